What follows belongs to an exercise in optimizing a design on an open flow for a short achievable clock period and few clock cycles per item; a production flow would make more cautious choices. RTL that was checked went through simulation tests only; none was proved equivalent to the original. The runs stand in the order in which they began. Some may have run side by side, so a run need not build on the results above it, and the first need not be the original design. The series may have gaps, and a smaller design here may also do less where the tests do not look. No functional check of the RTL was part of runs 1 to 7, 10, 16 to 22, 26, 31 to 38 and 41. In runs 14 to 42 the design's own scripts or RTL, not TritonCTS, make the clock network. The clock port is modelled as an ideal driver, which makes a skipped or thinned clock tree look cheaper than it is; a real chip needs a root buffer or a tree. Power is estimated from default activity; no workload was simulated.

File: design/flow/run.sh
#!/bin/bash
# synth_recipe.tcl (not shown) runs the flow's synth.tcl, then flattens the netlist and writes it again
# the make line also repeats each setting of config.mk as NAME=value (left out here)
make -C /OpenROAD-flow-scripts/flow DESIGN_CONFIG=/design/flow/config.mk WORK_HOME=/design/flow/orfs CLKGATE_MAP_FILE= SYNTH_SCRIPT=/design/flow/synth_recipe.tcl finish
File: design/flow/config.mk
export PLATFORM = sky130hd
export DESIGN_NAME = axi_wr_slave
export DESIGN_NICKNAME = axi_wr_slave
export VERILOG_FILES = /design/flow/design.v
export SDC_FILE = /design/flow/constraint.sdc
export NUM_CORES = 4
export LEC_CHECK = 0
export CAP_MARGIN = 20
export CORE_MARGIN = 2
export CORE_UTILIZATION = 40
export SLEW_MARGIN = 20
File: design/flow/constraint.sdc
create_clock -name core_clock -period 5.5 [get_ports {clk}]
set_input_delay 1.1000 -clock core_clock [delete_from_list [all_inputs] [get_ports {clk}]]
set_output_delay 1.1000 -clock core_clock [all_outputs]
set_load 0.01 [all_outputs]
File: design/flow/design.v
`default_nettype none
package axi_wr_pkg;
    localparam int ADDR_W   = 32;
    localparam int DATA_W   = 32;
    localparam int STRB_W   = DATA_W / 8;
    localparam int ID_W     = 4;
    localparam int LEN_W    = 8;
    localparam int SIZE_W   = 3;
    localparam int MAX_SIZE = 2;
    localparam int PAGE_BIT = 12;
    localparam int AW_DEPTH = 2;
    localparam int W_DEPTH  = 4;
    localparam int B_DEPTH  = 4;
    localparam int AW_W  = ID_W + ADDR_W + LEN_W + SIZE_W + 2;
    localparam int W_W   = DATA_W + STRB_W + 1;
    localparam int B_W   = ID_W + 2;
    localparam int MEM_W = ID_W + ADDR_W + DATA_W + STRB_W + 1;
    typedef enum logic [1:0] {
        FIXED = 2'b00,
        INCR  = 2'b01,
        WRAP  = 2'b10,
        RSVD  = 2'b11
    } burst_e;
    typedef enum logic [1:0] {
        OKAY   = 2'b00,
        SLVERR = 2'b10
    } resp_e;
    typedef struct packed {
        logic [ID_W-1:0]   id;
        logic [ADDR_W-1:0] addr;
        logic [LEN_W-1:0]  len;
        logic [SIZE_W-1:0] size;
        burst_e            burst;
    } aw_cmd_t;
    typedef struct packed {
        logic [DATA_W-1:0] data;
        logic [STRB_W-1:0] strb;
        logic              last;
    } w_beat_t;
    typedef struct packed {
        logic [ID_W-1:0] id;
        resp_e           resp;
    } b_resp_t;
    typedef struct packed {
        logic [ID_W-1:0]   id;
        logic [ADDR_W-1:0] addr;
        logic [DATA_W-1:0] data;
        logic [STRB_W-1:0] strb;
        logic              last;
    } mem_wr_t;
endpackage
`default_nettype wire
`timescale 1ns/1ps
`default_nettype none
module sync_fifo #(
    parameter int WIDTH = 8,
    parameter int DEPTH = 4
) (
    input  wire logic             clk,
    input  wire logic             rst_n,
    input  wire logic             push,
    input  wire logic [WIDTH-1:0] din,
    output logic                  ready,
    input  wire logic             pop,
    output logic      [WIDTH-1:0] dout,
    output logic                  nempty
);
    localparam int PW = (DEPTH > 1) ? $clog2(DEPTH) : 1;
    localparam int CW = $clog2(DEPTH + 1);
    logic [WIDTH-1:0] mem [DEPTH];
    logic [PW-1:0]    wr_ptr;
    logic [PW-1:0]    rd_ptr;
    logic [CW-1:0]    count;
    logic             ready_q;
    logic             nempty_q;
    assign ready  = ready_q;
    assign nempty = nempty_q;
    assign dout   = mem[rd_ptr];
    always_ff @(posedge clk) begin
        if (push) mem[wr_ptr] <= din;
    end
    always_ff @(posedge clk or negedge rst_n) begin
        if (!rst_n) begin
            wr_ptr   <= '0;
            rd_ptr   <= '0;
            count    <= '0;
            ready_q  <= 1'b1;
            nempty_q <= 1'b0;
        end else begin
            if (push) wr_ptr <= (wr_ptr == PW'(DEPTH - 1)) ? '0 : wr_ptr + 1'b1;
            if (pop)  rd_ptr <= (rd_ptr == PW'(DEPTH - 1)) ? '0 : rd_ptr + 1'b1;
            case ({push, pop})
                2'b10:   count <= count + 1'b1;
                2'b01:   count <= count - 1'b1;
                default: count <= count;
            endcase
            ready_q  <= (count <= CW'(DEPTH - 2)) ||
                        ((count == CW'(DEPTH - 1)) && (!push || pop)) ||
                        ((count == CW'(DEPTH)) && pop);
            nempty_q <= (count >= CW'(2)) ||
                        ((count == CW'(1)) && (!pop || push)) ||
                        ((count == CW'(0)) && push);
        end
    end
endmodule
`default_nettype wire
`timescale 1ns/1ps
`default_nettype none
module aw_decode (
    input  wire axi_wr_pkg::aw_cmd_t            cmd,
    output logic [axi_wr_pkg::PAGE_BIT-1:0]     lo1,
    output logic [7:0]                          incr,
    output logic                                size_err
);
    logic [axi_wr_pkg::PAGE_BIT-1:0] aligned_lo;
    logic [axi_wr_pkg::PAGE_BIT:0]   sum;
    always_comb begin
        aligned_lo = cmd.addr[axi_wr_pkg::PAGE_BIT-1:0] &
                     ({axi_wr_pkg::PAGE_BIT{1'b1}} << cmd.size);
        incr       = (cmd.burst == axi_wr_pkg::FIXED) ? 8'd0 : (8'd1 << cmd.size);
        sum        = {1'b0, aligned_lo} + {5'd0, incr};
        lo1        = sum[axi_wr_pkg::PAGE_BIT] ? cmd.addr[axi_wr_pkg::PAGE_BIT-1:0]
                                               : sum[axi_wr_pkg::PAGE_BIT-1:0];
    end
    assign size_err = (cmd.size > axi_wr_pkg::SIZE_W'(axi_wr_pkg::MAX_SIZE));
endmodule
`default_nettype wire
`timescale 1ns/1ps
`default_nettype none
module burst_engine (
    input  wire logic                      clk,
    input  wire logic                      rst_n,
    input  wire axi_wr_pkg::aw_cmd_t       cmd,
    input  wire logic                      cmd_nempty,
    output logic                           cmd_pop,
    input  wire axi_wr_pkg::w_beat_t       beat,
    input  wire logic                      beat_nempty,
    output logic                           beat_pop,
    output axi_wr_pkg::mem_wr_t            mem,
    output logic                           mem_we,
    input  wire logic                      mem_ready,
    input  wire logic                      can_start,
    output logic                           start,
    output logic                           resp_push,
    output logic                           resp_size_err,
    output logic [axi_wr_pkg::ID_W-1:0]    resp_id
);
    localparam int PB = axi_wr_pkg::PAGE_BIT;
    localparam int AW = axi_wr_pkg::ADDR_W;
    logic                              nc_v;
    logic [axi_wr_pkg::ID_W-1:0]       nc_id;
    logic [AW-1:0]                     nc_addr;
    logic                              nc_len0;
    logic                              nc_len1;
    logic [axi_wr_pkg::LEN_W-1:0]      nc_lenm1;
    logic [PB-1:0]                     nc_lo1;
    logic [7:0]                        nc_incr;
    logic                              nc_serr;
    logic [PB-1:0]                     dec_lo1;
    logic [7:0]                        dec_incr;
    logic                              dec_serr;
    logic                              act_q;
    logic [axi_wr_pkg::ID_W-1:0]       id_q;
    logic [AW-1:PB]                    hi_q;
    logic [PB-1:0]                     lo_q;
    logic [axi_wr_pkg::LEN_W-1:0]      rem_q;
    logic                              rz_q;
    logic [7:0]                        incr_q;
    logic                              serr_q;
    axi_wr_pkg::mem_wr_t               mem_q;
    logic                              mem_we_q;
    logic                              mlast_q;
    logic                              mserr_q;
    logic                              adv;
    logic                              avail;
    logic                              issue;
    logic                              nc_load;
    logic [PB:0]                       sum;
    aw_decode u_aw_decode (
        .cmd      (cmd),
        .lo1      (dec_lo1),
        .incr     (dec_incr),
        .size_err (dec_serr)
    );
    assign adv      = !mem_we_q || mem_ready;
    assign avail    = beat_nempty && (act_q || (nc_v && can_start));
    assign issue    = adv && avail;
    assign start    = issue && !act_q;
    assign nc_load  = cmd_nempty && (!nc_v || start);
    assign cmd_pop  = nc_load;
    assign beat_pop = issue;
    assign mem           = mem_q;
    assign mem_we        = mem_we_q;
    assign resp_push     = mem_we_q && mem_ready && mlast_q;
    assign resp_size_err = mserr_q;
    assign resp_id       = mem_q.id;
    always_ff @(posedge clk or negedge rst_n) begin
        if (!rst_n) nc_v <= 1'b0;
        else if (nc_load) nc_v <= 1'b1;
        else if (start) nc_v <= 1'b0;
    end
    always_ff @(posedge clk) begin
        if (nc_load) begin
            nc_id    <= cmd.id;
            nc_addr  <= cmd.addr;
            nc_len0  <= (cmd.len == 8'd0);
            nc_len1  <= (cmd.len == 8'd1);
            nc_lenm1 <= cmd.len - 1'b1;
            nc_lo1   <= dec_lo1;
            nc_incr  <= dec_incr;
            nc_serr  <= dec_serr;
        end
    end
    assign sum = {1'b0, lo_q} + {5'd0, incr_q};
    always_ff @(posedge clk or negedge rst_n) begin
        if (!rst_n) act_q <= 1'b0;
        else if (issue) act_q <= act_q ? !rz_q : !nc_len0;
    end
    always_ff @(posedge clk) begin
        if (issue) begin
            if (act_q) begin
                if (!sum[PB]) lo_q <= sum[PB-1:0];
                rem_q <= rem_q - 1'b1;
                rz_q  <= (rem_q == 8'd1);
            end else begin
                id_q   <= nc_id;
                hi_q   <= nc_addr[AW-1:PB];
                lo_q   <= nc_lo1;
                rem_q  <= nc_lenm1;
                rz_q   <= nc_len1;
                incr_q <= nc_incr;
                serr_q <= nc_serr;
            end
        end
    end
    always_ff @(posedge clk or negedge rst_n) begin
        if (!rst_n) mem_we_q <= 1'b0;
        else if (adv) mem_we_q <= avail;
    end
    always_ff @(posedge clk) begin
        if (adv) begin
            mem_q.id   <= act_q ? id_q : nc_id;
            mem_q.addr <= act_q ? {hi_q, lo_q} : nc_addr;
            mem_q.data <= beat.data;
            mem_q.strb <= beat.strb;
            mem_q.last <= beat.last;
            mlast_q    <= act_q ? rz_q : nc_len0;
            mserr_q    <= act_q ? serr_q : nc_serr;
        end
    end
endmodule
`default_nettype wire
`timescale 1ns/1ps
`default_nettype none
module wresp_gen (
    input  wire logic                        clk,
    input  wire logic                        rst_n,
    input  wire logic                        start,
    output logic                             can_start,
    input  wire logic                        push,
    input  wire logic                        size_err,
    input  wire logic [axi_wr_pkg::ID_W-1:0] id,
    output axi_wr_pkg::b_resp_t              b,
    output logic                             b_valid,
    input  wire logic                        b_ready
);
    localparam int CAP = axi_wr_pkg::B_DEPTH + 1;
    localparam int OW  = $clog2(CAP + 1);
    axi_wr_pkg::b_resp_t new_resp;
    axi_wr_pkg::b_resp_t q_head;
    axi_wr_pkg::b_resp_t b_q;
    logic                b_valid_q;
    logic                q_nempty;
    logic                q_push;
    logic                q_pop;
    logic                take;
    logic                b_pop;
    logic [OW-1:0]       out_q;
    always_comb begin
        new_resp.id   = id;
        new_resp.resp = size_err ? axi_wr_pkg::SLVERR : axi_wr_pkg::OKAY;
    end
    assign b         = b_q;
    assign b_valid   = b_valid_q;
    assign b_pop     = b_valid_q && b_ready;
    assign take      = !b_valid_q || b_ready;
    assign q_pop     = take && q_nempty;
    assign q_push    = push && (q_nempty || !take);
    assign can_start = (out_q < OW'(CAP));
    sync_fifo #(
        .WIDTH (axi_wr_pkg::B_W),
        .DEPTH (axi_wr_pkg::B_DEPTH)
    ) u_b_fifo (
        .clk    (clk),
        .rst_n  (rst_n),
        .push   (q_push),
        .din    (new_resp),
        .ready  (),
        .pop    (q_pop),
        .dout   (q_head),
        .nempty (q_nempty)
    );
    always_ff @(posedge clk or negedge rst_n) begin
        if (!rst_n) begin
            b_valid_q <= 1'b0;
            out_q     <= '0;
        end else begin
            if (take) b_valid_q <= q_nempty || push;
            case ({start, b_pop})
                2'b10:   out_q <= out_q + 1'b1;
                2'b01:   out_q <= out_q - 1'b1;
                default: out_q <= out_q;
            endcase
        end
    end
    always_ff @(posedge clk) begin
        if (take) b_q <= q_nempty ? q_head : new_resp;
    end
endmodule
`default_nettype wire
`timescale 1ns/1ps
`default_nettype none
module axi_wr_slave (
    input  wire logic                  clk,
    input  wire logic                  rst_n,
    input  wire axi_wr_pkg::aw_cmd_t   aw,
    input  wire logic                  aw_valid,
    output logic                       aw_ready,
    input  wire axi_wr_pkg::w_beat_t   w,
    input  wire logic                  w_valid,
    output logic                       w_ready,
    output axi_wr_pkg::b_resp_t        b,
    output logic                       b_valid,
    input  wire logic                  b_ready,
    output axi_wr_pkg::mem_wr_t        mem,
    output logic                       mem_we,
    input  wire logic                  mem_ready
);
    axi_wr_pkg::aw_cmd_t           aw_head;
    axi_wr_pkg::w_beat_t           w_head;
    logic                          aw_nempty;
    logic                          aw_pop;
    logic                          w_nempty;
    logic                          w_pop;
    logic                          can_start;
    logic                          start;
    logic                          resp_push;
    logic                          resp_size_err;
    logic [axi_wr_pkg::ID_W-1:0]   resp_id;
    sync_fifo #(
        .WIDTH (axi_wr_pkg::AW_W),
        .DEPTH (axi_wr_pkg::AW_DEPTH)
    ) u_aw_fifo (
        .clk    (clk),
        .rst_n  (rst_n),
        .push   (aw_valid && aw_ready),
        .din    (aw),
        .ready  (aw_ready),
        .pop    (aw_pop),
        .dout   (aw_head),
        .nempty (aw_nempty)
    );
    sync_fifo #(
        .WIDTH (axi_wr_pkg::W_W),
        .DEPTH (axi_wr_pkg::W_DEPTH)
    ) u_w_fifo (
        .clk    (clk),
        .rst_n  (rst_n),
        .push   (w_valid && w_ready),
        .din    (w),
        .ready  (w_ready),
        .pop    (w_pop),
        .dout   (w_head),
        .nempty (w_nempty)
    );
    burst_engine u_burst_engine (
        .clk           (clk),
        .rst_n         (rst_n),
        .cmd           (aw_head),
        .cmd_nempty    (aw_nempty),
        .cmd_pop       (aw_pop),
        .beat          (w_head),
        .beat_nempty   (w_nempty),
        .beat_pop      (w_pop),
        .mem           (mem),
        .mem_we        (mem_we),
        .mem_ready     (mem_ready),
        .can_start     (can_start),
        .start         (start),
        .resp_push     (resp_push),
        .resp_size_err (resp_size_err),
        .resp_id       (resp_id)
    );
    wresp_gen u_wresp_gen (
        .clk       (clk),
        .rst_n     (rst_n),
        .start     (start),
        .can_start (can_start),
        .push      (resp_push),
        .size_err  (resp_size_err),
        .id        (resp_id),
        .b         (b),
        .b_valid   (b_valid),
        .b_ready   (b_ready)
    );
endmodule
`default_nettype wire
==> results of run 1 <==
-- critical path, delay by kind of cell (launching register included) --
kind / cells / cell delay, ns
adder cells (fa/ha/maj): 2 / 0.62
buffers and inverters: 1 / 0.05
multiplexers: 2 / 0.82
flip-flops: 1 / 0.99
AO/OA/AOI/OAI: 3 / 0.80
AND/OR/NAND/NOR: 3 / 0.53
-- power by group through the flow --
stage | combinational (uW) | clock, uW | sequential [uW]
floorplan | 2500 | 0 | 6240
global placement | 3980 | 0 | 6270
detailed placement | 4030 | 0 | 6310
CTS | 4040 | 3400 | 6240
global route | 4360 | 3540 | 6340
finish | 3950 | 3290 | 6210
-- metrics by stage --
step	total power, uW	utilization (%)
2_1_floorplan	8745	-
3_3_place_gp	10260	45.50
3_5_place_dp	10340	45.50
4_1_cts	13670	48.79
5_1_grt	14250	48.79
6_report	13450	48.79
-- state kept, by name (all words and copies together) (netlist names), 3 cells and up --
name,cells
u_aw_fifo.mem,98
u_burst_engine.nc_lo1,12
u_burst_engine.rem_q,8
u_wresp_gen.b_q,5
u_w_fifo.count,3
u_burst_engine.mem_q,73
u_burst_engine.nc_lenm1,8
u_w_fifo.mem,148
u_burst_engine.id_q,4
u_burst_engine.incr_q,8
u_burst_engine.hi_q,20
u_burst_engine.nc_incr,8
u_wresp_gen.u_b_fifo.mem,20
u_burst_engine.lo_q,12
u_burst_engine.nc_id,4
u_wresp_gen.u_b_fifo.count,3
u_wresp_gen.out_q,3
u_burst_engine.nc_addr,32
-- cell families (layout without fill, tap and decap cells) --
group,count (synthesis),count (layout),share of synthesized area [%]
XOR/XNOR,33,33,1.471
AO/OA/AOI/OAI,93,93,3.306
AND/OR/NAND/NOR,156,156,3.834
other,1,1,0.01909
adder cells (fa/ha/maj),53,53,3.490
buffers and inverters,84,335,1.752
flip-flops,497,497,75.22
multiplexers,150,150,10.90
-- cell type report --
class / instances / area [sq um] / share of cell area, %
Multi-Input combinational cell: 486 / 4552 / 19.14
Sequential cell: 497 / 14780 / 62.15
Tap cell: 664 / 830.8 / 3.493
Timing Repair Buffer: 184 / 1814 / 7.628
Clock buffer: 63 / 1343 / 5.645
Clock inverter: 34 / 259.0 / 1.089
Inverter: 54 / 202.7 / 0.8523
-- path summary, 6_finish.rpt --
kind	end	slack (ns)	cells past startpoint
worst max-delay path	u_burst_engine.nc_lo1[0]$_DFFE_PP_	1.37	11
worst min-delay path	u_burst_engine.incr_q[5]$_DFFE_PP_	0.43	0
worst max register to register	u_burst_engine.nc_lo1[0]$_DFFE_PP_	1.37	11
worst min register to register	u_burst_engine.incr_q[5]$_DFFE_PP_	0.43	0
max in group asynchronous	u_w_fifo.ready_q$_DFF_PN1_	4.23	2
min in group asynchronous	u_wresp_gen.u_b_fifo.rd_ptr[0]$_DFFE_PN0P_	0.92	2
-- metal layers --
| metal | GRT usage, % | wire (um) |
|---|---|---|
| met2 | 23.99 | 17670 |
| met1 | 19.17 | 16140 |
| met4 | 4.144 | 826 |
| met3 | 3.110 | 1791 |
| met5 | 0 | 0 |
-- cell usage in the layout (no fill, tap or decap), drive strengths merged, types with 4 or more instances in the layout --
cell / count
mux4: 42
o21ai: 20
buf: 11
mux2i: 26
nand2: 46
nor3: 11
edfxtp: 467
inv: 55
and2: 5
o211ai: 4
clkbuf: 63
xnor2: 24
dfrtp: 28
nor2: 43
ha: 50
a21oi: 25
a31oi: 4
o2111ai: 4
a21o: 7
nor2b: 8
mux2: 82
xor2: 9
clkdlybuf4s50: 173
nand2b: 12
nand3: 9
and3: 6
clkinv: 27
==> flow_summary.toml, run 1 <==
[sta]
slew_viol_final = 0
fin_tns_setup_ns = 0
setup_ws_ns = 1.373
hold_viol = 0
period_needed_ns = 4.127
hold_slack_ns = 0.4320
fin_crit_sh_pct = 75.05
rsz0062_at_grt = "false"
finalSetupViolCount = 0
worstMarginPinSlew_ns = 1.054
relSlewSlack_pct = 29.74
timing.fmax_mhz = 242.3
fin_skew_ns = 0.01805

[clock_network]
cts_resized = 0
clk_path_buf_depth = 3
clkTransAtPathRegs_ns = 0.06
numCtsBuffers = 52
insertion_delay_ns = 0.59
cts_hold_buffers = 0
tritoncts = "done"
cts_root_buf = "clkbuf_16"
post-cts-setup-buffer-count = 0
cts.sinks = 497
htreeDepth = 2

[place]
dpl.hpwl_um = 22940
pre_cts_ws_ns = 1.321
dpl-instance-area_sq_mm = 0.02218
io_buffer_count = 173
dp.cells = 1885
place.gp.congestion = 0.8378

[run]
drv_cap = 0

[synthesis]
synthFlopType = "edfxtp_1"
synth-edff-count = 467
syn_area_sq_mm = 0.01964
synthCells = 1067
synth_commonest_cells = "edfxtp_1 (467), mux2_2 (82), inv_1 (53), ha_1 (50), nand2_1 (46)"
syn_area_per_cell_sq_um = 18.41
synth_largest_area_cell = "edfxtp_1"
seq_area_frac_synth_pct = 75.22
synthesis.nets = 1212
synth-async-reset-ratio_pct = 6.036
synth_most_common_cell = "edfxtp_1"
synth_warnings = 6
netlist.area_leader.share_pct = 71.39
synth-seq-cells = 497
synth.distinct_cells = 67
ys_top_cells_by_area = "edfxtp_1 (71%), mux4_2 (4.8%), mux2_2 (4.7%)"

[setup_path]
r2r_start = "u_aw_fifo.rd_ptr$_DFFE_PN0P_"
critPathKind = "reg -> reg"
cp_common_cell = "mux2_2"
critPathSlowestCell = "dfrtp_2"
worst-path-max-fanout = 41
required_ns = 5.83
crit_chain = "mux2_2 -> nand2b_1 -> nor2_1 -> ha_1 -> inv_1 -> fa_1 -> nor2b_4 -> o2111ai_2 -> a311oi_2 -> o21a_4 -> mux2_2"
slowest_delay_ns = 0.99
crit_arrival_ns = 4.46
cp-start-kind = "flip-flop"
endpoint_kind = "flip-flop"
crit_path_start = "u_aw_fifo.rd_ptr$_DFFE_PN0P_"

[layout]
stdcell_count = 1982
nets = 1420
num_antenna_cells = 0
drive_gt1_share_pct = 17.45
syn2layout_area_growth_pct = 21.07
fill_cells = 4043
final_area_sq_mm = 0.02378

[hold_path]
min-delay-path-class = "reg -> reg"
min_from = "u_burst_engine.nc_incr[5]$_DFFE_PP_"

[pwr]
powerDensity_mw_per_mm2 = 565.5
p_leak_uw = 0.008239
seqPwrFrac_pct = 46.2
clkPwrFrac_pct = 24.5
switching_power_uw = 3989
combPwrFrac_pct = 29.4
max-vdd-ir-drop_mv = 0.2857
intPower_uw = 9460
switching_share_pct = 29.66

[floorplan]
rows = 81
io_pins = 175
core-area_sq_mm = 0.04875
die_h_um = 225.6
die_w_um = 225.6
start_util_pct = 40.30
die_area_sq_mm = 0.05090

[routing]
route.detailed.drc = 0
ant_nets = 0
avgRoutedWirePerCell_um = 18.38
drt-vias-per-instance = 4.856
drt-pass1-iter-count = 5
totalWireLength_um = 36420
first_iter_violations = 583
num_vias = 9625

[global_route]
grt_util_all_layers_pct = 14.43
first_global_vias = 9857
grt-ovfl-total = 0
grt_antenna_before_repair = 0
grt_max_degree = 72
grt_pass1_wl_um = 55880

[status]
status = "finished clean"
==> run 2: changes to the inputs <==
--- a/design/flow/config.mk
+++ b/design/flow/config.mk
@@ -5,7 +5,10 @@
 export SDC_FILE = /design/flow/constraint.sdc
 export NUM_CORES = 4
 export LEC_CHECK = 0
+export ABC_CLOCK_PERIOD_IN_PS = 2000
 export CAP_MARGIN = 20
 export CORE_MARGIN = 2
-export CORE_UTILIZATION = 40
+export CORE_UTILIZATION = 65
+export PLACE_DENSITY = 0.75
+export SETUP_SLACK_MARGIN = 3.4
 export SLEW_MARGIN = 20
==> run 2 against run 1 <==
Compared with the run above:
- still clean
- largest power group unchanged
- sequential power barely moved
- fmax rose by 32%
- clock skew rose by 0.010 ns
==> flow_summary.toml, run 2 <==
[clock_network]
cts_root_buf = "clkbuf_16"
cts.sinks = 497
tritoncts = "done"
numCtsBuffers = 48
htreeDepth = 2
clkTransAtPathRegs_ns = 0.06
clk_path_buf_depth = 3
insertion_delay_ns = 0.56

[pwr]
max-vdd-ir-drop_mv = 0.4791
powerDensity_mw_per_mm2 = 584.0
p_total_uw = 14110
p_leak_uw = 0.008698

[synthesis]
synth_largest_area_cell = "edfxtp_1"
syn_area_sq_mm = 0.01964
syn_area_per_cell_sq_um = 18.41
synth-async-reset-ratio_pct = 6.036
synthFlopType = "edfxtp_1"
synth.distinct_cells = 67
synth-edff-count = 467
synthesis.nets = 1212
seq_area_frac_synth_pct = 75.22
synth-seq-cells = 497
synthCells = 1067
netlist.area_leader.share_pct = 71.39
synth_commonest_cells = "edfxtp_1 (467), mux2_2 (82), inv_1 (53), ha_1 (50), nand2_1 (46)"
synth_most_common_cell = "edfxtp_1"
ys_top_cells_by_area = "edfxtp_1 (71%), mux4_2 (4.8%), mux2_2 (4.7%)"
synth_warnings = 6

[layout]
fill_cells = 1458
largest_register_ffs = 148
top_register = "u_w_fifo.mem"
syn2layout_area_growth_pct = 23.01
reg_top3 = "u_w_fifo.mem (148), u_aw_fifo.mem (98), u_burst_engine.mem_q (73)"
multi_input_area_sq_mm = 0.005054
drive_gt1_share_pct = 32.46
layout_commonest_cell = "edfxtp_1"
nets = 1481
final_cell_mix = "edfxtp_1 (467), clkdlybuf4s50_1 (87), mux2_2 (80), buf_2 (76), buf_4 (49)"
seqCellArea_sq_mm = 0.01478

[setup_path]
required_ns = 5.78
endpoint_kind = "flip-flop"
crit_arrival_ns = 3.41
worst-path-max-fanout = 5
crit_path_start = "u_aw_fifo.rd_ptr$_DFFE_PN0P_"
critPathKind = "reg -> reg"
cp-start-kind = "flip-flop"
r2r_start = "u_aw_fifo.rd_ptr$_DFFE_PN0P_"

[global_route]
grt_pass1_wl_um = 60140
grt_max_degree = 68
grt_util_all_layers_pct = 25.63
first_global_vias = 10470
grt_antenna_before_repair = 0
grt-ovfl-total = 0

[place]
place.gp.congestion = 0.8716
dpl.hpwl_um = 22210
io_buffer_count = 173

[sta]
timing.fmax_mhz = 319.6
rsz0062_at_grt = "true"
fin_tns_setup_ns = 0
worstMarginPinSlew_ns = 0.8404
fin_skew_ns = 0.02847
fin_crit_sh_pct = 56.88
relSlewSlack_pct = 43.98
period_needed_ns = 3.129
finalSetupViolCount = 0
slew_viol_final = 0
hold_viol = 0

[floorplan]
rows = 63
start_util_pct = 66.10
die_w_um = 177.8
io_pins = 175
die_h_um = 177.8
core-area_sq_mm = 0.02972
die_area_sq_mm = 0.03163

[hold_path]
min-delay-path-class = "reg -> reg"
min_from = "u_burst_engine.nc_incr[1]$_DFFE_PP_"

[routing]
drt-vias-per-instance = 5.792
num_vias = 10220
totalWireLength_um = 40720
ant_nets = 0
drt-pass1-iter-count = 5
first_iter_violations = 798
avgRoutedWirePerCell_um = 23.07
route.detailed.drc = 0

[status]
status = "finished clean"

[run]
drv_cap = 0
-- run 2: metrics by stage --
step                hold slack [ns]  utilization, %  worst slack [ns]  std cells  cell area [sq um]
finish                       0.4205           81.31             2.371       1765              24160
global route                 0.4291           81.30             2.275       1764              24160
CTS                          0.4182           80.22             2.391       1743              23840
detailed placement           0.4045           73.99             1.538       1610              21990
global placement             0.4088           73.99             1.637       1610              21990
floorplan                    0.4003               -             1.748       1067              19860
-- run 2: timing repair --
item | 4_1_cts | 5_1_grt
gates cloned | 8 | 4
setup buffers | 37 | 17
hold buffers | 0 | 0
pin swaps | 23 | 18
endpoints found under the setup margin | 567 | 359
gates resized for setup | 395 | 37
-- run 2: logic make-up after synthesis --
logic type / count (synthesis) / synth area share (%)
simple gates: 156 / 3.834
buf+inv: 84 / 1.752
mux: 150 / 10.90
flops: 497 / 75.22
xor+xnor: 33 / 1.471
fa+ha+maj: 53 / 3.490
other cells: 1 / 0.01909
compound gates: 93 / 3.306
-- run 2: cell type report --
type                    instances  share of cell area [%]
diodes                          1                 0.01036
clock buffers                  58                   5.209
clock inverters                30                   1.496
inverters                      54                  0.9217
multi-input cells             495                   20.91
flip-flops and latches        497                   61.18
well taps                     390                   2.019
repair buffers                238                   8.176
repair inverters                2                 0.06732
-- run 2: critical path, stage by stage (launching register included) --
cell	delay, ns
dfrtp_4	0.51
mux2_4	0.35
buf_12	0.14
nor3b_4	0.17
ha_2	0.21
inv_2	0.04
fa_2	0.36
nor2b_4	0.16
o2111ai_4	0.16
a311oi_4	0.29
o21a_4	0.20
mux2_4	0.30
-- run 2: path summary, 6_finish.rpt --
path,end,slack [ns],depth (start not counted)
worst max-delay path,u_burst_engine.nc_lo1[0]$_DFFE_PP_,2.37,11
worst min-delay path,u_burst_engine.incr_q[1]$_DFFE_PP_,0.42,0
worst max register to register,u_burst_engine.nc_lo1[0]$_DFFE_PP_,2.37,11
worst min register to register,u_burst_engine.incr_q[1]$_DFFE_PP_,0.42,0
max in group asynchronous,u_aw_fifo.rd_ptr$_DFFE_PN0P_,4.17,2
min in group asynchronous,u_w_fifo.wr_ptr[1]$_DFFE_PN0P_,0.98,2
-- run 2: power by group --
group / switching [uW] / internal [uW] / total [uW]
combinational: 2450 / 2080 / 4530
clock: 1350 / 2010 / 3360
sequential: 545 / 5680 / 6220
total: 4350 / 9770 / 14100
-- run 2: per-layer routing --
layer  global-route usage (%)  part of all wire (%)  vias up
met4                    7.548                   2.5        0
met5                        0                     0        -
met2                    44.59                    52      347
met1                    34.00                    40     5127
li1                         -                     -     4682
met3                    3.706                   4.7       66
==> run 3: changes to the inputs <==
--- a/design/flow/config.mk
+++ b/design/flow/config.mk
@@ -8,7 +8,6 @@
 export ABC_CLOCK_PERIOD_IN_PS = 2000
 export CAP_MARGIN = 20
 export CORE_MARGIN = 2
-export CORE_UTILIZATION = 65
-export PLACE_DENSITY = 0.75
+export CORE_UTILIZATION = 40
 export SETUP_SLACK_MARGIN = 3.4
 export SLEW_MARGIN = 20
==> run 3 against run 2 <==
Compared with the run above:
- worst hold slack got worse by 0.0038 ns
- sequential share of layout area fell by 2.1 points
- synthesized cell count unchanged
- final area increased by 3.7%
- register-to-register slack lost 0.03 ns
- critical endpoint unchanged
==> flow_summary.toml, run 3 <==
[synthesis]
synth.distinct_cells = 67
syn_area_sq_mm = 0.01964
synthFlopType = "edfxtp_1"
synth_most_common_cell = "edfxtp_1"
synthCells = 1067
synth_largest_area_cell = "edfxtp_1"
synthesis.nets = 1212
netlist.area_leader.share_pct = 71.39
synth-edff-count = 467
synth-seq-cells = 497
synth_commonest_cells = "edfxtp_1 (467), mux2_2 (82), inv_1 (53), ha_1 (50), nand2_1 (46)"
seq_area_frac_synth_pct = 75.22
synth-async-reset-ratio_pct = 6.036
synth_warnings = 6
ys_top_cells_by_area = "edfxtp_1 (71%), mux4_2 (4.8%), mux2_2 (4.7%)"
syn_area_per_cell_sq_um = 18.41

[setup_path]
crit_arrival_ns = 3.50
required_ns = 5.83
cp-start-kind = "flip-flop"
cp_common_cell = "mux2_4"
crit_chain = "mux2_4 -> nand2b_4 -> nor2_4 -> ha_4 -> inv_4 -> fa_2 -> nor2b_4 -> o2111ai_4 -> a311oi_4 -> o21a_4 -> mux2_4"
critPathSlowestCell = "dfrtp_4"
endpoint_kind = "flip-flop"
critPathKind = "reg -> reg"
slowest_delay_ns = 0.56
worst-path-max-fanout = 6

[sta]
hold_slack_ns = 0.4168
finalSetupViolCount = 0
rsz0062_at_grt = "true"
fin_crit_sh_pct = 57.51
timing.fmax_mhz = 316.2
hold_viol = 0
worstMarginPinSlew_ns = 1.063
fin_skew_ns = 0.01308
fin_tns_setup_ns = 0
slew_viol_final = 0
setup_ws_ns = 2.337
period_needed_ns = 3.163
relSlewSlack_pct = 29.12

[clock_network]
cts_hold_buffers = 0
insertion_delay_ns = 0.59
cts.sinks = 497
cts_root_buf = "clkbuf_16"
numCtsBuffers = 52
clk_path_buf_depth = 3
tritoncts = "done"
htreeDepth = 2
clkTransAtPathRegs_ns = 0.06

[routing]
drt-pass1-iter-count = 5
avgRoutedWirePerCell_um = 20.44
totalWireLength_um = 42100
first_iter_violations = 749
num_vias = 10260
route.detailed.drc = 0
drt-vias-per-instance = 4.981
ant_nets = 0

[status]
status = "finished clean"

[layout]
final_area_sq_mm = 0.02505
drive_gt1_share_pct = 34.60
syn2layout_area_growth_pct = 27.50
reg_top3 = "u_w_fifo.mem (148), u_aw_fifo.mem (98), u_burst_engine.mem_q (73)"
nets = 1498
largest_register_ffs = 148
num_antenna_cells = 0
top_register = "u_w_fifo.mem"
final_cell_mix = "edfxtp_1 (467), clkdlybuf4s50_1 (88), mux2_2 (79), buf_2 (75)"
layout_commonest_cell = "edfxtp_1"

[place]
dpl-instance-area_sq_mm = 0.02233
pre_cts_ws_ns = 1.292
place.gp.congestion = 0.7901
dpl.hpwl_um = 23440
io_buffer_count = 173

[pwr]
powerDensity_mw_per_mm2 = 578.6
p_leak_uw = 0.008866
max-vdd-ir-drop_mv = 0.2558

[global_route]
grt-ovfl-total = 0
grt_max_degree = 40
grt_antenna_before_repair = 0
first_global_vias = 10370
grt_pass1_wl_um = 61090
grt_util_all_layers_pct = 16.11

[floorplan]
io_pins = 175
start_util_pct = 40.30
die_h_um = 225.6
die_area_sq_mm = 0.05090
rows = 81
core-area_sq_mm = 0.04875
die_w_um = 225.6

[run]
drv_cap = 0

[hold_path]
min-delay-path-class = "reg -> reg"
run 3: changes by cell type in the layout (fill, tap and decap cells not counted), sizes merged:
cell	change
clkinv	+17
buf	+9
bufinv	-4
clkinvlp	-4
bufbuf	+3
clkbuf	-1
clkdlybuf4s50	+1
diode	-1
dlygate4sd2	+1
dlymetal6s2s	-1
nand2b	+1
run 3: timing repair:
item                       CTS  global route
setup endpoints to repair  559           198
resized for setup          437            52
gates cloned                11             5
pin swaps                   23            18
setup buffers               50            16
run 3: logic make-up (layout without fill, tap and decap cells):
family | Yosys count | count (layout) | synth area share, %
compound gates | 93 | 93 | 3.306
xor+xnor | 33 | 33 | 1.471
fa+ha+maj | 53 | 53 | 3.490
buf+inv | 84 | 403 | 1.752
flops | 497 | 497 | 75.22
mux | 150 | 150 | 10.90
other cells | 1 | 1 | 0.01909
simple gates | 156 | 166 | 3.834
run 3: worst max-delay path, delay by kind of cell, from the launching register on:
kind                       cells  cell delay [ns]
adders and majority gates      2             0.56
muxes                          2             0.66
buffers and inverters          1             0.03
AOI/OAI and AO/OA              3             0.64
DFF                            1             0.56
and+or+nand+nor                3             0.45
run 3: power breakdown:
group / internal, uW / switching (uW) / leakage, uW
Clock: 1920 / 1430 / 0.000804
Combinational: 2360 / 2450 / 0.00337
Sequential: 5680 / 653 / 0.00470
run 3: layer usage:
layer  share of wire (%)  up-vias  GRT usage [%]
li1                    -     4724              -
met1                  42     5228          20.98
met2                  51      246          27.46
met3                 4.8       62          3.240
met4                 2.3        0          4.572
met5                   0        -              0
run 3: path summary, 6_finish.rpt:
check	from	slack [ns]	cells past startpoint	endpoint
max	u_aw_fifo.rd_ptr$_DFFE_PN0P_	2.34	11	u_burst_engine.nc_lo1[0]$_DFFE_PP_
min reg2reg	u_burst_engine.nc_incr[7]$_DFFE_PP_	0.42	0	u_burst_engine.incr_q[7]$_DFFE_PP_
max in group asynchronous	rst_n	4.21	2	u_w_fifo.rd_ptr[0]$_DFFE_PN0P_
min	u_burst_engine.nc_incr[7]$_DFFE_PP_	0.42	0	u_burst_engine.incr_q[7]$_DFFE_PP_
max reg2reg	u_aw_fifo.rd_ptr$_DFFE_PN0P_	2.34	11	u_burst_engine.nc_lo1[0]$_DFFE_PP_
min in group asynchronous	rst_n	0.93	2	u_aw_fifo.wr_ptr$_DFFE_PN0P_
run 3: cell type report:
| cell class | instances | area, sq um |
|---|---|---|
| flip-flops and latches | 497 | 14790 |
| well taps | 664 | 830.8 |
| inverters | 54 | 225.2 |
| clock inverters | 40 | 311.5 |
| repair buffers | 251 | 2258 |
| multi-input cells | 496 | 5304 |
| fillers | 3975 | 23700 |
| clock buffers | 57 | 1320 |
| repair inverters | 1 | 8.758 |
run 3: stage by stage:
step / utilization (%) / cells / power [uW]
6_report: 51.38 / 2060 / 14490
3_3_place_gp: 45.80 / 1881 / 10340
4_1_cts: 50.52 / 2039 / 14360
2_1_floorplan: - / 1067 / 8844
3_5_place_dp: 45.80 / 1881 / 10430
5_1_grt: 51.38 / 2060 / 15240
==> run 4: changes to the inputs <==
--- a/design/flow/design.v
+++ b/design/flow/design.v
@@ -9,7 +9,7 @@
     localparam int MAX_SIZE = 2;
     localparam int PAGE_BIT = 12;
     localparam int AW_DEPTH = 2;
-    localparam int W_DEPTH  = 4;
+    localparam int W_DEPTH  = 2;
     localparam int B_DEPTH  = 4;
     localparam int AW_W  = ID_W + ADDR_W + LEN_W + SIZE_W + 2;
     localparam int W_W   = DATA_W + STRB_W + 1;
@@ -42,6 +42,18 @@
         resp_e           resp;
     } b_resp_t;
     typedef struct packed {
+        logic [ID_W-1:0]     id;
+        logic [ADDR_W-1:0]   addr;
+        logic                len0;
+        logic                len1;
+        logic [LEN_W-1:0]    lenm1;
+        logic [PAGE_BIT-1:0] lo1;
+        logic [6:0]          mask;
+        logic                fixed;
+        logic                serr;
+    } cmd_dec_t;
+    localparam int DEC_W = ID_W + ADDR_W + 2 + LEN_W + PAGE_BIT + 7 + 2;
+    typedef struct packed {
         logic [ID_W-1:0]   id;
         logic [ADDR_W-1:0] addr;
         logic [DATA_W-1:0] data;
@@ -84,7 +96,7 @@
             wr_ptr   <= '0;
             rd_ptr   <= '0;
             count    <= '0;
-            ready_q  <= 1'b1;
+            ready_q  <= 1'b0;
             nempty_q <= 1'b0;
         end else begin
             if (push) wr_ptr <= (wr_ptr == PW'(DEPTH - 1)) ? '0 : wr_ptr + 1'b1;
@@ -108,21 +120,28 @@
 `default_nettype none
 module aw_decode (
     input  wire axi_wr_pkg::aw_cmd_t            cmd,
-    output logic [axi_wr_pkg::PAGE_BIT-1:0]     lo1,
-    output logic [7:0]                          incr,
-    output logic                                size_err
+    output axi_wr_pkg::cmd_dec_t                dec
 );
-    logic [axi_wr_pkg::PAGE_BIT-1:0] aligned_lo;
-    logic [axi_wr_pkg::PAGE_BIT:0]   sum;
+    localparam int PB = axi_wr_pkg::PAGE_BIT;
+    logic [PB-1:0] low_mask;
+    logic [PB-1:0] filled;
+    logic [PB:0]   stepped;
     always_comb begin
-        aligned_lo = cmd.addr[axi_wr_pkg::PAGE_BIT-1:0] &
-                     ({axi_wr_pkg::PAGE_BIT{1'b1}} << cmd.size);
-        incr       = (cmd.burst == axi_wr_pkg::FIXED) ? 8'd0 : (8'd1 << cmd.size);
-        sum        = {1'b0, aligned_lo} + {5'd0, incr};
-        lo1        = sum[axi_wr_pkg::PAGE_BIT] ? cmd.addr[axi_wr_pkg::PAGE_BIT-1:0]
-                                               : sum[axi_wr_pkg::PAGE_BIT-1:0];
+        low_mask = ~({PB{1'b1}} << cmd.size);
+        filled   = cmd.addr[PB-1:0] | low_mask;
+        stepped  = {1'b0, filled} + 1'b1;
+        dec.id    = cmd.id;
+        dec.addr  = cmd.addr;
+        dec.len0  = (cmd.len == 8'd0);
+        dec.len1  = (cmd.len == 8'd1);
+        dec.lenm1 = cmd.len - 1'b1;
+        dec.mask  = low_mask[6:0];
+        dec.fixed = (cmd.burst == axi_wr_pkg::FIXED);
+        dec.serr  = (cmd.size > axi_wr_pkg::SIZE_W'(axi_wr_pkg::MAX_SIZE));
+        if (dec.fixed)        dec.lo1 = cmd.addr[PB-1:0] & ~low_mask;
+        else if (stepped[PB]) dec.lo1 = cmd.addr[PB-1:0];
+        else                  dec.lo1 = stepped[PB-1:0];
     end
-    assign size_err = (cmd.size > axi_wr_pkg::SIZE_W'(axi_wr_pkg::MAX_SIZE));
 endmodule
 `default_nettype wire
 `timescale 1ns/1ps
@@ -130,7 +149,7 @@
 module burst_engine (
     input  wire logic                      clk,
     input  wire logic                      rst_n,
-    input  wire axi_wr_pkg::aw_cmd_t       cmd,
+    input  wire axi_wr_pkg::cmd_dec_t      cmd,
     input  wire logic                      cmd_nempty,
     output logic                           cmd_pop,
     input  wire axi_wr_pkg::w_beat_t       beat,
@@ -147,25 +166,14 @@
 );
     localparam int PB = axi_wr_pkg::PAGE_BIT;
     localparam int AW = axi_wr_pkg::ADDR_W;
-    logic                              nc_v;
-    logic [axi_wr_pkg::ID_W-1:0]       nc_id;
-    logic [AW-1:0]                     nc_addr;
-    logic                              nc_len0;
-    logic                              nc_len1;
-    logic [axi_wr_pkg::LEN_W-1:0]      nc_lenm1;
-    logic [PB-1:0]                     nc_lo1;
-    logic [7:0]                        nc_incr;
-    logic                              nc_serr;
-    logic [PB-1:0]                     dec_lo1;
-    logic [7:0]                        dec_incr;
-    logic                              dec_serr;
     logic                              act_q;
     logic [axi_wr_pkg::ID_W-1:0]       id_q;
     logic [AW-1:PB]                    hi_q;
     logic [PB-1:0]                     lo_q;
     logic [axi_wr_pkg::LEN_W-1:0]      rem_q;
     logic                              rz_q;
-    logic [7:0]                        incr_q;
+    logic [6:0]                        mask_q;
+    logic                              fixed_q;
     logic                              serr_q;
     axi_wr_pkg::mem_wr_t               mem_q;
     logic                              mem_we_q;
@@ -174,62 +182,40 @@
     logic                              adv;
     logic                              avail;
     logic                              issue;
-    logic                              nc_load;
-    logic [PB:0]                       sum;
-    aw_decode u_aw_decode (
-        .cmd      (cmd),
-        .lo1      (dec_lo1),
-        .incr     (dec_incr),
-        .size_err (dec_serr)
-    );
+    logic [PB-1:0]                     filled;
+    logic [PB:0]                       stepped;
     assign adv      = !mem_we_q || mem_ready;
-    assign avail    = beat_nempty && (act_q || (nc_v && can_start));
+    assign avail    = beat_nempty && (act_q || (cmd_nempty && can_start));
     assign issue    = adv && avail;
     assign start    = issue && !act_q;
-    assign nc_load  = cmd_nempty && (!nc_v || start);
-    assign cmd_pop  = nc_load;
+    assign cmd_pop  = start;
     assign beat_pop = issue;
     assign mem           = mem_q;
     assign mem_we        = mem_we_q;
     assign resp_push     = mem_we_q && mem_ready && mlast_q;
     assign resp_size_err = mserr_q;
     assign resp_id       = mem_q.id;
-    always_ff @(posedge clk or negedge rst_n) begin
-        if (!rst_n) nc_v <= 1'b0;
-        else if (nc_load) nc_v <= 1'b1;
-        else if (start) nc_v <= 1'b0;
-    end
-    always_ff @(posedge clk) begin
-        if (nc_load) begin
-            nc_id    <= cmd.id;
-            nc_addr  <= cmd.addr;
-            nc_len0  <= (cmd.len == 8'd0);
-            nc_len1  <= (cmd.len == 8'd1);
-            nc_lenm1 <= cmd.len - 1'b1;
-            nc_lo1   <= dec_lo1;
-            nc_incr  <= dec_incr;
-            nc_serr  <= dec_serr;
-        end
-    end
-    assign sum = {1'b0, lo_q} + {5'd0, incr_q};
+    assign filled  = lo_q | {5'd0, mask_q};
+    assign stepped = {1'b0, filled} + 1'b1;
     always_ff @(posedge clk or negedge rst_n) begin
         if (!rst_n) act_q <= 1'b0;
-        else if (issue) act_q <= act_q ? !rz_q : !nc_len0;
+        else if (issue) act_q <= act_q ? !rz_q : !cmd.len0;
     end
     always_ff @(posedge clk) begin
         if (issue) begin
             if (act_q) begin
-                if (!sum[PB]) lo_q <= sum[PB-1:0];
+                if (!fixed_q && !stepped[PB]) lo_q <= stepped[PB-1:0];
                 rem_q <= rem_q - 1'b1;
                 rz_q  <= (rem_q == 8'd1);
             end else begin
-                id_q   <= nc_id;
-                hi_q   <= nc_addr[AW-1:PB];
-                lo_q   <= nc_lo1;
-                rem_q  <= nc_lenm1;
-                rz_q   <= nc_len1;
-                incr_q <= nc_incr;
-                serr_q <= nc_serr;
+                id_q    <= cmd.id;
+                hi_q    <= cmd.addr[AW-1:PB];
+                lo_q    <= cmd.lo1;
+                rem_q   <= cmd.lenm1;
+                rz_q    <= cmd.len1;
+                mask_q  <= cmd.mask;
+                fixed_q <= cmd.fixed;
+                serr_q  <= cmd.serr;
             end
         end
     end
@@ -239,13 +225,13 @@
     end
     always_ff @(posedge clk) begin
         if (adv) begin
-            mem_q.id   <= act_q ? id_q : nc_id;
-            mem_q.addr <= act_q ? {hi_q, lo_q} : nc_addr;
+            mem_q.id   <= act_q ? id_q : cmd.id;
+            mem_q.addr <= act_q ? {hi_q, lo_q} : cmd.addr;
             mem_q.data <= beat.data;
             mem_q.strb <= beat.strb;
             mem_q.last <= beat.last;
-            mlast_q    <= act_q ? rz_q : nc_len0;
-            mserr_q    <= act_q ? serr_q : nc_serr;
+            mlast_q    <= act_q ? rz_q : cmd.len0;
+            mserr_q    <= act_q ? serr_q : cmd.serr;
         end
     end
 endmodule
@@ -336,7 +322,15 @@
     output logic                       mem_we,
     input  wire logic                  mem_ready
 );
-    axi_wr_pkg::aw_cmd_t           aw_head;
+    axi_wr_pkg::aw_cmd_t           aw_q;
+    axi_wr_pkg::cmd_dec_t          aw_dec;
+    axi_wr_pkg::cmd_dec_t          aw_head;
+    logic                          aw_v;
+    logic                          aw_v_nxt;
+    logic                          aw_ready_q;
+    logic                          aw_push;
+    logic                          aw_move;
+    logic                          dec_ready;
     axi_wr_pkg::w_beat_t           w_head;
     logic                          aw_nempty;
     logic                          aw_pop;
@@ -347,15 +341,35 @@
     logic                          resp_push;
     logic                          resp_size_err;
     logic [axi_wr_pkg::ID_W-1:0]   resp_id;
+    assign aw_ready = aw_ready_q;
+    assign aw_push  = aw_valid && aw_ready_q;
+    assign aw_move  = aw_v && dec_ready;
+    assign aw_v_nxt = aw_push || (aw_v && !aw_move);
+    always_ff @(posedge clk or negedge rst_n) begin
+        if (!rst_n) begin
+            aw_v       <= 1'b0;
+            aw_ready_q <= 1'b0;
+        end else begin
+            aw_v       <= aw_v_nxt;
+            aw_ready_q <= !aw_v_nxt;
+        end
+    end
+    always_ff @(posedge clk) begin
+        if (aw_push) aw_q <= aw;
+    end
+    aw_decode u_aw_decode (
+        .cmd (aw_q),
+        .dec (aw_dec)
+    );
     sync_fifo #(
-        .WIDTH (axi_wr_pkg::AW_W),
+        .WIDTH (axi_wr_pkg::DEC_W),
         .DEPTH (axi_wr_pkg::AW_DEPTH)
     ) u_aw_fifo (
         .clk    (clk),
         .rst_n  (rst_n),
-        .push   (aw_valid && aw_ready),
-        .din    (aw),
-        .ready  (aw_ready),
+        .push   (aw_move),
+        .din    (aw_dec),
+        .ready  (dec_ready),
         .pop    (aw_pop),
         .dout   (aw_head),
         .nempty (aw_nempty)
==> design/flow/config.mk (replaced) <==
export PLATFORM = sky130hd
export DESIGN_NAME = axi_wr_slave
export DESIGN_NICKNAME = axi_wr_slave
export VERILOG_FILES = /design/flow/design.v
export SDC_FILE = /design/flow/constraint.sdc
export NUM_CORES = 4
export LEC_CHECK = 0
export ABC_CLOCK_PERIOD_IN_PS = 1800
export CAP_MARGIN = 20
export CORE_MARGIN = 2
export CORE_UTILIZATION = 40
export SETUP_SLACK_MARGIN = 3.5
export SLEW_MARGIN = 20
==> run 4 against run 3 <==
Compared with the run above:
- total power decreased by 16%
- sequential power down 12%
- clock power shrank 8.1%
- first-iteration DRC count down 13%
- non-clock buffer count down 2
- global-route usage shrank 1.2 points
- wire length down 23%
- synthesized cell count fell by 11%
- sequential cell count fell by 58
- still clean on timing, DRC and antenna
- die area is 14% lower
- setup slack gained 0.87 ns
- fmax rose by 38%
==> flow_summary.toml, run 4 <==
[sta]
fin_crit_sh_pct = 41.62
fin_tns_setup_ns = 0
fin_skew_ns = 0.01829
hold_viol = 0
setup_ws_ns = 3.211
worstMarginPinSlew_ns = 0.7907
rsz0062_at_grt = "true"
slew_viol_final = 0
period_needed_ns = 2.289
relSlewSlack_pct = 47.28
finalSetupViolCount = 0
timing.fmax_mhz = 436.9

[synthesis]
ys_top_cells_by_area = "edfxtp_1 (73%), mux2_2 (6.4%), dfrtp_1 (4.1%)"
seq_area_frac_synth_pct = 77.17
synth_commonest_cells = "edfxtp_1 (411), mux2_2 (96), nand2_1 (52), o21ai_0 (50), inv_1 (35)"
syn_area_per_cell_sq_um = 17.71
netlist.area_leader.share_pct = 73.03
synthCells = 954
synthFlopType = "edfxtp_1"
synth_largest_area_cell = "edfxtp_1"
synth.distinct_cells = 57
synth-seq-cells = 439
syn_area_sq_mm = 0.01690
synthesis.nets = 1075
synth_warnings = 7
synth-edff-count = 411
synth_most_common_cell = "edfxtp_1"
synth-async-reset-ratio_pct = 6.378

[clock_network]
cts_root_buf = "clkbuf_16"
cts.sinks = 439
insertion_delay_ns = 0.56
clk_path_buf_depth = 3
numCtsBuffers = 46
htreeDepth = 2
tritoncts = "done"
clkTransAtPathRegs_ns = 0.06

[hold_path]
min_from = "aw_q[36]$_DFFE_PP_"
holdPathStages = 0
min-delay-path-class = "reg -> reg"
worstHoldEndpoint = "u_aw_fifo.mem[0][54]$_DFFE_PP_"

[routing]
first_iter_violations = 650
ant_nets = 0
drt-pass1-iter-count = 5
route.detailed.drc = 0
totalWireLength_um = 32360
num_vias = 8730
drt-vias-per-instance = 4.869
avgRoutedWirePerCell_um = 18.05

[setup_path]
critPathBufInv = 1
worst-path-max-fanout = 1
crit_family = "flip-flops"
cp-start-kind = "flip-flop"
reg2reg_slack_ns = 3.36
critPathSlowestCell = "edfxtp_1"
r2r-end = "u_wresp_gen.out_q[2]$_DFFE_PN0P_"
crit_arrival_ns = 1.19
required_ns = 4.40
r2r_start = "u_wresp_gen.out_q[0]$_DFFE_PN0P_"
crit_chain = "buf_2"
slowest_delay_ns = 0.45
endpoint_kind = "output pin"
reg2reg_depth = 11
critPathKind = "reg -> out"

[layout]
stdcell_count = 1793
nets = 1344
reg_top3 = "u_aw_fifo.mem (134), u_w_fifo.mem (74), u_burst_engine.mem_q (73)"
num_antenna_cells = 0
syn2layout_area_growth_pct = 27.35
drive_gt1_share_pct = 31.98
final_area_sq_mm = 0.02152
largest_register_ffs = 134
layout_commonest_cell = "edfxtp_1"
final_cell_mix = "edfxtp_1 (411), mux2_2 (92), clkdlybuf4s50_1 (88), buf_2 (79), buf_4 (54)"
top_register = "u_aw_fifo.mem"

[pwr]
powerDensity_mw_per_mm2 = 563.8
max-vdd-ir-drop_mv = 0.2443
p_leak_uw = 0.007732

[place]
dpl-instance-area_sq_mm = 0.01946
io_buffer_count = 173
dp.cells = 1645
dpl.hpwl_um = 19380
place.gp.congestion = 0.7605
pre_cts_ws_ns = 1.879

[floorplan]
start_util_pct = 40.38
io_pins = 175
core-area_sq_mm = 0.04185
die_h_um = 209.5
die_area_sq_mm = 0.04391
die_w_um = 209.5
rows = 75

[global_route]
grt_pass1_wl_um = 50480
grt_antenna_before_repair = 0
grt-ovfl-total = 0
first_global_vias = 9022
grt_max_degree = 83
grt_util_all_layers_pct = 14.90

[status]
status = "finished clean"

[run]
drv_cap = 0
[run 4: cell types whose count changed in the layout (fill, tap and decap cells not counted), sizes merged, moves of 12 or more]
cell    previous run  this run
clkinv            37        11
a21oi             25        13
mux4              42         5
mux2              82        96
nor2              45        28
inv               52        36
o21ai             20        51
ha                50        28
edfxtp           467       411
[run 4: how the worst max path moves through the flow]
stage,startpoint,to,slack [ns],cells past startpoint
floorplan,mem_ready,u_wresp_gen.out_q[2]$_DFFE_PN0P_,1.87,9
global placement,mem_ready,u_wresp_gen.out_q[2]$_DFFE_PN0P_,1.94,11
detailed placement,mem_ready,u_wresp_gen.out_q[2]$_DFFE_PN0P_,1.88,11
CTS,u_burst_engine.mem_q[38]$_DFFE_PP_,mem[38],3.16,1
global route,u_burst_engine.mem_q[38]$_DFFE_PP_,mem[38],3.16,1
finish,u_burst_engine.mem_q[38]$_DFFE_PP_,mem[38],3.21,1
[run 4: what timing repair did]
| action | CTS | global route |
|---|---|---|
| setup buffers | 51 | 14 |
| hold buffers | 0 | 0 |
| gates cloned | 4 | 0 |
| pin swaps | 25 | 16 |
| resized for setup | 393 | 24 |
| setup endpoints to repair | 491 | 266 |
[run 4: metrics by stage]
stage	total power (uW)	utilization (%)	hold WS, ns
floorplan	7541	-	0.4215
detailed placement	8913	46.51	0.4325
global placement	8820	46.43	0.4232
CTS	12210	50.91	0.4463
finish	12140	51.42	0.4440
global route	12840	51.42	0.4556
[run 4: kinds of logic (layout without fill, tap and decap cells)]
| kind of cell | Yosys count | after routing | share of synthesized area, % |
|---|---|---|---|
| DFF | 439 | 439 | 77.17 |
| muxes | 133 | 133 | 8.958 |
| xor gates and xnor gates | 34 | 34 | 1.762 |
| adders and majority gates | 29 | 29 | 2.191 |
| other | 1 | 1 | 0.02219 |
| buffers and inverters | 67 | 365 | 1.658 |
| AOI/OAI and AO/OA | 101 | 101 | 3.739 |
| and+or+nand+nor | 150 | 152 | 4.494 |
[run 4: routing by layer]
metal / part of all wire [%] / vias to the layer above / track usage, %
li1: - / 4175 / -
met1: 45 / 4304 / 20.03
met2: 49 / 209 / 24.55
met3: 4.9 / 42 / 3.008
met4: 1.9 / 0 / 4.696
met5: 0 / - / 0
[run 4: final cells by class]
class	instances	area (sq um)
Clock buffer	55	1216
Tap cell	539	674.4
Timing Repair inverter	1	7.507
Sequential cell	439	13050
Multi-Input combinational cell	450	4016
Fill cell	3457	20330
Timing Repair Buffer	249	2120
Inverter	36	151.4
Clock inverter	24	286.5
[run 4: power by group]
part           switching [uW]  internal, uW
sequential                488          5080
clock                    1220          1860
combinational            1870          1620
total                    3580          8550
==> run 5: changes to the inputs <==
--- a/design/flow/config.mk
+++ b/design/flow/config.mk
@@ -9,5 +9,7 @@
 export CAP_MARGIN = 20
 export CORE_MARGIN = 2
 export CORE_UTILIZATION = 40
+export CTS_CLUSTER_DIAMETER = 100
+export CTS_CLUSTER_SIZE = 25
 export SETUP_SLACK_MARGIN = 3.5
 export SLEW_MARGIN = 20
==> run 5 against run 4 <==
Compared with the run above:
- synthesized cell count unchanged
- core utilization shrank 2.2 points
- global-route usage is 0.56 points lower
- clock power shrank 44%
- sequential power decreased by 0.7%
- clock skew is 0.0023 ns lower
- sequential share of layout area rose by 2.7 points
- area after synthesis unchanged
- via count down 2.3%
- critical path depth is the same
- non-clock buffer count rose by 3
- critical endpoint unchanged
==> flow_summary.toml, run 5 <==
[sta]
slew_viol_final = 0
setup_ws_ns = 3.223
hold_viol = 0
relSlewSlack_pct = 46.64
worstMarginPinSlew_ns = 0.8004
rsz0062_at_grt = "true"
fin_tns_setup_ns = 0
fin_skew_ns = 0.01603
timing.fmax_mhz = 439.2
finalSetupViolCount = 0
fin_crit_sh_pct = 41.40
period_needed_ns = 2.277

[floorplan]
die_h_um = 209.5
die_w_um = 209.5
start_util_pct = 40.38
rows = 75
core-area_sq_mm = 0.04185
die_area_sq_mm = 0.04391
io_pins = 175

[layout]
final_area_sq_mm = 0.02060
stdcell_count = 1755
syn2layout_area_growth_pct = 21.92
drive_gt1_share_pct = 29.28
fill_cells = 3538
top_register = "u_aw_fifo.mem"
final_cell_mix = "edfxtp_1 (411), mux2_2 (93), clkdlybuf4s50_1 (88), buf_2 (79), buf_4 (59)"
num_antenna_cells = 0
multi_input_area_sq_mm = 0.003984
layout_commonest_cell = "edfxtp_1"
reg_top3 = "u_aw_fifo.mem (134), u_w_fifo.mem (74), u_burst_engine.mem_q (73)"
seqCellArea_sq_mm = 0.01305
nets = 1322
largest_register_ffs = 134

[synthesis]
ys_top_cells_by_area = "edfxtp_1 (73%), mux2_2 (6.4%), dfrtp_1 (4.1%)"
synth_commonest_cells = "edfxtp_1 (411), mux2_2 (96), nand2_1 (52), o21ai_0 (50), inv_1 (35)"
synthFlopType = "edfxtp_1"
netlist.area_leader.share_pct = 73.03
synth-async-reset-ratio_pct = 6.378
seq_area_frac_synth_pct = 77.17
synthesis.nets = 1075
syn_area_sq_mm = 0.01690
synth-edff-count = 411
synth.distinct_cells = 57
synth_largest_area_cell = "edfxtp_1"
synth-seq-cells = 439
synth_most_common_cell = "edfxtp_1"
synthCells = 954
syn_area_per_cell_sq_um = 17.71
synth_warnings = 7

[setup_path]
r2r-end = "u_wresp_gen.out_q[2]$_DFFE_PN0P_"
critPathKind = "reg -> out"
path_depth = 1
crit_family = "flip-flops"
reg2reg_depth = 11
critPathBufInv = 1
crit_end = "mem[38]"
cp-start-kind = "flip-flop"
endpoint_kind = "output pin"
crit_path_start = "u_burst_engine.mem_q[38]$_DFFE_PP_"
r2r_start = "u_wresp_gen.out_q[0]$_DFFE_PN0P_"
crit_chain = "buf_2"
crit_arrival_ns = 1.18
critPathSlowestCell = "edfxtp_1"
required_ns = 4.40
slowest_delay_ns = 0.46
reg2reg_slack_ns = 3.34
worst-path-max-fanout = 1

[global_route]
grt_antenna_before_repair = 0
grt-ovfl-total = 0
grt_util_all_layers_pct = 14.34
grt_pass1_wl_um = 49360
first_global_vias = 8771
grt_max_degree = 83

[routing]
totalWireLength_um = 31840
route.detailed.drc = 0
avgRoutedWirePerCell_um = 18.14
ant_nets = 0
drt-pass1-iter-count = 6
first_iter_violations = 643
num_vias = 8530
drt-vias-per-instance = 4.860

[clock_network]
clk_path_buf_depth = 3
numCtsBuffers = 21
insertion_delay_ns = 0.54
tritoncts = "done"
clkTransAtPathRegs_ns = 0.10
htreeDepth = 1
cts_hold_buffers = 0
cts.sinks = 439
cts_root_buf = "clkbuf_16"

[place]
io_buffer_count = 173
place.gp.congestion = 0.7605
dp.cells = 1645
pre_cts_ws_ns = 1.879
dpl-instance-area_sq_mm = 0.01946
dpl.hpwl_um = 19380

[pwr]
p_total_uw = 10770
max-vdd-ir-drop_mv = 0.2595
p_leak_uw = 0.007300
powerDensity_mw_per_mm2 = 522.6

[run]
drv_cap = 0

[status]
status = "finished clean"

[hold_path]
min-delay-path-class = "reg -> reg"
[run 5: cell types whose count changed in the layout (fill, tap and decap cells not counted), sizes merged]
cell / previous run / this run
buf: 158 / 160
bufinv: 6 / 0
clkbuf: 55 / 37
clkinv: 11 / 1
clkinvlp: 8 / 4
inv: 36 / 34
[run 5: stage by stage]
stage          util (%)  hold slack [ns]
5_1_grt           49.23           0.4657
4_1_cts           48.67           0.4551
2_1_floorplan         -           0.4215
3_5_place_dp      46.51           0.4325
6_report          49.23           0.4535
3_3_place_gp      46.43           0.4232
[run 5: final cells by class]
| class | count | share of cell area (%) |
|---|---|---|
| repair buffers | 252 | 10.34 |
| clock inverters | 2 | 0.1214 |
| multi-input cells | 450 | 19.33 |
| flip-flops and latches | 439 | 63.33 |
| well taps | 539 | 3.273 |
| repair inverters | 1 | 0.03643 |
| inverters | 36 | 0.7348 |
| clock buffers | 36 | 2.824 |
[run 5: power breakdown]
group	switching [uW]	internal, uW	leakage, uW
registers	457	5070	0.00419
clock network	985	738	0.000288
logic	1900	1620	0.00282
[run 5: cell families (layout without fill, tap and decap cells)]
kind of cell	count (synthesis)	in the layout	share of synthesized area (%)
flip-flops	439	439	77.17
AND/OR/NAND/NOR	150	152	4.494
multiplexers	133	133	8.958
AO/OA/AOI/OAI	101	101	3.739
buffers and inverters	67	327	1.658
XOR/XNOR	34	34	1.762
adder cells (fa/ha/maj)	29	29	2.191
other	1	1	0.02219
[run 5: worst min-delay path by stage]
stage	from	to	slack, ns	cells after the start
after floorplan	aw_q[25]$_DFFE_PP_	u_aw_fifo.mem[0][43]$_DFFE_PP_	0.42	0
after global placement	aw_q[39]$_DFFE_PP_	u_aw_fifo.mem[0][57]$_DFFE_PP_	0.42	0
after detailed placement	aw_q[36]$_DFFE_PP_	u_aw_fifo.mem[1][54]$_DFFE_PP_	0.43	0
after CTS	aw_q[39]$_DFFE_PP_	u_aw_fifo.mem[0][57]$_DFFE_PP_	0.46	0
after global routing	aw_q[44]$_DFFE_PP_	u_aw_fifo.mem[0][62]$_DFFE_PP_	0.47	0
final	aw_q[48]$_DFFE_PP_	u_aw_fifo.mem[1][66]$_DFFE_PP_	0.45	0
[run 5: per-layer routing]
layer  part of all wire, %  track usage, %
met5                     0               0
met1                    45           19.96
met4                   1.1           2.348
met2                    49           24.48
met3                   4.5           2.125
[run 5: repair_timing]
action | 4_1_cts | 5_1_grt
resized for setup | 390 | 18
setup endpoints to repair | 491 | 228
setup buffers | 50 | 18
cloned | 4 | 0
pin swaps | 20 | 19
==> run 6: changes to the inputs <==
--- a/design/flow/config.mk
+++ b/design/flow/config.mk
@@ -8,8 +8,8 @@
 export ABC_CLOCK_PERIOD_IN_PS = 1800
 export CAP_MARGIN = 20
 export CORE_MARGIN = 2
-export CORE_UTILIZATION = 40
-export CTS_CLUSTER_DIAMETER = 100
-export CTS_CLUSTER_SIZE = 25
+export CORE_UTILIZATION = 60
+export CTS_CLUSTER_DIAMETER = 60
+export CTS_CLUSTER_SIZE = 30
 export SETUP_SLACK_MARGIN = 3.5
 export SLEW_MARGIN = 20
==> run 6 against run 5 <==
Compared with the run above:
- still clean
- cell count fell by 8.2%
- total power rose by 6.6%
- fmax fell by 0.85%
- sequential share of layout area fell by 0.56 points
- first-iteration DRC count rose by 7.2%
- clock power rose by 45%
- clock-buffer cell count fell by 4
- via count rose by 3.1%
- setup slack got worse by 0.019 ns
- critical path depth did not move
- synthesized cell count did not move
- sequential cell count did not move
==> flow_summary.toml, run 6 <==
[synthesis]
synth.distinct_cells = 57
netlist.area_leader.share_pct = 73.03
ys_top_cells_by_area = "edfxtp_1 (73%), mux2_2 (6.4%), dfrtp_1 (4.1%)"
synthCells = 954
synth-async-reset-ratio_pct = 6.378
syn_area_per_cell_sq_um = 17.71
synth_warnings = 7
synth_commonest_cells = "edfxtp_1 (411), mux2_2 (96), nand2_1 (52), o21ai_0 (50), inv_1 (35)"
synth-edff-count = 411
synth-seq-cells = 439
synthesis.nets = 1075
seq_area_frac_synth_pct = 77.17
syn_area_sq_mm = 0.01690
synth_largest_area_cell = "edfxtp_1"
synth_most_common_cell = "edfxtp_1"
synthFlopType = "edfxtp_1"

[routing]
drt-pass1-iter-count = 5
drt-vias-per-instance = 5.458
ant_nets = 0
first_iter_violations = 689
totalWireLength_um = 31380
avgRoutedWirePerCell_um = 19.48
route.detailed.drc = 0
num_vias = 8793

[sta]
period_needed_ns = 2.297
fin_crit_sh_pct = 41.75
relSlewSlack_pct = 37.30
rsz0062_at_grt = "true"
hold_viol = 0
worstMarginPinSlew_ns = 0.9405
fin_tns_setup_ns = 0
finalSetupViolCount = 0
fin_skew_ns = 0.02779
slew_viol_final = 0
timing.fmax_mhz = 435.4

[pwr]
p_leak_uw = 0.007504
max-vdd-ir-drop_mv = 0.4132
powerDensity_mw_per_mm2 = 552.4
p_total_uw = 11480

[setup_path]
crit_chain = "buf_2"
cp-start-kind = "flip-flop"
slowest_delay_ns = 0.44
endpoint_kind = "output pin"
worst-path-max-fanout = 1
critPathBufInv = 1
required_ns = 4.40
crit_family = "flip-flops"
crit_arrival_ns = 1.20
critPathSlowestCell = "edfxtp_1"
critPathKind = "reg -> out"

[clock_network]
htreeDepth = 1
clk_path_buf_depth = 3
tritoncts = "done"
insertion_delay_ns = 0.59
cts_hold_buffers = 0
numCtsBuffers = 31
clkTransAtPathRegs_ns = 0.10
cts.sinks = 439
cts_root_buf = "clkbuf_16"

[global_route]
grt_pass1_wl_um = 47120
grt_antenna_before_repair = 0
grt-ovfl-total = 0
grt_max_degree = 78
grt_util_all_layers_pct = 20.99
first_global_vias = 8669

[place]
dpl.hpwl_um = 17910
place.gp.congestion = 0.7489
io_buffer_count = 173
dp.cells = 1483

[floorplan]
die_h_um = 171.8
die_area_sq_mm = 0.02953
io_pins = 175
core-area_sq_mm = 0.02778
rows = 61
start_util_pct = 60.83
die_w_um = 171.8

[layout]
layout_commonest_cell = "edfxtp_1"
largest_register_ffs = 134
top_register = "u_aw_fifo.mem"
nets = 1329
stdcell_count = 1611
final_core_util_pct = 74.82
fill_cells = 1692
reg_top3 = "u_aw_fifo.mem (134), u_w_fifo.mem (74), u_burst_engine.mem_q (73)"
drive_gt1_share_pct = 30.82
multi_input_area_sq_mm = 0.003924
syn2layout_area_growth_pct = 23.00
final_cell_mix = "edfxtp_1 (411), mux2_2 (93), clkdlybuf4s50_1 (88), buf_2 (78), buf_4 (60)"
seqCellArea_sq_mm = 0.01305
num_antenna_cells = 0

[hold_path]
min-delay-path-class = "reg -> reg"

[status]
status = "finished clean"

[run]
drv_cap = 0
run 6: cell counts after synthesis:
Identical to the previous run, type by type.
run 6: through the flow:
step | setup WS, ns | hold WS (ns) | instance area, sq um
2_1_floorplan | 1.869 | 0.4215 | 17100
3_3_place_gp | 1.982 | 0.4224 | 19230
3_5_place_dp | 1.935 | 0.4306 | 19230
4_1_cts | 3.168 | 0.4488 | 20570
5_1_grt | 3.167 | 0.4511 | 20790
6_report | 3.203 | 0.4451 | 20790
run 6: power by group:
group	switching (uW)	leakage [uW]	internal (uW)
Combinational	1860	0.00276	1560
Clock	1300	0.000555	1200
Sequential	491	0.00419	5070
run 6: cell type report:
cell class,instances,share of cell area (%)
Clock buffer,32,3.750
Multi-Input combinational cell,450,18.88
Timing Repair inverter,3,0.1083
Clock inverter,26,1.800
Timing Repair Buffer,247,9.703
Sequential cell,439,62.78
Tap cell,378,2.275
Inverter,36,0.7102
run 6: per-layer routing:
layer  part of all wire, %  routed length, um  GRT usage [%]  vias up
li1                      -                  -              -     4147
met3                   5.9               1839          3.359       52
met1                    42              13330          28.74     4344
met4                   3.0                936          6.759        0
met2                    49              15270          35.01      250
met5                     0                  0              0        -
run 6: cell families (layout without fill, tap and decap cells):
kind of cell	after synthesis	after routing	synth area share (%)
XOR/XNOR	34	34	1.762
AND/OR/NAND/NOR	150	152	4.494
multiplexers	133	133	8.958
other	1	1	0.02219
AO/OA/AOI/OAI	101	101	3.739
buffers and inverters	67	344	1.658
flip-flops	439	439	77.17
adder cells (fa/ha/maj)	29	29	2.191
run 6: repair_timing:
item                       CTS  global route
setup endpoints to repair  422           143
setup buffers               50            13
cloned                       7             0
pin swaps                   15            11
resized for setup          365            24
run 6: path summary, 6_finish.rpt:
path / end / depth (start not counted) / slack [ns] / from
setup / recovery: mem[39] / 1 / 3.20 / u_burst_engine.mem_q[39]$_DFFE_PP_
hold / removal: u_aw_fifo.mem[0][66]$_DFFE_PP_ / 0 / 0.45 / aw_q[48]$_DFFE_PP_
setup reg to reg: u_aw_fifo.mem[0][9]$_DFFE_PP_ / 8 / 3.33 / aw_q[4]$_DFFE_PP_
hold reg to reg: u_aw_fifo.mem[0][66]$_DFFE_PP_ / 0 / 0.45 / aw_q[48]$_DFFE_PP_
max in group asynchronous: u_burst_engine.act_q$_DFFE_PN0P_ / 2 / 4.27 / rst_n
min in group asynchronous: u_aw_fifo.rd_ptr$_DFFE_PN0P_ / 2 / 0.92 / rst_n
==> run 7: changes to the inputs <==
--- a/design/flow/design.v
+++ b/design/flow/design.v
@@ -42,18 +42,6 @@
         resp_e           resp;
     } b_resp_t;
     typedef struct packed {
-        logic [ID_W-1:0]     id;
-        logic [ADDR_W-1:0]   addr;
-        logic                len0;
-        logic                len1;
-        logic [LEN_W-1:0]    lenm1;
-        logic [PAGE_BIT-1:0] lo1;
-        logic [6:0]          mask;
-        logic                fixed;
-        logic                serr;
-    } cmd_dec_t;
-    localparam int DEC_W = ID_W + ADDR_W + 2 + LEN_W + PAGE_BIT + 7 + 2;
-    typedef struct packed {
         logic [ID_W-1:0]   id;
         logic [ADDR_W-1:0] addr;
         logic [DATA_W-1:0] data;
@@ -120,27 +108,14 @@
 `default_nettype none
 module aw_decode (
     input  wire axi_wr_pkg::aw_cmd_t            cmd,
-    output axi_wr_pkg::cmd_dec_t                dec
+    output logic [6:0]                          mask,
+    output logic                                fixed,
+    output logic                                size_err
 );
-    localparam int PB = axi_wr_pkg::PAGE_BIT;
-    logic [PB-1:0] low_mask;
-    logic [PB-1:0] filled;
-    logic [PB:0]   stepped;
     always_comb begin
-        low_mask = ~({PB{1'b1}} << cmd.size);
-        filled   = cmd.addr[PB-1:0] | low_mask;
-        stepped  = {1'b0, filled} + 1'b1;
-        dec.id    = cmd.id;
-        dec.addr  = cmd.addr;
-        dec.len0  = (cmd.len == 8'd0);
-        dec.len1  = (cmd.len == 8'd1);
-        dec.lenm1 = cmd.len - 1'b1;
-        dec.mask  = low_mask[6:0];
-        dec.fixed = (cmd.burst == axi_wr_pkg::FIXED);
-        dec.serr  = (cmd.size > axi_wr_pkg::SIZE_W'(axi_wr_pkg::MAX_SIZE));
-        if (dec.fixed)        dec.lo1 = cmd.addr[PB-1:0] & ~low_mask;
-        else if (stepped[PB]) dec.lo1 = cmd.addr[PB-1:0];
-        else                  dec.lo1 = stepped[PB-1:0];
+        mask     = ~(7'h7f << cmd.size);
+        fixed    = (cmd.burst == axi_wr_pkg::FIXED);
+        size_err = (cmd.size > axi_wr_pkg::SIZE_W'(axi_wr_pkg::MAX_SIZE));
     end
 endmodule
 `default_nettype wire
@@ -149,7 +124,7 @@
 module burst_engine (
     input  wire logic                      clk,
     input  wire logic                      rst_n,
-    input  wire axi_wr_pkg::cmd_dec_t      cmd,
+    input  wire axi_wr_pkg::aw_cmd_t       cmd,
     input  wire logic                      cmd_nempty,
     output logic                           cmd_pop,
     input  wire axi_wr_pkg::w_beat_t       beat,
@@ -166,73 +141,88 @@
 );
     localparam int PB = axi_wr_pkg::PAGE_BIT;
     localparam int AW = axi_wr_pkg::ADDR_W;
+    localparam int MW = axi_wr_pkg::MEM_W;
     logic                              act_q;
     logic [axi_wr_pkg::ID_W-1:0]       id_q;
-    logic [AW-1:PB]                    hi_q;
-    logic [PB-1:0]                     lo_q;
+    logic [AW-1:0]                     addr_q;
     logic [axi_wr_pkg::LEN_W-1:0]      rem_q;
     logic                              rz_q;
     logic [6:0]                        mask_q;
     logic                              fixed_q;
     logic                              serr_q;
+    logic [6:0]                        dec_mask;
+    logic                              dec_fixed;
+    logic                              dec_serr;
     axi_wr_pkg::mem_wr_t               mem_q;
+    axi_wr_pkg::mem_wr_t               mem_nxt;
     logic                              mem_we_q;
     logic                              mlast_q;
     logic                              mserr_q;
     logic                              adv;
-    logic                              avail;
     logic                              issue;
+    logic                              load;
     logic [PB-1:0]                     filled;
     logic [PB:0]                       stepped;
+    logic [PB-1:0]                     lo_nxt;
+    aw_decode u_aw_decode (
+        .cmd      (cmd),
+        .mask     (dec_mask),
+        .fixed    (dec_fixed),
+        .size_err (dec_serr)
+    );
     assign adv      = !mem_we_q || mem_ready;
-    assign avail    = beat_nempty && (act_q || (cmd_nempty && can_start));
-    assign issue    = adv && avail;
-    assign start    = issue && !act_q;
-    assign cmd_pop  = start;
+    assign issue    = adv && act_q && beat_nempty;
+    assign load     = cmd_nempty && can_start && (!act_q || (issue && rz_q));
+    assign start    = load;
+    assign cmd_pop  = load;
     assign beat_pop = issue;
     assign mem           = mem_q;
     assign mem_we        = mem_we_q;
     assign resp_push     = mem_we_q && mem_ready && mlast_q;
     assign resp_size_err = mserr_q;
     assign resp_id       = mem_q.id;
-    assign filled  = lo_q | {5'd0, mask_q};
+    assign filled  = addr_q[PB-1:0] | {5'd0, mask_q};
     assign stepped = {1'b0, filled} + 1'b1;
+    always_comb begin
+        if (fixed_q)          lo_nxt = addr_q[PB-1:0] & ~{5'd0, mask_q};
+        else if (stepped[PB]) lo_nxt = addr_q[PB-1:0];
+        else                  lo_nxt = stepped[PB-1:0];
+    end
     always_ff @(posedge clk or negedge rst_n) begin
         if (!rst_n) act_q <= 1'b0;
-        else if (issue) act_q <= act_q ? !rz_q : !cmd.len0;
+        else if (load) act_q <= 1'b1;
+        else if (issue && rz_q) act_q <= 1'b0;
     end
     always_ff @(posedge clk) begin
-        if (issue) begin
-            if (act_q) begin
-                if (!fixed_q && !stepped[PB]) lo_q <= stepped[PB-1:0];
-                rem_q <= rem_q - 1'b1;
-                rz_q  <= (rem_q == 8'd1);
-            end else begin
-                id_q    <= cmd.id;
-                hi_q    <= cmd.addr[AW-1:PB];
-                lo_q    <= cmd.lo1;
-                rem_q   <= cmd.lenm1;
-                rz_q    <= cmd.len1;
-                mask_q  <= cmd.mask;
-                fixed_q <= cmd.fixed;
-                serr_q  <= cmd.serr;
-            end
+        if (load) begin
+            id_q    <= cmd.id;
+            addr_q  <= cmd.addr;
+            rem_q   <= cmd.len;
+            rz_q    <= (cmd.len == 8'd0);
+            mask_q  <= dec_mask;
+            fixed_q <= dec_fixed;
+            serr_q  <= dec_serr;
+        end else if (issue) begin
+            addr_q[PB-1:0] <= lo_nxt;
+            rem_q          <= rem_q - 1'b1;
+            rz_q           <= (rem_q == 8'd1);
         end
     end
+    always_comb begin
+        mem_nxt.id   = id_q;
+        mem_nxt.addr = addr_q;
+        mem_nxt.data = beat.data;
+        mem_nxt.strb = beat.strb;
+        mem_nxt.last = beat.last;
+    end
     always_ff @(posedge clk or negedge rst_n) begin
         if (!rst_n) mem_we_q <= 1'b0;
-        else if (adv) mem_we_q <= avail;
+        else if (adv) mem_we_q <= act_q && beat_nempty;
     end
     always_ff @(posedge clk) begin
-        if (adv) begin
-            mem_q.id   <= act_q ? id_q : cmd.id;
-            mem_q.addr <= act_q ? {hi_q, lo_q} : cmd.addr;
-            mem_q.data <= beat.data;
-            mem_q.strb <= beat.strb;
-            mem_q.last <= beat.last;
-            mlast_q    <= act_q ? rz_q : cmd.len0;
-            mserr_q    <= act_q ? serr_q : cmd.serr;
-        end
+        mem_q   <= ({MW{adv}} & mem_nxt) | ({MW{!adv}} & mem_q);
+        mlast_q <= (adv & rz_q) | (!adv & mlast_q);
+        mserr_q <= (adv & serr_q) | (!adv & mserr_q);
     end
 endmodule
 `default_nettype wire
@@ -255,6 +245,7 @@
     axi_wr_pkg::b_resp_t new_resp;
     axi_wr_pkg::b_resp_t q_head;
     axi_wr_pkg::b_resp_t b_q;
+    axi_wr_pkg::b_resp_t b_nxt;
     logic                b_valid_q;
     logic                q_nempty;
     logic                q_push;
@@ -299,8 +290,9 @@
             endcase
         end
     end
+    assign b_nxt = q_nempty ? q_head : new_resp;
     always_ff @(posedge clk) begin
-        if (take) b_q <= q_nempty ? q_head : new_resp;
+        b_q <= ({axi_wr_pkg::B_W{take}} & b_nxt) | ({axi_wr_pkg::B_W{!take}} & b_q);
     end
 endmodule
 `default_nettype wire
@@ -322,15 +314,7 @@
     output logic                       mem_we,
     input  wire logic                  mem_ready
 );
-    axi_wr_pkg::aw_cmd_t           aw_q;
-    axi_wr_pkg::cmd_dec_t          aw_dec;
-    axi_wr_pkg::cmd_dec_t          aw_head;
-    logic                          aw_v;
-    logic                          aw_v_nxt;
-    logic                          aw_ready_q;
-    logic                          aw_push;
-    logic                          aw_move;
-    logic                          dec_ready;
+    axi_wr_pkg::aw_cmd_t           aw_head;
     axi_wr_pkg::w_beat_t           w_head;
     logic                          aw_nempty;
     logic                          aw_pop;
@@ -341,35 +325,15 @@
     logic                          resp_push;
     logic                          resp_size_err;
     logic [axi_wr_pkg::ID_W-1:0]   resp_id;
-    assign aw_ready = aw_ready_q;
-    assign aw_push  = aw_valid && aw_ready_q;
-    assign aw_move  = aw_v && dec_ready;
-    assign aw_v_nxt = aw_push || (aw_v && !aw_move);
-    always_ff @(posedge clk or negedge rst_n) begin
-        if (!rst_n) begin
-            aw_v       <= 1'b0;
-            aw_ready_q <= 1'b0;
-        end else begin
-            aw_v       <= aw_v_nxt;
-            aw_ready_q <= !aw_v_nxt;
-        end
-    end
-    always_ff @(posedge clk) begin
-        if (aw_push) aw_q <= aw;
-    end
-    aw_decode u_aw_decode (
-        .cmd (aw_q),
-        .dec (aw_dec)
-    );
     sync_fifo #(
-        .WIDTH (axi_wr_pkg::DEC_W),
+        .WIDTH (axi_wr_pkg::AW_W),
         .DEPTH (axi_wr_pkg::AW_DEPTH)
     ) u_aw_fifo (
         .clk    (clk),
         .rst_n  (rst_n),
-        .push   (aw_move),
-        .din    (aw_dec),
-        .ready  (dec_ready),
+        .push   (aw_valid && aw_ready),
+        .din    (aw),
+        .ready  (aw_ready),
         .pop    (aw_pop),
         .dout   (aw_head),
         .nempty (aw_nempty)
--- a/design/flow/config.mk
+++ b/design/flow/config.mk
@@ -8,8 +8,6 @@
 export ABC_CLOCK_PERIOD_IN_PS = 1800
 export CAP_MARGIN = 20
 export CORE_MARGIN = 2
-export CORE_UTILIZATION = 60
-export CTS_CLUSTER_DIAMETER = 60
-export CTS_CLUSTER_SIZE = 30
+export CORE_UTILIZATION = 40
 export SETUP_SLACK_MARGIN = 3.5
 export SLEW_MARGIN = 20
==> run 7 against run 6 <==
Compared with the run above:
- clock-buffer cell count increased by 20
- worst hold slack got worse by 0.027 ns
- first-iteration DRC count shrank 41%
- critical path depth unchanged
- cell count decreased by 11%
- area after synthesis fell by 21%
- global-route usage is 5.8 points lower
- final area down 17%
- via count down 20%
- highest routed layer is now met5
==> flow_summary.toml, run 7 <==
[synthesis]
synth_most_common_cell = "edfxtp_1"
synth.distinct_cells = 56
synth-edff-count = 326
synth_commonest_cells = "edfxtp_1 (326), mux2_2 (70), mux2i_1 (30), dfrtp_1 (26)"
synthCells = 711
ys_top_cells_by_area = "edfxtp_1 (73%), mux2_2 (5.9%), dfrtp_1 (4.9%)"
synth-async-reset-ratio_pct = 7.365
synth-seq-cells = 353
netlist.area_leader.share_pct = 73.34
synthesis.nets = 829
synth_warnings = 6
syn_area_sq_mm = 0.01335
seq_area_frac_synth_pct = 78.37
synth_largest_area_cell = "edfxtp_1"
syn_area_per_cell_sq_um = 18.77
synthFlopType = "edfxtp_1"

[setup_path]
crit_family = "flip-flops"
crit_chain = "buf_2"
required_ns = 4.40
critPathKind = "reg -> out"
cp-start-kind = "flip-flop"
worst-path-max-fanout = 2
endpoint_kind = "output pin"
crit_arrival_ns = 1.11
critPathSlowestCell = "edfxtp_1"
slowest_delay_ns = 0.43
critPathBufInv = 1

[floorplan]
die_area_sq_mm = 0.03485
die_w_um = 186.7
start_util_pct = 40.82
core-area_sq_mm = 0.03270
die_h_um = 186.7
io_pins = 175
rows = 66

[global_route]
grt_antenna_before_repair = 1
grt-ovfl-total = 0
grt_util_all_layers_pct = 15.16
first_global_vias = 7157
grt_max_degree = 40
grt.busiest_layer = "met2"
met3_usage_pct = 3.536
met2_usage_pct = 24.01
met1_usage_pct = 20.99
grt_pass1_wl_um = 40850

[status]
status = "finished clean"

[sta]
finalSetupViolCount = 0
period_needed_ns = 2.208
fin_skew_ns = 0.01393
hold_slack_ns = 0.4181
rsz0062_at_grt = "true"
relSlewSlack_pct = 54.86
setup_ws_ns = 3.292
timing.fmax_mhz = 452.9
worstMarginPinSlew_ns = 0.6771
fin_crit_sh_pct = 40.14
fin_tns_setup_ns = 0
hold_viol = 0
slew_viol_final = 0

[routing]
ant_nets = 0
first_iter_violations = 409
route.detailed.drc = 0
drt-vias-per-instance = 4.931
avgRoutedWirePerCell_um = 18.70
num_vias = 7076
totalWireLength_um = 26830
drt-pass1-iter-count = 4

[clock_network]
clkTransAtPathRegs_ns = 0.06
cts_hold_buffers = 0
htreeDepth = 2
cts_root_buf = "clkbuf_16"
tritoncts = "done"
cts.sinks = 353
insertion_delay_ns = 0.51
clk_path_buf_depth = 3
numCtsBuffers = 39

[layout]
nets = 1083
final_cell_mix = "edfxtp_1 (326), clkdlybuf4s50_1 (87), buf_2 (76), mux2_2 (70), clkbuf_16 (40)"
layout_commonest_cell = "edfxtp_1"
syn2layout_area_growth_pct = 29.46
num_antenna_cells = 0
drive_gt1_share_pct = 31.72

[hold_path]
min-delay-path-class = "reg -> reg"

[pwr]
p_total_uw = 9873
powerDensity_mw_per_mm2 = 571.4
max-vdd-ir-drop_mv = 0.2534
p_leak_uw = 0.006229

[run]
drv_cap = 0

[place]
dpl.hpwl_um = 15420
pre_cts_ws_ns = 1.323
place.gp.congestion = 0.7702
io_buffer_count = 174
[run 7: metal layers]
metal	part of all wire, %	routed length [um]	vias to the layer above
li1	-	-	3284
met1	45	12050	3509
met3	5.9	1572	46
met5	0.048	13	-
met2	47	12580	235
met4	2.3	612	2
[run 7: final timing paths]
path                            depth (start not counted)                                          to                                start  slack [ns]
worst max register to register                         11            u_wresp_gen.out_q[2]$_DFFE_PN0P_  u_burst_engine.mem_we_q$_DFFE_PN0N_        3.50
worst max-delay path                                    1                                     mem[69]                            flip-flop        3.29
max in group asynchronous                               2                u_aw_fifo.rd_ptr$_DFFE_PN0N_                                rst_n        4.21
min in group asynchronous                               2  u_wresp_gen.u_b_fifo.rd_ptr[0]$_DFFE_PN0P_                                rst_n        0.98
worst min-delay path                                    0                                   flip-flop  u_burst_engine.addr_q[27]$_DFFE_PN_        0.42
worst min register to register                          0                                   flip-flop  u_burst_engine.addr_q[27]$_DFFE_PN_        0.42
[run 7: cell type report]
cell class	instances	area [sq um]
Timing Repair Buffer	224	1874
Tap cell	442	553.0
Clock inverter	17	289.0
Clock buffer	52	1045
Fill cell	2675	15420
Multi-Input combinational cell	320	2942
Inverter	27	108.9
Sequential cell	353	10470
[run 7: timing repair]
item | 4_1_cts | 5_1_grt
resized for setup | 376 | 20
gates cloned | 7 | 2
endpoints found under the setup margin | 466 | 228
setup buffers | 28 | 12
pin swaps | 14 | 13
[run 7: cells by family after synthesis]
group                      after synthesis  synth area share [%]
and+or+nand+nor                        105                 4.199
muxes                                  105                 8.999
AOI/OAI and AO/OA                       52                 2.878
buffers and inverters                   45                 1.425
xor gates and xnor gates                25                 1.640
DFF                                    353                 78.37
adders and majority gates               26                 2.493
[run 7: stage by stage]
step,util [%],cell area (sq um),cells
floorplan,-,13470,711
global placement,48.10,15730,1317
detailed placement,48.10,15730,1317
CTS,52.28,17100,1421
global route,52.84,17280,1435
finish,52.84,17280,1435
[run 7: report_power, final]
group / switching [uW] / internal (uW)
clock: 1000 / 1710
combinational: 1430 / 1290
sequential: 459 / 3980
==> run 8: changes to the inputs <==
--- a/design/flow/design.v
+++ b/design/flow/design.v
@@ -70,14 +70,20 @@
     logic [WIDTH-1:0] mem [DEPTH];
     logic [PW-1:0]    wr_ptr;
     logic [PW-1:0]    rd_ptr;
+    logic [PW-1:0]    wr_inc;
+    logic [PW-1:0]    rd_inc;
     logic [CW-1:0]    count;
     logic             ready_q;
     logic             nempty_q;
     assign ready  = ready_q;
     assign nempty = nempty_q;
     assign dout   = mem[rd_ptr];
+    assign wr_inc = (wr_ptr == PW'(DEPTH - 1)) ? '0 : wr_ptr + 1'b1;
+    assign rd_inc = (rd_ptr == PW'(DEPTH - 1)) ? '0 : rd_ptr + 1'b1;
     always_ff @(posedge clk) begin
-        if (push) mem[wr_ptr] <= din;
+        for (int i = 0; i < DEPTH; i++) begin
+            if (push && wr_ptr == PW'(i)) mem[i] <= din;
+        end
     end
     always_ff @(posedge clk or negedge rst_n) begin
         if (!rst_n) begin
@@ -87,19 +93,24 @@
             ready_q  <= 1'b0;
             nempty_q <= 1'b0;
         end else begin
-            if (push) wr_ptr <= (wr_ptr == PW'(DEPTH - 1)) ? '0 : wr_ptr + 1'b1;
-            if (pop)  rd_ptr <= (rd_ptr == PW'(DEPTH - 1)) ? '0 : rd_ptr + 1'b1;
+            if (push) wr_ptr <= wr_inc;
+            if (pop)  rd_ptr <= rd_inc;
             case ({push, pop})
-                2'b10:   count <= count + 1'b1;
-                2'b01:   count <= count - 1'b1;
-                default: count <= count;
+                2'b10: begin
+                    count    <= count + 1'b1;
+                    ready_q  <= (count <= CW'(DEPTH - 2));
+                    nempty_q <= 1'b1;
+                end
+                2'b01: begin
+                    count    <= count - 1'b1;
+                    ready_q  <= 1'b1;
+                    nempty_q <= (count >= CW'(2));
+                end
+                default: begin
+                    ready_q  <= (count <= CW'(DEPTH - 1));
+                    nempty_q <= (count >= CW'(1));
+                end
             endcase
-            ready_q  <= (count <= CW'(DEPTH - 2)) ||
-                        ((count == CW'(DEPTH - 1)) && (!push || pop)) ||
-                        ((count == CW'(DEPTH)) && pop);
-            nempty_q <= (count >= CW'(2)) ||
-                        ((count == CW'(1)) && (!pop || push)) ||
-                        ((count == CW'(0)) && push);
         end
     end
 endmodule
@@ -157,10 +168,14 @@
     axi_wr_pkg::mem_wr_t               mem_nxt;
     logic                              mem_we_q;
     logic                              mlast_q;
-    logic                              mserr_q;
     logic                              adv;
     logic                              issue;
     logic                              load;
+    logic                              can_issue;
+    logic                              load_idle;
+    logic                              load_next;
+    logic [axi_wr_pkg::ID_W-1:0]       rid_q;
+    logic                              rserr_q;
     logic [PB-1:0]                     filled;
     logic [PB:0]                       stepped;
     logic [PB-1:0]                     lo_nxt;
@@ -170,17 +185,20 @@
         .fixed    (dec_fixed),
         .size_err (dec_serr)
     );
-    assign adv      = !mem_we_q || mem_ready;
-    assign issue    = adv && act_q && beat_nempty;
-    assign load     = cmd_nempty && can_start && (!act_q || (issue && rz_q));
+    assign can_issue = act_q && beat_nempty;
+    assign load_idle = cmd_nempty && can_start && !act_q;
+    assign load_next = cmd_nempty && can_start && can_issue && rz_q;
+    assign adv       = !mem_we_q || mem_ready;
+    assign issue     = adv && can_issue;
+    assign load      = load_idle || (adv && load_next);
     assign start    = load;
     assign cmd_pop  = load;
     assign beat_pop = issue;
     assign mem           = mem_q;
     assign mem_we        = mem_we_q;
     assign resp_push     = mem_we_q && mem_ready && mlast_q;
-    assign resp_size_err = mserr_q;
-    assign resp_id       = mem_q.id;
+    assign resp_size_err = rserr_q;
+    assign resp_id       = rid_q;
     assign filled  = addr_q[PB-1:0] | {5'd0, mask_q};
     assign stepped = {1'b0, filled} + 1'b1;
     always_comb begin
@@ -217,12 +235,17 @@
     end
     always_ff @(posedge clk or negedge rst_n) begin
         if (!rst_n) mem_we_q <= 1'b0;
-        else if (adv) mem_we_q <= act_q && beat_nempty;
+        else mem_we_q <= (mem_we_q && !mem_ready) || can_issue;
     end
     always_ff @(posedge clk) begin
-        mem_q   <= ({MW{adv}} & mem_nxt) | ({MW{!adv}} & mem_q);
-        mlast_q <= (adv & rz_q) | (!adv & mlast_q);
-        mserr_q <= (adv & serr_q) | (!adv & mserr_q);
+        if (adv) begin
+            mem_q   <= mem_nxt;
+            mlast_q <= rz_q;
+        end
+        if (adv && rz_q) begin
+            rid_q   <= id_q;
+            rserr_q <= serr_q;
+        end
     end
 endmodule
 `default_nettype wire
@@ -241,18 +264,16 @@
     input  wire logic                        b_ready
 );
     localparam int CAP = axi_wr_pkg::B_DEPTH + 1;
-    localparam int OW  = $clog2(CAP + 1);
     axi_wr_pkg::b_resp_t new_resp;
     axi_wr_pkg::b_resp_t q_head;
     axi_wr_pkg::b_resp_t b_q;
-    axi_wr_pkg::b_resp_t b_nxt;
     logic                b_valid_q;
     logic                q_nempty;
     logic                q_push;
     logic                q_pop;
     logic                take;
     logic                b_pop;
-    logic [OW-1:0]       out_q;
+    logic [CAP-1:0]      out_q;
     always_comb begin
         new_resp.id   = id;
         new_resp.resp = size_err ? axi_wr_pkg::SLVERR : axi_wr_pkg::OKAY;
@@ -263,7 +284,7 @@
     assign take      = !b_valid_q || b_ready;
     assign q_pop     = take && q_nempty;
     assign q_push    = push && (q_nempty || !take);
-    assign can_start = (out_q < OW'(CAP));
+    assign can_start = !out_q[CAP-1];
     sync_fifo #(
         .WIDTH (axi_wr_pkg::B_W),
         .DEPTH (axi_wr_pkg::B_DEPTH)
@@ -282,17 +303,16 @@
             b_valid_q <= 1'b0;
             out_q     <= '0;
         end else begin
-            if (take) b_valid_q <= q_nempty || push;
+            b_valid_q <= (b_valid_q && !b_ready) || q_nempty || push;
             case ({start, b_pop})
-                2'b10:   out_q <= out_q + 1'b1;
-                2'b01:   out_q <= out_q - 1'b1;
+                2'b10:   out_q <= {out_q[CAP-2:0], 1'b1};
+                2'b01:   out_q <= {1'b0, out_q[CAP-1:1]};
                 default: out_q <= out_q;
             endcase
         end
     end
-    assign b_nxt = q_nempty ? q_head : new_resp;
     always_ff @(posedge clk) begin
-        b_q <= ({axi_wr_pkg::B_W{take}} & b_nxt) | ({axi_wr_pkg::B_W{!take}} & b_q);
+        if (take) b_q <= q_nempty ? q_head : new_resp;
     end
 endmodule
 `default_nettype wire
==> run 8 against run 7 <==
Compared with the run above:
- first-iteration DRC count up 25%
- clock power is 7.7% lower
- sequential power increased by 3%
- global-route usage shrank 0.087 points
- highest routed layer is now met4
- non-clock buffer count down 10
- wire length increased by 1.4%
- area after synthesis rose by 2.1%
- critical path type unchanged
==> flow_summary.toml, run 8 <==
[clock_network]
htreeDepth = 2
cts.sinks = 358
clk_path_buf_depth = 3
cts_root_buf = "clkbuf_16"
insertion_delay_ns = 0.53
numCtsBuffers = 39
clkTransAtPathRegs_ns = 0.06
cts_hold_buffers = 0
tritoncts = "done"

[synthesis]
syn_area_per_cell_sq_um = 18.13
synth_most_common_cell = "edfxtp_1"
synth-seq-cells = 358
synthesis.nets = 873
synth-async-reset-ratio_pct = 7.821
synth_largest_area_cell = "edfxtp_1"
synth_compound_area_share_pct = 3.828
synth.area.mux_share_pct = 8.069
synthCells = 752
synth_commonest_cells = "edfxtp_1 (330), mux2_2 (71), mux2i_1 (30), nand2_1 (30), ha_1 (29)"
synthXorXnorAreaFrac_pct = 1.221
synth.distinct_cells = 61
synthFlopType = "edfxtp_1"
netlist.area_leader.share_pct = 72.70
ys_top_cells_by_area = "edfxtp_1 (73%), mux2_2 (5.9%), dfrtp_1 (5.1%)"
synthAdderAreaFrac_pct = 2.662
synth-simple-area-share_pct = 4.865
synth_comb_area_leader = "multiplexers"
seq_area_frac_synth_pct = 77.84
synth-edff-count = 330
syn_area_sq_mm = 0.01363
synth_warnings = 9

[pwr]
intPower_uw = 6812
seqPwrFrac_pct = 46.9
p_total_uw = 9772
switching_power_uw = 2960
clkPwrFrac_pct = 25.6
max-vdd-ir-drop_mv = 0.2940
p_leak_uw = 0.006223
switching_share_pct = 30.29
combPwrFrac_pct = 27.5
powerDensity_mw_per_mm2 = 561.3

[global_route]
grt_max_degree = 42
grt_antenna_before_repair = 0
grt-ovfl-total = 0
first_global_vias = 7389
grt_util_all_layers_pct = 15.07
grt_pass1_wl_um = 41480

[hold_path]
min-delay-path-class = "reg -> reg"
min_from = "u_burst_engine.addr_q[14]$_DFFE_PN_"
holdPathStages = 0

[setup_path]
crit_arrival_ns = 1.12
worst-path-max-fanout = 1
cp-start-kind = "flip-flop"
crit_family = "flip-flops"
critPathSlowestCell = "edfxtp_1"
endpoint_kind = "output pin"
r2r_start = "u_burst_engine.mask_q[0]$_DFFE_PN_"
critPathBufInv = 1
path_depth = 1
required_ns = 4.40
reg2reg_depth = 6
crit_path_start = "u_burst_engine.mem_q[43]$_DFFE_PP_"
slowest_delay_ns = 0.43
critPathKind = "reg -> out"
crit_chain = "buf_2"

[floorplan]
core-area_sq_mm = 0.03353
die_w_um = 188.6
die_h_um = 188.6
die_area_sq_mm = 0.03557
start_util_pct = 40.65
rows = 67
io_pins = 175

[status]
status = "finished clean"

[place]
dp.cells = 1359
dpl.hpwl_um = 15910
io_buffer_count = 173
place.gp.congestion = 0.8116

[sta]
period_needed_ns = 2.222
finalSetupViolCount = 0
hold_viol = 0
relSlewSlack_pct = 34.86
worstMarginPinSlew_ns = 0.9771
fin_skew_ns = 0.02638
fin_crit_sh_pct = 40.41
timing.fmax_mhz = 450.0
fin_tns_setup_ns = 0
rsz0062_at_grt = "true"
slew_viol_final = 0

[layout]
layout_commonest_cell = "edfxtp_1"
fill_cells = 2807
num_antenna_cells = 0
reg_top3 = "u_aw_fifo.mem (98), u_w_fifo.mem (74), u_burst_engine.mem_q (73)"
nets = 1111
top_register = "u_aw_fifo.mem"
final_cell_mix = "edfxtp_1 (330), clkdlybuf4s50_1 (87), buf_2 (79), mux2_2 (69), clkbuf_16 (40)"
syn2layout_area_growth_pct = 27.73
stdcell_count = 1467
drive_gt1_share_pct = 30.23
largest_register_ffs = 98

[routing]
route.detailed.drc = 0
avgRoutedWirePerCell_um = 18.55
ant_nets = 0
first_iter_violations = 510
drt-pass1-iter-count = 5
totalWireLength_um = 27220
num_vias = 7193
drt-vias-per-instance = 4.903

[run]
drv_cap = 0
## run 8: path summary, 6_finish.rpt
path                                                        endpoint  slack, ns
max                                                          mem[43]       3.28
min                               u_burst_engine.mem_q[51]$_DFFE_PP_       0.41
max reg2reg                       u_burst_engine.addr_q[1]$_DFFE_PP_       3.56
min reg2reg                       u_burst_engine.mem_q[51]$_DFFE_PP_       0.41
max in group asynchronous               u_aw_fifo.rd_ptr$_DFFE_PN0N_       4.19
min in group asynchronous  u_wresp_gen.u_b_fifo.count[2]$_DFFE_PN0P_       0.97
## run 8: cells by family (layout without fill, tap and decap cells)
group	Yosys count	after routing
other cells	1	1
flops	358	358
mux	101	101
simple gates	123	127
xor+xnor	19	19
fa+ha+maj	29	29
compound gates	75	75
buf+inv	46	309
## run 8: power by group through the flow
stage / registers (uW) / logic [uW] / clock network, uW
3_3_place_gp: 4660 / 2520 / 0
5_1_grt: 4670 / 2950 / 2680
4_1_cts: 4610 / 2630 / 2570
2_1_floorplan: 4530 / 1590 / 0
3_5_place_dp: 4660 / 2560 / 0
6_report: 4580 / 2690 / 2500
## run 8: per-layer routing
| metal | track usage, % | wire [um] | vias up | share of wire [%] |
|---|---|---|---|---|
| li1 | - | - | 3403 | - |
| met1 | 20.11 | 11870 | 3520 | 44 |
| met2 | 24.93 | 13270 | 226 | 49 |
| met5 | 0 | 0 | - | 0 |
| met4 | 4.928 | 564 | 0 | 2.1 |
| met3 | 2.906 | 1517 | 44 | 5.6 |
## run 8: area by class of cell
| cell class | count | area, sq um | share of cell area [%] |
|---|---|---|---|
| repair buffers | 214 | 1780 | 10.23 |
| flip-flops and latches | 358 | 10620 | 60.99 |
| clock inverters | 23 | 207.7 | 1.193 |
| multi-input cells | 352 | 3117 | 17.90 |
| inverters | 25 | 98.84 | 0.5677 |
| clock buffers | 47 | 1027 | 5.900 |
| well taps | 448 | 560.5 | 3.220 |
## run 8: repair_timing
action / in CTS / in global routing
hold endpoints to repair: 0 / 0
setup buffers: 24 / 7
resized for setup: 366 / 13
cloned: 7 / 0
pin swaps: 11 / 9
endpoints found under the setup margin: 427 / 125
## run 8: through the flow
stage,setup WS [ns],utilization [%],hold slack [ns],area [sq um]
after floorplan,2.720,-,0.4003,13860
after global placement,1.595,47.89,0.4016,16060
after detailed placement,1.549,47.89,0.4045,16060
after CTS,3.271,51.60,0.4133,17300
after global routing,3.257,51.92,0.4190,17410
final,3.278,51.92,0.4119,17410
## run 8: worst register-to-register path, stage by stage (launching register included)
cell and delay, ns:
edfxtp_1 0.42, or2_2 0.33, ha_2 0.21, nor2b_1 0.16
and4_1 0.23, o21ai_4 0.17, buf_12 0.14
Testbench counts for the RTL of run 8, summed over its fixed seeds: cycles 14,349, beats 13,386.
==> run 9: changes to the inputs <==
--- a/design/flow/config.mk
+++ b/design/flow/config.mk
@@ -9,5 +9,6 @@
 export CAP_MARGIN = 20
 export CORE_MARGIN = 2
 export CORE_UTILIZATION = 40
+export GPL_TIMING_DRIVEN = 1
 export SETUP_SLACK_MARGIN = 3.5
 export SLEW_MARGIN = 20
==> run 9 against run 8 <==
Compared with the run above:
- still clean
- register-to-register slack is essentially flat
- critical path depth did not move
- cell count unchanged
- area after synthesis did not move
- wire length stayed put
- sequential cell count stayed put
- fmax did not move
- die area is the same
- critical endpoint unchanged
- highest routed layer unchanged
==> flow_summary.toml, run 9 <==
[synthesis]
netlist.area_leader.share_pct = 72.70
synth-seq-cells = 358
seq_area_frac_synth_pct = 77.84
synth.distinct_cells = 61
synth-edff-count = 330
ys_top_cells_by_area = "edfxtp_1 (73%), mux2_2 (5.9%), dfrtp_1 (5.1%)"
synthesis.nets = 873
synth_warnings = 9
synth_largest_area_cell = "edfxtp_1"
synth-async-reset-ratio_pct = 7.821
synth_most_common_cell = "edfxtp_1"
synth_commonest_cells = "edfxtp_1 (330), mux2_2 (71), mux2i_1 (30), nand2_1 (30), ha_1 (29)"
syn_area_per_cell_sq_um = 18.13
syn_area_sq_mm = 0.01363
synthCells = 752
synthFlopType = "edfxtp_1"

[setup_path]
critPathBufInv = 1
crit_path_start = "u_burst_engine.mem_q[43]$_DFFE_PP_"
r2r-end = "u_burst_engine.addr_q[1]$_DFFE_PP_"
crit_chain = "buf_2"
crit_arrival_ns = 1.12
crit_family = "flip-flops"
r2r_start = "u_burst_engine.mask_q[0]$_DFFE_PN_"
critPathSlowestCell = "edfxtp_1"
crit_end = "mem[43]"
slowest_delay_ns = 0.43
critPathKind = "reg -> out"
endpoint_kind = "output pin"
reg2reg_slack_ns = 3.56
path_depth = 1
reg2reg_depth = 6
worst-path-max-fanout = 1
required_ns = 4.40
cp-start-kind = "flip-flop"

[layout]
reg_top3 = "u_aw_fifo.mem (98), u_w_fifo.mem (74), u_burst_engine.mem_q (73)"
nets = 1111
largest_register_ffs = 98
layout_commonest_cell = "edfxtp_1"
drive_gt1_share_pct = 30.23
num_antenna_cells = 0
top_register = "u_aw_fifo.mem"
final_cell_mix = "edfxtp_1 (330), clkdlybuf4s50_1 (87), buf_2 (79), mux2_2 (69), clkbuf_16 (40)"
syn2layout_area_growth_pct = 27.73

[clock_network]
clk_path_buf_depth = 3
clkTransAtPathRegs_ns = 0.06
numCtsBuffers = 39
cts_hold_buffers = 0
htreeDepth = 2
cts.sinks = 358
tritoncts = "done"
cts_root_buf = "clkbuf_16"
insertion_delay_ns = 0.53

[floorplan]
core-area_sq_mm = 0.03353
die_w_um = 188.6
die_h_um = 188.6
rows = 67
start_util_pct = 40.65
die_area_sq_mm = 0.03557
io_pins = 175

[sta]
fin_crit_sh_pct = 40.41
slew_viol_final = 0
timing.fmax_mhz = 450.0
worstMarginPinSlew_ns = 0.9771
hold_viol = 0
fin_tns_setup_ns = 0
rsz0062_at_grt = "true"
period_needed_ns = 2.222
fin_skew_ns = 0.02638
hold_slack_ns = 0.4119
finalSetupViolCount = 0
relSlewSlack_pct = 34.86

[global_route]
grt_util_all_layers_pct = 15.07
grt_max_degree = 42
first_global_vias = 7389
grt-ovfl-total = 0
grt_pass1_wl_um = 41480
grt_antenna_before_repair = 0

[hold_path]
holdPathStages = 0
min_from = "u_burst_engine.addr_q[14]$_DFFE_PN_"
min-delay-path-class = "reg -> reg"

[pwr]
p_leak_uw = 0.006223
powerDensity_mw_per_mm2 = 561.3
max-vdd-ir-drop_mv = 0.2940

[routing]
num_vias = 7193
first_iter_violations = 510
ant_nets = 0
totalWireLength_um = 27220
drt-pass1-iter-count = 5
avgRoutedWirePerCell_um = 18.55
route.detailed.drc = 0
drt-vias-per-instance = 4.903

[status]
status = "finished clean"

[place]
dpl.hpwl_um = 15910
io_buffer_count = 173
place.gp.congestion = 0.8116

[run]
drv_cap = 0
## run 9: cell counts after synthesis
No cell type changed its count.
## run 9: repair_timing
item                                    CTS  global route
resized for setup                       366            13
gates cloned                              7             0
pin swaps                                11             9
setup buffers                            24             7
endpoints found under the setup margin  427           125
## run 9: cell families after synthesis
logic type                 count (synthesis)  share of synthesized area (%)
and+or+nand+nor                          123                          4.865
adders and majority gates                 29                          2.662
AOI/OAI and AO/OA                         75                          3.828
other                                      1                        0.02751
xor gates and xnor gates                  19                          1.221
buffers and inverters                     46                          1.487
DFF                                      358                          77.84
muxes                                    101                          8.069
## run 9: report_power, final
part,switching (uW),internal (uW)
clock,1030,1480
sequential,514,4060
combinational,1420,1270
## run 9: area by class of cell
cell class	instances	area, sq um
Inverter	25	98.84
Tap cell	448	560.5
Multi-Input combinational cell	352	3117
Clock buffer	47	1027
Timing Repair Buffer	214	1780
Sequential cell	358	10620
Clock inverter	23	207.7
Fill cell	2807	16120
## run 9: metrics by stage
stage / instance area, sq um / setup WS [ns] / utilization, % / instances / power, uW
finish: 17410 / 3.278 / 51.92 / 1467 / 9772
global route: 17410 / 3.257 / 51.92 / 1467 / 10300
CTS: 17300 / 3.271 / 51.60 / 1460 / 9805
detailed placement: 16060 / 1.549 / 47.89 / 1359 / 7221
global placement: 16060 / 1.595 / 47.89 / 1359 / 7181
floorplan: 13860 / 2.720 / - / 752 / 6128
## run 9: how the worst min path moves through the flow
stage                                                    end  slack, ns
final                     u_burst_engine.mem_q[51]$_DFFE_PP_       0.41
after global routing      u_burst_engine.mem_q[56]$_DFFE_PP_       0.42
after CTS                 u_burst_engine.mem_q[56]$_DFFE_PP_       0.41
after detailed placement  u_burst_engine.mem_q[52]$_DFFE_PP_       0.40
after global placement    u_burst_engine.mem_q[58]$_DFFE_PP_       0.40
after floorplan           u_burst_engine.mem_q[49]$_DFFE_PP_       0.40
## run 9: per-layer routing
metal | track usage [%] | wire length [um] | up-vias
met5 | 0 | 0 | -
li1 | - | - | 3403
met2 | 24.93 | 13270 | 226
met4 | 4.928 | 564 | 0
met1 | 20.11 | 11870 | 3520
met3 | 2.906 | 1517 | 44
==> run 10: changes to the inputs <==
--- a/design/flow/design.v
+++ b/design/flow/design.v
@@ -166,6 +166,7 @@
     logic                              dec_serr;
     axi_wr_pkg::mem_wr_t               mem_q;
     axi_wr_pkg::mem_wr_t               mem_nxt;
+    axi_wr_pkg::mem_wr_t               mem_hold_q;
     logic                              mem_we_q;
     logic                              mlast_q;
     logic                              adv;
@@ -238,9 +239,12 @@
         else mem_we_q <= (mem_we_q && !mem_ready) || can_issue;
     end
     always_ff @(posedge clk) begin
+        mem_q <= adv ? mem_nxt : mem_hold_q;
+    end
+    always_ff @(posedge clk) begin
         if (adv) begin
-            mem_q   <= mem_nxt;
-            mlast_q <= rz_q;
+            mem_hold_q <= mem_nxt;
+            mlast_q    <= rz_q;
         end
         if (adv && rz_q) begin
             rid_q   <= id_q;
@@ -267,6 +271,8 @@
     axi_wr_pkg::b_resp_t new_resp;
     axi_wr_pkg::b_resp_t q_head;
     axi_wr_pkg::b_resp_t b_q;
+    axi_wr_pkg::b_resp_t b_nxt;
+    axi_wr_pkg::b_resp_t b_hold_q;
     logic                b_valid_q;
     logic                q_nempty;
     logic                q_push;
@@ -311,8 +317,10 @@
             endcase
         end
     end
+    assign b_nxt = q_nempty ? q_head : new_resp;
     always_ff @(posedge clk) begin
-        if (take) b_q <= q_nempty ? q_head : new_resp;
+        b_q <= take ? b_nxt : b_hold_q;
+        if (take) b_hold_q <= b_nxt;
     end
 endmodule
 `default_nettype wire
--- a/design/flow/config.mk
+++ b/design/flow/config.mk
@@ -8,7 +8,7 @@
 export ABC_CLOCK_PERIOD_IN_PS = 1800
 export CAP_MARGIN = 20
 export CORE_MARGIN = 2
-export CORE_UTILIZATION = 40
-export GPL_TIMING_DRIVEN = 1
+export CORE_UTILIZATION = 55
+export PLACE_DENSITY = 0.7
 export SETUP_SLACK_MARGIN = 3.5
 export SLEW_MARGIN = 20
==> run 10 against run 9 <==
Compared with the run above:
- core utilization grew 18 points
- sequential share of layout area grew 1.1 points
- area after synthesis is the same
- via count grew 2.2%
- setup slack gained 0.027 ns
- largest power group unchanged
- highest routed layer unchanged
==> flow_summary.toml, run 10 <==
[setup_path]
reg2reg_slack_ns = 3.54
r2r-end = "u_burst_engine.addr_q[4]$_DFFE_PP_"
cp-start-kind = "flip-flop"
critPathSlowestCell = "edfxtp_1"
crit_arrival_ns = 1.09
critPathBufInv = 1
required_ns = 4.40
reg2reg_depth = 6
worst-path-max-fanout = 1
slowest_delay_ns = 0.42
r2r_start = "u_burst_engine.mask_q[1]$_DFFE_PN_"
endpoint_kind = "output pin"
crit_family = "flip-flops"
critPathKind = "reg -> out"
crit_chain = "buf_2"

[synthesis]
synth_most_common_cell = "edfxtp_1"
synthCells = 752
synth-simple-area-share_pct = 4.865
synth-async-reset-ratio_pct = 7.821
synth_comb_area_leader = "multiplexers"
synth_warnings = 9
synth-seq-cells = 358
synthAdderAreaFrac_pct = 2.662
synth-edff-count = 330
synthXorXnorAreaFrac_pct = 1.221
synth.distinct_cells = 61
synth_commonest_cells = "edfxtp_1 (330), mux2_2 (71), mux2i_1 (30), nand2_1 (30), ha_1 (29)"
seq_area_frac_synth_pct = 77.84
syn_area_per_cell_sq_um = 18.13
synth_compound_area_share_pct = 3.828
syn_area_sq_mm = 0.01363
netlist.area_leader.share_pct = 72.70
synth.area.mux_share_pct = 8.069
synthesis.nets = 873
synth_largest_area_cell = "edfxtp_1"
ys_top_cells_by_area = "edfxtp_1 (73%), mux2_2 (5.9%), dfrtp_1 (5.1%)"
synthFlopType = "edfxtp_1"

[sta]
fin_crit_sh_pct = 39.91
rsz0062_at_grt = "true"
fin_tns_setup_ns = 0
hold_viol = 0
fin_skew_ns = 0.01564
slew_viol_final = 0
finalSetupViolCount = 0
worstMarginPinSlew_ns = 0.5714
hold_slack_ns = 0.4178
period_needed_ns = 2.195
timing.fmax_mhz = 455.6
relSlewSlack_pct = 60.82

[routing]
first_iter_violations = 564
ant_nets = 0
route.detailed.drc = 0
avgRoutedWirePerCell_um = 19.89
drt-pass1-iter-count = 6
num_vias = 7354
drt-vias-per-instance = 5.529
totalWireLength_um = 26450

[global_route]
grt_util_all_layers_pct = 20.06
grt_antenna_before_repair = 0
grt_pass1_wl_um = 40520
grt-ovfl-total = 0
grt_max_degree = 45
first_global_vias = 7464

[place]
io_buffer_count = 173
dpl.hpwl_um = 16050
place.gp.congestion = 0.8019

[clock_network]
insertion_delay_ns = 0.52
cts_root_buf = "clkbuf_16"
cts_hold_buffers = 0
htreeDepth = 2
clkTransAtPathRegs_ns = 0.06
tritoncts = "done"
numCtsBuffers = 37
cts.sinks = 358
clk_path_buf_depth = 3

[floorplan]
die_h_um = 161.4
start_util_pct = 56.05
die_area_sq_mm = 0.02606
rows = 57
die_w_um = 161.4
core-area_sq_mm = 0.02432
io_pins = 175

[layout]
final_cell_mix = "edfxtp_1 (330), clkdlybuf4s50_1 (87), buf_2 (77), mux2_2 (68), clkbuf_16 (39)"
multi_input_area_sq_mm = 0.003134
reg_top3 = "u_aw_fifo.mem (98), u_w_fifo.mem (74), u_burst_engine.mem_hold_q (73)"
nets = 1098
seqCellArea_sq_mm = 0.01062
top_register = "u_aw_fifo.mem"
layout_commonest_cell = "edfxtp_1"
largest_register_ffs = 98
drive_gt1_share_pct = 29.03
syn2layout_area_growth_pct = 25.49
num_antenna_cells = 0
fill_cells = 1558

[pwr]
powerDensity_mw_per_mm2 = 561.3
p_leak_uw = 0.006139
max-vdd-ir-drop_mv = 0.3293

[hold_path]
worstHoldEndpoint = "u_burst_engine.mem_hold_q[55]$_DFFE_PP_"
min_from = "u_burst_engine.addr_q[18]$_DFFE_PN_"
min-delay-path-class = "reg -> reg"
holdPathStages = 0

[run]
drv_cap = 0

[status]
status = "finished clean"
==> run 10: cell counts after synthesis <==
Identical to the previous run, type by type.
==> run 10: per-layer routing <==
layer	routed length, um	global-route usage [%]	up-vias
met5	0	0	-
met4	607	5.804	0
met3	1855	3.441	49
met2	13070	33.88	310
met1	10920	27.16	3625
li1	-	-	3370
==> run 10: cell families (layout without fill, tap and decap cells) <==
family          count (synthesis)  in the layout
compound gates                 75             75
simple gates                  123            127
flops                         358            358
other cells                     1              1
mux                           101            101
fa+ha+maj                      29             29
buf+inv                        46            296
xor+xnor                       19             19
==> run 10: report_power, final <==
part	internal [uW]	switching [uW]	total, uW
Clock	1370	974	2350
Combinational	1230	1480	2710
Sequential	4060	482	4540
Total	6660	2940	9600
==> run 10: repair_timing <==
item	CTS	global route
gates resized for setup	370	17
setup endpoints to repair	458	116
cloned	5	0
pin swaps	12	7
setup buffers	19	4
==> run 10: through the flow <==
| step | cells | setup WS, ns | utilization [%] | total power, uW | instance area, sq um |
|---|---|---|---|---|---|
| floorplan | 752 | 2.720 | - | 6128 | 13860 |
| global placement | 1234 | 1.804 | 65.35 | 7080 | 15890 |
| detailed placement | 1234 | 1.694 | 65.35 | 7227 | 15890 |
| CTS | 1326 | 3.290 | 69.91 | 9576 | 17000 |
| global route | 1330 | 3.262 | 70.33 | 10070 | 17110 |
| finish | 1330 | 3.305 | 70.33 | 9601 | 17110 |
==> run 10: area by class of cell <==
cell class              count  share of cell area, %
multi-input cells         352                  18.32
repair buffers            203                  9.941
clock buffers              51                  6.086
flip-flops and latches    358                  62.07
clock inverters            17                 0.6364
well taps                 324                  2.370
inverters                  25                 0.5779
==> run 10: how the worst max path moves through the flow <==
stage,startpoint,end,cells after the start
after floorplan,mem_ready,u_aw_fifo.count[0]$_DFFE_PN0N_,9
after detailed placement,mem_ready,u_burst_engine.rem_q[6]$_DFFE_PP_,6
after global placement,mem_ready,u_burst_engine.rem_q[3]$_DFFE_PP_,6
after CTS,u_burst_engine.mem_hold_q[57]$_DFFE_PP_,mem[57],1
after global routing,u_burst_engine.mem_hold_q[42]$_DFFE_PP_,mem[42],1
final,u_burst_engine.mem_hold_q[42]$_DFFE_PP_,mem[42],1
==> run 11: changes to the inputs <==
--- a/design/flow/design.v
+++ b/design/flow/design.v
@@ -166,7 +166,6 @@
     logic                              dec_serr;
     axi_wr_pkg::mem_wr_t               mem_q;
     axi_wr_pkg::mem_wr_t               mem_nxt;
-    axi_wr_pkg::mem_wr_t               mem_hold_q;
     logic                              mem_we_q;
     logic                              mlast_q;
     logic                              adv;
@@ -239,12 +238,9 @@
         else mem_we_q <= (mem_we_q && !mem_ready) || can_issue;
     end
     always_ff @(posedge clk) begin
-        mem_q <= adv ? mem_nxt : mem_hold_q;
-    end
-    always_ff @(posedge clk) begin
         if (adv) begin
-            mem_hold_q <= mem_nxt;
-            mlast_q    <= rz_q;
+            mem_q   <= mem_nxt;
+            mlast_q <= rz_q;
         end
         if (adv && rz_q) begin
             rid_q   <= id_q;
@@ -271,8 +267,6 @@
     axi_wr_pkg::b_resp_t new_resp;
     axi_wr_pkg::b_resp_t q_head;
     axi_wr_pkg::b_resp_t b_q;
-    axi_wr_pkg::b_resp_t b_nxt;
-    axi_wr_pkg::b_resp_t b_hold_q;
     logic                b_valid_q;
     logic                q_nempty;
     logic                q_push;
@@ -317,10 +311,8 @@
             endcase
         end
     end
-    assign b_nxt = q_nempty ? q_head : new_resp;
     always_ff @(posedge clk) begin
-        b_q <= take ? b_nxt : b_hold_q;
-        if (take) b_hold_q <= b_nxt;
+        if (take) b_q <= q_nempty ? q_head : new_resp;
     end
 endmodule
 `default_nettype wire
--- a/design/flow/config.mk
+++ b/design/flow/config.mk
@@ -8,7 +8,7 @@
 export ABC_CLOCK_PERIOD_IN_PS = 1800
 export CAP_MARGIN = 20
 export CORE_MARGIN = 2
-export CORE_UTILIZATION = 55
-export PLACE_DENSITY = 0.7
+export CORE_UTILIZATION = 70
+export PLACE_DENSITY = 0.85
 export SETUP_SLACK_MARGIN = 3.5
 export SLEW_MARGIN = 20
==> run 11 against run 10 <==
Compared with the run above:
- cell count decreased by 1.9%
- first-iteration DRC count rose by 120%
- via count up 19%
- final area increased by 2.7%
- core utilization rose by 21 points
==> flow_summary.toml, run 11 <==
[synthesis]
synth.distinct_cells = 61
synthCells = 752
seq_area_frac_synth_pct = 77.84
synth-edff-count = 330
netlist.area_leader.share_pct = 72.70
synth_most_common_cell = "edfxtp_1"
syn_area_per_cell_sq_um = 18.13
ys_top_cells_by_area = "edfxtp_1 (73%), mux2_2 (5.9%), dfrtp_1 (5.1%)"
syn_area_sq_mm = 0.01363
synth-async-reset-ratio_pct = 7.821
synth-seq-cells = 358
synthFlopType = "edfxtp_1"
synthesis.nets = 873
synth_warnings = 9
synth_largest_area_cell = "edfxtp_1"
synth_commonest_cells = "edfxtp_1 (330), mux2_2 (71), mux2i_1 (30), nand2_1 (30), ha_1 (29)"

[global_route]
grt_max_degree = 61
first_global_vias = 8648
grt-ovfl-total = 0
grt_antenna_before_repair = 0
grt_util_all_layers_pct = 35.18
grt_pass1_wl_um = 52440

[routing]
drt-pass1-iter-count = 7
totalWireLength_um = 40570
first_iter_violations = 1260
num_vias = 8760
avgRoutedWirePerCell_um = 31.09
ant_nets = 0
route.detailed.drc = 0
drt-vias-per-instance = 6.713

[place]
place.gp.congestion = 0.8704
pre_cts_ws_ns = 1.396
dpl.hpwl_um = 16900
io_buffer_count = 173

[sta]
fin_tns_setup_ns = 0
setup_ws_ns = 3.256
fin_skew_ns = 0.02188
rsz0062_at_grt = "true"
hold_viol = 0
timing.fmax_mhz = 445.6
finalSetupViolCount = 0
period_needed_ns = 2.244
relSlewSlack_pct = 43.56
worstMarginPinSlew_ns = 0.8448
fin_crit_sh_pct = 40.80
slew_viol_final = 0

[clock_network]
cts_hold_buffers = 0
insertion_delay_ns = 0.54
numCtsBuffers = 35
htreeDepth = 2
clkTransAtPathRegs_ns = 0.06
clk_path_buf_depth = 3
cts_root_buf = "clkbuf_16"
tritoncts = "done"
cts.sinks = 358

[run]
drv_cap = 0

[layout]
syn2layout_area_growth_pct = 28.86
drive_gt1_share_pct = 33.49
fill_cells = 662
largest_register_ffs = 98
final_cell_mix = "edfxtp_1 (330), clkdlybuf4s50_1 (87), buf_2 (74), mux2_2 (69), buf_4 (44)"
nets = 1136
layout_commonest_cell = "edfxtp_1"
top_register = "u_aw_fifo.mem"
reg_top3 = "u_aw_fifo.mem (98), u_w_fifo.mem (74), u_burst_engine.mem_q (73)"

[setup_path]
critPathBufInv = 1
endpoint_kind = "output pin"
crit_arrival_ns = 1.14
crit_chain = "buf_6"
worst-path-max-fanout = 1
crit_family = "flip-flops"
cp-start-kind = "flip-flop"
required_ns = 4.40
critPathSlowestCell = "edfxtp_1"
slowest_delay_ns = 0.46
critPathKind = "reg -> out"

[pwr]
p_leak_uw = 0.006401
max-vdd-ir-drop_mv = 0.4738
powerDensity_mw_per_mm2 = 599.7

[floorplan]
die_h_um = 143.5
start_util_pct = 70.73
io_pins = 175
rows = 51
core-area_sq_mm = 0.01927
die_area_sq_mm = 0.02060
die_w_um = 143.5

[status]
status = "finished clean"

[hold_path]
min-delay-path-class = "reg -> reg"
==> run 11: cell counts after synthesis <==
Identical to the previous run, type by type.
==> run 11: final timing paths <==
kind,from,endpoint,slack (ns),cells after the start
setup / recovery,u_burst_engine.mem_q[31]$_DFFE_PP_,mem[31],3.26,1
hold / removal,u_burst_engine.addr_q[15]$_DFFE_PN_,u_burst_engine.mem_q[52]$_DFFE_PP_,0.42,0
setup reg to reg,u_burst_engine.addr_q[3]$_DFFE_PP_,u_burst_engine.addr_q[7]$_DFFE_PP_,3.40,4
hold reg to reg,u_burst_engine.addr_q[15]$_DFFE_PN_,u_burst_engine.mem_q[52]$_DFFE_PP_,0.42,0
max in group asynchronous,rst_n,u_aw_fifo.ready_q$_DFF_PN0_,4.18,2
min in group asynchronous,rst_n,u_wresp_gen.u_b_fifo.nempty_q$_DFF_PN0_,1.00,2
==> run 11: area by class of cell <==
cell class / instances / area (sq um) / area share [%]
Inverter: 25 / 111.4 / 0.6340
Antenna cell: 1 / 2.502 / 0.01425
Clock buffer: 43 / 927.1 / 5.279
Tap cell: 265 / 331.6 / 1.888
Clock inverter: 18 / 118.9 / 0.6767
Sequential cell: 358 / 10610 / 60.43
Timing Repair Buffer: 242 / 2162 / 12.31
Multi-Input combinational cell: 353 / 3297 / 18.77
==> run 11: timing repair <==
item / in CTS / in global routing
gates resized for setup: 393 / 45
setup buffers: 46 / 12
endpoints found under the setup margin: 456 / 120
pin swaps: 22 / 16
cloned: 9 / 1
==> run 11: through the flow <==
step	hold WS, ns	cells	area [sq um]	total power [uW]	util (%)
final	0.4200	1305	17560	10530	91.14
after global routing	0.4246	1304	17560	10790	91.13
after CTS	0.4179	1291	17240	9769	89.44
after detailed placement	0.4045	1175	15820	7243	82.09
after global placement	0.4006	1175	15820	7021	82.09
after floorplan	0.4003	752	13860	6128	-
==> run 11: power breakdown <==
group / total (uW) / switching [uW] / internal [uW] / leakage (uW)
clock network: 2320 / 1070 / 1250 / 0.000515
registers: 4660 / 595 / 4060 / 0.00344
logic: 3560 / 2020 / 1530 / 0.00245
==> run 11: cell families after synthesis <==
family          Yosys count  share of synthesized area, %
compound gates           75                         3.828
xor+xnor                 19                         1.221
fa+ha+maj                29                         2.662
buf+inv                  46                         1.487
flops                   358                         77.84
mux                     101                         8.069
other cells               1                       0.02751
simple gates            123                         4.865
==> run 11: metal layers <==
layer | vias up | GRT usage [%] | part of all wire, %
met1 | 4236 | 42.83 | 31
li1 | 3450 | - | -
met5 | - | 0 | 0
met2 | 845 | 60.60 | 50
met4 | 0 | 16.10 | 7.0
met3 | 229 | 7.864 | 11
Testbench counts for the RTL of run 11, summed over its fixed seeds: cycles 14,349, beats 13,386.
==> run 12: changes to the inputs <==
--- a/design/flow/config.mk
+++ b/design/flow/config.mk
@@ -8,7 +8,8 @@
 export ABC_CLOCK_PERIOD_IN_PS = 1800
 export CAP_MARGIN = 20
 export CORE_MARGIN = 2
-export CORE_UTILIZATION = 70
-export PLACE_DENSITY = 0.85
+export CORE_UTILIZATION = 55
+export GPL_TIMING_DRIVEN = 1
+export PLACE_DENSITY = 0.7
 export SETUP_SLACK_MARGIN = 3.5
 export SLEW_MARGIN = 20
==> run 12 against run 11 <==
Compared with the run above:
- non-clock buffer count shrank 25
- first-iteration DRC count down 58%
- cell count up 2.9%
- total power down 4.8%
- via count is 15% lower
- critical path depth did not move
- global-route usage fell by 14 points
- sequential power shrank 3%
- sequential share of layout area grew 0.40 points
- combinational power shrank 19%
- die area rose by 26%
- sequential cell count unchanged
- still clean on timing, DRC and antenna
==> flow_summary.toml, run 12 <==
[synthesis]
synthAdderAreaFrac_pct = 2.662
netlist.area_leader.share_pct = 72.70
synth_compound_area_share_pct = 3.828
synthCells = 752
synth_commonest_cells = "edfxtp_1 (330), mux2_2 (71), mux2i_1 (30), nand2_1 (30), ha_1 (29)"
synth_most_common_cell = "edfxtp_1"
synth.distinct_cells = 61
synthXorXnorAreaFrac_pct = 1.221
synth_warnings = 9
synth_comb_area_leader = "multiplexers"
synthesis.nets = 873
synthFlopType = "edfxtp_1"
seq_area_frac_synth_pct = 77.84
synth.area.mux_share_pct = 8.069
synth-simple-area-share_pct = 4.865
synth-edff-count = 330
syn_area_sq_mm = 0.01363
synth-async-reset-ratio_pct = 7.821
synth_largest_area_cell = "edfxtp_1"
syn_area_per_cell_sq_um = 18.13
synth-seq-cells = 358
ys_top_cells_by_area = "edfxtp_1 (73%), mux2_2 (5.9%), dfrtp_1 (5.1%)"

[hold_path]
min-delay-path-class = "reg -> reg"

[routing]
num_vias = 7425
route.detailed.drc = 0
ant_nets = 0
totalWireLength_um = 27170
avgRoutedWirePerCell_um = 20.23
drt-vias-per-instance = 5.529
drt-pass1-iter-count = 5
first_iter_violations = 523

[floorplan]
start_util_pct = 56.05
core-area_sq_mm = 0.02432
io_pins = 175
die_w_um = 161.4
die_h_um = 161.4
rows = 57
die_area_sq_mm = 0.02606

[sta]
worstMarginPinSlew_ns = 0.5883
slew_viol_final = 0
relSlewSlack_pct = 60.78
period_needed_ns = 2.180
timing.fmax_mhz = 458.6
hold_viol = 0
fin_skew_ns = 0.02540
fin_crit_sh_pct = 39.64
finalSetupViolCount = 0
fin_tns_setup_ns = 0
rsz0062_at_grt = "true"

[place]
dpl.hpwl_um = 16260
place.gp.congestion = 0.8362
io_buffer_count = 173
dp.cells = 1234
dpl-instance-area_sq_mm = 0.01589

[setup_path]
crit_chain = "buf_2"
required_ns = 4.40
critPathSlowestCell = "edfxtp_1"
worst-path-max-fanout = 1
endpoint_kind = "output pin"
slowest_delay_ns = 0.40
crit_arrival_ns = 1.08
crit_family = "flip-flops"
cp-start-kind = "flip-flop"
critPathBufInv = 1
critPathKind = "reg -> out"

[layout]
reg_top3 = "u_aw_fifo.mem (98), u_w_fifo.mem (74), u_burst_engine.mem_q (73)"
multi_input_area_sq_mm = 0.003164
largest_register_ffs = 98
final_cell_mix = "edfxtp_1 (330), clkdlybuf4s50_1 (87), buf_2 (76), mux2_2 (68), clkbuf_16 (39)"
drive_gt1_share_pct = 30.62
layout_commonest_cell = "edfxtp_1"
nets = 1112
syn2layout_area_growth_pct = 28.02
stdcell_count = 1343
top_register = "u_aw_fifo.mem"
num_antenna_cells = 0
fill_cells = 1515
seqCellArea_sq_mm = 0.01061
final_area_sq_mm = 0.01745

[run]
drv_cap = 0

[clock_network]
cts_root_buf = "clkbuf_16"
numCtsBuffers = 36
cts_hold_buffers = 0
htreeDepth = 2
insertion_delay_ns = 0.52
clk_path_buf_depth = 3
tritoncts = "done"
clkTransAtPathRegs_ns = 0.06
cts.sinks = 358

[global_route]
grt_util_all_layers_pct = 20.75
grt_antenna_before_repair = 0
first_global_vias = 7800
grt_max_degree = 78
grt-ovfl-total = 0
grt_pass1_wl_um = 42010

[pwr]
seqPwrFrac_pct = 44.9
switching_share_pct = 29.95
max-vdd-ir-drop_mv = 0.4229
combPwrFrac_pct = 28.9
clkPwrFrac_pct = 26.3
p_leak_uw = 0.006307
switching_power_uw = 3003
powerDensity_mw_per_mm2 = 574.5
intPower_uw = 7023

[status]
status = "finished clean"
-- run 12: what timing repair did --
action / 4_1_cts / 5_1_grt
pin swaps: 11 / 8
setup buffers: 27 / 9
gates resized for setup: 379 / 17
endpoints found under the setup margin: 453 / 138
cloned: 6 / 1
-- run 12: worst paths after layout --
kind                                                            to  slack, ns                                 from  cells after the start
max                                                        mem[52]       3.32   u_burst_engine.mem_q[52]$_DFFE_PP_                      1
min                             u_burst_engine.mem_q[60]$_DFFE_PP_       0.42  u_burst_engine.addr_q[23]$_DFFE_PN_                      0
max reg2reg                     u_burst_engine.addr_q[4]$_DFFE_PP_       3.54   u_burst_engine.mask_q[1]$_DFFE_PN_                      5
min reg2reg                     u_burst_engine.mem_q[60]$_DFFE_PP_       0.42  u_burst_engine.addr_q[23]$_DFFE_PN_                      0
max in group asynchronous             u_aw_fifo.rd_ptr$_DFFE_PN0N_       4.18                                rst_n                      2
min in group asynchronous  u_wresp_gen.u_b_fifo.nempty_q$_DFF_PN0_       1.01                                rst_n                      2
-- run 12: per-stage QoR --
stage	util [%]	power (uW)	setup WS, ns	hold WS, ns
6_report	71.75	10030	3.320	0.4151
5_1_grt	71.75	10500	3.268	0.4220
4_1_cts	70.99	9955	3.303	0.4175
3_5_place_dp	65.35	7230	1.590	0.4054
3_3_place_gp	65.35	7069	1.712	0.4023
2_1_floorplan	-	6128	2.720	0.4003
-- run 12: area by class of cell --
class	count	area share [%]
repair buffers	217	10.73
clock inverters	21	1.821
multi-input cells	353	18.13
inverters	25	0.5665
well taps	324	2.323
flip-flops and latches	358	60.83
clock buffers	45	5.600
-- run 12: cell families after synthesis --
kind of cell,Yosys count
flops,358
simple gates,123
mux,101
compound gates,75
buf+inv,46
fa+ha+maj,29
xor+xnor,19
other cells,1
-- run 12: per-layer routing --
metal	vias up	wire length (um)	track usage [%]	share of wire [%]
met2	255	13690	36.31	50
met1	3722	11430	27.34	42
met4	0	451	4.992	1.7
met3	46	1595	3.621	5.9
li1	3402	-	-	-
met5	-	0	0	0
-- run 12: power by group through the flow --
stage / clock network [uW] / logic (uW) / registers [uW]
detailed placement: 0 / 2680 / 4550
global route: 2790 / 3140 / 4570
CTS: 2680 / 2780 / 4500
finish: 2630 / 2890 / 4500
floorplan: 0 / 1590 / 4530
global placement: 0 / 2550 / 4510
==> run 13: changes to the inputs <==
--- a/design/flow/design.v
+++ b/design/flow/design.v
@@ -9,6 +9,7 @@
     localparam int MAX_SIZE = 2;
     localparam int PAGE_BIT = 12;
     localparam int AW_DEPTH = 2;
+    localparam int D_DEPTH  = 2;
     localparam int W_DEPTH  = 2;
     localparam int B_DEPTH  = 4;
     localparam int AW_W  = ID_W + ADDR_W + LEN_W + SIZE_W + 2;
@@ -44,6 +45,13 @@
     typedef struct packed {
         logic [ID_W-1:0]   id;
         logic [ADDR_W-1:0] addr;
+        logic              last;
+        logic              serr;
+    } beat_desc_t;
+    localparam int DESC_W = ID_W + ADDR_W + 2;
+    typedef struct packed {
+        logic [ID_W-1:0]   id;
+        logic [ADDR_W-1:0] addr;
         logic [DATA_W-1:0] data;
         logic [STRB_W-1:0] strb;
         logic              last;
@@ -66,20 +74,34 @@
     output logic                  nempty
 );
     localparam int PW = (DEPTH > 1) ? $clog2(DEPTH) : 1;
-    localparam int CW = $clog2(DEPTH + 1);
     logic [WIDTH-1:0] mem [DEPTH];
     logic [PW-1:0]    wr_ptr;
     logic [PW-1:0]    rd_ptr;
     logic [PW-1:0]    wr_inc;
     logic [PW-1:0]    rd_inc;
-    logic [CW-1:0]    count;
+    logic [DEPTH-1:0] occ;
+    logic [DEPTH-1:0] occ_up;
+    logic [DEPTH-1:0] occ_dn;
     logic             ready_q;
-    logic             nempty_q;
+    logic             up;
+    logic             dn;
     assign ready  = ready_q;
-    assign nempty = nempty_q;
-    assign dout   = mem[rd_ptr];
-    assign wr_inc = (wr_ptr == PW'(DEPTH - 1)) ? '0 : wr_ptr + 1'b1;
-    assign rd_inc = (rd_ptr == PW'(DEPTH - 1)) ? '0 : rd_ptr + 1'b1;
+    assign nempty = occ[0];
+    assign wr_inc = (DEPTH == 1 || wr_ptr == PW'(DEPTH - 1)) ? '0 : wr_ptr + 1'b1;
+    assign rd_inc = (DEPTH == 1 || rd_ptr == PW'(DEPTH - 1)) ? '0 : rd_ptr + 1'b1;
+    assign up     = push && !pop;
+    assign dn     = pop && !push;
+    generate
+        if (DEPTH == 1) begin : g_one
+            assign dout   = mem[0];
+            assign occ_up = 1'b1;
+            assign occ_dn = 1'b0;
+        end else begin : g_many
+            assign dout   = mem[rd_ptr];
+            assign occ_up = {occ[DEPTH-2:0], 1'b1};
+            assign occ_dn = {1'b0, occ[DEPTH-1:1]};
+        end
+    endgenerate
     always_ff @(posedge clk) begin
         for (int i = 0; i < DEPTH; i++) begin
             if (push && wr_ptr == PW'(i)) mem[i] <= din;
@@ -87,30 +109,22 @@
     end
     always_ff @(posedge clk or negedge rst_n) begin
         if (!rst_n) begin
-            wr_ptr   <= '0;
-            rd_ptr   <= '0;
-            count    <= '0;
-            ready_q  <= 1'b0;
-            nempty_q <= 1'b0;
+            wr_ptr  <= '0;
+            rd_ptr  <= '0;
+            occ     <= '0;
+            ready_q <= 1'b0;
         end else begin
             if (push) wr_ptr <= wr_inc;
             if (pop)  rd_ptr <= rd_inc;
-            case ({push, pop})
-                2'b10: begin
-                    count    <= count + 1'b1;
-                    ready_q  <= (count <= CW'(DEPTH - 2));
-                    nempty_q <= 1'b1;
-                end
-                2'b01: begin
-                    count    <= count - 1'b1;
-                    ready_q  <= 1'b1;
-                    nempty_q <= (count >= CW'(2));
-                end
-                default: begin
-                    ready_q  <= (count <= CW'(DEPTH - 1));
-                    nempty_q <= (count >= CW'(1));
-                end
-            endcase
+            if (up) begin
+                occ     <= occ_up;
+                ready_q <= !occ_up[DEPTH-1];
+            end else if (dn) begin
+                occ     <= occ_dn;
+                ready_q <= 1'b1;
+            end else begin
+                ready_q <= !occ[DEPTH-1];
+            end
         end
     end
 endmodule
@@ -152,7 +166,7 @@
 );
     localparam int PB = axi_wr_pkg::PAGE_BIT;
     localparam int AW = axi_wr_pkg::ADDR_W;
-    localparam int MW = axi_wr_pkg::MEM_W;
+    localparam int DW = axi_wr_pkg::DESC_W;
     logic                              act_q;
     logic [axi_wr_pkg::ID_W-1:0]       id_q;
     logic [AW-1:0]                     addr_q;
@@ -164,18 +178,21 @@
     logic [6:0]                        dec_mask;
     logic                              dec_fixed;
     logic                              dec_serr;
+    axi_wr_pkg::beat_desc_t            desc_in;
+    axi_wr_pkg::beat_desc_t            desc;
+    logic                              desc_ready;
+    logic                              desc_nempty;
     axi_wr_pkg::mem_wr_t               mem_q;
     axi_wr_pkg::mem_wr_t               mem_nxt;
     logic                              mem_we_q;
     logic                              mlast_q;
-    logic                              adv;
-    logic                              issue;
-    logic                              load;
-    logic                              can_issue;
-    logic                              load_idle;
-    logic                              load_next;
     logic [axi_wr_pkg::ID_W-1:0]       rid_q;
     logic                              rserr_q;
+    logic                              gen;
+    logic                              load;
+    logic                              can_issue;
+    logic                              adv;
+    logic                              issue;
     logic [PB-1:0]                     filled;
     logic [PB:0]                       stepped;
     logic [PB-1:0]                     lo_nxt;
@@ -185,20 +202,10 @@
         .fixed    (dec_fixed),
         .size_err (dec_serr)
     );
-    assign can_issue = act_q && beat_nempty;
-    assign load_idle = cmd_nempty && can_start && !act_q;
-    assign load_next = cmd_nempty && can_start && can_issue && rz_q;
-    assign adv       = !mem_we_q || mem_ready;
-    assign issue     = adv && can_issue;
-    assign load      = load_idle || (adv && load_next);
-    assign start    = load;
-    assign cmd_pop  = load;
-    assign beat_pop = issue;
-    assign mem           = mem_q;
-    assign mem_we        = mem_we_q;
-    assign resp_push     = mem_we_q && mem_ready && mlast_q;
-    assign resp_size_err = rserr_q;
-    assign resp_id       = rid_q;
+    assign gen     = act_q && desc_ready;
+    assign load    = cmd_nempty && can_start && (!act_q || (gen && rz_q));
+    assign start   = load;
+    assign cmd_pop = load;
     assign filled  = addr_q[PB-1:0] | {5'd0, mask_q};
     assign stepped = {1'b0, filled} + 1'b1;
     always_comb begin
@@ -209,7 +216,7 @@
     always_ff @(posedge clk or negedge rst_n) begin
         if (!rst_n) act_q <= 1'b0;
         else if (load) act_q <= 1'b1;
-        else if (issue && rz_q) act_q <= 1'b0;
+        else if (gen && rz_q) act_q <= 1'b0;
     end
     always_ff @(posedge clk) begin
         if (load) begin
@@ -220,15 +227,43 @@
             mask_q  <= dec_mask;
             fixed_q <= dec_fixed;
             serr_q  <= dec_serr;
-        end else if (issue) begin
+        end else if (gen) begin
             addr_q[PB-1:0] <= lo_nxt;
             rem_q          <= rem_q - 1'b1;
             rz_q           <= (rem_q == 8'd1);
         end
     end
     always_comb begin
-        mem_nxt.id   = id_q;
-        mem_nxt.addr = addr_q;
+        desc_in.id   = id_q;
+        desc_in.addr = addr_q;
+        desc_in.last = rz_q;
+        desc_in.serr = serr_q;
+    end
+    sync_fifo #(
+        .WIDTH (DW),
+        .DEPTH (axi_wr_pkg::D_DEPTH)
+    ) u_desc_fifo (
+        .clk    (clk),
+        .rst_n  (rst_n),
+        .push   (gen),
+        .din    (desc_in),
+        .ready  (desc_ready),
+        .pop    (issue),
+        .dout   (desc),
+        .nempty (desc_nempty)
+    );
+    assign can_issue = desc_nempty && beat_nempty;
+    assign adv       = !mem_we_q || mem_ready;
+    assign issue     = adv && can_issue;
+    assign beat_pop  = issue;
+    assign mem           = mem_q;
+    assign mem_we        = mem_we_q;
+    assign resp_push     = mem_we_q && mem_ready && mlast_q;
+    assign resp_size_err = rserr_q;
+    assign resp_id       = rid_q;
+    always_comb begin
+        mem_nxt.id   = desc.id;
+        mem_nxt.addr = desc.addr;
         mem_nxt.data = beat.data;
         mem_nxt.strb = beat.strb;
         mem_nxt.last = beat.last;
@@ -240,11 +275,11 @@
     always_ff @(posedge clk) begin
         if (adv) begin
             mem_q   <= mem_nxt;
-            mlast_q <= rz_q;
+            mlast_q <= desc.last;
         end
-        if (adv && rz_q) begin
-            rid_q   <= id_q;
-            rserr_q <= serr_q;
+        if (adv && desc.last) begin
+            rid_q   <= desc.id;
+            rserr_q <= desc.serr;
         end
     end
 endmodule
==> run 13 against run 12 <==
Compared with the run above:
- setup slack worse by 0.018 ns
- critical endpoint is now mem[30]
- final area is 15% higher
- clock-buffer cell count grew 8
- still clean
- wire length up 7.2%
==> flow_summary.toml, run 13 <==
[global_route]
grt-ovfl-total = 0
grt_antenna_before_repair = 2
grt_pass1_wl_um = 44010
grt_util_all_layers_pct = 18.43
first_global_vias = 7957
grt_max_degree = 50

[floorplan]
io_pins = 175
die_area_sq_mm = 0.03082
core-area_sq_mm = 0.02886
rows = 62
start_util_pct = 56.10
die_h_um = 175.6
die_w_um = 175.6

[synthesis]
synthFlopType = "edfxtp_1"
synth.distinct_cells = 56
syn_area_per_cell_sq_um = 18.80
synth_most_common_cell = "edfxtp_1"
synthCells = 861
netlist.area_leader.share_pct = 75.31
synth-edff-count = 406
synth-async-reset-ratio_pct = 7.094
synth_commonest_cells = "edfxtp_1 (406), mux2_2 (108), nand2_1 (42), dfrtp_1 (31)"
syn_area_sq_mm = 0.01619
synth_warnings = 11
seq_area_frac_synth_pct = 80.10
synthesis.nets = 972
synth_largest_area_cell = "edfxtp_1"
ys_top_cells_by_area = "edfxtp_1 (75%), mux2_2 (7.5%), dfrtp_1 (4.8%)"
synth-seq-cells = 437

[setup_path]
endpoint_kind = "output pin"
critPathSlowestCell = "edfxtp_1"
crit_chain = "buf_2"
critPathBufInv = 1
required_ns = 4.40
critPathKind = "reg -> out"
crit_family = "flip-flops"
crit_arrival_ns = 1.10
reg2reg_slack_ns = 3.54
slowest_delay_ns = 0.41
cp-start-kind = "flip-flop"
worst-path-max-fanout = 1

[layout]
final_core_util_pct = 69.26
layout_commonest_cell = "edfxtp_1"
nets = 1211
drive_gt1_share_pct = 30.30
syn2layout_area_growth_pct = 23.46
top_register = "u_aw_fifo.mem"
reg_top3 = "u_aw_fifo.mem (98), u_burst_engine.u_desc_fifo.mem (76), u_w_fifo.mem (74)"
fill_cells = 1877
final_cell_mix = "edfxtp_1 (406), mux2_2 (106), clkdlybuf4s50_1 (88), buf_2 (80), clkbuf_16 (43)"
largest_register_ffs = 98

[clock_network]
clkTransAtPathRegs_ns = 0.06
htreeDepth = 2
insertion_delay_ns = 0.53
cts.sinks = 437
cts_root_buf = "clkbuf_16"
clk_path_buf_depth = 3
numCtsBuffers = 43
cts_hold_buffers = 0
tritoncts = "done"

[pwr]
powerDensity_mw_per_mm2 = 567.3
p_leak_uw = 0.007146
max-vdd-ir-drop_mv = 0.3261

[sta]
fin_skew_ns = 0.008686
fin_crit_sh_pct = 39.98
slew_viol_final = 0
worstMarginPinSlew_ns = 1.003
finalSetupViolCount = 0
relSlewSlack_pct = 33.13
hold_slack_ns = 0.4413
rsz0062_at_grt = "true"
fin_tns_setup_ns = 0
timing.fmax_mhz = 454.8
period_needed_ns = 2.199
hold_viol = 0

[routing]
drt-vias-per-instance = 5.372
totalWireLength_um = 29130
num_vias = 8149
ant_nets = 0
avgRoutedWirePerCell_um = 19.20
drt-pass1-iter-count = 7
first_iter_violations = 621
route.detailed.drc = 0

[place]
place.gp.congestion = 0.7717
io_buffer_count = 173
dpl.hpwl_um = 16690

[hold_path]
min-delay-path-class = "reg -> reg"

[run]
drv_cap = 0

[status]
status = "finished clean"
[run 13: changes by cell type after synthesis, moves of 10 or more]
cell      change
nand2_1      +12
mux2i_1      -10
ha_1         -10
edfxtp_1     +76
mux2_2       +37
[run 13: path summary, 6_finish.rpt]
path                                                          start                                         endpoint  depth (start not counted)
max in group asynchronous                                     rst_n                     u_aw_fifo.rd_ptr$_DFFE_PN0P_                          2
worst min register to register  u_burst_engine.addr_q[12]$_DFFE_PP_  u_burst_engine.u_desc_fifo.mem[1][14]$_DFFE_PP_                          0
worst max-delay path             u_burst_engine.mem_q[30]$_DFFE_PP_                                          mem[30]                          1
worst min-delay path            u_burst_engine.addr_q[12]$_DFFE_PP_  u_burst_engine.u_desc_fifo.mem[1][14]$_DFFE_PP_                          0
min in group asynchronous                                     rst_n       u_wresp_gen.u_b_fifo.rd_ptr[1]$_DFFE_PN0P_                          2
worst max register to register   u_burst_engine.mask_q[3]$_DFFE_PP_               u_burst_engine.addr_q[0]$_DFFE_PP_                          5
[run 13: cells by family (layout without fill, tap and decap cells)]
kind of cell | after synthesis | count (layout) | share of synthesized area, %
compound gates | 84 | 84 | 3.540
xor+xnor | 13 | 13 | 0.7033
fa+ha+maj | 19 | 19 | 1.468
buf+inv | 45 | 309 | 1.198
flops | 437 | 437 | 80.10
mux | 128 | 128 | 8.749
other cells | 1 | 2 | 0.02316
simple gates | 134 | 141 | 4.220
[run 13: metrics by stage]
stage	setup slack, ns	total power, uW	std cells	area (sq um)
global placement	2.362	8496	1399	18510
finish	3.301	11340	1517	19990
global route	3.267	11920	1517	19990
detailed placement	2.299	8599	1399	18510
floorplan	2.912	7344	861	16370
CTS	3.134	11320	1498	19820
[run 13: metal layers]
metal / vias up / wire length, um / GRT usage [%]
li1: 3845 / - / -
met4: 2 / 733 / 4.821
met3: 57 / 1557 / 3.506
met2: 246 / 13780 / 29.99
met5: - / 13 / 0
met1: 3999 / 13040 / 26.01
[run 13: cell type report]
type	count	area [sq um]	share of cell area, %
repair inverters	1	7.507	0.03756
multi-input cells	386	3343	16.73
inverters	20	78.83	0.3944
clock inverters	24	222.7	1.114
well taps	384	480.5	2.404
diodes	1	2.502	0.01252
flip-flops and latches	437	12980	64.94
clock buffers	53	1114	5.572
repair buffers	211	1758	8.796
[run 13: timing repair]
action / CTS / global route
setup endpoints to repair: 420 / 208
pin swaps: 6 / 4
cloned: 5 / 4
setup buffers: 17 / 14
endpoints found under the hold margin: 0 / 0
resized for setup: 358 / 11
[run 13: power by group]
part           internal, uW  leakage [uW]  switching, uW
Combinational          1290       0.00222           1490
Sequential             5170       0.00426            611
Clock                  1630      0.000662           1150
Total                  8090       0.00715           3250
Testbench counts for the RTL of run 13, summed over its fixed seeds: cycles 14,359, beats 13,386.
==> run 14: changes to the inputs <==
==> design/flow/flow/run.sh (new file) <==
#!/bin/bash
# Standard layout, except the clock tree: the clock port feeds four
# first-level clock buffers, each feeding a share of 24 leaf buffers placed
# at the centres of flip-flop clusters, so every flip-flop sees two
# clock buffers (balanced, lower insertion delay than the stock H-tree).
set -euo pipefail
here=$(pwd)
bash standard.sh synth floorplan place > "$here/log_1_place.log" 2>&1
bash standard.sh PRE_CTS_TCL="$here/flow/cts_tree.tcl" cts > "$here/log_2_cts.log" 2>&1
bash standard.sh finish > "$here/log_3_finish.log" 2>&1
==> design/flow/flow/cts_tree.tcl (new file) <==
# Manual two-level clock tree: the clock port feeds NROOT first-level
# buffers, each feeding its share of NLEAF leaf buffers, each leaf feeding
# a cluster of flip-flop clock pins (k-means on pin location).
proc kmeans {pts k iters} {
  # pts: list of {x y}; returns list of cluster index per point and centroids
  set n [llength $pts]
  set cents {}
  # seed: sort by x then pick evenly spaced
  set sorted [lsort -real -index 0 $pts]
  for {set i 0} {$i < $k} {incr i} { lappend cents [lindex $sorted [expr {int(($i + 0.5) * $n / $k)}]] }
  set asg [lrepeat $n 0]
  for {set it 0} {$it < $iters} {incr it} {
    set asg {}
    foreach p $pts {
      lassign $p x y
      set best 0; set bd 1e18; set ci 0
      foreach c $cents { lassign $c cx cy; set d [expr {($x-$cx)*($x-$cx)+($y-$cy)*($y-$cy)}]; if {$d < $bd} {set bd $d; set best $ci}; incr ci }
      lappend asg $best
    }
    set sx [lrepeat $k 0.0]; set sy [lrepeat $k 0.0]; set sn [lrepeat $k 0]
    foreach p $pts a $asg { lassign $p x y; lset sx $a [expr {[lindex $sx $a]+$x}]; lset sy $a [expr {[lindex $sy $a]+$y}]; lset sn $a [expr {[lindex $sn $a]+1}] }
    set nc {}
    for {set i 0} {$i < $k} {incr i} { if {[lindex $sn $i] > 0} { lappend nc [list [expr {[lindex $sx $i]/[lindex $sn $i]}] [expr {[lindex $sy $i]/[lindex $sn $i]}]] } else { lappend nc [lindex $cents $i] } }
    set cents $nc
  }
  return [list $asg $cents]
}

proc build_tree {nroot nleaf bufname} {
  set block [ord::get_db_block]
  set master [[ord::get_db] findMaster $bufname]
  set clknet [$block findNet clk]
  # sinks
  set sinks {}; set pts {}
  foreach it [$clknet getITerms] {
    set inst [$it getInst]
    if {[[$inst getMaster] isSequential] || [string match "*df*" [[$inst getMaster] getName]]} {
      lassign [$inst getLocation] x y
      lappend sinks $it; lappend pts [list $x $y]
    }
  }
  puts "sinks [llength $sinks]"
  lassign [kmeans $pts $nleaf 20] asg cents
  # leaf buffers
  set leaves {}
  for {set i 0} {$i < $nleaf} {incr i} {
    set b [odb::dbInst_create $block $master "clkleaf_$i"]
    set n [odb::dbNet_create $block "clknet_leaf_$i"]
    $n setSigType CLOCK
    lassign [lindex $cents $i] cx cy
    $b setLocation [expr {int($cx)}] [expr {int($cy)}]
    $b setPlacementStatus PLACED
    [$b findITerm X] connect $n
    lappend leaves $b
  }
  foreach it $sinks a $asg { $it disconnect; $it connect [$block findNet "clknet_leaf_$a"] }
  # first level: cluster the leaves
  set lpts {}
  foreach c $cents { lappend lpts $c }
  lassign [kmeans $lpts $nroot 20] rasg rcents
  for {set r 0} {$r < $nroot} {incr r} {
    set b [odb::dbInst_create $block $master "clkroot_$r"]
    set n [odb::dbNet_create $block "clknet_root_$r"]
    $n setSigType CLOCK
    lassign [lindex $rcents $r] cx cy
    $b setLocation [expr {int($cx)}] [expr {int($cy)}]
    $b setPlacementStatus PLACED
    [$b findITerm X] connect $n
    [$b findITerm A] connect $clknet
  }
  foreach l $leaves a $rasg { [$l findITerm A] connect [$block findNet "clknet_root_$a"] }
  $clknet setSigType CLOCK
}

# Run from cts.tcl's PRE_CTS hook: build the tree here and leave
# clock_tree_synthesis with nothing to do. The rest of the CTS step
# (legalisation, timing repair, checks) runs as usual.
build_tree 4 24 sky130_fd_sc_hd__clkbuf_16
rename clock_tree_synthesis ""
proc clock_tree_synthesis {args} { puts "manual clock tree in place; clock_tree_synthesis skipped" }
==> design/flow/standard.sh (new file) <==
#!/bin/bash
# synth_recipe.tcl (not shown) runs the flow's synth.tcl, then flattens the netlist and writes it again
# the make line also repeats each setting of config.mk as NAME=value (left out here)
make -C /OpenROAD-flow-scripts/flow DESIGN_CONFIG=/design/flow/config.mk WORK_HOME=/design/flow/orfs CLKGATE_MAP_FILE= SYNTH_SCRIPT=/design/flow/synth_recipe.tcl "${@:-finish}"
removed: design/flow/run.sh
==> run 14 against run 13 <==
Compared with the run above:
- wire length is 1.1% higher
- cell count down 1.4%
- total power down 6.2%
- core utilization up 0.052 points
==> flow_summary.toml, run 14 <==
[setup_path]
crit_family = "flip-flops"
critPathSlowestCell = "edfxtp_1"
slowest_delay_ns = 0.37
crit_chain = "dlymetal6s2s_1"
crit_arrival_ns = 0.92
cp-start-kind = "flip-flop"
critPathKind = "reg -> out"
worst-path-max-fanout = 1
critPathBufInv = 1
endpoint_kind = "output pin"
required_ns = 4.40

[routing]
wl_met2_um = 14400
drt-vias-per-instance = 5.443
first_iter_violations = 711
totalWireLength_um = 29440
drt-pass1-iter-count = 7
ant_nets = 0
route.detailed.drc = 0
wl_met1_um = 12710
wl_met3_um = 1778
avgRoutedWirePerCell_um = 19.68
num_vias = 8142
top_layer = "met4"

[synthesis]
synth.distinct_cells = 56
synthesis.nets = 972
syn_area_sq_mm = 0.01619
seq_area_frac_synth_pct = 80.10
synth-edff-count = 406
netlist.area_leader.share_pct = 75.31
synth_commonest_cells = "edfxtp_1 (406), mux2_2 (108), nand2_1 (42), dfrtp_1 (31)"
synthCells = 861
ys_top_cells_by_area = "edfxtp_1 (75%), mux2_2 (7.5%), dfrtp_1 (4.8%)"
synth-async-reset-ratio_pct = 7.094
syn_area_per_cell_sq_um = 18.80
synth_warnings = 11
synth-seq-cells = 437
synth_most_common_cell = "edfxtp_1"
synthFlopType = "edfxtp_1"
synth_largest_area_cell = "edfxtp_1"

[layout]
final_cell_mix = "edfxtp_1 (406), mux2_2 (106), clkdlybuf4s50_1 (87), clkbuf_2 (58), nand2_1 (36)"
fill_cells = 1843
reg_top3 = "u_aw_fifo.mem (98), u_burst_engine.u_desc_fifo.mem (76), u_w_fifo.mem (74)"
nets = 1225
final_core_util_pct = 69.31
largest_register_ffs = 98
layout_commonest_cell = "edfxtp_1"
seqCellArea_sq_mm = 0.01298
stdcell_count = 1496
multi_input_area_sq_mm = 0.003372
top_register = "u_aw_fifo.mem"
syn2layout_area_growth_pct = 23.55
drive_gt1_share_pct = 29.59
num_antenna_cells = 0

[place]
io_buffer_count = 173
dpl.hpwl_um = 16690
place.gp.congestion = 0.7717
dp.cells = 1399

[status]
status = "finished clean"

[sta]
relSlewSlack_pct = 31.82
fin_crit_sh_pct = 36.78
rsz0062_at_grt = "true"
worstMarginPinSlew_ns = 1.023
slew_viol_final = 0
fin_tns_setup_ns = 0
period_needed_ns = 2.023
fin_skew_ns = 0.03405
finalSetupViolCount = 0
timing.fmax_mhz = 494.3
hold_viol = 0

[pwr]
powerDensity_mw_per_mm2 = 531.9
p_leak_uw = 0.007269
max-vdd-ir-drop_mv = 0.2985

[hold_path]
min-delay-path-class = "reg -> reg"

[global_route]
grt_util_all_layers_pct = 18.46
grt_antenna_before_repair = 0
grt-ovfl-total = 0
grt_pass1_wl_um = 44480
first_global_vias = 7974
grt_max_degree = 40

[floorplan]
die_w_um = 175.6
rows = 62
io_pins = 175
start_util_pct = 56.10
core-area_sq_mm = 0.02886
die_h_um = 175.6
die_area_sq_mm = 0.03082

[clock_network]
insertion_delay_ns = 0.34
clkTransAtPathRegs_ns = 0.07

[run]
drv_cap = 0
## run 14: cell counts after synthesis
No cell type changed its count.
## run 14: what timing repair did
action | 4_1_cts | 5_1_grt
pin swaps | 17 | 4
endpoints found under the setup margin | 382 | 97
endpoints found under the hold margin | 0 | 0
gates cloned | 17 | 0
gates resized for setup | 96 | 156
setup buffers | 34 | 18
hold buffers | 0 | 0
## run 14: power by group
group | leakage [uW] | total [uW] | switching [uW] | internal [uW]
logic | 0.00266 | 3030 | 1540 | 1490
registers | 0.00426 | 5790 | 624 | 5160
clock network | 0.000345 | 1820 | 911 | 907
## run 14: metrics by stage
step	area (sq um)	hold WS, ns	power (uW)	setup slack, ns
floorplan	16370	0.4215	7344	2.912
global placement	18510	0.4228	8496	2.362
detailed placement	18510	0.4290	8599	2.299
CTS	20080	0.4290	10510	3.251
global route	20000	0.4419	11190	3.447
finish	20000	0.4316	10640	3.477
## run 14: cell families after synthesis
| logic type | after synthesis | synth area share, % |
|---|---|---|
| AOI/OAI and AO/OA | 84 | 3.540 |
| buffers and inverters | 45 | 1.198 |
| adders and majority gates | 19 | 1.468 |
| DFF | 437 | 80.10 |
| other | 1 | 0.02316 |
| muxes | 128 | 8.749 |
| and+or+nand+nor | 134 | 4.220 |
| xor gates and xnor gates | 13 | 0.7033 |
## run 14: final timing paths
kind	from	to	slack [ns]	cells past startpoint
max reg2reg	u_burst_engine.addr_q[4]$_DFFE_PP_	u_burst_engine.addr_q[11]$_DFFE_PP_	3.51	6
max in group asynchronous	rst_n	u_aw_fifo.rd_ptr$_DFFE_PN0P_	3.99	2
min	u_burst_engine.addr_q[21]$_DFFE_PP_	u_burst_engine.u_desc_fifo.mem[1][23]$_DFFE_PP_	0.43	0
min reg2reg	u_burst_engine.addr_q[21]$_DFFE_PP_	u_burst_engine.u_desc_fifo.mem[1][23]$_DFFE_PP_	0.43	0
min in group asynchronous	rst_n	u_wresp_gen.u_b_fifo.rd_ptr[0]$_DFFE_PN0P_	1.16	2
max	u_burst_engine.mem_q[39]$_DFFE_PP_	mem[39]	3.48	1
## run 14: cell type report
| cell class | count | area share (%) |
|---|---|---|
| repair inverters | 1 | 0.03753 |
| well taps | 384 | 2.402 |
| multi-input cells | 386 | 16.86 |
| inverters | 20 | 0.3941 |
| plain buffers | 28 | 3.503 |
| repair buffers | 240 | 11.92 |
| flip-flops and latches | 437 | 64.88 |
## run 14: metal layers
layer	up-vias	track usage, %
met4	0	3.375
met2	259	31.20
met5	-	0
met1	4011	26.42
li1	3839	-
met3	33	2.359
==> run 15: changes to the inputs <==
==> design/flow/flow/run.sh (replaced) <==
#!/bin/bash
# Standard layout with two changes:
# - the clock tree: the clock port feeds four first-level clock buffers,
#   each feeding a share of 24 leaf buffers placed at the centres of
#   flip-flop clusters, so every flip-flop sees two clock buffers
#   (balanced, lower insertion delay than the stock H-tree);
# - sizing may change a cell's footprint (MATCH_CELL_FOOTPRINT=0), so the
#   port buffers and gates can be sized for speed.
set -euo pipefail
here=$(pwd)
knobs=(MATCH_CELL_FOOTPRINT=0)
bash standard.sh "${knobs[@]}" synth floorplan place > "$here/log_1_place.log" 2>&1
bash standard.sh "${knobs[@]}" PRE_CTS_TCL="$here/flow/cts_tree.tcl" cts > "$here/log_2_cts.log" 2>&1
bash standard.sh "${knobs[@]}" finish > "$here/log_3_finish.log" 2>&1
==> run 15 against run 14 <==
Compared with the run above:
- area after synthesis is the same
- clock power is essentially flat
- clock skew shrank 0.00097 ns
- sequential share of layout area grew 0.54 points
- critical endpoint is now mem[30]
- largest power group unchanged
- highest routed layer unchanged
==> flow_summary.toml, run 15 <==
[status]
status = "finished clean"

[pwr]
clkPwrFrac_pct = 17.2
intPower_uw = 7510
switching_share_pct = 28.91
powerDensity_mw_per_mm2 = 532.6
switching_power_uw = 3055
combPwrFrac_pct = 28.1
max-vdd-ir-drop_mv = 0.2983
p_leak_uw = 0.007193
p_total_uw = 10570
seqPwrFrac_pct = 54.7

[floorplan]
core-area_sq_mm = 0.02886
die_w_um = 175.6
start_util_pct = 56.10
die_area_sq_mm = 0.03082
die_h_um = 175.6
rows = 62
io_pins = 175

[layout]
seqCellArea_sq_mm = 0.01298
fill_cells = 1874
syn2layout_area_growth_pct = 22.52
drive_gt1_share_pct = 28.92
largest_register_ffs = 98
final_area_sq_mm = 0.01984
layout_commonest_cell = "edfxtp_1"
multi_input_area_sq_mm = 0.003364
final_cell_mix = "edfxtp_1 (406), mux2_2 (106), clkdlybuf4s50_1 (87), clkbuf_2 (57), nand2_1 (36)"
top_register = "u_aw_fifo.mem"
reg_top3 = "u_aw_fifo.mem (98), u_burst_engine.u_desc_fifo.mem (76), u_w_fifo.mem (74)"
num_antenna_cells = 0
nets = 1216

[synthesis]
ys_top_cells_by_area = "edfxtp_1 (75%), mux2_2 (7.5%), dfrtp_1 (4.8%)"
synth-edff-count = 406
synthesis.nets = 972
synth-async-reset-ratio_pct = 7.094
synthCells = 861
synth.distinct_cells = 56
synth-seq-cells = 437
syn_area_sq_mm = 0.01619
synth_most_common_cell = "edfxtp_1"
synth_largest_area_cell = "edfxtp_1"
synthFlopType = "edfxtp_1"
netlist.area_leader.share_pct = 75.31
synth_commonest_cells = "edfxtp_1 (406), mux2_2 (108), nand2_1 (42), dfrtp_1 (31)"
syn_area_per_cell_sq_um = 18.80
seq_area_frac_synth_pct = 80.10
synth_warnings = 11

[setup_path]
critPathKind = "reg -> out"
reg2reg_slack_ns = 3.52
crit_arrival_ns = 0.95
required_ns = 4.40
path_depth = 1
critPathSlowestCell = "edfxtp_1"
critPathBufInv = 1
cp-start-kind = "flip-flop"
crit_family = "flip-flops"
reg2reg_depth = 6
endpoint_kind = "output pin"
crit_chain = "dlymetal6s2s_1"
slowest_delay_ns = 0.42
worst-path-max-fanout = 1

[global_route]
grt_antenna_before_repair = 0
grt_max_degree = 40
first_global_vias = 7865
grt_util_all_layers_pct = 18.22
grt_pass1_wl_um = 43930
grt-ovfl-total = 0

[sta]
timing.fmax_mhz = 487.4
worstMarginPinSlew_ns = 1.010
fin_crit_sh_pct = 37.30
relSlewSlack_pct = 32.70
period_needed_ns = 2.052
finalSetupViolCount = 0
hold_viol = 0
hold_slack_ns = 0.4335
fin_skew_ns = 0.03308
fin_tns_setup_ns = 0
slew_viol_final = 0
rsz0062_at_grt = "true"

[clock_network]
cts_hold_buffers = 0
clkTransAtPathRegs_ns = 0.07
insertion_delay_ns = 0.34

[hold_path]
holdPathStages = 0
min-delay-path-class = "reg -> reg"

[routing]
avgRoutedWirePerCell_um = 19.61
first_iter_violations = 653
drt-vias-per-instance = 5.442
drt-pass1-iter-count = 5
num_vias = 8092
totalWireLength_um = 29160
ant_nets = 0
route.detailed.drc = 0

[place]
dpl.hpwl_um = 16690
dpl-instance-area_sq_mm = 0.01851
io_buffer_count = 173
place.gp.congestion = 0.7717

[run]
drv_cap = 0
==> run 15: cell counts after synthesis <==
Identical to the previous run, type by type.
==> run 15: final cells by class <==
cell class | count | share of cell area (%)
timing repair inverter | 1 | 0.03785
sequential | 437 | 65.43
timing repair buffer | 231 | 11.22
buffer | 28 | 3.532
inverter | 20 | 0.3974
tap | 384 | 2.422
multi-input combinational | 386 | 16.96
==> run 15: logic make-up (layout without fill, tap and decap cells) <==
family | Yosys count | after routing | synth area share, %
mux | 128 | 128 | 8.749
xor+xnor | 13 | 13 | 0.7033
simple gates | 134 | 141 | 4.220
compound gates | 84 | 84 | 3.540
buf+inv | 45 | 280 | 1.198
other cells | 1 | 1 | 0.02316
flops | 437 | 437 | 80.10
fa+ha+maj | 19 | 19 | 1.468
==> run 15: metal layers <==
metal  up-vias  routed length [um]  GRT usage (%)  share of wire (%)
met5         -                   0              0                  0
met4         0                 559          3.340                1.9
met3        35                1666          2.359                5.7
met2       239               14110          30.61                 48
met1      3989               12820          26.22                 44
li1       3829                   -              -                  -
==> run 15: power by group through the flow <==
stage | combinational, uW | clock [uW] | sequential [uW]
final | 2960 | 1820 | 5780
after global routing | 3220 | 1980 | 5910
after CTS | 3080 | 1490 | 5880
after detailed placement | 2710 | 0 | 5890
after global placement | 2660 | 0 | 5840
after floorplan | 1620 | 0 | 5730
==> run 15: final timing paths <==
path	from	endpoint
min reg2reg	u_burst_engine.addr_q[21]$_DFFE_PP_	u_burst_engine.u_desc_fifo.mem[0][23]$_DFFE_PP_
max reg2reg	u_burst_engine.addr_q[4]$_DFFE_PP_	u_burst_engine.addr_q[7]$_DFFE_PP_
min in group asynchronous	rst_n	u_wresp_gen.u_b_fifo.rd_ptr[0]$_DFFE_PN0P_
max in group asynchronous	rst_n	u_aw_fifo.ready_q$_DFF_PN0_
max	u_burst_engine.mem_q[30]$_DFFE_PP_	mem[30]
min	u_burst_engine.addr_q[21]$_DFFE_PP_	u_burst_engine.u_desc_fifo.mem[0][23]$_DFFE_PP_
==> run 15: timing repair <==
| action | 4_1_cts | 5_1_grt |
|---|---|---|
| setup buffers | 25 | 17 |
| gates resized for setup | 80 | 150 |
| endpoints found under the setup margin | 382 | 100 |
| gates cloned | 18 | 0 |
| pin swaps | 16 | 4 |
==> run 15: per-stage QoR <==
stage / worst slack, ns / cells / util, %
2_1_floorplan: 2.912 / 861 / -
3_3_place_gp: 2.362 / 1399 / 64.15
3_5_place_dp: 2.299 / 1399 / 64.15
4_1_cts: 3.251 / 1470 / 69.09
5_1_grt: 3.430 / 1487 / 68.73
6_report: 3.448 / 1487 / 68.73
==> run 16: changes to the inputs <==
--- a/design/flow/design.v
+++ b/design/flow/design.v
@@ -194,8 +194,11 @@
     logic                              adv;
     logic                              issue;
     logic [PB-1:0]                     filled;
-    logic [PB:0]                       stepped;
-    logic [PB-1:0]                     lo_nxt;
+    logic [PB-1:0]                     stepped;
+    logic [7:0]                        size_bit;
+    logic                              next_carry;
+    logic                              load_carry;
+    logic                              carry_q;
     aw_decode u_aw_decode (
         .cmd      (cmd),
         .mask     (dec_mask),
@@ -206,13 +209,12 @@
     assign load    = cmd_nempty && can_start && (!act_q || (gen && rz_q));
     assign start   = load;
     assign cmd_pop = load;
-    assign filled  = addr_q[PB-1:0] | {5'd0, mask_q};
-    assign stepped = {1'b0, filled} + 1'b1;
-    always_comb begin
-        if (fixed_q)          lo_nxt = addr_q[PB-1:0] & ~{5'd0, mask_q};
-        else if (stepped[PB]) lo_nxt = addr_q[PB-1:0];
-        else                  lo_nxt = stepped[PB-1:0];
-    end
+    assign filled     = addr_q[PB-1:0] | {5'd0, mask_q};
+    assign stepped    = filled + 1'b1;
+    assign size_bit   = {1'b0, mask_q} ^ {mask_q, 1'b1};
+    assign next_carry = (&(addr_q[PB-1:0] | {4'd0, mask_q, 1'b1})) &&
+                        !(|(addr_q[7:0] & size_bit));
+    assign load_carry = &(cmd.addr[PB-1:0] | {5'd0, dec_mask});
     always_ff @(posedge clk or negedge rst_n) begin
         if (!rst_n) act_q <= 1'b0;
         else if (load) act_q <= 1'b1;
@@ -227,10 +229,16 @@
             mask_q  <= dec_mask;
             fixed_q <= dec_fixed;
             serr_q  <= dec_serr;
+            carry_q <= load_carry;
         end else if (gen) begin
-            addr_q[PB-1:0] <= lo_nxt;
-            rem_q          <= rem_q - 1'b1;
-            rz_q           <= (rem_q == 8'd1);
+            rem_q <= rem_q - 1'b1;
+            rz_q  <= (rem_q == 8'd1);
+            if (fixed_q) begin
+                addr_q[PB-1:0] <= addr_q[PB-1:0] & ~{5'd0, mask_q};
+            end else if (!carry_q) begin
+                addr_q[PB-1:0] <= stepped;
+                carry_q        <= next_carry;
+            end
         end
     end
     always_comb begin
==> design/flow/flow/run.sh (replaced) <==
#!/bin/bash
# Standard synthesis and layout with three changes:
# - the clock tree: the clock port feeds four first-level clock buffers,
#   each feeding a share of 24 leaf buffers placed at the centres of
#   flip-flop clusters, so every flip-flop sees two clock buffers
#   (balanced, lower insertion delay than the stock H-tree);
# - sizing may change a cell's footprint (MATCH_CELL_FOOTPRINT=0);
# - port buffering and timing repair do not use delay cells (nodly.tcl).
# Each step's full output goes to a log of its own here.
set -euo pipefail
here=$(pwd)
nd="$here/flow/nodly.tcl"
hooks=(MATCH_CELL_FOOTPRINT=0 PRE_FLOORPLAN_TCL="$nd" PRE_GLOBAL_PLACE_TCL="$nd"
       PRE_RESIZE_TCL="$nd" PRE_REPAIR_TIMING_POST_PLACE_TCL="$nd" PRE_DETAIL_PLACE_TCL="$nd"
       PRE_GLOBAL_ROUTE_TCL="$nd" PRE_DETAIL_ROUTE_TCL="$nd")
bash standard.sh synth > "$here/log_1_synth.log" 2>&1
bash standard.sh "${hooks[@]}" floorplan place > "$here/log_2_place.log" 2>&1
bash standard.sh "${hooks[@]}" PRE_CTS_TCL="$here/flow/cts_tree.tcl" cts > "$here/log_3_cts.log" 2>&1
bash standard.sh "${hooks[@]}" finish > "$here/log_4_finish.log" 2>&1
--- a/design/flow/flow/cts_tree.tcl
+++ b/design/flow/flow/cts_tree.tcl
@@ -75,6 +75,7 @@
 # Run from cts.tcl's PRE_CTS hook: build the tree here and leave
 # clock_tree_synthesis with nothing to do. The rest of the CTS step
 # (legalisation, timing repair, checks) runs as usual.
+source [file join [file dirname [info script]] nodly.tcl]
 build_tree 4 24 sky130_fd_sc_hd__clkbuf_16
 rename clock_tree_synthesis ""
 proc clock_tree_synthesis {args} { puts "manual clock tree in place; clock_tree_synthesis skipped" }
==> design/flow/flow/nodly.tcl (new file) <==
# Keep delay cells out of port buffering and timing repair: sizing picks
# them as "larger" buffers although they are slow. Hold is met without them.
set_dont_use [get_lib_cells {sky130_fd_sc_hd__clkdlybuf4s* sky130_fd_sc_hd__dlygate* sky130_fd_sc_hd__dlymetal*}]
==> run 16 against run 15 <==
Compared with the run above:
- core utilization shrank 3.9 points
- total power is 1.9% lower
- area after synthesis is 1.1% higher
- register-to-register slack improved by 0.07 ns
- first-iteration DRC count down 2.6%
- clock skew rose by 0.013 ns
- via count up 2.0%
- wire length is 0.26% higher
==> flow_summary.toml, run 16 <==
[status]
status = "finished clean"

[routing]
drt-pass1-iter-count = 5
avgRoutedWirePerCell_um = 19.04
route.detailed.drc = 0
wl_met1_um = 12100
ant_nets = 0
wl_met3_um = 1662
drt-vias-per-instance = 5.378
totalWireLength_um = 29230
num_vias = 8255
wl_met2_um = 14880
top_layer = "met4"
first_iter_violations = 636

[synthesis]
synth_largest_area_cell = "edfxtp_1"
synth-async-reset-ratio_pct = 7.078
netlist.area_leader.share_pct = 74.66
synth.distinct_cells = 54
synthCells = 889
seq_area_frac_synth_pct = 79.39
synth_warnings = 11
ys_top_cells_by_area = "edfxtp_1 (75%), mux2_2 (7.2%), dfrtp_1 (4.7%)"
synth-edff-count = 407
synth_most_common_cell = "edfxtp_1"
synthFlopType = "edfxtp_1"
synthesis.nets = 1000
synth_commonest_cells = "edfxtp_1 (407), mux2_2 (105), nand2_1 (43), o21ai_0 (33), dfrtp_1 (31)"
syn_area_per_cell_sq_um = 18.41
syn_area_sq_mm = 0.01637
synth-seq-cells = 438

[layout]
top_register = "u_aw_fifo.mem"
fill_cells = 2090
drive_gt1_share_pct = 23.08
syn2layout_area_growth_pct = 16.81
nets = 1257
reg_top3 = "u_aw_fifo.mem (98), u_burst_engine.u_desc_fifo.mem (76), u_w_fifo.mem (74)"
final_cell_mix = "edfxtp_1 (407), buf_1 (171), mux2_2 (105), nand2_1 (40), clkbuf_16 (33)"
stdcell_count = 1535
largest_register_ffs = 98
layout_commonest_cell = "edfxtp_1"

[floorplan]
core-area_sq_mm = 0.02948
start_util_pct = 55.53
die_h_um = 176.5
io_pins = 175
die_w_um = 176.5
rows = 63
die_area_sq_mm = 0.03116

[pwr]
intPower_uw = 7302
combPwrFrac_pct = 27.1
powerDensity_mw_per_mm2 = 541.9
switching_power_uw = 3061
clkPwrFrac_pct = 17.5
p_leak_uw = 0.006597
switching_share_pct = 29.54
max-vdd-ir-drop_mv = 0.3405
seqPwrFrac_pct = 55.4

[global_route]
grt_pass1_wl_um = 44790
first_global_vias = 8077
grt_max_degree = 42
grt_antenna_before_repair = 1
grt-ovfl-total = 0
grt_util_all_layers_pct = 18.51

[run]
drv_cap = 0

[setup_path]
critPathKind = "reg -> out"
cp-start-kind = "flip-flop"
slowest_delay_ns = 0.43
critPathBufInv = 1
critPathSlowestCell = "edfxtp_1"
crit_family = "flip-flops"
crit_arrival_ns = 0.93
crit_chain = "clkbuf_2"
endpoint_kind = "output pin"
worst-path-max-fanout = 1
required_ns = 4.40

[sta]
worstMarginPinSlew_ns = 0.9480
fin_tns_setup_ns = 0
timing.fmax_mhz = 492.0
slew_viol_final = 0
finalSetupViolCount = 0
fin_skew_ns = 0.04570
period_needed_ns = 2.033
rsz0062_at_grt = "true"
relSlewSlack_pct = 36.80
fin_crit_sh_pct = 36.96
hold_viol = 0

[place]
io_buffer_count = 173
place.gp.congestion = 0.8666
dpl.hpwl_um = 17610
dp.cells = 1433

[clock_network]
clkTransAtPathRegs_ns = 0.08
insertion_delay_ns = 0.34

[hold_path]
min-delay-path-class = "reg -> reg"
[run 16: cell types whose count changed after synthesis, moves of 5 or more]
cell      before  now
buf_1          8    0
o21ai_0       24   33
buf_2          3   10
xor2_1         5   11
a21oi_1       11   26
o22ai_1        1    7
nand2b_1       4    9
[run 16: final timing paths]
check	start	end	slack (ns)	cells past startpoint
min	u_burst_engine.addr_q[14]$_DFFE_PP_	u_burst_engine.u_desc_fifo.mem[0][16]$_DFFE_PP_	0.44	0
max	u_burst_engine.mem_q[44]$_DFFE_PP_	mem[44]	3.47	1
max in group asynchronous	rst_n	u_aw_fifo.rd_ptr$_DFFE_PN0P_	3.97	1
min reg2reg	u_burst_engine.addr_q[14]$_DFFE_PP_	u_burst_engine.u_desc_fifo.mem[0][16]$_DFFE_PP_	0.44	0
max reg2reg	u_burst_engine.u_desc_fifo.rd_ptr$_DFFE_PN0P_	u_burst_engine.rserr_q$_DFFE_PP_	3.59	2
min in group asynchronous	rst_n	u_wresp_gen.u_b_fifo.wr_ptr[1]$_DFFE_PN0P_	0.87	1
[run 16: cell families (layout without fill, tap and decap cells)]
family | count (synthesis) | after routing | synth area share [%]
AO/OA/AOI/OAI | 99 | 99 | 3.791
XOR/XNOR | 20 | 20 | 1.070
adder cells (fa/ha/maj) | 19 | 19 | 1.452
buffers and inverters | 45 | 292 | 1.223
flip-flops | 438 | 438 | 79.39
multiplexers | 129 | 129 | 8.690
other | 1 | 2 | 0.02291
AND/OR/NAND/NOR | 138 | 146 | 4.356
[run 16: power by group through the flow]
stage	clock [uW]	combinational, uW	sequential, uW
2_1_floorplan	0	1640	5720
3_3_place_gp	0	2330	5800
3_5_place_dp	0	2370	5850
4_1_cts	1490	2700	5850
5_1_grt	1980	3090	5870
6_report	1810	2810	5740
[run 16: what timing repair did]
item	4_1_cts	5_1_grt
endpoints found under the setup margin	390	87
hold buffers	0	0
resized for setup	70	46
hold endpoints to repair	0	0
cloned	15	0
pin swaps	17	1
setup buffers	31	27
[run 16: per-layer routing]
layer  GRT usage, %  vias up
met5              0        -
met4          3.547        0
met3          2.519       40
met2          32.54      217
met1          25.03     4055
li1               -     3943
[run 16: area by class of cell]
cell class,count,area (sq um),share of cell area [%]
Sequential cell,438,13010,68.01
Multi-Input combinational cell,414,3497,18.29
Antenna cell,1,2.502,0.01309
Tap cell,390,488.0,2.552
Inverter,19,76.32,0.3991
Buffer,28,700.7,3.664
Timing Repair Buffer,245,1353,7.073
[run 16: stage by stage]
step	hold WS [ns]	total power, uW	setup slack, ns	utilization [%]	cell area, sq um
floorplan	0.4215	7357	2.911	-	16510
global placement	0.4239	8128	2.404	59.56	17560
detailed placement	0.4304	8226	2.328	59.56	17560
CTS	0.4304	10040	3.279	64.14	18910
global route	0.4525	10940	3.418	64.86	19120
finish	0.4370	10360	3.467	64.87	19120
==> run 17: changes to the inputs <==
--- a/design/flow/flow/cts_tree.tcl
+++ b/design/flow/flow/cts_tree.tcl
@@ -76,6 +76,8 @@
 # clock_tree_synthesis with nothing to do. The rest of the CTS step
 # (legalisation, timing repair, checks) runs as usual.
 source [file join [file dirname [info script]] nodly.tcl]
+source [file join [file dirname [info script]] outfix.tcl]
+fix_outputs sky130_fd_sc_hd__buf_4 sky130_fd_sc_hd__buf_2
 build_tree 4 24 sky130_fd_sc_hd__clkbuf_16
 rename clock_tree_synthesis ""
 proc clock_tree_synthesis {args} { puts "manual clock tree in place; clock_tree_synthesis skipped" }
==> design/flow/flow/outfix.tcl (new file) <==
# For each output port: the port buffer, and the flip-flop that drives it.
proc out_pairs {} {
  set block [ord::get_db_block]
  set pairs {}
  foreach bt [$block getBTerms] {
    if {[$bt getIoType] ne "OUTPUT"} continue
    set net [$bt getNet]
    set drv ""
    foreach it [$net getITerms] { if {[$it isOutputSignal]} { set drv $it } }
    if {$drv eq ""} continue
    set buf [$drv getInst]
    set ain ""
    foreach it [$buf getITerms] { if {[$it isInputSignal]} { set ain $it } }
    if {$ain eq ""} continue
    set ff ""
    foreach it [[$ain getNet] getITerms] { if {[$it isOutputSignal]} { set ff [$it getInst] } }
    if {$ff eq "" || ![[$ff getMaster] isSequential]} continue
    lappend pairs [list $buf $ff $ain]
  }
  return $pairs
}

# Move each output flip-flop next to its port buffer, give the port buffer
# more drive, and hang the flip-flop's other loads off a buffer of their own
# so the flip-flop output sees only the port buffer and that one buffer.
proc fix_outputs {bufcell splitcell} {
  set block [ord::get_db_block]
  set db [ord::get_db]
  set bm [$db findMaster $bufcell]
  set sm [$db findMaster $splitcell]
  set n 0; set s 0
  foreach p [out_pairs] {
    lassign $p buf ff ain
    lassign [$buf getLocation] x y
    $ff setLocation $x $y
    if {$bufcell ne ""} { $buf swapMaster $bm }
    set qnet [$ain getNet]
    set others {}
    foreach it [$qnet getITerms] {
      if {[$it isInputSignal] && [$it getInst] ne $buf} { lappend others $it }
    }
    if {[llength $others] > 0} {
      set sb [odb::dbInst_create $block $sm "outsplit_$s"]
      set sn [odb::dbNet_create $block "outsplit_net_$s"]
      $sb setLocation $x $y
      $sb setPlacementStatus PLACED
      foreach it $others { $it disconnect; $it connect $sn }
      foreach it [$sb getITerms] {
        if {[$it isInputSignal]} { $it connect $qnet }
        if {[$it isOutputSignal]} { $it connect $sn }
      }
      incr s
    }
    incr n
  }
  puts "fixed $n output flip-flops, split $s"
}
==> run 17 against run 16 <==
Compared with the run above:
- still clean
- synthesized cell count stayed put
- clock skew is 0.0022 ns higher
- clock power hardly changed
- first-iteration DRC count is 16% higher
- via count is 0.85% higher
- fmax is 0.16% lower
- critical path depth stayed put
- die area stayed put
- sequential share of layout area is 1.3 points lower
- sequential cell count stayed put
- final area is 2.0% higher
- setup slack worse by 0.0033 ns
- critical path type unchanged
- critical endpoint is now mem[43]
- largest power group unchanged
==> flow_summary.toml, run 17 <==
[setup_path]
critPathSlowestCell = "edfxtp_1"
crit_family = "flip-flops"
crit_chain = "buf_6"
critPathKind = "reg -> out"
slowest_delay_ns = 0.44
crit_arrival_ns = 0.94
critPathBufInv = 1
endpoint_kind = "output pin"
worst-path-max-fanout = 1
required_ns = 4.40
cp-start-kind = "flip-flop"

[synthesis]
netlist.area_leader.share_pct = 74.66
synthesis.nets = 1000
ys_top_cells_by_area = "edfxtp_1 (75%), mux2_2 (7.2%), dfrtp_1 (4.7%)"
syn_area_per_cell_sq_um = 18.41
synth.area.mux_share_pct = 8.690
synth-seq-cells = 438
syn_area_sq_mm = 0.01637
synthFlopType = "edfxtp_1"
synth_warnings = 11
synth-edff-count = 407
synthAdderAreaFrac_pct = 1.452
seq_area_frac_synth_pct = 79.39
synthXorXnorAreaFrac_pct = 1.070
synthCells = 889
synth_largest_area_cell = "edfxtp_1"
synth_comb_area_leader = "multiplexers"
synth.distinct_cells = 54
synth-async-reset-ratio_pct = 7.078
synth_compound_area_share_pct = 3.791
synth_commonest_cells = "edfxtp_1 (407), mux2_2 (105), nand2_1 (43), o21ai_0 (33), dfrtp_1 (31)"
synth_most_common_cell = "edfxtp_1"
synth-simple-area-share_pct = 4.356

[layout]
final_area_sq_mm = 0.01950
layout_commonest_cell = "edfxtp_1"
largest_register_ffs = 98
drive_gt1_share_pct = 27.97
top_register = "u_aw_fifo.mem"
reg_top3 = "u_aw_fifo.mem (98), u_burst_engine.u_desc_fifo.mem (76), u_w_fifo.mem (74)"
final_cell_mix = "edfxtp_1 (407), buf_1 (107), mux2_2 (105), buf_6 (60), nand2_1 (40)"
syn2layout_area_growth_pct = 19.14
num_antenna_cells = 0
stdcell_count = 1527
nets = 1250
final_core_util_pct = 66.16

[sta]
fin_tns_setup_ns = 0
timing.fmax_mhz = 491.2
fin_crit_sh_pct = 37.02
rsz0062_at_grt = "true"
hold_viol = 0
finalSetupViolCount = 0
period_needed_ns = 2.036
fin_skew_ns = 0.04790
slew_viol_final = 0
worstMarginPinSlew_ns = 0.9482
relSlewSlack_pct = 36.78

[routing]
ant_nets = 0
route.detailed.drc = 0
first_iter_violations = 739
drt-pass1-iter-count = 5
num_vias = 8325
avgRoutedWirePerCell_um = 20.82
totalWireLength_um = 31790
drt-vias-per-instance = 5.452

[global_route]
grt_pass1_wl_um = 48140
grt_util_all_layers_pct = 20.17
grt_antenna_before_repair = 1
first_global_vias = 8273
grt_max_degree = 42
grt-ovfl-total = 0

[status]
status = "finished clean"

[floorplan]
start_util_pct = 55.53
die_area_sq_mm = 0.03116
die_w_um = 176.5
core-area_sq_mm = 0.02948
io_pins = 175
die_h_um = 176.5
rows = 63

[clock_network]
insertion_delay_ns = 0.35
cts_hold_buffers = 0
clkTransAtPathRegs_ns = 0.09

[pwr]
p_leak_uw = 0.006864
p_total_uw = 10830
max-vdd-ir-drop_mv = 0.3429
powerDensity_mw_per_mm2 = 555.2

[hold_path]
min-delay-path-class = "reg -> reg"

[place]
place.gp.congestion = 0.8666
dp.cells = 1433
dpl.hpwl_um = 17610
dpl-instance-area_sq_mm = 0.01756
io_buffer_count = 173

[run]
drv_cap = 0
-- run 17: cell counts after synthesis --
No cell type changed its count.
-- run 17: cell type report --
class                      instances  area [sq um]
tap                              390         488.0
fill                            1982          9977
inverter                          19         78.83
timing repair buffer             233          1725
multi-input combinational        415          3488
buffer                            32         720.7
sequential                       438         13000
-- run 17: cell families (layout without fill, tap and decap cells) --
| family | count (synthesis) | count (layout) |
|---|---|---|
| xor gates and xnor gates | 20 | 20 |
| muxes | 129 | 129 |
| other | 1 | 1 |
| DFF | 438 | 438 |
| adders and majority gates | 19 | 19 |
| AOI/OAI and AO/OA | 99 | 99 |
| and+or+nand+nor | 138 | 147 |
| buffers and inverters | 45 | 284 |
-- run 17: metrics by stage --
stage / setup slack, ns / hold slack [ns]
after global placement: 2.404 / 0.4239
final: 3.464 / 0.4407
after floorplan: 2.911 / 0.4215
after CTS: 3.262 / 0.4304
after detailed placement: 2.328 / 0.4304
after global routing: 3.443 / 0.4568
-- run 17: worst register-to-register path: stages (launching register included) --
cell      delay [ns]
edfxtp_1        0.52
nor2_2          0.12
or4_4           0.57
nor3_2          0.16
xnor2_1         0.19
o22ai_2         0.10
-- run 17: routing by layer --
metal | track usage (%) | vias up | part of all wire (%) | wire length, um
met5 | 0 | - | 0 | 0
met2 | 34.78 | 226 | 50 | 15870
met3 | 2.735 | 43 | 5.6 | 1776
met1 | 27.70 | 4133 | 42 | 13340
met4 | 4.304 | 0 | 2.5 | 807
li1 | - | 3923 | - | -
-- run 17: repair_timing --
| item | CTS | global route |
|---|---|---|
| pin swaps | 18 | 2 |
| setup buffers | 29 | 18 |
| gates cloned | 15 | 0 |
| resized for setup | 72 | 61 |
| endpoints found under the setup margin | 389 | 110 |
-- run 17: final timing paths --
check	from	to	slack [ns]	cells past startpoint
setup / recovery	u_burst_engine.mem_q[43]$_DFFE_PP_	mem[43]	3.46	1
hold / removal	u_burst_engine.addr_q[14]$_DFFE_PP_	u_burst_engine.u_desc_fifo.mem[0][16]$_DFFE_PP_	0.44	0
setup reg to reg	u_burst_engine.addr_q[2]$_DFFE_PP_	u_burst_engine.addr_q[7]$_DFFE_PP_	3.58	5
hold reg to reg	u_burst_engine.addr_q[14]$_DFFE_PP_	u_burst_engine.u_desc_fifo.mem[0][16]$_DFFE_PP_	0.44	0
max in group asynchronous	rst_n	u_aw_fifo.rd_ptr$_DFFE_PN0P_	3.93	1
min in group asynchronous	rst_n	u_w_fifo.wr_ptr$_DFFE_PN0P_	0.86	1
-- run 17: report_power, final --
| group | internal, uW | switching [uW] | total (uW) |
|---|---|---|---|
| Clock | 907 | 927 | 1830 |
| Combinational | 1540 | 1660 | 3200 |
| Sequential | 5160 | 638 | 5790 |
==> run 18: changes to the inputs <==
--- a/design/flow/config.mk
+++ b/design/flow/config.mk
@@ -8,8 +8,8 @@
 export ABC_CLOCK_PERIOD_IN_PS = 1800
 export CAP_MARGIN = 20
 export CORE_MARGIN = 2
-export CORE_UTILIZATION = 55
+export CORE_UTILIZATION = 70
 export GPL_TIMING_DRIVEN = 1
-export PLACE_DENSITY = 0.7
+export PLACE_DENSITY = 0.8
 export SETUP_SLACK_MARGIN = 3.5
 export SLEW_MARGIN = 20
==> run 18 against run 17 <==
Compared with the run above:
- largest power group unchanged
- highest routed layer unchanged
- wire length increased by 11%
- clock skew increased by 0.014 ns
- sequential share of layout area increased by 0.61 points
- critical path depth increased by 4
- core utilization increased by 19 points
- worst hold slack improved by 0.0043 ns
- die area decreased by 21%
- cell count decreased by 6.1%
- first-iteration DRC count increased by 23%
- fmax decreased by 4.1%
- global-route usage increased by 7.1 points
==> flow_summary.toml, run 18 <==
[setup_path]
required_ns = 5.55
cp-start-kind = "flip-flop"
endpoint_kind = "flip-flop"
critPathKind = "reg -> reg"
reg2reg_slack_ns = 3.38
crit_arrival_ns = 2.18
worst-path-max-fanout = 5

[layout]
drive_gt1_share_pct = 28.10
syn2layout_area_growth_pct = 18.08
final_area_sq_mm = 0.01933
final_cell_mix = "edfxtp_1 (407), mux2_2 (105), buf_1 (99), buf_6 (58), nand2_1 (40)"
nets = 1234
top_register = "u_aw_fifo.mem"
largest_register_ffs = 98
num_antenna_cells = 0
layout_commonest_cell = "edfxtp_1"
reg_top3 = "u_aw_fifo.mem (98), u_burst_engine.u_desc_fifo.mem (76), u_w_fifo.mem (74)"

[global_route]
grt-ovfl-total = 0
first_global_vias = 8838
grt_max_degree = 43
grt_pass1_wl_um = 50710
grt_antenna_before_repair = 0
grt_util_all_layers_pct = 27.24

[sta]
relSlewSlack_pct = 36.85
fin_crit_sh_pct = 38.60
fin_tns_setup_ns = 0
setup_ws_ns = 3.377
rsz0062_at_grt = "true"
fin_skew_ns = 0.06230
hold_viol = 0
worstMarginPinSlew_ns = 0.9473
finalSetupViolCount = 0
hold_slack_ns = 0.4450
period_needed_ns = 2.123
slew_viol_final = 0
timing.fmax_mhz = 471.0

[synthesis]
synth.area.mux_share_pct = 8.690
synth.distinct_cells = 54
synth_warnings = 11
synth-async-reset-ratio_pct = 7.078
synthesis.nets = 1000
synthAdderAreaFrac_pct = 1.452
synth_commonest_cells = "edfxtp_1 (407), mux2_2 (105), nand2_1 (43), o21ai_0 (33), dfrtp_1 (31)"
synthCells = 889
synth_most_common_cell = "edfxtp_1"
synth-seq-cells = 438
synth-edff-count = 407
seq_area_frac_synth_pct = 79.39
syn_area_sq_mm = 0.01637
syn_area_per_cell_sq_um = 18.41
synth_largest_area_cell = "edfxtp_1"
ys_top_cells_by_area = "edfxtp_1 (75%), mux2_2 (7.2%), dfrtp_1 (4.7%)"
netlist.area_leader.share_pct = 74.66
synth-simple-area-share_pct = 4.356
synth_comb_area_leader = "multiplexers"
synthXorXnorAreaFrac_pct = 1.070
synth_compound_area_share_pct = 3.791
synthFlopType = "edfxtp_1"

[routing]
wl_met2_um = 18830
drt-pass1-iter-count = 5
totalWireLength_um = 35440
drt-vias-per-instance = 6.160
ant_nets = 0
first_iter_violations = 906
avgRoutedWirePerCell_um = 24.72
wl_met1_um = 12570
wl_met3_um = 2873
route.detailed.drc = 0
top_layer = "met4"
num_vias = 8833

[clock_network]
insertion_delay_ns = 0.36
cts_hold_buffers = 0
clkTransAtPathRegs_ns = 0.08

[floorplan]
rows = 55
die_area_sq_mm = 0.02463
start_util_pct = 71.87
die_w_um = 156.9
io_pins = 175
core-area_sq_mm = 0.02278
die_h_um = 156.9

[pwr]
powerDensity_mw_per_mm2 = 567.6
p_total_uw = 10970
p_leak_uw = 0.006818
max-vdd-ir-drop_mv = 0.3255

[place]
dpl-instance-area_sq_mm = 0.01748
place.gp.congestion = 0.8354
pre_cts_ws_ns = 2.407
io_buffer_count = 173
dpl.hpwl_um = 18160

[run]
drv_cap = 0

[hold_path]
min-delay-path-class = "reg -> reg"

[status]
status = "finished clean"
run 18: cell counts after synthesis:
Identical to the previous run, type by type.
run 18: critical path, cell delays in order, from the launching register on:
cell and delay (ns):
dfrtp_1 0.47, inv_1 0.12, ha_1 0.30, a222oi_1 0.45, o21ai_0 0.19, mux2_2 0.32
run 18: metal layers:
layer / up-vias / GRT usage (%)
met3: 76 / 3.524
met4: 0 / 6.772
met5: - / 0
li1: 3879 / -
met2: 466 / 49.16
met1: 4412 / 35.60
run 18: layout make-up:
type / count / area, sq um
multi-input combinational: 415 / 3502
inverter: 19 / 90.09
tap: 313 / 391.6
fill: 979 / 3448
timing repair buffer: 217 / 1620
buffer: 32 / 720.7
sequential: 438 / 13010
run 18: path summary, 6_finish.rpt:
path,startpoint,end,cells after the start
min in group asynchronous,rst_n,u_burst_engine.mem_we_q$_DFF_PN0_,1
max,u_wresp_gen.u_b_fifo.rd_ptr[0]$_DFFE_PN0P_,u_wresp_gen.b_q[2]$_DFFE_PN_,5
min,u_burst_engine.addr_q[29]$_DFFE_PP_,u_burst_engine.u_desc_fifo.mem[1][31]$_DFFE_PP_,0
min reg2reg,u_burst_engine.addr_q[29]$_DFFE_PP_,u_burst_engine.u_desc_fifo.mem[1][31]$_DFFE_PP_,0
max in group asynchronous,rst_n,u_aw_fifo.rd_ptr$_DFFE_PN0P_,1
max reg2reg,u_wresp_gen.u_b_fifo.rd_ptr[0]$_DFFE_PN0P_,u_wresp_gen.b_q[2]$_DFFE_PN_,5
run 18: repair_timing:
action                     4_1_cts  5_1_grt
cloned                          12        1
setup buffers                   29        4
pin swaps                       20        3
gates resized for setup         72       58
setup endpoints to repair      381       88
run 18: per-stage QoR:
step                      std cells  util (%)
after global placement         1355     76.64
after CTS                      1429     83.84
after global routing           1434     84.86
final                          1434     84.86
after floorplan                 889         -
after detailed placement       1356     76.73
run 18: report_power, final:
| group | total, uW | internal [uW] | switching [uW] |
|---|---|---|---|
| Clock | 1880 | 909 | 968 |
| Sequential | 5870 | 5160 | 713 |
| Combinational | 3220 | 1500 | 1710 |
run 18: logic make-up (layout without fill, tap and decap cells):
group	after synthesis	in the layout
flops	438	438
simple gates	138	147
mux	129	129
compound gates	99	99
buf+inv	45	268
xor+xnor	20	20
fa+ha+maj	19	19
other cells	1	1
==> run 19: changes to the inputs <==
--- a/design/flow/config.mk
+++ b/design/flow/config.mk
@@ -8,8 +8,8 @@
 export ABC_CLOCK_PERIOD_IN_PS = 1800
 export CAP_MARGIN = 20
 export CORE_MARGIN = 2
-export CORE_UTILIZATION = 70
-export GPL_TIMING_DRIVEN = 1
-export PLACE_DENSITY = 0.8
-export SETUP_SLACK_MARGIN = 3.5
+export CORE_UTILIZATION = 45
+export GPL_TIMING_DRIVEN = 0
+export PLACE_DENSITY = 0.6
+export SETUP_SLACK_MARGIN = 3.6
 export SLEW_MARGIN = 20
==> run 19 against run 18 <==
Compared with the run above:
- fmax increased by 5.3%
- total power is 3.3% higher
- global-route usage fell by 9.1 points
- clock skew shrank 0.024 ns
- final area up 6.0%
- die area is 54% higher
- cell count grew 15%
- sequential share of layout area fell by 3.8 points
- synthesized cell count unchanged
- clock power is essentially flat
- first-iteration DRC count down 47%
- area after synthesis did not move
- critical endpoint is now mem[43]
- largest power group unchanged
==> flow_summary.toml, run 19 <==
[status]
status = "finished clean"

[synthesis]
synth_warnings = 11
synth-edff-count = 407
seq_area_frac_synth_pct = 79.39
synth.distinct_cells = 54
ys_top_cells_by_area = "edfxtp_1 (75%), mux2_2 (7.2%), dfrtp_1 (4.7%)"
netlist.area_leader.share_pct = 74.66
synth_commonest_cells = "edfxtp_1 (407), mux2_2 (105), nand2_1 (43), o21ai_0 (33), dfrtp_1 (31)"
syn_area_per_cell_sq_um = 18.41
synthesis.nets = 1000
synth_largest_area_cell = "edfxtp_1"
synth-async-reset-ratio_pct = 7.078
synth-seq-cells = 438
syn_area_sq_mm = 0.01637
synthFlopType = "edfxtp_1"
synth_most_common_cell = "edfxtp_1"
synthCells = 889

[sta]
setup_ws_ns = 3.484
fin_skew_ns = 0.03852
hold_viol = 0
fin_tns_setup_ns = 0
relSlewSlack_pct = 57.84
slew_viol_final = 0
fin_crit_sh_pct = 36.66
finalSetupViolCount = 0
rsz0062_at_grt = "true"
period_needed_ns = 2.016
timing.fmax_mhz = 496.0
worstMarginPinSlew_ns = 0.6325
hold_slack_ns = 0.4157

[layout]
layout_commonest_cell = "edfxtp_1"
final_cell_mix = "edfxtp_1 (407), buf_1 (110), mux2_2 (104), buf_6 (86), clkbuf_16 (41)"
final_area_sq_mm = 0.02048
largest_register_ffs = 98
reg_top3 = "u_aw_fifo.mem (98), u_burst_engine.u_desc_fifo.mem (76), u_w_fifo.mem (74)"
stdcell_count = 1656
nets = 1307
top_register = "u_aw_fifo.mem"
syn2layout_area_growth_pct = 25.12
fill_cells = 2713
drive_gt1_share_pct = 32.66

[place]
place.gp.congestion = 0.8476
dpl-instance-area_sq_mm = 0.01792
pre_cts_ws_ns = 2.407
dp.cells = 1530
io_buffer_count = 173
dpl.hpwl_um = 19650

[pwr]
p_leak_uw = 0.007254
powerDensity_mw_per_mm2 = 553.5
max-vdd-ir-drop_mv = 0.3622

[global_route]
grt_pass1_wl_um = 53270
grt-ovfl-total = 0
grt_max_degree = 44
first_global_vias = 8785
grt_antenna_before_repair = 1
grt_util_all_layers_pct = 18.11

[setup_path]
critPathBufInv = 1
critPathKind = "reg -> out"
required_ns = 4.40
crit_family = "flip-flops"
critPathSlowestCell = "edfxtp_1"
crit_chain = "buf_6"
cp-start-kind = "flip-flop"
worst-path-max-fanout = 1
crit_arrival_ns = 0.92
slowest_delay_ns = 0.41
endpoint_kind = "output pin"

[routing]
first_iter_violations = 482
totalWireLength_um = 34920
ant_nets = 0
avgRoutedWirePerCell_um = 21.09
num_vias = 8555
drt-pass1-iter-count = 5
route.detailed.drc = 0
drt-vias-per-instance = 5.166

[floorplan]
rows = 69
start_util_pct = 45.91
io_pins = 175
core-area_sq_mm = 0.03566
die_w_um = 194.7
die_h_um = 194.7
die_area_sq_mm = 0.03792

[clock_network]
insertion_delay_ns = 0.36
cts_hold_buffers = 0
clkTransAtPathRegs_ns = 0.09

[hold_path]
min-delay-path-class = "reg -> reg"

[run]
drv_cap = 0
==> run 19: final cells by class <==
| type | count | area [sq um] | share of cell area, % |
|---|---|---|---|
| Antenna cell | 1 | 2.502 | 0.01222 |
| Tap cell | 461 | 576.8 | 2.816 |
| Buffer | 58 | 909.6 | 4.441 |
| Inverter | 19 | 75.07 | 0.3665 |
| Sequential cell | 438 | 13000 | 63.45 |
| Multi-Input combinational cell | 413 | 3606 | 17.60 |
| Timing Repair Buffer | 266 | 2316 | 11.31 |
==> run 19: cells by family after synthesis <==
group / Yosys count / synth area share, %
XOR/XNOR: 20 / 1.070
other: 1 / 0.02291
adder cells (fa/ha/maj): 19 / 1.452
AO/OA/AOI/OAI: 99 / 3.791
flip-flops: 438 / 79.39
AND/OR/NAND/NOR: 138 / 4.356
buffers and inverters: 45 / 1.223
multiplexers: 129 / 8.690
==> run 19: power breakdown <==
part	internal, uW	switching (uW)
Clock	908	950
Sequential	5150	532
Combinational	1870	1920
==> run 19: worst paths after layout <==
| check | startpoint | to | slack [ns] | depth (start not counted) |
|---|---|---|---|---|
| min | u_burst_engine.serr_q$_DFFE_PP_ | u_burst_engine.u_desc_fifo.mem[1][0]$_DFFE_PP_ | 0.42 | 0 |
| max reg2reg | u_burst_engine.mask_q[2]$_DFFE_PP_ | u_burst_engine.addr_q[7]$_DFFE_PP_ | 3.68 | 5 |
| max | u_burst_engine.mem_q[43]$_DFFE_PP_ | mem[43] | 3.48 | 1 |
| max in group asynchronous | rst_n | u_burst_engine.u_desc_fifo.occ[1]$_DFFE_PN0P_ | 4.36 | 2 |
| min reg2reg | u_burst_engine.serr_q$_DFFE_PP_ | u_burst_engine.u_desc_fifo.mem[1][0]$_DFFE_PP_ | 0.42 | 0 |
| min in group asynchronous | rst_n | u_wresp_gen.out_q[4]$_DFFE_PN0P_ | 0.65 | 1 |
==> run 19: what timing repair did <==
action,4_1_cts,5_1_grt
cloned,24,1
setup endpoints to repair,384,175
setup buffers,41,27
resized for setup,126,96
pin swaps,23,8
==> run 19: metrics by stage <==
stage	total power, uW	util (%)
after global routing	11930	57.44
after floorplan	7373	-
after CTS	10780	56.09
after global placement	8277	49.84
after detailed placement	8422	50.26
final	11340	57.45
==> run 19: layer usage <==
layer | up-vias | wire length [um] | GRT usage (%)
met2 | 212 | 17800 | 32.23
met3 | 46 | 1811 | 2.186
met4 | 0 | 813 | 3.930
li1 | 4045 | - | -
met5 | - | 0 | 0
met1 | 4252 | 14490 | 24.01
==> run 20: changes to the inputs <==
--- a/design/flow/config.mk
+++ b/design/flow/config.mk
@@ -8,8 +8,8 @@
 export ABC_CLOCK_PERIOD_IN_PS = 1800
 export CAP_MARGIN = 20
 export CORE_MARGIN = 2
-export CORE_UTILIZATION = 45
-export GPL_TIMING_DRIVEN = 0
-export PLACE_DENSITY = 0.6
+export CORE_UTILIZATION = 55
+export GPL_TIMING_DRIVEN = 1
+export PLACE_DENSITY = 0.55
 export SETUP_SLACK_MARGIN = 3.6
 export SLEW_MARGIN = 20
==> run 20 against run 19 <==
Compared with the run above:
- cell count down 7.2%
- synthesized cell count is the same
- sequential power increased by 2%
- area after synthesis did not move
- final area fell by 2.9%
- largest cell class unchanged
- combinational power shrank 9.5%
- worst hold slack gained 0.021 ns
- critical path type unchanged
- first-iteration DRC count rose by 28%
==> flow_summary.toml, run 20 <==
[setup_path]
slowest_delay_ns = 0.43
crit_family = "flip-flops"
required_ns = 4.40
crit_arrival_ns = 0.92
critPathSlowestCell = "edfxtp_1"
endpoint_kind = "output pin"
cp-start-kind = "flip-flop"
crit_chain = "buf_6"
reg2reg_slack_ns = 3.70
worst-path-max-fanout = 1
critPathKind = "reg -> out"
critPathBufInv = 1

[synthesis]
synth_commonest_cells = "edfxtp_1 (407), mux2_2 (105), nand2_1 (43), o21ai_0 (33), dfrtp_1 (31)"
synth-simple-area-share_pct = 4.356
synth_largest_area_cell = "edfxtp_1"
synth-async-reset-ratio_pct = 7.078
synth_compound_area_share_pct = 3.791
synth_comb_area_leader = "multiplexers"
synthesis.nets = 1000
ys_top_cells_by_area = "edfxtp_1 (75%), mux2_2 (7.2%), dfrtp_1 (4.7%)"
synth.area.mux_share_pct = 8.690
synth_warnings = 11
syn_area_sq_mm = 0.01637
synth-edff-count = 407
synth_most_common_cell = "edfxtp_1"
seq_area_frac_synth_pct = 79.39
synthFlopType = "edfxtp_1"
syn_area_per_cell_sq_um = 18.41
synthXorXnorAreaFrac_pct = 1.070
synth.distinct_cells = 54
synth-seq-cells = 438
synthAdderAreaFrac_pct = 1.452
netlist.area_leader.share_pct = 74.66
synthCells = 889

[place]
place.gp.congestion = 0.7710
dpl.hpwl_um = 17160
dp.cells = 1434
io_buffer_count = 173
dpl-instance-area_sq_mm = 0.01762

[pwr]
p_leak_uw = 0.006987
powerDensity_mw_per_mm2 = 555.7
max-vdd-ir-drop_mv = 0.3404

[global_route]
grt-ovfl-total = 0
grt_pass1_wl_um = 48210
first_global_vias = 8490
grt_max_degree = 55
grt_util_all_layers_pct = 20.07
grt_antenna_before_repair = 0

[routing]
drt-vias-per-instance = 5.502
totalWireLength_um = 32020
num_vias = 8451
ant_nets = 0
drt-pass1-iter-count = 5
avgRoutedWirePerCell_um = 20.85
route.detailed.drc = 0
first_iter_violations = 615

[sta]
timing.fmax_mhz = 496.2
finalSetupViolCount = 0
fin_tns_setup_ns = 0
relSlewSlack_pct = 35.31
hold_viol = 0
hold_slack_ns = 0.4368
slew_viol_final = 0
fin_crit_sh_pct = 36.64
fin_skew_ns = 0.03276
rsz0062_at_grt = "true"
worstMarginPinSlew_ns = 0.9703
period_needed_ns = 2.015

[clock_network]
cts_hold_buffers = 0
insertion_delay_ns = 0.34
clkTransAtPathRegs_ns = 0.07

[layout]
drive_gt1_share_pct = 29.67
seqCellArea_sq_mm = 0.01301
final_cell_mix = "edfxtp_1 (407), buf_1 (110), mux2_2 (105), buf_6 (93), nand2_1 (38)"
num_antenna_cells = 0
top_register = "u_aw_fifo.mem"
syn2layout_area_growth_pct = 21.53
fill_cells = 1947
stdcell_count = 1536
nets = 1259
final_area_sq_mm = 0.01990
layout_commonest_cell = "edfxtp_1"
reg_top3 = "u_aw_fifo.mem (98), u_burst_engine.u_desc_fifo.mem (76), u_w_fifo.mem (74)"
multi_input_area_sq_mm = 0.003597
largest_register_ffs = 98

[floorplan]
start_util_pct = 55.53
io_pins = 175
rows = 63
die_w_um = 176.5
die_h_um = 176.5
core-area_sq_mm = 0.02948
die_area_sq_mm = 0.03116

[run]
drv_cap = 0

[hold_path]
min-delay-path-class = "reg -> reg"

[status]
status = "finished clean"
-- run 20: final cells by class --
type                    instances  area share, %
flip-flops and latches        438          65.37
well taps                     390          2.453
repair buffers                241          10.07
multi-input cells             416          18.08
inverters                      19         0.4088
plain buffers                  32          3.622
-- run 20: stage by stage --
| stage | total power, uW | utilization (%) | setup slack [ns] |
|---|---|---|---|
| global placement | 8174 | 59.61 | 2.377 |
| CTS | 10560 | 66.16 | 3.264 |
| finish | 11060 | 67.49 | 3.485 |
| global route | 11610 | 67.49 | 3.457 |
| detailed placement | 8278 | 59.77 | 2.358 |
| floorplan | 7373 | - | 2.911 |
-- run 20: kinds of logic after synthesis --
kind of cell | after synthesis
AO/OA/AOI/OAI | 99
XOR/XNOR | 20
adder cells (fa/ha/maj) | 19
buffers and inverters | 45
flip-flops | 438
multiplexers | 129
other | 1
AND/OR/NAND/NOR | 138
-- run 20: timing repair --
action,CTS,global route
gates cloned,15,0
pin swaps,23,2
endpoints found under the setup margin,418,147
gates resized for setup,132,92
setup buffers,43,12
-- run 20: worst paths after layout --
| kind | startpoint | end | depth (start not counted) |
|---|---|---|---|
| worst max-delay path | u_burst_engine.mem_q[31]$_DFFE_PP_ | mem[31] | 1 |
| worst min-delay path | u_burst_engine.addr_q[21]$_DFFE_PP_ | u_burst_engine.u_desc_fifo.mem[0][23]$_DFFE_PP_ | 0 |
| worst max register to register | u_burst_engine.mask_q[1]$_DFFE_PP_ | u_burst_engine.addr_q[6]$_DFFE_PP_ | 7 |
| worst min register to register | u_burst_engine.addr_q[21]$_DFFE_PP_ | u_burst_engine.u_desc_fifo.mem[0][23]$_DFFE_PP_ | 0 |
| max in group asynchronous | rst_n | u_burst_engine.u_desc_fifo.rd_ptr$_DFFE_PN0P_ | 1 |
| min in group asynchronous | rst_n | u_aw_fifo.wr_ptr$_DFFE_PN0P_ | 1 |
-- run 20: report_power, final --
part	internal [uW]	switching [uW]
combinational	1700	1740
sequential	5160	624
clock	907	922
-- run 20: layer usage --
layer	wire length, um	GRT usage [%]	up-vias
met2	15440	33.24	248
met5	0	0	-
met4	923	5.372	0
li1	-	-	3946
met1	13800	28.30	4201
met3	1866	2.842	56
==> run 21: changes to the inputs <==
--- a/design/flow/design.v
+++ b/design/flow/design.v
@@ -188,6 +188,10 @@
     logic                              mlast_q;
     logic [axi_wr_pkg::ID_W-1:0]       rid_q;
     logic                              rserr_q;
+    logic                              fire;
+    logic                              fire_q;
+    logic [axi_wr_pkg::ID_W-1:0]       pid_q;
+    logic                              pserr_q;
     logic                              gen;
     logic                              load;
     logic                              can_issue;
@@ -266,9 +270,9 @@
     assign beat_pop  = issue;
     assign mem           = mem_q;
     assign mem_we        = mem_we_q;
-    assign resp_push     = mem_we_q && mem_ready && mlast_q;
-    assign resp_size_err = rserr_q;
-    assign resp_id       = rid_q;
+    assign resp_push     = fire_q;
+    assign resp_size_err = pserr_q;
+    assign resp_id       = pid_q;
     always_comb begin
         mem_nxt.id   = desc.id;
         mem_nxt.addr = desc.addr;
@@ -276,9 +280,15 @@
         mem_nxt.strb = beat.strb;
         mem_nxt.last = beat.last;
     end
+    assign fire = mem_we_q && mem_ready && mlast_q;
     always_ff @(posedge clk or negedge rst_n) begin
-        if (!rst_n) mem_we_q <= 1'b0;
-        else mem_we_q <= (mem_we_q && !mem_ready) || can_issue;
+        if (!rst_n) begin
+            mem_we_q <= 1'b0;
+            fire_q   <= 1'b0;
+        end else begin
+            mem_we_q <= (mem_we_q && !mem_ready) || can_issue;
+            fire_q   <= fire;
+        end
     end
     always_ff @(posedge clk) begin
         if (adv) begin
@@ -289,6 +299,10 @@
             rid_q   <= desc.id;
             rserr_q <= desc.serr;
         end
+        if (fire) begin
+            pid_q   <= rid_q;
+            pserr_q <= rserr_q;
+        end
     end
 endmodule
 `default_nettype wire
==> run 21 against run 20 <==
Compared with the run above:
- highest routed layer unchanged
- total power is 0.66% higher
- combinational power hardly changed
- setup slack worse by 0.011 ns
- first-iteration DRC count is 17% higher
- still clean
- synthesized cell count is 1.3% higher
- die area is 1.4% higher
- clock power hardly changed
- register-to-register slack worse by 0.02 ns
- core utilization is 0.38 points higher
- final area is 1.4% higher
- fmax is 0.55% lower
==> flow_summary.toml, run 21 <==
[sta]
hold_viol = 0
relSlewSlack_pct = 59.57
finalSetupViolCount = 0
rsz0062_at_grt = "true"
fin_crit_sh_pct = 36.85
slew_viol_final = 0
period_needed_ns = 2.027
fin_tns_setup_ns = 0
fin_skew_ns = 0.03389
worstMarginPinSlew_ns = 0.6028
timing.fmax_mhz = 493.5

[floorplan]
core-area_sq_mm = 0.02972
start_util_pct = 55.89
die_area_sq_mm = 0.03160
rows = 63
die_h_um = 177.8
io_pins = 175
die_w_um = 177.8

[setup_path]
slowest_delay_ns = 0.44
crit_family = "flip-flops"
crit_arrival_ns = 0.93
reg2reg_slack_ns = 3.68
crit_path_start = "u_burst_engine.mem_q[54]$_DFFE_PP_"
r2r-end = "u_burst_engine.id_q[3]$_DFFE_PP_"
reg2reg_depth = 4
r2r_start = "u_aw_fifo.occ[0]$_DFFE_PN0P_"
crit_chain = "buf_6"
cp-start-kind = "flip-flop"
worst-path-max-fanout = 1
endpoint_kind = "output pin"
critPathBufInv = 1
critPathSlowestCell = "edfxtp_1"
critPathKind = "reg -> out"
required_ns = 4.40

[synthesis]
synthXorXnorAreaFrac_pct = 1.160
synth_warnings = 11
synth.distinct_cells = 61
syn_area_per_cell_sq_um = 18.43
synthCells = 901
synth_compound_area_share_pct = 4.121
ys_top_cells_by_area = "edfxtp_1 (74%), mux2_2 (7.2%), dfrtp_1 (4.8%)"
synth-edff-count = 412
synthAdderAreaFrac_pct = 1.431
synth-simple-area-share_pct = 4.264
synth_comb_area_leader = "multiplexers"
synthFlopType = "edfxtp_1"
synth_largest_area_cell = "edfxtp_1"
synth-seq-cells = 444
synthesis.nets = 1012
synth_most_common_cell = "edfxtp_1"
synth.area.mux_share_pct = 8.332
syn_area_sq_mm = 0.01661
synth-async-reset-ratio_pct = 7.207
seq_area_frac_synth_pct = 79.31
netlist.area_leader.share_pct = 74.49
synth_commonest_cells = "edfxtp_1 (412), mux2_2 (106), nand2_1 (47), dfrtp_1 (32), o21ai_0 (32)"

[global_route]
grt.busiest_layer = "met2"
grt-ovfl-total = 0
grt_max_degree = 45
grt_util_all_layers_pct = 21.24
met3_usage_pct = 2.935
met2_usage_pct = 35.95
grt_antenna_before_repair = 0
first_global_vias = 8696
grt_pass1_wl_um = 51270
met1_usage_pct = 29.98

[pwr]
switching_power_uw = 3363
p_leak_uw = 0.007054
clkPwrFrac_pct = 16.7
max-vdd-ir-drop_mv = 0.3296
combPwrFrac_pct = 30.6
intPower_uw = 7766
switching_share_pct = 30.22
seqPwrFrac_pct = 52.6
powerDensity_mw_per_mm2 = 551.8

[routing]
route.detailed.drc = 0
first_iter_violations = 718
num_vias = 8569
totalWireLength_um = 33960
ant_nets = 0
drt-vias-per-instance = 5.550
avgRoutedWirePerCell_um = 22.00
drt-pass1-iter-count = 5

[layout]
syn2layout_area_growth_pct = 21.43
reg_top3 = "u_aw_fifo.mem (98), u_burst_engine.u_desc_fifo.mem (76), u_w_fifo.mem (74)"
multi_input_area_sq_mm = 0.003637
seqCellArea_sq_mm = 0.01318
drive_gt1_share_pct = 30.88
largest_register_ffs = 98
final_core_util_pct = 67.86
stdcell_count = 1544
layout_commonest_cell = "edfxtp_1"
nets = 1266
fill_cells = 1933
top_register = "u_aw_fifo.mem"
final_cell_mix = "edfxtp_1 (412), mux2_2 (106), buf_1 (99), buf_6 (99), nand2_1 (39)"

[place]
io_buffer_count = 173
place.gp.congestion = 0.7999
dp.cells = 1447
dpl.hpwl_um = 18400

[hold_path]
worstHoldEndpoint = "u_burst_engine.pid_q[2]$_DFFE_PP_"
holdPathStages = 0
min_from = "u_burst_engine.rid_q[2]$_DFFE_PP_"
min-delay-path-class = "reg -> reg"

[clock_network]
clkTransAtPathRegs_ns = 0.08
insertion_delay_ns = 0.35
cts_hold_buffers = 0

[status]
status = "finished clean"

[run]
drv_cap = 0
==> run 21: cell types whose count changed after synthesis, sizes merged, moves of 5 or more <==
cell | previous run | this run
mux2i | 24 | 19
nand3 | 6 | 11
edfxtp | 407 | 412
nand2 | 43 | 48
nand2b | 9 | 3
==> run 21: final cells by class <==
type	instances	share of cell area (%)
Buffer	32	3.574
Timing Repair Buffer	234	10.14
Inverter	20	0.4591
Antenna cell	1	0.01241
Tap cell	390	2.420
Multi-Input combinational cell	423	18.04
Sequential cell	444	65.36
==> run 21: routing by layer <==
layer	vias to the layer above	routed length (um)
li1	3989	-
met1	4287	14720
met2	247	16700
met3	46	1864
met4	0	675
met5	-	0
==> run 21: timing repair <==
| item | 4_1_cts | 5_1_grt |
|---|---|---|
| setup buffers | 43 | 1 |
| resized for setup | 136 | 92 |
| gates cloned | 20 | 0 |
| pin swaps | 21 | 2 |
| setup endpoints to repair | 436 | 169 |
==> run 21: worst max-delay path by stage <==
stage          cells past startpoint                                  to  slack, ns
2_1_floorplan                      6          u_w_fifo.ready_q$_DFF_PN0_       2.91
3_3_place_gp                       4      u_aw_fifo.mem[0][34]$_DFFE_PP_       2.34
3_5_place_dp                       3  u_burst_engine.mem_q[67]$_DFFE_PP_       2.51
4_1_cts                            8          u_w_fifo.ready_q$_DFF_PN0_       3.29
5_1_grt                            1                             mem[69]       3.44
6_report                           1                             mem[54]       3.47
==> run 21: cells by family (layout without fill, tap and decap cells) <==
| family | after synthesis | in the layout |
|---|---|---|
| xor gates and xnor gates | 22 | 22 |
| muxes | 125 | 125 |
| other | 1 | 2 |
| DFF | 444 | 444 |
| AOI/OAI and AO/OA | 103 | 103 |
| buffers and inverters | 45 | 286 |
| and+or+nand+nor | 142 | 153 |
| adders and majority gates | 19 | 19 |
==> run 21: per-stage QoR <==
stage / instance area [sq um] / power, uW / worst slack, ns / hold slack [ns]
5_1_grt: 20160 / 11670 / 3.439 / 0.4375
2_1_floorplan: 16780 / 7409 / 2.911 / 0.4003
4_1_cts: 19810 / 10620 / 3.289 / 0.4056
3_5_place_dp: 17810 / 8280 / 2.507 / 0.4056
3_3_place_gp: 17790 / 8213 / 2.339 / 0.4003
6_report: 20170 / 11130 / 3.473 / 0.4240
==> run 21: power groups by stage <==
stage	logic, uW	registers (uW)	clock network (uW)
after floorplan	1670	5740	0
after global placement	2330	5880	0
after detailed placement	2360	5920	0
after CTS	3220	5900	1500
after global routing	3680	5980	2010
final	3410	5860	1860
==> run 22: changes to the inputs <==
--- a/design/flow/config.mk
+++ b/design/flow/config.mk
@@ -8,8 +8,8 @@
 export ABC_CLOCK_PERIOD_IN_PS = 1800
 export CAP_MARGIN = 20
 export CORE_MARGIN = 2
-export CORE_UTILIZATION = 55
-export GPL_TIMING_DRIVEN = 1
-export PLACE_DENSITY = 0.55
+export CORE_UTILIZATION = 45
+export GPL_TIMING_DRIVEN = 0
+export PLACE_DENSITY = 0.6
 export SETUP_SLACK_MARGIN = 3.6
 export SLEW_MARGIN = 20
==> run 22 against run 21 <==
Compared with the run above:
- still clean
- via count decreased by 1.0%
- cell count increased by 5.8%
- worst hold slack got worse by 0.00083 ns
- sequential cell count unchanged
- clock power about the same
- sequential share of layout area decreased by 0.47 points
- die area increased by 22%
- fmax decreased by 0.51%
- synthesized cell count unchanged
- first-iteration DRC count decreased by 25%
- largest power group unchanged
==> flow_summary.toml, run 22 <==
[synthesis]
synth-async-reset-ratio_pct = 7.207
synth-edff-count = 412
seq_area_frac_synth_pct = 79.31
synth_most_common_cell = "edfxtp_1"
synth-seq-cells = 444
synth_warnings = 11
synth_commonest_cells = "edfxtp_1 (412), mux2_2 (106), nand2_1 (47), dfrtp_1 (32), o21ai_0 (32)"
synthCells = 901
synthFlopType = "edfxtp_1"
syn_area_per_cell_sq_um = 18.43
synthesis.nets = 1012
synth_largest_area_cell = "edfxtp_1"
netlist.area_leader.share_pct = 74.49
ys_top_cells_by_area = "edfxtp_1 (74%), mux2_2 (7.2%), dfrtp_1 (4.8%)"
syn_area_sq_mm = 0.01661
synth.distinct_cells = 61

[global_route]
grt_antenna_before_repair = 3
grt_pass1_wl_um = 50030
grt.busiest_layer = "met2"
grt_max_degree = 44
met1_usage_pct = 21.58
grt_util_all_layers_pct = 16.81
grt-ovfl-total = 0
first_global_vias = 8601
met2_usage_pct = 29.99
met3_usage_pct = 2.819

[setup_path]
r2r-end = "u_wresp_gen.out_q[0]$_DFFE_PN0P_"
endpoint_kind = "output pin"
worst-path-max-fanout = 1
crit_arrival_ns = 0.94
crit_chain = "buf_6"
reg2reg_slack_ns = 3.67
slowest_delay_ns = 0.43
critPathKind = "reg -> out"
critPathSlowestCell = "edfxtp_1"
r2r_start = "u_burst_engine.rz_q$_DFFE_PP_"
crit_family = "flip-flops"
reg2reg_depth = 7
critPathBufInv = 1
required_ns = 4.40
cp-start-kind = "flip-flop"

[clock_network]
cts_hold_buffers = 0
clkTransAtPathRegs_ns = 0.10
insertion_delay_ns = 0.37

[place]
place.gp.congestion = 0.8159
io_buffer_count = 173
dp.cells = 1549
dpl.hpwl_um = 19480
pre_cts_ws_ns = 2.756

[hold_path]
min_from = "u_burst_engine.rid_q[0]$_DFFE_PP_"
holdPathStages = 0
worstHoldEndpoint = "u_burst_engine.pid_q[0]$_DFFE_PP_"
min-delay-path-class = "reg -> reg"

[sta]
relSlewSlack_pct = 55.16
period_needed_ns = 2.037
slew_viol_final = 0
rsz0062_at_grt = "true"
finalSetupViolCount = 0
fin_skew_ns = 0.04959
fin_tns_setup_ns = 0
worstMarginPinSlew_ns = 0.6726
hold_slack_ns = 0.4232
setup_ws_ns = 3.463
fin_crit_sh_pct = 37.04
timing.fmax_mhz = 490.9
hold_viol = 0

[pwr]
switching_power_uw = 3315
max-vdd-ir-drop_mv = 0.2987
p_total_uw = 11160
switching_share_pct = 29.72
p_leak_uw = 0.007094
powerDensity_mw_per_mm2 = 549.5
seqPwrFrac_pct = 51.0
intPower_uw = 7841
clkPwrFrac_pct = 16.7
combPwrFrac_pct = 32.3

[floorplan]
io_pins = 175
start_util_pct = 45.58
core-area_sq_mm = 0.03643
rows = 70
die_w_um = 196.1
die_h_um = 196.1
die_area_sq_mm = 0.03846

[routing]
drt-pass1-iter-count = 5
drt-vias-per-instance = 5.190
num_vias = 8480
ant_nets = 0
first_iter_violations = 535
avgRoutedWirePerCell_um = 20.35
totalWireLength_um = 33250
route.detailed.drc = 0

[layout]
reg_top3 = "u_aw_fifo.mem (98), u_burst_engine.u_desc_fifo.mem (76), u_w_fifo.mem (74)"
largest_register_ffs = 98
layout_commonest_cell = "edfxtp_1"
syn2layout_area_growth_pct = 22.24
stdcell_count = 1634
drive_gt1_share_pct = 30.04
fill_cells = 2855
nets = 1278
top_register = "u_aw_fifo.mem"
final_cell_mix = "edfxtp_1 (412), mux2_2 (105), buf_1 (102), buf_6 (93), nand2_1 (40)"

[run]
drv_cap = 0

[status]
status = "finished clean"
run 22: cell count changes in the layout (fill, tap and decap cells not counted), sizes merged:
cell	previous run	this run
nand2b	6	4
clkbuf	43	41
nor2	29	27
buf	223	242
and3	12	11
run 22: timing repair:
item,CTS,global route
setup buffers,34,3
hold endpoints to repair,0,0
pin swaps,23,1
resized for setup,77,91
endpoints found under the setup margin,318,113
cloned,15,0
run 22: power by group through the flow:
stage / registers, uW / clock network, uW / logic, uW
6_report: 5690 / 1870 / 3600
5_1_grt: 5800 / 2030 / 3900
4_1_cts: 5720 / 1500 / 3470
3_5_place_dp: 5720 / 0 / 2710
3_3_place_gp: 5690 / 0 / 2600
2_1_floorplan: 5740 / 0 / 1670
run 22: kinds of logic after synthesis:
| group | synth area share (%) |
|---|---|
| mux | 8.332 |
| fa+ha+maj | 1.431 |
| xor+xnor | 1.160 |
| flops | 79.31 |
| compound gates | 4.121 |
| simple gates | 4.264 |
| other cells | 0.02258 |
| buf+inv | 1.356 |
run 22: final cells by class:
cell class                 instances  area, sq um  area share [%]
antenna                            1        2.502         0.01233
buffer                            57        898.4           4.425
inverter                          20        77.57          0.3821
multi-input combinational        418         3567           17.57
sequential                       444        13170           64.89
tap                              468        585.6           2.884
timing repair buffer             226         1997           9.836
run 22: routing by layer:
layer | part of all wire (%) | vias to the layer above
li1 | - | 4006
met1 | 42 | 4212
met2 | 50 | 212
met3 | 5.7 | 46
met4 | 2.5 | 4
met5 | 0.081 | -
run 22: per-stage QoR:
stage | area, sq um | utilization, %
floorplan | 16780 | -
global placement | 18010 | 49.44
detailed placement | 18160 | 49.86
CTS | 19950 | 54.76
global route | 20300 | 55.72
finish | 20300 | 55.72
run 22: worst max path at each step:
stage                                       startpoint                                           end  slack [ns]  depth (start not counted)
detailed placement                           mem_ready  u_burst_engine.u_desc_fifo.ready_q$_DFF_PN0_        2.76                          7
finish              u_burst_engine.mem_q[55]$_DFFE_PP_                                       mem[55]        3.46                          1
CTS                                          mem_ready  u_burst_engine.u_desc_fifo.ready_q$_DFF_PN0_        3.39                          7
global placement                             mem_ready  u_burst_engine.u_desc_fifo.ready_q$_DFF_PN0_        2.31                          7
global route        u_burst_engine.mem_q[54]$_DFFE_PP_                                       mem[54]        3.43                          1
floorplan                                    mem_ready                    u_w_fifo.ready_q$_DFF_PN0_        2.91                          6
==> run 23: changes to the inputs <==
--- a/design/flow/design.v
+++ b/design/flow/design.v
@@ -9,9 +9,9 @@
     localparam int MAX_SIZE = 2;
     localparam int PAGE_BIT = 12;
     localparam int AW_DEPTH = 2;
-    localparam int D_DEPTH  = 2;
-    localparam int W_DEPTH  = 2;
-    localparam int B_DEPTH  = 4;
+    localparam int D_DEPTH  = 3;
+    localparam int W_DEPTH  = 3;
+    localparam int B_DEPTH  = 5;
     localparam int AW_W  = ID_W + ADDR_W + LEN_W + SIZE_W + 2;
     localparam int W_W   = DATA_W + STRB_W + 1;
     localparam int B_W   = ID_W + 2;
@@ -129,6 +129,70 @@
     end
 endmodule
 `default_nettype wire
+`default_nettype none
+module peek_fifo #(
+    parameter int WIDTH = 8,
+    parameter int DEPTH = 3
+) (
+    input  wire logic             clk,
+    input  wire logic             rst_n,
+    input  wire logic             push,
+    input  wire logic [WIDTH-1:0] din,
+    output logic                  ready,
+    input  wire logic             pop,
+    output logic      [WIDTH-1:0] head,
+    output logic      [WIDTH-1:0] head2,
+    output logic      [DEPTH-1:0] occ
+);
+    localparam int PW = $clog2(DEPTH);
+    logic [WIDTH-1:0] mem [DEPTH];
+    logic [PW-1:0]    wr_ptr;
+    logic [PW-1:0]    rd_ptr;
+    logic [PW-1:0]    wr_inc;
+    logic [PW-1:0]    rd_inc;
+    logic [DEPTH-1:0] occ_q;
+    logic [DEPTH-1:0] occ_up;
+    logic [DEPTH-1:0] occ_dn;
+    logic             ready_q;
+    logic             up;
+    logic             dn;
+    assign ready  = ready_q;
+    assign occ    = occ_q;
+    assign wr_inc = (wr_ptr == PW'(DEPTH - 1)) ? '0 : wr_ptr + 1'b1;
+    assign rd_inc = (rd_ptr == PW'(DEPTH - 1)) ? '0 : rd_ptr + 1'b1;
+    assign head   = mem[rd_ptr];
+    assign head2  = mem[rd_inc];
+    assign occ_up = {occ_q[DEPTH-2:0], 1'b1};
+    assign occ_dn = {1'b0, occ_q[DEPTH-1:1]};
+    assign up     = push && !pop;
+    assign dn     = pop && !push;
+    always_ff @(posedge clk) begin
+        for (int i = 0; i < DEPTH; i++) begin
+            if (push && wr_ptr == PW'(i)) mem[i] <= din;
+        end
+    end
+    always_ff @(posedge clk or negedge rst_n) begin
+        if (!rst_n) begin
+            wr_ptr  <= '0;
+            rd_ptr  <= '0;
+            occ_q   <= '0;
+            ready_q <= 1'b0;
+        end else begin
+            if (push) wr_ptr <= wr_inc;
+            if (pop)  rd_ptr <= rd_inc;
+            if (up) begin
+                occ_q   <= occ_up;
+                ready_q <= !occ_up[DEPTH-1];
+            end else if (dn) begin
+                occ_q   <= occ_dn;
+                ready_q <= 1'b1;
+            end else begin
+                ready_q <= !occ_q[DEPTH-1];
+            end
+        end
+    end
+endmodule
+`default_nettype wire
 `timescale 1ns/1ps
 `default_nettype none
 module aw_decode (
@@ -153,7 +217,8 @@
     input  wire logic                      cmd_nempty,
     output logic                           cmd_pop,
     input  wire axi_wr_pkg::w_beat_t       beat,
-    input  wire logic                      beat_nempty,
+    input  wire axi_wr_pkg::w_beat_t       beat2,
+    input  wire logic [1:0]                beat_occ,
     output logic                           beat_pop,
     output axi_wr_pkg::mem_wr_t            mem,
     output logic                           mem_we,
@@ -180,23 +245,20 @@
     logic                              dec_serr;
     axi_wr_pkg::beat_desc_t            desc_in;
     axi_wr_pkg::beat_desc_t            desc;
+    axi_wr_pkg::beat_desc_t            desc2;
+    logic [axi_wr_pkg::D_DEPTH-1:0]    desc_occ;
     logic                              desc_ready;
-    logic                              desc_nempty;
     axi_wr_pkg::mem_wr_t               mem_q;
-    axi_wr_pkg::mem_wr_t               mem_nxt;
+    axi_wr_pkg::mem_wr_t               mem_cur;
+    axi_wr_pkg::mem_wr_t               mem_next;
     logic                              mem_we_q;
-    logic                              mlast_q;
-    logic [axi_wr_pkg::ID_W-1:0]       rid_q;
-    logic                              rserr_q;
+    logic                              write;
     logic                              fire;
     logic                              fire_q;
     logic [axi_wr_pkg::ID_W-1:0]       pid_q;
     logic                              pserr_q;
     logic                              gen;
     logic                              load;
-    logic                              can_issue;
-    logic                              adv;
-    logic                              issue;
     logic [PB-1:0]                     filled;
     logic [PB-1:0]                     stepped;
     logic [7:0]                        size_bit;
@@ -251,7 +313,7 @@
         desc_in.last = rz_q;
         desc_in.serr = serr_q;
     end
-    sync_fifo #(
+    peek_fifo #(
         .WIDTH (DW),
         .DEPTH (axi_wr_pkg::D_DEPTH)
     ) u_desc_fifo (
@@ -260,48 +322,45 @@
         .push   (gen),
         .din    (desc_in),
         .ready  (desc_ready),
-        .pop    (issue),
-        .dout   (desc),
-        .nempty (desc_nempty)
+        .pop    (write),
+        .head   (desc),
+        .head2  (desc2),
+        .occ    (desc_occ)
     );
-    assign can_issue = desc_nempty && beat_nempty;
-    assign adv       = !mem_we_q || mem_ready;
-    assign issue     = adv && can_issue;
-    assign beat_pop  = issue;
+    assign write    = mem_we_q && mem_ready;
+    assign beat_pop = write;
+    assign fire     = write && desc.last;
     assign mem           = mem_q;
     assign mem_we        = mem_we_q;
     assign resp_push     = fire_q;
     assign resp_size_err = pserr_q;
     assign resp_id       = pid_q;
     always_comb begin
-        mem_nxt.id   = desc.id;
-        mem_nxt.addr = desc.addr;
-        mem_nxt.data = beat.data;
-        mem_nxt.strb = beat.strb;
-        mem_nxt.last = beat.last;
+        mem_cur.id    = desc.id;
+        mem_cur.addr  = desc.addr;
+        mem_cur.data  = beat.data;
+        mem_cur.strb  = beat.strb;
+        mem_cur.last  = beat.last;
+        mem_next.id   = desc2.id;
+        mem_next.addr = desc2.addr;
+        mem_next.data = beat2.data;
+        mem_next.strb = beat2.strb;
+        mem_next.last = beat2.last;
     end
-    assign fire = mem_we_q && mem_ready && mlast_q;
     always_ff @(posedge clk or negedge rst_n) begin
         if (!rst_n) begin
             mem_we_q <= 1'b0;
             fire_q   <= 1'b0;
         end else begin
-            mem_we_q <= (mem_we_q && !mem_ready) || can_issue;
+            mem_we_q <= write ? (desc_occ[1] && beat_occ[1]) : (desc_occ[0] && beat_occ[0]);
             fire_q   <= fire;
         end
     end
     always_ff @(posedge clk) begin
-        if (adv) begin
-            mem_q   <= mem_nxt;
-            mlast_q <= desc.last;
-        end
-        if (adv && desc.last) begin
-            rid_q   <= desc.id;
-            rserr_q <= desc.serr;
-        end
+        mem_q <= write ? mem_next : mem_cur;
         if (fire) begin
-            pid_q   <= rid_q;
-            pserr_q <= rserr_q;
+            pid_q   <= desc.id;
+            pserr_q <= desc.serr;
         end
     end
 endmodule
@@ -320,17 +379,15 @@
     output logic                             b_valid,
     input  wire logic                        b_ready
 );
-    localparam int CAP = axi_wr_pkg::B_DEPTH + 1;
-    axi_wr_pkg::b_resp_t new_resp;
-    axi_wr_pkg::b_resp_t q_head;
-    axi_wr_pkg::b_resp_t b_q;
-    logic                b_valid_q;
-    logic                q_nempty;
-    logic                q_push;
-    logic                q_pop;
-    logic                take;
-    logic                b_pop;
-    logic [CAP-1:0]      out_q;
+    localparam int CAP = axi_wr_pkg::B_DEPTH;
+    axi_wr_pkg::b_resp_t         new_resp;
+    axi_wr_pkg::b_resp_t         q_head;
+    axi_wr_pkg::b_resp_t         q_head2;
+    logic [axi_wr_pkg::B_DEPTH-1:0] q_occ;
+    axi_wr_pkg::b_resp_t         b_q;
+    logic                        b_valid_q;
+    logic                        b_pop;
+    logic [CAP-1:0]              out_q;
     always_comb begin
         new_resp.id   = id;
         new_resp.resp = size_err ? axi_wr_pkg::SLVERR : axi_wr_pkg::OKAY;
@@ -338,29 +395,27 @@
     assign b         = b_q;
     assign b_valid   = b_valid_q;
     assign b_pop     = b_valid_q && b_ready;
-    assign take      = !b_valid_q || b_ready;
-    assign q_pop     = take && q_nempty;
-    assign q_push    = push && (q_nempty || !take);
     assign can_start = !out_q[CAP-1];
-    sync_fifo #(
+    peek_fifo #(
         .WIDTH (axi_wr_pkg::B_W),
         .DEPTH (axi_wr_pkg::B_DEPTH)
     ) u_b_fifo (
         .clk    (clk),
         .rst_n  (rst_n),
-        .push   (q_push),
+        .push   (push),
         .din    (new_resp),
         .ready  (),
-        .pop    (q_pop),
-        .dout   (q_head),
-        .nempty (q_nempty)
+        .pop    (b_pop),
+        .head   (q_head),
+        .head2  (q_head2),
+        .occ    (q_occ)
     );
     always_ff @(posedge clk or negedge rst_n) begin
         if (!rst_n) begin
             b_valid_q <= 1'b0;
             out_q     <= '0;
         end else begin
-            b_valid_q <= (b_valid_q && !b_ready) || q_nempty || push;
+            b_valid_q <= b_pop ? q_occ[1] : q_occ[0];
             case ({start, b_pop})
                 2'b10:   out_q <= {out_q[CAP-2:0], 1'b1};
                 2'b01:   out_q <= {1'b0, out_q[CAP-1:1]};
@@ -369,7 +424,7 @@
         end
     end
     always_ff @(posedge clk) begin
-        if (take) b_q <= q_nempty ? q_head : new_resp;
+        b_q <= b_pop ? q_head2 : q_head;
     end
 endmodule
 `default_nettype wire
@@ -393,9 +448,10 @@
 );
     axi_wr_pkg::aw_cmd_t           aw_head;
     axi_wr_pkg::w_beat_t           w_head;
+    axi_wr_pkg::w_beat_t           w_head2;
+    logic [axi_wr_pkg::W_DEPTH-1:0] w_occ;
     logic                          aw_nempty;
     logic                          aw_pop;
-    logic                          w_nempty;
     logic                          w_pop;
     logic                          can_start;
     logic                          start;
@@ -415,7 +471,7 @@
         .dout   (aw_head),
         .nempty (aw_nempty)
     );
-    sync_fifo #(
+    peek_fifo #(
         .WIDTH (axi_wr_pkg::W_W),
         .DEPTH (axi_wr_pkg::W_DEPTH)
     ) u_w_fifo (
@@ -425,8 +481,9 @@
         .din    (w),
         .ready  (w_ready),
         .pop    (w_pop),
-        .dout   (w_head),
-        .nempty (w_nempty)
+        .head   (w_head),
+        .head2  (w_head2),
+        .occ    (w_occ)
     );
     burst_engine u_burst_engine (
         .clk           (clk),
@@ -435,7 +492,8 @@
         .cmd_nempty    (aw_nempty),
         .cmd_pop       (aw_pop),
         .beat          (w_head),
-        .beat_nempty   (w_nempty),
+        .beat2         (w_head2),
+        .beat_occ      (w_occ[1:0]),
         .beat_pop      (w_pop),
         .mem           (mem),
         .mem_we        (mem_we),
==> run 23 against run 22 <==
Compared with the run above:
- sequential power grew 17%
- die area up 25%
- sequential share of layout area down 9.1 points
- fmax rose by 1.1%
- via count increased by 63%
- wire length is 57% higher
- area after synthesis increased by 26%
- critical path type unchanged
==> flow_summary.toml, run 23 <==
[setup_path]
slowest_delay_ns = 0.41
critPathSlowestCell = "dfrtp_1"
crit_family = "flip-flops"
crit_arrival_ns = 0.91
crit_path_start = "u_aw_fifo.ready_q$_DFF_PN0_"
r2r_start = "u_burst_engine.u_desc_fifo.rd_ptr[0]$_DFFE_PN0P_"
critPathBufInv = 1
cp-start-kind = "flip-flop"
endpoint_kind = "output pin"
required_ns = 4.40
critPathKind = "reg -> out"
crit_chain = "buf_6"
worst-path-max-fanout = 2

[synthesis]
synthCells = 1490
synth-simple-area-share_pct = 5.339
synth-edff-count = 408
synthesis.nets = 1611
synth_comb_area_leader = "compound AO/OA/AOI/OAI gates"
synth-seq-cells = 527
synth_most_common_cell = "edfxtp_1"
synthXorXnorAreaFrac_pct = 0.7114
synth_largest_area_cell = "edfxtp_1"
synth_warnings = 11
synth-async-reset-ratio_pct = 7.780
synth.distinct_cells = 67
synthAdderAreaFrac_pct = 1.734
syn_area_per_cell_sq_um = 14.05
seq_area_frac_synth_pct = 70.90
synth_commonest_cells = "edfxtp_1 (408), nand2_1 (128), o21ai_0 (120), a21oi_1 (106), a22oi_1 (91)"
synthFlopType = "edfxtp_1"
netlist.area_leader.share_pct = 58.54
synth.area.mux_share_pct = 2.571
ys_top_cells_by_area = "edfxtp_1 (59%), dfxtp_1 (7.5%), dfrtp_1 (4.9%)"
syn_area_sq_mm = 0.02093
synth_compound_area_share_pct = 16.45

[sta]
fin_tns_setup_ns = 0
fin_skew_ns = 0.06437
slew_viol_final = 0
hold_viol = 0
timing.fmax_mhz = 496.5
fin_crit_sh_pct = 36.62
worstMarginPinSlew_ns = 0.7192
relSlewSlack_pct = 52.06
finalSetupViolCount = 0
rsz0062_at_grt = "true"
period_needed_ns = 2.014

[global_route]
grt_pass1_wl_um = 78120
grt_util_all_layers_pct = 20.82
grt_max_degree = 44
first_global_vias = 13740
grt-ovfl-total = 0
grt_antenna_before_repair = 1

[floorplan]
io_pins = 175
start_util_pct = 45.24
rows = 79
die_w_um = 219.7
die_h_um = 219.7
core-area_sq_mm = 0.04626
die_area_sq_mm = 0.04825

[routing]
ant_nets = 0
drt-pass1-iter-count = 5
first_iter_violations = 1257
avgRoutedWirePerCell_um = 21.63
route.detailed.drc = 0
num_vias = 13800
drt-vias-per-instance = 5.702
totalWireLength_um = 52350

[run]
drv_cap = 0

[layout]
num_antenna_cells = 0
layout_commonest_cell = "edfxtp_1"
largest_register_ffs = 114
final_cell_mix = "edfxtp_1 (408), nand2_1 (118), buf_1 (112), buf_6 (107)"
reg_top3 = "u_burst_engine.u_desc_fifo.mem (114), u_w_fifo.mem (111), u_aw_fifo.mem (98)"
fill_cells = 3561
syn2layout_area_growth_pct = 27.81
top_register = "u_burst_engine.u_desc_fifo.mem"
nets = 1936
drive_gt1_share_pct = 32.49
final_area_sq_mm = 0.02675

[status]
status = "finished clean"

[place]
io_buffer_count = 173
dpl-instance-area_sq_mm = 0.02296
place.gp.congestion = 0.8153
dpl.hpwl_um = 32400

[pwr]
switching_power_uw = 6328
combPwrFrac_pct = 47.9
max-vdd-ir-drop_mv = 0.4458
switching_share_pct = 37.88
p_leak_uw = 0.009357
powerDensity_mw_per_mm2 = 624.4
clkPwrFrac_pct = 12.2
intPower_uw = 10380
seqPwrFrac_pct = 40.0

[clock_network]
cts_hold_buffers = 0
insertion_delay_ns = 0.38
clkTransAtPathRegs_ns = 0.11

[hold_path]
min-delay-path-class = "reg -> reg"
min_from = "u_burst_engine.addr_q[13]$_DFFE_PP_"
## run 23: worst paths after layout
check / to / cells after the start / slack, ns
max: aw_ready / 1 / 3.49
max reg2reg: u_burst_engine.mem_q[53]$_DFF_P_ / 8 / 3.61
min reg2reg: u_burst_engine.u_desc_fifo.mem[1][15]$_DFFE_PP_ / 0 / 0.46
min: u_burst_engine.u_desc_fifo.mem[1][15]$_DFFE_PP_ / 0 / 0.46
min in group asynchronous: u_aw_fifo.occ[1]$_DFFE_PN0P_ / 1 / 0.78
max in group asynchronous: u_wresp_gen.u_b_fifo.rd_ptr[0]$_DFFE_PN0P_ / 1 / 4.12
## run 23: cell type report
cell class | count | area (sq um) | area share (%)
flip-flops and latches | 527 | 14920 | 55.80
inverters | 28 | 122.6 | 0.4584
plain buffers | 122 | 1465 | 5.478
multi-input cells | 849 | 6812 | 25.47
well taps | 607 | 759.5 | 2.839
repair buffers | 287 | 2665 | 9.964
## run 23: metal layers
metal  vias up  global-route usage (%)  wire [um]
met4         2                   5.481       1501
met3        88                   2.788       3110
met2       453                   37.55      26700
li1       6410                       -          -
met5         -                       0         11
met1      6846                   26.37      21030
## run 23: power groups by stage
stage	registers, uW	logic, uW	clock network, uW
6_report	6680	8000	2030
5_1_grt	6800	8590	2190
4_1_cts	6650	7530	1600
3_5_place_dp	6650	5680	0
3_3_place_gp	6630	5330	0
2_1_floorplan	6620	3550	0
## run 23: kinds of logic after synthesis
kind of cell,after synthesis
compound gates,511
flops,527
other cells,1
fa+ha+maj,29
xor+xnor,17
buf+inv,118
simple gates,237
mux,50
## run 23: repair_timing
action / CTS / global route
resized for setup: 460 / 273
gates cloned: 22 / 0
endpoints found under the setup margin: 424 / 200
setup buffers: 60 / 16
pin swaps: 30 / 8
## run 23: metrics by stage
stage	hold slack [ns]	worst slack, ns	power, uW	instances	utilization (%)
2_1_floorplan	0.4401	2.889	10170	1490	-
3_3_place_gp	0.4456	1.810	11960	2270	48.82
3_5_place_dp	0.4565	2.856	12320	2290	49.64
4_1_cts	0.4565	3.326	15780	2404	56.36
5_1_grt	0.4788	3.450	17590	2420	57.82
6_report	0.4560	3.486	16700	2420	57.82
Testbench counts for the RTL of run 23, summed over its fixed seeds: cycles 14,376, beats 13,386.
==> run 24: changes to the inputs <==
--- a/design/flow/flow/cts_tree.tcl
+++ b/design/flow/flow/cts_tree.tcl
@@ -40,6 +40,9 @@
     }
   }
   puts "sinks [llength $sinks]"
+  # About 18 flip-flops per leaf buffer at most
+  set nleaf [expr {max($nleaf, ([llength $sinks] + 17) / 18)}]
+  puts "leaf buffers $nleaf"
   lassign [kmeans $pts $nleaf 20] asg cents
   # leaf buffers
   set leaves {}
--- a/design/flow/flow/outfix.tcl
+++ b/design/flow/flow/outfix.tcl
@@ -40,7 +40,9 @@
       if {[$it isInputSignal] && [$it getInst] ne $buf} { lappend others $it }
     }
     if {[llength $others] > 0} {
-      set sb [odb::dbInst_create $block $sm "outsplit_$s"]
+      # A wide internal fanout gets a strong buffer
+      set m [expr {[llength $others] > 4 ? [$db findMaster sky130_fd_sc_hd__buf_12] : $sm}]
+      set sb [odb::dbInst_create $block $m "outsplit_$s"]
       set sn [odb::dbNet_create $block "outsplit_net_$s"]
       $sb setLocation $x $y
       $sb setPlacementStatus PLACED
--- a/design/flow/config.mk
+++ b/design/flow/config.mk
@@ -8,8 +8,8 @@
 export ABC_CLOCK_PERIOD_IN_PS = 1800
 export CAP_MARGIN = 20
 export CORE_MARGIN = 2
-export CORE_UTILIZATION = 45
-export GPL_TIMING_DRIVEN = 0
-export PLACE_DENSITY = 0.6
+export CORE_UTILIZATION = 55
+export GPL_TIMING_DRIVEN = 1
+export PLACE_DENSITY = 0.55
 export SETUP_SLACK_MARGIN = 3.6
 export SLEW_MARGIN = 20
==> run 24 against run 23 <==
Compared with the run above:
- clock power increased by 11%
- worst hold slack got worse by 0.0068 ns
- die area decreased by 18%
- clock skew increased by 0.0088 ns
- via count increased by 2.4%
- area after synthesis unchanged
- sequential share of layout area increased by 0.38 points
- wire length increased by 6.7%
- setup slack got worse by 0.017 ns
==> flow_summary.toml, run 24 <==
[setup_path]
worst-path-max-fanout = 2
r2r-end = "u_w_fifo.occ_q[1]$_DFFE_PN0P_"
crit_chain = "buf_6"
endpoint_kind = "output pin"
path_depth = 1
r2r_start = "u_burst_engine.mem_we_q$_DFF_PN0_"
crit_family = "flip-flops"
required_ns = 4.40
slowest_delay_ns = 0.44
crit_arrival_ns = 0.93
critPathSlowestCell = "dfrtp_1"
reg2reg_slack_ns = 3.52
critPathBufInv = 1
critPathKind = "reg -> out"
cp-start-kind = "flip-flop"
reg2reg_depth = 7

[routing]
route.detailed.drc = 0
ant_nets = 0
first_iter_violations = 1027
totalWireLength_um = 55830
avgRoutedWirePerCell_um = 24.00
drt-vias-per-instance = 6.076
drt-pass1-iter-count = 5
num_vias = 14130

[synthesis]
seq_area_frac_synth_pct = 70.90
synth_warnings = 11
synth-seq-cells = 527
synth_largest_area_cell = "edfxtp_1"
synth_most_common_cell = "edfxtp_1"
synth-async-reset-ratio_pct = 7.780
synthFlopType = "edfxtp_1"
synth.distinct_cells = 67
synth-edff-count = 408
netlist.area_leader.share_pct = 58.54
syn_area_sq_mm = 0.02093
ys_top_cells_by_area = "edfxtp_1 (59%), dfxtp_1 (7.5%), dfrtp_1 (4.9%)"
synthCells = 1490
synth_commonest_cells = "edfxtp_1 (408), nand2_1 (128), o21ai_0 (120), a21oi_1 (106), a22oi_1 (91)"
synthesis.nets = 1611
syn_area_per_cell_sq_um = 14.05

[global_route]
grt-ovfl-total = 0
grt_util_all_layers_pct = 27.29
first_global_vias = 13770
grt_pass1_wl_um = 81370
grt_antenna_before_repair = 0
grt_max_degree = 35

[floorplan]
start_util_pct = 55.70
die_area_sq_mm = 0.03963
core-area_sq_mm = 0.03758
die_h_um = 199.1
rows = 71
die_w_um = 199.1
io_pins = 175

[layout]
num_antenna_cells = 0
drive_gt1_share_pct = 32.01
largest_register_ffs = 114
top_register = "u_burst_engine.u_desc_fifo.mem"
fill_cells = 2481
seqCellArea_sq_mm = 0.01493
layout_commonest_cell = "edfxtp_1"
final_cell_mix = "edfxtp_1 (408), buf_1 (138), nand2_1 (121), o21ai_0 (99), buf_6 (96)"
reg_top3 = "u_burst_engine.u_desc_fifo.mem (114), u_w_fifo.mem (111), u_aw_fifo.mem (98)"
syn2layout_area_growth_pct = 26.96
multi_input_area_sq_mm = 0.007081
nets = 1938

[clock_network]
insertion_delay_ns = 0.39
clkTransAtPathRegs_ns = 0.08
cts_hold_buffers = 0

[pwr]
p_leak_uw = 0.009198
powerDensity_mw_per_mm2 = 626.9
max-vdd-ir-drop_mv = 0.3496

[place]
dpl.hpwl_um = 25850
pre_cts_ws_ns = 2.303
io_buffer_count = 173
place.gp.congestion = 0.8095

[sta]
period_needed_ns = 2.032
finalSetupViolCount = 0
fin_skew_ns = 0.07315
hold_viol = 0
setup_ws_ns = 3.468
fin_tns_setup_ns = 0
timing.fmax_mhz = 492.2
worstMarginPinSlew_ns = 0.6927
slew_viol_final = 0
hold_slack_ns = 0.4492
rsz0062_at_grt = "true"
relSlewSlack_pct = 53.77
fin_crit_sh_pct = 36.94

[status]
status = "finished clean"

[hold_path]
worstHoldEndpoint = "u_burst_engine.u_desc_fifo.mem[1][21]$_DFFE_PP_"
holdPathStages = 0
min-delay-path-class = "reg -> reg"
min_from = "u_burst_engine.addr_q[19]$_DFFE_PP_"

[run]
drv_cap = 0
run 24: cell counts after synthesis:
No cell type changed its count.
run 24: metal layers:
| layer | share of wire, % | routed length [um] | track usage (%) |
|---|---|---|---|
| met1 | 39 | 21830 | 35.18 |
| met4 | 3.7 | 2038 | 8.596 |
| met5 | 0 | 0 | 0 |
| met2 | 51 | 28360 | 48.50 |
| met3 | 6.4 | 3597 | 3.156 |
run 24: cells by family (layout without fill, tap and decap cells):
family | Yosys count | after routing | share of synthesized area [%]
AOI/OAI and AO/OA | 511 | 511 | 16.45
xor gates and xnor gates | 17 | 17 | 0.7115
adders and majority gates | 29 | 29 | 1.734
buffers and inverters | 118 | 418 | 2.272
DFF | 527 | 527 | 70.90
muxes | 50 | 50 | 2.571
other | 1 | 1 | 0.01792
and+or+nand+nor | 237 | 262 | 5.339
run 24: layout make-up:
type,instances,share of cell area (%)
repair buffers,351,10.93
flip-flops and latches,527,56.17
well taps,511,2.406
plain buffers,38,3.315
repair inverters,1,0.03296
inverters,28,0.4944
multi-input cells,870,26.65
run 24: how the worst max path moves through the flow:
stage / from / endpoint / slack (ns)
after floorplan: w_valid / u_w_fifo.mem[1][0]$_DFFE_PP_ / 2.89
final: u_burst_engine.mem_we_q$_DFF_PN0_ / mem_we / 3.47
after detailed placement: w_valid / u_w_fifo.mem[1][4]$_DFFE_PP_ / 2.30
after global routing: u_wresp_gen.b_valid_q$_DFF_PN0_ / b_valid / 3.44
after global placement: w_valid / u_w_fifo.mem[1][1]$_DFFE_PP_ / 2.31
after CTS: w_valid / u_w_fifo.mem[2][32]$_DFFE_PP_ / 3.34
run 24: what timing repair did:
item                                    CTS  global route
resized for setup                       363           190
endpoints found under the setup margin  554           252
setup buffers                            82            62
gates cloned                             39             1
pin swaps                                48            10
run 24: where the power goes:
part,internal [uW],leakage [uW],switching [uW]
clock,1100,0.000419,1150
combinational,3190,0.00384,4460
sequential,5950,0.00494,803
run 24: stage by stage:
stage / utilization [%] / area (sq um) / total power, uW / instances
floorplan: - / 21180 / 10170 / 1490
global placement: 58.95 / 22150 / 11530 / 2103
detailed placement: 59.01 / 22170 / 11660 / 2104
CTS: 68.54 / 25750 / 15540 / 2263
global route: 70.71 / 26570 / 17520 / 2326
finish: 70.71 / 26570 / 16660 / 2326
==> run 25: changes to the inputs <==
--- a/design/flow/flow/cts_tree.tcl
+++ b/design/flow/flow/cts_tree.tcl
@@ -40,9 +40,6 @@
     }
   }
   puts "sinks [llength $sinks]"
-  # About 18 flip-flops per leaf buffer at most
-  set nleaf [expr {max($nleaf, ([llength $sinks] + 17) / 18)}]
-  puts "leaf buffers $nleaf"
   lassign [kmeans $pts $nleaf 20] asg cents
   # leaf buffers
   set leaves {}
--- a/design/flow/flow/outfix.tcl
+++ b/design/flow/flow/outfix.tcl
@@ -40,9 +40,7 @@
       if {[$it isInputSignal] && [$it getInst] ne $buf} { lappend others $it }
     }
     if {[llength $others] > 0} {
-      # A wide internal fanout gets a strong buffer
-      set m [expr {[llength $others] > 4 ? [$db findMaster sky130_fd_sc_hd__buf_12] : $sm}]
-      set sb [odb::dbInst_create $block $m "outsplit_$s"]
+      set sb [odb::dbInst_create $block $sm "outsplit_$s"]
       set sn [odb::dbNet_create $block "outsplit_net_$s"]
       $sb setLocation $x $y
       $sb setPlacementStatus PLACED
==> run 25 against run 24 <==
Compared with the run above:
- setup slack better by 0.025 ns
- worst hold slack better by 0.026 ns
- largest power group unchanged
- combinational power decreased by 1%
- core utilization is 0.47 points lower
- largest cell class unchanged
- clock skew fell by 0.022 ns
- sequential cell count unchanged
- still clean on timing, DRC and antenna
==> flow_summary.toml, run 25 <==
[status]
status = "finished clean"

[layout]
layout_commonest_cell = "edfxtp_1"
reg_top3 = "u_burst_engine.u_desc_fifo.mem (114), u_w_fifo.mem (111), u_aw_fifo.mem (98)"
largest_register_ffs = 114
final_cell_mix = "edfxtp_1 (408), buf_1 (127), nand2_1 (118), o21ai_0 (99), buf_6 (96)"
drive_gt1_share_pct = 30.25
num_antenna_cells = 0
final_core_util_pct = 70.25
stdcell_count = 2306
nets = 1918
syn2layout_area_growth_pct = 26.13
top_register = "u_burst_engine.u_desc_fifo.mem"
fill_cells = 2506

[global_route]
first_global_vias = 13850
grt_util_all_layers_pct = 27.03
grt_max_degree = 38
grt_antenna_before_repair = 0
grt-ovfl-total = 0
grt_pass1_wl_um = 80850

[setup_path]
critPathSlowestCell = "dfrtp_1"
required_ns = 4.40
crit_arrival_ns = 0.91
critPathBufInv = 1
critPathKind = "reg -> out"
crit_family = "flip-flops"
crit_chain = "buf_4"
cp-start-kind = "flip-flop"
endpoint_kind = "output pin"
worst-path-max-fanout = 2
slowest_delay_ns = 0.41

[clock_network]
cts_hold_buffers = 0
clkTransAtPathRegs_ns = 0.08
insertion_delay_ns = 0.39

[routing]
num_vias = 13990
totalWireLength_um = 54330
drt-pass1-iter-count = 5
ant_nets = 0
first_iter_violations = 984
route.detailed.drc = 0
drt-vias-per-instance = 6.065
avgRoutedWirePerCell_um = 23.56

[synthesis]
seq_area_frac_synth_pct = 70.90
syn_area_per_cell_sq_um = 14.05
synthFlopType = "edfxtp_1"
netlist.area_leader.share_pct = 58.54
synth-async-reset-ratio_pct = 7.780
synth.distinct_cells = 67
synth_warnings = 11
ys_top_cells_by_area = "edfxtp_1 (59%), dfxtp_1 (7.5%), dfrtp_1 (4.9%)"
synth_largest_area_cell = "edfxtp_1"
synth_commonest_cells = "edfxtp_1 (408), nand2_1 (128), o21ai_0 (120), a21oi_1 (106), a22oi_1 (91)"
synth_most_common_cell = "edfxtp_1"
synth-seq-cells = 527
synth-edff-count = 408
syn_area_sq_mm = 0.02093
synthesis.nets = 1611
synthCells = 1490

[pwr]
p_leak_uw = 0.009109
powerDensity_mw_per_mm2 = 618.0
max-vdd-ir-drop_mv = 0.3602

[sta]
fin_skew_ns = 0.05124
hold_viol = 0
setup_ws_ns = 3.494
slew_viol_final = 0
period_needed_ns = 2.006
fin_tns_setup_ns = 0
fin_crit_sh_pct = 36.48
rsz0062_at_grt = "true"
relSlewSlack_pct = 45.37
worstMarginPinSlew_ns = 0.8124
hold_slack_ns = 0.4750
finalSetupViolCount = 0
timing.fmax_mhz = 498.4

[floorplan]
core-area_sq_mm = 0.03758
die_h_um = 199.1
io_pins = 175
die_w_um = 199.1
start_util_pct = 55.70
rows = 71
die_area_sq_mm = 0.03963

[hold_path]
min-delay-path-class = "reg -> reg"

[place]
place.gp.congestion = 0.8095
io_buffer_count = 173
dp.cells = 2104
pre_cts_ws_ns = 2.303
dpl.hpwl_um = 25850

[run]
drv_cap = 0
run 25: per-stage QoR:
step	cell area, sq um	total power [uW]
finish	26400	16310
global route	26400	17190
CTS	25820	15440
detailed placement	22170	11660
global placement	22150	11530
floorplan	21180	10170
run 25: cell type report:
type	count	area (sq um)	share of cell area, %
Sequential cell	527	14920	56.52
Multi-Input combinational cell	872	7146	27.07
Timing Repair Buffer	336	2836	10.75
Buffer	32	729.5	2.763
Tap cell	511	639.4	2.422
Inverter	28	126.4	0.4787
run 25: where the power goes:
group	internal, uW	switching (uW)	total [uW]
clock network	915	1110	2020
logic	3130	4420	7550
registers	5940	805	6750
total	9980	6330	16300
run 25: per-layer routing:
metal,wire length (um),share of wire (%),global-route usage (%)
met1,21650,40,35.22
met2,27640,51,48.34
met3,3348,6.2,2.616
met4,1696,3.1,7.739
met5,0,0,0
run 25: final timing paths:
kind | from | to | slack [ns] | cells after the start
max | u_burst_engine.mem_we_q$_DFF_PN0_ | mem_we | 3.49 | 1
min | u_burst_engine.addr_q[19]$_DFFE_PP_ | u_burst_engine.u_desc_fifo.mem[2][21]$_DFFE_PP_ | 0.48 | 0
max reg2reg | u_burst_engine.mem_we_q$_DFF_PN0_ | u_w_fifo.occ_q[2]$_DFFE_PN0P_ | 3.57 | 7
min reg2reg | u_burst_engine.addr_q[19]$_DFFE_PP_ | u_burst_engine.u_desc_fifo.mem[2][21]$_DFFE_PP_ | 0.48 | 0
max in group asynchronous | rst_n | u_w_fifo.ready_q$_DFF_PN0_ | 4.04 | 2
min in group asynchronous | rst_n | u_aw_fifo.wr_ptr$_DFFE_PN0P_ | 0.70 | 1
run 25: timing repair:
action	CTS	global route
setup buffers	97	32
gates resized for setup	371	162
cloned	41	0
endpoints found under the setup margin	554	271
pin swaps	42	5
run 25: logic make-up after synthesis:
kind of cell               after synthesis  synth area share [%]
buffers and inverters                  118                 2.272
DFF                                    527                 70.90
adders and majority gates               29                 1.734
and+or+nand+nor                        237                 5.339
xor gates and xnor gates                17                0.7115
AOI/OAI and AO/OA                      511                 16.45
muxes                                   50                 2.571
other                                    1               0.01792
==> run 26: changes to the inputs <==
--- a/design/flow/design.v
+++ b/design/flow/design.v
@@ -144,12 +144,10 @@
     output logic      [WIDTH-1:0] head2,
     output logic      [DEPTH-1:0] occ
 );
-    localparam int PW = $clog2(DEPTH);
     logic [WIDTH-1:0] mem [DEPTH];
-    logic [PW-1:0]    wr_ptr;
-    logic [PW-1:0]    rd_ptr;
-    logic [PW-1:0]    wr_inc;
-    logic [PW-1:0]    rd_inc;
+    logic [DEPTH-1:0] wr_oh;
+    logic [DEPTH-1:0] rd_oh;
+    logic [DEPTH-1:0] rd_oh2;
     logic [DEPTH-1:0] occ_q;
     logic [DEPTH-1:0] occ_up;
     logic [DEPTH-1:0] occ_dn;
@@ -158,28 +156,33 @@
     logic             dn;
     assign ready  = ready_q;
     assign occ    = occ_q;
-    assign wr_inc = (wr_ptr == PW'(DEPTH - 1)) ? '0 : wr_ptr + 1'b1;
-    assign rd_inc = (rd_ptr == PW'(DEPTH - 1)) ? '0 : rd_ptr + 1'b1;
-    assign head   = mem[rd_ptr];
-    assign head2  = mem[rd_inc];
+    assign rd_oh2 = {rd_oh[DEPTH-2:0], rd_oh[DEPTH-1]};
     assign occ_up = {occ_q[DEPTH-2:0], 1'b1};
     assign occ_dn = {1'b0, occ_q[DEPTH-1:1]};
     assign up     = push && !pop;
     assign dn     = pop && !push;
+    always_comb begin
+        head  = '0;
+        head2 = '0;
+        for (int i = 0; i < DEPTH; i++) begin
+            head  = head  | (mem[i] & {WIDTH{rd_oh[i]}});
+            head2 = head2 | (mem[i] & {WIDTH{rd_oh2[i]}});
+        end
+    end
     always_ff @(posedge clk) begin
         for (int i = 0; i < DEPTH; i++) begin
-            if (push && wr_ptr == PW'(i)) mem[i] <= din;
+            if (push && wr_oh[i]) mem[i] <= din;
         end
     end
     always_ff @(posedge clk or negedge rst_n) begin
         if (!rst_n) begin
-            wr_ptr  <= '0;
-            rd_ptr  <= '0;
+            wr_oh   <= DEPTH'(1);
+            rd_oh   <= DEPTH'(1);
             occ_q   <= '0;
             ready_q <= 1'b0;
         end else begin
-            if (push) wr_ptr <= wr_inc;
-            if (pop)  rd_ptr <= rd_inc;
+            if (push) wr_oh <= {wr_oh[DEPTH-2:0], wr_oh[DEPTH-1]};
+            if (pop)  rd_oh <= rd_oh2;
             if (up) begin
                 occ_q   <= occ_up;
                 ready_q <= !occ_up[DEPTH-1];
--- a/design/flow/flow/cts_tree.tcl
+++ b/design/flow/flow/cts_tree.tcl
@@ -40,6 +40,9 @@
     }
   }
   puts "sinks [llength $sinks]"
+  # About 18 flip-flops per leaf buffer at most
+  set nleaf [expr {max($nleaf, ([llength $sinks] + 17) / 18)}]
+  puts "leaf buffers $nleaf"
   lassign [kmeans $pts $nleaf 20] asg cents
   # leaf buffers
   set leaves {}
--- a/design/flow/flow/outfix.tcl
+++ b/design/flow/flow/outfix.tcl
@@ -40,7 +40,9 @@
       if {[$it isInputSignal] && [$it getInst] ne $buf} { lappend others $it }
     }
     if {[llength $others] > 0} {
-      set sb [odb::dbInst_create $block $sm "outsplit_$s"]
+      # A wide internal fanout gets a strong buffer
+      set m [expr {[llength $others] > 4 ? [$db findMaster sky130_fd_sc_hd__buf_12] : $sm}]
+      set sb [odb::dbInst_create $block $m "outsplit_$s"]
       set sn [odb::dbNet_create $block "outsplit_net_$s"]
       $sb setLocation $x $y
       $sb setPlacementStatus PLACED
==> run 26 against run 25 <==
Compared with the run above:
- clock power up 12%
- combinational power down 68%
- critical path depth up 7
- clock skew up 0.023 ns
- sequential cell count up 8
- setup slack worse by 0.092 ns
- critical path type is now in -> reg
- critical endpoint is now u_burst_engine.mem_q[41]$_DFF_P_
- highest routed layer unchanged
==> flow_summary.toml, run 26 <==
[global_route]
grt_pass1_wl_um = 76490
first_global_vias = 12630
grt_max_degree = 45
grt_antenna_before_repair = 2
grt-ovfl-total = 0
grt_util_all_layers_pct = 26.33

[place]
place.gp.congestion = 0.7896
io_buffer_count = 173
dpl.hpwl_um = 23970
dp.cells = 1995

[synthesis]
netlist.area_leader.share_pct = 61.17
synth-async-reset-ratio_pct = 9.159
synth-seq-cells = 535
synthesis.nets = 1533
synth_commonest_cells = "edfxtp_1 (408), nand2_1 (401), a222oi_1 (78), dfxtp_1 (78), clkbuf_1 (64)"
ys_top_cells_by_area = "edfxtp_1 (61%), dfxtp_1 (7.8%), nand2_1 (7.5%)"
synth.distinct_cells = 56
synth_warnings = 11
synth_most_common_cell = "edfxtp_1"
synthFlopType = "edfxtp_1"
syn_area_sq_mm = 0.02003
seq_area_frac_synth_pct = 75.13
synth_largest_area_cell = "edfxtp_1"
synth-edff-count = 408
synthCells = 1430
syn_area_per_cell_sq_um = 14.01

[sta]
hold_slack_ns = 0.4601
period_needed_ns = 2.098
fin_tns_setup_ns = 0
timing.fmax_mhz = 476.5
rsz0062_at_grt = "true"
fin_skew_ns = 0.07447
fin_crit_sh_pct = 38.15
hold_viol = 0
slew_viol_final = 0
finalSetupViolCount = 0
worstMarginPinSlew_ns = 1.111
relSlewSlack_pct = 25.91

[routing]
num_vias = 13000
drt-vias-per-instance = 5.922
totalWireLength_um = 51100
route.detailed.drc = 0
drt-pass1-iter-count = 9
ant_nets = 0
first_iter_violations = 1458
avgRoutedWirePerCell_um = 23.28

[hold_path]
holdPathStages = 2
min-delay-path-class = "reg -> reg"
worstHoldEndpoint = "u_burst_engine.mem_q[4]$_DFF_P_"
min_from = "u_w_fifo.mem[2][4]$_DFFE_PP_"

[pwr]
max-vdd-ir-drop_mv = 0.3643
powerDensity_mw_per_mm2 = 402.6
p_leak_uw = 0.009377
p_total_uw = 9991

[setup_path]
endpoint_kind = "flip-flop"
cp-start-kind = "input pin"
critPathKind = "in -> reg"
worst-path-max-fanout = 8
r2r_start = "u_burst_engine.mem_we_q$_DFF_PN0_"
r2r-end = "u_burst_engine.mem_q[41]$_DFF_P_"
crit_arrival_ns = 2.33
crit_path_start = "mem_ready"
reg2reg_slack_ns = 3.48
reg2reg_depth = 8
required_ns = 5.73

[status]
status = "finished clean"

[floorplan]
rows = 69
core-area_sq_mm = 0.03574
die_w_um = 194.8
die_h_um = 194.8
start_util_pct = 56.04
io_pins = 175
die_area_sq_mm = 0.03796

[layout]
layout_commonest_cell = "edfxtp_1"
fill_cells = 2421
top_register = "u_burst_engine.u_desc_fifo.mem"
final_cell_mix = "edfxtp_1 (408), nand2_1 (388), buf_1 (139), buf_6 (94), a222oi_1 (78)"
nets = 1837
syn2layout_area_growth_pct = 23.91
stdcell_count = 2195
reg_top3 = "u_burst_engine.u_desc_fifo.mem (114), u_w_fifo.mem (111), u_aw_fifo.mem (98)"
largest_register_ffs = 114
drive_gt1_share_pct = 23.15

[clock_network]
cts_hold_buffers = 0
insertion_delay_ns = 0.40
clkTransAtPathRegs_ns = 0.10

[run]
drv_cap = 0
## run 26: report_power, final
group	total, uW	leakage [uW]	switching, uW	internal [uW]
combinational	2380	0.00399	1400	982
sequential	5350	0.00497	354	5000
clock	2260	0.000419	1160	1100
## run 26: kinds of logic (layout without fill, tap and decap cells)
logic type,count (synthesis),count (layout),synth area share [%]
compound gates,198,198,7.740
xor+xnor,15,15,0.6560
fa+ha+maj,11,11,0.6872
buf+inv,93,368,1.849
flops,535,535,75.13
mux,61,61,3.267
other cells,1,3,0.01872
simple gates,516,543,10.65
## run 26: worst max path at each step
stage / endpoint / slack, ns / depth (start not counted)
after global routing: u_burst_engine.mem_q[39]$_DFF_P_ / 3.37 / 8
after floorplan: u_aw_fifo.mem[0][0]$_DFFE_PP_ / 3.18 / 2
after CTS: u_burst_engine.mem_q[42]$_DFF_P_ / 3.09 / 7
final: u_burst_engine.mem_q[41]$_DFF_P_ / 3.40 / 8
after global placement: u_burst_engine.mem_q[10]$_DFF_P_ / 1.92 / 7
after detailed placement: u_burst_engine.mem_q[15]$_DFF_P_ / 1.85 / 7
## run 26: cell type report
type | instances | area (sq um) | share of cell area (%)
well taps | 461 | 576.8 | 2.324
flip-flops and latches | 535 | 15130 | 60.98
plain buffers | 38 | 870.8 | 3.509
repair inverters | 5 | 77.57 | 0.3126
repair buffers | 308 | 2496 | 10.06
multi-input cells | 829 | 5548 | 22.35
diodes | 2 | 5.005 | 0.02017
inverters | 17 | 110.1 | 0.4437
## run 26: critical path: stages
cell	delay (ns)
buf_16	0.09
nand2_8	0.11
buf_6	0.17
nand2_8	0.13
nand2_8	0.10
buf_2	0.15
a222oi_1	0.32
nand2_1	0.14
## run 26: timing repair
| action | in CTS | in global routing |
|---|---|---|
| pin swaps | 73 | 35 |
| endpoints found under the setup margin | 427 | 177 |
| gates cloned | 39 | 2 |
| setup buffers | 82 | 37 |
| gates resized for setup | 209 | 179 |
## run 26: metrics by stage
step / utilization, % / cell area, sq um / setup WS (ns)
2_1_floorplan: - / 20410 / 3.182
3_3_place_gp: 59.27 / 21190 / 1.918
3_5_place_dp: 59.27 / 21190 / 1.849
4_1_cts: 67.30 / 24050 / 3.086
5_1_grt: 69.42 / 24810 / 3.371
6_report: 69.44 / 24820 / 3.402
## run 26: per-layer routing
metal / up-vias / track usage, % / routed length, um
met5: - / 0 / 0
met4: 0 / 5.174 / 1141
met3: 62 / 3.002 / 3200
met2: 472 / 45.97 / 25800
met1: 6530 / 36.16 / 20960
li1: 5935 / - / -
==> run 27: changes to the inputs <==
--- a/design/flow/design.v
+++ b/design/flow/design.v
@@ -144,10 +144,12 @@
     output logic      [WIDTH-1:0] head2,
     output logic      [DEPTH-1:0] occ
 );
+    localparam int PW = $clog2(DEPTH);
     logic [WIDTH-1:0] mem [DEPTH];
-    logic [DEPTH-1:0] wr_oh;
-    logic [DEPTH-1:0] rd_oh;
-    logic [DEPTH-1:0] rd_oh2;
+    logic [PW-1:0]    wr_ptr;
+    logic [PW-1:0]    rd_ptr;
+    logic [PW-1:0]    wr_inc;
+    logic [PW-1:0]    rd_inc;
     logic [DEPTH-1:0] occ_q;
     logic [DEPTH-1:0] occ_up;
     logic [DEPTH-1:0] occ_dn;
@@ -156,33 +158,28 @@
     logic             dn;
     assign ready  = ready_q;
     assign occ    = occ_q;
-    assign rd_oh2 = {rd_oh[DEPTH-2:0], rd_oh[DEPTH-1]};
+    assign wr_inc = (wr_ptr == PW'(DEPTH - 1)) ? '0 : wr_ptr + 1'b1;
+    assign rd_inc = (rd_ptr == PW'(DEPTH - 1)) ? '0 : rd_ptr + 1'b1;
+    assign head   = mem[rd_ptr];
+    assign head2  = mem[rd_inc];
     assign occ_up = {occ_q[DEPTH-2:0], 1'b1};
     assign occ_dn = {1'b0, occ_q[DEPTH-1:1]};
     assign up     = push && !pop;
     assign dn     = pop && !push;
-    always_comb begin
-        head  = '0;
-        head2 = '0;
-        for (int i = 0; i < DEPTH; i++) begin
-            head  = head  | (mem[i] & {WIDTH{rd_oh[i]}});
-            head2 = head2 | (mem[i] & {WIDTH{rd_oh2[i]}});
-        end
-    end
     always_ff @(posedge clk) begin
         for (int i = 0; i < DEPTH; i++) begin
-            if (push && wr_oh[i]) mem[i] <= din;
+            if (push && wr_ptr == PW'(i)) mem[i] <= din;
         end
     end
     always_ff @(posedge clk or negedge rst_n) begin
         if (!rst_n) begin
-            wr_oh   <= DEPTH'(1);
-            rd_oh   <= DEPTH'(1);
+            wr_ptr  <= '0;
+            rd_ptr  <= '0;
             occ_q   <= '0;
             ready_q <= 1'b0;
         end else begin
-            if (push) wr_oh <= {wr_oh[DEPTH-2:0], wr_oh[DEPTH-1]};
-            if (pop)  rd_oh <= rd_oh2;
+            if (push) wr_ptr <= wr_inc;
+            if (pop)  rd_ptr <= rd_inc;
             if (up) begin
                 occ_q   <= occ_up;
                 ready_q <= !occ_up[DEPTH-1];
--- a/design/flow/flow/cts_tree.tcl
+++ b/design/flow/flow/cts_tree.tcl
@@ -40,9 +40,6 @@
     }
   }
   puts "sinks [llength $sinks]"
-  # About 18 flip-flops per leaf buffer at most
-  set nleaf [expr {max($nleaf, ([llength $sinks] + 17) / 18)}]
-  puts "leaf buffers $nleaf"
   lassign [kmeans $pts $nleaf 20] asg cents
   # leaf buffers
   set leaves {}
--- a/design/flow/flow/outfix.tcl
+++ b/design/flow/flow/outfix.tcl
@@ -40,9 +40,7 @@
       if {[$it isInputSignal] && [$it getInst] ne $buf} { lappend others $it }
     }
     if {[llength $others] > 0} {
-      # A wide internal fanout gets a strong buffer
-      set m [expr {[llength $others] > 4 ? [$db findMaster sky130_fd_sc_hd__buf_12] : $sm}]
-      set sb [odb::dbInst_create $block $m "outsplit_$s"]
+      set sb [odb::dbInst_create $block $sm "outsplit_$s"]
       set sn [odb::dbNet_create $block "outsplit_net_$s"]
       $sb setLocation $x $y
       $sb setPlacementStatus PLACED
--- a/design/flow/config.mk
+++ b/design/flow/config.mk
@@ -5,7 +5,7 @@
 export SDC_FILE = /design/flow/constraint.sdc
 export NUM_CORES = 4
 export LEC_CHECK = 0
-export ABC_CLOCK_PERIOD_IN_PS = 1800
+export ABC_CLOCK_PERIOD_IN_PS = 1000
 export CAP_MARGIN = 20
 export CORE_MARGIN = 2
 export CORE_UTILIZATION = 55
==> run 27 against run 26 <==
Compared with the run above:
- highest routed layer unchanged
- largest power group is now combinational logic
- still clean
- first-iteration DRC count is 33% lower
- clock skew is 0.023 ns lower
- area after synthesis increased by 4.5%
- total power grew 63%
- fmax increased by 4.6%
- combinational power grew to 3.2 times the previous value
- wire length up 6.3%
- core utilization up 0.81 points
- global-route usage is 0.70 points higher
- cell count grew 5.1%
- via count up 7.6%
- die area rose by 4.4%
==> flow_summary.toml, run 27 <==
[global_route]
grt-ovfl-total = 0
grt_util_all_layers_pct = 27.03
first_global_vias = 13850
grt_antenna_before_repair = 0
grt_pass1_wl_um = 80850
grt_max_degree = 38

[setup_path]
slowest_delay_ns = 0.41
crit_arrival_ns = 0.91
crit_chain = "buf_4"
required_ns = 4.40
cp-start-kind = "flip-flop"
worst-path-max-fanout = 2
endpoint_kind = "output pin"
crit_family = "flip-flops"
critPathBufInv = 1
critPathSlowestCell = "dfrtp_1"
critPathKind = "reg -> out"

[floorplan]
start_util_pct = 55.70
die_area_sq_mm = 0.03963
rows = 71
die_w_um = 199.1
core-area_sq_mm = 0.03758
die_h_um = 199.1
io_pins = 175

[layout]
drive_gt1_share_pct = 30.25
reg_top3 = "u_burst_engine.u_desc_fifo.mem (114), u_w_fifo.mem (111), u_aw_fifo.mem (98)"
final_cell_mix = "edfxtp_1 (408), buf_1 (127), nand2_1 (118), o21ai_0 (99), buf_6 (96)"
syn2layout_area_growth_pct = 26.13
num_antenna_cells = 0
largest_register_ffs = 114
final_core_util_pct = 70.25
layout_commonest_cell = "edfxtp_1"
nets = 1918
top_register = "u_burst_engine.u_desc_fifo.mem"
final_area_sq_mm = 0.02640

[run]
drv_cap = 0

[sta]
fin_crit_sh_pct = 36.48
setup_ws_ns = 3.494
slew_viol_final = 0
hold_slack_ns = 0.4750
worstMarginPinSlew_ns = 0.8124
relSlewSlack_pct = 45.37
rsz0062_at_grt = "true"
timing.fmax_mhz = 498.4
hold_viol = 0
fin_skew_ns = 0.05124
fin_tns_setup_ns = 0
period_needed_ns = 2.006
finalSetupViolCount = 0

[clock_network]
clkTransAtPathRegs_ns = 0.08
insertion_delay_ns = 0.39
cts_hold_buffers = 0

[routing]
avgRoutedWirePerCell_um = 23.56
num_vias = 13990
first_iter_violations = 984
route.detailed.drc = 0
ant_nets = 0
drt-pass1-iter-count = 5
totalWireLength_um = 54330
drt-vias-per-instance = 6.065

[place]
dpl.hpwl_um = 25850
pre_cts_ws_ns = 2.303
io_buffer_count = 173
place.gp.congestion = 0.8095
dpl-instance-area_sq_mm = 0.02217

[synthesis]
ys_top_cells_by_area = "edfxtp_1 (59%), dfxtp_1 (7.5%), dfrtp_1 (4.9%)"
synthCells = 1490
netlist.area_leader.share_pct = 58.54
synth-seq-cells = 527
synthesis.nets = 1611
syn_area_per_cell_sq_um = 14.05
synth_commonest_cells = "edfxtp_1 (408), nand2_1 (128), o21ai_0 (120), a21oi_1 (106), a22oi_1 (91)"
synth_warnings = 11
syn_area_sq_mm = 0.02093
synthFlopType = "edfxtp_1"
seq_area_frac_synth_pct = 70.90
synth_most_common_cell = "edfxtp_1"
synth-async-reset-ratio_pct = 7.780
synth.distinct_cells = 67
synth-edff-count = 408
synth_largest_area_cell = "edfxtp_1"

[status]
status = "finished clean"

[pwr]
powerDensity_mw_per_mm2 = 618.0
max-vdd-ir-drop_mv = 0.3602
p_leak_uw = 0.009109

[hold_path]
min-delay-path-class = "reg -> reg"
==> run 27: cell type report <==
| cell class | count | area [sq um] |
|---|---|---|
| plain buffers | 32 | 729.5 |
| flip-flops and latches | 527 | 14920 |
| multi-input cells | 872 | 7146 |
| well taps | 511 | 639.4 |
| inverters | 28 | 126.4 |
| repair buffers | 336 | 2836 |
| fillers | 2506 | 11180 |
==> run 27: timing repair <==
| item | 4_1_cts | 5_1_grt |
|---|---|---|
| resized for setup | 371 | 162 |
| pin swaps | 42 | 5 |
| setup buffers | 97 | 32 |
| gates cloned | 41 | 0 |
| setup endpoints to repair | 554 | 271 |
==> run 27: report_power, final <==
group | internal (uW) | switching [uW] | leakage [uW]
clock network | 915 | 1110 | 0.000345
registers | 5940 | 805 | 0.00494
logic | 3130 | 4420 | 0.00382
total | 9980 | 6330 | 0.00911
==> run 27: cells by family after synthesis <==
group | synth area share [%]
flip-flops | 70.90
AND/OR/NAND/NOR | 5.339
other | 0.01792
AO/OA/AOI/OAI | 16.45
multiplexers | 2.571
buffers and inverters | 2.272
adder cells (fa/ha/maj) | 1.734
XOR/XNOR | 0.7115
==> run 27: through the flow <==
stage                     std cells  total power (uW)
after global placement         2103             11530
after CTS                      2274             15440
after detailed placement       2104             11660
after floorplan                1490             10170
final                          2306             16310
after global routing           2306             17190
==> run 27: path summary, 6_finish.rpt <==
path / startpoint / to / slack (ns) / depth (start not counted)
min in group asynchronous: rst_n / u_aw_fifo.wr_ptr$_DFFE_PN0P_ / 0.70 / 1
worst min register to register: u_burst_engine.addr_q[19]$_DFFE_PP_ / u_burst_engine.u_desc_fifo.mem[2][21]$_DFFE_PP_ / 0.48 / 0
max in group asynchronous: rst_n / u_w_fifo.ready_q$_DFF_PN0_ / 4.04 / 2
worst max register to register: u_burst_engine.mem_we_q$_DFF_PN0_ / u_w_fifo.occ_q[2]$_DFFE_PN0P_ / 3.57 / 7
worst max-delay path: u_burst_engine.mem_we_q$_DFF_PN0_ / mem_we / 3.49 / 1
worst min-delay path: u_burst_engine.addr_q[19]$_DFFE_PP_ / u_burst_engine.u_desc_fifo.mem[2][21]$_DFFE_PP_ / 0.48 / 0
==> run 27: routing by layer <==
layer	routed length [um]	GRT usage [%]	share of wire, %	vias up
met3	3348	2.616	6.2	104
li1	-	-	-	6396
met5	0	0	0	-
met4	1696	7.739	3.1	0
met1	21650	35.22	40	6991
met2	27640	48.34	51	496
Testbench counts for the RTL of run 27, summed over its fixed seeds: cycles 14,376, beats 13,386.
==> run 28: changes to the inputs <==
--- a/design/flow/config.mk
+++ b/design/flow/config.mk
@@ -5,7 +5,7 @@
 export SDC_FILE = /design/flow/constraint.sdc
 export NUM_CORES = 4
 export LEC_CHECK = 0
-export ABC_CLOCK_PERIOD_IN_PS = 1000
+export ABC_CLOCK_PERIOD_IN_PS = 1400
 export CAP_MARGIN = 20
 export CORE_MARGIN = 2
 export CORE_UTILIZATION = 55
==> run 28 against run 27 <==
Compared with the run above:
- still clean on timing, DRC and antenna
- synthesized cell count unchanged
- cell count unchanged
- clock power about the same
- global-route usage unchanged
- core utilization unchanged
- worst hold slack unchanged
- clock skew unchanged
- fmax unchanged
- die area unchanged
- area after synthesis unchanged
- first-iteration DRC count unchanged
- setup slack unchanged
- critical path type unchanged
- highest routed layer unchanged
==> flow_summary.toml, run 28 <==
[global_route]
first_global_vias = 13850
grt-ovfl-total = 0
grt_pass1_wl_um = 80850
grt_util_all_layers_pct = 27.03
grt_max_degree = 38
grt_antenna_before_repair = 0

[pwr]
combPwrFrac_pct = 46.3
p_total_uw = 16310
switching_share_pct = 38.80
seqPwrFrac_pct = 41.4
p_leak_uw = 0.009109
powerDensity_mw_per_mm2 = 618.0
max-vdd-ir-drop_mv = 0.3602
clkPwrFrac_pct = 12.4
switching_power_uw = 6330
intPower_uw = 9984

[synthesis]
synth_largest_area_cell = "edfxtp_1"
netlist.area_leader.share_pct = 58.54
synth.distinct_cells = 67
synthesis.nets = 1611
synth_commonest_cells = "edfxtp_1 (408), nand2_1 (128), o21ai_0 (120), a21oi_1 (106), a22oi_1 (91)"
synth-edff-count = 408
synth-seq-cells = 527
synth_most_common_cell = "edfxtp_1"
ys_top_cells_by_area = "edfxtp_1 (59%), dfxtp_1 (7.5%), dfrtp_1 (4.9%)"
synthFlopType = "edfxtp_1"
syn_area_per_cell_sq_um = 14.05
synth-async-reset-ratio_pct = 7.780
synth_warnings = 11
syn_area_sq_mm = 0.02093
synthCells = 1490
seq_area_frac_synth_pct = 70.90

[sta]
timing.fmax_mhz = 498.4
fin_tns_setup_ns = 0
slew_viol_final = 0
fin_skew_ns = 0.05124
relSlewSlack_pct = 45.37
rsz0062_at_grt = "true"
period_needed_ns = 2.006
finalSetupViolCount = 0
fin_crit_sh_pct = 36.48
hold_viol = 0
worstMarginPinSlew_ns = 0.8124

[place]
dpl.hpwl_um = 25850
dp.cells = 2104
dpl-instance-area_sq_mm = 0.02217
io_buffer_count = 173
place.gp.congestion = 0.8095

[layout]
nets = 1918
final_cell_mix = "edfxtp_1 (408), buf_1 (127), nand2_1 (118), o21ai_0 (99), buf_6 (96)"
drive_gt1_share_pct = 30.25
stdcell_count = 2306
layout_commonest_cell = "edfxtp_1"
syn2layout_area_growth_pct = 26.13
fill_cells = 2506
final_area_sq_mm = 0.02640
largest_register_ffs = 114
reg_top3 = "u_burst_engine.u_desc_fifo.mem (114), u_w_fifo.mem (111), u_aw_fifo.mem (98)"
num_antenna_cells = 0
top_register = "u_burst_engine.u_desc_fifo.mem"

[clock_network]
insertion_delay_ns = 0.39
cts_hold_buffers = 0
clkTransAtPathRegs_ns = 0.08

[setup_path]
critPathKind = "reg -> out"
crit_arrival_ns = 0.91
r2r_start = "u_burst_engine.mem_we_q$_DFF_PN0_"
critPathBufInv = 1
crit_chain = "buf_4"
cp-start-kind = "flip-flop"
crit_path_start = "u_burst_engine.mem_we_q$_DFF_PN0_"
required_ns = 4.40
worst-path-max-fanout = 2
slowest_delay_ns = 0.41
critPathSlowestCell = "dfrtp_1"
crit_family = "flip-flops"
endpoint_kind = "output pin"

[routing]
drt-pass1-iter-count = 5
drt-vias-per-instance = 6.065
totalWireLength_um = 54330
num_vias = 13990
avgRoutedWirePerCell_um = 23.56
ant_nets = 0
route.detailed.drc = 0
first_iter_violations = 984

[floorplan]
die_area_sq_mm = 0.03963
start_util_pct = 55.70
die_h_um = 199.1
io_pins = 175
rows = 71
die_w_um = 199.1
core-area_sq_mm = 0.03758

[hold_path]
min_from = "u_burst_engine.addr_q[19]$_DFFE_PP_"
min-delay-path-class = "reg -> reg"

[status]
status = "finished clean"

[run]
drv_cap = 0
## run 28: cell counts after synthesis
No cell type changed its count.
## run 28: cell type report
class / instances / area, sq um / area share (%)
sequential: 527 / 14920 / 56.52
multi-input combinational: 872 / 7146 / 27.07
timing repair buffer: 336 / 2836 / 10.75
buffer: 32 / 729.5 / 2.763
tap: 511 / 639.4 / 2.422
inverter: 28 / 126.4 / 0.4787
## run 28: logic make-up after synthesis
| family | count (synthesis) | synth area share (%) |
|---|---|---|
| compound gates | 511 | 16.45 |
| mux | 50 | 2.571 |
| simple gates | 237 | 5.339 |
| xor+xnor | 17 | 0.7115 |
| buf+inv | 118 | 2.272 |
| other cells | 1 | 0.01792 |
| flops | 527 | 70.90 |
| fa+ha+maj | 29 | 1.734 |
## run 28: what timing repair did
action	4_1_cts	5_1_grt
gates resized for setup	371	162
setup buffers	97	32
gates cloned	41	0
setup endpoints to repair	554	271
pin swaps	42	5
## run 28: power by group through the flow
stage               combinational (uW)  clock [uW]  sequential [uW]
finish                            7550        2020             6750
global route                      8130        2190             6880
CTS                               7100        1600             6740
detailed placement                4920           0             6740
global placement                  4830           0             6710
floorplan                         3550           0             6620
## run 28: metrics by stage
step | hold WS (ns) | util [%] | setup slack (ns)
6_report | 0.4750 | 70.25 | 3.494
5_1_grt | 0.5041 | 70.25 | 3.468
4_1_cts | 0.4534 | 68.71 | 3.321
3_5_place_dp | 0.4534 | 59.01 | 2.303
3_3_place_gp | 0.4483 | 58.95 | 2.311
2_1_floorplan | 0.4401 | - | 2.889
## run 28: path summary, 6_finish.rpt
kind                                                                        end  slack (ns)  cells past startpoint
worst max-delay path                                                     mem_we        3.49                      1
min in group asynchronous                          u_aw_fifo.wr_ptr$_DFFE_PN0P_        0.70                      1
max in group asynchronous                            u_w_fifo.ready_q$_DFF_PN0_        4.04                      2
worst min-delay path            u_burst_engine.u_desc_fifo.mem[2][21]$_DFFE_PP_        0.48                      0
worst max register to register                    u_w_fifo.occ_q[2]$_DFFE_PN0P_        3.57                      7
worst min register to register  u_burst_engine.u_desc_fifo.mem[2][21]$_DFFE_PP_        0.48                      0
## run 28: metal layers
metal	track usage (%)	share of wire [%]
met5	0	0
met4	7.739	3.1
met3	2.616	6.2
met2	48.34	51
met1	35.22	40
==> run 29: changes to the inputs <==
--- a/design/flow/design.v
+++ b/design/flow/design.v
@@ -112,21 +112,18 @@
             wr_ptr  <= '0;
             rd_ptr  <= '0;
             occ     <= '0;
-            ready_q <= 1'b0;
         end else begin
             if (push) wr_ptr <= wr_inc;
             if (pop)  rd_ptr <= rd_inc;
-            if (up) begin
-                occ     <= occ_up;
-                ready_q <= !occ_up[DEPTH-1];
-            end else if (dn) begin
-                occ     <= occ_dn;
-                ready_q <= 1'b1;
-            end else begin
-                ready_q <= !occ[DEPTH-1];
-            end
+            if (up)      occ <= occ_up;
+            else if (dn) occ <= occ_dn;
         end
     end
+    always_ff @(posedge clk) begin
+        if (up)      ready_q <= !occ_up[DEPTH-1];
+        else if (dn) ready_q <= 1'b1;
+        else         ready_q <= !occ[DEPTH-1];
+    end
 endmodule
 `default_nettype wire
 `default_nettype none
@@ -176,21 +173,18 @@
             wr_ptr  <= '0;
             rd_ptr  <= '0;
             occ_q   <= '0;
-            ready_q <= 1'b0;
         end else begin
             if (push) wr_ptr <= wr_inc;
             if (pop)  rd_ptr <= rd_inc;
-            if (up) begin
-                occ_q   <= occ_up;
-                ready_q <= !occ_up[DEPTH-1];
-            end else if (dn) begin
-                occ_q   <= occ_dn;
-                ready_q <= 1'b1;
-            end else begin
-                ready_q <= !occ_q[DEPTH-1];
-            end
+            if (up)      occ_q <= occ_up;
+            else if (dn) occ_q <= occ_dn;
         end
     end
+    always_ff @(posedge clk) begin
+        if (up)      ready_q <= !occ_up[DEPTH-1];
+        else if (dn) ready_q <= 1'b1;
+        else         ready_q <= !occ_q[DEPTH-1];
+    end
 endmodule
 `default_nettype wire
 `timescale 1ns/1ps
@@ -253,6 +247,9 @@
     axi_wr_pkg::mem_wr_t               mem_next;
     logic                              mem_we_q;
     logic                              write;
+    logic                              pres_q;
+    logic                              we_nxt;
+    logic                              desc_pop;
     logic                              fire;
     logic                              fire_q;
     logic [axi_wr_pkg::ID_W-1:0]       pid_q;
@@ -322,14 +319,15 @@
         .push   (gen),
         .din    (desc_in),
         .ready  (desc_ready),
-        .pop    (write),
+        .pop    (desc_pop),
         .head   (desc),
         .head2  (desc2),
         .occ    (desc_occ)
     );
-    assign write    = mem_we_q && mem_ready;
-    assign beat_pop = write;
-    assign fire     = write && desc.last;
+    assign write    = pres_q && mem_ready;
+    assign beat_pop = write && beat_occ[0];
+    assign desc_pop = write && desc_occ[0];
+    assign fire     = desc_pop && desc.last;
     assign mem           = mem_q;
     assign mem_we        = mem_we_q;
     assign resp_push     = fire_q;
@@ -352,12 +350,14 @@
             mem_we_q <= 1'b0;
             fire_q   <= 1'b0;
         end else begin
-            mem_we_q <= write ? (desc_occ[1] && beat_occ[1]) : (desc_occ[0] && beat_occ[0]);
+            mem_we_q <= we_nxt;
             fire_q   <= fire;
         end
     end
+    assign we_nxt = write ? (desc_occ[1] && beat_occ[1]) : (desc_occ[0] && beat_occ[0]);
     always_ff @(posedge clk) begin
-        mem_q <= write ? mem_next : mem_cur;
+        pres_q <= we_nxt;
+        mem_q  <= write ? mem_next : mem_cur;
         if (fire) begin
             pid_q   <= desc.id;
             pserr_q <= desc.serr;
@@ -386,6 +386,8 @@
     logic [axi_wr_pkg::B_DEPTH-1:0] q_occ;
     axi_wr_pkg::b_resp_t         b_q;
     logic                        b_valid_q;
+    logic                        bv_q;
+    logic                        bv_nxt;
     logic                        b_pop;
     logic [CAP-1:0]              out_q;
     always_comb begin
@@ -394,7 +396,7 @@
     end
     assign b         = b_q;
     assign b_valid   = b_valid_q;
-    assign b_pop     = b_valid_q && b_ready;
+    assign b_pop     = bv_q && b_ready && q_occ[0];
     assign can_start = !out_q[CAP-1];
     peek_fifo #(
         .WIDTH (axi_wr_pkg::B_W),
@@ -415,7 +417,7 @@
             b_valid_q <= 1'b0;
             out_q     <= '0;
         end else begin
-            b_valid_q <= b_pop ? q_occ[1] : q_occ[0];
+            b_valid_q <= bv_nxt;
             case ({start, b_pop})
                 2'b10:   out_q <= {out_q[CAP-2:0], 1'b1};
                 2'b01:   out_q <= {1'b0, out_q[CAP-1:1]};
@@ -423,8 +425,10 @@
             endcase
         end
     end
+    assign bv_nxt = b_pop ? q_occ[1] : q_occ[0];
     always_ff @(posedge clk) begin
-        b_q <= b_pop ? q_head2 : q_head;
+        bv_q <= bv_nxt;
+        b_q  <= b_pop ? q_head2 : q_head;
     end
 endmodule
 `default_nettype wire
--- a/design/flow/config.mk
+++ b/design/flow/config.mk
@@ -5,7 +5,7 @@
 export SDC_FILE = /design/flow/constraint.sdc
 export NUM_CORES = 4
 export LEC_CHECK = 0
-export ABC_CLOCK_PERIOD_IN_PS = 1400
+export ABC_CLOCK_PERIOD_IN_PS = 1800
 export CAP_MARGIN = 20
 export CORE_MARGIN = 2
 export CORE_UTILIZATION = 55
==> run 29 against run 28 <==
Compared with the run above:
- setup slack worse by 0.0015 ns
- global-route usage rose by 0.19 points
- worst hold slack got worse by 0.034 ns
- sequential power decreased by 1%
- final area rose by 1.5%
==> flow_summary.toml, run 29 <==
[status]
status = "finished clean"

[place]
pre_cts_ws_ns = 2.403
io_buffer_count = 173
dpl.hpwl_um = 26370
dpl-instance-area_sq_mm = 0.02212
place.gp.congestion = 0.7837

[pwr]
clkPwrFrac_pct = 12.6
max-vdd-ir-drop_mv = 0.4011
intPower_uw = 10010
switching_share_pct = 38.01
seqPwrFrac_pct = 41.3
powerDensity_mw_per_mm2 = 602.7
combPwrFrac_pct = 46.2
switching_power_uw = 6141
p_leak_uw = 0.009447

[setup_path]
endpoint_kind = "output pin"
critPathKind = "reg -> out"
critPathBufInv = 1
slowest_delay_ns = 0.39
crit_arrival_ns = 0.91
cp-start-kind = "flip-flop"
critPathSlowestCell = "dfrtp_1"
required_ns = 4.40
crit_chain = "buf_6"
worst-path-max-fanout = 1
crit_family = "flip-flops"

[floorplan]
rows = 71
core-area_sq_mm = 0.03758
die_area_sq_mm = 0.03960
die_w_um = 199
die_h_um = 199
start_util_pct = 55.66
io_pins = 175

[layout]
layout_commonest_cell = "edfxtp_1"
reg_top3 = "u_burst_engine.u_desc_fifo.mem (114), u_w_fifo.mem (111), u_aw_fifo.mem (98)"
drive_gt1_share_pct = 30.53
final_cell_mix = "edfxtp_1 (408), buf_1 (134), buf_6 (117), nand2_1 (115), o21ai_0 (104)"
fill_cells = 2490
largest_register_ffs = 114
top_register = "u_burst_engine.u_desc_fifo.mem"
nets = 1944
final_area_sq_mm = 0.02680
syn2layout_area_growth_pct = 28.16
final_core_util_pct = 71.33

[synthesis]
synth.distinct_cells = 59
syn_area_per_cell_sq_um = 14.04
netlist.area_leader.share_pct = 58.58
synth_most_common_cell = "edfxtp_1"
ys_top_cells_by_area = "edfxtp_1 (59%), dfxtp_1 (7.9%), dfrtp_1 (4.5%)"
seq_area_frac_synth_pct = 71.07
synth_warnings = 11
synth-seq-cells = 529
syn_area_sq_mm = 0.02091
synth_commonest_cells = "edfxtp_1 (408), nand2_1 (121), o21ai_0 (121), a21oi_1 (104), a22oi_1 (85)"
synthFlopType = "edfxtp_1"
synthesis.nets = 1611
synth-edff-count = 408
synth_largest_area_cell = "edfxtp_1"
synthCells = 1490
synth-async-reset-ratio_pct = 7.183

[sta]
hold_viol = 0
fin_crit_sh_pct = 36.51
fin_tns_setup_ns = 0
finalSetupViolCount = 0
fin_skew_ns = 0.09580
period_needed_ns = 2.008
rsz0062_at_grt = "true"
setup_ws_ns = 3.492
timing.fmax_mhz = 498.0
slew_viol_final = 0
worstMarginPinSlew_ns = 0.8492
relSlewSlack_pct = 42.90

[clock_network]
insertion_delay_ns = 0.39
clkTransAtPathRegs_ns = 0.10

[global_route]
grt_antenna_before_repair = 3
grt_max_degree = 58
grt_util_all_layers_pct = 27.22
grt_pass1_wl_um = 81510
first_global_vias = 13850
grt-ovfl-total = 0

[routing]
route.detailed.drc = 0
drt-pass1-iter-count = 5
avgRoutedWirePerCell_um = 24.21
drt-vias-per-instance = 6.084
num_vias = 14200
ant_nets = 0
first_iter_violations = 1169
totalWireLength_um = 56500

[run]
drv_cap = 0

[hold_path]
min-delay-path-class = "reg -> reg"
==> run 29: changes by cell type in the layout (fill, tap and decap cells not counted), sizes merged, moves of 6 or more <==
cell / delta
nand2: -19
buf: +32
a22oi: -6
mux2i: +7
o2111ai: -7
clkbuf: +7
==> run 29: path summary, 6_finish.rpt <==
| kind | start | to | slack [ns] | cells after the start |
|---|---|---|---|---|
| worst min register to register | u_burst_engine.addr_q[15]$_DFFE_PP_ | u_burst_engine.u_desc_fifo.mem[1][17]$_DFFE_PP_ | 0.44 | 0 |
| worst min-delay path | u_burst_engine.addr_q[15]$_DFFE_PP_ | u_burst_engine.u_desc_fifo.mem[1][17]$_DFFE_PP_ | 0.44 | 0 |
| max in group asynchronous | rst_n | u_aw_fifo.rd_ptr$_DFFE_PN0P_ | 4.30 | 1 |
| worst max-delay path | u_burst_engine.mem_we_q$_DFF_PN0_ | mem_we | 3.49 | 1 |
| min in group asynchronous | rst_n | u_w_fifo.rd_ptr[0]$_DFFE_PN0P_ | 0.72 | 1 |
| worst max register to register | u_burst_engine.addr_q[5]$_DFFE_PP_ | u_burst_engine.addr_q[9]$_DFFE_PP_ | 3.59 | 5 |
==> run 29: repair_timing <==
| item | 4_1_cts | 5_1_grt |
|---|---|---|
| gates cloned | 51 | 2 |
| setup buffers | 96 | 52 |
| hold buffers | 0 | 0 |
| gates resized for setup | 354 | 191 |
| pin swaps | 26 | 11 |
| setup endpoints to repair | 572 | 286 |
==> run 29: layout make-up <==
type	count	area, sq um	share of cell area (%)
buffer	30	710.7	2.651
sequential	529	14960	55.82
inverter	29	121.4	0.4528
tap	511	639.4	2.385
antenna	2	5.005	0.01867
timing repair buffer	377	3542	13.22
multi-input combinational	856	6824	25.46
==> run 29: power groups by stage <==
stage	clock, uW	sequential, uW	combinational, uW
2_1_floorplan	0	6580	3280
3_3_place_gp	0	6670	4480
3_5_place_dp	0	6700	4590
4_1_cts	1600	6710	6680
5_1_grt	2190	6780	7980
6_report	2030	6670	7460
==> run 29: metal layers <==
layer / GRT usage, % / wire length [um] / vias to the layer above
met4: 7.352 / 1753 / 4
met5: 0 / 26 / -
met1: 35.81 / 22810 / 7153
li1: - / - / 6431
met3: 3.425 / 3426 / 115
met2: 47.90 / 28490 / 496
==> run 29: logic make-up after synthesis <==
group,synth area share (%)
XOR/XNOR,0.7119
adder cells (fa/ha/maj),1.735
AND/OR/NAND/NOR,5.193
other,0.01793
buffers and inverters,2.315
multiplexers,2.943
flip-flops,71.07
AO/OA/AOI/OAI,16.01
==> run 29: per-stage QoR <==
stage	hold slack [ns]	cells	total power, uW
after global routing	0.4503	2332	16950
final	0.4408	2334	16160
after CTS	0.4542	2278	14990
after global placement	0.4445	2101	11140
after floorplan	0.4401	1490	9855
after detailed placement	0.4542	2101	11300
Testbench counts for the RTL of run 29, summed over its fixed seeds: cycles 14,376, beats 13,386.
==> run 30: changes to the inputs <==
--- a/design/flow/flow/cts_tree.tcl
+++ b/design/flow/flow/cts_tree.tcl
@@ -40,6 +40,9 @@
     }
   }
   puts "sinks [llength $sinks]"
+  # About 18 flip-flops per leaf buffer at most
+  set nleaf [expr {max($nleaf, ([llength $sinks] + 17) / 18)}]
+  puts "leaf buffers $nleaf"
   lassign [kmeans $pts $nleaf 20] asg cents
   # leaf buffers
   set leaves {}
--- a/design/flow/flow/outfix.tcl
+++ b/design/flow/flow/outfix.tcl
@@ -40,7 +40,9 @@
       if {[$it isInputSignal] && [$it getInst] ne $buf} { lappend others $it }
     }
     if {[llength $others] > 0} {
-      set sb [odb::dbInst_create $block $sm "outsplit_$s"]
+      # A wide internal fanout gets a strong buffer
+      set m [expr {[llength $others] > 4 ? [$db findMaster sky130_fd_sc_hd__buf_12] : $sm}]
+      set sb [odb::dbInst_create $block $m "outsplit_$s"]
       set sn [odb::dbNet_create $block "outsplit_net_$s"]
       $sb setLocation $x $y
       $sb setPlacementStatus PLACED
==> run 30 against run 29 <==
Compared with the run above:
- highest routed layer unchanged
- via count shrank 0.63%
- largest cell class unchanged
- combinational power shrank 2%
- register-to-register slack lost 0.04 ns
- setup slack gained 0.034 ns
- die area is the same
- first-iteration DRC count shrank 10%
- sequential cell count is the same
- sequential share of layout area shrank 0.19 points
- final area grew 0.34%
- clock skew shrank 0.058 ns
==> flow_summary.toml, run 30 <==
[synthesis]
synth_commonest_cells = "edfxtp_1 (408), nand2_1 (121), o21ai_0 (121), a21oi_1 (104), a22oi_1 (85)"
synth-edff-count = 408
synthFlopType = "edfxtp_1"
synth.distinct_cells = 59
synth_most_common_cell = "edfxtp_1"
synth_warnings = 11
seq_area_frac_synth_pct = 71.07
ys_top_cells_by_area = "edfxtp_1 (59%), dfxtp_1 (7.9%), dfrtp_1 (4.5%)"
synth_largest_area_cell = "edfxtp_1"
synthesis.nets = 1611
synthCells = 1490
synth-async-reset-ratio_pct = 7.183
synth-seq-cells = 529
netlist.area_leader.share_pct = 58.58
syn_area_per_cell_sq_um = 14.04
syn_area_sq_mm = 0.02091

[floorplan]
die_w_um = 199
die_area_sq_mm = 0.03960
start_util_pct = 55.66
die_h_um = 199
io_pins = 175
core-area_sq_mm = 0.03758
rows = 71

[global_route]
grt_antenna_before_repair = 2
grt_pass1_wl_um = 82140
grt_max_degree = 40
first_global_vias = 13940
grt_util_all_layers_pct = 27.37
grt-ovfl-total = 0

[sta]
rsz0062_at_grt = "true"
fin_tns_setup_ns = 0
relSlewSlack_pct = 42.72
hold_viol = 0
slew_viol_final = 0
worstMarginPinSlew_ns = 0.8520
finalSetupViolCount = 0
timing.fmax_mhz = 506.5
period_needed_ns = 1.975
fin_skew_ns = 0.03824
fin_crit_sh_pct = 35.90
setup_ws_ns = 3.526

[layout]
largest_register_ffs = 114
reg_top3 = "u_burst_engine.u_desc_fifo.mem (114), u_w_fifo.mem (111), u_aw_fifo.mem (98)"
drive_gt1_share_pct = 31.17
nets = 1929
layout_commonest_cell = "edfxtp_1"
syn2layout_area_growth_pct = 28.59
top_register = "u_burst_engine.u_desc_fifo.mem"
final_cell_mix = "edfxtp_1 (408), buf_1 (120), nand2_1 (114), buf_6 (114), o21ai_0 (101)"
fill_cells = 2456
stdcell_count = 2320
seqCellArea_sq_mm = 0.01496
multi_input_area_sq_mm = 0.006797

[status]
status = "finished clean"

[routing]
drt-vias-per-instance = 6.082
drt-pass1-iter-count = 5
ant_nets = 0
avgRoutedWirePerCell_um = 24.20
num_vias = 14110
route.detailed.drc = 0
first_iter_violations = 1052
totalWireLength_um = 56130

[clock_network]
cts_hold_buffers = 0
insertion_delay_ns = 0.37
clkTransAtPathRegs_ns = 0.09

[place]
pre_cts_ws_ns = 2.403
io_buffer_count = 173
dpl.hpwl_um = 26370
dp.cells = 2101
place.gp.congestion = 0.7837

[pwr]
switching_share_pct = 37.57
switching_power_uw = 6136
intPower_uw = 10200
clkPwrFrac_pct = 13.8
combPwrFrac_pct = 45.0
seqPwrFrac_pct = 41.2
p_leak_uw = 0.009498
powerDensity_mw_per_mm2 = 607.3
max-vdd-ir-drop_mv = 0.3950

[setup_path]
endpoint_kind = "output pin"
worst-path-max-fanout = 1
crit_family = "flip-flops"
critPathKind = "reg -> out"
critPathSlowestCell = "dfrtp_1"
crit_chain = "buf_6"
crit_arrival_ns = 0.87
cp-start-kind = "flip-flop"
slowest_delay_ns = 0.39
critPathBufInv = 1
required_ns = 4.40

[hold_path]
min-delay-path-class = "reg -> reg"

[run]
drv_cap = 0
## run 30: worst paths after layout
path,startpoint,end,slack [ns],cells past startpoint
setup / recovery,u_burst_engine.mem_we_q$_DFF_PN0_,mem_we,3.53,1
hold / removal,u_burst_engine.addr_q[18]$_DFFE_PP_,u_burst_engine.u_desc_fifo.mem[1][20]$_DFFE_PP_,0.46,0
setup reg to reg,u_burst_engine.addr_q[5]$_DFFE_PP_,u_burst_engine.addr_q[9]$_DFFE_PP_,3.55,5
hold reg to reg,u_burst_engine.addr_q[18]$_DFFE_PP_,u_burst_engine.u_desc_fifo.mem[1][20]$_DFFE_PP_,0.46,0
max in group asynchronous,rst_n,u_wresp_gen.u_b_fifo.rd_ptr[0]$_DFFE_PN0P_,4.30,1
min in group asynchronous,rst_n,u_aw_fifo.wr_ptr$_DFFE_PN0P_,0.72,1
## run 30: cells by family after synthesis
family / after synthesis / share of synthesized area, %
buffers and inverters: 120 / 2.315
XOR/XNOR: 17 / 0.7119
AND/OR/NAND/NOR: 234 / 5.193
flip-flops: 529 / 71.07
AO/OA/AOI/OAI: 502 / 16.01
adder cells (fa/ha/maj): 29 / 1.735
other: 1 / 0.01793
multiplexers: 58 / 2.943
## run 30: power by group through the flow
| stage | Clock [uW] | Combinational [uW] | Sequential [uW] |
|---|---|---|---|
| final | 2260 | 7340 | 6730 |
| after global routing | 2430 | 7870 | 6840 |
| after CTS | 1810 | 6810 | 6700 |
| after floorplan | 0 | 3280 | 6580 |
| after global placement | 0 | 4480 | 6670 |
| after detailed placement | 0 | 4590 | 6700 |
## run 30: layout make-up
class / count / share of cell area (%)
sequential: 529 / 55.63
multi-input combinational: 852 / 25.27
tap: 511 / 2.377
antenna: 3 / 0.02791
buffer: 36 / 3.201
timing repair buffer: 360 / 13.01
inverter: 29 / 0.4792
## run 30: metrics by stage
stage / util [%] / instance area (sq um) / hold WS (ns) / total power (uW)
2_1_floorplan: - / 21130 / 0.4401 / 9855
3_5_place_dp: 58.87 / 22120 / 0.4542 / 11300
5_1_grt: 71.55 / 26890 / 0.4855 / 17140
6_report: 71.57 / 26890 / 0.4640 / 16330
4_1_cts: 69.74 / 26210 / 0.4542 / 15330
3_3_place_gp: 58.87 / 22120 / 0.4445 / 11140
## run 30: timing repair
action                                  4_1_cts  5_1_grt
hold endpoints to repair                      0        0
setup buffers                               101       30
pin swaps                                    29        8
resized for setup                           365      183
endpoints found under the setup margin      572      253
cloned                                       47        2
## run 30: per-layer routing
metal / vias up / wire length [um] / global-route usage (%)
met5: - / 13 / 0
met4: 2 / 1841 / 8.181
met3: 117 / 3668 / 3.086
met2: 534 / 27890 / 47.88
met1: 7060 / 22720 / 36.18
li1: 6397 / - / -
==> run 31: changes to the inputs <==
--- a/design/flow/design.v
+++ b/design/flow/design.v
@@ -273,7 +273,11 @@
     assign start   = load;
     assign cmd_pop = load;
     assign filled     = addr_q[PB-1:0] | {5'd0, mask_q};
-    assign stepped    = filled + 1'b1;
+    always_comb begin
+        for (int i = 0; i < PB; i++) begin
+            stepped[i] = filled[i] ^ (&(filled | ~PB'((1 << i) - 1)));
+        end
+    end
     assign size_bit   = {1'b0, mask_q} ^ {mask_q, 1'b1};
     assign next_carry = (&(addr_q[PB-1:0] | {4'd0, mask_q, 1'b1})) &&
                         !(|(addr_q[7:0] & size_bit));
--- a/design/flow/flow/cts_tree.tcl
+++ b/design/flow/flow/cts_tree.tcl
@@ -26,6 +26,41 @@
   return [list $asg $cents]
 }
 
+# Capacity-limited k-means: no cluster gets more than cap points.
+proc balanced_kmeans {pts k iters cap} {
+  lassign [kmeans $pts $k $iters] asg cents
+  set n [llength $pts]
+  for {set it 0} {$it < $iters} {incr it} {
+    set pairs {}
+    set i 0
+    foreach p $pts {
+      lassign $p x y
+      set ci 0
+      foreach c $cents {
+        lassign $c cx cy
+        lappend pairs [list [expr {abs($x-$cx)+abs($y-$cy)}] $i $ci]
+        incr ci
+      }
+      incr i
+    }
+    set pairs [lsort -real -index 0 $pairs]
+    set asg [lrepeat $n -1]
+    set cnt [lrepeat $k 0]
+    foreach pr $pairs {
+      lassign $pr d i ci
+      if {[lindex $asg $i] >= 0 || [lindex $cnt $ci] >= $cap} continue
+      lset asg $i $ci
+      lset cnt $ci [expr {[lindex $cnt $ci] + 1}]
+    }
+    set sx [lrepeat $k 0.0]; set sy [lrepeat $k 0.0]; set sn [lrepeat $k 0]
+    foreach p $pts a $asg { lassign $p x y; lset sx $a [expr {[lindex $sx $a]+$x}]; lset sy $a [expr {[lindex $sy $a]+$y}]; lset sn $a [expr {[lindex $sn $a]+1}] }
+    set nc {}
+    for {set c 0} {$c < $k} {incr c} { if {[lindex $sn $c] > 0} { lappend nc [list [expr {[lindex $sx $c]/[lindex $sn $c]}] [expr {[lindex $sy $c]/[lindex $sn $c]}]] } else { lappend nc [lindex $cents $c] } }
+    set cents $nc
+  }
+  return [list $asg $cents]
+}
+
 proc build_tree {nroot nleaf bufname} {
   set block [ord::get_db_block]
   set master [[ord::get_db] findMaster $bufname]
@@ -43,7 +78,8 @@
   # About 18 flip-flops per leaf buffer at most
   set nleaf [expr {max($nleaf, ([llength $sinks] + 17) / 18)}]
   puts "leaf buffers $nleaf"
-  lassign [kmeans $pts $nleaf 20] asg cents
+  set cap [expr {([llength $sinks] + $nleaf - 1) / $nleaf + 1}]
+  lassign [balanced_kmeans $pts $nleaf 8 $cap] asg cents
   # leaf buffers
   set leaves {}
   for {set i 0} {$i < $nleaf} {incr i} {
@@ -60,7 +96,8 @@
   # first level: cluster the leaves
   set lpts {}
   foreach c $cents { lappend lpts $c }
-  lassign [kmeans $lpts $nroot 20] rasg rcents
+  set rcap [expr {($nleaf + $nroot - 1) / $nroot}]
+  lassign [balanced_kmeans $lpts $nroot 8 $rcap] rasg rcents
   for {set r 0} {$r < $nroot} {incr r} {
     set b [odb::dbInst_create $block $master "clkroot_$r"]
     set n [odb::dbNet_create $block "clknet_root_$r"]
@@ -81,6 +118,6 @@
 source [file join [file dirname [info script]] nodly.tcl]
 source [file join [file dirname [info script]] outfix.tcl]
 fix_outputs sky130_fd_sc_hd__buf_4 sky130_fd_sc_hd__buf_2
-build_tree 4 24 sky130_fd_sc_hd__clkbuf_16
+build_tree 4 32 sky130_fd_sc_hd__clkbuf_16
 rename clock_tree_synthesis ""
 proc clock_tree_synthesis {args} { puts "manual clock tree in place; clock_tree_synthesis skipped" }
==> run 31 against run 30 <==
Compared with the run above:
- still clean on timing, DRC and antenna
- sequential cell count unchanged
- clock skew decreased by 0.00054 ns
- total power decreased by 3.3%
- register-to-register slack improved by 0.09 ns
- area after synthesis decreased by 1.2%
- die area decreased by 1.2%
- sequential power about the same
==> flow_summary.toml, run 31 <==
[setup_path]
worst-path-max-fanout = 1
reg2reg_depth = 6
r2r-end = "u_burst_engine.pid_q[1]$_DFFE_PP_"
cp-start-kind = "flip-flop"
reg2reg_slack_ns = 3.64
slowest_delay_ns = 0.39
endpoint_kind = "output pin"
crit_chain = "buf_6"
critPathKind = "reg -> out"
crit_arrival_ns = 0.87
crit_family = "flip-flops"
critPathSlowestCell = "dfrtp_1"
path_depth = 1
required_ns = 4.40
r2r_start = "u_burst_engine.u_desc_fifo.rd_ptr[1]$_DFFE_PN0P_"
critPathBufInv = 1

[global_route]
grt_pass1_wl_um = 74670
grt-ovfl-total = 0
met3_usage_pct = 2.385
grt_util_all_layers_pct = 24.79
grt_antenna_before_repair = 0
met1_usage_pct = 33.98
met2_usage_pct = 43.78
grt_max_degree = 75
grt.busiest_layer = "met2"
first_global_vias = 13060

[clock_network]
clkTransAtPathRegs_ns = 0.08
insertion_delay_ns = 0.36

[routing]
num_vias = 13350
drt-vias-per-instance = 6.051
ant_nets = 0
drt-pass1-iter-count = 5
route.detailed.drc = 0
totalWireLength_um = 50940
first_iter_violations = 956
avgRoutedWirePerCell_um = 23.09

[floorplan]
die_area_sq_mm = 0.03914
die_w_um = 197.8
rows = 70
core-area_sq_mm = 0.03679
die_h_um = 197.8
start_util_pct = 56.18
io_pins = 175

[pwr]
switching_share_pct = 36.96
clkPwrFrac_pct = 14.7
max-vdd-ir-drop_mv = 0.3426
combPwrFrac_pct = 42.8
p_leak_uw = 0.009209
powerDensity_mw_per_mm2 = 603.3
switching_power_uw = 5836
intPower_uw = 9952
seqPwrFrac_pct = 42.5

[hold_path]
min_from = "u_burst_engine.addr_q[29]$_DFFE_PP_"
holdPathStages = 0
min-delay-path-class = "reg -> reg"
worstHoldEndpoint = "u_burst_engine.u_desc_fifo.mem[1][31]$_DFFE_PP_"

[synthesis]
syn_area_per_cell_sq_um = 14.14
syn_area_sq_mm = 0.02066
synth.distinct_cells = 57
synth-edff-count = 408
synthCells = 1461
netlist.area_leader.share_pct = 59.29
ys_top_cells_by_area = "edfxtp_1 (59%), dfxtp_1 (8.0%), dfrtp_1 (4.6%)"
synth_commonest_cells = "edfxtp_1 (408), nand2_1 (133), o21ai_0 (113), a21oi_1 (99), a22oi_1 (91)"
synth_largest_area_cell = "edfxtp_1"
synth-seq-cells = 529
synthFlopType = "edfxtp_1"
synth_most_common_cell = "edfxtp_1"
synth_warnings = 11
synth-async-reset-ratio_pct = 7.183
synthesis.nets = 1581
seq_area_frac_synth_pct = 71.93

[layout]
top_register = "u_burst_engine.u_desc_fifo.mem"
largest_register_ffs = 114
final_cell_mix = "edfxtp_1 (408), nand2_1 (126), buf_6 (118), buf_1 (105)"
drive_gt1_share_pct = 31.01
fill_cells = 2407
layout_commonest_cell = "edfxtp_1"
syn2layout_area_growth_pct = 26.64
final_area_sq_mm = 0.02617
reg_top3 = "u_burst_engine.u_desc_fifo.mem (114), u_w_fifo.mem (111), u_aw_fifo.mem (98)"
nets = 1860
num_antenna_cells = 0

[sta]
relSlewSlack_pct = 53.99
fin_tns_setup_ns = 0
timing.fmax_mhz = 506.3
period_needed_ns = 1.975
slew_viol_final = 0
finalSetupViolCount = 0
rsz0062_at_grt = "true"
fin_skew_ns = 0.03771
worstMarginPinSlew_ns = 0.6901
hold_viol = 0
fin_crit_sh_pct = 35.91

[status]
status = "finished clean"

[place]
place.gp.congestion = 0.7822
dpl-instance-area_sq_mm = 0.02185
dpl.hpwl_um = 25270
io_buffer_count = 173

[run]
drv_cap = 0
[run 31: power by group through the flow]
stage | logic (uW) | clock network, uW | registers, uW
floorplan | 3120 | 0 | 6510
global placement | 4360 | 0 | 6560
detailed placement | 4440 | 0 | 6600
CTS | 6280 | 1890 | 6690
global route | 7280 | 2520 | 6830
finish | 6760 | 2320 | 6710
[run 31: per-stage QoR]
step | instances | hold WS, ns | util (%) | power, uW | worst slack (ns)
after floorplan | 1461 | 0.4401 | - | 9630 | 2.888
after detailed placement | 2032 | 0.4558 | 59.39 | 11030 | 2.248
after CTS | 2173 | 0.4558 | 69.29 | 14860 | 3.358
final | 2206 | 0.4662 | 71.14 | 15790 | 3.525
after global routing | 2206 | 0.4855 | 71.14 | 16620 | 3.481
after global placement | 2032 | 0.4450 | 59.35 | 10920 | 2.299
[run 31: worst max path at each step]
stage	start	end	slack, ns
global route	u_wresp_gen.b_valid_q$_DFF_PN0_	b_valid	3.48
finish	u_wresp_gen.b_valid_q$_DFF_PN0_	b_valid	3.53
global placement	w_valid	u_w_fifo.mem[1][11]$_DFFE_PP_	2.30
floorplan	w_valid	u_w_fifo.mem[1][0]$_DFFE_PP_	2.89
detailed placement	w_valid	u_w_fifo.mem[1][8]$_DFFE_PP_	2.25
CTS	b_ready	u_wresp_gen.b_q[4]$_DFF_P_	3.36
[run 31: area by class of cell]
type                    instances  area, sq um  share of cell area [%]
repair buffers                309         2917                   11.14
flip-flops and latches        529        14970                   57.19
multi-input cells             831         6666                   25.47
plain buffers                  38        910.9                   3.481
inverters                      31        123.9                  0.4733
well taps                     468        585.6                   2.238
[run 31: logic make-up (layout without fill, tap and decap cells)]
group	count (synthesis)	count (layout)	share of synthesized area (%)
mux	51	51	2.640
xor+xnor	8	8	0.3391
buf+inv	119	378	2.283
fa+ha+maj	28	28	1.695
simple gates	229	247	4.971
compound gates	496	496	16.12
other cells	1	1	0.01815
flops	529	529	71.93
[run 31: routing by layer]
metal  routed length (um)  vias to the layer above
met3                 2549                       62
met2                25720                      418
met1                21830                     6666
li1                     -                     6203
met5                    0                        -
met4                  841                        0
[run 31: what timing repair did]
action,in CTS,in global routing
pin swaps,35,9
hold buffers,0,0
resized for setup,350,182
gates cloned,36,1
setup buffers,67,32
setup endpoints to repair,518,235
==> run 32: changes to the inputs <==
--- a/design/flow/flow/cts_tree.tcl
+++ b/design/flow/flow/cts_tree.tcl
@@ -1,6 +1,7 @@
 # Manual two-level clock tree: the clock port feeds NROOT first-level
 # buffers, each feeding its share of NLEAF leaf buffers, each leaf feeding
-# a cluster of flip-flop clock pins (k-means on pin location).
+# a cluster of flip-flop clock pins (k-means on pin location, with a cap
+# on the cluster size so every leaf carries about the same load).
 proc kmeans {pts k iters} {
   # pts: list of {x y}; returns list of cluster index per point and centroids
   set n [llength $pts]
@@ -61,9 +62,11 @@
   return [list $asg $cents]
 }
 
-proc build_tree {nroot nleaf bufname} {
+proc build_tree {nroot nleaf bufname {leafname ""}} {
+  if {$leafname eq ""} { set leafname $bufname }
   set block [ord::get_db_block]
-  set master [[ord::get_db] findMaster $bufname]
+  set master [[ord::get_db] findMaster $leafname]
+  set rmaster [[ord::get_db] findMaster $bufname]
   set clknet [$block findNet clk]
   # sinks
   set sinks {}; set pts {}
@@ -99,7 +102,7 @@
   set rcap [expr {($nleaf + $nroot - 1) / $nroot}]
   lassign [balanced_kmeans $lpts $nroot 8 $rcap] rasg rcents
   for {set r 0} {$r < $nroot} {incr r} {
-    set b [odb::dbInst_create $block $master "clkroot_$r"]
+    set b [odb::dbInst_create $block $rmaster "clkroot_$r"]
     set n [odb::dbNet_create $block "clknet_root_$r"]
     $n setSigType CLOCK
     lassign [lindex $rcents $r] cx cy
@@ -118,6 +121,6 @@
 source [file join [file dirname [info script]] nodly.tcl]
 source [file join [file dirname [info script]] outfix.tcl]
 fix_outputs sky130_fd_sc_hd__buf_4 sky130_fd_sc_hd__buf_2
-build_tree 4 32 sky130_fd_sc_hd__clkbuf_16
+build_tree 4 40 sky130_fd_sc_hd__clkbuf_16 sky130_fd_sc_hd__clkbuf_8
 rename clock_tree_synthesis ""
 proc clock_tree_synthesis {args} { puts "manual clock tree in place; clock_tree_synthesis skipped" }
==> run 32 against run 31 <==
Compared with the run above:
- clock power decreased by 18%
- cell count about the same
- largest power group unchanged
- global-route usage decreased by 0.34 points
==> flow_summary.toml, run 32 <==
[status]
status = "finished clean"

[setup_path]
r2r-end = "u_burst_engine.mem_q[31]$_DFF_P_"
critPathBufInv = 1
endpoint_kind = "output pin"
reg2reg_slack_ns = 3.63
slowest_delay_ns = 0.39
required_ns = 4.40
crit_chain = "buf_6"
critPathKind = "reg -> out"
cp-start-kind = "flip-flop"
r2r_start = "u_w_fifo.rd_ptr[0]$_DFFE_PN0P_"
reg2reg_depth = 7
crit_family = "flip-flops"
critPathSlowestCell = "dfrtp_1"
crit_arrival_ns = 0.85
worst-path-max-fanout = 1

[floorplan]
io_pins = 175
start_util_pct = 56.18
core-area_sq_mm = 0.03679
die_w_um = 197.8
rows = 70
die_area_sq_mm = 0.03914
die_h_um = 197.8

[synthesis]
synth-edff-count = 408
synth.distinct_cells = 57
seq_area_frac_synth_pct = 71.93
ys_top_cells_by_area = "edfxtp_1 (59%), dfxtp_1 (8.0%), dfrtp_1 (4.6%)"
synth_most_common_cell = "edfxtp_1"
synth_largest_area_cell = "edfxtp_1"
synthFlopType = "edfxtp_1"
netlist.area_leader.share_pct = 59.29
synth_commonest_cells = "edfxtp_1 (408), nand2_1 (133), o21ai_0 (113), a21oi_1 (99), a22oi_1 (91)"
syn_area_sq_mm = 0.02066
synth-seq-cells = 529
synthesis.nets = 1581
synth_warnings = 11
syn_area_per_cell_sq_um = 14.14
synthCells = 1461
synth-async-reset-ratio_pct = 7.183

[sta]
timing.fmax_mhz = 512.0
relSlewSlack_pct = 54.34
period_needed_ns = 1.953
slew_viol_final = 0
hold_viol = 0
fin_crit_sh_pct = 35.51
fin_skew_ns = 0.03624
finalSetupViolCount = 0
worstMarginPinSlew_ns = 0.6849
rsz0062_at_grt = "true"
fin_tns_setup_ns = 0

[hold_path]
worstHoldEndpoint = "u_burst_engine.u_desc_fifo.mem[2][20]$_DFFE_PP_"
holdPathStages = 0
min_from = "u_burst_engine.addr_q[18]$_DFFE_PP_"
min-delay-path-class = "reg -> reg"

[global_route]
grt-ovfl-total = 0
grt_util_all_layers_pct = 24.46
grt_max_degree = 75
grt_antenna_before_repair = 0
first_global_vias = 12990
grt_pass1_wl_um = 73410

[routing]
avgRoutedWirePerCell_um = 23.03
num_vias = 13450
ant_nets = 0
first_iter_violations = 998
route.detailed.drc = 0
drt-vias-per-instance = 6.090
totalWireLength_um = 50850
drt-pass1-iter-count = 5

[pwr]
switching_power_uw = 5792
max-vdd-ir-drop_mv = 0.3346
switching_share_pct = 37.77
p_leak_uw = 0.009030
seqPwrFrac_pct = 43.6
clkPwrFrac_pct = 12.4
intPower_uw = 9542
p_total_uw = 15330
combPwrFrac_pct = 44.0
powerDensity_mw_per_mm2 = 594.7

[layout]
final_area_sq_mm = 0.02578
layout_commonest_cell = "edfxtp_1"
num_antenna_cells = 0
reg_top3 = "u_burst_engine.u_desc_fifo.mem (114), u_w_fifo.mem (111), u_aw_fifo.mem (98)"
stdcell_count = 2208
drive_gt1_share_pct = 30.46
nets = 1862
largest_register_ffs = 114
top_register = "u_burst_engine.u_desc_fifo.mem"
final_cell_mix = "edfxtp_1 (408), nand2_1 (125), buf_6 (112), buf_1 (110), o21ai_0 (91)"
fill_cells = 2445
final_core_util_pct = 70.10
syn2layout_area_growth_pct = 24.78

[clock_network]
insertion_delay_ns = 0.36
clkTransAtPathRegs_ns = 0.08
cts_hold_buffers = 0

[place]
dpl.hpwl_um = 25270
dp.cells = 2032
place.gp.congestion = 0.7822
io_buffer_count = 173
dpl-instance-area_sq_mm = 0.02185

[run]
drv_cap = 0
## run 32: cell types whose count changed in the layout (fill, tap and decap cells not counted), sizes merged
cell | before | now
clkbuf | 61 | 71
buf | 286 | 279
nand2 | 145 | 144
## run 32: worst max path at each step
stage | start | to | slack, ns | depth (start not counted)
3_3_place_gp | w_valid | u_w_fifo.mem[1][11]$_DFFE_PP_ | 2.30 | 4
6_report | u_wresp_gen.b_valid_q$_DFF_PN0_ | b_valid | 3.55 | 1
3_5_place_dp | w_valid | u_w_fifo.mem[1][8]$_DFFE_PP_ | 2.25 | 4
2_1_floorplan | w_valid | u_w_fifo.mem[1][0]$_DFFE_PP_ | 2.89 | 2
4_1_cts | w_valid | u_w_fifo.mem[2][33]$_DFFE_PP_ | 3.38 | 5
5_1_grt | u_wresp_gen.b_valid_q$_DFF_PN0_ | b_valid | 3.50 | 1
## run 32: what timing repair did
item / in CTS / in global routing
endpoints found under the setup margin: 518 / 237
pin swaps: 33 / 10
setup buffers: 60 / 35
gates cloned: 34 / 1
resized for setup: 351 / 174
## run 32: cell type report
| class | instances | area (sq um) | share of cell area (%) |
|---|---|---|---|
| Inverter | 31 | 123.9 | 0.4804 |
| Buffer | 46 | 660.6 | 2.562 |
| Tap cell | 468 | 585.6 | 2.271 |
| Sequential cell | 529 | 14960 | 58.04 |
| Timing Repair Buffer | 304 | 2808 | 10.89 |
| Multi-Input combinational cell | 830 | 6643 | 25.76 |
## run 32: through the flow
stage,hold slack (ns),setup WS (ns)
6_report,0.4609,3.547
5_1_grt,0.4724,3.497
4_1_cts,0.4558,3.375
3_5_place_dp,0.4558,2.248
3_3_place_gp,0.4450,2.299
2_1_floorplan,0.4401,2.888
## run 32: power by group through the flow
stage          clock, uW  sequential [uW]  combinational (uW)
2_1_floorplan          0             6510                3120
3_3_place_gp           0             6560                4360
3_5_place_dp           0             6600                4440
4_1_cts             1460             6680                6190
5_1_grt             2100             6810                7260
6_report            1900             6690                6740
## run 32: worst register-to-register path, delay by kind of cell (launching register included)
family / cells / cell delay (ns)
simple gates: 1 / 0.08
compound gates: 2 / 0.32
buf+inv: 3 / 0.61
fa+ha+maj: 1 / 0.31
flops: 1 / 0.45
## run 32: cell families (layout without fill, tap and decap cells)
logic type               Yosys count  in the layout  synth area share (%)
AO/OA/AOI/OAI                    496            496                 16.12
flip-flops                       529            529                 71.93
XOR/XNOR                           8              8                0.3391
adder cells (fa/ha/maj)           28             28                 1.695
AND/OR/NAND/NOR                  229            246                 4.971
multiplexers                      51             51                 2.640
other                              1              1               0.01815
buffers and inverters            119            381                 2.283
## run 32: routing by layer
metal	track usage [%]	share of wire [%]	up-vias
met2	42.78	50	461
met4	6.238	2.6	0
met1	32.85	42	6700
met3	2.742	6.0	85
li1	-	-	6200
met5	0	0	-
==> run 33: changes to the inputs <==
--- a/design/flow/design.v
+++ b/design/flow/design.v
@@ -251,13 +251,11 @@
     logic                              we_nxt;
     logic                              desc_pop;
     logic                              fire;
-    logic                              fire_q;
-    logic [axi_wr_pkg::ID_W-1:0]       pid_q;
-    logic                              pserr_q;
     logic                              gen;
     logic                              load;
     logic [PB-1:0]                     filled;
     logic [PB-1:0]                     stepped;
+    logic [PB-1:0]                     ones_below;
     logic [7:0]                        size_bit;
     logic                              next_carry;
     logic                              load_carry;
@@ -274,9 +272,11 @@
     assign cmd_pop = load;
     assign filled     = addr_q[PB-1:0] | {5'd0, mask_q};
     always_comb begin
-        for (int i = 0; i < PB; i++) begin
-            stepped[i] = filled[i] ^ (&(filled | ~PB'((1 << i) - 1)));
+        ones_below[0] = 1'b1;
+        for (int i = 1; i < PB; i++) begin
+            ones_below[i] = ones_below[i-1] & filled[i-1];
         end
+        stepped = filled ^ ones_below;
     end
     assign size_bit   = {1'b0, mask_q} ^ {mask_q, 1'b1};
     assign next_carry = (&(addr_q[PB-1:0] | {4'd0, mask_q, 1'b1})) &&
@@ -334,9 +334,9 @@
     assign fire     = desc_pop && desc.last;
     assign mem           = mem_q;
     assign mem_we        = mem_we_q;
-    assign resp_push     = fire_q;
-    assign resp_size_err = pserr_q;
-    assign resp_id       = pid_q;
+    assign resp_push     = fire;
+    assign resp_size_err = desc.serr;
+    assign resp_id       = desc.id;
     always_comb begin
         mem_cur.id    = desc.id;
         mem_cur.addr  = desc.addr;
@@ -352,20 +352,14 @@
     always_ff @(posedge clk or negedge rst_n) begin
         if (!rst_n) begin
             mem_we_q <= 1'b0;
-            fire_q   <= 1'b0;
         end else begin
             mem_we_q <= we_nxt;
-            fire_q   <= fire;
         end
     end
     assign we_nxt = write ? (desc_occ[1] && beat_occ[1]) : (desc_occ[0] && beat_occ[0]);
     always_ff @(posedge clk) begin
         pres_q <= we_nxt;
         mem_q  <= write ? mem_next : mem_cur;
-        if (fire) begin
-            pid_q   <= desc.id;
-            pserr_q <= desc.serr;
-        end
     end
 endmodule
 `default_nettype wire
@@ -392,6 +386,8 @@
     logic                        b_valid_q;
     logic                        bv_q;
     logic                        bv_nxt;
+    axi_wr_pkg::b_resp_t         b_at0;
+    axi_wr_pkg::b_resp_t         b_at1;
     logic                        b_pop;
     logic [CAP-1:0]              out_q;
     always_comb begin
@@ -429,10 +425,12 @@
             endcase
         end
     end
-    assign bv_nxt = b_pop ? q_occ[1] : q_occ[0];
+    assign bv_nxt = b_pop ? (q_occ[1] || push) : (q_occ[0] || push);
+    assign b_at0  = q_occ[0] ? q_head : new_resp;
+    assign b_at1  = q_occ[1] ? q_head2 : new_resp;
     always_ff @(posedge clk) begin
         bv_q <= bv_nxt;
-        b_q  <= b_pop ? q_head2 : q_head;
+        b_q  <= b_pop ? b_at1 : b_at0;
     end
 endmodule
 `default_nettype wire
==> run 33 against run 32 <==
Compared with the run above:
- worst hold slack better by 0.0044 ns
- setup slack worse by 1.1 ns
- die area up 0.75%
- first-iteration DRC count down 2.6%
- via count up 5.3%
- cell count up 8.1%
==> flow_summary.toml, run 33 <==
[layout]
largest_register_ffs = 114
seqCellArea_sq_mm = 0.01479
nets = 2006
drive_gt1_share_pct = 32.23
fill_cells = 2475
syn2layout_area_growth_pct = 29.60
final_area_sq_mm = 0.02699
layout_commonest_cell = "edfxtp_1"
multi_input_area_sq_mm = 0.007276
top_register = "u_burst_engine.u_desc_fifo.mem"
final_cell_mix = "edfxtp_1 (403), buf_1 (159), buf_6 (112), nand2_1 (105), a22oi_1 (82)"
reg_top3 = "u_burst_engine.u_desc_fifo.mem (114), u_w_fifo.mem (111), u_aw_fifo.mem (98)"

[routing]
ant_nets = 0
totalWireLength_um = 55550
drt-pass1-iter-count = 5
num_vias = 14150
first_iter_violations = 972
avgRoutedWirePerCell_um = 23.27
route.detailed.drc = 0
drt-vias-per-instance = 5.929

[hold_path]
min_from = "u_burst_engine.addr_q[24]$_DFFE_PP_"
min-delay-path-class = "reg -> reg"
holdPathStages = 0
worstHoldEndpoint = "u_burst_engine.u_desc_fifo.mem[2][26]$_DFFE_PP_"

[setup_path]
critPathKind = "reg -> reg"
r2r-end = "u_burst_engine.carry_q$_DFFE_PP_"
required_ns = 5.58
r2r_start = "u_burst_engine.mask_q[1]$_DFFE_PP_"
reg2reg_slack_ns = 2.42
crit_arrival_ns = 3.16
worst-path-max-fanout = 4
reg2reg_depth = 22
cp-start-kind = "flip-flop"
endpoint_kind = "flip-flop"

[global_route]
grt_pass1_wl_um = 81180
first_global_vias = 14030
grt_antenna_before_repair = 3
grt_max_degree = 40
grt_util_all_layers_pct = 27.02
grt-ovfl-total = 0

[floorplan]
die_w_um = 198.6
die_area_sq_mm = 0.03943
rows = 71
die_h_um = 198.6
start_util_pct = 55.55
core-area_sq_mm = 0.03749
io_pins = 175

[status]
status = "finished clean"

[place]
place.gp.congestion = 0.8625
dpl-instance-area_sq_mm = 0.02223
io_buffer_count = 173
dpl.hpwl_um = 26870

[synthesis]
synth_warnings = 11
synth_largest_area_cell = "edfxtp_1"
synthesis.nets = 1626
synth_most_common_cell = "edfxtp_1"
synth_commonest_cells = "edfxtp_1 (403), nand2_1 (116), a21oi_1 (100), a22oi_1 (83), dfxtp_1 (83)"
seq_area_frac_synth_pct = 70.54
syn_area_sq_mm = 0.02082
synth-seq-cells = 523
synthFlopType = "edfxtp_1"
ys_top_cells_by_area = "edfxtp_1 (58%), dfxtp_1 (8.0%), dfrtp_1 (4.4%)"
synth.distinct_cells = 58
synthCells = 1496
synth-async-reset-ratio_pct = 7.075
syn_area_per_cell_sq_um = 13.92
synth-edff-count = 403
netlist.area_leader.share_pct = 58.11

[clock_network]
insertion_delay_ns = 0.36
clkTransAtPathRegs_ns = 0.09

[sta]
fin_crit_sh_pct = 56.00
hold_viol = 0
finalSetupViolCount = 0
slew_viol_final = 0
period_needed_ns = 3.080
relSlewSlack_pct = 40.93
fin_skew_ns = 0.03294
fin_tns_setup_ns = 0
rsz0062_at_grt = "true"
worstMarginPinSlew_ns = 0.8785
timing.fmax_mhz = 324.7

[run]
drv_cap = 0

[pwr]
p_total_uw = 16390
powerDensity_mw_per_mm2 = 607.3
max-vdd-ir-drop_mv = 0.3371
p_leak_uw = 0.009440
==> run 33: cell type report <==
type,count,share of cell area (%)
flip-flops and latches,523,54.80
repair buffers,407,12.92
multi-input cells,869,26.96
well taps,511,2.369
plain buffers,46,2.448
diodes,2,0.01855
inverters,29,0.4822
==> run 33: stage by stage <==
step,instances,worst slack (ns),util [%],hold slack (ns)
final,2387,2.420,71.99,0.4652
after global routing,2386,2.294,71.98,0.4802
after CTS,2318,2.766,69.18,0.4533
after detailed placement,2106,2.328,59.31,0.4533
after global placement,2106,2.294,59.31,0.4439
after floorplan,1496,2.770,-,0.4401
==> run 33: layer usage <==
| layer | track usage (%) | wire length (um) | vias to the layer above |
|---|---|---|---|
| met5 | 0 | 17 | - |
| met4 | 6.606 | 1666 | 2 |
| met3 | 3.425 | 3245 | 108 |
| met2 | 48.85 | 28390 | 438 |
| met1 | 34.62 | 22230 | 7047 |
| li1 | - | - | 6558 |
==> run 33: timing repair <==
item,CTS,global route
resized for setup,355,262
setup buffers,122,67
setup endpoints to repair,591,310
hold buffers,0,0
gates cloned,44,0
pin swaps,43,30
endpoints found under the hold margin,0,0
==> run 33: how the worst max path moves through the flow <==
stage                                        from                             endpoint  slack (ns)  depth (start not counted)
2_1_floorplan  u_burst_engine.addr_q[0]$_DFFE_PP_  u_burst_engine.addr_q[11]$_DFFE_PP_        2.77                         14
3_3_place_gp                              w_valid        u_w_fifo.mem[1][23]$_DFFE_PP_        2.29                          4
3_5_place_dp                             aw_valid        u_aw_fifo.mem[0][4]$_DFFE_PP_        2.33                          4
4_1_cts        u_burst_engine.mask_q[1]$_DFFE_PP_  u_burst_engine.addr_q[11]$_DFFE_PP_        2.77                         14
5_1_grt        u_burst_engine.mask_q[1]$_DFFE_PP_     u_burst_engine.carry_q$_DFFE_PP_        2.29                         22
6_report       u_burst_engine.mask_q[1]$_DFFE_PP_     u_burst_engine.carry_q$_DFFE_PP_        2.42                         22
==> run 33: report_power, final <==
group / internal [uW] / total, uW / switching, uW
Sequential: 5970 / 6780 / 812
Combinational: 3280 / 7670 / 4390
Clock: 787 / 1930 / 1140
==> run 33: cells by family (layout without fill, tap and decap cells) <==
kind of cell | after synthesis | after routing | share of synthesized area [%]
adder cells (fa/ha/maj) | 38 | 38 | 2.283
buffers and inverters | 122 | 482 | 2.313
AO/OA/AOI/OAI | 507 | 507 | 16.25
multiplexers | 55 | 55 | 2.818
other | 1 | 3 | 0.01801
XOR/XNOR | 10 | 10 | 0.4206
flip-flops | 523 | 523 | 70.54
AND/OR/NAND/NOR | 240 | 258 | 5.354
==> run 33: worst max-delay path, cell delays in order, from the launching register on <==
cell and delay, ns:
edfxtp_1 0.40, buf_1 0.11, buf_1 0.08, buf_2 0.12, buf_1 0.08, buf_2 0.11, buf_1 0.08, buf_1 0.09
buf_2 0.12, buf_1 0.09, buf_2 0.12, buf_1 0.08, buf_1 0.09, buf_2 0.12, buf_1 0.08, buf_1 0.08
buf_1 0.09, buf_2 0.13, buf_6 0.12, o2111ai_1 0.19, a221oi_1 0.08, o211ai_1 0.25, o41ai_2 0.12
==> run 34: changes to the inputs <==
--- a/design/flow/design.v
+++ b/design/flow/design.v
@@ -251,6 +251,9 @@
     logic                              we_nxt;
     logic                              desc_pop;
     logic                              fire;
+    logic                              fire_q;
+    logic [axi_wr_pkg::ID_W-1:0]       pid_q;
+    logic                              pserr_q;
     logic                              gen;
     logic                              load;
     logic [PB-1:0]                     filled;
@@ -334,9 +337,9 @@
     assign fire     = desc_pop && desc.last;
     assign mem           = mem_q;
     assign mem_we        = mem_we_q;
-    assign resp_push     = fire;
-    assign resp_size_err = desc.serr;
-    assign resp_id       = desc.id;
+    assign resp_push     = fire_q;
+    assign resp_size_err = pserr_q;
+    assign resp_id       = pid_q;
     always_comb begin
         mem_cur.id    = desc.id;
         mem_cur.addr  = desc.addr;
@@ -352,14 +355,20 @@
     always_ff @(posedge clk or negedge rst_n) begin
         if (!rst_n) begin
             mem_we_q <= 1'b0;
+            fire_q   <= 1'b0;
         end else begin
             mem_we_q <= we_nxt;
+            fire_q   <= fire;
         end
     end
     assign we_nxt = write ? (desc_occ[1] && beat_occ[1]) : (desc_occ[0] && beat_occ[0]);
     always_ff @(posedge clk) begin
         pres_q <= we_nxt;
         mem_q  <= write ? mem_next : mem_cur;
+        if (fire) begin
+            pid_q   <= desc.id;
+            pserr_q <= desc.serr;
+        end
     end
 endmodule
 `default_nettype wire
@@ -386,8 +395,6 @@
     logic                        b_valid_q;
     logic                        bv_q;
     logic                        bv_nxt;
-    axi_wr_pkg::b_resp_t         b_at0;
-    axi_wr_pkg::b_resp_t         b_at1;
     logic                        b_pop;
     logic [CAP-1:0]              out_q;
     always_comb begin
@@ -425,12 +432,10 @@
             endcase
         end
     end
-    assign bv_nxt = b_pop ? (q_occ[1] || push) : (q_occ[0] || push);
-    assign b_at0  = q_occ[0] ? q_head : new_resp;
-    assign b_at1  = q_occ[1] ? q_head2 : new_resp;
+    assign bv_nxt = b_pop ? q_occ[1] : q_occ[0];
     always_ff @(posedge clk) begin
         bv_q <= bv_nxt;
-        b_q  <= b_pop ? b_at1 : b_at0;
+        b_q  <= b_pop ? q_head2 : q_head;
     end
 endmodule
 `default_nettype wire
==> run 34 against run 33 <==
Compared with the run above:
- still clean on timing, DRC and antenna
- fmax up 9.0%
- sequential power is essentially flat
- clock power hardly changed
- sequential share of layout area up 2.0 points
- synthesized cell count decreased by 1.0%
==> flow_summary.toml, run 34 <==
[setup_path]
cp-start-kind = "flip-flop"
worst-path-max-fanout = 2
reg2reg_slack_ns = 2.67
r2r-end = "u_burst_engine.addr_q[11]$_DFFE_PP_"
r2r_start = "u_burst_engine.addr_q[1]$_DFFE_PP_"
critPathSlowestCell = "edfxtp_1"
reg2reg_depth = 15
slowest_delay_ns = 0.39
crit_family = "adder cells"
crit_arrival_ns = 2.92
path_depth = 15
critPathKind = "reg -> reg"
cp_common_cell = "ha_4"
endpoint_kind = "flip-flop"
critPathBufInv = 1
crit_chain = "buf_1 -> or2_4 -> ha_4 -> ha_4 -> ha_4 -> ha_4 -> ha_4 -> ha_4 -> ha_4 -> ha_4 -> ha_4 -> ha_4 -> xor2_1 -> nand3_1 -> o21ai_1"
required_ns = 5.59

[floorplan]
start_util_pct = 55.66
die_h_um = 199.0
rows = 71
die_area_sq_mm = 0.03961
die_w_um = 199.0
core-area_sq_mm = 0.03758
io_pins = 175

[layout]
reg_top3 = "u_burst_engine.u_desc_fifo.mem (114), u_w_fifo.mem (111), u_aw_fifo.mem (98)"
multi_input_area_sq_mm = 0.007228
nets = 1905
layout_commonest_cell = "edfxtp_1"
stdcell_count = 2285
final_area_sq_mm = 0.02634
drive_gt1_share_pct = 32.15
final_cell_mix = "edfxtp_1 (408), buf_1 (124), buf_6 (111), nand2_1 (109), o21ai_0 (89)"
final_core_util_pct = 70.10
top_register = "u_burst_engine.u_desc_fifo.mem"
fill_cells = 2554
seqCellArea_sq_mm = 0.01496
syn2layout_area_growth_pct = 25.94
largest_register_ffs = 114

[sta]
fin_tns_setup_ns = 0
timing.fmax_mhz = 353.9
worstMarginPinSlew_ns = 0.7581
finalSetupViolCount = 0
relSlewSlack_pct = 49.03
period_needed_ns = 2.825
hold_viol = 0
rsz0062_at_grt = "true"
slew_viol_final = 0
hold_slack_ns = 0.4577
fin_crit_sh_pct = 51.37
fin_skew_ns = 0.05886

[synthesis]
synth_warnings = 11
synth_most_common_cell = "edfxtp_1"
syn_area_sq_mm = 0.02092
seq_area_frac_synth_pct = 71.07
synthFlopType = "edfxtp_1"
synth_commonest_cells = "edfxtp_1 (408), o21ai_0 (120), nand2_1 (117), a21oi_1 (103), a22oi_1 (86)"
synthCells = 1481
synthesis.nets = 1611
synth-async-reset-ratio_pct = 7.183
synth.distinct_cells = 54
synth-seq-cells = 529
syn_area_per_cell_sq_um = 14.12
synth-edff-count = 408
netlist.area_leader.share_pct = 58.58
ys_top_cells_by_area = "edfxtp_1 (59%), dfxtp_1 (7.9%), dfrtp_1 (4.5%)"
synth_largest_area_cell = "edfxtp_1"

[routing]
first_iter_violations = 949
num_vias = 13730
route.detailed.drc = 0
avgRoutedWirePerCell_um = 22.82
drt-vias-per-instance = 6.009
ant_nets = 0
totalWireLength_um = 52140
drt-pass1-iter-count = 5

[pwr]
max-vdd-ir-drop_mv = 0.4342
seqPwrFrac_pct = 42.9
clkPwrFrac_pct = 12.1
powerDensity_mw_per_mm2 = 601.2
combPwrFrac_pct = 44.9
p_leak_uw = 0.009131
intPower_uw = 9750
switching_power_uw = 6087
switching_share_pct = 38.44

[global_route]
met2_usage_pct = 44.74
met1_usage_pct = 33.21
grt_max_degree = 51
grt-ovfl-total = 0
met3_usage_pct = 4.154
grt_util_all_layers_pct = 25.80
grt_antenna_before_repair = 1
grt_pass1_wl_um = 78010
grt.busiest_layer = "met2"
first_global_vias = 13710

[clock_network]
cts_hold_buffers = 0
insertion_delay_ns = 0.38
clkTransAtPathRegs_ns = 0.10

[hold_path]
holdPathStages = 1
min-delay-path-class = "reg -> reg"
worstHoldEndpoint = "u_aw_fifo.ready_q$_DFF_P_"
min_from = "u_aw_fifo.occ[0]$_DFFE_PN0P_"

[place]
dpl-instance-area_sq_mm = 0.02228
place.gp.congestion = 0.8065
dp.cells = 2092
dpl.hpwl_um = 26410
io_buffer_count = 173

[run]
drv_cap = 0

[status]
status = "finished clean"
==> run 34: cell count changes after synthesis, sizes merged, moves of 5 or more <==
cell    before  now
buf         19   40
clkbuf      74   52
and2        11    5
o221a        0    5
edfxtp     403  408
a211o        5    0
a211oi      79   74
nand3       20   15
==> run 34: worst max path at each step <==
stage | slack, ns | start | endpoint
final | 2.67 | u_burst_engine.addr_q[1]$_DFFE_PP_ | u_burst_engine.addr_q[11]$_DFFE_PP_
after global routing | 2.55 | u_burst_engine.addr_q[1]$_DFFE_PP_ | u_burst_engine.carry_q$_DFFE_PP_
after CTS | 2.74 | u_burst_engine.addr_q[1]$_DFFE_PP_ | u_burst_engine.addr_q[11]$_DFFE_PP_
after detailed placement | 2.26 | w_valid | u_w_fifo.mem[0][21]$_DFFE_PP_
after global placement | 2.26 | w_valid | u_w_fifo.mem[0][21]$_DFFE_PP_
after floorplan | 2.78 | u_burst_engine.addr_q[1]$_DFFE_PP_ | u_burst_engine.addr_q[11]$_DFFE_PP_
==> run 34: cells by family after synthesis <==
group                      after synthesis  share of synthesized area [%]
DFF                                    529                          71.07
AOI/OAI and AO/OA                      496                          15.76
and+or+nand+nor                        228                          5.001
buffers and inverters                  117                          2.279
muxes                                   61                          3.141
adders and majority gates               38                          2.273
xor gates and xnor gates                11                         0.4606
other                                    1                        0.01793
==> run 34: stage by stage <==
step | power, uW | setup WS, ns
floorplan | 9894 | 2.775
global placement | 11290 | 2.260
detailed placement | 11430 | 2.261
CTS | 14940 | 2.745
global route | 16750 | 2.554
finish | 15840 | 2.675
==> run 34: power by group through the flow <==
stage / clock network [uW] / registers, uW / logic [uW]
after global placement: 0 / 6640 / 4650
after floorplan: 0 / 6570 / 3320
after global routing: 2120 / 6920 / 7710
after CTS: 1460 / 6770 / 6710
after detailed placement: 0 / 6680 / 4750
final: 1920 / 6800 / 7120
==> run 34: metal layers <==
metal / vias up / routed length [um]
met5: - / 0
met4: 0 / 1703
met3: 92 / 3232
met2: 442 / 26380
met1: 6873 / 20820
li1: 6324 / -
==> run 34: final cells by class <==
| type | instances | area share (%) |
|---|---|---|
| well taps | 511 | 2.427 |
| repair buffers | 318 | 10.39 |
| multi-input cells | 855 | 27.44 |
| diodes | 1 | 0.009500 |
| inverters | 25 | 0.4180 |
| plain buffers | 46 | 2.508 |
| flip-flops and latches | 529 | 56.81 |
==> run 34: what timing repair did <==
action                                  4_1_cts  5_1_grt
gates cloned                                 32        0
endpoints found under the setup margin      549      288
resized for setup                           372      187
setup buffers                                92       22
pin swaps                                    42       10
==> run 35: changes to the inputs <==
--- a/design/flow/design.v
+++ b/design/flow/design.v
@@ -251,14 +251,10 @@
     logic                              we_nxt;
     logic                              desc_pop;
     logic                              fire;
-    logic                              fire_q;
-    logic [axi_wr_pkg::ID_W-1:0]       pid_q;
-    logic                              pserr_q;
     logic                              gen;
     logic                              load;
     logic [PB-1:0]                     filled;
     logic [PB-1:0]                     stepped;
-    logic [PB-1:0]                     ones_below;
     logic [7:0]                        size_bit;
     logic                              next_carry;
     logic                              load_carry;
@@ -274,13 +270,7 @@
     assign start   = load;
     assign cmd_pop = load;
     assign filled     = addr_q[PB-1:0] | {5'd0, mask_q};
-    always_comb begin
-        ones_below[0] = 1'b1;
-        for (int i = 1; i < PB; i++) begin
-            ones_below[i] = ones_below[i-1] & filled[i-1];
-        end
-        stepped = filled ^ ones_below;
-    end
+    assign stepped    = filled + 1'b1;
     assign size_bit   = {1'b0, mask_q} ^ {mask_q, 1'b1};
     assign next_carry = (&(addr_q[PB-1:0] | {4'd0, mask_q, 1'b1})) &&
                         !(|(addr_q[7:0] & size_bit));
@@ -337,9 +327,9 @@
     assign fire     = desc_pop && desc.last;
     assign mem           = mem_q;
     assign mem_we        = mem_we_q;
-    assign resp_push     = fire_q;
-    assign resp_size_err = pserr_q;
-    assign resp_id       = pid_q;
+    assign resp_push     = fire;
+    assign resp_size_err = desc.serr;
+    assign resp_id       = desc.id;
     always_comb begin
         mem_cur.id    = desc.id;
         mem_cur.addr  = desc.addr;
@@ -355,20 +345,14 @@
     always_ff @(posedge clk or negedge rst_n) begin
         if (!rst_n) begin
             mem_we_q <= 1'b0;
-            fire_q   <= 1'b0;
         end else begin
             mem_we_q <= we_nxt;
-            fire_q   <= fire;
         end
     end
     assign we_nxt = write ? (desc_occ[1] && beat_occ[1]) : (desc_occ[0] && beat_occ[0]);
     always_ff @(posedge clk) begin
         pres_q <= we_nxt;
         mem_q  <= write ? mem_next : mem_cur;
-        if (fire) begin
-            pid_q   <= desc.id;
-            pserr_q <= desc.serr;
-        end
     end
 endmodule
 `default_nettype wire
@@ -395,6 +379,8 @@
     logic                        b_valid_q;
     logic                        bv_q;
     logic                        bv_nxt;
+    axi_wr_pkg::b_resp_t         b_at0;
+    axi_wr_pkg::b_resp_t         b_at1;
     logic                        b_pop;
     logic [CAP-1:0]              out_q;
     always_comb begin
@@ -432,10 +418,12 @@
             endcase
         end
     end
-    assign bv_nxt = b_pop ? q_occ[1] : q_occ[0];
+    assign bv_nxt = b_pop ? (q_occ[1] || push) : (q_occ[0] || push);
+    assign b_at0  = q_occ[0] ? q_head : new_resp;
+    assign b_at1  = q_occ[1] ? q_head2 : new_resp;
     always_ff @(posedge clk) begin
         bv_q <= bv_nxt;
-        b_q  <= b_pop ? q_head2 : q_head;
+        b_q  <= b_pop ? b_at1 : b_at0;
     end
 endmodule
 `default_nettype wire
==> run 35 against run 34 <==
Compared with the run above:
- still clean
- clock power barely moved
- worst hold slack improved by 0.011 ns
- synthesized cell count rose by 2.7%
- critical path depth fell by 14
- wire length rose by 6.9%
- final area rose by 1.7%
- sequential cell count fell by 6
- setup slack improved by 0.84 ns
==> flow_summary.toml, run 35 <==
[setup_path]
worst-path-max-fanout = 1
critPathKind = "reg -> out"
required_ns = 4.40
crit_path_start = "u_burst_engine.mem_we_q$_DFF_PN0_"
crit_arrival_ns = 0.89
critPathSlowestCell = "dfrtp_1"
endpoint_kind = "output pin"
crit_family = "flip-flops"
slowest_delay_ns = 0.39
critPathBufInv = 1
r2r_start = "u_burst_engine.mask_q[2]$_DFFE_PP_"
cp-start-kind = "flip-flop"
crit_chain = "buf_6"

[synthesis]
synth-edff-count = 403
synth-seq-cells = 523
synthFlopType = "edfxtp_1"
synth_commonest_cells = "edfxtp_1 (403), nand2_1 (130), o21ai_0 (117), a21oi_1 (103)"
syn_area_per_cell_sq_um = 13.75
synthesis.nets = 1642
synth_warnings = 11
seq_area_frac_synth_pct = 70.25
synth-async-reset-ratio_pct = 7.075
syn_area_sq_mm = 0.02091
ys_top_cells_by_area = "edfxtp_1 (58%), dfxtp_1 (7.9%), dfrtp_1 (4.4%)"
synthCells = 1521
synth_largest_area_cell = "edfxtp_1"
synth.distinct_cells = 62
synth_most_common_cell = "edfxtp_1"
netlist.area_leader.share_pct = 57.87

[floorplan]
rows = 71
start_util_pct = 55.65
die_h_um = 199.0
io_pins = 175
die_w_um = 199.0
core-area_sq_mm = 0.03758
die_area_sq_mm = 0.03959

[sta]
fin_crit_sh_pct = 36.17
fin_skew_ns = 0.05305
relSlewSlack_pct = 47.18
rsz0062_at_grt = "true"
fin_tns_setup_ns = 0
setup_ws_ns = 3.510
timing.fmax_mhz = 502.6
worstMarginPinSlew_ns = 0.7856
finalSetupViolCount = 0
hold_slack_ns = 0.4690
slew_viol_final = 0
period_needed_ns = 1.990
hold_viol = 0

[hold_path]
min_from = "u_burst_engine.addr_q[20]$_DFFE_PP_"
min-delay-path-class = "reg -> reg"

[global_route]
grt_antenna_before_repair = 1
grt-ovfl-total = 0
first_global_vias = 14420
grt_util_all_layers_pct = 27.43
grt_pass1_wl_um = 82680
grt_max_degree = 45

[routing]
num_vias = 14560
totalWireLength_um = 55730
drt-vias-per-instance = 6.075
ant_nets = 0
avgRoutedWirePerCell_um = 23.25
route.detailed.drc = 0
first_iter_violations = 1166
drt-pass1-iter-count = 5

[run]
drv_cap = 0

[layout]
syn2layout_area_growth_pct = 28.08
reg_top3 = "u_burst_engine.u_desc_fifo.mem (114), u_w_fifo.mem (111), u_aw_fifo.mem (98)"
layout_commonest_cell = "edfxtp_1"
final_cell_mix = "edfxtp_1 (403), buf_1 (140), buf_6 (127), nand2_1 (120), o21ai_0 (89)"
stdcell_count = 2397
multi_input_area_sq_mm = 0.007030
seqCellArea_sq_mm = 0.01479
nets = 2008
top_register = "u_burst_engine.u_desc_fifo.mem"
fill_cells = 2515
largest_register_ffs = 114
drive_gt1_share_pct = 32.20

[pwr]
max-vdd-ir-drop_mv = 0.3562
p_total_uw = 16090
powerDensity_mw_per_mm2 = 601.0
p_leak_uw = 0.009420

[clock_network]
clkTransAtPathRegs_ns = 0.10
cts_hold_buffers = 0
insertion_delay_ns = 0.37

[place]
place.gp.congestion = 0.8265
dpl.hpwl_um = 26860
pre_cts_ws_ns = 2.354
io_buffer_count = 173
dp.cells = 2132

[status]
status = "finished clean"
-- run 35: area by class of cell --
class	instances	share of cell area, %
repair inverters	1	0.03270
repair buffers	394	13.08
well taps	511	2.387
multi-input cells	890	26.25
plain buffers	46	2.467
inverters	31	0.5559
diodes	1	0.009344
flip-flops and latches	523	55.22
-- run 35: logic make-up (layout without fill, tap and decap cells) --
logic type      Yosys count  count (layout)  share of synthesized area, %
compound gates          513             513                         16.32
xor+xnor                 17              17                        0.7120
fa+ha+maj                29              29                         1.735
buf+inv                 124             472                         2.447
flops                   523             523                         70.25
mux                      53              53                         2.711
other cells               1               2                       0.01793
simple gates            261             277                         5.804
-- run 35: final timing paths --
check	to	slack (ns)	depth (start not counted)
max in group asynchronous	u_burst_engine.u_desc_fifo.rd_ptr[0]$_DFFE_PN0P_	4.13	2
setup reg to reg	u_burst_engine.addr_q[5]$_DFFE_PP_	3.55	5
hold / removal	u_burst_engine.u_desc_fifo.mem[2][22]$_DFFE_PP_	0.47	0
setup / recovery	mem_we	3.51	1
hold reg to reg	u_burst_engine.u_desc_fifo.mem[2][22]$_DFFE_PP_	0.47	0
min in group asynchronous	u_wresp_gen.u_b_fifo.occ_q[1]$_DFFE_PN0P_	0.65	1
-- run 35: metrics by stage --
| step | cell area [sq um] | util [%] |
|---|---|---|
| 2_1_floorplan | 21150 | - |
| 3_3_place_gp | 22120 | 58.88 |
| 3_5_place_dp | 22140 | 58.93 |
| 4_1_cts | 25880 | 68.88 |
| 5_1_grt | 26780 | 71.26 |
| 6_report | 26780 | 71.27 |
-- run 35: power breakdown --
group	internal, uW	switching, uW
clock	787	1130
sequential	5990	813
combinational	3170	4200
-- run 35: timing repair --
| item | in CTS | in global routing |
|---|---|---|
| cloned | 53 | 0 |
| pin swaps | 42 | 20 |
| setup endpoints to repair | 563 | 277 |
| setup buffers | 110 | 55 |
| gates resized for setup | 371 | 218 |
-- run 35: routing by layer --
layer / wire [um] / share of wire [%] / GRT usage [%] / vias to the layer above
met5: 16 / 0.029 / 0 / -
met1: 22250 / 40 / 35.86 / 7287
met3: 3769 / 6.8 / 3.764 / 126
met2: 28020 / 50 / 48.51 / 535
li1: - / - / - / 6611
met4: 1670 / 3.0 / 6.827 / 2
==> run 36: changes to the inputs <==
--- a/design/flow/design.v
+++ b/design/flow/design.v
@@ -255,6 +255,12 @@
     logic                              load;
     logic [PB-1:0]                     filled;
     logic [PB-1:0]                     stepped;
+    logic [PB-1:0]                     ones_below;
+    logic [PB-1:0]                     pre1;
+    logic [PB-1:0]                     pre2;
+    logic [PB-1:0]                     pre4;
+    logic [PB-1:0]                     pre8;
+    logic [PB-1:0]                     pre16;
     logic [7:0]                        size_bit;
     logic                              next_carry;
     logic                              load_carry;
@@ -270,7 +276,15 @@
     assign start   = load;
     assign cmd_pop = load;
     assign filled     = addr_q[PB-1:0] | {5'd0, mask_q};
-    assign stepped    = filled + 1'b1;
+    always_comb begin
+        pre1 = filled;
+        for (int i = 0; i < PB; i++) pre2[i] = (i >= 1) ? (pre1[i] & pre1[i-1]) : pre1[i];
+        for (int i = 0; i < PB; i++) pre4[i] = (i >= 2) ? (pre2[i] & pre2[i-2]) : pre2[i];
+        for (int i = 0; i < PB; i++) pre8[i] = (i >= 4) ? (pre4[i] & pre4[i-4]) : pre4[i];
+        for (int i = 0; i < PB; i++) pre16[i] = (i >= 8) ? (pre8[i] & pre8[i-8]) : pre8[i];
+        ones_below = {pre16[PB-2:0], 1'b1};
+        stepped    = filled ^ ones_below;
+    end
     assign size_bit   = {1'b0, mask_q} ^ {mask_q, 1'b1};
     assign next_carry = (&(addr_q[PB-1:0] | {4'd0, mask_q, 1'b1})) &&
                         !(|(addr_q[7:0] & size_bit));
==> run 36 against run 35 <==
Compared with the run above:
- still clean on timing, DRC and antenna
- sequential power decreased by 0.6%
- fmax increased by 0.40%
- sequential share of layout area up 0.68 points
- synthesized cell count shrank 1.2%
- register-to-register slack gained 0.04 ns
- critical path depth is the same
- largest power group unchanged
- highest routed layer is now met4
==> flow_summary.toml, run 36 <==
[status]
status = "finished clean"

[synthesis]
syn_area_sq_mm = 0.02083
ys_top_cells_by_area = "edfxtp_1 (58%), dfxtp_1 (8.0%), dfrtp_1 (4.4%)"
synth_compound_area_share_pct = 16.12
synthXorXnorAreaFrac_pct = 0.7567
synth.area.mux_share_pct = 3.129
synth-seq-cells = 523
syn_area_per_cell_sq_um = 13.86
synth_comb_area_leader = "compound AO/OA/AOI/OAI gates"
synth.distinct_cells = 58
seq_area_frac_synth_pct = 70.50
synthCells = 1503
synth-edff-count = 403
synthesis.nets = 1624
synthFlopType = "edfxtp_1"
synth_commonest_cells = "edfxtp_1 (403), nand2_1 (121), o21ai_0 (116), a21oi_1 (105), dfxtp_1 (83)"
synth_largest_area_cell = "edfxtp_1"
netlist.area_leader.share_pct = 58.08
synthAdderAreaFrac_pct = 1.742
synth-simple-area-share_pct = 5.429
synth_warnings = 11
synth-async-reset-ratio_pct = 7.075
synth_most_common_cell = "edfxtp_1"

[setup_path]
critPathKind = "reg -> out"
endpoint_kind = "output pin"
crit_chain = "buf_6"
reg2reg_depth = 6
required_ns = 4.40
crit_family = "flip-flops"
r2r_start = "u_aw_fifo.rd_ptr$_DFFE_PN0P_"
slowest_delay_ns = 0.39
crit_arrival_ns = 0.88
critPathSlowestCell = "dfrtp_1"
cp-start-kind = "flip-flop"
r2r-end = "u_burst_engine.carry_q$_DFFE_PP_"
reg2reg_slack_ns = 3.59
critPathBufInv = 1
worst-path-max-fanout = 1

[layout]
syn2layout_area_growth_pct = 26.90
fill_cells = 2543
stdcell_count = 2330
drive_gt1_share_pct = 31.79
nets = 1941
largest_register_ffs = 114
final_cell_mix = "edfxtp_1 (403), buf_1 (128), nand2_1 (115), buf_6 (93), o21ai_0 (88)"
multi_input_area_sq_mm = 0.007243
layout_commonest_cell = "edfxtp_1"
reg_top3 = "u_burst_engine.u_desc_fifo.mem (114), u_w_fifo.mem (111), u_aw_fifo.mem (98)"
seqCellArea_sq_mm = 0.01478
top_register = "u_burst_engine.u_desc_fifo.mem"

[floorplan]
start_util_pct = 55.58
die_h_um = 198.6
rows = 71
io_pins = 175
die_w_um = 198.6
die_area_sq_mm = 0.03945
core-area_sq_mm = 0.03749

[pwr]
clkPwrFrac_pct = 11.8
combPwrFrac_pct = 46.4
switching_share_pct = 38.81
p_leak_uw = 0.009263
powerDensity_mw_per_mm2 = 611.4
max-vdd-ir-drop_mv = 0.3373
seqPwrFrac_pct = 41.8
switching_power_uw = 6275
intPower_uw = 9892

[routing]
drt-vias-per-instance = 6.065
route.detailed.drc = 0
ant_nets = 0
num_vias = 14130
avgRoutedWirePerCell_um = 23.27
totalWireLength_um = 54210
first_iter_violations = 1115
drt-pass1-iter-count = 7

[global_route]
grt_antenna_before_repair = 1
grt_pass1_wl_um = 79920
grt_util_all_layers_pct = 26.36
grt_max_degree = 75
grt-ovfl-total = 0
first_global_vias = 13890

[hold_path]
worstHoldEndpoint = "u_burst_engine.u_desc_fifo.mem[2][33]$_DFFE_PP_"
min_from = "u_burst_engine.addr_q[31]$_DFFE_PP_"
min-delay-path-class = "reg -> reg"
holdPathStages = 0

[sta]
fin_tns_setup_ns = 0
period_needed_ns = 1.982
slew_viol_final = 0
fin_crit_sh_pct = 36.03
relSlewSlack_pct = 44.10
finalSetupViolCount = 0
worstMarginPinSlew_ns = 0.8385
timing.fmax_mhz = 504.6
hold_viol = 0
fin_skew_ns = 0.04921
rsz0062_at_grt = "true"

[place]
place.gp.congestion = 0.8716
dp.cells = 2113
dpl.hpwl_um = 26970
io_buffer_count = 173

[run]
drv_cap = 0

[clock_network]
cts_hold_buffers = 0
clkTransAtPathRegs_ns = 0.09
insertion_delay_ns = 0.37
==> run 36: kinds of logic (layout without fill, tap and decap cells) <==
kind of cell,after synthesis,after routing
AND/OR/NAND/NOR,243,260
multiplexers,61,61
flip-flops,523,523
buffers and inverters,121,419
other,1,2
XOR/XNOR,18,18
adder cells (fa/ha/maj),29,29
AO/OA/AOI/OAI,507,507
==> run 36: cell type report <==
| type | instances | share of cell area [%] |
|---|---|---|
| Antenna cell | 1 | 0.009464 |
| Buffer | 46 | 2.499 |
| Inverter | 29 | 0.4969 |
| Multi-Input combinational cell | 876 | 27.39 |
| Sequential cell | 523 | 55.90 |
| Tap cell | 511 | 2.418 |
| Timing Repair Buffer | 343 | 11.25 |
| Timing Repair inverter | 1 | 0.03313 |
==> run 36: worst max path at each step <==
stage / startpoint / to / slack, ns / cells past startpoint
2_1_floorplan: w_valid / u_w_fifo.mem[1][0]$_DFFE_PP_ / 2.89 / 2
3_5_place_dp: w_valid / u_w_fifo.mem[1][9]$_DFFE_PP_ / 2.30 / 4
3_3_place_gp: w_valid / u_w_fifo.mem[1][7]$_DFFE_PP_ / 2.31 / 4
5_1_grt: u_wresp_gen.b_valid_q$_DFF_PN0_ / b_valid / 3.48 / 1
4_1_cts: mem_ready / u_burst_engine.mem_q[60]$_DFF_P_ / 3.24 / 8
6_report: u_wresp_gen.b_valid_q$_DFF_PN0_ / b_valid / 3.52 / 1
==> run 36: power by group through the flow <==
stage	Sequential (uW)	Combinational (uW)	Clock (uW)
3_3_place_gp	6740	4720	0
6_report	6760	7500	1900
2_1_floorplan	6620	3370	0
4_1_cts	6780	6840	1450
5_1_grt	6880	8090	2090
3_5_place_dp	6770	4800	0
==> run 36: routing by layer <==
layer	routed length (um)	up-vias	part of all wire, %	track usage (%)
li1	-	6452	-	-
met1	22560	7047	42	35.86
met2	26760	527	49	45.26
met3	3479	105	6.4	3.323
met4	1421	0	2.6	6.689
met5	0	-	0	0
==> run 36: per-stage QoR <==
step / power [uW] / area (sq um) / setup slack, ns / utilization [%] / hold WS, ns
4_1_cts: 15080 / 25590 / 3.236 / 68.25 / 0.4567
3_5_place_dp: 11570 / 22070 / 2.303 / 58.86 / 0.4567
3_3_place_gp: 11450 / 22050 / 2.314 / 58.83 / 0.4458
6_report: 16170 / 26440 / 3.518 / 70.53 / 0.4739
2_1_floorplan: 9992 / 21060 / 2.888 / - / 0.4401
5_1_grt: 17060 / 26440 / 3.476 / 70.53 / 0.4912
==> run 36: what timing repair did <==
action                                  CTS  global route
endpoints found under the setup margin  588           296
cloned                                   37             0
pin swaps                                46            22
setup buffers                            80            53
resized for setup                       364           186
==> run 37: changes to the inputs <==
--- a/design/flow/flow/cts_tree.tcl
+++ b/design/flow/flow/cts_tree.tcl
@@ -1,7 +1,6 @@
 # Manual two-level clock tree: the clock port feeds NROOT first-level
 # buffers, each feeding its share of NLEAF leaf buffers, each leaf feeding
-# a cluster of flip-flop clock pins (k-means on pin location, with a cap
-# on the cluster size so every leaf carries about the same load).
+# a cluster of flip-flop clock pins (k-means on pin location).
 proc kmeans {pts k iters} {
   # pts: list of {x y}; returns list of cluster index per point and centroids
   set n [llength $pts]
@@ -62,11 +61,9 @@
   return [list $asg $cents]
 }
 
-proc build_tree {nroot nleaf bufname {leafname ""}} {
-  if {$leafname eq ""} { set leafname $bufname }
+proc build_tree {nroot nleaf bufname} {
   set block [ord::get_db_block]
-  set master [[ord::get_db] findMaster $leafname]
-  set rmaster [[ord::get_db] findMaster $bufname]
+  set master [[ord::get_db] findMaster $bufname]
   set clknet [$block findNet clk]
   # sinks
   set sinks {}; set pts {}
@@ -102,7 +99,7 @@
   set rcap [expr {($nleaf + $nroot - 1) / $nroot}]
   lassign [balanced_kmeans $lpts $nroot 8 $rcap] rasg rcents
   for {set r 0} {$r < $nroot} {incr r} {
-    set b [odb::dbInst_create $block $rmaster "clkroot_$r"]
+    set b [odb::dbInst_create $block $master "clkroot_$r"]
     set n [odb::dbNet_create $block "clknet_root_$r"]
     $n setSigType CLOCK
     lassign [lindex $rcents $r] cx cy
@@ -121,6 +118,6 @@
 source [file join [file dirname [info script]] nodly.tcl]
 source [file join [file dirname [info script]] outfix.tcl]
 fix_outputs sky130_fd_sc_hd__buf_4 sky130_fd_sc_hd__buf_2
-build_tree 4 40 sky130_fd_sc_hd__clkbuf_16 sky130_fd_sc_hd__clkbuf_8
+build_tree 4 32 sky130_fd_sc_hd__clkbuf_16
 rename clock_tree_synthesis ""
 proc clock_tree_synthesis {args} { puts "manual clock tree in place; clock_tree_synthesis skipped" }
==> run 37 against run 36 <==
Compared with the run above:
- wire length is 2.7% higher
- clock skew is 0.0064 ns lower
- die area stayed put
- critical endpoint unchanged
- clock power is 23% higher
- still clean
- critical path depth stayed put
- sequential cell count stayed put
- synthesized cell count stayed put
- largest power group unchanged
- via count is 1.3% higher
- fmax is 0.25% lower
==> flow_summary.toml, run 37 <==
[sta]
period_needed_ns = 1.987
fin_skew_ns = 0.04280
fin_crit_sh_pct = 36.12
rsz0062_at_grt = "true"
slew_viol_final = 0
worstMarginPinSlew_ns = 0.8178
fin_tns_setup_ns = 0
hold_viol = 0
finalSetupViolCount = 0
timing.fmax_mhz = 503.4
relSlewSlack_pct = 45.48

[floorplan]
io_pins = 175
core-area_sq_mm = 0.03749
die_w_um = 198.6
die_area_sq_mm = 0.03945
rows = 71
die_h_um = 198.6
start_util_pct = 55.58

[layout]
fill_cells = 2460
final_core_util_pct = 72.33
reg_top3 = "u_burst_engine.u_desc_fifo.mem (114), u_w_fifo.mem (111), u_aw_fifo.mem (98)"
syn2layout_area_growth_pct = 30.14
largest_register_ffs = 114
top_register = "u_burst_engine.u_desc_fifo.mem"
nets = 1954
final_cell_mix = "edfxtp_1 (403), buf_1 (140), nand2_1 (115), buf_6 (112), o21ai_0 (88)"
final_area_sq_mm = 0.02711
drive_gt1_share_pct = 33.10
layout_commonest_cell = "edfxtp_1"

[synthesis]
netlist.area_leader.share_pct = 58.08
synth-edff-count = 403
synth.distinct_cells = 58
synthFlopType = "edfxtp_1"
ys_top_cells_by_area = "edfxtp_1 (58%), dfxtp_1 (8.0%), dfrtp_1 (4.4%)"
synth-seq-cells = 523
synthesis.nets = 1624
seq_area_frac_synth_pct = 70.50
synth_commonest_cells = "edfxtp_1 (403), nand2_1 (121), o21ai_0 (116), a21oi_1 (105), dfxtp_1 (83)"
syn_area_per_cell_sq_um = 13.86
synth_most_common_cell = "edfxtp_1"
syn_area_sq_mm = 0.02083
synth_warnings = 11
synth-async-reset-ratio_pct = 7.075
synthCells = 1503
synth_largest_area_cell = "edfxtp_1"

[setup_path]
crit_family = "flip-flops"
critPathSlowestCell = "dfrtp_1"
endpoint_kind = "output pin"
required_ns = 4.40
cp-start-kind = "flip-flop"
crit_arrival_ns = 0.89
critPathBufInv = 1
crit_chain = "buf_6"
worst-path-max-fanout = 1
critPathKind = "reg -> out"
slowest_delay_ns = 0.38

[global_route]
grt_antenna_before_repair = 2
grt_pass1_wl_um = 80810
grt-ovfl-total = 0
grt_max_degree = 75
grt_util_all_layers_pct = 26.73
first_global_vias = 13910

[run]
drv_cap = 0

[routing]
avgRoutedWirePerCell_um = 23.76
drt-vias-per-instance = 6.104
ant_nets = 0
route.detailed.drc = 0
num_vias = 14310
first_iter_violations = 1207
drt-pass1-iter-count = 8
totalWireLength_um = 55680

[place]
dpl-instance-area_sq_mm = 0.02207
io_buffer_count = 173
dpl.hpwl_um = 26970
place.gp.congestion = 0.8716

[pwr]
powerDensity_mw_per_mm2 = 624.3
max-vdd-ir-drop_mv = 0.4521
p_total_uw = 16930
switching_power_uw = 6502
clkPwrFrac_pct = 13.7
switching_share_pct = 38.41
combPwrFrac_pct = 46.1
intPower_uw = 10430
p_leak_uw = 0.009454
seqPwrFrac_pct = 40.2

[clock_network]
insertion_delay_ns = 0.38
cts_hold_buffers = 0
clkTransAtPathRegs_ns = 0.08

[status]
status = "finished clean"

[hold_path]
min-delay-path-class = "reg -> reg"
run 37: cell counts after synthesis:
Identical to the previous run, type by type.
run 37: metrics by stage:
stage / hold slack [ns] / setup slack (ns) / instances
3_5_place_dp: 0.4567 / 2.303 / 2113
6_report: 0.4489 / 3.513 / 2344
5_1_grt: 0.4619 / 3.479 / 2344
2_1_floorplan: 0.4401 / 2.888 / 1503
4_1_cts: 0.4567 / 3.230 / 2283
3_3_place_gp: 0.4458 / 2.314 / 2113
run 37: logic make-up (layout without fill, tap and decap cells):
logic type / Yosys count / count (layout) / synth area share [%]
DFF: 523 / 523 / 70.50
AOI/OAI and AO/OA: 507 / 507 / 16.12
and+or+nand+nor: 243 / 262 / 5.429
buffers and inverters: 121 / 430 / 2.300
muxes: 61 / 61 / 3.129
adders and majority gates: 29 / 29 / 1.742
xor gates and xnor gates: 18 / 18 / 0.7567
other: 1 / 3 / 0.01800
run 37: worst paths after layout:
kind,slack (ns),start,endpoint,cells after the start
worst max-delay path,3.51,u_wresp_gen.b_valid_q$_DFF_PN0_,b_valid,1
worst min-delay path,0.45,u_burst_engine.addr_q[28]$_DFFE_PP_,u_burst_engine.u_desc_fifo.mem[1][30]$_DFFE_PP_,0
worst max register to register,3.57,u_wresp_gen.u_b_fifo.rd_ptr[0]$_DFFE_PN0P_,u_wresp_gen.b_q[3]$_DFF_P_,6
worst min register to register,0.45,u_burst_engine.addr_q[28]$_DFFE_PP_,u_burst_engine.u_desc_fifo.mem[1][30]$_DFFE_PP_,0
max in group asynchronous,4.29,rst_n,u_aw_fifo.rd_ptr$_DFFE_PN0P_,1
min in group asynchronous,0.76,rst_n,u_aw_fifo.wr_ptr$_DFFE_PN0P_,1
run 37: cell type report:
class / instances / area [sq um] / share of cell area [%]
repair inverters: 1 / 8.758 / 0.03230
inverters: 29 / 126.4 / 0.4661
plain buffers: 38 / 910.9 / 3.359
repair buffers: 362 / 3162 / 11.66
flip-flops and latches: 523 / 14800 / 54.57
diodes: 2 / 5.005 / 0.01846
well taps: 511 / 639.4 / 2.358
multi-input cells: 878 / 7465 / 27.53
run 37: power groups by stage:
stage / sequential (uW) / combinational [uW] / clock (uW)
after floorplan: 6620 / 3370 / 0
after global placement: 6740 / 4720 / 0
after detailed placement: 6770 / 4800 / 0
after CTS: 6810 / 6980 / 1880
after global routing: 6920 / 8370 / 2510
final: 6800 / 7800 / 2330
run 37: metal layers:
metal / track usage (%) / up-vias / wire length (um)
li1: - / 6481 / -
met1: 36.84 / 7200 / 22930
met2: 46.30 / 536 / 27670
met3: 2.425 / 91 / 3535
met4: 6.302 / 0 / 1541
met5: 0 / - / 0
run 37: what timing repair did:
action	4_1_cts	5_1_grt
gates resized for setup	396	226
gates cloned	39	1
pin swaps	53	25
endpoints found under the setup margin	589	319
setup buffers	93	58
==> run 38: changes to the inputs <==
--- a/design/flow/design.v
+++ b/design/flow/design.v
@@ -255,12 +255,6 @@
     logic                              load;
     logic [PB-1:0]                     filled;
     logic [PB-1:0]                     stepped;
-    logic [PB-1:0]                     ones_below;
-    logic [PB-1:0]                     pre1;
-    logic [PB-1:0]                     pre2;
-    logic [PB-1:0]                     pre4;
-    logic [PB-1:0]                     pre8;
-    logic [PB-1:0]                     pre16;
     logic [7:0]                        size_bit;
     logic                              next_carry;
     logic                              load_carry;
@@ -276,15 +270,7 @@
     assign start   = load;
     assign cmd_pop = load;
     assign filled     = addr_q[PB-1:0] | {5'd0, mask_q};
-    always_comb begin
-        pre1 = filled;
-        for (int i = 0; i < PB; i++) pre2[i] = (i >= 1) ? (pre1[i] & pre1[i-1]) : pre1[i];
-        for (int i = 0; i < PB; i++) pre4[i] = (i >= 2) ? (pre2[i] & pre2[i-2]) : pre2[i];
-        for (int i = 0; i < PB; i++) pre8[i] = (i >= 4) ? (pre4[i] & pre4[i-4]) : pre4[i];
-        for (int i = 0; i < PB; i++) pre16[i] = (i >= 8) ? (pre8[i] & pre8[i-8]) : pre8[i];
-        ones_below = {pre16[PB-2:0], 1'b1};
-        stepped    = filled ^ ones_below;
-    end
+    assign stepped    = filled + 1'b1;
     assign size_bit   = {1'b0, mask_q} ^ {mask_q, 1'b1};
     assign next_carry = (&(addr_q[PB-1:0] | {4'd0, mask_q, 1'b1})) &&
                         !(|(addr_q[7:0] & size_bit));
==> run 38 against run 37 <==
Compared with the run above:
- largest cell class unchanged
- global-route usage grew 1.0 points
- register-to-register slack is essentially flat
- final area grew 0.74%
- critical path type unchanged
- highest routed layer is now met5
- first-iteration DRC count grew 6.5%
- critical endpoint is now mem_we
- synthesized cell count grew 1.2%
- die area grew 0.35%
- combinational power shrank 1%
==> flow_summary.toml, run 38 <==
[global_route]
first_global_vias = 14280
grt_max_degree = 45
grt-ovfl-total = 0
grt_antenna_before_repair = 3
grt_util_all_layers_pct = 27.72
grt_pass1_wl_um = 83380

[clock_network]
cts_hold_buffers = 0
insertion_delay_ns = 0.37
clkTransAtPathRegs_ns = 0.08

[routing]
ant_nets = 0
drt-pass1-iter-count = 5
route.detailed.drc = 0
avgRoutedWirePerCell_um = 23.76
totalWireLength_um = 56590
num_vias = 14510
drt-vias-per-instance = 6.092
first_iter_violations = 1285

[floorplan]
die_w_um = 199.0
die_h_um = 199.0
core-area_sq_mm = 0.03758
rows = 71
io_pins = 175
die_area_sq_mm = 0.03959
start_util_pct = 55.65

[setup_path]
critPathKind = "reg -> out"
critPathBufInv = 1
endpoint_kind = "output pin"
crit_family = "flip-flops"
cp-start-kind = "flip-flop"
crit_chain = "buf_6"
critPathSlowestCell = "dfrtp_1"
slowest_delay_ns = 0.39
required_ns = 4.40
worst-path-max-fanout = 1
crit_arrival_ns = 0.89

[layout]
nets = 1994
layout_commonest_cell = "edfxtp_1"
drive_gt1_share_pct = 33.94
final_core_util_pct = 72.69
num_antenna_cells = 0
syn2layout_area_growth_pct = 30.63
top_register = "u_burst_engine.u_desc_fifo.mem"
stdcell_count = 2382
largest_register_ffs = 114
final_cell_mix = "edfxtp_1 (403), buf_6 (135), buf_1 (135), nand2_1 (117), o21ai_0 (88)"
reg_top3 = "u_burst_engine.u_desc_fifo.mem (114), u_w_fifo.mem (111), u_aw_fifo.mem (98)"

[synthesis]
synth-async-reset-ratio_pct = 7.075
synth.distinct_cells = 62
syn_area_sq_mm = 0.02091
netlist.area_leader.share_pct = 57.87
seq_area_frac_synth_pct = 70.25
synth-edff-count = 403
ys_top_cells_by_area = "edfxtp_1 (58%), dfxtp_1 (7.9%), dfrtp_1 (4.4%)"
synthCells = 1521
synth_warnings = 11
synthFlopType = "edfxtp_1"
synth-seq-cells = 523
synthesis.nets = 1642
synth_commonest_cells = "edfxtp_1 (403), nand2_1 (130), o21ai_0 (117), a21oi_1 (103)"
synth_most_common_cell = "edfxtp_1"
synth_largest_area_cell = "edfxtp_1"
syn_area_per_cell_sq_um = 13.75

[pwr]
p_total_uw = 16890
switching_power_uw = 6354
max-vdd-ir-drop_mv = 0.4119
clkPwrFrac_pct = 13.8
switching_share_pct = 37.61
p_leak_uw = 0.009595
intPower_uw = 10540
seqPwrFrac_pct = 40.7
powerDensity_mw_per_mm2 = 618.5
combPwrFrac_pct = 45.5

[sta]
relSlewSlack_pct = 46.69
worstMarginPinSlew_ns = 0.7928
fin_tns_setup_ns = 0
fin_crit_sh_pct = 36.27
period_needed_ns = 1.995
slew_viol_final = 0
timing.fmax_mhz = 501.3
rsz0062_at_grt = "true"
finalSetupViolCount = 0
hold_viol = 0
fin_skew_ns = 0.03162

[place]
dp.cells = 2132
place.gp.congestion = 0.8265
dpl.hpwl_um = 26860
io_buffer_count = 173

[status]
status = "finished clean"

[hold_path]
min-delay-path-class = "reg -> reg"

[run]
drv_cap = 0
## run 38: cell count changes after synthesis, moves of 4 or more
cell     before  now
mux2i_1      30   24
nor3_1        8   14
buf_2         8    4
buf_1        13   18
nand2_1     121  130
inv_1        27   31
## run 38: per-stage QoR
| step | area [sq um] | worst slack [ns] | hold WS, ns |
|---|---|---|---|
| 2_1_floorplan | 21150 | 2.888 | 0.4401 |
| 3_3_place_gp | 22120 | 2.370 | 0.4430 |
| 3_5_place_dp | 22140 | 2.354 | 0.4563 |
| 4_1_cts | 26250 | 3.232 | 0.4565 |
| 5_1_grt | 27310 | 3.466 | 0.4915 |
| 6_report | 27310 | 3.505 | 0.4714 |
## run 38: per-layer routing
metal  wire length [um]  part of all wire [%]  global-route usage [%]
met3               3842                   6.8                   3.425
met5                 29                 0.051                       0
met1              22880                    40                   37.64
met4               1181                   2.1                   5.445
met2              28660                    51                   48.46
## run 38: final cells by class
| type | count | area (sq um) |
|---|---|---|
| Timing Repair inverter | 1 | 8.758 |
| Sequential cell | 523 | 14800 |
| Multi-Input combinational cell | 887 | 7138 |
| Tap cell | 511 | 639.4 |
| Inverter | 31 | 148.9 |
| Buffer | 38 | 910.9 |
| Fill cell | 2383 | 10260 |
| Timing Repair Buffer | 391 | 3666 |
## run 38: final timing paths
check / startpoint / end / slack, ns / depth (start not counted)
max in group asynchronous: rst_n / u_burst_engine.u_desc_fifo.rd_ptr[0]$_DFFE_PN0P_ / 4.12 / 2
setup reg to reg: u_burst_engine.mask_q[2]$_DFFE_PP_ / u_burst_engine.addr_q[5]$_DFFE_PP_ / 3.56 / 5
min in group asynchronous: rst_n / u_wresp_gen.out_q[0]$_DFFE_PN0P_ / 0.66 / 1
setup / recovery: u_burst_engine.mem_we_q$_DFF_PN0_ / mem_we / 3.51 / 1
hold reg to reg: u_burst_engine.addr_q[17]$_DFFE_PP_ / u_burst_engine.u_desc_fifo.mem[0][19]$_DFFE_PP_ / 0.47 / 0
hold / removal: u_burst_engine.addr_q[17]$_DFFE_PP_ / u_burst_engine.u_desc_fifo.mem[0][19]$_DFFE_PP_ / 0.47 / 0
## run 38: what timing repair did
| action | CTS | global route |
|---|---|---|
| gates cloned | 54 | 1 |
| pin swaps | 36 | 32 |
| setup buffers | 108 | 49 |
| hold endpoints to repair | 0 | 0 |
| resized for setup | 375 | 270 |
| endpoints found under the setup margin | 563 | 288 |
## run 38: cell families after synthesis
kind of cell,count (synthesis),share of synthesized area [%]
simple gates,261,5.804
flops,523,70.25
xor+xnor,17,0.7120
mux,53,2.711
fa+ha+maj,29,1.735
other cells,1,0.01793
compound gates,513,16.32
buf+inv,124,2.447
## run 38: power by group through the flow
stage                     registers [uW]  clock network, uW  logic [uW]
after global placement              6740                  0        4710
final                               6870               2340        7690
after detailed placement            6780                  0        4820
after global routing                7000               2500        8250
after CTS                           6800               1880        6920
after floorplan                     6650                  0        3380
## run 38: worst reg2reg max path: cells and delay by family, from the launching register on
family	cells	cell delay [ns]
AOI/OAI and AO/OA	2	0.27
and+or+nand+nor	3	1.06
DFF	1	0.47
==> run 39: changes to the inputs <==
--- a/design/flow/design.v
+++ b/design/flow/design.v
@@ -251,6 +251,9 @@
     logic                              we_nxt;
     logic                              desc_pop;
     logic                              fire;
+    logic                              fire_q;
+    logic [axi_wr_pkg::ID_W-1:0]       pid_q;
+    logic                              pserr_q;
     logic                              gen;
     logic                              load;
     logic [PB-1:0]                     filled;
@@ -327,9 +330,9 @@
     assign fire     = desc_pop && desc.last;
     assign mem           = mem_q;
     assign mem_we        = mem_we_q;
-    assign resp_push     = fire;
-    assign resp_size_err = desc.serr;
-    assign resp_id       = desc.id;
+    assign resp_push     = fire_q;
+    assign resp_size_err = pserr_q;
+    assign resp_id       = pid_q;
     always_comb begin
         mem_cur.id    = desc.id;
         mem_cur.addr  = desc.addr;
@@ -345,14 +348,20 @@
     always_ff @(posedge clk or negedge rst_n) begin
         if (!rst_n) begin
             mem_we_q <= 1'b0;
+            fire_q   <= 1'b0;
         end else begin
             mem_we_q <= we_nxt;
+            fire_q   <= fire;
         end
     end
     assign we_nxt = write ? (desc_occ[1] && beat_occ[1]) : (desc_occ[0] && beat_occ[0]);
     always_ff @(posedge clk) begin
         pres_q <= we_nxt;
         mem_q  <= write ? mem_next : mem_cur;
+        if (fire) begin
+            pid_q   <= desc.id;
+            pserr_q <= desc.serr;
+        end
     end
 endmodule
 `default_nettype wire
@@ -379,8 +388,6 @@
     logic                        b_valid_q;
     logic                        bv_q;
     logic                        bv_nxt;
-    axi_wr_pkg::b_resp_t         b_at0;
-    axi_wr_pkg::b_resp_t         b_at1;
     logic                        b_pop;
     logic [CAP-1:0]              out_q;
     always_comb begin
@@ -418,12 +425,10 @@
             endcase
         end
     end
-    assign bv_nxt = b_pop ? (q_occ[1] || push) : (q_occ[0] || push);
-    assign b_at0  = q_occ[0] ? q_head : new_resp;
-    assign b_at1  = q_occ[1] ? q_head2 : new_resp;
+    assign bv_nxt = b_pop ? q_occ[1] : q_occ[0];
     always_ff @(posedge clk) begin
         bv_q <= bv_nxt;
-        b_q  <= b_pop ? b_at1 : b_at0;
+        b_q  <= b_pop ? q_head2 : q_head;
     end
 endmodule
 `default_nettype wire
==> run 39 against run 38 <==
Compared with the run above:
- still clean on timing, DRC and antenna
- sequential share of layout area is 1.0 points higher
- die area barely moved
- clock skew down 0.0032 ns
- worst hold slack barely moved
- critical path depth unchanged
- final area fell by 0.74%
- fmax increased by 1.5%
- area after synthesis hardly changed
- clock power barely moved
- largest power group unchanged
==> flow_summary.toml, run 39 <==
[status]
status = "finished clean"

[global_route]
grt_max_degree = 58
met3_usage_pct = 3.374
first_global_vias = 14050
grt-ovfl-total = 0
grt_antenna_before_repair = 2
grt_util_all_layers_pct = 27.36
grt.busiest_layer = "met2"
met1_usage_pct = 35.70
grt_pass1_wl_um = 82280
met2_usage_pct = 48.34

[floorplan]
die_area_sq_mm = 0.03960
core-area_sq_mm = 0.03758
start_util_pct = 55.66
io_pins = 175
die_w_um = 199
rows = 71
die_h_um = 199

[pwr]
p_total_uw = 16500
p_leak_uw = 0.009564
max-vdd-ir-drop_mv = 0.4732
powerDensity_mw_per_mm2 = 608.6

[setup_path]
slowest_delay_ns = 0.38
crit_family = "flip-flops"
worst-path-max-fanout = 1
required_ns = 4.40
cp-start-kind = "flip-flop"
critPathKind = "reg -> out"
critPathSlowestCell = "dfrtp_1"
crit_arrival_ns = 0.87
endpoint_kind = "output pin"
critPathBufInv = 1
crit_chain = "buf_6"

[sta]
fin_crit_sh_pct = 35.73
hold_viol = 0
fin_skew_ns = 0.02844
worstMarginPinSlew_ns = 0.8463
rsz0062_at_grt = "true"
finalSetupViolCount = 0
fin_tns_setup_ns = 0
timing.fmax_mhz = 508.8
slew_viol_final = 0
period_needed_ns = 1.965
relSlewSlack_pct = 43.10

[routing]
drt-pass1-iter-count = 5
totalWireLength_um = 56460
ant_nets = 0
drt-vias-per-instance = 6.094
num_vias = 14200
first_iter_violations = 1064
avgRoutedWirePerCell_um = 24.22
route.detailed.drc = 0

[synthesis]
synth_warnings = 11
netlist.area_leader.share_pct = 58.58
synth.distinct_cells = 59
synth_most_common_cell = "edfxtp_1"
ys_top_cells_by_area = "edfxtp_1 (59%), dfxtp_1 (7.9%), dfrtp_1 (4.5%)"
syn_area_per_cell_sq_um = 14.04
synthesis.nets = 1611
synthCells = 1490
synth_largest_area_cell = "edfxtp_1"
synth_commonest_cells = "edfxtp_1 (408), nand2_1 (121), o21ai_0 (121), a21oi_1 (104), a22oi_1 (85)"
synth-async-reset-ratio_pct = 7.183
synth-edff-count = 408
synthFlopType = "edfxtp_1"
seq_area_frac_synth_pct = 71.07
synth-seq-cells = 529
syn_area_sq_mm = 0.02091

[layout]
top_register = "u_burst_engine.u_desc_fifo.mem"
drive_gt1_share_pct = 31.48
layout_commonest_cell = "edfxtp_1"
largest_register_ffs = 114
final_core_util_pct = 72.15
final_cell_mix = "edfxtp_1 (408), buf_1 (128), buf_6 (118), nand2_1 (110), o21ai_0 (100)"
nets = 1940
reg_top3 = "u_burst_engine.u_desc_fifo.mem (114), u_w_fifo.mem (111), u_aw_fifo.mem (98)"
stdcell_count = 2331
fill_cells = 2408
syn2layout_area_growth_pct = 29.64

[place]
io_buffer_count = 173
place.gp.congestion = 0.7837
dp.cells = 2101
dpl.hpwl_um = 26370

[clock_network]
insertion_delay_ns = 0.37
clkTransAtPathRegs_ns = 0.07
cts_hold_buffers = 0

[hold_path]
min-delay-path-class = "reg -> reg"

[run]
drv_cap = 0
## run 39: changes by cell type after synthesis, moves of 6 or more
cell / before / now
a211oi_1: 82 / 74
nand2_1: 130 / 121
o22ai_1: 12 / 6
nand3_1: 18 / 11
mux2i_1: 24 / 30
nor3_1: 14 / 8
## run 39: where the power goes
| group | switching, uW | internal, uW |
|---|---|---|
| registers | 796 | 5950 |
| logic | 4210 | 3200 |
| clock network | 1180 | 1160 |
## run 39: layout make-up
cell class	instances	area [sq um]	share of cell area (%)
Tap cell	511	639.4	2.358
Buffer	38	910.9	3.359
Inverter	29	121.4	0.4476
Antenna cell	3	7.507	0.02769
Sequential cell	529	14970	55.21
Timing Repair Buffer	368	3608	13.31
Multi-Input combinational cell	853	6857	25.29
## run 39: what timing repair did
action                                  4_1_cts  5_1_grt
pin swaps                                    29        6
endpoints found under the setup margin      571      276
setup buffers                               113       27
resized for setup                           376      192
endpoints found under the hold margin         0        0
cloned                                       48        1
## run 39: worst paths after layout
check | to | slack, ns | cells after the start | startpoint
hold / removal | u_burst_engine.u_desc_fifo.mem[0][27]$_DFFE_PP_ | 0.47 | 0 | u_burst_engine.addr_q[25]$_DFFE_PP_
max in group asynchronous | u_burst_engine.u_desc_fifo.rd_ptr[0]$_DFFE_PN0P_ | 4.32 | 1 | rst_n
min in group asynchronous | u_aw_fifo.wr_ptr$_DFFE_PN0P_ | 0.73 | 1 | rst_n
hold reg to reg | u_burst_engine.u_desc_fifo.mem[0][27]$_DFFE_PP_ | 0.47 | 0 | u_burst_engine.addr_q[25]$_DFFE_PP_
setup reg to reg | u_burst_engine.addr_q[9]$_DFFE_PP_ | 3.57 | 5 | u_burst_engine.mask_q[5]$_DFFE_PP_
setup / recovery | b_valid | 3.53 | 1 | u_wresp_gen.b_valid_q$_DFF_PN0_
## run 39: worst register-to-register path, stage by stage, from the launching register on
cell and delay (ns):
edfxtp_1 0.41, o22ai_2 0.13, or4_4 0.55, or3_4 0.36, xor2_2 0.15, o22ai_2 0.09
## run 39: routing by layer
metal	up-vias	wire length, um
met2	538	28390
met1	7122	22670
li1	6430	-
met3	112	3616
met5	-	9
met4	2	1769
## run 39: kinds of logic (layout without fill, tap and decap cells)
kind of cell    after synthesis  after routing  share of synthesized area (%)
xor+xnor                     17             17                         0.7119
compound gates              502            502                          16.01
flops                       529            529                          71.07
simple gates                234            246                          5.193
mux                          58             58                          2.943
fa+ha+maj                    29             29                          1.735
other cells                   1              4                        0.01793
buf+inv                     120            435                          2.315
## run 39: metrics by stage
stage,hold slack [ns],setup slack (ns),area (sq um)
floorplan,0.4401,2.888,21130
global placement,0.4445,2.422,22120
detailed placement,0.4542,2.403,22120
CTS,0.4542,3.319,26420
global route,0.4844,3.505,27110
finish,0.4709,3.535,27110
Testbench counts for the RTL of run 39, summed over its fixed seeds: cycles 14,376, beats 13,386.
==> run 40: changes to the inputs <==
--- a/design/flow/flow/cts_tree.tcl
+++ b/design/flow/flow/cts_tree.tcl
@@ -117,6 +117,7 @@
 # (legalisation, timing repair, checks) runs as usual.
 source [file join [file dirname [info script]] nodly.tcl]
 source [file join [file dirname [info script]] outfix.tcl]
+pin_pull
 fix_outputs sky130_fd_sc_hd__buf_4 sky130_fd_sc_hd__buf_2
 build_tree 4 32 sky130_fd_sc_hd__clkbuf_16
 rename clock_tree_synthesis ""
--- a/design/flow/flow/outfix.tcl
+++ b/design/flow/flow/outfix.tcl
@@ -57,3 +57,24 @@
   }
   puts "fixed $n output flip-flops, split $s"
 }
+
+# Move each output port buffer into the core next to its pin, and its
+# flip-flop with it (fix_outputs then puts the flip-flop by the buffer
+# again); legalisation settles them into free sites.
+proc pin_pull {} {
+  set block [ord::get_db_block]
+  set core [$block getCoreArea]
+  set cx0 [$core xMin]; set cy0 [$core yMin]; set cx1 [$core xMax]; set cy1 [$core yMax]
+  foreach p [out_pairs] {
+    lassign $p buf ff ain
+    set bt ""
+    foreach it [[[$buf findITerm X] getNet] getBTerms] { set bt $it }
+    set bb [$bt getBBox]
+    set px [expr {([$bb xMin] + [$bb xMax]) / 2}]
+    set py [expr {([$bb yMin] + [$bb yMax]) / 2}]
+    set x [expr {min(max($px, $cx0), $cx1 - 5000)}]
+    set y [expr {min(max($py, $cy0), $cy1 - 3000)}]
+    $buf setLocation $x $y
+    $ff setLocation $x $y
+  }
+}
==> run 40 against run 39 <==
Compared with the run above:
- clock skew is 0.0065 ns higher
- worst hold slack improved by 0.0039 ns
- sequential share of layout area is 0.89 points higher
- register-to-register slack about the same
- via count fell by 0.58%
- combinational power is 2% lower
- fmax shrank 1.8%
- critical path depth is the same
- sequential power decreased by 0.7%
- area after synthesis unchanged
==> flow_summary.toml, run 40 <==
[status]
status = "finished clean"

[synthesis]
synth-edff-count = 408
syn_area_sq_mm = 0.02091
synth.distinct_cells = 59
netlist.area_leader.share_pct = 58.58
syn_area_per_cell_sq_um = 14.04
synth_largest_area_cell = "edfxtp_1"
synthesis.nets = 1611
synth_warnings = 11
synth_commonest_cells = "edfxtp_1 (408), nand2_1 (121), o21ai_0 (121), a21oi_1 (104), a22oi_1 (85)"
synthCells = 1490
seq_area_frac_synth_pct = 71.07
synthFlopType = "edfxtp_1"
synth-async-reset-ratio_pct = 7.183
ys_top_cells_by_area = "edfxtp_1 (59%), dfxtp_1 (7.9%), dfrtp_1 (4.5%)"
synth_most_common_cell = "edfxtp_1"
synth-seq-cells = 529

[sta]
fin_crit_sh_pct = 36.40
relSlewSlack_pct = 41.84
slew_viol_final = 0
fin_skew_ns = 0.03490
worstMarginPinSlew_ns = 0.8651
fin_tns_setup_ns = 0
period_needed_ns = 2.002
hold_viol = 0
finalSetupViolCount = 0
setup_ws_ns = 3.498
timing.fmax_mhz = 499.5
rsz0062_at_grt = "true"

[setup_path]
crit_chain = "buf_6"
endpoint_kind = "output pin"
worst-path-max-fanout = 1
slowest_delay_ns = 0.40
crit_arrival_ns = 0.90
crit_path_start = "u_burst_engine.mem_we_q$_DFF_PN0_"
critPathBufInv = 1
critPathKind = "reg -> out"
r2r_start = "u_burst_engine.addr_q[5]$_DFFE_PP_"
critPathSlowestCell = "dfrtp_1"
cp-start-kind = "flip-flop"
crit_family = "flip-flops"
required_ns = 4.40

[layout]
fill_cells = 2434
reg_top3 = "u_burst_engine.u_desc_fifo.mem (114), u_w_fifo.mem (111), u_aw_fifo.mem (98)"
syn2layout_area_growth_pct = 27.60
nets = 1930
layout_commonest_cell = "edfxtp_1"
multi_input_area_sq_mm = 0.006770
top_register = "u_burst_engine.u_desc_fifo.mem"
drive_gt1_share_pct = 29.83
largest_register_ffs = 114
seqCellArea_sq_mm = 0.01497
final_cell_mix = "edfxtp_1 (408), buf_1 (127), buf_6 (117), nand2_1 (115), o21ai_0 (98)"

[floorplan]
start_util_pct = 55.66
die_h_um = 199
die_area_sq_mm = 0.03960
core-area_sq_mm = 0.03758
die_w_um = 199
io_pins = 175
rows = 71

[pwr]
powerDensity_mw_per_mm2 = 612.7
p_leak_uw = 0.009396
p_total_uw = 16350
max-vdd-ir-drop_mv = 0.3886

[place]
pre_cts_ws_ns = 2.403
io_buffer_count = 173
place.gp.congestion = 0.7837
dpl.hpwl_um = 26370

[hold_path]
min-delay-path-class = "reg -> reg"
min_from = "u_burst_engine.addr_q[26]$_DFFE_PP_"

[global_route]
grt_pass1_wl_um = 81770
grt_max_degree = 40
first_global_vias = 13860
grt-ovfl-total = 0
grt_antenna_before_repair = 2
grt_util_all_layers_pct = 27.17

[routing]
first_iter_violations = 1117
ant_nets = 0
drt-pass1-iter-count = 5
num_vias = 14120
drt-vias-per-instance = 6.090
route.detailed.drc = 0
totalWireLength_um = 56900
avgRoutedWirePerCell_um = 24.54

[clock_network]
cts_hold_buffers = 0
clkTransAtPathRegs_ns = 0.09
insertion_delay_ns = 0.37

[run]
drv_cap = 0
run 40: changes by cell type in the layout (fill, tap and decap cells not counted), moves of 6 or more:
cell,previous run,this run
buf_8,24,18
a211oi_2,38,27
a211oi_1,26,43
a211oi_4,10,4
buf_12,23,17
a21oi_1,67,75
run 40: area by class of cell:
| type | instances | share of cell area, % |
|---|---|---|
| antenna | 1 | 0.009377 |
| buffer | 38 | 3.413 |
| inverter | 29 | 0.4642 |
| multi-input combinational | 860 | 25.37 |
| sequential | 529 | 56.10 |
| tap | 511 | 2.396 |
| timing repair buffer | 351 | 12.25 |
run 40: routing by layer:
| layer | wire (um) | vias to the layer above | track usage (%) | share of wire (%) |
|---|---|---|---|---|
| li1 | - | 6422 | - | - |
| met1 | 22510 | 7064 | 35.09 | 40 |
| met2 | 29230 | 525 | 48.64 | 51 |
| met3 | 3367 | 109 | 2.933 | 5.9 |
| met4 | 1786 | 2 | 7.933 | 3.1 |
| met5 | 13 | - | 0 | 0.023 |
run 40: through the flow:
stage / hold WS (ns) / util, % / cell area (sq um) / std cells
3_5_place_dp: 0.4542 / 58.87 / 22120 / 2101
3_3_place_gp: 0.4445 / 58.87 / 22120 / 2101
2_1_floorplan: 0.4401 / - / 21130 / 1490
4_1_cts: 0.4542 / 68.66 / 25800 / 2269
6_report: 0.4748 / 71.02 / 26690 / 2319
5_1_grt: 0.4849 / 71.01 / 26680 / 2318
run 40: cell families (layout without fill, tap and decap cells):
logic type	after synthesis	count (layout)	share of synthesized area, %
AO/OA/AOI/OAI	502	502	16.01
XOR/XNOR	17	17	0.7119
adder cells (fa/ha/maj)	29	29	1.735
buffers and inverters	120	418	2.315
flip-flops	529	529	71.07
multiplexers	58	58	2.943
other	1	2	0.01793
AND/OR/NAND/NOR	234	253	5.193
run 40: path summary, 6_finish.rpt:
kind / cells past startpoint / slack (ns) / endpoint
min reg2reg: 0 / 0.47 / u_burst_engine.u_desc_fifo.mem[2][28]$_DFFE_PP_
max: 1 / 3.50 / mem_we
min: 0 / 0.47 / u_burst_engine.u_desc_fifo.mem[2][28]$_DFFE_PP_
min in group asynchronous: 1 / 0.74 / u_wresp_gen.out_q[3]$_DFFE_PN0P_
max in group asynchronous: 1 / 4.31 / u_burst_engine.u_desc_fifo.rd_ptr[0]$_DFFE_PN0P_
max reg2reg: 5 / 3.56 / u_burst_engine.addr_q[9]$_DFFE_PP_
run 40: what timing repair did:
item                       CTS  global route
pin swaps                   35            10
setup buffers               86            47
resized for setup          319           216
setup endpoints to repair  572           267
cloned                      44             2
run 40: worst reg2reg max path, cell delays in order (launching register included):
cell      delay (ns)
edfxtp_1        0.41
o22ai_2         0.11
or4_4           0.57
or3_4           0.36
xor2_2          0.15
o22ai_2         0.09
run 40: power breakdown:
| part | leakage [uW] | total, uW | internal (uW) | switching, uW |
|---|---|---|---|---|
| Clock | 0.000444 | 2360 | 1160 | 1200 |
| Combinational | 0.00400 | 7280 | 3060 | 4220 |
| Sequential | 0.00495 | 6700 | 5950 | 752 |
| Total | 0.00940 | 16300 | 10200 | 6180 |
==> run 41: changes to the inputs <==
--- a/design/flow/design.v
+++ b/design/flow/design.v
@@ -251,9 +251,6 @@
     logic                              we_nxt;
     logic                              desc_pop;
     logic                              fire;
-    logic                              fire_q;
-    logic [axi_wr_pkg::ID_W-1:0]       pid_q;
-    logic                              pserr_q;
     logic                              gen;
     logic                              load;
     logic [PB-1:0]                     filled;
@@ -330,9 +327,9 @@
     assign fire     = desc_pop && desc.last;
     assign mem           = mem_q;
     assign mem_we        = mem_we_q;
-    assign resp_push     = fire_q;
-    assign resp_size_err = pserr_q;
-    assign resp_id       = pid_q;
+    assign resp_push     = fire;
+    assign resp_size_err = desc.serr;
+    assign resp_id       = desc.id;
     always_comb begin
         mem_cur.id    = desc.id;
         mem_cur.addr  = desc.addr;
@@ -348,20 +345,14 @@
     always_ff @(posedge clk or negedge rst_n) begin
         if (!rst_n) begin
             mem_we_q <= 1'b0;
-            fire_q   <= 1'b0;
         end else begin
             mem_we_q <= we_nxt;
-            fire_q   <= fire;
         end
     end
     assign we_nxt = write ? (desc_occ[1] && beat_occ[1]) : (desc_occ[0] && beat_occ[0]);
     always_ff @(posedge clk) begin
         pres_q <= we_nxt;
         mem_q  <= write ? mem_next : mem_cur;
-        if (fire) begin
-            pid_q   <= desc.id;
-            pserr_q <= desc.serr;
-        end
     end
 endmodule
 `default_nettype wire
@@ -388,6 +379,8 @@
     logic                        b_valid_q;
     logic                        bv_q;
     logic                        bv_nxt;
+    axi_wr_pkg::b_resp_t         b_at0;
+    axi_wr_pkg::b_resp_t         b_at1;
     logic                        b_pop;
     logic [CAP-1:0]              out_q;
     always_comb begin
@@ -425,10 +418,12 @@
             endcase
         end
     end
-    assign bv_nxt = b_pop ? q_occ[1] : q_occ[0];
+    assign bv_nxt = b_pop ? (q_occ[1] || push) : (q_occ[0] || push);
+    assign b_at0  = q_occ[0] ? q_head : new_resp;
+    assign b_at1  = q_occ[1] ? q_head2 : new_resp;
     always_ff @(posedge clk) begin
         bv_q <= bv_nxt;
-        b_q  <= b_pop ? q_head2 : q_head;
+        b_q  <= b_pop ? b_at1 : b_at0;
     end
 endmodule
 `default_nettype wire
==> run 41 against run 40 <==
Compared with the run above:
- cell count rose by 2.9%
- via count up 3.1%
- still clean
- highest routed layer unchanged
- combinational power is 8.0% higher
- sequential share of layout area decreased by 2.4 points
==> flow_summary.toml, run 41 <==
[status]
status = "finished clean"

[sta]
fin_skew_ns = 0.03043
worstMarginPinSlew_ns = 0.8043
finalSetupViolCount = 0
relSlewSlack_pct = 45.92
period_needed_ns = 1.973
fin_tns_setup_ns = 0
slew_viol_final = 0
hold_viol = 0
timing.fmax_mhz = 506.7
rsz0062_at_grt = "true"
fin_crit_sh_pct = 35.88

[synthesis]
netlist.area_leader.share_pct = 57.87
synthFlopType = "edfxtp_1"
synthesis.nets = 1642
synth_largest_area_cell = "edfxtp_1"
ys_top_cells_by_area = "edfxtp_1 (58%), dfxtp_1 (7.9%), dfrtp_1 (4.4%)"
synthCells = 1521
syn_area_per_cell_sq_um = 13.75
seq_area_frac_synth_pct = 70.25
syn_area_sq_mm = 0.02091
synth-seq-cells = 523
synth_commonest_cells = "edfxtp_1 (403), nand2_1 (130), o21ai_0 (117), a21oi_1 (103)"
synth_warnings = 11
synth_most_common_cell = "edfxtp_1"
synth.distinct_cells = 62
synth-async-reset-ratio_pct = 7.075
synth-edff-count = 403

[setup_path]
critPathSlowestCell = "dfrtp_1"
cp-start-kind = "flip-flop"
slowest_delay_ns = 0.39
r2r_start = "u_burst_engine.u_desc_fifo.rd_ptr[1]$_DFFE_PN0P_"
critPathKind = "reg -> out"
required_ns = 4.40
crit_arrival_ns = 0.87
crit_path_start = "u_burst_engine.mem_we_q$_DFF_PN0_"
endpoint_kind = "output pin"
crit_chain = "buf_6"
worst-path-max-fanout = 1
crit_family = "flip-flops"
critPathBufInv = 1

[routing]
num_vias = 14560
totalWireLength_um = 57150
drt-pass1-iter-count = 6
ant_nets = 0
drt-vias-per-instance = 6.100
avgRoutedWirePerCell_um = 23.94
route.detailed.drc = 0
first_iter_violations = 1193

[hold_path]
min_from = "u_burst_engine.addr_q[17]$_DFFE_PP_"
min-delay-path-class = "reg -> reg"

[run]
drv_cap = 0

[global_route]
grt_max_degree = 45
grt_antenna_before_repair = 2
grt_util_all_layers_pct = 27.58
grt-ovfl-total = 0
grt_pass1_wl_um = 83290
first_global_vias = 14430

[layout]
syn2layout_area_growth_pct = 31.59
layout_commonest_cell = "edfxtp_1"
nets = 1995
largest_register_ffs = 114
seqCellArea_sq_mm = 0.01479
fill_cells = 2405
reg_top3 = "u_burst_engine.u_desc_fifo.mem (114), u_w_fifo.mem (111), u_aw_fifo.mem (98)"
drive_gt1_share_pct = 33.97
final_cell_mix = "edfxtp_1 (403), buf_1 (135), nand2_1 (120), buf_6 (112), o21ai_0 (89)"
top_register = "u_burst_engine.u_desc_fifo.mem"
multi_input_area_sq_mm = 0.007492
final_area_sq_mm = 0.02752

[floorplan]
die_h_um = 199.0
io_pins = 175
start_util_pct = 55.65
die_area_sq_mm = 0.03959
core-area_sq_mm = 0.03758
rows = 71
die_w_um = 199.0

[pwr]
p_total_uw = 17030
p_leak_uw = 0.009577
powerDensity_mw_per_mm2 = 619.1
max-vdd-ir-drop_mv = 0.4131

[clock_network]
insertion_delay_ns = 0.37
cts_hold_buffers = 0
clkTransAtPathRegs_ns = 0.07

[place]
place.gp.congestion = 0.8265
dpl.hpwl_um = 26860
dpl-instance-area_sq_mm = 0.02214
io_buffer_count = 173
[run 41: changes by cell type after synthesis, sizes merged, moves of 4 or more]
cell / before / now
o22ai: 8 / 12
o211ai: 0 / 5
nor2b: 8 / 12
mux2i: 30 / 24
nand2: 121 / 130
nor3: 8 / 14
nand3: 11 / 18
o221a: 5 / 0
a211oi: 74 / 82
and2: 6 / 10
edfxtp: 408 / 403
[run 41: metrics by stage]
step                      instances  util, %  hold slack (ns)  worst slack (ns)
after floorplan                1521        -           0.4401             2.888
after global placement         2131    58.88           0.4430             2.370
after detailed placement       2132    58.93           0.4563             2.354
after CTS                      2329    70.79           0.4563             3.233
after global routing           2383    73.20           0.4773             3.499
final                          2387    73.22           0.4701             3.527
[run 41: logic make-up after synthesis]
family | synth area share [%]
xor+xnor | 0.7120
mux | 2.711
buf+inv | 2.447
compound gates | 16.32
flops | 70.25
other cells | 0.01793
fa+ha+maj | 1.735
simple gates | 5.804
[run 41: worst reg2reg max path: stages (launching register included)]
cell and delay (ns):
dfrtp_2 0.44, inv_4 0.09, ha_4 0.17, buf_8 0.11, buf_1 0.13, buf_1 0.21
a22oi_1 0.09, a21o_1 0.27, a221oi_2 0.33
[run 41: final cells by class]
type / instances / share of cell area (%)
repair buffers: 388 / 12.78
multi-input cells: 891 / 27.23
inverters: 31 / 0.5411
well taps: 511 / 2.324
repair inverters: 1 / 0.03183
diodes: 4 / 0.03638
plain buffers: 38 / 3.310
flip-flops and latches: 523 / 53.75
[run 41: what timing repair did]
action | 4_1_cts | 5_1_grt
setup buffers | 102 | 54
cloned | 57 | 0
pin swaps | 46 | 29
resized for setup | 448 | 224
endpoints found under the setup margin | 563 | 278
[run 41: power breakdown]
part,switching (uW),total (uW),internal [uW]
Combinational,4510,7860,3350
Clock,1180,2340,1160
Sequential,841,6840,6000
Total,6520,17000,10500
[run 41: final timing paths]
check                           depth (start not counted)                                                to  slack [ns]
worst max-delay path                                    1                                            mem_we        3.53
worst min-delay path                                    0   u_burst_engine.u_desc_fifo.mem[0][19]$_DFFE_PP_        0.47
worst max register to register                          8                        u_wresp_gen.b_q[1]$_DFF_P_        3.57
worst min register to register                          0   u_burst_engine.u_desc_fifo.mem[0][19]$_DFFE_PP_        0.47
max in group asynchronous                               2  u_burst_engine.u_desc_fifo.rd_ptr[1]$_DFFE_PN0P_        4.13
min in group asynchronous                               1                      u_aw_fifo.occ[1]$_DFFE_PN0P_        0.66
[run 41: layer usage]
layer,up-vias,track usage [%],wire length [um]
met4,2,6.357,1557
met5,-,0,18
li1,6573,-,-
met2,576,49.03,29030
met3,116,3.001,3709
met1,7293,36.61,22830
==> run 42: changes to the inputs <==
--- a/design/flow/design.v
+++ b/design/flow/design.v
@@ -251,6 +251,9 @@
     logic                              we_nxt;
     logic                              desc_pop;
     logic                              fire;
+    logic                              fire_q;
+    logic [axi_wr_pkg::ID_W-1:0]       pid_q;
+    logic                              pserr_q;
     logic                              gen;
     logic                              load;
     logic [PB-1:0]                     filled;
@@ -327,9 +330,9 @@
     assign fire     = desc_pop && desc.last;
     assign mem           = mem_q;
     assign mem_we        = mem_we_q;
-    assign resp_push     = fire;
-    assign resp_size_err = desc.serr;
-    assign resp_id       = desc.id;
+    assign resp_push     = fire_q;
+    assign resp_size_err = pserr_q;
+    assign resp_id       = pid_q;
     always_comb begin
         mem_cur.id    = desc.id;
         mem_cur.addr  = desc.addr;
@@ -345,14 +348,20 @@
     always_ff @(posedge clk or negedge rst_n) begin
         if (!rst_n) begin
             mem_we_q <= 1'b0;
+            fire_q   <= 1'b0;
         end else begin
             mem_we_q <= we_nxt;
+            fire_q   <= fire;
         end
     end
     assign we_nxt = write ? (desc_occ[1] && beat_occ[1]) : (desc_occ[0] && beat_occ[0]);
     always_ff @(posedge clk) begin
         pres_q <= we_nxt;
         mem_q  <= write ? mem_next : mem_cur;
+        if (fire) begin
+            pid_q   <= desc.id;
+            pserr_q <= desc.serr;
+        end
     end
 endmodule
 `default_nettype wire
@@ -379,8 +388,6 @@
     logic                        b_valid_q;
     logic                        bv_q;
     logic                        bv_nxt;
-    axi_wr_pkg::b_resp_t         b_at0;
-    axi_wr_pkg::b_resp_t         b_at1;
     logic                        b_pop;
     logic [CAP-1:0]              out_q;
     always_comb begin
@@ -418,12 +425,10 @@
             endcase
         end
     end
-    assign bv_nxt = b_pop ? (q_occ[1] || push) : (q_occ[0] || push);
-    assign b_at0  = q_occ[0] ? q_head : new_resp;
-    assign b_at1  = q_occ[1] ? q_head2 : new_resp;
+    assign bv_nxt = b_pop ? q_occ[1] : q_occ[0];
     always_ff @(posedge clk) begin
         bv_q <= bv_nxt;
-        b_q  <= b_pop ? b_at1 : b_at0;
+        b_q  <= b_pop ? q_head2 : q_head;
     end
 endmodule
 `default_nettype wire
--- a/design/flow/flow/run.sh
+++ b/design/flow/flow/run.sh
@@ -1,9 +1,13 @@
 #!/bin/bash
-# Standard synthesis and layout with three changes:
+# Standard synthesis and layout with these changes (cts_tree.tcl runs
+# in place of clock_tree_synthesis, from the CTS step's PRE hook):
 # - the clock tree: the clock port feeds four first-level clock buffers,
-#   each feeding a share of 24 leaf buffers placed at the centres of
-#   flip-flop clusters, so every flip-flop sees two clock buffers
-#   (balanced, lower insertion delay than the stock H-tree);
+#   each feeding a share of at least 32 leaf buffers placed at the centres
+#   of equal-sized flip-flop clusters, so every flip-flop sees exactly two
+#   clock buffers (balanced, lower insertion delay than the stock H-tree);
+# - each flip-flop that drives an output port is placed by that port's
+#   buffer, the buffer is sized up, and the flip-flop's other loads hang
+#   off a buffer of their own (outfix.tcl);
 # - sizing may change a cell's footprint (MATCH_CELL_FOOTPRINT=0);
 # - port buffering and timing repair do not use delay cells (nodly.tcl).
 # Each step's full output goes to a log of its own here.
--- a/design/flow/flow/cts_tree.tcl
+++ b/design/flow/flow/cts_tree.tcl
@@ -117,7 +117,6 @@
 # (legalisation, timing repair, checks) runs as usual.
 source [file join [file dirname [info script]] nodly.tcl]
 source [file join [file dirname [info script]] outfix.tcl]
-pin_pull
 fix_outputs sky130_fd_sc_hd__buf_4 sky130_fd_sc_hd__buf_2
 build_tree 4 32 sky130_fd_sc_hd__clkbuf_16
 rename clock_tree_synthesis ""
--- a/design/flow/flow/outfix.tcl
+++ b/design/flow/flow/outfix.tcl
@@ -57,24 +57,3 @@
   }
   puts "fixed $n output flip-flops, split $s"
 }
-
-# Move each output port buffer into the core next to its pin, and its
-# flip-flop with it (fix_outputs then puts the flip-flop by the buffer
-# again); legalisation settles them into free sites.
-proc pin_pull {} {
-  set block [ord::get_db_block]
-  set core [$block getCoreArea]
-  set cx0 [$core xMin]; set cy0 [$core yMin]; set cx1 [$core xMax]; set cy1 [$core yMax]
-  foreach p [out_pairs] {
-    lassign $p buf ff ain
-    set bt ""
-    foreach it [[[$buf findITerm X] getNet] getBTerms] { set bt $it }
-    set bb [$bt getBBox]
-    set px [expr {([$bb xMin] + [$bb xMax]) / 2}]
-    set py [expr {([$bb yMin] + [$bb yMax]) / 2}]
-    set x [expr {min(max($px, $cx0), $cx1 - 5000)}]
-    set y [expr {min(max($py, $cy0), $cy1 - 3000)}]
-    $buf setLocation $x $y
-    $ff setLocation $x $y
-  }
-}
==> run 42 against run 41 <==
Compared with the run above:
- still clean
- via count fell by 2.4%
- worst hold slack improved by 0.00080 ns
- core utilization fell by 1.1 points
- area after synthesis is essentially flat
- first-iteration DRC count shrank 11%
- cell count shrank 2.3%
- largest power group unchanged
- highest routed layer unchanged
==> flow_summary.toml, run 42 <==
[status]
status = "finished clean"

[setup_path]
slowest_delay_ns = 0.38
worst-path-max-fanout = 1
critPathKind = "reg -> out"
cp-start-kind = "flip-flop"
crit_chain = "buf_6"
required_ns = 4.40
endpoint_kind = "output pin"
crit_family = "flip-flops"
critPathBufInv = 1
crit_path_start = "u_wresp_gen.b_valid_q$_DFF_PN0_"
r2r_start = "u_burst_engine.mask_q[5]$_DFFE_PP_"
crit_arrival_ns = 0.87
critPathSlowestCell = "dfrtp_1"

[routing]
drt-pass1-iter-count = 5
num_vias = 14200
totalWireLength_um = 56460
first_iter_violations = 1064
ant_nets = 0
avgRoutedWirePerCell_um = 24.22
route.detailed.drc = 0
drt-vias-per-instance = 6.094

[synthesis]
synth.area.mux_share_pct = 2.943
synth-edff-count = 408
syn_area_sq_mm = 0.02091
synth_warnings = 11
synth_compound_area_share_pct = 16.01
synth-seq-cells = 529
syn_area_per_cell_sq_um = 14.04
synth-async-reset-ratio_pct = 7.183
synthAdderAreaFrac_pct = 1.735
ys_top_cells_by_area = "edfxtp_1 (59%), dfxtp_1 (7.9%), dfrtp_1 (4.5%)"
synth.distinct_cells = 59
synthesis.nets = 1611
synthFlopType = "edfxtp_1"
seq_area_frac_synth_pct = 71.07
synthCells = 1490
synth_commonest_cells = "edfxtp_1 (408), nand2_1 (121), o21ai_0 (121), a21oi_1 (104), a22oi_1 (85)"
synth_largest_area_cell = "edfxtp_1"
synthXorXnorAreaFrac_pct = 0.7119
synth_comb_area_leader = "compound AO/OA/AOI/OAI gates"
synth_most_common_cell = "edfxtp_1"
netlist.area_leader.share_pct = 58.58
synth-simple-area-share_pct = 5.193

[pwr]
powerDensity_mw_per_mm2 = 608.6
p_leak_uw = 0.009564
max-vdd-ir-drop_mv = 0.4732

[global_route]
grt-ovfl-total = 0
grt_max_degree = 58
first_global_vias = 14050
grt_util_all_layers_pct = 27.36
grt_pass1_wl_um = 82280
grt_antenna_before_repair = 2

[sta]
timing.fmax_mhz = 508.8
worstMarginPinSlew_ns = 0.8463
rsz0062_at_grt = "true"
relSlewSlack_pct = 43.10
hold_slack_ns = 0.4709
fin_tns_setup_ns = 0
hold_viol = 0
finalSetupViolCount = 0
slew_viol_final = 0
fin_skew_ns = 0.02844
fin_crit_sh_pct = 35.73
period_needed_ns = 1.965

[layout]
stdcell_count = 2331
nets = 1940
reg_top3 = "u_burst_engine.u_desc_fifo.mem (114), u_w_fifo.mem (111), u_aw_fifo.mem (98)"
final_core_util_pct = 72.15
drive_gt1_share_pct = 31.48
final_cell_mix = "edfxtp_1 (408), buf_1 (128), buf_6 (118), nand2_1 (110), o21ai_0 (100)"
layout_commonest_cell = "edfxtp_1"
syn2layout_area_growth_pct = 29.64
top_register = "u_burst_engine.u_desc_fifo.mem"
largest_register_ffs = 114

[hold_path]
min_from = "u_burst_engine.addr_q[25]$_DFFE_PP_"
min-delay-path-class = "reg -> reg"

[place]
dpl.hpwl_um = 26370
dp.cells = 2101
io_buffer_count = 173
place.gp.congestion = 0.7837

[run]
drv_cap = 0

[floorplan]
die_h_um = 199
die_area_sq_mm = 0.03960
io_pins = 175
rows = 71
die_w_um = 199
core-area_sq_mm = 0.03758
start_util_pct = 55.66

[clock_network]
insertion_delay_ns = 0.37
clkTransAtPathRegs_ns = 0.07
cts_hold_buffers = 0
## run 42: cell types whose count changed after synthesis, sizes merged, moves of 4 or more
cell	before	now
o211ai	5	0
nand3	18	11
o22ai	12	8
nand2	130	121
nor2b	12	8
nor3	14	8
and2	10	6
a211oi	82	74
mux2i	24	30
edfxtp	403	408
o221a	0	5
## run 42: logic make-up (layout without fill, tap and decap cells)
family                     Yosys count  in the layout
DFF                                529            529
AOI/OAI and AO/OA                  502            502
and+or+nand+nor                    234            246
buffers and inverters              120            435
muxes                               58             58
adders and majority gates           29             29
xor gates and xnor gates            17             17
other                                1              4
## run 42: through the flow
stage / total power (uW) / cell area [sq um] / setup slack, ns
after floorplan: 9855 / 21130 / 2.888
after global placement: 11140 / 22120 / 2.422
after detailed placement: 11300 / 22120 / 2.403
after CTS: 15470 / 26420 / 3.319
after global routing: 17310 / 27110 / 3.505
final: 16500 / 27110 / 3.535
## run 42: layout make-up
cell class	count	area, sq um
diodes	3	7.507
plain buffers	38	910.9
fillers	2408	10460
inverters	29	121.4
multi-input cells	853	6857
flip-flops and latches	529	14970
well taps	511	639.4
repair buffers	368	3608
## run 42: routing by layer
| layer | wire length (um) | global-route usage, % | part of all wire (%) | vias to the layer above |
|---|---|---|---|---|
| li1 | - | - | - | 6430 |
| met1 | 22670 | 35.70 | 40 | 7122 |
| met2 | 28390 | 48.34 | 50 | 538 |
| met3 | 3616 | 3.374 | 6.4 | 112 |
| met4 | 1769 | 7.739 | 3.1 | 2 |
| met5 | 9 | 0 | 0.016 | - |
## run 42: power breakdown
part           internal (uW)  switching, uW
clock                   1160           1180
combinational           3200           4210
sequential              5950            796
total                  10300           6190
## run 42: worst paths after layout
kind / endpoint / slack, ns / depth (start not counted)
max in group asynchronous: u_burst_engine.u_desc_fifo.rd_ptr[0]$_DFFE_PN0P_ / 4.32 / 1
min: u_burst_engine.u_desc_fifo.mem[0][27]$_DFFE_PP_ / 0.47 / 0
max: b_valid / 3.53 / 1
min in group asynchronous: u_aw_fifo.wr_ptr$_DFFE_PN0P_ / 0.73 / 1
min reg2reg: u_burst_engine.u_desc_fifo.mem[0][27]$_DFFE_PP_ / 0.47 / 0
max reg2reg: u_burst_engine.addr_q[9]$_DFFE_PP_ / 3.57 / 5
## run 42: timing repair
item / in CTS / in global routing
gates resized for setup: 376 / 192
endpoints found under the setup margin: 571 / 276
gates cloned: 48 / 1
pin swaps: 29 / 6
setup buffers: 113 / 27
Testbench counts for the RTL of run 42, summed over its fixed seeds: cycles 14,376, beats 13,386.

[static timing again, ports no longer ideal]
The flow's constraints put no driver on any port. The routed layouts listed below were extracted and timed again, unchanged, in two steps. Step 1, drivers: a clkbuf_16 drives clk and a buf_2 each remaining input, both assumed. Step 2 adds t to the input delays and takes it off the output delays; t is the mean of the earliest and latest rising clock arrival at the registers after step 1. Input paths then give back, and output paths get back, about the clock's delay inside the block. Slacks: ideal / step 1 / step 2; pairs: ideal / step 1.
run | t, ns | setup slack, ns | worst hold slack (ns) | cell pins on the clock port's net
run 1 | 0.629 | 1.373 / 1.373 / 1.373 | 0.432 / 0.432 / 0.432 | 1
run 2 | 0.593 | 2.371 / 2.371 / 2.371 | 0.421 / 0.421 / 0.421 | 1
run 3 | 0.639 | 2.337 / 2.337 / 2.337 | 0.417 / 0.417 / 0.417 | 1
run 4 | 0.599 | 3.211 / 3.161 / 2.728 | 0.444 / 0.444 / 0.444 | 1
run 5 | 0.579 | 3.223 / 3.173 / 2.725 | 0.454 / 0.454 / 0.454 | 1
run 6 | 0.629 | 3.203 / 3.152 / 2.771 | 0.445 / 0.445 / 0.445 | 1
run 7 | 0.554 | 3.292 / 3.243 / 2.737 | 0.418 / 0.418 / 0.418 | 1
run 8 | 0.567 | 3.278 / 3.226 / 2.915 | 0.412 / 0.412 / 0.412 | 1
run 9 | 0.567 | 3.278 / 3.226 / 2.915 | 0.412 / 0.412 / 0.412 | 1
run 10 | 0.557 | 3.305 / 3.256 / 2.917 | 0.418 / 0.418 / 0.418 | 1
run 11 | 0.577 | 3.256 / 3.204 / 2.773 | 0.420 / 0.420 / 0.420 | 1
run 12 | 0.557 | 3.320 / 3.273 / 2.876 | 0.415 / 0.415 / 0.415 | 1
run 13 | 0.574 | 3.301 / 3.250 / 2.940 | 0.441 / 0.441 / 0.441 | 1
run 14 | 0.427 | 3.477 / 3.373 / 3.239 | 0.432 / 0.432 / 0.432 | 4
run 15 | 0.424 | 3.448 / 3.346 / 3.243 | 0.434 / 0.434 / 0.434 | 4
run 16 | 0.438 | 3.467 / 3.350 / 3.299 | 0.437 / 0.437 / 0.437 | 4
run 17 | 0.432 | 3.464 / 3.365 / 3.282 | 0.441 / 0.441 / 0.441 | 4
run 18 | 0.439 | 3.377 / 3.314 / 3.189 | 0.445 / 0.445 / 0.445 | 4
run 19 | 0.446 | 3.484 / 3.373 / 3.218 | 0.416 / 0.416 / 0.416 | 4
run 20 | 0.426 | 3.485 / 3.384 / 3.259 | 0.437 / 0.437 / 0.437 | 4
run 21 | 0.433 | 3.473 / 3.372 / 3.253 | 0.424 / 0.424 / 0.424 | 4
run 22 | 0.445 | 3.463 / 3.346 / 3.346 | 0.423 / 0.423 / 0.423 | 4
run 23 | 0.470 | 3.486 / 3.364 / 3.230 | 0.456 / 0.456 / 0.456 | 4
run 24 | 0.485 | 3.468 / 3.342 / 3.224 | 0.449 / 0.449 / 0.449 | 4
run 25 | 0.480 | 3.494 / 3.366 / 3.208 | 0.475 / 0.475 / 0.475 | 4
run 26 | 0.489 | 3.402 / 3.382 / 2.946 | 0.460 / 0.460 / 0.460 | 4
run 27 | 0.480 | 3.494 / 3.366 / 3.208 | 0.475 / 0.475 / 0.475 | 4
run 28 | 0.480 | 3.494 / 3.366 / 3.208 | 0.475 / 0.475 / 0.475 | 4
run 29 | 0.462 | 3.492 / 3.385 / 3.248 | 0.441 / 0.441 / 0.441 | 4
run 30 | 0.474 | 3.525 / 3.400 / 3.291 | 0.464 / 0.464 / 0.464 | 4
run 31 | 0.461 | 3.525 / 3.412 / 3.286 | 0.466 / 0.466 / 0.466 | 4
run 32 | 0.460 | 3.547 / 3.427 / 3.186 | 0.461 / 0.461 / 0.461 | 4
run 33 | 0.462 | 2.420 / 2.420 / 2.420 | 0.465 / 0.465 / 0.465 | 4
run 34 | 0.469 | 2.675 / 2.675 / 2.675 | 0.458 / 0.458 / 0.458 | 4
run 35 | 0.466 | 3.510 / 3.392 / 3.106 | 0.469 / 0.469 / 0.469 | 4
run 36 | 0.469 | 3.518 / 3.398 / 3.156 | 0.474 / 0.474 / 0.474 | 4
run 37 | 0.469 | 3.513 / 3.404 / 3.142 | 0.449 / 0.449 / 0.449 | 4
run 38 | 0.468 | 3.505 / 3.395 / 3.092 | 0.471 / 0.471 / 0.471 | 4
run 39 | 0.477 | 3.535 / 3.418 / 3.219 | 0.471 / 0.471 / 0.471 | 4
run 40 | 0.473 | 3.498 / 3.380 / 3.188 | 0.475 / 0.475 / 0.475 | 4
run 41 | 0.477 | 3.527 / 3.408 / 3.142 | 0.470 / 0.470 / 0.470 | 4
run 42 | 0.477 | 3.535 / 3.418 / 3.219 | 0.471 / 0.471 / 0.471 | 4
After both steps setup and hold are still met in every run listed. For run 7, which loses most, drivers alone change the setup slack by -0.049 ns; drivers and shift together by -0.555 ns.
